Source: an optimization exercise on an open RTL-to-GDS flow (aim: small area, a short achievable clock period and few clock cycles per item). Production flows keep margins and buffers that such runs may drop.
At most, simulation tests tie the RTL to the original design; equivalence was not proved.
Runs are listed by start time; runs that overlapped did not see each other's results, and the first one shown may already differ from the original design.
Some runs may be left out. An edit can pass the tests and still lose a function that they never use.
Only the layout flow was run in runs 2 to 10, 13, 17, 18, 21, 26, 27, 38 to 41, 46, 48, 49 and 58 to 60; the RTL was not checked for function there.
Power is estimated from default activity; no workload was simulated.

==> design.v <==
`timescale 1ns/1ps
package mul_pkg;
   typedef logic [16-1:0] operand_t;
   typedef logic [8-1:0] lane_t;
   typedef logic [2*16-1:0] product_t;
   typedef logic [16-1:0] pp_row_t;
   typedef logic [16*16-1:0] pp_matrix_t;
endpackage
`timescale 1ns/1ps
module pp_gen_stage (
   input  logic                 clk,
   input  logic                 arst_n,
   input  logic                 in_valid,
   input  logic                 para_mode,
   input  mul_pkg::operand_t    a,
   input  mul_pkg::operand_t    b,
   output logic                 out_valid,
   output logic                 out_para_mode,
   output mul_pkg::pp_matrix_t  out_pp,
   output mul_pkg::product_t    out_sum,
   output mul_pkg::product_t    out_carry
);
   mul_pkg::lane_t      a_lo;
   mul_pkg::lane_t      a_hi;
   mul_pkg::operand_t   a_low_rows;     
   mul_pkg::operand_t   a_high_rows;
   mul_pkg::pp_matrix_t pp_next;
   logic                valid_q;
   logic                mode_q;
   mul_pkg::pp_matrix_t pp_q;
   assign a_lo = a[8-1:0];
   assign a_hi = a[16-1:8];
   assign a_low_rows  = para_mode ? mul_pkg::operand_t'(a_lo) : a;
   assign a_high_rows = para_mode ? {a_hi, {8{1'b0}}} : a;
   for (genvar r = 0; r < 16; r++) begin : g_pp
      if (r < 8) begin : g_lo
         assign pp_next[r*16 +: 16] = a_low_rows & {16{b[r]}};
      end else begin : g_hi
         assign pp_next[r*16 +: 16] = a_high_rows & {16{b[r]}};
      end
   end
   always_ff @(posedge clk or negedge arst_n) begin
      if (!arst_n) begin
         valid_q <= 1'b0;
      end else begin
         valid_q <= in_valid;
      end
   end
   always_ff @(posedge clk) begin
      if (in_valid) begin
         mode_q <= para_mode;
         pp_q   <= pp_next;
      end
   end
   assign out_valid     = valid_q;
   assign out_para_mode = mode_q;
   assign out_pp        = pp_q;
   assign out_sum       = '0;    
   assign out_carry     = '0;
endmodule
`timescale 1ns/1ps
module csa_row_stage #(
   parameter int FIRST_ROW = 0,
   parameter int NUM_ROWS  = 8
) (
   input  logic                 clk,
   input  logic                 arst_n,
   input  logic                 in_valid,
   input  logic                 in_para_mode,
   input  mul_pkg::pp_matrix_t  in_pp,
   input  mul_pkg::product_t    in_sum,
   input  mul_pkg::product_t    in_carry,
   output logic                 out_valid,
   output logic                 out_para_mode,
   output mul_pkg::pp_matrix_t  out_pp,
   output mul_pkg::product_t    out_sum,
   output mul_pkg::product_t    out_carry
);
   localparam int PW = 2 * 16;
   mul_pkg::product_t   sum_chain   [NUM_ROWS+1];
   mul_pkg::product_t   carry_chain [NUM_ROWS+1];
   mul_pkg::pp_matrix_t pp_left;
   logic                valid_q;
   logic                mode_q;
   mul_pkg::product_t   sum_q;
   mul_pkg::product_t   carry_q;
   mul_pkg::pp_matrix_t pp_q;
   assign sum_chain[0]   = in_sum;
   assign carry_chain[0] = in_carry;
   for (genvar k = 0; k < NUM_ROWS; k++) begin : g_row
      mul_pkg::product_t addend;
      mul_pkg::product_t c_in;
      mul_pkg::product_t s_in;
      assign addend = mul_pkg::product_t'(in_pp[(FIRST_ROW+k)*16 +: 16]) << (FIRST_ROW + k);
      assign c_in   = {carry_chain[k][PW-2:0], 1'b0};    
      assign s_in   = sum_chain[k];
      assign sum_chain[k+1]   = s_in ^ c_in ^ addend;
      assign carry_chain[k+1] = (s_in & c_in)
                              | (s_in & addend)
                              | (c_in & addend);
   end
   for (genvar r = 0; r < 16; r++) begin : g_left
      if (r >= FIRST_ROW && r < FIRST_ROW + NUM_ROWS) begin : g_spent
         assign pp_left[r*16 +: 16] = '0;
      end else begin : g_keep
         assign pp_left[r*16 +: 16] = in_pp[r*16 +: 16];
      end
   end
   always_ff @(posedge clk or negedge arst_n) begin
      if (!arst_n) begin
         valid_q <= 1'b0;
      end else begin
         valid_q <= in_valid;
      end
   end
   always_ff @(posedge clk) begin
      if (in_valid) begin
         mode_q  <= in_para_mode;
         sum_q   <= sum_chain[NUM_ROWS];
         carry_q <= carry_chain[NUM_ROWS];
         pp_q    <= pp_left;
      end
   end
   assign out_valid     = valid_q;
   assign out_para_mode = mode_q;
   assign out_pp        = pp_q;
   assign out_sum       = sum_q;
   assign out_carry     = carry_q;
endmodule
`timescale 1ns/1ps
module cpa_stage (
   input  logic                 clk,
   input  logic                 arst_n,
   input  logic                 in_valid,
   input  logic                 in_para_mode,
   input  mul_pkg::pp_matrix_t  in_pp,
   input  mul_pkg::product_t    in_sum,
   input  mul_pkg::product_t    in_carry,    
   output logic                 out_valid,
   output mul_pkg::product_t    p
);
   localparam int PW = 2 * 16;
   mul_pkg::product_t c_shift;
   mul_pkg::product_t p_next;
   assign c_shift = {in_carry[PW-2:0], 1'b0};
   logic [PW:0] cy;
   assign cy[0] = 1'b0;
   for (genvar i = 0; i < PW; i++) begin : g_rip
      assign p_next[i] = in_sum[i] ^ c_shift[i] ^ cy[i];
      assign cy[i+1]   = (in_sum[i] & c_shift[i])
                       | (in_sum[i] & cy[i])
                       | (c_shift[i] & cy[i]);
   end
   always_ff @(posedge clk or negedge arst_n) begin
      if (!arst_n) begin
         out_valid <= 1'b0;
      end else begin
         out_valid <= in_valid;
      end
   end
   always_ff @(posedge clk) begin
      if (in_valid) begin
         p <= p_next;    
      end
   end
endmodule
`timescale 1ns/1ps
module array_mul_top (
   input  logic              clk,
   input  logic              arst_n,
   input  logic              in_valid,
   input  logic              para_mode,
   input  mul_pkg::operand_t a,
   input  mul_pkg::operand_t b,
   output logic              out_valid,
   output mul_pkg::product_t p
);
   logic                pp_valid,  pp_mode;
   mul_pkg::pp_matrix_t pp_pp;
   mul_pkg::product_t   pp_sum,    pp_carry;
   logic                mid_valid, mid_mode;
   mul_pkg::pp_matrix_t mid_pp;
   mul_pkg::product_t   mid_sum,   mid_carry;
   logic                red_valid, red_mode;
   mul_pkg::pp_matrix_t red_pp;
   mul_pkg::product_t   red_sum,   red_carry;
   pp_gen_stage pp_gen_stage_i (
      .clk           (clk),
      .arst_n        (arst_n),
      .in_valid      (in_valid),
      .para_mode     (para_mode),
      .a             (a),
      .b             (b),
      .out_valid     (pp_valid),
      .out_para_mode (pp_mode),
      .out_pp        (pp_pp),
      .out_sum       (pp_sum),
      .out_carry     (pp_carry)
   );
   csa_row_stage #(
      .FIRST_ROW (0),
      .NUM_ROWS  (8)
   ) csa_row_stage_0_i (
      .clk           (clk),
      .arst_n        (arst_n),
      .in_valid      (pp_valid),
      .in_para_mode  (pp_mode),
      .in_pp         (pp_pp),
      .in_sum        (pp_sum),
      .in_carry      (pp_carry),
      .out_valid     (mid_valid),
      .out_para_mode (mid_mode),
      .out_pp        (mid_pp),
      .out_sum       (mid_sum),
      .out_carry     (mid_carry)
   );
   csa_row_stage #(
      .FIRST_ROW (8),
      .NUM_ROWS  (8)
   ) csa_row_stage_1_i (
      .clk           (clk),
      .arst_n        (arst_n),
      .in_valid      (mid_valid),
      .in_para_mode  (mid_mode),
      .in_pp         (mid_pp),
      .in_sum        (mid_sum),
      .in_carry      (mid_carry),
      .out_valid     (red_valid),
      .out_para_mode (red_mode),
      .out_pp        (red_pp),
      .out_sum       (red_sum),
      .out_carry     (red_carry)
   );
   cpa_stage cpa_stage_i (
      .clk          (clk),
      .arst_n       (arst_n),
      .in_valid     (red_valid),
      .in_para_mode (red_mode),
      .in_pp        (red_pp),
      .in_sum       (red_sum),
      .in_carry     (red_carry),
      .out_valid    (out_valid),
      .p            (p)
   );
endmodule
==> run.sh <==
#!/bin/bash
# synth_recipe.tcl (not shown) runs the flow's synth.tcl, then flattens the netlist and writes it again
# the make line also repeats each setting of config.mk as NAME=value (left out here)
make -C /OpenROAD-flow-scripts/flow DESIGN_CONFIG=/design/flow/config.mk WORK_HOME=/design/flow/orfs CLKGATE_MAP_FILE= SYNTH_SCRIPT=/design/flow/synth_recipe.tcl finish
==> config.mk <==
export PLATFORM = sky130hd
export DESIGN_NAME = array_mul_top
export DESIGN_NICKNAME = array_mul_top
export VERILOG_FILES = /design/flow/design.v
export SDC_FILE = /design/flow/constraint.sdc
export NUM_CORES = 4
export LEC_CHECK = 0
export CAP_MARGIN = 20
export CORE_MARGIN = 2
export CORE_UTILIZATION = 40
export SLEW_MARGIN = 20
==> constraint.sdc <==
create_clock -name core_clock -period 6.0 [get_ports {clk}]
set_input_delay 1.2000 -clock core_clock [delete_from_list [all_inputs] [get_ports {clk}]]
set_output_delay 1.2000 -clock core_clock [all_outputs]
set_load 0.01 [all_outputs]
==> summary.txt, run 1 <==
Clock network
The number of setup buffers added after CTS is 0. TritonCTS created 53 clock buffers. The clock slew at the register clock pins of the worst setup and hold paths is 60 ps. CTS placed an instance of sky130_fd_sc_hd__clkbuf_16 at the clock tree root. The TritonCTS clock tree is built. The clock passes through at most 3 buffers. The number of levels the H-tree was split into is 2. The tree built by TritonCTS fans out to 504 sinks. The hold buffer count at CTS is 0.

The clock latency on the worst-skew pair is 590 ps.

Logic synthesis
The Yosys step of the flow raised 8 warnings. Counting flops and latches in the post-synthesis netlist gives 504. By area the synthesized netlist is led by sky130_fd_sc_hd__edfxtp_1 67%, sky130_fd_sc_hd__fa_1 20%, sky130_fd_sc_hd__and3b_1 5.0%.

The cell taking the most area after synthesis is sky130_fd_sc_hd__edfxtp_1. After synthesis, the most frequently instantiated cells are 500 x sky130_fd_sc_hd__edfxtp_1, 224 x sky130_fd_sc_hd__fa_1, 145 x sky130_fd_sc_hd__inv_1. For this run, asynchronously set or reset flops after synthesis account for 0.794%. The mapped netlist covers 0.0225 mm2. The top flip-flop cell by instance count after synthesis is sky130_fd_sc_hd__edfxtp_1.

By area, the combinational part of the netlist is dominated by adder cells. The XOR/XNOR share of the synthesized area is 0%. The most frequent cell after synthesis is sky130_fd_sc_hd__edfxtp_1. The portion of netlist area occupied by mux cells is 0%. The post-synthesis simple-gate area fraction is 8.53%. Of the total synthesized cell area, the portion taken by full adders, half adders and majority gates is 20.8%. The average size of a mapped cell is 18.9 um2.

The cell count after synthesis came out at 1191. The count of different cell masters after synthesis is 10. Summed over its instances, the top area cell type makes up 66.6% of the synthesized netlist area.

The number of synthesized flops with an enable pin is 500. The synthesized netlist devotes 0% of its cell area to compound gates. For this run, the register share of the synthesized area comes to 67.1%.

Setup path
The worst reg2reg path startpoint is csa_row_stage_1_i.carry_q[15]. The end of the worst register-to-register path is cpa_stage_i.p[30]. STA classifies the critical path startpoint as a flip-flop. For the worst setup path, the data arrival time is 6280 ps. The data required time at the worst endpoint is 6450 ps. The classification of the worst setup path is reg2reg. For flop-to-flop paths, the worst setup slack is 170 ps. The critical path capture point type is a flip-flop. Of all nets on the critical path, the largest fanout is 1. Counting cells, the worst reg-to-reg path comes to 17.

Drt
The detailed router finished its first iteration with 569 violations. Dividing the detail-routed via count by the number of cells gives 4.52. The final antenna-violating net count is 0. Dividing the detail-routed wire length by the instance count gives 17.1 um. After detailed routing, the number of remaining DRC violations is 0. The detailed-route wire length is 35300 um. The total vias in the final route is 9369. The first-pass iteration count of the detailed router is 6.

Run
The tool flagged a number of max-cap violations equal to 0.

Worst hold path
The class of the tightest hold or removal check is reg2reg. The capture endpoint of the worst hold path is csa_row_stage_0_i.pp_q[189]. The worst min-delay path startpoint is pp_gen_stage_i.pp_q[189]. The worst hold path was traced through 0 stages.

GRT
Global routing consumed, on the met1 layer, 18.6% of the routing resources. The met3 usage in global routing is 3.25%. The total routing usage reported by global routing is 12.9%. The number of antenna violations at the first check in global routing is 5.

The via count of the first global-routing pass is 10400. Entering global routing, the biggest net connects 168 pins. The first-pass GRT wire length is 58100 um. Global routing finished with a remaining overflow of 0. The met2 track demand over resource in global routing is 19.4%.

After global routing, the most crowded layer is met2.

Floorplan
The initial core utilization is 40.2%. 69 I/O pins were placed. The die covers 0.0583 mm2.

The die is 241 um wide. In this run the vertical extent of the chip is 241 um. The row count is 87. The area of the core is 0.0561 mm2.

STA
The number of endpoints failing setup at the final stage is 0. The worst relative slew slack is 32.7%. For the pin with the worst max-slew slack, the measured transition is 1010 ps. The final number of max-transition violations came to 0. The shortest period the worst path allows is 5830 ps.

The post-route clock period utilization is 97.1%. The number of hold violations in the final report is 0. The maximum frequency from static timing analysis is 0.172 GHz. Between clock sinks in the finished design, the worst skew comes to 15.1 ps. Setup repair after global routing left no endpoint under its margin.

Hold timing on the final database bottoms out at a slack of 410 ps.

Placed design
Detailed placement ended at an HPWL of 23700 um. During placement, the flow inserted port buffers numbering 68. Routability-driven placement finished with a final weighted congestion of 0.681. After detailed placement, the design holds a cell count of 1976.

Final layout
The proportion of layout cells with a drive suffix above 1 is 7.30%. The finished layout holds 2071 standard cells, fillers aside. The net count of the finished layout is 1551. The repair_antennas step left the layout with diodes totalling 0. The utilization after layout is 45.9%.

Relative to the synthesized area, the layout overhead comes to 14.1%.

Outcome
The run finished with no timing, DRC or antenna violations.
## critical path, stage by stage (launching register included)
cell and delay, ps:
sky130_fd_sc_hd__edfxtp_1 380, sky130_fd_sc_hd__ha_1 220, sky130_fd_sc_hd__fa_1 380, sky130_fd_sc_hd__fa_2 350, sky130_fd_sc_hd__fa_2 350, sky130_fd_sc_hd__fa_2 350, sky130_fd_sc_hd__fa_2 350, sky130_fd_sc_hd__fa_2 340
sky130_fd_sc_hd__fa_2 350, sky130_fd_sc_hd__fa_2 350, sky130_fd_sc_hd__fa_2 350, sky130_fd_sc_hd__fa_2 350, sky130_fd_sc_hd__fa_2 350, sky130_fd_sc_hd__fa_2 350, sky130_fd_sc_hd__fa_1 360, sky130_fd_sc_hd__inv_1 80
sky130_fd_sc_hd__fa_1 400, sky130_fd_sc_hd__inv_1 60
## state kept, by name, indices dropped and copies added, names as in the netlist
register / count
csa_row_stage_1_i.sum_q: 31
csa_row_stage_1_i.valid_q: 1
csa_row_stage_0_i.sum_q: 23
pp_gen_stage_i.pp_q: 256
cpa_stage_i.out_valid: 1
pp_gen_stage_i.valid_q: 1
csa_row_stage_0_i.valid_q: 1
cpa_stage_i.p: 32
csa_row_stage_0_i.pp_q: 128
csa_row_stage_0_i.carry_q: 15
csa_row_stage_1_i.carry_q: 15
## cell families (layout without fill, tap and decap cells)
| kind of cell | Yosys count | count (layout) |
|---|---|---|
| flops | 504 | 504 |
| fa+ha+maj | 240 | 240 |
| buf+inv | 191 | 315 |
| simple gates | 256 | 256 |
## worst max-delay path by stage
stage                     slack, ps                          start  depth (start not counted)           endpoint
after global placement         -190  csa_row_stage_1_i.carry_q[15]                         17  cpa_stage_i.p[30]
after CTS                         8  csa_row_stage_1_i.carry_q[15]                         17  cpa_stage_i.p[30]
final                           170  csa_row_stage_1_i.carry_q[15]                         17  cpa_stage_i.p[30]
after global routing             10  csa_row_stage_1_i.carry_q[15]                         17  cpa_stage_i.p[30]
after detailed placement       -210  csa_row_stage_1_i.carry_q[15]                         17  cpa_stage_i.p[30]
after floorplan                  30  csa_row_stage_1_i.carry_q[15]                         17  cpa_stage_i.p[30]
## layout by cell type, fill, tap and decap left out
master	n
sky130_fd_sc_hd__clkdlybuf4s50_1	66
sky130_fd_sc_hd__clkbuf_1	11
sky130_fd_sc_hd__and2_1	128
sky130_fd_sc_hd__bufinv_16	6
sky130_fd_sc_hd__edfxtp_1	500
sky130_fd_sc_hd__clkinv_4	1
sky130_fd_sc_hd__inv_1	145
sky130_fd_sc_hd__ha_1	16
sky130_fd_sc_hd__dfrtp_4	1
sky130_fd_sc_hd__fa_2	11
sky130_fd_sc_hd__buf_2	1
sky130_fd_sc_hd__and3b_1	128
sky130_fd_sc_hd__fa_1	213
sky130_fd_sc_hd__buf_8	1
sky130_fd_sc_hd__inv_6	1
sky130_fd_sc_hd__buf_4	5
sky130_fd_sc_hd__clkinv_2	10
sky130_fd_sc_hd__clkinv_1	10
sky130_fd_sc_hd__dfrtp_1	2
sky130_fd_sc_hd__dfrtp_2	1
sky130_fd_sc_hd__clkbuf_16	55
sky130_fd_sc_hd__buf_12	2
sky130_fd_sc_hd__clkinvlp_4	1
## through the flow
step                      setup WS, ps  setup TNS, ps  area, um2
final                              172              0      25700
after global routing              14.0              0      25700
after CTS                         7.69              0      25700
after detailed placement          -206           -269      24000
after global placement            -190           -224      24000
after floorplan                   25.2              0      22500
## area by class of cell
type | instances | area (um2)
inverters | 145 | 544
fillers | 4734 | 30300
clock inverters | 29 | 293
flip-flops and latches | 504 | 15100
repair buffers | 75 | 758
clock buffers | 66 | 1420
multi-input cells | 496 | 6630
well taps | 756 | 946
## what timing repair did
item | in CTS | in global routing
endpoints found under the setup margin | 2 | 1
endpoints found under the hold margin | 0 | 0
resized for setup | 5 | 3
## routing by layer
layer	wire length, um	up-vias
met5	62	-
met3	1700	63
met1	16900	4888
met2	15900	141
met4	734	10
li1	-	4267
Testbench counts, summed over its fixed seeds: cycles 4,024, items 4,000.
Power of run 1 is not shown: the default activity estimate is doubtful for this run.
## Run 2: large edit since run 1, in outline
design.v: 245 -> 1990 lines; modules unchanged: 0
  array_mul_top: edited, 78 -> 1989 lines, shown in part
  removed: pp_gen_stage, csa_row_stage, cpa_stage
  code outside the modules changed too, not shown
==> module array_mul_top, changes in run 2, first 49 of 2065 lines <==
@@ -1,78 +1,1989 @@
 module array_mul_top (
-   input  logic              clk,
-   input  logic              arst_n,
-   input  logic              in_valid,
-   input  logic              para_mode,
-   input  mul_pkg::operand_t a,
-   input  mul_pkg::operand_t b,
-   output logic              out_valid,
-   output mul_pkg::product_t p
+   input  logic        clk,
+   input  logic        arst_n,
+   input  logic        in_valid,
+   input  logic        para_mode,
+   input  logic [15:0] a,
+   input  logic [15:0] b,
+   output logic        out_valid,
+   output logic [31:0] p
 );
-   logic                pp_valid,  pp_mode;
-   mul_pkg::pp_matrix_t pp_pp;
-   mul_pkg::product_t   pp_sum,    pp_carry;
-   logic                mid_valid, mid_mode;
-   mul_pkg::pp_matrix_t mid_pp;
-   mul_pkg::product_t   mid_sum,   mid_carry;
-   logic                red_valid, red_mode;
-   mul_pkg::pp_matrix_t red_pp;
-   mul_pkg::product_t   red_sum,   red_carry;
-   pp_gen_stage pp_gen_stage_i (
-      .clk           (clk),
-      .arst_n        (arst_n),
-      .in_valid      (in_valid),
-      .para_mode     (para_mode),
-      .a             (a),
-      .b             (b),
-      .out_valid     (pp_valid),
-      .out_para_mode (pp_mode),
-      .out_pp        (pp_pp),
-      .out_sum       (pp_sum),
-      .out_carry     (pp_carry)
-   );
-   csa_row_stage #(
-      .FIRST_ROW (0),
-      .NUM_ROWS  (8)
-   ) csa_row_stage_0_i (
-      .clk           (clk),
-      .arst_n        (arst_n),
-      .in_valid      (pp_valid),
-      .in_para_mode  (pp_mode),
==> run 2 against run 1 <==
  * Utilization about the same
  * Sequential cell count fell by 436
  * Global-route usage grew 6.2 points
==> summary.txt, run 2 <==
Outcome
The run finished with no timing, DRC or antenna violations.

Final layout
Of the cells placed in the final design, the portion with a size suffix greater than 1 is 5.18%. The library cell used most frequently in the layout, excluding fill and tap cells, is sky130_fd_sc_hd__fa_1. The repair_antennas step left the layout with diodes totalling 0. The final cell area excluding filler cells is 0.0103 mm2. Leaving out fill and tap cells, the most frequent cells in the layout are 198 x sky130_fd_sc_hd__fa_1, 196 x sky130_fd_sc_hd__inv_1, 156 x sky130_fd_sc_hd__nand2_1, 109 x sky130_fd_sc_hd__and2_1, 68 x sky130_fd_sc_hd__clkdlybuf4s50_1.

The layout overhead on the synthesized area is 13.4%. The number of standard cells in the layout, taps in and fillers out is 1288.

Setup path
The buffering stage count on the worst path with inverters included is 3. The family with the most delay on the worst path is compound AO/OA/AOI/OAI gates. Walking the worst path, the cells encountered are fa_1 -> inv_1 -> fa_1 -> inv_1 -> ha_1 -> a21oi_1 -> o21ai_0 -> a221oi_1 -> o211a_2 -> o21ai_1 -> o311ai_1 -> clkdlybuf4s50_1. The largest individual stage delay along the critical path comes from the cell sky130_fd_sc_hd__clkdlybuf4s50_1. The data required time at the worst endpoint is 4800 ps.

In this design, the stage delay of the slowest critical-path cell is 600 ps. The arrival time at the worst endpoint is 4320 ps. Along the worst path, the maximum fanout reaches 6.

Placed design
During placement, the flow inserted port buffers numbering 68. The global placer's final weighted congestion is 0.849. The setup slack after placement is 457 ps. After detailed placement, the total cell area comes to 0.00998 mm2. The wire-length estimate of the detail-placed layout is 17000 um.

Including well taps, the total number of placed cells is 1272.

Logic synthesis
The count of different cell masters after synthesis is 40. The post-synthesis instance area is 0.00908 mm2. A synthesized cell averages 9.52 um2. Sorting the synthesized cells by how often they occur yields 198 x sky130_fd_sc_hd__fa_1, 196 x sky130_fd_sc_hd__inv_1, 156 x sky130_fd_sc_hd__nand2_1. The share of the synthesized area in the top cell type is 43.7%. By area the synthesized netlist is led by sky130_fd_sc_hd__fa_1 44%, sky130_fd_sc_hd__dfxtp_1 15%, sky130_fd_sc_hd__inv_1 8.1%.

The top flip-flop cell by instance count after synthesis is sky130_fd_sc_hd__dfxtp_1. The largest total area in the synthesized netlist belongs to sky130_fd_sc_hd__fa_1. The most frequent cell after synthesis is sky130_fd_sc_hd__fa_1. The sequential area share after synthesis is 15.1%. In this run, synthesis produced a sequential element count of 68. The synthesized design contains 0 enable-type register cells. The count of warnings emitted by yosys is 1.

GRT
The first-pass GRT wire length is 34900 um. The via count of the first global-routing pass is 6753. The number of antenna violations at the first check in global routing came to 0.

The total congestion overflow is 0. The total routing usage reported by global routing is 19.0%.

Floorplan
The initialized floorplan defines 55 standard-cell rows. The core region is 0.0224 mm2. The area of the die is 0.0239 mm2.

The number of ports placed on the die boundary is 69. Measured along the x axis, the die boundary spans 155 um. The initial core utilization is 40.5%.

Worst hold path
The class of the tightest hold or removal check is in2async.

STA
The total negative slack is 0 ps. The worst path uses 92.0% of the clock period. Static timing analysis puts the maximum clock frequency at 0.181 GHz. Final hold analysis gives a worst-case slack of 990 ps. Setup repair after global routing left no endpoint under its margin. The clock period could shrink to 5520 ps. The worst pin sits at a relative slew slack of 51.9%. In the post-route analysis, the smallest setup slack over all paths is 478 ps. For the pin with the worst max-slew slack, the measured transition is 720 ps.

Clock network
After clock tree synthesis, the clock-pin slew on the worst setup and hold paths is 60 ps. The number of setup buffers added after CTS is 0. The number of buffers created by CTS is 9. The clock tree synthesis step divided the H-tree into 3 levels. In this run the clock root is driven by a sky130_fd_sc_hd__clkbuf_16. TritonCTS built the clock tree. The TritonCTS sink count is 68. The hold buffer count at CTS is 0.

Drt
After detailed routing, the number of vias per cell comes to 4.73. The total vias in the final route is 6089. In the routed design, unresolved DRC markers number 0. After detailed routing, the average wire length per cell comes to 16.2 um. The detail route stage leaves a number of antenna-violating nets equal to 0. The detailed-route wire length is 20900 um.

Run
The number of maximum-capacitance violations is 0.
[run 2: cell type report]
type	count	area, um2
timing repair buffer	98	906
multi-input combinational	625	6610
clock inverter	4	72.6
clock buffer	12	246
tap	285	357
inverter	196	736
sequential	68	1370
fill	2165	12100
[run 2: worst paths after layout]
path	cells past startpoint	from	endpoint	slack (ps)
max	12	fc89_q1	p[30]	480
min	1	arst_n	vld	990
max in group asynchronous	1	arst_n	vld	4910
min in group core_clock	1	in_valid	vld	1290
[run 2: cells by family after synthesis]
family / after synthesis / share of synthesized area, %
flip-flops: 68 / 15.1
XOR/XNOR: 23 / 2.22
buffers and inverters: 261 / 12.1
adder cells (fa/ha/maj): 242 / 49.7
AND/OR/NAND/NOR: 307 / 16.7
AO/OA/AOI/OAI: 53 / 4.20
[run 2: per-layer routing]
metal	GRT usage, %	vias up	share of wire, %
met5	0	-	0
li1	-	2840	-
met2	31.7	143	48
met4	5.69	0	1.4
met3	3.98	16	5.5
met1	25.1	3090	45
[run 2: stage by stage]
| step | power, mW | utilization (%) |
|---|---|---|
| floorplan | 2.69 | - |
| global placement | 3.33 | 44.5 |
| detailed placement | 3.37 | 44.5 |
| CTS | 3.97 | 45.9 |
| global route | 4.30 | 45.9 |
| finish | 3.89 | 45.9 |
[run 2: power by group]
part	internal (mW)	total (mW)	leakage [nW]	switching (mW)
logic	1.30	2.59	4.18	1.28
registers	0.642	0.725	0.571	0.0831
clock network	0.375	0.584	0.153	0.209
--- run 3: outline of the changes from run 2 ---
design.v: 1990 -> 2200 lines; modules unchanged: 0
  array_mul_top: edited, 1989 -> 2199 lines, shown in part
==> module array_mul_top, changes in run 3, first 81 of 1072 lines <==
@@ -927,70 +927,175 @@
    logic sm30;
    logic pp_0_0_q1;
-   logic fs44_q1;
-   logic fc44_q1;
-   logic hs9_q1;
-   logic hc9_q1;
-   logic fs54_q1;
-   logic fc54_q1;
-   logic fs65_q1;
-   logic fc65_q1;
-   logic fs77_q1;
-   logic fc77_q1;
-   logic fc89_q1;
-   logic fs90_q1;
-   logic fc90_q1;
-   logic fs101_q1;
-   logic fs102_q1;
-   logic fc102_q1;
-   logic fs115_q1;
-   logic fc115_q1;
-   logic fs126_q1;
-   logic fc126_q1;
-   logic fs127_q1;
-   logic fc127_q1;
-   logic fs138_q1;
-   logic fc138_q1;
-   logic fs147_q1;
-   logic fc147_q1;
-   logic fs148_q1;
-   logic fc148_q1;
-   logic fs157_q1;
-   logic fs166_q1;
-   logic fc166_q1;
-   logic fs173_q1;
-   logic fc173_q1;
-   logic fs179_q1;
+   logic pp_0_0_q2;
+   logic fs9_q1;
+   logic fc9_q1;
+   logic hs4_q1;
+   logic hc4_q1;
+   logic fc13_q1;
+   logic fs14_q1;
+   logic fc14_q1;
+   logic hc5_q1;
+   logic fs18_q1;
+   logic fs19_q1;
+   logic fc19_q1;
+   logic fs25_q1;
+   logic fs26_q1;
+   logic fc26_q1;
+   logic fs33_q1;
+   logic fc33_q1;
+   logic fs34_q1;
+   logic fc34_q1;
+   logic fs40_q1;
+   logic fs41_q1;
+   logic fs42_q1;
+   logic fc42_q1;
+   logic fs50_q1;
+   logic fs51_q1;
+   logic fs52_q1;
+   logic fc52_q1;
+   logic fs61_q1;
+   logic fs62_q1;
+   logic fc62_q1;
+   logic fs63_q1;
+   logic fc63_q1;
+   logic fs74_q1;
+   logic fc74_q1;
+   logic fs75_q1;
+   logic fc75_q1;
+   logic fs84_q1;
+   logic fs85_q1;
+   logic fs86_q1;
+   logic fc86_q1;
+   logic fs87_q1;
+   logic fc87_q1;
+   logic fs98_q1;
+   logic fs99_q1;
==> run 3 against run 2 <==
  * Clock power up 110%
  * Sequential power up 140%
  * Final area up 27%
  * Global-route usage down 2.3 points
  * Cell count up 20%
  * Worst hold slack worse by 660 ps
  * Largest cell class unchanged
==> summary.txt, run 3 <==
Outcome
The run finished with no timing, DRC or antenna violations.

Logic synthesis
In this run, synthesis produced a sequential element count of 174. For this run, the leading register cell type out of synthesis is sky130_fd_sc_hd__dfxtp_1. The cell area that synthesis handed to floorplanning was 0.0116 mm2. Of the synthesized area, sequential elements account for 30.0%. Of all cell types, the one taking the most synthesized area is sky130_fd_sc_hd__fa_1.

For this run, the number of Yosys warnings is 1. In the post-synthesis netlist, the biggest area contributors are sky130_fd_sc_hd__fa_1 34%, sky130_fd_sc_hd__dfxtp_1 30%, sky130_fd_sc_hd__and2_1 6.8%. The post-synthesis async set-or-reset flop share is 1.15%. The number of synthesized flops with an enable pin is 0. In the synthesized netlist, the cells that appear most often are 207 x sky130_fd_sc_hd__inv_1, 198 x sky130_fd_sc_hd__fa_1, 172 x sky130_fd_sc_hd__dfxtp_1. The share of the synthesized area in the top cell type is 34.1%. The count of different cell masters after synthesis is 41. The average size of a mapped cell is 10.4 um2. The post-synthesis instance total is 1119.

Yosys instantiated no cell more often than sky130_fd_sc_hd__inv_1.

GRT
The total overflow left after global routing is 0. The first global-routing pass estimated 39900 um of wire. Entering global routing, the biggest net connects 18 pins.

For this run, the total global-route usage over all layers was measured as 16.7%. The number of antenna violations at the first check in global routing is 0. The via count of the first global-routing pass is 7759.

Clock network
Once the clock tree was built, the resizer swapped 0 gates to a different size. In this run, post-CTS hold repair placed 0 buffers. The buffer cell driving the clock tree root is sky130_fd_sc_hd__clkbuf_16. The TritonCTS sink count is 174.

For the worst-skew pair, the clock arrives at the later sink with an insertion delay of 430 ps.

Final layout
The number of fill cells in the layout is 2668. The flip-flop count of the largest register after layout is 2. The post-route netlist has 3.54% of its cells at a drive strength greater than 1. The most frequent standard cell in the layout excluding fill and tap cells is sky130_fd_sc_hd__inv_1. The multi-input combinational cells in the finished layout cover a total of 0.00701 mm2.

Compared with the post-synthesis result, the final layout area differs by 12.5%. Ranked by flip-flop count, first place goes to vld. In the layout the commonest cells are 207 x sky130_fd_sc_hd__inv_1, 198 x sky130_fd_sc_hd__fa_1, 172 x sky130_fd_sc_hd__dfxtp_1, 147 x sky130_fd_sc_hd__nand2_1, 127 x sky130_fd_sc_hd__and2_1. The final-stage net count is 1423.

Placed design
The detailed placer's ending HPWL is 18600 um. The count of buffers added on input and output ports is 68. At the end of routability-driven placement, the weighted congestion stood at 0.866.

Drt
The final antenna-violating net count is 0. The total vias in the final route is 6996. After detailed routing, the average wire length per cell comes to 15.1 um.

The first-pass iteration count of the detailed router is 5. The detailed router's first-iteration violation count is 390.

Setup path
The arrival time at the worst endpoint is 4330 ps. Among the stages of the critical path, the cell type that occurs most often is sky130_fd_sc_hd__fa_1. The end of the worst register-to-register path is cg23_q2. The number of cells on the worst reg-to-reg path is 9. The cell family contributing the most delay on the critical path is adder cells. The worst setup slack for register-to-register paths is 3340 ps. The critical path depth is 7. The worst setup path is captured at a flip-flop. The worst reg2reg path startpoint is fs50_q1. The critical path in this run is classified as in2reg. The most critical setup path has its startpoint at para_mode. The slowest cell on the critical path is sky130_fd_sc_hd__clkdlybuf4s50_1. STA puts the critical path data required time at 6310 ps. In this run the worst setup path terminates at fs75_q1.

STA
The worst relative slew slack is 43.1%. The number of endpoints failing setup at the final stage is 0. The clock arrives with 16.4 ps of skew. The number of hold violations in the final report is 0.

The slew at the pin closest to its max-slew limit is 847 ps. The post-route clock period utilization is 67.1%.

Run
Max-cap violations in this run came to 0.

Floorplan
The area of the die is 0.0304 mm2. During I/O placement, the number of pins put on the boundary was 69. The chip height is 174 um. The die is 174 um wide. The area of the core is 0.0286 mm2.

Worst hold path
The path class of the tightest hold or removal check is reg2reg.
## run 3: cell types whose count changed in the layout (fill, tap and decap cells not counted), sizes merged, moves of 9 or more
cell	delta
and2	+17
buf	-30
nand2	-9
inv	+15
dfxtp	+105
nor3b	+12
## run 3: how the worst min path moves through the flow
stage / startpoint / endpoint / slack [ps] / cells past startpoint
final: sm4_q1 / sm4_q2 / 330 / 0
after global routing: sm4_q1 / sm4_q2 / 330 / 0
after CTS: sm4_q1 / sm4_q2 / 330 / 0
after detailed placement: sm4_q1 / sm4_q2 / 310 / 0
after global placement: sm4_q1 / sm4_q2 / 310 / 0
after floorplan: p1_q1 / p1_q2 / 310 / 0
## run 3: cells by family after synthesis
logic type	synth area share, %
simple gates	15.5
compound gates	3.87
buf+inv	9.68
fa+ha+maj	38.8
xor+xnor	1.57
mux	0.517
flops	30.0
## run 3: through the flow
| stage | instance area, um2 | cells | worst slack (ps) | hold WS [ps] | power (mW) |
|---|---|---|---|---|---|
| floorplan | 11600 | 1119 | 2530 | 310 | 3.48 |
| global placement | 12400 | 1510 | 1550 | 312 | 4.07 |
| detailed placement | 12400 | 1510 | 1500 | 312 | 4.12 |
| CTS | 13100 | 1542 | 1980 | 327 | 5.34 |
| global route | 13100 | 1542 | 1820 | 333 | 5.76 |
| finish | 13100 | 1542 | 1980 | 327 | 5.26 |
## run 3: where the power goes
group	switching [mW]	internal, mW	total, mW
sequential	0.182	1.53	1.71
combinational	1.20	1.14	2.34
clock	0.485	0.718	1.20
## run 3: routing by layer
metal	global-route usage, %	vias to the layer above	wire length (um)
met2	25.6	199	10000
met4	4.03	0	282
met3	4.00	24	1460
met1	24.0	3441	11600
met5	0	-	0
li1	-	3332	-
## run 3: cell type report
class | instances | area share (%)
Multi-Input combinational cell | 677 | 53.6
Inverter | 207 | 5.94
Timing Repair Buffer | 68 | 5.20
Tap cell | 384 | 3.67
Clock buffer | 18 | 3.36
Clock inverter | 14 | 1.59
Sequential cell | 174 | 26.7
--- run 4: outline of the changes from run 3 ---
design.v: 2200 -> 1794 lines; modules unchanged: 0
  array_mul_top: edited, 2199 -> 1781 lines, shown in part
  mul_fa: new, 4 lines
  mul_ha: new, 4 lines
  mul_han: new, 4 lines
==> module array_mul_top as of run 4, first 45 of 1781 lines <==
module array_mul_top (
   input  logic        clk,
   input  logic        arst_n,
   input  logic        in_valid,
   input  logic        para_mode,
   input  logic [15:0] a,
   input  logic [15:0] b,
   output logic        out_valid,
   output logic [31:0] p
);
   wire a0 = a[0];
   wire a1 = a[1];
   wire a2 = a[2];
   wire a3 = a[3];
   wire a4 = a[4];
   wire a5 = a[5];
   wire a6 = a[6];
   wire a7 = a[7];
   wire a8 = a[8];
   wire a9 = a[9];
   wire a10 = a[10];
   wire a11 = a[11];
   wire a12 = a[12];
   wire a13 = a[13];
   wire a14 = a[14];
   wire a15 = a[15];
   wire b0 = b[0];
   wire b1 = b[1];
   wire b2 = b[2];
   wire b3 = b[3];
   wire b4 = b[4];
   wire b5 = b[5];
   wire b6 = b[6];
   wire b7 = b[7];
   wire b8 = b[8];
   wire b9 = b[9];
   wire b10 = b[10];
   wire b11 = b[11];
   wire b12 = b[12];
   wire b13 = b[13];
   wire b14 = b[14];
   wire b15 = b[15];
   wire md = para_mode;
   logic pp_0_0;
   logic pp_0_1;
==> module mul_fa as of run 4 <==
module mul_fa (input logic x, y, z, output logic s, c);
   assign s = x ^ y ^ z;
   assign c = (x & y) | (x & z) | (y & z);
endmodule
==> module mul_ha as of run 4 <==
module mul_ha (input logic x, y, output logic s, c);
   assign s = x ^ y;
   assign c = x & y;
endmodule
==> module mul_han as of run 4 <==
module mul_han (input logic x, y, output logic s, c);
   assign s = ~(x ^ y);
   assign c = x | y;
endmodule
--- a/config.mk
+++ b/config.mk
@@ -10,2 +10,4 @@
 export CORE_UTILIZATION = 40
 export SLEW_MARGIN = 20
+export SYNTH_HIERARCHICAL = 1
+export SYNTH_MINIMUM_KEEP_SIZE = 0
==> run 4 against run 3 <==
  * Utilization rose by 0.34 points
  * Sequential share of layout area decreased by 13 points
  * Global-route usage grew 2.4 points
  * Area after synthesis is 26% lower
  * Non-clock buffer count grew 31
  * Die area is 25% lower
  * Critical path type is now reg2out
  * Critical endpoint is now p[25]
  * Largest power group unchanged
==> summary.txt, run 4 <==
Outcome
The run finished with no timing, DRC or antenna violations.

Logic synthesis
The number of synthesized flops with an enable pin is 0. Synthesis produced a netlist whose cell count is 911. After synthesis, the most frequently instantiated cells are 257 x sky130_fd_sc_hd__nand2_1, 198 x sky130_fd_sc_hd__fa_1, 122 x sky130_fd_sc_hd__inv_1. The top flip-flop cell by instance count after synthesis is sky130_fd_sc_hd__dfxtp_1. The average size of a mapped cell is 9.50 um2. The sequential area share after synthesis is 15.8%. sky130_fd_sc_hd__nand2_1 is the most common cell in the netlist. The count of different cell masters after synthesis is 39. The Yosys step of the flow raised 7 warnings.

After synthesis, the largest area contributor takes up 45.8% of total cell area. The number of storage elements in the synthesis netlist is 68. The post-synthesis instance area is 0.00865 mm2. The post-synthesis async set-or-reset flop share is 1.47%.

GRT
The first global-routing pass estimated 33000 um of wire. The total routing usage reported by global routing is 19.1%. The total overflow left after global routing is 0. The number of antenna violations at the first check in global routing was 0. The largest net degree at the start of global routing is 17. The via count of the first global-routing pass came to 6345.

Setup path
The worst setup path is captured at an output pin. The classification of the worst setup path is reg2out. The slowest stage of the critical path belongs to the cell sky130_fd_sc_hd__clkdlybuf4s50_1. The largest single stage delay on the critical path is 550 ps. The signal on the critical path passes through fa_1 -> fa_1 -> inv_1 -> ha_1 -> a21o_1 -> a21boi_0 -> o211ai_1 -> a2bb2oi_2 -> nor2b_1 -> xnor2_1 -> clkdlybuf4s50_1. The family with the most delay on the worst path is adder cells.

The kind of launch point of the worst setup path is a flip-flop. Counting stages on the worst path, the most repeated cell is sky130_fd_sc_hd__fa_1. Data on the critical path arrives at its endpoint at 4010 ps.

Clock network
The number of setup buffers added after CTS is 0. The tree is rooted in a sky130_fd_sc_hd__clkbuf_16. The clock slew at the register clock pins of the worst setup and hold paths is 60 ps.

Counting along the longest clock path gives a buffer depth of 2. The H-tree was split into 3 levels. TritonCTS built the clock tree.

The TritonCTS sink count is 68. TritonCTS created 9 clock buffers.

STA
The shortest period the worst path allows is 5210 ps. Derived from the worst setup path, the maximum achievable clock frequency is 0.192 GHz. Setup slack closes at 786 ps. On the final layout, the worst hold slack is 988 ps. The final number of max-transition violations is 0. Setup repair after global routing left no endpoint under its margin. The slew at the pin closest to its max-slew limit is 756 ps.

In the finished design, the share of the clock period the worst path needs comes to 86.9%. The worst relative slew slack is 49.4%. Setup violations remaining at the end of the flow were counted as 0.

Power and ir drop
The total power is 3.93 mW.

Placed design
Detailed placement finished with a half-perimeter wire length of 15700 um. The setup slack after placement is 577 ps. The global placer's final weighted congestion is 0.895.

Drt
In this run the remaining antenna-violating nets after routing total 0. The count of unresolved DRC violations after routing is 0. The first-pass iteration count of the detailed router is 5.

After detailed routing, the total wire length is 19600 um. After the first detailed-routing iteration, the DRC count stood at 287. Summing over every cut layer, the via total after detailed routing is 5869. Dividing the detail-routed wire length by the instance count gives 16.2 um.

Floorplan
The die covers 0.0228 mm2. The row count is 53. The chip height is 151 um.

The die is 151 um wide.

Final layout
The top cell types in the final layout, fill and taps aside, are 257 x sky130_fd_sc_hd__nand2_1, 198 x sky130_fd_sc_hd__fa_1, 122 x sky130_fd_sc_hd__inv_1, 68 x sky130_fd_sc_hd__clkdlybuf4s50_1, 67 x sky130_fd_sc_hd__dfxtp_1. Leaving out fill and tap cells, the most frequent cell in the layout is sky130_fd_sc_hd__nand2_1. The utilization after layout is 46.1%. The number of antenna cells inserted is 0. In the final layout, the share of cells above drive strength 1 is 5.59%. Excluding fillers, the count of instances in the completed layout stands at 1206. The final cell area excluding filler cells is 0.00974 mm2.

Worst hold path
The min-delay analysis places its worst path in the category in2async.

Run
Max-cap violations in this run came to 0.
run 4: changes by cell type in the layout (fill, tap and decap cells not counted), sizes merged, moves of 7 or more:
cell	delta
dfxtp	-105
a21o	-7
buf	+31
nand2	+110
nor3b	-12
and2	-120
clkbuf	-9
nand2b	-8
inv	-85
run 4: logic make-up after synthesis:
| group | Yosys count | synth area share (%) |
|---|---|---|
| AOI/OAI and AO/OA | 51 | 4.12 |
| xor gates and xnor gates | 25 | 2.62 |
| adders and majority gates | 242 | 52.2 |
| buffers and inverters | 217 | 10.8 |
| DFF | 68 | 15.8 |
| and+or+nand+nor | 308 | 14.5 |
run 4: how the worst max path moves through the flow:
stage | to | start | cells past startpoint | slack, ps
2_1_floorplan | p10_q1 | a[9] | 13 | 1350
3_3_place_gp | p25_q1 | para_mode | 10 | 640
3_5_place_dp | p10_q1 | para_mode | 12 | 580
4_1_cts | p[25] | fc89_q1 | 11 | 790
5_1_grt | p[27] | fc89_q1 | 11 | 600
6_report | p[25] | fc89_q1 | 11 | 790
run 4: metal layers:
layer	vias to the layer above	GRT usage (%)	routed length, um
li1	2690	-	-
met1	2950	25.3	8320
met2	209	32.4	9630
met3	20	3.77	1340
met4	0	5.05	287
met5	-	0	0
run 4: where the power goes:
group | switching [mW] | internal [mW] | leakage [nW] | total [mW]
Sequential | 0.0894 | 0.642 | 0.571 | 0.731
Clock | 0.224 | 0.329 | 0.145 | 0.552
Combinational | 1.30 | 1.34 | 3.30 | 2.65
run 4: Yosys stat by module, one instance, submodules excluded:
| module | copies in the design | cells | area, um2 |
|---|---|---|---|
| array_mul_top | 1 | 641 | 4340 |
| mul_han | 15 | 5 | 27.5 |
| mul_fa | 195 | 1 | 20.0 |
run 4: area by class of cell:
cell class,count,area [um2]
clock buffer,9,225
clock inverter,7,82.6
fill,2034,11400
inverter,122,458
multi-input combinational,626,6350
sequential,68,1370
tap,275,344
timing repair buffer,99,913
==> run 5: changes to the inputs <==
--- a/config.mk
+++ b/config.mk
@@ -9,4 +9,6 @@
 export CORE_MARGIN = 2
 export CORE_UTILIZATION = 40
+export GPL_TIMING_DRIVEN = 1
+export SETUP_SLACK_MARGIN = 1.5
 export SLEW_MARGIN = 20
 export SYNTH_HIERARCHICAL = 1
==> run 5 against run 4 <==
  * Still clean
  * Fmax grew 18%
  * Routed wire length grew 1.5%
  * Cell count grew 2.3%
  * Synthesized cell count is the same
  * Final area grew 4.7%
  * Die area is the same
  * Clock-buffer cell count grew 1
  * Utilization grew 2.1 points
  * Sequential cell count is the same
  * Critical path depth shrank 1
  * Critical path type is now in2reg
  * Highest routed layer unchanged
==> summary.txt, run 5 <==
Final layout
The design has 68 sequential cells. The most frequent standard cell in the layout excluding fill and tap cells is sky130_fd_sc_hd__nand2_1. Across the whole layout, multi-input logic makes up 64.6% of the cell area.

The clock network takes up 3.12% of total cell area after layout. The share of the final layout cell area in sequential cells is 13.4%. The sequential cells in the finished layout cover a total of 0.00137 mm2.

The post-route netlist has 14.8% of its cells at a drive strength greater than 1. The number of antenna diodes in the final layout is 0. After layout, the inverter instance count without clock inverters stands at 122. The total area of multi-input combinational cells is 0.00659 mm2. The clock buffer count in the final layout is 10. The number of signal-net buffers in the layout is 127. The final-stage net count is 1232. Fill cells in the final layout number 1981.

Worst hold path
The tightest min-delay check is of the in2async type.

Floorplan
Measured along the y axis, the die boundary spans 151 um. The number of ports placed on the die boundary is 69. The row count is 53.

Across the placement rows, the number of tap cells is 275. The x dimension of the die is 151 um. The region available for standard cell placement spans 0.0212 mm2. The initial utilization of the core area, before any placement, comes to 40.9%. The area of the die is 0.0228 mm2.

Run
Max-cap violations in this run came to 0.

Setup path
The maximum fanout count along the critical path is 9. The worst setup path is of the in2reg kind. The most numerous cell type found on the critical path is sky130_fd_sc_hd__fa_1.

The worst setup path is launched from a primary input. Data arrives at the worst endpoint at 4640 ps. STA puts the critical path data required time at 6220 ps.

Clock network
The number of levels the H-tree was split into is 3. The number of clock buffers added by TritonCTS is 9. TritonCTS built the clock tree.

Clock-pin slew was measured on the worst setup and hold paths at 50 ps. The TritonCTS sink count is 68. The root buffer cell chosen for the clock tree is sky130_fd_sc_hd__clkbuf_16.

Power and ir drop
Net switching is 41.4% of the power. The clock network fraction of design power is 13.7%. The internal portion of total power is 2.42 mW. The combinational power share is 68.6%.

Logic synthesis
Of the synthesized area, sequential elements account for 15.8%. Counting flops with a built-in enable in the synthesized netlist gives 0. The most frequent cell after synthesis is sky130_fd_sc_hd__nand2_1. After synthesis, the cell types taking the most area are sky130_fd_sc_hd__fa_1 46%, sky130_fd_sc_hd__dfxtp_1 16%, sky130_fd_sc_hd__nand2_1 11%.

The share of the synthesized area in the top cell type is 45.8%. Counting instances in the post-synthesis netlist gives the leading cell types as 257 x sky130_fd_sc_hd__nand2_1, 198 x sky130_fd_sc_hd__fa_1, 122 x sky130_fd_sc_hd__inv_1. The count of different cell masters after synthesis is 39.

The count of warnings emitted by yosys is 7.

STA
The post-route clock period utilization is 73.7%. The shortest period the worst path allows is 4420 ps. The final number of max-transition violations is 0. Setup violations remaining at the end of the flow were counted as 0. The total negative slack is 0 ps. In the post-route analysis, the smallest setup slack over all paths is 1580 ps.

The maximum frequency from static timing analysis is 0.226 GHz. The number of hold violations in the final report is 0.

Placed design
The setup slack after placement is 640 ps. The wire-length estimate of the detail-placed layout is 15600 um. The cell count after placement is 1192.

The count of port buffers added during placement is 68.

GRT
Global routing used 19.0% of the available tracks. The first-pass GRT wire length is 32800 um. The largest net degree at the start of global routing is 17. The number of antenna violations at the first check in global routing is 0.

Drt
The final antenna-violating net count is 0. After detailed routing, the number of vias per cell comes to 4.89. In the routed design, unresolved DRC markers number 0.

Detailed routing inserted a total of 6039 vias. The final routed wire length divided by cell count is 16.1 um. The routed design has 19900 um of wire.

Outcome
The run finished with no timing, DRC or antenna violations.
run 5: per-module statistics from Yosys, one instance, submodules excluded:
| module | times used | cells inside | flip-flops and latches |
|---|---|---|---|
| array_mul_top | 1 | 641 | 68 |
| mul_fa | 195 | 1 | 0 |
| mul_han | 15 | 5 | 0 |
run 5: worst paths after layout:
check | cells after the start | to | slack, ps | startpoint
max | 10 | fs77_q1 | 1580 | a[12]
min | 1 | vld | 1000 | arst_n
max in group asynchronous | 1 | vld | 4910 | arst_n
min in group core_clock | 1 | vld | 1300 | in_valid
run 5: logic make-up after synthesis:
group	after synthesis	share of synthesized area [%]
and+or+nand+nor	308	14.5
adders and majority gates	242	52.2
buffers and inverters	217	10.8
DFF	68	15.8
AOI/OAI and AO/OA	51	4.12
xor gates and xnor gates	25	2.62
run 5: power groups by stage:
stage / Combinational, mW / Clock [mW] / Sequential (mW)
after global routing: 3.23 / 0.601 / 0.753
after floorplan: 2.10 / 0 / 0.718
after global placement: 2.67 / 0 / 0.742
after CTS: 2.78 / 0.585 / 0.735
after detailed placement: 2.72 / 0 / 0.744
final: 2.83 / 0.568 / 0.732
run 5: layer usage:
layer / part of all wire [%] / track usage [%]
met3: 7.5 / 3.95
met1: 42 / 25.3
met2: 48 / 31.5
met5: 0 / 0
met4: 1.9 / 5.28
run 5: metrics by stage:
stage	hold WS, ps	cell area (um2)	util [%]	power (mW)
finish	995	10200	48.2	4.13
detailed placement	1350	9450	44.7	3.46
global route	988	10200	48.2	4.58
CTS	983	9930	47.0	4.10
floorplan	904	8660	-	2.81
global placement	1350	9450	44.7	3.41
run 5: timing repair:
action,CTS,global route
pin swaps,11,26
setup endpoints to repair,51,34
endpoints found under the hold margin,0,0
setup buffers,13,13
resized for setup,77,71
hold buffers,0,0
--- run 6: outline of the changes from run 5 ---
design.v: 1794 -> 1794 lines; modules unchanged: 2
  array_mul_top: edited, 1781 -> 1785 lines, shown in part
  removed: mul_han
==> module array_mul_top, changes in run 6, first 78 of 510 lines <==
@@ -779,4 +779,5 @@
    logic g30;
    logic p30;
+   logic cg0;
    logic cg1;
    logic cp1;
@@ -927,8 +928,9 @@
    logic sm29;
    logic sm30;
+   logic sm31;
+   logic hc8_q1;
+   logic fs43_q1;
    logic fs44_q1;
    logic fc44_q1;
-   logic hs9_q1;
-   logic hc9_q1;
    logic fs54_q1;
    logic fc54_q1;
@@ -946,7 +948,7 @@
    logic fc115_q1;
    logic fs126_q1;
-   logic fc126_q1;
    logic fs127_q1;
    logic fc127_q1;
+   logic fs137_q1;
    logic fs138_q1;
    logic fc138_q1;
@@ -961,6 +963,11 @@
    logic fc173_q1;
    logic fs179_q1;
+   logic fc179_q1;
+   logic fs184_q1;
+   logic fc184_q1;
+   logic fs188_q1;
    logic p0_q1;
    logic p1_q1;
+   logic p7_q1;
    logic g8_q1;
    logic p8_q1;
@@ -969,10 +976,4 @@
    logic g10_q1;
    logic p10_q1;
-   logic g23_q1;
-   logic g24_q1;
-   logic g25_q1;
-   logic p25_q1;
-   logic g26_q1;
-   logic p26_q1;
    logic g27_q1;
    logic p27_q1;
@@ -980,12 +981,14 @@
    logic p28_q1;
    logic p29_q1;
+   logic g30_q1;
    logic p30_q1;
+   logic cg2_q1;
+   logic cg3_q1;
+   logic cp3_q1;
    logic cg14_q1;
    logic cp14_q1;
    logic cg17_q1;
-   logic cg19_q1;
    logic cp19_q1;
-   logic cg30_q1;
-   logic cp30_q1;
+   logic cg34_q1;
    logic sm2_q1;
    logic sm3_q1;
@@ -993,5 +996,4 @@
    logic sm5_q1;
    logic sm6_q1;
-   logic sm7_q1;
    assign pp_0_0 = ~(a0 & b0);
    assign pp_0_1 = ~(a1 & b0);
@@ -1250,19 +1252,19 @@
    assign pp_15_14 = ~(a14 & b15);
    assign pp_15_15 = ~(a15 & b15);
-   mul_han u_ha0 (.x(pp_0_2), .y(pp_1_1), .s(hs0), .c(hc0));
==> run 6 against run 5 <==
  * Die area down 2.3%
  * Critical path depth up 1
  * Final area down 2.3%
  * First-iteration DRC count down 15%
  * Largest power group unchanged
  * Utilization down 0.50 points
  * Fmax down 3.2%
  * Still clean on timing, DRC and antenna
  * Largest cell class unchanged
  * Worst hold slack worse by 6.6 ps
==> summary.txt, run 6 <==
Setup path
The worst setup path is captured at an output pin. For this run, the slowest stage of the critical path takes 500 ps. At the worst endpoint, the required time is 4800 ps. The buffering stage count on the worst path with inverters included is 2. In this run the number of cells on the critical path is 11.

The classification of the worst setup path is reg2out. The kind of launch point of the worst setup path is a flip-flop. For this design, the slowest cell found on the critical path is sky130_fd_sc_hd__fa_1. Along the worst path, the maximum fanout reaches 5. Traced cell by cell, the critical path runs through fa_2 -> fa_1 -> ha_1 -> nand2_2 -> or3_1 -> o22a_4 -> o311ai_4 -> buf_4 -> nor4_1 -> a211oi_1 -> buf_2. Among cell families on the critical path, the largest total delay comes from adder cells.

For the worst setup path, the data arrival time is 3370 ps.

Drt
The total vias in the final route is 5769. After detailed routing, the average wire length per cell comes to 17.7 um. The first detailed-routing pass ran for 6 iterations. The average vias per placed instance is 5.01.

The detailed router's first-iteration violation count is 319. The final antenna-violating net count is 0.

Clock network
The number of clock buffers added by TritonCTS is 9. In this run, post-CTS hold repair placed 0 buffers. The number of levels the H-tree was split into is 3. The buffer depth of the longest clock path is 2. The TritonCTS sink count is 68. The number of setup buffers added after CTS is 12. In this run, post-CTS repair resized a total of 98 instances. After clock tree synthesis, the clock-pin slew on the worst setup and hold paths is 60 ps. The TritonCTS clock tree is built.

GRT
The first-pass GRT wire length is 33500 um. The number of antenna violations at the first check in global routing is 0. The largest net degree at the start of global routing is 17. The total routing usage reported by global routing is 20.0%.

The total congestion overflow is 0. The via count of the first global-routing pass is 6352.

Placed design
Prior to clock tree synthesis, the placed netlist has a worst setup slack of 521 ps. Input and output buffers added on the ports amount to 68. The wire-length estimate of the detail-placed layout is 15900 um. At the end of routability-driven placement, the weighted congestion stood at 0.892.

STA
The maximum frequency from static timing analysis is 0.219 GHz. The worst relative slew slack is 43.1%. The number of endpoints failing setup at the final stage is 0. The final number of max-transition violations is 0. Setup repair after global routing could not meet its margin everywhere. The number of hold violations in the final report is 0. The shortest period the worst path allows is 4570 ps. In the post-route analysis, the smallest setup slack over all paths is 1430 ps.

The post-route clock period utilization is 76.1%.

Logic synthesis
The top flip-flop cell by instance count after synthesis is sky130_fd_sc_hd__dfxtp_1. The sequential area share after synthesis is 16.2%. The count of warnings emitted by yosys is 7. In the post-synthesis netlist, the cell with the most instances is sky130_fd_sc_hd__nand2_1.

Yosys attributes the largest share of cell area to sky130_fd_sc_hd__fa_1 50%, sky130_fd_sc_hd__dfxtp_1 16%, sky130_fd_sc_hd__nand2_1 12%. The share of the synthesized area in the top cell type is 50.5%. Synthesis instantiated 43 different standard cells from the library.

The cell taking the most area after synthesis is sky130_fd_sc_hd__fa_1. The post-synthesis async set-or-reset flop share is 1.47%. The average size of a mapped cell is 10.4 um2. The synthesized netlist occupies a cell area of 0.00845 mm2. Counting flops and latches in the post-synthesis netlist gives 68.

Floorplan
The initialized floorplan defines 53 standard-cell rows. 69 I/O pins were placed. The floorplan step defined a die boundary enclosing 0.0223 mm2. The initial utilization of the core area, before any placement, comes to 40.5%. The die is 149 um tall.

Outcome
The flow ran to the end and the layout has no timing, DRC or antenna violations.

Final layout
The most frequent standard cell in the layout excluding fill and tap cells is sky130_fd_sc_hd__nand2_1. The number of antenna cells inserted is 0. The final layout contains 1152 nets. Of the cells placed in the final design, the portion with a size suffix greater than 1 is 15.2%.

The number of fill cells in the layout is 1967.

Worst hold path
The class of the tightest hold or removal check is in2async.

Run
Across the run, the number of max-cap violations was 0.
## run 6: final cells by class
type	count	area, um2	share of cell area [%]
Clock buffer	9	225	2.26
Clock inverter	7	80.1	0.804
Inverter	11	41.3	0.414
Multi-Input combinational cell	654	6810	68.3
Sequential cell	68	1370	13.7
Tap cell	275	344	3.45
Timing Repair Buffer	128	1100	11.0
## run 6: final timing paths
path | slack, ps | to | start
max | 1430 | p[27] | fs90_q1
min | 990 | vld | arst_n
max in group asynchronous | 4910 | vld | arst_n
min in group core_clock | 1290 | vld | in_valid
## run 6: cell families after synthesis
| kind of cell | count (synthesis) | share of synthesized area (%) |
|---|---|---|
| xor+xnor | 21 | 2.18 |
| mux | 4 | 0.474 |
| buf+inv | 106 | 6.13 |
| compound gates | 50 | 4.50 |
| flops | 68 | 16.2 |
| simple gates | 320 | 15.5 |
| fa+ha+maj | 244 | 55.0 |
| other cells | 1 | 0.0444 |
## run 6: per-layer routing
layer  vias up  GRT usage [%]  wire, um
li1       2580              -         -
met1      2945           25.5      8350
met2       203           32.5      9900
met3        41           5.63      1520
met4         0           7.43       632
met5         -              0         0
## run 6: per-stage QoR
stage / utilization (%) / instance area (um2) / cells / power, mW / hold WS [ps]
2_1_floorplan: - / 8530 / 828 / 3.45 / 904
3_3_place_gp: 44.6 / 9320 / 1112 / 4.24 / 1350
3_5_place_dp: 44.6 / 9320 / 1112 / 4.28 / 1350
4_1_cts: 46.8 / 9780 / 1140 / 4.85 / 983
5_1_grt: 47.7 / 9960 / 1152 / 5.42 / 981
6_report: 47.7 / 9960 / 1152 / 4.90 / 989
## run 6: per-module statistics from Yosys, one instance, submodules excluded
module,cells,flip-flops and latches,copies in the design
array_mul_top,604,68,1
mul_fa,1,0,210
## run 6: where the power goes
part	internal, mW	switching (mW)	total (mW)
Clock	0.327	0.223	0.550
Combinational	1.78	1.81	3.59
Sequential	0.665	0.0983	0.764
Total	2.78	2.13	4.90
==> run 7: changes to the inputs <==
--- a/config.mk
+++ b/config.mk
@@ -9,6 +9,5 @@
 export CORE_MARGIN = 2
 export CORE_UTILIZATION = 40
-export GPL_TIMING_DRIVEN = 1
-export SETUP_SLACK_MARGIN = 1.5
+export SETUP_SLACK_MARGIN = 3
 export SLEW_MARGIN = 20
 export SYNTH_HIERARCHICAL = 1
==> run 7 against run 6 <==
  * Clock-buffer cell count is 1 higher
  * Fmax decreased by 1.1%
  * Die area stayed put
  * Utilization increased by 8.2 points
  * Clock power is 0.9% higher
  * Largest power group unchanged
  * Highest routed layer unchanged
==> summary.txt, run 7 <==
STA
Setup violations remaining at the end of the flow were counted as 0. The final number of max-transition violations came to 0. The number of hold violations in the final report is 0. Derived from the worst setup path, the maximum achievable clock frequency is 0.217 GHz.

Hold timing on the final database bottoms out at a slack of 990 ps. Of the available clock period, the critical path in the final layout requires 76.9%. Setup repair after global routing could not meet its margin everywhere. After routing, the total negative slack on setup checks comes to 0 ps. The worst path needs 4620 ps of the cycle, external delays included.

Clock network
The clock slew at the register clock pins of the worst setup and hold paths is 60 ps. The number of cells upsized or downsized after cts is 388. The buffer depth of the longest clock path is 2. Counting the buffers created by CTS gives 9.

The TritonCTS clock tree is built. The number of setup buffers added after CTS is 59. The tree built by TritonCTS fans out to 68 sinks. After clock tree synthesis, the flow added hold-fix buffers numbering 0. The H-tree was split into 3 levels. The root buffer cell chosen for the clock tree is sky130_fd_sc_hd__clkbuf_16.

Floorplan
During I/O placement, the number of pins put on the boundary was 69. The initial core utilization is 40.5%. Measured along the x axis, the die boundary spans 149 um. The row count is 53. The area of the core is 0.0209 mm2.

The floorplan step defined a die boundary enclosing 0.0223 mm2.

Drt
The routed design has 22200 um of wire. The detailed router finished its first iteration with 333 violations. After detailed routing, the average wire length per cell comes to 18.2 um.

The count of unresolved DRC violations after routing is 0. Summing over every cut layer, the via total after detailed routing is 6213. The average vias per placed instance is 5.09. The detail route stage leaves a number of antenna-violating nets equal to 0.

Setup path
The worst stage delay on the critical path is 500 ps. The kind of launch point of the worst setup path is a flip-flop. The signal on the critical path passes through fa_2 -> fa_1 -> ha_4 -> nand2_4 -> or3_4 -> o22a_4 -> o311ai_4 -> buf_4 -> buf_6 -> a21oi_2 -> xor2_1 -> buf_2.

The kind of cell with the highest combined delay along the critical path is adder cells. At the worst endpoint, the required time is 4800 ps. The setup path with the least slack is of type reg2out. Along the worst path, the maximum fanout reaches 4. The arrival time at the worst endpoint is 3420 ps. The slowest cell on the critical path is sky130_fd_sc_hd__fa_1. STA classifies the critical path endpoint as an output pin.

Final layout
The number of antenna diodes in the final layout is 0. After the last flow step, the layout net total stands at 1221. In the layout the commonest cells are 195 x sky130_fd_sc_hd__nand2_1, 149 x sky130_fd_sc_hd__fa_2, 76 x sky130_fd_sc_hd__buf_4, 64 x sky130_fd_sc_hd__fa_1, 62 x sky130_fd_sc_hd__dfxtp_1. The total area of multi-input combinational cells is 0.00768 mm2. The layout has 1758 filler cells. The total area of sequential cells is 0.00137 mm2. The layout overhead on the synthesized area is 38.2%.

Outcome
The run finished with no timing, DRC or antenna violations.

Run
The number of maximum-capacitance violations is 0.

GRT
The total routing usage reported by global routing is 21.1%. Entering global routing, the biggest net connects 17 pins. The total congestion overflow is 0. The via count of the first global-routing pass came to 6828.

Logic synthesis
By count the netlist is led by 262 x sky130_fd_sc_hd__nand2_1, 213 x sky130_fd_sc_hd__fa_1, 67 x sky130_fd_sc_hd__dfxtp_1. The share of synthesized area in the top cell type comes to 50.5%. The average size of a mapped cell is 10.4 um2. The cell taking the most area after synthesis is sky130_fd_sc_hd__fa_1. The post-synthesis async set-or-reset flop share is 1.47%. The synthesized design contains 68 register bits. The share of the Yosys chip area taken by registers is 16.2%. The post-synthesis instance area is 0.00845 mm2. The count of different cell masters after synthesis is 43.

The number of synthesized flops with an enable pin is 0. For this run, the number of Yosys warnings is 7. The most frequent cell after synthesis is sky130_fd_sc_hd__nand2_1.

Placed design
In this run the tool buffered the top-level ports with 68 buffer cells. At the end of routability-driven placement, the weighted congestion stood at 0.900. Once detailed placement completed, the half-perimeter wirelength came to 16100 um.

Worst hold path
The class of the tightest hold or removal check is in2async.
run 7: cell counts after synthesis:
Identical to the previous run, type by type.
run 7: stage by stage:
stage	cells	cell area, um2	setup slack (ps)	power [mW]	utilization [%]
floorplan	828	9560	1890	3.89	-
detailed placement	1108	9890	668	4.70	47.3
global route	1221	11700	1290	6.03	55.9
global placement	1108	9890	706	4.65	47.3
finish	1221	11700	1380	5.48	55.9
CTS	1183	11100	1360	5.29	53.0
run 7: cell type report:
cell class                 count  share of cell area (%)
timing repair buffer         197                    16.5
multi-input combinational    654                    65.8
clock inverter                 6                   0.600
sequential                    68                    11.8
inverter                      11                   0.354
tap                          275                    2.95
clock buffer                  10                    2.05
run 7: cell families (layout without fill, tap and decap cells):
group,count (synthesis),after routing,share of synthesized area [%]
AO/OA/AOI/OAI,50,50,4.50
XOR/XNOR,21,21,2.18
adder cells (fa/ha/maj),244,244,55.0
buffers and inverters,106,224,6.13
flip-flops,68,68,16.2
multiplexers,4,4,0.474
other,1,15,0.0444
AND/OR/NAND/NOR,320,320,15.5
run 7: worst max path at each step:
stage	startpoint	endpoint	slack, ps	cells after the start
detailed placement	para_mode	p10_q1	670	9
floorplan	a[8]	p10_q1	1890	10
finish	fs101_q1	p[26]	1380	12
CTS	fs90_q1	p[27]	1360	11
global placement	para_mode	p10_q1	710	9
global route	fs101_q1	p[26]	1290	12
run 7: routing by layer:
layer | global-route usage [%] | routed length (um) | up-vias
met5 | 0 | 0 | -
met3 | 4.43 | 1390 | 46
met2 | 34.6 | 11000 | 234
met1 | 27.7 | 9210 | 3203
li1 | - | - | 2730
met4 | 7.76 | 598 | 0
run 7: per-module statistics from Yosys, one instance, submodules excluded:
| module | flops+latches | area (um2) |
|---|---|---|
| array_mul_top | 68 | 4250 |
| mul_fa | 0 | 20.0 |
run 7: power by group:
group          internal (mW)  switching (mW)
clock                  0.336           0.218
sequential             0.668           0.104
combinational           2.16            1.99
## Run 8: large edit since run 7, in outline
design.v: 1794 -> 1936 lines; modules unchanged: 2
  array_mul_top: edited, 1785 -> 1927 lines, shown in part
==> module array_mul_top as of run 8, first 67 of 1927 lines <==
module array_mul_top (
   input  logic        clk,
   input  logic        arst_n,
   input  logic        in_valid,
   input  logic        para_mode,
   input  logic [15:0] a,
   input  logic [15:0] b,
   output logic        out_valid,
   output logic [31:0] p
);
   wire a0 = a[0];
   wire a1 = a[1];
   wire a2 = a[2];
   wire a3 = a[3];
   wire a4 = a[4];
   wire a5 = a[5];
   wire a6 = a[6];
   wire a7 = a[7];
   wire a8 = a[8];
   wire a9 = a[9];
   wire a10 = a[10];
   wire a11 = a[11];
   wire a12 = a[12];
   wire a13 = a[13];
   wire a14 = a[14];
   wire a15 = a[15];
   wire b0 = b[0];
   wire b1 = b[1];
   wire b2 = b[2];
   wire b3 = b[3];
   wire b4 = b[4];
   wire b5 = b[5];
   wire b6 = b[6];
   wire b7 = b[7];
   wire b8 = b[8];
   wire b9 = b[9];
   wire b10 = b[10];
   wire b11 = b[11];
   wire b12 = b[12];
   wire b13 = b[13];
   wire b14 = b[14];
   wire b15 = b[15];
   wire md = para_mode;
   logic pp_0_0;
   logic pp_0_1;
   logic pp_0_2;
   logic pp_0_3;
   logic pp_0_4;
   logic pp_0_5;
   logic pp_0_6;
   logic pp_0_7;
   logic pp_0_8;
   logic pp_0_9;
   logic pp_0_10;
   logic pp_0_11;
   logic pp_0_12;
   logic pp_0_13;
   logic pp_0_14;
   logic pp_0_15;
   logic pp_1_0;
   logic pp_1_1;
   logic pp_1_2;
   logic pp_1_3;
   logic pp_1_4;
   logic pp_1_5;
   logic pp_1_6;
   logic pp_1_7;
--- a/config.mk
+++ b/config.mk
@@ -9,5 +9,5 @@
 export CORE_MARGIN = 2
 export CORE_UTILIZATION = 40
-export SETUP_SLACK_MARGIN = 3
+export SETUP_SLACK_MARGIN = 3.2
 export SLEW_MARGIN = 20
 export SYNTH_HIERARCHICAL = 1
==> run 8 against run 7 <==
  * Clock-buffer cell count grew 7
  * Global-route usage shrank 2.4 points
  * Fmax grew 36%
  * Area after synthesis grew 16%
  * Combinational power shrank 29%
  * Sequential cell count grew 73
  * Utilization shrank 3.5 points
  * Final area grew 8.6%
  * Synthesized cell count grew 6.9%
==> summary.txt, run 8 <==
Final layout
The proportion of layout cells with a drive suffix above 1 is 34.7%. The design has 141 sequential cells. By area, the class that comes first in the final layout consists of multi-input combinational cells. The data-path buffer share of cell area in the final layout is 12.0%. The non-clock inverter instance count of the final layout is 11. The share of the final layout cell area in sequential cells is 23.3%. In the layout the commonest cells are 230 x sky130_fd_sc_hd__nand2_1, 109 x sky130_fd_sc_hd__fa_2, 104 x sky130_fd_sc_hd__fa_1, 104 x sky130_fd_sc_hd__dfxtp_1, 68 x sky130_fd_sc_hd__clkdlybuf4s50_1. 0 antenna diodes ended up in the layout. The count of multi-input combinational gates is 637. After layout, the buffer instance count without clock buffers stands at 159.

The clock buffer and inverter area fraction after layout is 4.74%.

Floorplan
The initial core utilization is 40.5%. 69 I/O pins were placed. The floorplan step defined a core boundary enclosing 0.0242 mm2. The flow inserted 324 tap cells. The floorplan step set the die height to 160 um. The area of the die is 0.0257 mm2. From left edge to right edge, the die measures 160 um.

Logic synthesis
The synthesized netlist devotes 13.1% of its cell area to simple gates. The share of the synthesized area in the top cell type is 43.5%. The count of warnings emitted by yosys is 7. The post-synthesis instance total is 870. The portion of netlist area occupied by mux cells is 0%. The most frequent cell after synthesis is sky130_fd_sc_hd__nand2_1.

The post-synthesis async set-or-reset flop share is 2.13%. The synthesized netlist contains 39 unique library cells. The fraction of the mapped netlist area in compound gates is 3.51%. In this run the cell area of the synthesized design comes to 0.00979 mm2. The commonest cells after synthesis are 265 x sky130_fd_sc_hd__nand2_1, 213 x sky130_fd_sc_hd__fa_1, 138 x sky130_fd_sc_hd__dfxtp_1. By area the synthesized netlist is led by sky130_fd_sc_hd__fa_1 44%, sky130_fd_sc_hd__dfxtp_1 28%, sky130_fd_sc_hd__nand2_1 10%. The synthesized design contains 141 register bits.

The synthesized netlist devotes 47.5% of its cell area to adder and majority cells.

STA
For the final routed database, the setup TNS stands at 0 ps. Setup violations remaining at the end of the flow were counted as 0. The clock arrives with 11.4 ps of skew.

The shortest period the worst path allows is 3400 ps. The number of hold violations in the final report is 0. Setup repair after global routing could not meet its margin everywhere. Hold timing on the final database bottoms out at a slack of 319 ps.

GRT
In the global route stage, overall resource usage came out at 18.7%. After global routing the overflow that remains totals 0.

Worst hold path
For hold timing, the worst endpoint is sm6_q3. In this run the most critical hold path is launched from sm6_q2.

Setup path
The classification of the worst setup path is reg2reg. The kind of launch point of the worst setup path is a flip-flop. The maximum fanout count along the critical path is 5.

The worst setup slack for register-to-register paths is 2600 ps. The critical path capture point type is a flip-flop. The number of cells on the worst reg-to-reg path is 9.

Clock network
The clock latency on the worst-skew pair is 430 ps. The TritonCTS clock tree is built. The buffer cell driving the clock tree root is sky130_fd_sc_hd__clkbuf_16. Clock-pin slew was measured on the worst setup and hold paths at 70 ps.

Drt
The total vias in the final route is 6501. The final antenna-violating net count is 0. The average vias per placed instance is 4.99. For this run, design rule violations remaining after detail routing come to 0. The detailed-route wire length is 23000 um.

Placed design
Once placement completed, the tool counted placed cells totaling 1181. After legalization and detailed placement, the total HPWL measured 15800 um. The count of port buffers added during placement is 68. The post-place instance area is 0.0107 mm2.

Power and ir drop
The combinational power share is 53.6%. The clock group total power is 1.09 mW. The relative contribution of sequential cells to total power is 26.7%.

The group that draws the most power in this run is combinational cells. The analysis attributes to net switching a power of 2.03 mW. The share of total power dissipated in the clock network is 19.7%.

The design draws 5.51 mW.

Run
The number of maximum-capacitance violations is 0.

Outcome
The run finished with no timing, DRC or antenna violations.
run 8: changes by cell type in the layout (fill, tap and decap cells not counted), sizes merged, moves of 4 or more:
| cell | previous run | this run |
|---|---|---|
| nor2 | 14 | 6 |
| clkdlybuf4s15 | 4 | 0 |
| dfxtp | 67 | 138 |
| xor2 | 7 | 3 |
| a21o | 9 | 16 |
| mux2i | 4 | 0 |
| clkbuf | 10 | 18 |
| inv | 13 | 19 |
| a21oi | 11 | 6 |
| clkdlybuf4s50 | 15 | 68 |
| buf | 176 | 90 |
run 8: modules after synthesis (local to each module, per instance):
module	cells	flip-flops and latches	copies in the design
mul_fa	1	0	210
array_mul_top	660	141	1
run 8: timing repair:
item	CTS	global route
gates resized for setup	145	63
endpoints found under the setup margin	73	66
setup buffers	66	25
pin swaps	41	41
run 8: how the worst max path moves through the flow:
stage / start / endpoint / slack, ps
floorplan: md_q1 / fs90_q2 / 2790
global placement: a5_q1 / fs90_q2 / 2070
detailed placement: a8_q1 / hs8_q2 / 2070
CTS: md_q1 / fs115_q2 / 2650
global route: md_q1 / fs90_q2 / 2530
finish: md_q1 / fs115_q2 / 2600
run 8: critical path, stage by stage, from the launching register on:
cell	delay, ps
sky130_fd_sc_hd__dfxtp_4	370
sky130_fd_sc_hd__buf_12	150
sky130_fd_sc_hd__nor2b_4	170
sky130_fd_sc_hd__buf_6	140
sky130_fd_sc_hd__nand2_1	70
sky130_fd_sc_hd__fa_1	510
sky130_fd_sc_hd__fa_2	410
sky130_fd_sc_hd__fa_2	540
sky130_fd_sc_hd__fa_2	440
sky130_fd_sc_hd__fa_1	460
run 8: layer usage:
layer	vias to the layer above	global-route usage [%]	part of all wire [%]	wire, um
li1	2834	-	-	-
met1	3391	23.8	40	9140
met2	232	31.3	51	11800
met3	44	3.98	6.5	1500
met4	0	7.37	2.7	623
met5	-	0	0	0
==> run 9: changes to the inputs <==
--- a/config.mk
+++ b/config.mk
@@ -9,4 +9,5 @@
 export CORE_MARGIN = 2
 export CORE_UTILIZATION = 40
+export GPL_TIMING_DRIVEN = 1
 export SETUP_SLACK_MARGIN = 3.2
 export SLEW_MARGIN = 20
==> run 9 against run 8 <==
  * Still clean
  * Global-route usage did not move
  * Clock-buffer cell count is the same
  * Via count did not move
  * Sequential power about the same
  * Critical path type unchanged
  * Largest power group unchanged
  * Highest routed layer unchanged
==> summary.txt, run 9 <==
Outcome
The run finished with no timing, DRC or antenna violations.

Floorplan
The x dimension of the die is 160 um. The floorplan step defined a die boundary enclosing 0.0257 mm2. The number of ports placed on the die boundary is 69. Measured along the y axis, the die boundary spans 160 um.

The row count is 57.

Logic synthesis
sky130_fd_sc_hd__nand2_1 is the most common cell in the netlist. The cell taking the most area after synthesis is sky130_fd_sc_hd__fa_1. Counting flops and latches in the post-synthesis netlist gives 141.

The post-synthesis instance area is 0.00979 mm2. By count the netlist is led by 265 x sky130_fd_sc_hd__nand2_1, 213 x sky130_fd_sc_hd__fa_1, 138 x sky130_fd_sc_hd__dfxtp_1. The share of the Yosys chip area taken by registers is 29.0%. The number of different library cells used by synthesis comes to 39. The post-synthesis async set-or-reset flop share is 2.13%. Yosys attributes the largest share of cell area to sky130_fd_sc_hd__fa_1 44%, sky130_fd_sc_hd__dfxtp_1 28%, sky130_fd_sc_hd__nand2_1 10%. Yosys mapped a number of flops with a built-in enable equal to 0. The average size of a mapped cell is 11.3 um2. The count of warnings emitted by yosys is 7.

The top flip-flop cell by instance count after synthesis is sky130_fd_sc_hd__dfxtp_1.

Clock network
Clock latency on the worst-skew pair, taken at its later pin, is 430 ps. The TritonCTS clock tree is built. The hold buffer count at CTS is 0. The number of levels the H-tree was split into is 4. For this design, the sink count on the clock tree is 141. The buffer depth of the longest clock path is 2. The clock slew at the register clock pins of the worst setup and hold paths is 70 ps. The number of cells upsized or downsized after cts is 145. The number of setup buffers added after CTS is 66.

Placed design
The setup slack after placement is 2070 ps. Detailed placement finished with a half-perimeter wire length of 15800 um. The count of port buffers added during placement is 68. The global placer's final weighted congestion is 0.841. After detailed placement, the total cell area comes to 0.0107 mm2.

GRT
The first global-routing pass estimated 36800 um of wire. Global routing finished with a remaining overflow of 0. The number of antenna violations at the first check in global routing came to 0. The largest net degree at the start of global routing is 17.

Worst hold path
The min-delay analysis places its worst path in the category reg2reg.

Setup path
The kind of launch point of the worst setup path is a flip-flop. The worst setup path is captured at a flip-flop. The slowest cell on the critical path is sky130_fd_sc_hd__fa_2. The signal on the critical path passes through buf_12 -> nor2b_4 -> buf_6 -> nand2_1 -> fa_1 -> fa_2 -> fa_2 -> fa_2 -> fa_1. The worst stage delay on the critical path is 540 ps. The maximum fanout count along the critical path is 5. The arrival time at the worst endpoint is 3700 ps. The critical path contains buffers and inverters numbering 2 combined. The family with the most delay on the worst path is adder cells. The critical path is of the reg2reg type.

Final layout
Of the cells placed in the final design, the portion with a size suffix greater than 1 is 34.7%. The most flop-heavy register is vld. In the layout the commonest cells are 230 x sky130_fd_sc_hd__nand2_1, 109 x sky130_fd_sc_hd__fa_2, 104 x sky130_fd_sc_hd__fa_1, 104 x sky130_fd_sc_hd__dfxtp_1, 68 x sky130_fd_sc_hd__clkdlybuf4s50_1.

The final cell area excluding filler cells is 0.0127 mm2. The final-stage net count is 1247. Compared with the post-synthesis result, the final layout area differs by 29.5%. The register with the most flip-flops in the layout has 3 of them. The number of antenna cells inserted is 0.

Drt
The average vias per placed instance is 4.99. For this run, design rule violations remaining after detail routing come to 0. The first-pass iteration count of the detailed router is 5.

The count of nets left with antenna violations once routing finished came out at 0. The final routed wire length divided by cell count is 17.7 um. For this block, the initial DRC count from the detailed router was 394. The routed design has 23000 um of wire.

STA
Setup repair after global routing could not meet its margin everywhere. The shortest period the worst path allows is 3400 ps. The final number of max-transition violations was 0. The number of hold violations in the final report is 0.

Setup violations remaining at the end of the flow were counted as 0. The post-route clock period utilization is 56.7%. Summed over all failing endpoints, the final setup total negative slack is 0 ps.

Run
The tool flagged a number of max-cap violations equal to 0.
[run 9: Yosys stat by module (local to each module, per instance)]
module,area [um2],copies in the design,flip-flops and latches
array_mul_top,5590,1,141
mul_fa,20.0,210,0
[run 9: final cells by class]
| type | count | area, um2 | share of cell area (%) |
|---|---|---|---|
| clock buffer | 17 | 425 | 3.36 |
| timing repair buffer | 159 | 1520 | 12.0 |
| tap | 324 | 405 | 3.20 |
| clock inverter | 15 | 175 | 1.38 |
| multi-input combinational | 637 | 7160 | 56.4 |
| sequential | 141 | 2950 | 23.3 |
| inverter | 11 | 41.3 | 0.326 |
[run 9: through the flow]
stage / std cells / utilization, % / total power, mW / hold WS, ps
final: 1304 / 52.4 / 5.51 / 319
after global routing: 1304 / 52.4 / 6.00 / 324
after CTS: 1279 / 50.7 / 5.39 / 322
after detailed placement: 1181 / 44.1 / 4.04 / 315
after global placement: 1181 / 44.1 / 4.01 / 311
after floorplan: 884 / - / 3.44 / 310
[run 9: per-layer routing]
metal	track usage, %	vias to the layer above	routed length [um]
met1	23.8	3391	9140
met4	7.37	0	623
met5	0	-	0
li1	-	2834	-
met2	31.3	232	11800
met3	3.98	44	1500
[run 9: kinds of logic after synthesis]
group / synth area share (%)
xor gates and xnor gates: 1.61
buffers and inverters: 5.29
AOI/OAI and AO/OA: 3.51
and+or+nand+nor: 13.1
adders and majority gates: 47.5
other: 0.0383
DFF: 29.0
[run 9: power breakdown]
part / internal (mW) / switching (mW) / total [mW]
combinational: 1.54 / 1.41 / 2.95
clock: 0.627 / 0.460 / 1.09
sequential: 1.31 / 0.157 / 1.47
[run 9: final timing paths]
check                      startpoint  slack, ps        to  cells past startpoint
max in group asynchronous      arst_n       4900    vld[2]                      1
min reg2reg                    sm6_q2        320    sm6_q3                      0
max reg2reg                     md_q1       2600  fs115_q2                      9
min in group asynchronous      arst_n        960    vld[0]                      1
min                            sm6_q2        320    sm6_q3                      0
max                             md_q1       2600  fs115_q2                      9
## Run 10: large edit since run 9, in outline
design.v: 1936 -> 2126 lines; modules unchanged: 2
  array_mul_top: edited, 1927 -> 2117 lines, shown in part
==> module array_mul_top, changes in run 10, first 68 of 1150 lines <==
@@ -962,109 +962,204 @@
    logic b15_q1;
    logic md_q1;
-   logic hc6_q2;
-   logic hs7_q2;
-   logic hc7_q2;
-   logic hs8_q2;
-   logic hc8_q2;
-   logic fs43_q2;
-   logic fs44_q2;
-   logic fc44_q2;
-   logic fs54_q2;
-   logic fc54_q2;
-   logic fs65_q2;
-   logic fc65_q2;
-   logic fs77_q2;
-   logic fc77_q2;
-   logic fc89_q2;
-   logic fs90_q2;
-   logic fc90_q2;
-   logic fs101_q2;
-   logic fs102_q2;
-   logic fc102_q2;
-   logic fs115_q2;
-   logic fc115_q2;
-   logic fs126_q2;
-   logic fs127_q2;
-   logic fc127_q2;
-   logic fs137_q2;
-   logic fs138_q2;
-   logic fc138_q2;
-   logic fs147_q2;
-   logic fc147_q2;
-   logic fs148_q2;
-   logic fc148_q2;
-   logic fs157_q2;
-   logic fs166_q2;
-   logic fc166_q2;
-   logic fs173_q2;
-   logic fc173_q2;
-   logic fs179_q2;
-   logic fc179_q2;
-   logic fs184_q2;
-   logic fc184_q2;
-   logic fs188_q2;
+   logic hc2_q2;
+   logic hs3_q2;
+   logic hc3_q2;
+   logic fs8_q2;
+   logic fs9_q2;
+   logic fc9_q2;
+   logic fc13_q2;
+   logic fs14_q2;
+   logic fc14_q2;
+   logic fs18_q2;
+   logic fs19_q2;
+   logic fc19_q2;
+   logic fs25_q2;
+   logic fs26_q2;
+   logic fc26_q2;
+   logic fs33_q2;
+   logic fc33_q2;
+   logic fs34_q2;
+   logic fc34_q2;
+   logic fs40_q2;
+   logic fs41_q2;
+   logic fs42_q2;
+   logic fc42_q2;
--- a/config.mk
+++ b/config.mk
@@ -9,6 +9,5 @@
 export CORE_MARGIN = 2
 export CORE_UTILIZATION = 40
-export GPL_TIMING_DRIVEN = 1
-export SETUP_SLACK_MARGIN = 3.2
+export SETUP_SLACK_MARGIN = 3.8
 export SLEW_MARGIN = 20
 export SYNTH_HIERARCHICAL = 1
==> run 10 against run 9 <==
  * Area after synthesis is 22% higher
  * Sequential power rose by 65%
  * Power increased by 29%
  * Largest cell class unchanged
==> summary.txt, run 10 <==
Power and ir drop
The internal portion of total power is 4.80 mW. Per report_power, the clock group accounts for 24.4% of the total. The relative contribution of sequential cells to total power is 34.1%. In this run switching power makes up 32.2% of total power. The total power is 7.08 mW.

Logic synthesis
Counting flops with a built-in enable in the synthesized netlist gives 0. The most frequent cell after synthesis is sky130_fd_sc_hd__nand2_1. The Yosys step of the flow raised 7 warnings. Counting flops and latches in the post-synthesis netlist gives 237. The post-synthesis instance total is 1008.

The cell taking the most area after synthesis is sky130_fd_sc_hd__dfxtp_1. In this run the biggest area consumer among cell types represents 39.0% of the synthesized area. By count the netlist is led by 266 x sky130_fd_sc_hd__nand2_1, 233 x sky130_fd_sc_hd__dfxtp_1, 212 x sky130_fd_sc_hd__fa_1. The post-synthesis async set-or-reset flop share is 1.69%. In the synthesized netlist the dominant register cell turns out to be sky130_fd_sc_hd__dfxtp_1.

STA
Setup repair after global routing could not meet its margin everywhere. The smallest setup slack after layout is 3450 ps. The post-route clock period utilization is 42.4%. The maximum frequency from static timing analysis is 0.393 GHz. The post-route worst hold slack is 324 ps. After routing, the total negative slack on setup checks comes to 0 ps. The slew at the pin closest to its max-slew limit is 720 ps. The final number of max-transition violations is 0. For the final database, setup skew stands at 14.3 ps. The shortest period the worst path allows is 2550 ps. Measured against its own limit, the worst slew margin works out to 52.0%.

GRT
The first-pass GRT wire length is 43300 um. The total congestion overflow is 0. The via count of the first global-routing pass was 8304. The total routing usage reported by global routing is 18.0%.

Setup path
The largest single stage delay on the critical path is 550 ps. The end of the critical path is p16_q3. The setup check on the worst reg-to-reg path leaves a slack of 3450 ps. The worst setup path is captured at a flip-flop.

For the worst setup path, the data arrival time is 2970 ps. Traced cell by cell, the critical path runs through fa_1 -> fa_1 -> fa_2 -> fa_1 -> ha_1. The startpoint identified for the worst register-to-register timing path is fs85_q2. The worst register-to-register path ends at p16_q3. The buffering stage count on the worst path with inverters included is 0. The family with the most delay on the worst path is adder cells. The most critical setup path has its startpoint at fs85_q2. The classification of the worst setup path is reg2reg.

Data on the critical path is required at its endpoint by 6420 ps. The critical path depth is 5. The worst setup path is launched from a flip-flop.

The number of cells on the worst reg-to-reg path is 5.

Clock network
The clock slew at the register clock pins of the worst setup and hold paths is 60 ps. The TritonCTS sink count is 237. The buffer cell driving the clock tree root is sky130_fd_sc_hd__clkbuf_16.

For the worst-skew pair, the clock arrives at the later sink with an insertion delay of 540 ps.

Placed design
The count of port buffers added during placement is 68. The detailed placer's ending HPWL is 18000 um. The setup slack after placement is 2870 ps.

Summing all placed instances gives a cell area of 0.0129 mm2.

Final layout
The number of standard cells in the layout, taps in and fillers out is 1561. In the final design database the tool counted 1431 nets. The utilization after layout is 54.1%.

The number of antenna diodes in the final layout is 0. The final cell area excluding filler cells is 0.0160 mm2. The top cell types in the final layout, fill and taps aside, are 199 x sky130_fd_sc_hd__nand2_1, 176 x sky130_fd_sc_hd__dfxtp_1, 129 x sky130_fd_sc_hd__fa_2, 83 x sky130_fd_sc_hd__fa_1, 68 x sky130_fd_sc_hd__buf_4.

In the final layout, the share of cells above drive strength 1 is 43.7%.

Worst hold path
The worst hold path terminates at sm7_q4.

Run
Across the run, the number of max-cap violations was 0.

Drt
The detailed router placed 7595 vias in this run. The detailed router's first-iteration violation count is 570. The count of nets left with antenna violations once routing finished came out at 0.

Floorplan
The area of the core is 0.0296 mm2. For this configuration, the core starts out at a cell density of 40.4%. Measured along the y axis, the die boundary spans 177 um. The area of the die is 0.0313 mm2.

Outcome
The run finished with no timing, DRC or antenna violations.
run 10: timing repair:
action / in CTS / in global routing
gates resized for setup: 369 / 99
pin swaps: 112 / 86
gates cloned: 0 / 0
endpoints found under the setup margin: 159 / 110
setup buffers: 91 / 39
run 10: power groups by stage:
stage	combinational, mW	clock (mW)	sequential [mW]
CTS	2.76	1.77	2.41
finish	2.94	1.73	2.42
global placement	2.38	0	2.44
detailed placement	2.42	0	2.45
global route	3.35	1.84	2.47
floorplan	1.88	0	2.33
run 10: cell families after synthesis:
| group | count (synthesis) | synth area share (%) |
|---|---|---|
| AO/OA/AOI/OAI | 55 | 3.31 |
| XOR/XNOR | 18 | 1.32 |
| adder cells (fa/ha/maj) | 244 | 38.9 |
| buffers and inverters | 109 | 4.44 |
| flip-flops | 237 | 39.9 |
| other | 1 | 0.0314 |
| AND/OR/NAND/NOR | 344 | 12.2 |
run 10: layout make-up:
| type | count | area, um2 | area share [%] |
|---|---|---|---|
| multi-input combinational | 676 | 7670 | 48.0 |
| timing repair buffer | 198 | 1930 | 12.0 |
| tap | 390 | 488 | 3.05 |
| sequential | 237 | 4910 | 30.7 |
| clock buffer | 38 | 788 | 4.93 |
| inverter | 12 | 45.0 | 0.282 |
| clock inverter | 10 | 160 | 1.00 |
run 10: Yosys stat by module (local to each module, per instance):
module | cell area [um2] | flops+latches | times used | cells inside
array_mul_top | 7750 | 237 | 1 | 798
mul_fa | 20.0 | 0 | 210 | 1
run 10: worst reg2reg max path: stages, from the launching register on:
cell	delay, ps
sky130_fd_sc_hd__dfxtp_2	320
sky130_fd_sc_hd__fa_1	550
sky130_fd_sc_hd__fa_1	450
sky130_fd_sc_hd__fa_2	380
sky130_fd_sc_hd__fa_1	460
sky130_fd_sc_hd__ha_1	270
run 10: routing by layer:
metal	vias up	GRT usage [%]	wire, um
met5	-	0	0
met4	0	6.20	893
met3	69	4.08	2330
met2	312	29.8	13700
met1	3846	23.3	11400
li1	3368	-	-
## Run 11: large edit since run 10, in outline
design.v: 2126 -> 1980 lines; modules unchanged: 2
  array_mul_top: edited, 2117 -> 1971 lines, shown in part
==> module array_mul_top as of run 11, first 67 of 1971 lines <==
module array_mul_top (
   input  logic        clk,
   input  logic        arst_n,
   input  logic        in_valid,
   input  logic        para_mode,
   input  logic [15:0] a,
   input  logic [15:0] b,
   output logic        out_valid,
   output logic [31:0] p
);
   wire a0 = a[0];
   wire a1 = a[1];
   wire a2 = a[2];
   wire a3 = a[3];
   wire a4 = a[4];
   wire a5 = a[5];
   wire a6 = a[6];
   wire a7 = a[7];
   wire a8 = a[8];
   wire a9 = a[9];
   wire a10 = a[10];
   wire a11 = a[11];
   wire a12 = a[12];
   wire a13 = a[13];
   wire a14 = a[14];
   wire a15 = a[15];
   wire b0 = b[0];
   wire b1 = b[1];
   wire b2 = b[2];
   wire b3 = b[3];
   wire b4 = b[4];
   wire b5 = b[5];
   wire b6 = b[6];
   wire b7 = b[7];
   wire b8 = b[8];
   wire b9 = b[9];
   wire b10 = b[10];
   wire b11 = b[11];
   wire b12 = b[12];
   wire b13 = b[13];
   wire b14 = b[14];
   wire b15 = b[15];
   wire md = para_mode;
   logic pp_0_0;
   logic pp_0_1;
   logic pp_0_2;
   logic pp_0_3;
   logic pp_0_4;
   logic pp_0_5;
   logic pp_0_6;
   logic pp_0_7;
   logic pp_0_8;
   logic pp_0_9;
   logic pp_0_10;
   logic pp_0_11;
   logic pp_0_12;
   logic pp_0_13;
   logic pp_0_14;
   logic pp_0_15;
   logic pp_1_0;
   logic pp_1_1;
   logic pp_1_2;
   logic pp_1_3;
   logic pp_1_4;
   logic pp_1_5;
   logic pp_1_6;
   logic pp_1_7;
--- a/config.mk
+++ b/config.mk
@@ -9,5 +9,5 @@
 export CORE_MARGIN = 2
 export CORE_UTILIZATION = 40
-export SETUP_SLACK_MARGIN = 3.8
+export SETUP_SLACK_MARGIN = 3.3
 export SLEW_MARGIN = 20
 export SYNTH_HIERARCHICAL = 1
==> run 11 against run 10 <==
  * Die area down 14%
  * Routed wire length down 18%
  * Sequential cell count down 75
  * Register-to-register slack worse by 430 ps
  * Combinational power up 12%
  * Fmax down 14%
  * Final area down 18%
  * Still clean
  * Area after synthesis down 15%
  * Non-clock buffer count down 59
==> summary.txt, run 11 <==
Outcome
The flow ran to the end and the layout has no timing, DRC or antenna violations.

Placed design
The count of buffers added on input and output ports is 68. The detailed placer's ending HPWL is 16300 um. The cell count after placement is 1206.

Floorplan
Row generation in the floorplan step produced 58 rows. The chip height is 164 um. The initial core utilization is 40.6%. The die covers 0.0268 mm2. The core region is 0.0251 mm2. The x dimension of the die is 164 um.

Setup path
The signal on the critical path passes through buf_16 -> nor2b_4 -> buf_6 -> nand2_4 -> fa_2 -> fa_2 -> fa_2. The kind of launch point of the worst setup path is a primary input. The number of cells on the worst reg-to-reg path is 8. The critical path depth is 7. Together, buffers and inverters on the worst path number 2. STA puts the critical path data required time at 6310 ps.

The arrival time at the worst endpoint is 3290 ps. The maximum fanout count along the critical path is 8. The cell seen most often among critical-path stages is sky130_fd_sc_hd__fa_2. The family with the most delay on the worst path is adder cells.

Clock network
After clock tree synthesis, the clock-pin slew on the worst setup and hold paths is 80 ps. The later pin in the worst-skew pair is clocked with a latency of 440 ps. TritonCTS built the clock tree.

The number of levels the H-tree was split into is 4. The TritonCTS sink count is 162. In this run, CTS created clock tree buffers numbering 17.

The hold buffer count at CTS is 0. The buffer depth of the longest clock path is 2.

STA
The final number of max-transition violations is 0. Derived from the worst setup path, the maximum achievable clock frequency is 0.336 GHz. Setup violations remaining at the end of the flow were counted as 0. Setup repair after global routing could not meet its margin everywhere. The shortest period the worst path allows is 2980 ps. The number of hold violations in the final report came to 0.

Logic synthesis
The synthesized design spends more area on one cell type than any other, namely sky130_fd_sc_hd__fa_1. The most frequent cell after synthesis is sky130_fd_sc_hd__nand2_1. The post-synthesis instance total is 888.

The area share of fa/ha/maj cells after synthesis is 45.5%. A synthesized cell averages 11.5 um2. The number of storage elements in the synthesis netlist is 162. The count of different cell masters after synthesis is 32. For this run, the register share of the synthesized area comes to 31.9%. The number of synthesized flops with an enable pin is 0. The count of warnings emitted by yosys is 7. Summed over its instances, the top area cell type makes up 41.6% of the synthesized netlist area.

By area, the combinational part of the netlist is dominated by adder cells. The top flip-flop cell by instance count after synthesis is sky130_fd_sc_hd__dfxtp_1.

Drt
The total vias in the final route is 6451. The final antenna-violating net count is 0. Dividing the detail-routed wire length by the instance count gives 17.8 um. The detailed-route wire length is 23200 um. The first-pass iteration count of the detailed router is 5. The average vias per placed instance is 4.94.

Power and ir drop
Ranked by power, first place goes to combinational cells. The sequential logic power is 1.64 mW. Per report_power, the Combinational row totals 3.29 mW. The total power is 6.03 mW. The relative contribution of sequential cells to total power is 27.2%. Of the total power, combinational logic draws 54.5%. In this run the power spent charging and discharging nets is 2.29 mW. Cell internal power was estimated by the tool at 3.74 mW.

GRT
The first-pass GRT wire length is 37700 um. Global routing used 18.6% of the available tracks across all layers. Entering global routing, the biggest net connects 20 pins. The via count of the first global-routing pass is 7087.

The number of antenna violations at the first check in global routing is 0.

Final layout
The number of standard cells in the layout, taps in and fillers out is 1307. The top cell types in the final layout, fill and taps aside, are 191 x sky130_fd_sc_hd__nand2_1, 156 x sky130_fd_sc_hd__dfxtp_1, 121 x sky130_fd_sc_hd__fa_2, 91 x sky130_fd_sc_hd__fa_1, 51 x sky130_fd_sc_hd__nand2_2. The number of antenna cells inserted is 0. The register with the most flip-flops in the layout has 2 of them.

Worst hold path
The class of the tightest hold or removal check is reg2reg.
-- run 11: changes by cell type after synthesis, sizes merged, moves of 6 or more --
cell,before,now
nor2,23,5
a311oi,6,0
and4b,6,0
o21ai,11,3
nand2,267,255
xor2,9,15
dfxtp,233,160
-- run 11: through the flow --
| stage | setup slack [ps] | hold WS, ps | cell area (um2) |
|---|---|---|---|
| final | 3020 | 318 | 13100 |
| after global routing | 2940 | 324 | 13100 |
| after CTS | 2990 | 318 | 12700 |
| after detailed placement | 1450 | 312 | 11200 |
| after global placement | 1460 | 311 | 11200 |
| after floorplan | 2750 | 310 | 11100 |
-- run 11: modules after synthesis (local to each module, per instance) --
| module | times used | cells inside | cell area [um2] |
|---|---|---|---|
| mul_fa | 210 | 1 | 20.0 |
| array_mul_top | 1 | 678 | 6000 |
-- run 11: layer usage --
metal | GRT usage, % | routed length (um) | up-vias
met1 | 25.5 | 9610 | 3324
met4 | 5.58 | 440 | 0
met2 | 29.8 | 11300 | 266
met3 | 3.84 | 1840 | 34
li1 | - | - | 2827
met5 | 0 | 0 | -
-- run 11: what timing repair did --
item                                   CTS  global route
setup endpoints to repair              125            68
cloned                                   1             0
gates resized for setup                413            64
endpoints found under the hold margin    0             0
pin swaps                               80            61
setup buffers                           49            19
-- run 11: path summary, 6_finish.rpt --
path                                start        to  slack (ps)
worst max-delay path            para_mode  fs125_q1        3020
worst min-delay path                p1_q1     p1_q2         320
worst max register to register    fs87_q1   cg25_q2        3020
worst min register to register      p1_q1     p1_q2         320
max in group asynchronous          arst_n    vld[0]        4960
min in group asynchronous          arst_n    vld[1]         920
-- run 11: area by class of cell --
| type | count | area, um2 |
|---|---|---|
| Fill cell | 2179 | 12000 |
| Timing Repair Buffer | 139 | 1520 |
| Clock inverter | 15 | 184 |
| Clock buffer | 17 | 425 |
| Inverter | 11 | 41.3 |
| Multi-Input combinational cell | 633 | 7290 |
| Sequential cell | 162 | 3260 |
| Tap cell | 330 | 413 |
Testbench counts for the RTL of run 11, summed over its fixed seeds: cycles 4,008, items 4,000.
==> run 12: changes to the inputs <==
--- a/config.mk
+++ b/config.mk
@@ -9,5 +9,5 @@
 export CORE_MARGIN = 2
 export CORE_UTILIZATION = 40
-export SETUP_SLACK_MARGIN = 3.3
+export SETUP_SLACK_MARGIN = 3.6
 export SLEW_MARGIN = 20
 export SYNTH_HIERARCHICAL = 1
==> run 12 against run 11 <==
  * Non-clock buffer count increased by 48
  * Final area grew 8.7%
  * Largest cell class unchanged
  * Sequential cell count stayed put
  * Synthesized cell count did not move
  * Still clean on timing, DRC and antenna
  * Global-route usage is 0.79 points higher
  * Clock skew down 4.1 ps
  * Combinational power grew 16%
  * Critical endpoint is now cg25_q2
==> summary.txt, run 12 <==
Power and ir drop
Sequential cells burn 24.5% of the power. The clock group total power is 1.27 mW. In this run, the clock network consumes 18.9% of the power.

The dominant power group in this design is combinational cells. The combinational power is 3.80 mW. Combinational cells account for 56.5% of the total power. The fraction of power spent switching nets is 35.9%. The power dissipated by switching net loads is 2.41 mW. Total power for the finished layout comes to 6.71 mW. The internal portion of total power is 4.30 mW.

Placed design
Detailed placement finished with a half-perimeter wire length of 16400 um. The global placer's final weighted congestion is 0.857. The count of buffers added on input and output ports is 68.

The cell count after placement is 1208.

Setup path
The kind of launch point of the worst setup path is a flip-flop. The classification of the worst setup path is reg2reg. The critical path capture point type is a flip-flop. The arrival time at the worst endpoint is 3320 ps. The maximum fanout count along the critical path is 2.

The data required time at the worst endpoint is 6320 ps.

Logic synthesis
The post-synthesis async set-or-reset flop share is 1.23%. The synthesized design contains 0 enable-type register cells. The number of storage elements in the synthesis netlist is 162.

The synthesized design devotes to its leading area cell type 41.6% of total area. The post-synthesis instance total is 888. By area the synthesized netlist is led by sky130_fd_sc_hd__fa_1 42%, sky130_fd_sc_hd__dfxtp_1 31%, sky130_fd_sc_hd__nand2_1 9.4%. A synthesized cell averages 11.5 um2. The most frequent cell after synthesis is sky130_fd_sc_hd__nand2_1.

Summing the sequential cell areas from Yosys gives 31.9% of the chip area. During synthesis, Yosys emitted a total of 7 warnings.

Clock network
The number of buffers created by CTS is 17. The clock slew at the register clock pins of the worst setup and hold paths is 70 ps. The clock latency on the worst-skew pair is 430 ps. The TritonCTS sink count is 162. The buffer cell driving the clock tree root is sky130_fd_sc_hd__clkbuf_16. The TritonCTS clock tree is built.

GRT
The met3 usage in global routing is 4.39%. The first-pass GRT wire length is 38900 um. The via count of the first global-routing pass is 7268. For this run the aggregate overflow at the end of global routing stands at 0. The met2 track demand over resource in global routing is 32.2%. The met1 track demand over resource is 25.5%.

Drt
The final routed wire length divided by cell count is 18.4 um. After detailed routing, the met2 layer carries 12500 um of wire. The average vias per placed instance is 4.97. The first detailed-routing pass took 7 iterations. The routed length on met3 is 1810 um.

The total vias in the final route is 6730. For this block, the routed nets add up to 24900 um of wire. In this run the remaining antenna-violating nets after routing total 0.

Final layout
The most frequent standard cell in the layout excluding fill and tap cells is sky130_fd_sc_hd__nand2_1. The proportion of layout cells with a drive suffix above 1 is 51.0%. 0 antenna diodes ended up in the layout. The final-stage net count is 1292.

Summing all multi-input logic gate instances after layout gives 0.00777 mm2. The layout has 2016 filler cells. The layout overhead on the synthesized area is 39.9%.

The finished layout holds 1355 standard cells, fillers aside. The flip-flop count of the largest register after layout is 2.

STA
Setup repair after global routing could not meet its margin everywhere. Of the available clock period, the critical path in the final layout requires 50.0%. The number of hold violations in the final report is 0. The number of endpoints failing setup at the final stage is 0. On the final layout, the worst clock skew is 8.62 ps.

The shortest period the worst path allows is 3000 ps.

Floorplan
The floorplan has 58 rows. The area of the die is 0.0268 mm2. The die is 164 um wide.

Worst hold path
The class of the tightest hold or removal check is reg2reg.

Outcome
The flow ran to the end and the layout has no timing, DRC or antenna violations.

Run
Max-cap violations in this run came to 0.
## run 12: area by class of cell
type | instances | area share [%]
clock buffers | 17 | 2.98
clock inverters | 15 | 1.88
inverters | 11 | 0.307
multi-input cells | 633 | 54.4
flip-flops and latches | 162 | 22.9
well taps | 330 | 2.89
repair buffers | 187 | 14.7
## run 12: modules after synthesis, one instance, submodules excluded
| module | cell area, um2 | copies in the design |
|---|---|---|
| mul_fa | 20.0 | 210 |
| array_mul_top | 6000 | 1 |
## run 12: critical path: stages (launching register included)
cell and delay [ps]:
sky130_fd_sc_hd__dfxtp_2 320, sky130_fd_sc_hd__fa_1 570, sky130_fd_sc_hd__fa_2 460, sky130_fd_sc_hd__fa_2 400, sky130_fd_sc_hd__fa_2 420, sky130_fd_sc_hd__ha_4 230
sky130_fd_sc_hd__a21o_1 190, sky130_fd_sc_hd__a21o_1 170, sky130_fd_sc_hd__a21o_1 150
## run 12: timing repair
item,4_1_cts,5_1_grt
resized for setup,524,81
cloned,3,0
pin swaps,106,69
setup buffers,81,31
endpoints found under the setup margin,153,119
## run 12: logic make-up after synthesis
group           count (synthesis)  synth area share, %
simple gates                  301                 12.0
fa+ha+maj                     244                 45.5
flops                         162                 31.9
buf+inv                       107                 5.11
compound gates                 50                 3.46
xor+xnor                       23                 1.97
other cells                     1               0.0368
## run 12: path summary, 6_finish.rpt
check                      endpoint    start  depth (start not counted)  slack, ps
max                         cg25_q2  fc75_q1                          8       3000
min                           p0_q2    p0_q1                          0        330
max reg2reg                 cg25_q2  fc75_q1                          8       3000
min reg2reg                   p0_q2    p0_q1                          0        330
max in group asynchronous    vld[1]   arst_n                          1       4960
min in group asynchronous    vld[0]   arst_n                          1        930
## run 12: through the flow
stage	utilization, %	setup WS, ps	area [um2]
final	56.9	3000	14300
after global routing	56.9	2910	14300
after CTS	54.7	2980	13700
after detailed placement	45.7	1500	11500
after global placement	45.7	1510	11500
after floorplan	-	2750	11400
## Run 13: large edit since run 12, in outline
design.v: 1980 -> 2130 lines; modules unchanged: 2
  array_mul_top: edited, 1971 -> 2121 lines, shown in part
==> module array_mul_top, changes in run 13, first 71 of 1315 lines <==
@@ -929,164 +929,239 @@
    logic sm30;
    logic sm31;
+   logic pp_15_15_q1;
+   logic fs2_q1;
+   logic fc2_q1;
+   logic hs2_q1;
    logic hc2_q1;
-   logic hs3_q1;
-   logic hc3_q1;
+   logic fs5_q1;
+   logic fc5_q1;
+   logic fs6_q1;
+   logic fs7_q1;
    logic fs8_q1;
-   logic fs9_q1;
-   logic fc9_q1;
+   logic fc8_q1;
+   logic fs12_q1;
+   logic fc12_q1;
+   logic fs13_q1;
    logic fc13_q1;
-   logic fs14_q1;
-   logic fc14_q1;
+   logic fs16_q1;
+   logic fs17_q1;
    logic fs18_q1;
-   logic fs19_q1;
-   logic fc19_q1;
+   logic fc18_q1;
+   logic fs23_q1;
+   logic fs24_q1;
+   logic fc24_q1;
    logic fs25_q1;
-   logic fs26_q1;
-   logic fc26_q1;
-   logic fs33_q1;
-   logic fc33_q1;
-   logic fs34_q1;
-   logic fc34_q1;
+   logic fc25_q1;
+   logic fs29_q1;
+   logic fs30_q1;
+   logic fs31_q1;
+   logic fc31_q1;
+   logic fs32_q1;
+   logic fc32_q1;
+   logic fs39_q1;
    logic fs40_q1;
+   logic fc40_q1;
    logic fs41_q1;
-   logic fs42_q1;
-   logic fc42_q1;
+   logic fc41_q1;
+   logic fs49_q1;
+   logic fc49_q1;
    logic fs50_q1;
+   logic fc50_q1;
    logic fs51_q1;
-   logic fs52_q1;
-   logic fc52_q1;
+   logic fc51_q1;
+   logic fs58_q1;
+   logic fs59_q1;
+   logic fc59_q1;
+   logic fs60_q1;
+   logic fc60_q1;
    logic fs61_q1;
-   logic fs62_q1;
-   logic fc62_q1;
-   logic fs63_q1;
--- a/config.mk
+++ b/config.mk
@@ -9,5 +9,5 @@
 export CORE_MARGIN = 2
 export CORE_UTILIZATION = 40
-export SETUP_SLACK_MARGIN = 3.6
+export SETUP_SLACK_MARGIN = 3.4
 export SLEW_MARGIN = 20
 export SYNTH_HIERARCHICAL = 1
==> run 13 against run 12 <==
  * Still clean on timing, DRC and antenna
  * Utilization shrank 8.8 points
  * Register-to-register slack gained 310 ps
  * Final area shrank 2.9%
  * Via count shrank 0.56%
  * Clock-buffer cell count grew 17
  * Combinational power shrank 44%
  * Global-route usage shrank 2.1 points
  * Critical path depth shrank 3
  * Worst hold slack lost 9.1 ps
  * Routed wire length grew 1.3%
  * Power shrank 9.4%
  * Die area grew 15%
  * Critical path type unchanged
  * Critical endpoint is now p14_q2
  * Largest cell class unchanged
==> summary.txt, run 13 <==
GRT
The largest net degree at the start of global routing is 17. The total routing usage reported by global routing is 17.3%. The first global-routing pass estimated 41300 um of wire. The via count of the first global-routing pass is 7620. The total congestion overflow is 0.

Power and ir drop
The clock group total power is 1.66 mW. The share of total power dissipated in combinational logic is 35.1%. The internal portion of total power is 4.14 mW. The power dissipated by switching net loads is 1.94 mW.

The fraction of power spent switching nets is 31.9%.

Setup path
The critical path capture point type is a flip-flop. The kind of launch point of the worst setup path is a flip-flop. The largest individual stage delay along the critical path comes from the cell sky130_fd_sc_hd__fa_1.

The setup check on the worst reg-to-reg path leaves a slack of 3310 ps. The worst stage delay on the critical path is 570 ps. The buffering stage count on the worst path with inverters included is 0. For the worst setup path, the data arrival time is 3110 ps. The maximum fanout count along the critical path is 1.

Floorplan
The x dimension of the die is 176 um. The initial core utilization is 40.9%. The floorplan step defined a core boundary enclosing 0.0289 mm2. The row count is 62.

Placed design
The count of port buffers added during placement is 68. Including well taps, the total number of placed cells is 1340. The post-place instance area is 0.0127 mm2.

The global placer's final weighted congestion is 0.848.

STA
Setup repair after global routing could not meet its margin everywhere. In the finished design, the share of the clock period the worst path needs comes to 44.9%. The final number of max-transition violations is 0.

Hold is met by 319 ps. At the pin with the least slew margin, the transition time is 533 ps. The number of endpoints failing setup at the final stage is 0. The clock arrives with 18.0 ps of skew.

Logic synthesis
The post-synthesis async set-or-reset flop share is 1.26%. The synthesized design contains 0 enable-type register cells. The share of the synthesized area in the top cell type is 39.9%. The number of storage elements in the synthesis netlist is 238.

The post-synthesis instance area is 0.0118 mm2. The post-synthesis instance total is 968. The top flip-flop cell by instance count after synthesis is sky130_fd_sc_hd__dfxtp_1. Sequential cells were found to cover 40.5% of the synthesized design area.

Clock network
The buffer depth of the longest clock path is 3. The root buffer cell chosen for the clock tree is sky130_fd_sc_hd__clkbuf_16. CTS built an H-tree with a depth of 1.

Drt
The detailed-route wire length is 25200 um. The first routing iteration left 365 violations. For this block, the via count after detailed routing is 6692.

Final layout
Relative to the synthesized area, the layout overhead comes to 17.5%.

Outcome
The run finished with no timing, DRC or antenna violations.
[run 13: changes by cell type in the layout (fill, tap and decap cells not counted), moves of 19 or more]
cell,change
sky130_fd_sc_hd__buf_12,-19
sky130_fd_sc_hd__buf_4,-43
sky130_fd_sc_hd__buf_6,-64
sky130_fd_sc_hd__dfxtp_1,+78
sky130_fd_sc_hd__fa_1,+121
sky130_fd_sc_hd__fa_2,-120
sky130_fd_sc_hd__nand2_1,+61
sky130_fd_sc_hd__nand2_2,-23
sky130_fd_sc_hd__nand2_4,-38
[run 13: kinds of logic after synthesis]
logic type	Yosys count	share of synthesized area, %
AOI/OAI and AO/OA	45	2.98
and+or+nand+nor	309	10.8
buffers and inverters	106	4.39
other	1	0.0318
adders and majority gates	244	39.4
DFF	238	40.5
xor gates and xnor gates	25	1.86
[run 13: layout make-up]
type	instances	area [um2]
Clock buffer	34	762
Tap cell	384	480
Multi-Input combinational cell	638	6840
Inverter	11	41.3
Sequential cell	238	4780
Fill cell	2583	15000
Clock inverter	11	144
Timing Repair Buffer	81	813
[run 13: layer usage]
| layer | share of wire, % | track usage (%) | wire [um] |
|---|---|---|---|
| met3 | 6.0 | 2.73 | 1500 |
| met4 | 1.8 | 4.20 | 457 |
| met1 | 44 | 23.7 | 11200 |
| met5 | 0 | 0 | 0 |
| met2 | 48 | 28.9 | 12000 |
[run 13: repair_timing]
action                     4_1_cts  5_1_grt
setup buffers                   10        2
pin swaps                        6        5
setup endpoints to repair      140       43
gates resized for setup        154       35
[run 13: path summary, 6_finish.rpt]
path / cells past startpoint / to / startpoint
setup / recovery: 5 / p14_q2 / fs58_q1
hold / removal: 0 / sm4_q3 / sm4_q2
setup reg to reg: 5 / p14_q2 / fs58_q1
hold reg to reg: 0 / sm4_q3 / sm4_q2
max in group asynchronous: 1 / vld[0] / arst_n
min in group asynchronous: 1 / vld[2] / arst_n
[run 13: Yosys stat by module (local to each module, per instance)]
module,cells inside,flops+latches
array_mul_top,758,238
mul_fa,1,0
--- run 14: outline of the changes from run 13 ---
design.v: 2130 -> 1980 lines; modules unchanged: 2
  array_mul_top: edited, 2121 -> 1971 lines, shown in part
==> module array_mul_top, changes in run 14, first 67 of 1315 lines <==
@@ -929,239 +929,164 @@
    logic sm30;
    logic sm31;
-   logic pp_15_15_q1;
-   logic fs2_q1;
-   logic fc2_q1;
-   logic hs2_q1;
-   logic hc2_q1;
    logic fs5_q1;
-   logic fc5_q1;
-   logic fs6_q1;
-   logic fs7_q1;
+   logic hs3_q1;
+   logic hc3_q1;
    logic fs8_q1;
-   logic fc8_q1;
-   logic fs12_q1;
-   logic fc12_q1;
-   logic fs13_q1;
+   logic fs9_q1;
+   logic fc9_q1;
    logic fc13_q1;
-   logic fs16_q1;
-   logic fs17_q1;
+   logic fs14_q1;
+   logic fc14_q1;
    logic fs18_q1;
-   logic fc18_q1;
-   logic fs23_q1;
-   logic fs24_q1;
-   logic fc24_q1;
+   logic fs19_q1;
+   logic fc19_q1;
    logic fs25_q1;
-   logic fc25_q1;
-   logic fs29_q1;
-   logic fs30_q1;
-   logic fs31_q1;
-   logic fc31_q1;
-   logic fs32_q1;
-   logic fc32_q1;
-   logic fs39_q1;
+   logic fs26_q1;
+   logic fc26_q1;
+   logic fs33_q1;
+   logic fc33_q1;
+   logic fs34_q1;
+   logic fc34_q1;
    logic fs40_q1;
-   logic fc40_q1;
    logic fs41_q1;
-   logic fc41_q1;
-   logic fs49_q1;
-   logic fc49_q1;
+   logic fs42_q1;
+   logic fc42_q1;
    logic fs50_q1;
-   logic fc50_q1;
    logic fs51_q1;
-   logic fc51_q1;
-   logic fs58_q1;
-   logic fs59_q1;
-   logic fc59_q1;
-   logic fs60_q1;
-   logic fc60_q1;
+   logic fs52_q1;
+   logic fc52_q1;
--- a/config.mk
+++ b/config.mk
@@ -9,5 +9,7 @@
 export CORE_MARGIN = 2
 export CORE_UTILIZATION = 40
-export SETUP_SLACK_MARGIN = 3.4
+export CTS_BUF_LIST = sky130_fd_sc_hd__clkbuf_8
+export CTS_CLUSTER_SIZE = 30
+export SETUP_SLACK_MARGIN = 3.0
 export SLEW_MARGIN = 20
 export SYNTH_HIERARCHICAL = 1
==> run 14 against run 13 <==
  * Via count decreased by 7.8%
  * Clock power decreased by about 50%
  * Non-clock buffer count increased by 24
  * Final area decreased by 14%
  * Fmax decreased by 13%
  * Highest routed layer unchanged
  * First-iteration DRC count decreased by 13%
  * Cell count decreased by 8.8%
  * Worst setup slack got worse by 400 ps
  * Utilization decreased by 0.61 points
  * Worst hold slack improved by 14 ps
  * Sequential cell count decreased by 76
  * Critical endpoint is now p[27]
  * Still clean on timing, DRC and antenna
==> summary.txt, run 14 <==
Setup path
The slowest cell on the critical path is sky130_fd_sc_hd__dfxtp_4. The maximum fanout count along the critical path is 8. The largest single stage delay on the critical path is 370 ps. The critical path capture point type is an output pin. The worst reg2reg path startpoint is fs84_q1. At the worst endpoint, the required time is 4800 ps.

Final layout
The final layout contains a sequential cell count of 162. Cells with a size suffix above 1 make up 26.2% of the layout. The flip-flop count of the largest register after layout is 2. The layout has 2365 filler cells. The clock buffer count in the final layout is 17. The total area of multi-input combinational cells is 0.00694 mm2. The most flop-heavy register is vld.

The non-clock inverters instantiated in the layout total 11. The data-path buffer share of cell area in the final layout is 6.94%. 633 cells are multi-input combinational gates. The final-stage net count is 1210.

The number of signal-net buffers in the layout is 105. After routing the design area is 0.0119 mm2. Multi-input logic gates represent a cell area share of 58.2%.

The clock buffer and inverter area fraction after layout is 3.63%. The most frequent standard cell in the layout excluding fill and tap cells is sky130_fd_sc_hd__nand2_1. The share of the final layout cell area in sequential cells is 27.4%.

Logic synthesis
The fraction of the mapped netlist area in compound gates is 3.46%. Counting instances in the post-synthesis netlist gives the leading cell types as 255 x sky130_fd_sc_hd__nand2_1, 212 x sky130_fd_sc_hd__fa_1, 160 x sky130_fd_sc_hd__dfxtp_1. The count of warnings emitted by yosys is 7. The post-synthesis instance area is 0.0102 mm2. The dominant combinational cell family by area after synthesis is adder cells.

After Yosys synthesis, XOR and XNOR cells account for 1.97% of the synthesized area. After synthesis, the netlist uses 32 different library cells. The top flip-flop cell by instance count after synthesis is sky130_fd_sc_hd__dfxtp_1. By area the synthesized netlist is led by sky130_fd_sc_hd__fa_1 42%, sky130_fd_sc_hd__dfxtp_1 31%, sky130_fd_sc_hd__nand2_1 9.4%. The area share of fa/ha/maj cells after synthesis is 45.5%. After synthesis, flip-flops and latches occupy 31.9% of the total area. The number of storage elements in the synthesis netlist is 162. Among all cell types in the netlist, the one instantiated most often is sky130_fd_sc_hd__nand2_1. The post-synthesis simple-gate area fraction is 12.0%.

STA
Setup repair after global routing could not meet its margin everywhere. The final number of max-transition violations was 0. The shortest period the worst path allows is 3090 ps. The number of hold violations in the final report is 0. Derived from the worst setup path, the maximum achievable clock frequency is 0.323 GHz. Setup violations remaining at the end of the flow were counted as 0. The tightest hold path in the finished design has a slack of 333 ps.

Floorplan
From left edge to right edge, the die measures 164 um. The chip height is 164 um. The floorplan step defined a die boundary enclosing 0.0268 mm2.

The design received a total of 330 well taps at floorplan. In this run the count of I/O pins placed on the die edge is 69.

Drt
The routed design uses 1270 um of met3 wire. The pre-antenna-repair detailed-routing pass consisted of 5 iterations. In this run, the number of DRC markers left after iteration 0 of detailed routing was 318. The wire length the detailed router placed on met1 is 9660 um. After detailed routing, no signal wire sits above met4.

Wires add up to 22100 um. The average vias per placed instance is 4.84. After detailed routing, the average wire length per cell comes to 17.3 um.

Placed design
The global placer's final weighted congestion is 0.874. The placed instances occupy a cell area of 0.0111 mm2. Buffers placed on the I/O ports in this run total 68.

GRT
The number of antenna violations at the first check in global routing is 0. For this run the aggregate overflow at the end of global routing stands at 0.

Clock network
Clock-pin slew was measured on the worst setup and hold paths at 100 ps. Buffers inserted during clock tree synthesis total 17. Hold repair after CTS inserted 0 buffers.

The number of levels the H-tree was split into is 4. In this run the post-CTS setup repair buffer count came out at 24. The clock latency on the worst-skew pair is 470 ps.

The TritonCTS sink count is 162.

Outcome
The run finished with no timing, DRC or antenna violations.

Worst hold path
The tightest min-delay check is of the reg2reg type.
-- run 14: changes by cell type after synthesis, sizes merged, moves of 2 or more --
cell	delta
nand3	+3
a21o	+5
dfxtp	-75
xor2	+2
or2	-2
and3	-2
a31oi	-2
o31a	-2
nor2	-4
xnor2	-4
a21oi	+11
nor3	-2
a221oi	-3
o41ai	-2
-- run 14: per-stage QoR --
| stage | total power [mW] | setup WS, ps | util [%] | instances |
|---|---|---|---|---|
| 6_report | 5.37 | 2910 | 47.4 | 1274 |
| 2_1_floorplan | 3.83 | 2750 | - | 902 |
| 5_1_grt | 5.90 | 2810 | 47.4 | 1273 |
| 4_1_cts | 5.41 | 2840 | 47.2 | 1260 |
| 3_5_place_dp | 4.48 | 1500 | 44.2 | 1204 |
| 3_3_place_gp | 4.45 | 1580 | 44.2 | 1204 |
-- run 14: per-module statistics from Yosys, one instance, submodules excluded --
| module | copies in the design | flops+latches | area (um2) |
|---|---|---|---|
| array_mul_top | 1 | 162 | 6000 |
| mul_fa | 210 | 0 | 20.0 |
-- run 14: worst max-delay path: cells and delay by family (launching register included) --
family,cells,cell delay [ps]
xor gates and xnor gates,1,150
buffers and inverters,2,280
DFF,1,370
AOI/OAI and AO/OA,3,630
-- run 14: worst paths after layout --
path | slack, ps | to | cells past startpoint
setup / recovery | 2910 | p[27] | 6
hold / removal | 330 | p1_q2 | 0
setup reg to reg | 3030 | cg25_q2 | 8
hold reg to reg | 330 | p1_q2 | 0
max in group asynchronous | 5000 | vld[0] | 1
min in group asynchronous | 880 | vld[1] | 1
-- run 14: where the power goes --
part / switching (mW) / total, mW / internal [mW]
Clock: 0.502 / 0.831 / 0.329
Sequential: 0.154 / 1.63 / 1.48
Combinational: 1.46 / 2.91 / 1.45
Total: 2.12 / 5.37 / 3.26
-- run 14: routing by layer --
metal / up-vias / global-route usage (%)
li1: 2760 / -
met1: 3185 / 24.4
met2: 192 / 28.8
met3: 31 / 3.56
met4: 0 / 5.58
met5: - / 0
Testbench counts for the RTL of run 14, summed over its fixed seeds: cycles 4,008, items 4,000.
==> run 15: changes to the inputs <==
--- a/design.v
+++ b/design.v
@@ -930,5 +930,5 @@
    logic sm30;
    logic sm31;
-   logic fs5_q1;
+   logic hc2_q1;
    logic hs3_q1;
    logic hc3_q1;
@@ -1355,5 +1355,5 @@
    mul_fa u_fa4 (.x(pp_3_2), .y(pp_4_1), .z(pp_5_0), .s(fs4), .c(fc4));
    mul_fa u_fa5 (.x(fc1), .y(fs3), .z(fs4), .s(fs5), .c(fc5));
-   mul_fa u_ha3 (.x(hc2), .y(fc2), .z(1'b1), .s(hs3), .c(hc3));
+   mul_fa u_ha3 (.x(fc2), .y(fs5), .z(1'b1), .s(hs3), .c(hc3));
    mul_fa u_fa6 (.x(pp_0_6), .y(pp_1_5), .z(pp_2_4), .s(fs6), .c(fc6));
    mul_fa u_fa7 (.x(pp_3_3), .y(pp_4_2), .z(pp_5_1), .s(fs7), .c(fc7));
@@ -1563,8 +1563,8 @@
    assign g3 = fs0 & hs1;
    assign p3 = fs0 ^ hs1;
-   assign g4 = hs2 & fs2;
-   assign p4 = hs2 ^ fs2;
-   assign g5 = fs5_q1 & hs3_q1;
-   assign p5 = fs5_q1 ^ hs3_q1;
+   assign g4 = fs2 & hs2;
+   assign p4 = fs2 ^ hs2;
+   assign g5 = hc2_q1 & hs3_q1;
+   assign p5 = hc2_q1 ^ hs3_q1;
    assign g6 = fs9_q1 & hs4;
    assign p6 = fs9_q1 ^ hs4;
@@ -1768,5 +1768,5 @@
    assign sm31 = ~cg78;
    always_ff @(posedge clk) begin
-      fs5_q1 <= fs5;
+      hc2_q1 <= hc2;
       hs3_q1 <= hs3;
       hc3_q1 <= hc3;
--- a/config.mk
+++ b/config.mk
@@ -9,6 +9,4 @@
 export CORE_MARGIN = 2
 export CORE_UTILIZATION = 40
-export CTS_BUF_LIST = sky130_fd_sc_hd__clkbuf_8
-export CTS_CLUSTER_SIZE = 30
 export SETUP_SLACK_MARGIN = 3.0
 export SLEW_MARGIN = 20
==> run 15 against run 14 <==
  * Die area did not move
  * Sequential share of layout area fell by 0.60 points
  * Utilization rose by 1.1 points
  * Area after synthesis did not move
  * Cell count barely moved
  * Clock skew rose by 1.6 ps
  * Non-clock buffer count did not move
  * Worst setup slack improved by 56 ps
  * Fmax rose by 1.8%
  * Combinational power rose by 4%
  * Register-to-register slack barely moved
  * Critical endpoint is now p[29]
  * Largest power group unchanged
==> summary.txt, run 15 <==
Floorplan
The x dimension of the die is 164 um. After floorplanning, the core was sized to cover 0.0251 mm2. The number of ports placed on the die boundary is 69.

In this run the vertical extent of the chip is 164 um.

Drt
After detailed routing, the wire length on met1 is 9490 um. The count of unresolved DRC violations after routing is 0. The routed design uses 1520 um of met3 wire. The final antenna-violating net count is 0. The first-pass iteration count of the detailed router is 6. For this block, the initial DRC count from the detailed router was 433. The detailed-route wire length is 22200 um.

Across all layers, the routed design uses 6212 vias. Using the TritonRoute via totals, the vias-per-cell ratio works out to 4.88. In the detailed route, the total length drawn on met2 is 10800 um. After detailed routing, the average wire length per cell comes to 17.4 um.

Clock network
Clock-pin slew was measured on the worst setup and hold paths at 80 ps. The TritonCTS clock tree is built. The number of levels the H-tree was split into is 4.

Buffers inserted to repair hold after CTS numbered 0. Buffers inserted during clock tree synthesis total 17. Clock latency on the worst-skew pair, taken at its later pin, is 440 ps. The buffer cell driving the clock tree root is sky130_fd_sc_hd__clkbuf_16.

Logic synthesis
Of the total synthesized cell area, the portion taken by full adders, half adders and majority gates is 45.5%. The post-synthesis simple-gate area fraction is 12.0%. The average size of a mapped cell is 11.5 um2. After synthesis, the netlist uses 32 different library cells. The top flip-flop cell by instance count after synthesis is sky130_fd_sc_hd__dfxtp_1. The post-synthesis instance total is 888. The XOR/XNOR share of the synthesized area is 1.97%.

The post-synthesis async set-or-reset flop share is 1.23%. The fraction of the mapped netlist area in compound gates is 3.46%. The biggest area contributor in the post-synthesis netlist is sky130_fd_sc_hd__fa_1. The cell area that synthesis handed to floorplanning was 0.0102 mm2. The sequential area share after synthesis is 31.9%. Yosys mapped a number of flops with a built-in enable equal to 0.

GRT
The most utilized layer in the global route result is met2. The number of antenna violations at the first check in global routing is 0. The largest net degree at the start of global routing is 21. For this run, the total global-route usage over all layers was measured as 18.1%. The total overflow left after global routing is 0.

The first-pass GRT wire length is 36800 um. The met3 usage in global routing is 3.66%. The met1 track demand over resource is 24.3%.

STA
The shortest period the worst path allows is 3040 ps. The number of endpoints failing setup at the final stage is 0. The maximum frequency from static timing analysis is 0.329 GHz. The total negative slack is 0 ps. Setup repair after global routing could not meet its margin everywhere. The final number of max-transition violations is 0. The smallest setup slack after layout is 2960 ps. The post-route clock period utilization is 50.6%. The maximum clock skew at final layout is 18.6 ps.

Final layout
vld holds more flip-flops than any other register. The net count of the finished layout is 1210. The area growth from synthesis to layout is 19.4%. The proportion of layout cells with a drive suffix above 1 is 27.4%.

The flip-flop count of the largest register after layout is 2. The number of antenna cells inserted is 0. The most frequent standard cell in the layout excluding fill and tap cells is sky130_fd_sc_hd__nand2_1. The top cell types in the final layout, fill and taps aside, are 231 x sky130_fd_sc_hd__nand2_1, 157 x sky130_fd_sc_hd__dfxtp_1, 131 x sky130_fd_sc_hd__fa_1, 81 x sky130_fd_sc_hd__fa_2, 38 x sky130_fd_sc_hd__buf_4.

Setup path
Along the worst path, the maximum fanout reaches 6. The critical path capture point type is an output pin. Data on the critical path arrives at its endpoint at 1840 ps.

The classification of the worst setup path is reg2out. At the worst endpoint, the required time is 4800 ps.

Placed design
The setup slack after placement is 1470 ps. At the end of routability-driven placement, the weighted congestion stood at 0.846. The detailed placer's ending HPWL is 16300 um.

Outcome
The run finished with no timing, DRC or antenna violations.

Worst hold path
The class of the tightest hold or removal check is reg2reg.

Power and ir drop
The total power is 5.80 mW.
==> run 15: what timing repair did <==
| item | in CTS | in global routing |
|---|---|---|
| resized for setup | 227 | 69 |
| setup buffers | 26 | 9 |
| setup endpoints to repair | 113 | 32 |
| pin swaps | 18 | 17 |
==> run 15: worst paths after layout <==
check,from,end,slack (ps),cells past startpoint
max,cg55_q2,p[29],2960,6
min,sm2_q1,sm2_q2,330,0
max reg2reg,fs84_q1,cg25_q2,3020,8
min reg2reg,sm2_q1,sm2_q2,330,0
max in group asynchronous,arst_n,vld[0],4960,1
min in group asynchronous,arst_n,vld[1],930,1
==> run 15: cell type report <==
type,instances,area [um2]
tap,330,413
multi-input combinational,633,6990
clock buffer,17,425
inverter,11,41.3
fill,2258,12900
clock inverter,15,194
sequential,162,3260
timing repair buffer,105,858
==> run 15: report_power, final <==
group          leakage (nW)  switching, mW  internal, mW
clock network         0.300          0.548         0.574
registers              1.36          0.160          1.48
logic                  2.78           1.51          1.53
==> run 15: critical path, stage by stage, from the launching register on <==
cell and delay, ps:
sky130_fd_sc_hd__dfxtp_4 360, sky130_fd_sc_hd__a21o_4 220, sky130_fd_sc_hd__a21o_4 250, sky130_fd_sc_hd__buf_6 130, sky130_fd_sc_hd__a21oi_4 140, sky130_fd_sc_hd__xor2_2 160, sky130_fd_sc_hd__buf_2 150
==> run 15: modules after synthesis, one instance, submodules excluded <==
module	flops+latches	times used
mul_fa	0	210
array_mul_top	162	1
==> run 15: through the flow <==
step / cells / utilization, %
3_3_place_gp: 1206 / 44.3
6_report: 1273 / 48.5
5_1_grt: 1273 / 48.5
3_5_place_dp: 1206 / 44.3
4_1_cts: 1264 / 48.0
2_1_floorplan: 902 / -
Testbench counts for the RTL of run 15, summed over its fixed seeds: cycles 4,008, items 4,000.
==> run 16: changes to the inputs <==
--- a/design.v
+++ b/design.v
@@ -930,5 +930,5 @@
    logic sm30;
    logic sm31;
-   logic hc2_q1;
+   logic fs5_q1;
    logic hs3_q1;
    logic hc3_q1;
@@ -1355,5 +1355,5 @@
    mul_fa u_fa4 (.x(pp_3_2), .y(pp_4_1), .z(pp_5_0), .s(fs4), .c(fc4));
    mul_fa u_fa5 (.x(fc1), .y(fs3), .z(fs4), .s(fs5), .c(fc5));
-   mul_fa u_ha3 (.x(fc2), .y(fs5), .z(1'b1), .s(hs3), .c(hc3));
+   mul_fa u_ha3 (.x(hc2), .y(fc2), .z(1'b1), .s(hs3), .c(hc3));
    mul_fa u_fa6 (.x(pp_0_6), .y(pp_1_5), .z(pp_2_4), .s(fs6), .c(fc6));
    mul_fa u_fa7 (.x(pp_3_3), .y(pp_4_2), .z(pp_5_1), .s(fs7), .c(fc7));
@@ -1563,8 +1563,8 @@
    assign g3 = fs0 & hs1;
    assign p3 = fs0 ^ hs1;
-   assign g4 = fs2 & hs2;
-   assign p4 = fs2 ^ hs2;
-   assign g5 = hc2_q1 & hs3_q1;
-   assign p5 = hc2_q1 ^ hs3_q1;
+   assign g4 = hs2 & fs2;
+   assign p4 = hs2 ^ fs2;
+   assign g5 = fs5_q1 & hs3_q1;
+   assign p5 = fs5_q1 ^ hs3_q1;
    assign g6 = fs9_q1 & hs4;
    assign p6 = fs9_q1 ^ hs4;
@@ -1768,5 +1768,5 @@
    assign sm31 = ~cg78;
    always_ff @(posedge clk) begin
-      hc2_q1 <= hc2;
+      fs5_q1 <= fs5;
       hs3_q1 <= hs3;
       hc3_q1 <= hc3;
==> run 16 against run 15 <==
  * Area after synthesis unchanged
  * Fmax increased by 1.5%
  * Non-clock buffer count decreased by 1
  * Sequential share of layout area increased by 0.11 points
==> summary.txt, run 16 <==
Final layout
The finished cells cover 0.0121 mm2. The total area of sequential cells is 0.00326 mm2. The library cells used most frequently in the layout, excluding fill and tap cells, are 232 x sky130_fd_sc_hd__nand2_1, 157 x sky130_fd_sc_hd__dfxtp_1, 137 x sky130_fd_sc_hd__fa_1, 75 x sky130_fd_sc_hd__fa_2, 36 x sky130_fd_sc_hd__buf_4. The most flop-heavy register is vld. Of all the cell area in the finished design, non-clock buffers hold 6.85%. The proportion of layout cells with a drive suffix above 1 is 26.3%. The biggest area consumer among cell classes is multi-input combinational cells.

Leaving out fill and tap cells, the most frequent cell in the layout is sky130_fd_sc_hd__nand2_1. The clock buffer count in the final layout is 17. The final-stage net count is 1209. The area growth from synthesis to layout is 18.9%. The sequential cell count of the final layout is 162. The flip-flop count of the largest register after layout is 2.

After layout, the inverter instance count without clock inverters stands at 11.

Placed design
The cell count after placement is 1204. The wire-length estimate of the detail-placed layout is 16200 um. The congestion estimate from routability-driven global placement came to 0.874. The setup slack after placement is 1500 ps.

Floorplan
The row count is 58. The x dimension of the die is 164 um. The number of ports placed on the die boundary is 69. The core region is 0.0251 mm2.

The die covers 0.0268 mm2. During tapcell insertion the tool placed 330 well taps. Once the floorplan was initialized, standard cells occupied 40.6% of the core.

STA
Adding up every negative setup slack in the final design gives 0 ps. Setup violations remaining at the end of the flow were counted as 0. Setup repair after global routing could not meet its margin everywhere. The maximum clock skew at final layout is 12.3 ps.

The worst path uses 49.8% of the clock period. After layout, the worst setup slack is 3010 ps.

Logic synthesis
The synthesized design spends more area on one cell type than any other, namely sky130_fd_sc_hd__fa_1. The commonest cells after synthesis are 255 x sky130_fd_sc_hd__nand2_1, 212 x sky130_fd_sc_hd__fa_1, 160 x sky130_fd_sc_hd__dfxtp_1. The count of warnings emitted by yosys is 7. The synthesized design contains 162 register bits. Counting flops with a built-in enable in the synthesized netlist gives 0. The top flip-flop cell by instance count after synthesis is sky130_fd_sc_hd__dfxtp_1. Averaged over all synthesized cells, the footprint is 11.5 um2. In the post-synthesis netlist, the cell with the most instances is sky130_fd_sc_hd__nand2_1.

The sequential area share after synthesis is 31.9%. The post-synthesis instance total is 888. The post-synthesis async set-or-reset flop share is 1.23%. In this run the cell area of the synthesized design comes to 0.0102 mm2. The synthesized design devotes to its leading area cell type 41.6% of total area.

Worst hold path
The capture endpoint of the worst hold path is p1_q2. The number of cells traversed by the worst hold path is 0.

Clock network
The hold buffer count at CTS is 0. The longest clock path from root to sink contains 2 buffers. The later pin in the worst-skew pair is clocked with a latency of 430 ps. The tree is rooted in a sky130_fd_sc_hd__clkbuf_16. TritonCTS built the clock tree. In this run, CTS created clock tree buffers numbering 17.

Setup path
The number of cells on the worst reg-to-reg path is 8. The endpoint identified for the worst register-to-register timing path is cg25_q2. STA classifies the critical path startpoint as a primary input.

Drt
After detailed routing, the number of remaining DRC violations is 0. The total vias in the final route is 6189. The final layout contains routed wiring with a total length of 22300 um.

The detail route stage leaves a number of antenna-violating nets equal to 0. After the first detailed-routing iteration, the DRC count stood at 333.

Power and ir drop
The completed layout was analyzed and its total power is 5.76 mW. The clock network fraction of design power is 19.3%. The internal portion of total power is 3.57 mW. The power dissipated by switching net loads is 2.19 mW. The share of total power dissipated in combinational logic is 52.5%.

Run
Max-cap violations in this run came to 0.

GRT
The total overflow left after global routing is 0. The largest net degree at the start of global routing is 21. The first global-routing pass estimated 36800 um of wire.

Global routing consumed, over all layers together, 18.1% of the routing resources.

Outcome
The flow ran to the end and the layout has no timing, DRC or antenna violations.
[run 16: worst max-delay path, cell delays in order]
cell and delay, ps:
sky130_fd_sc_hd__buf_4 160, sky130_fd_sc_hd__nor2b_4 280, sky130_fd_sc_hd__buf_4 150, sky130_fd_sc_hd__nand2_2 60
sky130_fd_sc_hd__fa_2 430, sky130_fd_sc_hd__fa_2 600, sky130_fd_sc_hd__fa_1 410
[run 16: metal layers]
metal / up-vias / GRT usage (%) / share of wire, %
met5: - / 0 / 0
met4: 0 / 5.82 / 1.8
met3: 33 / 3.66 / 5.6
met2: 206 / 29.6 / 49
met1: 3192 / 24.4 / 44
li1: 2758 / - / -
[run 16: cell families (layout without fill, tap and decap cells)]
family / Yosys count / count (layout) / synth area share [%]
xor+xnor: 23 / 23 / 1.97
compound gates: 50 / 50 / 3.46
simple gates: 301 / 301 / 12.0
flops: 162 / 162 / 31.9
other cells: 1 / 16 / 0.0368
fa+ha+maj: 244 / 244 / 45.5
buf+inv: 107 / 147 / 5.11
[run 16: worst max path at each step]
| stage | cells past startpoint | from | to |
|---|---|---|---|
| 4_1_cts | 5 | cg55_q2 | p[29] |
| 2_1_floorplan | 7 | a[11] | fs75_q1 |
| 5_1_grt | 5 | cg55_q2 | p[29] |
| 3_5_place_dp | 6 | para_mode | fs125_q1 |
| 6_report | 7 | a[13] | fs75_q1 |
| 3_3_place_gp | 6 | para_mode | fs125_q1 |
[run 16: power by group through the flow]
stage	registers (mW)	clock network [mW]	logic, mW
after CTS	1.63	1.14	3.01
after global placement	1.64	0	2.81
final	1.63	1.11	3.02
after floorplan	1.61	0	2.22
after detailed placement	1.65	0	2.83
after global routing	1.67	1.19	3.44
[run 16: modules after synthesis (local to each module, per instance)]
module | flops+latches | cells inside | area [um2] | times used
mul_fa | 0 | 1 | 20.0 | 210
array_mul_top | 162 | 678 | 6000 | 1
Testbench counts for the RTL of run 16, summed over its fixed seeds: cycles 4,008, items 4,000.
## Run 17: large edit since run 16, in outline
design.v: 1980 -> 1918 lines; modules unchanged: 2
  array_mul_top: edited, 1971 -> 1909 lines, shown in part
==> module array_mul_top, changes in run 17, first 71 of 889 lines <==
@@ -929,113 +929,77 @@
    logic sm30;
    logic sm31;
-   logic fs5_q1;
-   logic hs3_q1;
-   logic hc3_q1;
-   logic fs8_q1;
-   logic fs9_q1;
-   logic fc9_q1;
-   logic fc13_q1;
-   logic fs14_q1;
-   logic fc14_q1;
-   logic fs18_q1;
+   logic hc4_q1;
+   logic hs5_q1;
+   logic hc5_q1;
    logic fs19_q1;
-   logic fc19_q1;
-   logic fs25_q1;
-   logic fs26_q1;
-   logic fc26_q1;
-   logic fs33_q1;
-   logic fc33_q1;
-   logic fs34_q1;
+   logic fs20_q1;
+   logic fc20_q1;
+   logic fs27_q1;
+   logic fc27_q1;
    logic fc34_q1;
-   logic fs40_q1;
-   logic fs41_q1;
+   logic fs35_q1;
+   logic fc35_q1;
    logic fs42_q1;
-   logic fc42_q1;
-   logic fs50_q1;
-   logic fs51_q1;
+   logic fs43_q1;
+   logic fc43_q1;
    logic fs52_q1;
-   logic fc52_q1;
-   logic fs61_q1;
-   logic fs62_q1;
-   logic fc62_q1;
+   logic fs53_q1;
+   logic fc53_q1;
    logic fs63_q1;
-   logic fc63_q1;
-   logic fs74_q1;
-   logic fc74_q1;
+   logic fs64_q1;
+   logic fc64_q1;
    logic fs75_q1;
-   logic fc75_q1;
-   logic fs84_q1;
-   logic fs85_q1;
-   logic fs86_q1;
-   logic fc86_q1;
-   logic fs87_q1;
-   logic fc87_q1;
-   logic fs98_q1;
+   logic fs76_q1;
+   logic fc76_q1;
+   logic fs88_q1;
+   logic fc88_q1;
+   logic fs89_q1;
+   logic fc89_q1;
    logic fs99_q1;
-   logic fc99_q1;
    logic fs100_q1;
-   logic fc100_q1;
--- a/config.mk
+++ b/config.mk
@@ -9,5 +9,5 @@
 export CORE_MARGIN = 2
 export CORE_UTILIZATION = 40
-export SETUP_SLACK_MARGIN = 3.0
+export SETUP_SLACK_MARGIN = 2.8
 export SLEW_MARGIN = 20
 export SYNTH_HIERARCHICAL = 1
==> run 17 against run 16 <==
  * Synthesized cell count fell by 0.23%
  * Critical path depth rose by 1
  * Register-to-register slack got worse by 130 ps
  * Sequential power fell by 14%
  * First-iteration DRC count rose by 38%
  * Clock skew rose by 0.77 ps
  * Final area rose by 4.2%
  * Non-clock buffer count rose by 40
  * Die area fell by 3.7%
  * Clock-buffer cell count did not move
  * Routed wire length rose by 5.7%
  * Fmax fell by 10%
==> summary.txt, run 17 <==
Floorplan
69 I/O pins were placed. The floorplan step defined a die boundary enclosing 0.0258 mm2. The initial core utilization is 40.6%. After floorplanning, the core was sized to cover 0.0242 mm2.

GRT
The via count of the first global-routing pass is 7288. The number of antenna violations at the first check in global routing is 0. The first-pass GRT wire length is 38600 um. In the global route stage, overall resource usage came out at 19.5%. The largest net degree at the start of global routing is 17.

STA
The smallest clock period supported by the final layout is computed as 3320 ps. The number of hold violations in the final report is 0. In the post-route analysis, the smallest setup slack over all paths is 2680 ps. Timing would allow up to 0.301 GHz. The maximum clock skew at final layout is 13.1 ps. The final number of max-transition violations is 0. Setup violations remaining at the end of the flow were counted as 0. The post-route clock period utilization is 55.4%.

Setup path
The end of the critical path is fs35_q1. STA puts the critical path data required time at 6300 ps. Of all nets on the critical path, the largest fanout is 8.

The family with the most delay on the worst path is adder cells. In this run the number of cells on the critical path is 8. STA classifies the critical path startpoint as a primary input.

In this run the critical register-to-register path is captured at cg62_q2. The worst setup slack for register-to-register paths is 2910 ps. The worst register-to-register path begins at fs88_q1.

In this design, the critical path's most frequently occurring cell is sky130_fd_sc_hd__fa_1. The buffering stage count on the worst path with inverters included is 2. Traced cell by cell, the critical path runs through buf_16 -> nor2b_4 -> buf_12 -> nand2_2 -> fa_1 -> fa_1 -> fa_1 -> fa_2.

Logic synthesis
In this run, distinct cell masters in the synthesized netlist total 46. The cell taking the most area after synthesis is sky130_fd_sc_hd__fa_1. The average size of a mapped cell is 11.1 um2.

The mapped netlist covers 0.00981 mm2. The post-synthesis instance total is 886. The share of the Yosys chip area taken by registers is 26.8%. By instance count, the leading cell after synthesis is sky130_fd_sc_hd__nand2_1. The number of synthesized flops with an enable pin is 0. Counting flops with an async set or reset pin after synthesis yields a share of 1.53%.

The top cell type by area accounts for 43.7% of the synthesized area. By count the netlist is led by 265 x sky130_fd_sc_hd__nand2_1, 214 x sky130_fd_sc_hd__fa_1, 129 x sky130_fd_sc_hd__dfxtp_1. The number of storage elements in the synthesis netlist is 131.

Drt
In the routed design, unresolved DRC markers number 0. The detailed router finished its first iteration with 458 violations. Using the TritonRoute via totals, the vias-per-cell ratio works out to 5.02. The detailed-route wire length is 23500 um.

After detailed routing, the average wire length per cell comes to 18.0 um. The pre-antenna-repair detailed-routing pass consisted of 6 iterations.

Placed design
The count of port buffers added during placement is 68. After detailed placement, the design holds a cell count of 1201. The global placer's final weighted congestion is 0.830.

Once placement finished, the instance area stood at 0.0108 mm2. The detailed placer's ending HPWL is 16700 um.

Final layout
The library cells used most frequently in the layout, excluding fill and tap cells, are 218 x sky130_fd_sc_hd__nand2_1, 127 x sky130_fd_sc_hd__dfxtp_1, 116 x sky130_fd_sc_hd__fa_2, 98 x sky130_fd_sc_hd__fa_1, 58 x sky130_fd_sc_hd__buf_4. The proportion of layout cells with a drive suffix above 1 is 35.3%. vld holds more flip-flops than any other register.

The count of cells in the finished layout, fillers not included, comes to 1305. The register with the most flip-flops in the layout has 2 of them. The number of antenna cells inserted is 0.

The final cell area excluding filler cells is 0.0126 mm2. The layout overhead on the synthesized area is 28.7%. The final-stage net count is 1248.

Clock network
The hold buffer count at CTS is 0. The number of buffers created by CTS is 17. The TritonCTS sink count is 131. In this run the deepest clock path goes through 2 buffers.

The TritonCTS clock tree is built. Clock tree synthesis selected as its root buffer the cell sky130_fd_sc_hd__clkbuf_16. The number of levels the H-tree was split into is 4.

Worst hold path
The number of cells traversed by the worst hold path is 0. The class of the tightest hold or removal check is reg2reg.

Outcome
The flow ran to the end and the layout has no timing, DRC or antenna violations.
==> run 17: per-stage QoR <==
step / hold WS (ps) / util [%]
after global routing: 339 / 52.2
after global placement: 311 / 44.6
after CTS: 328 / 50.8
after floorplan: 310 / -
final: 328 / 52.2
after detailed placement: 312 / 44.6
==> run 17: cell families (layout without fill, tap and decap cells) <==
| family | after synthesis | in the layout | share of synthesized area [%] |
|---|---|---|---|
| flip-flops | 131 | 131 | 26.8 |
| buffers and inverters | 106 | 187 | 5.28 |
| AO/OA/AOI/OAI | 55 | 55 | 4.35 |
| other | 1 | 15 | 0.0382 |
| XOR/XNOR | 22 | 22 | 1.96 |
| AND/OR/NAND/NOR | 327 | 327 | 14.1 |
| adder cells (fa/ha/maj) | 244 | 244 | 47.5 |
==> run 17: per-layer routing <==
metal / wire (um) / track usage, % / share of wire, %
met5: 0 / 0 / 0
met3: 1460 / 4.03 / 6.2
met4: 485 / 6.55 / 2.1
met2: 12100 / 34.0 / 51
met1: 9490 / 24.2 / 40
==> run 17: final cells by class <==
class | count | area [um2]
Fill cell | 2028 | 11500
Multi-Input combinational cell | 663 | 7390
Sequential cell | 131 | 2640
Timing Repair Buffer | 144 | 1570
Clock buffer | 17 | 425
Tap cell | 324 | 405
Clock inverter | 15 | 161
Inverter | 11 | 41.3
==> run 17: where the power goes <==
part	total [mW]	leakage, nW	internal (mW)	switching [mW]
registers	1.40	1.10	1.26	0.144
logic	3.92	3.20	1.93	1.99
clock network	1.06	0.290	0.592	0.471
total	6.39	4.60	3.78	2.60
==> run 17: repair_timing <==
action                                 CTS  global route
resized for setup                      319            58
gates cloned                             2             0
pin swaps                               73            61
endpoints found under the hold margin    0             0
setup endpoints to repair               89            45
setup buffers                           49            21
==> run 17: per-module statistics from Yosys, one instance, submodules excluded <==
module / flops+latches / cells
array_mul_top: 131 / 676
mul_fa: 0 / 1
--- run 18: outline of the changes from run 17 ---
design.v: 1918 -> 2134 lines; modules unchanged: 2
  array_mul_top: edited, 1909 -> 2125 lines, shown in part
==> module array_mul_top, changes in run 18, first 69 of 1296 lines <==
@@ -929,133 +929,241 @@
    logic sm30;
    logic sm31;
-   logic hc4_q1;
-   logic hs5_q1;
-   logic hc5_q1;
-   logic fs19_q1;
-   logic fs20_q1;
-   logic fc20_q1;
-   logic fs27_q1;
-   logic fc27_q1;
-   logic fc34_q1;
-   logic fs35_q1;
-   logic fc35_q1;
-   logic fs42_q1;
-   logic fs43_q1;
-   logic fc43_q1;
-   logic fs52_q1;
-   logic fs53_q1;
-   logic fc53_q1;
-   logic fs63_q1;
-   logic fs64_q1;
-   logic fc64_q1;
-   logic fs75_q1;
-   logic fs76_q1;
-   logic fc76_q1;
-   logic fs88_q1;
-   logic fc88_q1;
-   logic fs89_q1;
-   logic fc89_q1;
-   logic fs99_q1;
-   logic fs100_q1;
-   logic fs101_q1;
-   logic fc101_q1;
-   logic fs113_q1;
-   logic fc113_q1;
-   logic fs114_q1;
-   logic fc114_q1;
-   logic fs125_q1;
-   logic fs126_q1;
-   logic fc126_q1;
-   logic fs135_q1;
-   logic fs136_q1;
-   logic fc136_q1;
-   logic fs137_q1;
-   logic fc137_q1;
-   logic fs146_q1;
-   logic fs147_q1;
-   logic fc147_q1;
-   logic fs157_q1;
-   logic fc157_q1;
-   logic fs164_q1;
-   logic fs165_q1;
-   logic fc165_q1;
-   logic fs171_q1;
-   logic fs172_q1;
-   logic fc172_q1;
-   logic fs177_q1;
-   logic fc177_q1;
-   logic fs178_q1;
-   logic fc178_q1;
-   logic fs183_q1;
-   logic fs188_q1;
-   logic fc188_q1;
-   logic fs191_q1;
-   logic fc191_q1;
-   logic fs193_q1;
+   logic pp_15_15_q1;
+   logic fs2_q1;
--- a/config.mk
+++ b/config.mk
@@ -9,5 +9,5 @@
 export CORE_MARGIN = 2
 export CORE_UTILIZATION = 40
-export SETUP_SLACK_MARGIN = 2.8
+export SETUP_SLACK_MARGIN = 3.4
 export SLEW_MARGIN = 20
 export SYNTH_HIERARCHICAL = 1
==> run 18 against run 17 <==
  * Still clean
  * Clock skew is 2.2 ps higher
  * Clock power increased by about 60%
  * Final area grew 12%
  * Clock-buffer cell count up 18
  * Worst hold slack got worse by 3.2 ps
  * Critical path type is now reg2reg
  * Critical endpoint is now hs14_q2
  * Highest routed layer unchanged
==> summary.txt, run 18 <==
Outcome
The flow ran to the end and the layout has no timing, DRC or antenna violations.

Final layout
The proportion of layout cells with a drive suffix above 1 is 22.0%. After the last flow step, the layout net total stands at 1290. Relative to the synthesized area, the layout overhead comes to 19.6%.

GRT
The via count of the first global-routing pass is 7862. The largest net degree at the start of global routing is 17. After global routing the overflow that remains totals 0.

Logic synthesis
The post-synthesis instance total is 974. The most frequent cell after synthesis is sky130_fd_sc_hd__nand2_1. Summing the areas of all and, or, nand and nor instances in the mapped netlist gives 10.7% of the synthesized area.

The portion of netlist area occupied by mux cells is 0%. In this run the cell area of the synthesized design comes to 0.0118 mm2. In the post-synthesis netlist, the biggest area contributors are sky130_fd_sc_hd__dfxtp_1 40%, sky130_fd_sc_hd__fa_1 36%, sky130_fd_sc_hd__nand2_1 8.3%. Ranked by instance count, the synthesized netlist is headed by 260 x sky130_fd_sc_hd__nand2_1, 237 x sky130_fd_sc_hd__dfxtp_1, 214 x sky130_fd_sc_hd__fa_1. The fraction of the mapped netlist area in compound gates is 3.08%.

The post-synthesis async set-or-reset flop share is 1.25%. The cell taking the most area after synthesis is sky130_fd_sc_hd__dfxtp_1. After Yosys synthesis, full adders, half adders and majority gates account for 39.4% of the synthesized area.

In the synthesized netlist the dominant register cell turns out to be sky130_fd_sc_hd__dfxtp_1. The count of warnings emitted by yosys is 7. After synthesis, the largest family of logic cells by area is adder cells. The synthesized netlist devotes 1.63% of its cell area to XOR and XNOR gates.

Clock network
The buffer depth of the longest clock path is 3. Hold repair after CTS inserted 0 buffers. The number of buffers created by CTS is 26.

TritonCTS built the clock tree. The buffer cell driving the clock tree root is sky130_fd_sc_hd__clkbuf_16. CTS built an H-tree with a depth of 1. The clock latency on the worst-skew pair is 530 ps. The TritonCTS sink count is 240.

Setup path
The number of cells on the worst reg-to-reg path is 5. The slowest cell on the critical path is sky130_fd_sc_hd__fa_1. The most numerous cell type found on the critical path is sky130_fd_sc_hd__fa_1. The worst setup path is launched from a flip-flop. Of all nets on the critical path, the largest fanout is 1. The critical path depth is 5. The worst setup path is captured at a flip-flop. The family with the most delay on the worst path is adder cells. The classification of the worst setup path is reg2reg. The worst stage delay on the critical path is 560 ps.

Power and ir drop
Of the total power, the share spent switching nets is 32.0%. The internal portion of total power is 4.47 mW. The power dissipated by switching net loads is 2.11 mW.

The sequential logic power is 2.31 mW. The combinational power share is 39.0%. The clock group total power is 1.70 mW.

The dominant power group is combinational cells. The clock network accounts for 25.8% of the total power.

Placed design
The global placer's final weighted congestion is 0.818. The detailed placer's ending HPWL is 17700 um. Input and output buffers added on the ports amount to 68.

Worst hold path
The tightest min-delay check is of the reg2reg type.

Drt
For this block, the initial DRC count from the detailed router was 355. The first TritonRoute pass finished after 5 iterations. The total vias in the final route is 6782. The average vias per placed instance is 4.80.

Floorplan
In this run the core area contains 62 standard-cell rows. The initial core utilization is 40.9%. The die is 176 um tall. The x dimension of the die is 176 um. The number of ports placed on the die boundary is 69.

STA
After layout, the worst setup slack is 3170 ps. Setup repair after global routing could not meet its margin everywhere. The final number of max-transition violations came to 0. The shortest period the worst path allows is 2830 ps. The maximum frequency from static timing analysis is 0.354 GHz. Setup violations remaining at the end of the flow were counted as 0.

The post-route worst hold slack is 325 ps. In this run the tightest slew margin relative to its limit is 63.9%. The total negative slack is 0 ps.

Run
Across the run, the number of max-cap violations was 0.
-- run 18: cell count changes in the layout (fill, tap and decap cells not counted), sizes merged, moves of 5 or more --
cell	change
clkbuf	+17
dlygate4sd2	+10
xnor2	+6
clkdlybuf4s50	-17
nor2	-8
nand2	-5
xor2	-6
dlymetal6s2s	+7
dfxtp	+108
clkdlybuf4s15	+16
o21ai	+5
inv	-6
a21oi	-8
buf	-69
-- run 18: routing by layer --
layer	GRT usage [%]	wire, um	up-vias
li1	-	-	3017
met1	22.4	11100	3512
met2	27.4	11400	212
met3	3.90	1690	41
met4	4.79	557	0
met5	0	0	-
-- run 18: final timing paths --
check / slack, ps / startpoint / end
max: 3170 / fs82_q1 / hs14_q2
min: 330 / p27_q2 / p27_q3
max reg2reg: 3170 / fs82_q1 / hs14_q2
min reg2reg: 330 / p27_q2 / p27_q3
max in group asynchronous: 5000 / arst_n / vld[1]
min in group asynchronous: 860 / arst_n / vld[0]
-- run 18: logic make-up after synthesis --
kind of cell	Yosys count
simple gates	307
fa+ha+maj	244
flops	240
buf+inv	108
compound gates	52
xor+xnor	22
other cells	1
-- run 18: layout make-up --
class	count	area [um2]
clock buffer	35	746
clock inverter	12	180
fill	2571	14800
inverter	13	48.8
multi-input combinational	640	7020
sequential	240	4830
tap	384	480
timing repair buffer	89	826
-- run 18: metrics by stage --
step	total power, mW	utilization [%]	instances	instance area, um2
3_5_place_dp	4.61	44.1	1346	12800
4_1_cts	6.44	48.5	1405	14000
6_report	6.58	48.9	1413	14100
2_1_floorplan	4.01	-	988	12500
5_1_grt	7.12	48.9	1413	14100
3_3_place_gp	4.57	44.1	1346	12800
-- run 18: per-module statistics from Yosys, one instance, submodules excluded --
module         flops+latches  times used  cell area [um2]  cells inside
array_mul_top            240           1             7620           764
mul_fa                     0         210             20.0             1
-- run 18: timing repair --
action / CTS / global route
cloned: 0 / 0
gates resized for setup: 169 / 63
setup buffers: 12 / 8
endpoints found under the setup margin: 150 / 53
pin swaps: 21 / 25
==> run 19: changes to the inputs <==
==> design.v: back to that of run 11 <==
--- a/config.mk
+++ b/config.mk
@@ -6,8 +6,9 @@
 export NUM_CORES = 4
 export LEC_CHECK = 0
+export ABC_AREA = 1
 export CAP_MARGIN = 20
 export CORE_MARGIN = 2
 export CORE_UTILIZATION = 40
-export SETUP_SLACK_MARGIN = 3.4
+export SETUP_SLACK_MARGIN = 3.0
 export SLEW_MARGIN = 20
 export SYNTH_HIERARCHICAL = 1
==> run 19 against run 18 <==
  * Critical path depth is 3 higher
  * Area after synthesis shrank 11%
  * Still clean on timing, DRC and antenna
  * Routed wire length fell by 12%
  * Power fell by 13%
  * Sequential power is about 30% lower
  * Clock power shrank 36%
  * Sequential share of layout area is 7.9 points lower
  * Clock skew shrank 2.7 ps
  * Via count decreased by 4.0%
  * Critical path type is now in2reg
==> summary.txt, run 19 <==
Setup path
STA classifies the critical path startpoint as a primary input. The classification of the worst setup path is in2reg. The critical path capture point type is a flip-flop. STA puts the critical path data arrival time at 3320 ps. The startpoint identified for the worst register-to-register timing path is fs84_q1. Of all nets on the critical path, the largest fanout is 8.

Drt
The final antenna-violating net count is 0. The final routed wire length divided by cell count is 15.8 um. For this run, design rule violations remaining after detail routing come to 0.

Across all layers, the routed design uses 6508 vias. The routed design uses 1220 um of met3 wire. The detailed-route wire length is 21800 um. The wire length the detailed router placed on met1 is 9750 um.

Placed design
Routability-driven placement finished with a final weighted congestion of 0.863. The detailed placer's ending HPWL is 16400 um. The post-place instance area is 0.0114 mm2.

GRT
The met1 track demand over resource is 23.7%. The first-pass GRT wire length is 36900 um. After global routing the overflow that remains totals 0. The total routing usage reported by global routing is 17.0%. The met2 track demand over resource in global routing is 27.7%.

Floorplan
In this run the core area contains 59 standard-cell rows. In this run the horizontal extent of the chip is 166 um. The floorplan step defined a core boundary enclosing 0.0259 mm2. For this design the top-level I/O count stands at 69.

The area of the die is 0.0276 mm2. The tap cell count is 335.

Final layout
The count of multi-input combinational gates is 685. The layout overhead on the synthesized area is 18.0%. The register with the most flip-flops in the layout has 2 of them. The share of the final layout cell area in multi-input gates is 56.0%. The clock buffer and inverter area fraction after layout is 4.77%.

The library cell used most frequently in the layout, excluding fill and tap cells, is sky130_fd_sc_hd__nand2_1. The sequential cell count of the final layout is 162. The biggest area consumer among cell classes is multi-input combinational cells. In the final layout, the share of cells above drive strength 1 is 22.0%. The number of antenna cells inserted is 0.

The share of the final layout cell area in sequential cells is 26.3%.

Logic synthesis
The mapped netlist covers 0.0105 mm2. Summing the areas of all fa, ha and maj instances in the mapped netlist gives 44.2% of the synthesized area. The synthesized netlist devotes 1.17% of its cell area to XOR and XNOR gates.

Synthesis produced 976 cells. The synthesized netlist devotes 15.3% of its cell area to simple gates. Yosys printed 7 warnings. For this run, the register share of the synthesized area comes to 31.0%. The post-synthesis async set-or-reset flop share is 1.23%. Counting flops and latches in the post-synthesis netlist gives 162. In the post-synthesis netlist, the cell with the most instances is sky130_fd_sc_hd__nand2_1. By count the netlist is led by 324 x sky130_fd_sc_hd__nand2_1, 212 x sky130_fd_sc_hd__fa_1, 160 x sky130_fd_sc_hd__dfxtp_1. The share of the synthesized area in the top cell type is 40.4%.

The number of different library cells used by synthesis comes to 28.

STA
Setup repair after global routing could not meet its margin everywhere. The maximum frequency from static timing analysis is 0.331 GHz. The post-route clock period utilization is 50.3%. The shortest period the worst path allows is 3020 ps. The post-route worst hold slack is 329 ps. The number of endpoints failing setup at the final stage is 0. For the final database, setup skew stands at 12.5 ps. The number of hold violations in the final report is 0.

The final number of max-transition violations is 0. In the final timing run, aggregate negative setup slack is 0 ps.

Clock network
The clock slew at the register clock pins of the worst setup and hold paths is 70 ps. The number of levels the H-tree was split into is 4. The clock reaches the later pin of the worst-skew pair after 430 ps. The hold buffer count at CTS is 0. The number of buffers created by CTS is 17. The number of setup buffers added after CTS is 16. The buffer depth of the longest clock path is 2. The root buffer cell chosen for the clock tree is sky130_fd_sc_hd__clkbuf_16.

Worst hold path
The class of the tightest hold or removal check is reg2reg.

Outcome
The run finished with no timing, DRC or antenna violations.
run 19: worst paths after layout:
| path | endpoint | slack, ps | cells past startpoint |
|---|---|---|---|
| max | fs100_q1 | 2980 | 8 |
| min | p1_q2 | 330 | 0 |
| max reg2reg | cg25_q2 | 3080 | 8 |
| min reg2reg | p1_q2 | 330 | 0 |
| max in group asynchronous | vld[0] | 4960 | 1 |
| min in group asynchronous | vld[1] | 920 | 1 |
run 19: per-stage QoR:
| step | utilization, % | instances | total power, mW | worst slack (ps) |
|---|---|---|---|---|
| 2_1_floorplan | - | 990 | 3.89 | 2720 |
| 3_3_place_gp | 43.8 | 1312 | 4.53 | 1810 |
| 3_5_place_dp | 43.8 | 1312 | 4.59 | 1790 |
| 4_1_cts | 46.8 | 1361 | 5.71 | 2940 |
| 5_1_grt | 47.8 | 1378 | 6.35 | 2940 |
| 6_report | 47.8 | 1378 | 5.75 | 2980 |
run 19: logic make-up after synthesis:
logic type                 Yosys count
and+or+nand+nor                    384
adders and majority gates          244
AOI/OAI and AO/OA                   28
DFF                                162
buffers and inverters              143
other                                1
xor gates and xnor gates            14
run 19: power breakdown:
| part | leakage (nW) | internal, mW | switching [mW] |
|---|---|---|---|
| combinational | 3.09 | 1.41 | 1.65 |
| clock | 0.281 | 0.557 | 0.520 |
| sequential | 1.36 | 1.47 | 0.141 |
| total | 4.73 | 3.44 | 2.31 |
run 19: modules after synthesis, one instance, submodules excluded:
module | flops+latches | cells inside
array_mul_top | 162 | 766
mul_fa | 0 | 1
run 19: worst max-delay path, stage by stage:
cell and delay, ps:
sky130_fd_sc_hd__buf_12 110, sky130_fd_sc_hd__buf_16 150, sky130_fd_sc_hd__nor2_4 150, sky130_fd_sc_hd__buf_12 140, sky130_fd_sc_hd__nand2_4 50, sky130_fd_sc_hd__fa_1 590
sky130_fd_sc_hd__fa_1 460, sky130_fd_sc_hd__fa_1 480
Testbench counts for the RTL of run 19, summed over its fixed seeds: cycles 4,008, items 4,000.
==> run 20: changes to the inputs <==
--- a/design.v
+++ b/design.v
@@ -930,5 +930,5 @@
    logic sm30;
    logic sm31;
-   logic hc2_q1;
+   logic fs5_q1;
    logic hs3_q1;
    logic hc3_q1;
@@ -1355,5 +1355,5 @@
    mul_fa u_fa4 (.x(pp_3_2), .y(pp_4_1), .z(pp_5_0), .s(fs4), .c(fc4));
    mul_fa u_fa5 (.x(fc1), .y(fs3), .z(fs4), .s(fs5), .c(fc5));
-   mul_fa u_ha3 (.x(fc2), .y(fs5), .z(1'b1), .s(hs3), .c(hc3));
+   mul_fa u_ha3 (.x(hc2), .y(fc2), .z(1'b1), .s(hs3), .c(hc3));
    mul_fa u_fa6 (.x(pp_0_6), .y(pp_1_5), .z(pp_2_4), .s(fs6), .c(fc6));
    mul_fa u_fa7 (.x(pp_3_3), .y(pp_4_2), .z(pp_5_1), .s(fs7), .c(fc7));
@@ -1563,8 +1563,8 @@
    assign g3 = fs0 & hs1;
    assign p3 = fs0 ^ hs1;
-   assign g4 = fs2 & hs2;
-   assign p4 = fs2 ^ hs2;
-   assign g5 = hc2_q1 & hs3_q1;
-   assign p5 = hc2_q1 ^ hs3_q1;
+   assign g4 = hs2 & fs2;
+   assign p4 = hs2 ^ fs2;
+   assign g5 = fs5_q1 & hs3_q1;
+   assign p5 = fs5_q1 ^ hs3_q1;
    assign g6 = fs9_q1 & hs4;
    assign p6 = fs9_q1 ^ hs4;
@@ -1768,5 +1768,5 @@
    assign sm31 = ~cg78;
    always_ff @(posedge clk) begin
-      hc2_q1 <= hc2;
+      fs5_q1 <= fs5;
       hs3_q1 <= hs3;
       hc3_q1 <= hc3;
--- a/config.mk
+++ b/config.mk
@@ -6,9 +6,8 @@
 export NUM_CORES = 4
 export LEC_CHECK = 0
-export ABC_AREA = 1
 export CAP_MARGIN = 20
 export CORE_MARGIN = 2
 export CORE_UTILIZATION = 40
-export SETUP_SLACK_MARGIN = 3.0
+export SETUP_SLACK_MARGIN = 2.7
 export SLEW_MARGIN = 20
 export SYNTH_HIERARCHICAL = 1
==> run 20 against run 19 <==
  * Clock-buffer cell count unchanged
  * Sequential power about the same
  * Final area down 6.0%
  * Area after synthesis down 2.9%
  * Clock power increased by 6%
  * Routed wire length shrank 2.0%
  * Non-clock buffer count is 21 lower
  * Combinational power fell by 8.8%
  * Cell count decreased by 9.3%
  * Fmax fell by 6.9%
  * Worst hold slack gained 7.7 ps
  * Register-to-register slack worse by 250 ps
  * Critical path type unchanged
==> summary.txt, run 20 <==
Floorplan
The x dimension of the die is 164 um. The initial utilization of the core area, before any placement, comes to 40.6%. The floorplan step defined a core boundary enclosing 0.0251 mm2. The area of the die is 0.0268 mm2. 69 I/O pins were placed. The die is 164 um tall. Row generation in the floorplan step produced 58 rows.

Final layout
The layout overhead on the synthesized area is 14.3%. The final cell area excluding filler cells is 0.0117 mm2. The register with the most flip-flops in the final layout is vld. Leaving out fill and tap cells, the most frequent cell in the layout is sky130_fd_sc_hd__nand2_1.

In the final layout, the share of cells above drive strength 1 is 11.2%. Leaving out fill and tap cells, the most frequent cells in the layout are 255 x sky130_fd_sc_hd__nand2_1, 211 x sky130_fd_sc_hd__fa_1, 160 x sky130_fd_sc_hd__dfxtp_1, 31 x sky130_fd_sc_hd__ha_1, 25 x sky130_fd_sc_hd__clkdlybuf4s50_1.

Clock network
The clock slew at the register clock pins of the worst setup and hold paths is 70 ps. The later pin in the worst-skew pair is clocked with a latency of 440 ps. The hold buffer count at CTS is 0.

Drt
For this run, the detailed router's first-pass iteration total came to 4. Wire segments on met3 add up to 1450 um in the final route. The final antenna-violating net count is 0. The total vias in the final route is 6060. The highest metal layer with signal wires is met4.

The detailed router put a total of 9280 um of wire on met1. After detailed routing, the average wire length per cell comes to 17.1 um. The detailed-route wire length is 21300 um.

Worst hold path
The min-delay analysis places its worst path in the category reg2reg. The number of cells traversed by the worst hold path is 0. In this run the most critical hold path is launched from sm2_q1. The capture endpoint of the worst hold path is sm2_q2.

Logic synthesis
The share of the synthesized area in the top cell type is 41.6%. The post-synthesis instance area is 0.0102 mm2. The synthesized design contains 0 enable-type register cells. The number of storage elements in the synthesis netlist is 162.

The count of warnings emitted by yosys is 7. The average size of a mapped cell is 11.5 um2. The count of different cell masters after synthesis is 32. The cell taking the most area after synthesis is sky130_fd_sc_hd__fa_1. In the synthesized netlist the async set-or-reset flop fraction comes to 1.23%.

STA
The maximum frequency from static timing analysis is 0.308 GHz. The final number of max-transition violations is 0. The worst path uses 54.1% of the clock period. For the final database, setup skew stands at 14.3 ps.

The shortest period the worst path allows is 3240 ps. The slew at the pin closest to its max-slew limit is 735 ps. The number of hold violations in the final report came to 0. The number of endpoints failing setup at the final stage is 0. Setup repair after global routing could not meet its margin everywhere. The worst pin sits at a relative slew slack of 51.0%.

Summed over all failing endpoints, the final setup total negative slack is 0 ps.

Power and ir drop
Of the total power, combinational logic draws 50.3%. The combinational power is 2.79 mW. The fraction of power spent switching nets is 37.9%. The power dissipated by switching net loads is 2.10 mW.

The clock network accounts for 20.6% of the total power.

Placed design
The placed instances occupy a cell area of 0.0109 mm2. The detailed placer's ending HPWL is 15800 um. The congestion estimate from routability-driven global placement came to 0.887.

Setup path
In this run the worst setup path begins at b[14]. The critical path capture point type is a flip-flop. Data on the critical path is required at its endpoint by 6310 ps. Counting cells, the worst reg-to-reg path comes to 8. In this run the critical register-to-register path is launched from fs85_q1. At the worst endpoint, the arrival time is 3550 ps.

The classification of the worst setup path is in2reg. Across all register-to-register paths, the minimum setup slack is 2830 ps. The kind of launch point of the worst setup path is a primary input.

GRT
The first global-routing pass estimated 35200 um of wire. The largest net degree at the start of global routing is 20. The total overflow left after global routing is 0.

The number of antenna violations at the first check in global routing is 0.

Run
Across the run, the number of max-cap violations was 0.

Outcome
The flow ran to the end and the layout has no timing, DRC or antenna violations.
## run 20: kinds of logic (layout without fill, tap and decap cells)
group | after synthesis | count (layout) | synth area share, %
adders and majority gates | 244 | 244 | 45.5
and+or+nand+nor | 301 | 301 | 12.0
buffers and inverters | 107 | 125 | 5.11
DFF | 162 | 162 | 31.9
other | 1 | 15 | 0.0368
AOI/OAI and AO/OA | 50 | 50 | 3.46
xor gates and xnor gates | 23 | 23 | 1.97
## run 20: per-layer routing
layer	global-route usage, %	vias to the layer above
li1	-	2709
met1	23.5	3089
met2	27.5	232
met3	4.09	30
met4	6.18	0
met5	0	-
## run 20: through the flow
| step | util (%) | setup WS [ps] | hold WS [ps] | total power [mW] | cells |
|---|---|---|---|---|---|
| after floorplan | - | 2690 | 310 | 3.79 | 902 |
| after global placement | 43.3 | 1550 | 311 | 4.43 | 1204 |
| after detailed placement | 43.3 | 1460 | 317 | 4.48 | 1204 |
| after CTS | 46.6 | 2660 | 336 | 5.62 | 1247 |
| after global routing | 46.4 | 2670 | 344 | 6.09 | 1250 |
| final | 46.4 | 2760 | 336 | 5.56 | 1250 |
## run 20: cell type report
| cell class | count | area, um2 | area share [%] |
|---|---|---|---|
| Multi-Input combinational cell | 633 | 6640 | 56.9 |
| Sequential cell | 162 | 3250 | 27.9 |
| Timing Repair Buffer | 82 | 682 | 5.85 |
| Clock buffer | 17 | 425 | 3.65 |
| Tap cell | 330 | 413 | 3.54 |
| Clock inverter | 15 | 208 | 1.78 |
| Inverter | 11 | 41.3 | 0.354 |
## run 20: worst max-delay path: stages
cell and delay [ps]:
sky130_fd_sc_hd__dlygate4sd2_1 670, sky130_fd_sc_hd__nand2_1 170, sky130_fd_sc_hd__fa_1 520, sky130_fd_sc_hd__fa_1 550, sky130_fd_sc_hd__fa_1 430
## run 20: what timing repair did
action,CTS,global route
resized for setup,101,40
pin swaps,0,2
setup buffers,11,3
endpoints found under the setup margin,94,45
Testbench counts for the RTL of run 20, summed over its fixed seeds: cycles 4,008, items 4,000.
==> run 21: changes to the inputs <==
==> design.v: back to that of run 17 <==
--- a/config.mk
+++ b/config.mk
@@ -9,5 +9,5 @@
 export CORE_MARGIN = 2
 export CORE_UTILIZATION = 40
-export SETUP_SLACK_MARGIN = 2.7
+export SETUP_SLACK_MARGIN = 2.5
 export SLEW_MARGIN = 20
 export SYNTH_HIERARCHICAL = 1
==> run 21 against run 20 <==
  * Via count is 1.8% higher
  * Worst setup slack worse by 240 ps
  * Final area is 1.8% lower
  * Power is 6.1% higher
  * Critical path depth is 3 higher
  * Sequential cell count is 31 lower
  * Sequential share of layout area is 4.9 points lower
  * Utilization is 0.92 points higher
  * Highest routed layer unchanged
  * Synthesized cell count is 0.23% lower
  * Fmax is 7.0% lower
  * First-iteration DRC count is 12% higher
==> summary.txt, run 21 <==
Placed design
The number of placed instances, taps included, is 1201. The global placer's final weighted congestion is 0.877. The post-place instance area is 0.0107 mm2.

GRT
The first-pass GRT wire length is 37200 um. For this run, global-route usage on met1 was measured as 25.4%. The number of antenna violations at the first check in global routing came to 0.

The met2 track demand over resource in global routing is 30.9%. For met3 alone, demand over resource in global routing was 4.36%. The most utilized layer in the global route result is met2. Entering global routing, the biggest net connects 18 pins.

Global routing used 18.9% of the available tracks across all layers.

Clock network
The TritonCTS clock tree is built. The TritonCTS sink count is 131. The H-tree was split into 4 levels.

The clock passes through at most 2 buffers. The clock latency on the worst-skew pair is 430 ps. The clock slew at the register clock pins of the worst setup and hold paths is 70 ps. Buffers inserted during clock tree synthesis total 17.

Power and ir drop
The clock network fraction of design power is 18.0%. The relative contribution of sequential cells to total power is 23.7%. The fraction of power spent switching nets is 41.9%. The internal portion of the total power is 3.42 mW.

The combinational power is 3.44 mW. The total power is 5.90 mW.

Outcome
The run finished with no timing, DRC or antenna violations.

Drt
The length of routed met2 wiring is 11100 um. The wire length the detailed router placed on met1 is 9680 um. The detailed-route wire length is 22600 um. Dividing the detail-routed wire length by the instance count gives 18.1 um. The average vias per placed instance is 4.94. For this block, the initial DRC count from the detailed router was 377. In the detailed route, the total length drawn on met3 is 1540 um. In this run the remaining antenna-violating nets after routing total 0.

The total vias in the final route is 6171.

Worst hold path
The path class of the tightest hold or removal check is reg2reg. The number of cells traversed by the worst hold path is 0.

STA
The number of hold violations in the final report is 0. For the final routed database, the setup TNS stands at 0 ps. Static timing analysis puts the maximum clock frequency at 0.287 GHz.

Setup violations remaining at the end of the flow were counted as 0. The maximum clock skew at final layout is 15.5 ps. After layout, the worst setup slack is 2510 ps. Setup repair after global routing could not meet its margin everywhere. On the final layout, the worst hold slack is 329 ps.

Logic synthesis
The most frequent cell after synthesis is sky130_fd_sc_hd__nand2_1. Among all flip-flop cells after synthesis, the most frequent one is sky130_fd_sc_hd__dfxtp_1. The number of synthesized flops with an enable pin is 0. The largest total area in the synthesized netlist belongs to sky130_fd_sc_hd__fa_1. The average size of a mapped cell is 11.1 um2. The count of warnings emitted by yosys is 7.

Ranked by total cell area, the synthesized netlist is headed by sky130_fd_sc_hd__fa_1 44%, sky130_fd_sc_hd__dfxtp_1 26%, sky130_fd_sc_hd__nand2_1 10%. The share of synthesized area in the top cell type comes to 43.7%.

Floorplan
In this run the horizontal extent of the chip is 161 um. The area of the die is 0.0258 mm2. The area of the core is 0.0242 mm2. The number of ports placed on the die boundary is 69.

Final layout
The library cell used most frequently in the layout, excluding fill and tap cells, is sky130_fd_sc_hd__nand2_1. The number of standard cells in the layout, taps in and fillers out is 1248. The register with the most flip-flops in the layout has 2 of them. The utilization after layout is 47.3%. The number of fill cells in the layout is 2229. For this run, the post-layout net count is 1190. Relative to the synthesized area, the layout overhead comes to 16.7%. Leaving out fill and tap cells, the most frequent cells in the layout are 251 x sky130_fd_sc_hd__nand2_1, 159 x sky130_fd_sc_hd__fa_1, 129 x sky130_fd_sc_hd__dfxtp_1, 55 x sky130_fd_sc_hd__fa_2, 35 x sky130_fd_sc_hd__clkdlybuf4s50_1. The proportion of layout cells with a drive suffix above 1 is 20.0%. Counting flops per register, the top entry is vld.

Setup path
The classification of the worst setup path is in2reg. Measured in cells, the most critical reg-to-reg path has a length of 9. The endpoint identified for the worst register-to-register timing path is sm20_q2.

The kind of launch point of the worst setup path is a primary input.

Run
Max-cap violations in this run came to 0.
-- run 21: how the worst max path moves through the flow --
stage	depth (start not counted)	start	endpoint	slack (ps)
floorplan	8	a[15]	fs157_q1	2360
global placement	8	b[1]	p6_q1	1180
detailed placement	7	para_mode	fs89_q1	1130
CTS	8	a[0]	fs89_q1	2440
global route	11	fs88_q1	cp62_q2	2470
finish	8	a[3]	fs126_q1	2510
-- run 21: repair_timing --
| action | 4_1_cts | 5_1_grt |
|---|---|---|
| gates resized for setup | 152 | 47 |
| endpoints found under the setup margin | 75 | 34 |
| setup buffers | 9 | 5 |
| pin swaps | 7 | 5 |
-- run 21: final cells by class --
class,instances,area [um2],share of cell area [%]
inverters,11,41.3,0.361
clock buffers,17,425,3.72
repair buffers,86,751,6.56
clock inverters,15,179,1.56
diodes,1,2.50,0.0219
multi-input cells,663,7010,61.2
flip-flops and latches,131,2630,23.0
well taps,324,405,3.54
-- run 21: modules after synthesis, one instance, submodules excluded --
module | cells inside | area, um2 | copies in the design
array_mul_top | 676 | 5610 | 1
mul_fa | 1 | 20.0 | 210
-- run 21: critical path, cell delays in order --
cell and delay, ps:
sky130_fd_sc_hd__clkdlybuf4s18_2 310, sky130_fd_sc_hd__nor2b_4 300, sky130_fd_sc_hd__buf_4 160, sky130_fd_sc_hd__nand2_1 60
sky130_fd_sc_hd__fa_1 430, sky130_fd_sc_hd__fa_2 400, sky130_fd_sc_hd__fa_1 500, sky130_fd_sc_hd__fa_1 420
-- run 21: logic make-up (layout without fill, tap and decap cells) --
logic type / Yosys count / count (layout) / share of synthesized area [%]
AOI/OAI and AO/OA: 55 / 55 / 4.35
xor gates and xnor gates: 22 / 22 / 1.96
adders and majority gates: 244 / 244 / 47.5
buffers and inverters: 106 / 129 / 5.28
DFF: 131 / 131 / 26.8
other: 1 / 16 / 0.0382
and+or+nand+nor: 327 / 327 / 14.1
==> run 22: changes to the inputs <==
==> design.v: back to that of run 14 <==
--- a/config.mk
+++ b/config.mk
@@ -8,6 +8,7 @@
 export CAP_MARGIN = 20
 export CORE_MARGIN = 2
-export CORE_UTILIZATION = 40
-export SETUP_SLACK_MARGIN = 2.5
+export CORE_UTILIZATION = 60
+export PLACE_DENSITY = 0.8
+export SETUP_SLACK_MARGIN = 3.0
 export SLEW_MARGIN = 20
 export SYNTH_HIERARCHICAL = 1
==> run 22 against run 21 <==
  * Worst setup slack better by 410 ps
  * Critical path depth down 2
  * Power down 2.4%
  * Global-route usage up 7.0 points
  * Critical endpoint is now p[29]
==> summary.txt, run 22 <==
Logic synthesis
The average size of a mapped cell is 11.5 um2. Counting instances in the post-synthesis netlist gives the leading cell types as 255 x sky130_fd_sc_hd__nand2_1, 212 x sky130_fd_sc_hd__fa_1, 160 x sky130_fd_sc_hd__dfxtp_1. The area share of fa/ha/maj cells after synthesis is 45.5%.

The post-synthesis simple-gate area fraction is 12.0%. In the synthesized netlist the dominant register cell turns out to be sky130_fd_sc_hd__dfxtp_1. The dominant combinational cell family by area after synthesis is adder cells. The post-synthesis instance area is 0.0102 mm2.

The portion of synthesized area spent on multiplexers is 0%. After Yosys synthesis, XOR and XNOR cells account for 1.97% of the synthesized area. The number of synthesized flops with an enable pin is 0. The cell count after synthesis came out at 888. The sequential area share after synthesis is 31.9%.

The count of warnings emitted by yosys is 7. The post-synthesis async set-or-reset flop share is 1.23%. Counting distinct cell types in the post-synthesis netlist gives 32. The cell taking the most area after synthesis is sky130_fd_sc_hd__fa_1.

Summing the areas of all compound-gate instances in the mapped netlist gives 3.46% of the synthesized area.

Final layout
The sequential cells in the finished layout cover a total of 0.00326 mm2. The most frequent standard cell in the layout excluding fill and tap cells is sky130_fd_sc_hd__nand2_1. The final-stage net count is 1213.

The layout overhead on the synthesized area is 17.8%. Of the cells placed in the final design, the portion with a size suffix greater than 1 is 26.4%. Fill cells in the final layout number 1070. Summing all multi-input logic gate instances after layout gives 0.00694 mm2.

STA
Based on the critical path, the design can be clocked at up to 0.325 GHz. Setup repair after global routing could not meet its margin everywhere. The final number of max-transition violations is 0. The maximum clock skew at final layout is 6.78 ps.

Setup violations remaining at the end of the flow were counted as 0. The post-route clock period utilization is 51.3%. The shortest period the worst path allows is 3080 ps.

The number of hold violations in the final report was 0. The post-route worst hold slack is 329 ps. Setup slack closes at 2920 ps.

Floorplan
Once the floorplan was initialized, standard cells occupied 61.5% of the core. The area of the core is 0.0166 mm2. The row count is 47. The chip height is 134 um. The area of the die is 0.0181 mm2.

The x dimension of the die is 134 um.

Setup path
The slowest cell on the critical path is sky130_fd_sc_hd__dfxtp_4. The worst setup slack for register-to-register paths is 3030 ps. STA puts the critical path data arrival time at 1880 ps. By instance count, the cell type seen most on the critical path is sky130_fd_sc_hd__a21o_4. The worst setup path is launched from a flip-flop.

The data required time at the worst endpoint is 4800 ps. The worst setup path is of the reg2out kind. In this design, the stage delay of the slowest critical-path cell is 360 ps. The family with the most delay on the worst path is compound AO/OA/AOI/OAI gates.

Drt
The wire length the detailed router placed on met1 is 8250 um. The detail route stage leaves a number of antenna-violating nets equal to 0. The highest layer touched by signal routing is met4.

The count of unresolved DRC violations after routing is 0.

Worst hold path
The class of the tightest hold or removal check is reg2reg.

Outcome
The flow ran to the end and the layout has no timing, DRC or antenna violations.

Clock network
The hold buffer count at CTS is 0. The clock passes through at most 2 buffers. The number of levels the H-tree was split into is 4.

The buffer cell driving the clock tree root is sky130_fd_sc_hd__clkbuf_16. The number of buffers created by CTS is 17. TritonCTS built the clock tree. The clock slew at the register clock pins of the worst setup and hold paths is 60 ps.

GRT
After global routing the overflow that remains totals 0. The via count of the first global-routing pass was 6946. The first-pass GRT wire length is 35100 um.

The number of antenna violations at the first check in global routing is 0. The largest net degree at the start of global routing is 17.

Run
The number of maximum-capacitance violations is 0.

Placed design
Input and output buffers added on the ports amount to 68. The global placer's final weighted congestion is 0.929. The setup slack after placement is 1550 ps.
## run 22: where the power goes
group | internal [mW] | switching [mW]
Sequential | 1.48 | 0.154
Clock | 0.640 | 0.477
Combinational | 1.51 | 1.49
## run 22: per-layer routing
metal / global-route usage, % / vias up
li1: - / 2759
met1: 32.8 / 3195
met2: 42.7 / 437
met3: 8.47 / 82
met4: 8.71 / 0
met5: 0 / -
## run 22: per-stage QoR
stage	std cells	util, %	instance area, um2	total power [mW]
finish	1166	72.5	12000	5.75
global route	1166	72.5	12000	6.21
CTS	1151	71.5	11900	5.70
detailed placement	1094	66.1	11000	4.46
global placement	1094	66.1	11000	4.35
floorplan	902	-	10800	3.83
## run 22: layout make-up
| cell class | count | share of cell area, % |
|---|---|---|
| well taps | 220 | 2.29 |
| inverters | 11 | 0.343 |
| clock buffers | 18 | 3.65 |
| repair buffers | 108 | 7.46 |
| clock inverters | 14 | 1.43 |
| multi-input cells | 633 | 57.7 |
| flip-flops and latches | 162 | 27.1 |
## run 22: what timing repair did
item                       in CTS  in global routing
setup endpoints to repair     113                 29
cloned                          0                  1
resized for setup             224                 51
setup buffers                  25                 14
pin swaps                      17                 23
## run 22: per-module statistics from Yosys, one instance, submodules excluded
module / copies in the design / flops+latches / area [um2] / cells
array_mul_top: 1 / 162 / 6000 / 678
mul_fa: 210 / 0 / 20.0 / 1
## run 22: path summary, 6_finish.rpt
| path | depth (start not counted) | start | to |
|---|---|---|---|
| hold reg to reg | 0 | p0_q1 | p0_q2 |
| setup reg to reg | 8 | fs86_q1 | cg25_q2 |
| max in group asynchronous | 1 | arst_n | vld[0] |
| min in group asynchronous | 1 | arst_n | vld[1] |
| setup / recovery | 6 | cg55_q2 | p[29] |
| hold / removal | 0 | p0_q1 | p0_q2 |
## run 22: cells by family after synthesis
logic type	Yosys count
fa+ha+maj	244
flops	162
simple gates	301
other cells	1
xor+xnor	23
buf+inv	107
compound gates	50
Testbench counts for the RTL of run 22, summed over its fixed seeds: cycles 4,008, items 4,000.
==> run 23: changes to the inputs <==
--- a/config.mk
+++ b/config.mk
@@ -9,5 +9,4 @@
 export CORE_MARGIN = 2
 export CORE_UTILIZATION = 60
-export PLACE_DENSITY = 0.8
 export SETUP_SLACK_MARGIN = 3.0
 export SLEW_MARGIN = 20
==> run 23 against run 22 <==
  * Sequential cell count unchanged
  * Final area up 0.12%
  * Still clean on timing, DRC and antenna
  * Non-clock buffer count up 5
  * Synthesized cell count did not move
  * Power increased by 0.86%
  * Critical endpoint is now p[31]
  * Utilization is 0.091 points higher
  * Area after synthesis unchanged
==> summary.txt, run 23 <==
Final layout
Counting the fill cells in the layout gives 1199. The most flop-heavy register is vld. The number of antenna cells inserted is 0. For this run, the share of the core covered by cells in the final layout is 72.6%. The total area of sequential cells is 0.00326 mm2.

At the end of the flow, the number of nets in the layout was 1218. The library cell used most frequently in the layout, excluding fill and tap cells, is sky130_fd_sc_hd__nand2_1. The flip-flop count of the largest register after layout is 2. The total area of multi-input combinational cells is 0.00695 mm2. The library cells used most frequently in the layout, excluding fill and tap cells, are 233 x sky130_fd_sc_hd__nand2_1, 157 x sky130_fd_sc_hd__dfxtp_1, 135 x sky130_fd_sc_hd__fa_1, 77 x sky130_fd_sc_hd__fa_2, 49 x sky130_fd_sc_hd__buf_4. The area growth from synthesis to layout is 18.0%. The finished cells cover 0.0120 mm2.

The count of cells in the finished layout, fillers not included, comes to 1171.

Floorplan
The initial core utilization is 61.5%. The number of ports placed on the die boundary is 69. The die is 134 um tall. The area of the core is 0.0166 mm2. The area of the die is 0.0181 mm2.

STA
The routed design could run at a clock period as short as 3010 ps. For this run, the top clock speed supported by timing is 0.332 GHz. The post-route worst hold slack is 331 ps. Setup repair after global routing could not meet its margin everywhere. The number of endpoints failing setup at the final stage is 0. The post-route clock period utilization is 50.1%.

Setup path
The kind of launch point of the worst setup path is a flip-flop. In this design, the stage delay of the slowest critical-path cell is 360 ps. The cell seen most often among critical-path stages is sky130_fd_sc_hd__a21o_4. Of all nets on the critical path, the largest fanout is 8. The classification of the worst setup path is reg2out. The number of cells on the worst reg-to-reg path is 8. Together, buffers and inverters on the worst path number 2. The worst register-to-register path has a setup slack of 3030 ps. On the critical path, the stage with the largest delay is an instance of sky130_fd_sc_hd__dfxtp_4.

The data required time at the worst endpoint is 4800 ps. The arrival time at the worst endpoint is 1810 ps.

Logic synthesis
The top flip-flop cell by instance count after synthesis is sky130_fd_sc_hd__dfxtp_1. The number of synthesized flops with an enable pin is 0. The count of warnings emitted by yosys is 7. Among all cell types in the netlist, the one instantiated most often is sky130_fd_sc_hd__nand2_1.

Summed over all instances, the cell type with the most area after synthesis is sky130_fd_sc_hd__fa_1. The cell area that synthesis handed to floorplanning was 0.0102 mm2. After synthesis, the netlist uses 32 different library cells. The post-synthesis instance total is 888. By area the synthesized netlist is led by sky130_fd_sc_hd__fa_1 42%, sky130_fd_sc_hd__dfxtp_1 31%, sky130_fd_sc_hd__nand2_1 9.4%. Of all flip-flops after synthesis, the portion carrying an async set or reset was 1.23%.

GRT
The number of antenna violations at the first check in global routing is 0. The via count of the first global-routing pass is 7226. Summed over all layers, the global routing overflow is 0. The largest net degree at the start of global routing is 18.

The first-pass GRT wire length is 37500 um. Across every metal layer, demand over resource in global routing totals 27.7%.

Clock network
The TritonCTS sink count is 162. The buffer depth of the longest clock path is 2. The TritonCTS clock tree is built. The clock tree synthesis step divided the H-tree into 4 levels.

Run
Across the run, the number of max-cap violations was 0.

Outcome
The flow ran to the end and the layout has no timing, DRC or antenna violations.

Drt
The detailed router's first-iteration violation count is 484. Dividing the detail-routed wire length by the instance count gives 19.5 um. Once detail routing completed, the nets flagged for antenna violations numbered 0. The average vias per placed instance is 5.50.

Placed design
Detailed placement finished with a half-perimeter wire length of 16800 um. The congestion estimate from routability-driven global placement came to 0.938. The setup slack after placement is 1440 ps.

The post-place instance area is 0.0110 mm2. The cell count after placement is 1095.

Power and ir drop
The design draws 5.80 mW.

Worst hold path
The tightest min-delay check is of the reg2reg type. The worst min-delay path startpoint is p0_q1. Counting instances, the worst hold path has a depth of 0. The capture endpoint of the worst hold path is p0_q2.
==> run 23: what timing repair did <==
item                       4_1_cts  5_1_grt
hold endpoints to repair         0        0
pin swaps                       16       23
setup endpoints to repair      113       40
setup buffers                   29       15
resized for setup              220       75
==> run 23: Yosys stat by module, one instance, submodules excluded <==
module,cells,copies in the design
array_mul_top,678,1
mul_fa,1,210
==> run 23: how the worst max path moves through the flow <==
| stage | start | endpoint | cells after the start |
|---|---|---|---|
| floorplan | a[11] | fs75_q1 | 7 |
| global placement | para_mode | fs100_q1 | 6 |
| detailed placement | para_mode | fs87_q1 | 6 |
| CTS | cg55_q2 | p[22] | 4 |
| global route | fs84_q1 | cg25_q2 | 8 |
| finish | cg55_q2 | p[31] | 5 |
==> run 23: final cells by class <==
cell class	instances	share of cell area (%)
multi-input cells	633	57.8
well taps	220	2.29
inverters	11	0.343
flip-flops and latches	162	27.1
clock inverters	14	1.27
repair buffers	113	7.68
clock buffers	18	3.57
==> run 23: metal layers <==
layer | vias up | wire length (um) | GRT usage [%] | part of all wire [%]
li1 | 2773 | - | - | -
met1 | 3313 | 9270 | 37.9 | 41
met2 | 316 | 11100 | 44.2 | 48
met3 | 43 | 1990 | 7.29 | 8.7
met4 | 0 | 514 | 8.48 | 2.2
met5 | - | 0 | 0 | 0
==> run 23: cells by family (layout without fill, tap and decap cells) <==
kind of cell	after synthesis	after routing	synth area share, %
AO/OA/AOI/OAI	50	50	3.46
adder cells (fa/ha/maj)	244	244	45.5
XOR/XNOR	23	23	1.97
buffers and inverters	107	156	5.11
other	1	15	0.0368
AND/OR/NAND/NOR	301	301	12.0
flip-flops	162	162	31.9
==> run 23: report_power, final <==
part	internal [mW]	leakage [nW]	total [mW]	switching, mW
clock	0.584	0.266	1.05	0.470
combinational	1.55	2.81	3.11	1.56
sequential	1.48	1.36	1.64	0.159
==> run 24: changes to the inputs <==
--- a/config.mk
+++ b/config.mk
@@ -8,5 +8,7 @@
 export CAP_MARGIN = 20
 export CORE_MARGIN = 2
-export CORE_UTILIZATION = 60
+export CORE_UTILIZATION = 40
+export CTS_BUF_LIST = sky130_fd_sc_hd__clkbuf_4 sky130_fd_sc_hd__clkbuf_8
+export CTS_CLUSTER_SIZE = 20
 export SETUP_SLACK_MARGIN = 3.0
 export SLEW_MARGIN = 20
==> run 24 against run 23 <==
  * Via count fell by 4.3%
  * Synthesized cell count did not move
  * Sequential power barely moved
  * Area after synthesis did not move
  * Cell count rose by 8.8%
  * Die area rose by 48%
  * Sequential cell count did not move
  * First-iteration DRC count fell by 34%
  * Utilization fell by 25 points
  * Still clean on timing, DRC and antenna
  * Worst hold slack improved by 2.1 ps
  * Combinational power fell by 6.4%
==> summary.txt, run 24 <==
GRT
The number of antenna violations at the first check in global routing is 0. The first-pass GRT wire length is 36400 um.

Logic synthesis
The post-synthesis simple-gate area fraction is 12.0%. The synthesized netlist devotes 3.46% of its cell area to compound gates. After synthesis, the share of flip-flops with an asynchronous set or reset is 1.23%.

The most frequent cell after synthesis is sky130_fd_sc_hd__nand2_1. Counting every instance in the synthesized netlist gives 888. Averaged over all synthesized cells, the footprint is 11.5 um2. By area the synthesized netlist is led by sky130_fd_sc_hd__fa_1 42%, sky130_fd_sc_hd__dfxtp_1 31%, sky130_fd_sc_hd__nand2_1 9.4%. By count the netlist is led by 255 x sky130_fd_sc_hd__nand2_1, 212 x sky130_fd_sc_hd__fa_1, 160 x sky130_fd_sc_hd__dfxtp_1. The synthesized design contains 0 enable-type register cells.

The area share of fa/ha/maj cells after synthesis is 45.5%. Of the total synthesized cell area, the portion taken by XOR and XNOR cells is 1.97%.

Clock network
After clock tree synthesis, the clock-pin slew on the worst setup and hold paths is 100 ps. The TritonCTS sink count is 162. The hold buffer count at CTS is 0. The root buffer cell chosen for the clock tree is sky130_fd_sc_hd__clkbuf_8.

The buffer depth of the longest clock path is 2.

Setup path
The kind of launch point of the worst setup path is a flip-flop. Measured in cells, the most critical reg-to-reg path has a length of 8. The worst register-to-register path ends at cg25_q2. The cell that appears most often on the critical path is sky130_fd_sc_hd__a21o_4. On the worst path, the slowest cell contributes a delay of 370 ps. For the worst setup path, the data required time is 4800 ps. Across all register-to-register paths, the minimum setup slack is 3030 ps. The worst reg2reg path startpoint is fs84_q1.

The critical path goes through a21o_4 -> a21o_4 -> buf_6 -> a21oi_2 -> xor2_1 -> buf_2.

Final layout
The layout overhead on the synthesized area is 16.8%. The net count of the finished layout is 1210. The utilization after layout is 47.4%.

The library cell used most frequently in the layout, excluding fill and tap cells, is sky130_fd_sc_hd__nand2_1. The flip-flop count of the largest register after layout is 2. The proportion of layout cells with a drive suffix above 1 is 26.2%.

STA
The post-route worst hold slack is 333 ps. The number of hold violations in the final report is 0. Setup repair after global routing could not meet its margin everywhere. The shortest period the worst path allows is 3090 ps.

Setup violations remaining at the end of the flow were counted as 0. The post-route clock period utilization is 51.5%. Between clock sinks in the finished design, the worst skew comes to 17.0 ps.

Floorplan
The x dimension of the die is 164 um. The chip height is 164 um.

Placed design
The detailed placer's ending HPWL is 16200 um. The number of placed instances, taps included, is 1204.

Drt
In the routed design, unresolved DRC markers number 0. Detailed routing inserted a total of 6168 vias.

Run
The number of maximum-capacitance violations is 0.

Outcome
The flow ran to the end and the layout has no timing, DRC or antenna violations.

Worst hold path
The tightest min-delay check is of the reg2reg type.
run 24: cell counts after synthesis:
No cell type changed its count.
run 24: where the power goes:
group / total [mW] / internal (mW) / switching [mW]
clock network: 0.831 / 0.329 / 0.502
registers: 1.63 / 1.48 / 0.154
logic: 2.91 / 1.45 / 1.46
run 24: through the flow:
step           power, mW  area, um2
6_report            5.37      11900
5_1_grt             5.90      11900
4_1_cts             5.41      11900
3_5_place_dp        4.48      11100
3_3_place_gp        4.45      11100
2_1_floorplan       3.83      10800
run 24: routing by layer:
metal / vias to the layer above / track usage [%] / part of all wire, %
li1: 2760 / - / -
met1: 3185 / 24.4 / 44
met2: 192 / 28.8 / 49
met3: 31 / 3.56 / 5.8
met4: 0 / 5.58 / 1.4
met5: - / 0 / 0
run 24: final cells by class:
cell class	count	area (um2)	area share [%]
Antenna cell	1	2.50	0.0210
Clock buffer	17	234	1.96
Clock inverter	15	199	1.67
Inverter	11	41.3	0.347
Multi-Input combinational cell	633	6940	58.2
Sequential cell	162	3260	27.4
Tap cell	330	413	3.47
Timing Repair Buffer	105	827	6.94
run 24: worst max-delay path by stage:
| stage | startpoint | end | slack, ps | depth (start not counted) |
|---|---|---|---|---|
| 5_1_grt | cg55_q2 | p[30] | 2810 | 6 |
| 2_1_floorplan | a[11] | fs75_q1 | 2750 | 7 |
| 3_5_place_dp | para_mode | fs125_q1 | 1500 | 6 |
| 4_1_cts | cg55_q2 | p[30] | 2840 | 6 |
| 3_3_place_gp | para_mode | fs125_q1 | 1580 | 6 |
| 6_report | cg55_q2 | p[27] | 2910 | 6 |
run 24: cell families after synthesis:
family	count (synthesis)
compound gates	50
xor+xnor	23
fa+ha+maj	244
buf+inv	107
flops	162
other cells	1
simple gates	301
run 24: what timing repair did:
| item | 4_1_cts | 5_1_grt |
|---|---|---|
| pin swaps | 18 | 14 |
| gates cloned | 0 | 0 |
| setup endpoints to repair | 110 | 40 |
| setup buffers | 24 | 13 |
| gates resized for setup | 204 | 53 |
==> run 25: changes to the inputs <==
--- a/config.mk
+++ b/config.mk
@@ -9,8 +9,7 @@
 export CORE_MARGIN = 2
 export CORE_UTILIZATION = 40
-export CTS_BUF_LIST = sky130_fd_sc_hd__clkbuf_4 sky130_fd_sc_hd__clkbuf_8
-export CTS_CLUSTER_SIZE = 20
 export SETUP_SLACK_MARGIN = 3.0
 export SLEW_MARGIN = 20
 export SYNTH_HIERARCHICAL = 1
 export SYNTH_MINIMUM_KEEP_SIZE = 0
+export TNS_END_PERCENT = 5
==> run 25 against run 24 <==
  * Clock power up 35%
  * Sequential cell count unchanged
  * Fmax down 4.1%
  * Critical path depth unchanged
  * Power up 4.6%
  * Global-route usage down 0.28 points
  * Combinational power about the same
  * Area after synthesis unchanged
  * Sequential power about the same
  * Clock-buffer cell count unchanged
  * Utilization down 0.58 points
  * Critical endpoint is now fs75_q1
==> summary.txt, run 25 <==
Drt
The detailed router's first-iteration violation count is 368. In this run the remaining antenna-violating nets after routing total 0. In the routed layout, each cell is associated on average with a via count of 4.88. The routed length on met3 is 1540 um.

The routed layout has 6106 vias. For this run, design rule violations remaining after detail routing come to 0.

Final layout
The total area of sequential cells is 0.00325 mm2. The most flop-heavy register is vld. The proportion of layout cells with a drive suffix above 1 is 13.4%. The most frequent standard cell in the layout excluding fill and tap cells is sky130_fd_sc_hd__nand2_1. Leaving out fill and tap cells, the most frequent cells in the layout are 248 x sky130_fd_sc_hd__nand2_1, 206 x sky130_fd_sc_hd__fa_1, 159 x sky130_fd_sc_hd__dfxtp_1, 31 x sky130_fd_sc_hd__ha_1, 27 x sky130_fd_sc_hd__clkdlybuf4s50_1. The register with the most flip-flops in the layout has 2 of them.

STA
After routing, the total negative slack on setup checks comes to 0 ps. The worst relative slew slack is 65.7%. The maximum clock skew at final layout is 11.2 ps. The slew at the pin closest to its max-slew limit is 515 ps. After layout, the minimum clock period comes to 3220 ps.

Logic synthesis
The average size of a mapped cell is 11.5 um2. Summing the areas of all compound-gate instances in the mapped netlist gives 3.46% of the synthesized area. The largest total area in the synthesized netlist belongs to sky130_fd_sc_hd__fa_1.

By area the synthesized netlist is led by sky130_fd_sc_hd__fa_1 42%, sky130_fd_sc_hd__dfxtp_1 31%, sky130_fd_sc_hd__nand2_1 9.4%. The number of different library cells used by synthesis comes to 32. The portion of netlist area occupied by mux cells is 0%. The number of synthesized flops with an enable pin is 0. The area share of fa/ha/maj cells after synthesis is 45.5%.

The commonest cells after synthesis are 255 x sky130_fd_sc_hd__nand2_1, 212 x sky130_fd_sc_hd__fa_1, 160 x sky130_fd_sc_hd__dfxtp_1.

Power and ir drop
The total power is 5.62 mW.

Clock network
The tree built by TritonCTS fans out to 162 sinks. The number of clock buffers added by TritonCTS is 17. The buffer depth of the longest clock path is 2. The H-tree generated during clock tree synthesis spans 4 levels.

Setup path
The maximum fanout count along the critical path is 9. The family with the most delay on the worst path is adder cells. The classification of the worst setup path is in2reg. The signal on the critical path passes through dlygate4sd2_1 -> nor2b_4 -> nand2_1 -> fa_1 -> fa_1 -> fa_1. The critical path depth is 6. At the worst endpoint, the arrival time is 3530 ps. The number of cells on the worst reg-to-reg path is 8.

Floorplan
After floorplanning, the core was sized to cover 0.0251 mm2. For this design the top-level I/O count stands at 69. The initial core utilization is 40.6%. The die is 164 um tall. The row count is 58.

GRT
Across every metal layer, demand over resource in global routing totals 17.6%. The number of antenna violations at the first check in global routing is 0. Entering global routing, the biggest net connects 21 pins.

Outcome
The flow ran to the end and the layout has no timing, DRC or antenna violations.

Placed design
The count of port buffers added during placement is 68. Detailed placement ended at an HPWL of 16000 um.
-- run 25: cell counts after synthesis --
Identical to the previous run, type by type.
-- run 25: cell families after synthesis --
family | Yosys count
compound gates | 50
xor+xnor | 23
fa+ha+maj | 244
buf+inv | 107
flops | 162
other cells | 1
simple gates | 301
-- run 25: routing by layer --
layer / GRT usage [%] / vias to the layer above
li1: - / 2710
met5: 0 / -
met3: 4.60 / 26
met2: 28.0 / 229
met4: 4.90 / 0
met1: 23.9 / 3141
-- run 25: timing repair --
action	in CTS	in global routing
gates resized for setup	172	11
pin swaps	0	8
setup buffers	12	2
cloned	0	0
endpoints found under the setup margin	112	70
hold buffers	0	0
-- run 25: final cells by class --
cell class	instances	share of cell area (%)
clock buffers	17	3.62
clock inverters	15	1.65
inverters	11	0.351
multi-input cells	633	56.7
flip-flops and latches	162	27.7
well taps	330	3.51
repair buffers	83	6.50
-- run 25: power breakdown --
part,switching (mW),leakage (nW),internal (mW)
clock network,0.544,0.300,0.575
logic,1.44,2.62,1.44
registers,0.148,1.36,1.47
total,2.13,4.28,3.49
-- run 25: path summary, 6_finish.rpt --
check	endpoint	start
min in group asynchronous	vld[1]	arst_n
setup reg to reg	cg25_q2	fs85_q1
hold reg to reg	p0_q2	p0_q1
hold / removal	p0_q2	p0_q1
setup / recovery	fs75_q1	a[0]
max in group asynchronous	vld[0]	arst_n
-- run 25: per-stage QoR --
stage	hold WS [ps]	utilization (%)	instances	instance area [um2]	setup slack (ps)
3_3_place_gp	311	43.4	1205	10900	1540
4_1_cts	341	46.7	1249	11700	2740
5_1_grt	346	46.9	1251	11800	2700
6_report	334	46.9	1251	11800	2780
3_5_place_dp	312	43.4	1205	10900	1530
2_1_floorplan	310	-	902	10500	2750
-- run 25: Yosys stat by module (local to each module, per instance) --
| module | copies in the design | cells | flops+latches | area, um2 |
|---|---|---|---|---|
| array_mul_top | 1 | 678 | 162 | 6000 |
| mul_fa | 210 | 1 | 0 | 20.0 |
==> run 26: too many edits to list; what changed since run 25 <==
design.v: 1980 -> 1936 lines; modules unchanged: 2
  array_mul_top: edited, 1971 -> 1927 lines, shown in part
==> module array_mul_top, changes in run 26, first 80 of 1354 lines <==
@@ -314,20 +314,24 @@
    logic fs4;
    logic fc4;
-   logic fs5;
-   logic fc5;
    logic hs3;
    logic hc3;
+   logic fs5;
+   logic fc5;
    logic fs6;
    logic fc6;
    logic fs7;
    logic fc7;
+   logic hs4;
+   logic hc4;
    logic fs8;
    logic fc8;
+   logic hs5;
+   logic hc5;
    logic fs9;
    logic fc9;
-   logic hs4;
-   logic hc4;
    logic fs10;
    logic fc10;
+   logic hs6;
+   logic hc6;
    logic fs11;
    logic fc11;
@@ -336,8 +340,8 @@
    logic fs13;
    logic fc13;
+   logic hs7;
+   logic hc7;
    logic fs14;
    logic fc14;
-   logic hs5;
-   logic hc5;
    logic fs15;
    logic fc15;
@@ -352,6 +356,4 @@
    logic fs20;
    logic fc20;
-   logic hs6;
-   logic hc6;
    logic fs21;
    logic fc21;
@@ -368,6 +370,4 @@
    logic fs27;
    logic fc27;
-   logic hs7;
-   logic hc7;
    logic fs28;
    logic fc28;
@@ -386,6 +386,4 @@
    logic fs35;
    logic fc35;
-   logic hs8;
-   logic hc8;
    logic fs36;
    logic fc36;
@@ -406,6 +404,4 @@
    logic fs44;
    logic fc44;
-   logic hs9;
-   logic hc9;
    logic fs45;
    logic fc45;
@@ -414,10 +410,16 @@
    logic fs47;
    logic fc47;
+   logic hs8;
+   logic hc8;
    logic fs48;
    logic fc48;
+   logic hs9;
+   logic hc9;
    logic fs49;
    logic fc49;
    logic fs50;
--- a/config.mk
+++ b/config.mk
@@ -9,7 +9,6 @@
 export CORE_MARGIN = 2
 export CORE_UTILIZATION = 40
-export SETUP_SLACK_MARGIN = 3.0
+export SETUP_SLACK_MARGIN = 2.7
 export SLEW_MARGIN = 20
 export SYNTH_HIERARCHICAL = 1
 export SYNTH_MINIMUM_KEEP_SIZE = 0
-export TNS_END_PERCENT = 5
==> run 26 against run 25 <==
  * Critical path depth rose by 2
  * Sequential share of layout area fell by 4.6 points
  * Register-to-register slack improved by 110 ps
  * Critical endpoint is now fs151_q1
  * Die area decreased by 2.2%
  * Worst setup slack worse by 260 ps
  * Via count rose by 6.8%
  * Sequential cell count down 22
  * Largest power group unchanged
==> summary.txt, run 26 <==
Power and ir drop
The total power is 5.85 mW. The power dissipated by switching net loads is 2.41 mW. The relative contribution of sequential cells to total power is 26.2%. The clock network fraction of design power is 18.4%.

The largest share of the power goes to combinational cells. Power attributed to the clock group is 1.08 mW. Power attributed to sequential cells is 1.53 mW.

Placed design
At the placement stage, the worst setup path has a slack of 957 ps. In this run the tool buffered the top-level ports with 68 buffer cells. In this run, placement finished with an instance count of 1222.

Logic synthesis
Synthesis handed over a netlist of 901 instances. For this run, the leading register cell type out of synthesis is sky130_fd_sc_hd__dfxtp_1. The dominant combinational cell family by area after synthesis is adder cells. For this run, asynchronously set or reset flops after synthesis account for 1.43%.

After synthesis, the share of cell area in mux cells is 0%. The synthesized netlist devotes 2.28% of its cell area to XOR and XNOR gates. Averaged over all synthesized cells, the footprint is 11.1 um2.

Synthesis instantiated 44 different standard cells from the library. The fraction of the mapped netlist area in compound gates is 4.28%. After synthesis the netlist holds a flip-flop and latch count of 140. The largest total area in the synthesized netlist belongs to sky130_fd_sc_hd__fa_1.

By count the netlist is led by 261 x sky130_fd_sc_hd__nand2_1, 213 x sky130_fd_sc_hd__fa_1, 138 x sky130_fd_sc_hd__dfxtp_1.

Clock network
Clock-pin slew was measured on the worst setup and hold paths at 70 ps. At the later pin of the worst-skew pair, clock insertion delay measures 430 ps. The number of buffers created by CTS is 17. The buffer cell driving the clock tree root is sky130_fd_sc_hd__clkbuf_16. The number of levels the H-tree was split into is 4. No sink is reached through more buffers than the 2 on the longest clock path.

The tree built by TritonCTS fans out to 140 sinks. TritonCTS built the clock tree. The hold buffer count at CTS is 0.

Drt
The final routed wire length divided by cell count is 18.4 um. The first routing iteration left 433 violations. The detailed-route wire length is 23900 um. In the routed design, unresolved DRC markers number 0. In this run the remaining antenna-violating nets after routing total 0.

GRT
Entering global routing, the biggest net connects 19 pins. The number of antenna violations at the first check in global routing came to 0. The total routing usage reported by global routing is 19.2%.

Setup path
The slowest cell on the critical path is sky130_fd_sc_hd__fa_2. The worst setup path is of the in2reg kind. The maximum fanout count along the critical path is 8. The kind of launch point of the worst setup path is a primary input. The end of the worst register-to-register path is cg69_q2. The arrival time at the worst endpoint is 3790 ps. The worst setup path is captured at a flip-flop. The most critical setup path has its startpoint at para_mode.

The buffering stage count on the worst path with inverters included is 2. The startpoint identified for the worst register-to-register timing path is fc122_q1.

STA
Counting I/O delays and the setup requirement, the final critical path takes 3480 ps. The post-route worst hold slack is 329 ps. The worst relative slew slack is 61.5%. The slew at the pin closest to its max-slew limit is 578 ps. The final number of max-transition violations is 0. The number of hold violations in the final report is 0.

Setup repair after global routing could not meet its margin everywhere. Summed over all failing endpoints, the final setup total negative slack is 0 ps. Across the routed clock network, the largest skew measured is 15.6 ps.

Floorplan
The x dimension of the die is 162 um. Once the floorplan was initialized, standard cells occupied 40.9% of the core. The die covers 0.0262 mm2. In this run the vertical extent of the chip is 162 um. The row count is 57.

Final layout
The final-stage net count is 1243. The number of antenna cells inserted is 0. The proportion of layout cells with a drive suffix above 1 is 24.1%. The utilization after layout is 50.0%.

Run
Max-cap violations in this run came to 0.

Worst hold path
The number of cells traversed by the worst hold path is 0. The startpoint identified for the worst hold timing path is p1_q1.

Outcome
The flow ran to the end and the layout has no timing, DRC or antenna violations.
[run 26: cell count changes after synthesis, moves of 3 or more]
| cell | change |
|---|---|
| sky130_fd_sc_hd__a21o_1 | -3 |
| sky130_fd_sc_hd__dfxtp_1 | -22 |
| sky130_fd_sc_hd__ha_1 | -3 |
| sky130_fd_sc_hd__nand2_1 | +6 |
| sky130_fd_sc_hd__nand4_1 | +3 |
| sky130_fd_sc_hd__nor2_1 | +7 |
| sky130_fd_sc_hd__o21a_1 | +3 |
| sky130_fd_sc_hd__o21ai_0 | +4 |
| sky130_fd_sc_hd__xnor2_1 | +7 |
| sky130_fd_sc_hd__xor2_1 | -4 |
[run 26: cell type report]
cell class	count	area (um2)	share of cell area, %
clock buffer	17	425	3.49
clock inverter	15	189	1.55
inverter	10	37.5	0.308
multi-input combinational	669	7080	58.0
sequential	140	2810	23.0
tap	324	405	3.32
timing repair buffer	127	1260	10.3
[run 26: logic make-up after synthesis]
family                   after synthesis
AND/OR/NAND/NOR                      324
adder cells (fa/ha/maj)              242
flip-flops                           140
buffers and inverters                106
AO/OA/AOI/OAI                         62
XOR/XNOR                              26
other                                  1
[run 26: repair_timing]
| item | in CTS | in global routing |
|---|---|---|
| pin swaps | 34 | 44 |
| gates cloned | 0 | 1 |
| setup buffers | 31 | 16 |
| setup endpoints to repair | 79 | 35 |
| resized for setup | 236 | 61 |
[run 26: routing by layer]
metal	vias to the layer above	part of all wire, %	track usage, %
met5	-	0	0
met4	0	1.1	5.43
met3	20	7.1	4.11
met2	227	49	31.6
met1	3388	43	25.8
li1	2886	-	-
[run 26: worst max path at each step]
stage | endpoint | slack (ps) | depth (start not counted)
2_1_floorplan | fs123_q1 | 2260 | 8
3_3_place_gp | fs152_q1 | 1090 | 7
3_5_place_dp | fs152_q1 | 960 | 7
4_1_cts | fs125_q1 | 2580 | 7
5_1_grt | fs151_q1 | 2510 | 8
6_report | fs151_q1 | 2520 | 8
--- run 27: outline of the changes from run 26 ---
design.v: 1936 -> 2006 lines; modules unchanged: 2
  array_mul_top: edited, 1927 -> 1997 lines, shown in part
==> module array_mul_top, changes in run 27, first 68 of 851 lines <==
@@ -929,85 +929,118 @@
    logic sm30;
    logic sm31;
+   logic fc64_q1;
+   logic fc65_q1;
+   logic fc67_q1;
+   logic fs68_q1;
+   logic fc68_q1;
+   logic fs71_q1;
+   logic fc71_q1;
+   logic fc72_q1;
+   logic fs73_q1;
+   logic fc73_q1;
+   logic fs74_q1;
+   logic fc74_q1;
+   logic fs75_q1;
+   logic fs76_q1;
+   logic fc76_q1;
+   logic fs77_q1;
+   logic fc77_q1;
+   logic fc79_q1;
+   logic fs80_q1;
+   logic fc80_q1;
+   logic fc81_q1;
+   logic fc82_q1;
+   logic fs83_q1;
+   logic fc83_q1;
+   logic fs103_q1;
+   logic fc103_q1;
+   logic fc106_q1;
+   logic fs107_q1;
+   logic fc107_q1;
+   logic fs108_q1;
+   logic fc108_q1;
    logic fs109_q1;
    logic fc109_q1;
+   logic fs110_q1;
+   logic fc110_q1;
+   logic fs111_q1;
    logic fc111_q1;
+   logic fs112_q1;
+   logic fc112_q1;
+   logic fs113_q1;
    logic fc113_q1;
+   logic fs114_q1;
+   logic fc114_q1;
+   logic fs115_q1;
+   logic fc115_q1;
+   logic fs116_q1;
    logic fc116_q1;
-   logic fs117_q1;
-   logic fc117_q1;
    logic fs118_q1;
    logic fc118_q1;
-   logic fs119_q1;
-   logic fc119_q1;
    logic fs120_q1;
    logic fc120_q1;
-   logic fs121_q1;
-   logic fc121_q1;
-   logic fs122_q1;
-   logic fc122_q1;
-   logic fs123_q1;
-   logic fc123_q1;
    logic fs124_q1;
    logic fc124_q1;
-   logic fs125_q1;
-   logic fc125_q1;
--- a/config.mk
+++ b/config.mk
@@ -9,5 +9,5 @@
 export CORE_MARGIN = 2
 export CORE_UTILIZATION = 40
-export SETUP_SLACK_MARGIN = 2.7
+export SETUP_SLACK_MARGIN = 3.0
 export SLEW_MARGIN = 20
 export SYNTH_HIERARCHICAL = 1
==> run 27 against run 26 <==
  * Routed wire length shrank 4.3%
  * Largest power group unchanged
  * Cell count increased by 0.92%
  * Register-to-register slack gained 250 ps
  * Sequential power grew 17%
  * Die area is 6.0% higher
  * Final area grew 2.8%
  * Fmax grew 6.7%
==> summary.txt, run 27 <==
Outcome
The flow ran to the end and the layout has no timing, DRC or antenna violations.

Logic synthesis
By count the netlist is led by 260 x sky130_fd_sc_hd__nand2_1, 212 x sky130_fd_sc_hd__fa_1, 173 x sky130_fd_sc_hd__dfxtp_1. Summing the sequential cell areas from Yosys gives 33.2% of the chip area. Summed over all instances, the cell type with the most area after synthesis is sky130_fd_sc_hd__fa_1. Synthesis handed over a netlist of 920 instances. The post-synthesis instance area is 0.0106 mm2. The Yosys step of the flow raised 7 warnings.

The most frequent cell after synthesis is sky130_fd_sc_hd__nand2_1. The average size of a mapped cell is 11.5 um2. In the synthesized netlist the async set-or-reset flop fraction comes to 1.14%.

Setup path
The buffering stage count on the worst path with inverters included is 2. The signal on the critical path passes through a21o_4 -> a221o_2 -> buf_6 -> a21oi_2 -> xor2_1 -> buf_2. The worst setup path is captured at an output pin.

The arrival time at the worst endpoint is 2060 ps. In this design, the stage delay of the slowest critical-path cell is 420 ps. The kind of cell with the highest combined delay along the critical path is compound AO/OA/AOI/OAI gates. The maximum fanout count along the critical path is 8. The critical path depth is 6. At the worst endpoint, the required time is 4800 ps. The number of cells on the worst reg-to-reg path is 7.

Clock network
TritonCTS built the clock tree. In this run the number of H-tree levels came out at 4. After clock tree synthesis, the repair step resized 243 gates. The hold buffer count at CTS is 0. TritonCTS created 17 clock buffers. The number of setup buffers added after CTS is 19.

The buffer depth of the longest clock path is 2.

STA
The post-route clock period utilization is 54.3%. The number of hold violations in the final report is 0. After routing, the total negative slack on setup checks comes to 0 ps. Setup repair after global routing could not meet its margin everywhere. Across the routed clock network, the largest skew measured is 14.1 ps. For the pin with the worst max-slew slack, the measured transition is 784 ps.

The final number of max-transition violations was 0. The shortest period the worst path allows is 3260 ps. The maximum frequency from static timing analysis is 0.307 GHz.

Final layout
The flip-flop count of the largest register after layout is 2. After the flow finishes, the layout carries non-filler instances totaling 1314. The final-stage net count is 1246.

Compared with the post-synthesis result, the final layout area differs by 18.5%. Cells fill 48.1% of the core in the end. The number of antenna cells inserted is 0. In the layout the commonest cells are 219 x sky130_fd_sc_hd__nand2_1, 182 x sky130_fd_sc_hd__fa_1, 172 x sky130_fd_sc_hd__dfxtp_1, 41 x sky130_fd_sc_hd__nand2_2, 34 x sky130_fd_sc_hd__buf_4. In the final layout, the share of cells above drive strength 1 is 22.5%.

Power and ir drop
Summing internal, switching and leakage power gives 5.95 mW.

Placed design
The detailed placer's ending HPWL is 16900 um. The post-place instance area is 0.0114 mm2. The count of port buffers added during placement is 68. Prior to clock tree synthesis, the placed netlist has a worst setup slack of 1420 ps.

Floorplan
The chip height is 167 um. The area of the die is 0.0278 mm2. From left edge to right edge, the die measures 167 um. The initial core utilization is 40.6%. The initialized floorplan defines 59 standard-cell rows.

The number of ports placed on the die boundary is 69. The area of the core is 0.0261 mm2.

GRT
The number of antenna violations at the first check in global routing came to 0. The via count of the first global-routing pass is 7240. The met3 usage in global routing is 4.49%. The met2 track demand over resource in global routing is 29.2%. The total routing usage reported by global routing is 17.7%. The total congestion overflow is 0.

Drt
Dividing the detail-routed wire length by the instance count gives 17.4 um. The detailed router put a total of 9870 um of wire on met1. The detailed-route wire length is 22900 um. The final antenna-violating net count is 0. In this run the top signal layer used is met4. The routed length on met3 is 1510 um. The count of unresolved DRC violations after routing is 0. For this run, the detailed router's first-pass iteration total came to 5.

The length of routed met2 wiring is 11200 um.
run 27: changes by cell type in the layout (fill, tap and decap cells not counted), moves of 6 or more:
cell                              before  now
sky130_fd_sc_hd__nand2_4               9    0
sky130_fd_sc_hd__xor2_1               11   17
sky130_fd_sc_hd__dfxtp_1             138  172
sky130_fd_sc_hd__clkdlybuf4s50_1      37   20
sky130_fd_sc_hd__fa_2                 51   30
sky130_fd_sc_hd__nand2_2              33   41
sky130_fd_sc_hd__buf_6                26   17
sky130_fd_sc_hd__buf_2                 2   25
sky130_fd_sc_hd__buf_4                50   34
sky130_fd_sc_hd__xnor2_1              15    7
sky130_fd_sc_hd__o21ai_0               7    1
sky130_fd_sc_hd__fa_1                162  182
sky130_fd_sc_hd__a21oi_1              20    9
run 27: area by class of cell:
| class | count | area [um2] |
|---|---|---|
| inverters | 9 | 33.8 |
| fillers | 2341 | 13500 |
| clock inverters | 15 | 193 |
| flip-flops and latches | 175 | 3510 |
| multi-input cells | 652 | 6970 |
| well taps | 335 | 419 |
| repair buffers | 111 | 991 |
| clock buffers | 17 | 425 |
run 27: logic make-up (layout without fill, tap and decap cells):
group                      after synthesis  count (layout)  synth area share, %
buffers and inverters                  107             152                 4.95
adders and majority gates              244             244                 43.9
and+or+nand+nor                        316             316                 12.3
muxes                                    1               1               0.0945
DFF                                    175             175                 33.2
xor gates and xnor gates                24              24                 1.99
other                                    1              15               0.0354
AOI/OAI and AO/OA                       52              52                 3.56
run 27: final timing paths:
path,slack [ps],to,startpoint
min,340,sm2_q2,sm2_q1
min reg2reg,340,sm2_q2,sm2_q1
max in group asynchronous,4940,vld[0],arst_n
min in group asynchronous,930,vld[1],arst_n
max,2740,p[28],cg35_q2
max reg2reg,3180,cg25_q2,fs77_q1
run 27: where the power goes:
group / internal (mW) / total, mW / switching [mW] / leakage (nW)
clock network: 0.604 / 1.14 / 0.540 / 0.302
registers: 1.61 / 1.79 / 0.182 / 1.47
logic: 1.45 / 3.02 / 1.57 / 2.93
==> run 28: changes to the inputs <==
==> design.v: back to that of run 14 <==
==> flow/run.sh (new file) <==
#!/bin/bash
# Own layout flow: the standard flow (standard.sh, unchanged synthesis and steps), with the
# port buffers that global placement inserts made of sky130_fd_sc_hd__buf_2 instead of the
# cell buffer_ports picks by default. make's full output goes to orfs_make.log here; each
# ORFS step also keeps its own log under orfs/logs/.
set -euo pipefail
bash standard.sh "BUFFER_PORTS_ARGS=-buffer_cell sky130_fd_sc_hd__buf_2" finish > orfs_make.log 2>&1
==> standard.sh (new file) <==
#!/bin/bash
# synth_recipe.tcl (not shown) runs the flow's synth.tcl, then flattens the netlist and writes it again
# the make line also repeats each setting of config.mk as NAME=value (left out here)
make -C /OpenROAD-flow-scripts/flow DESIGN_CONFIG=/design/flow/config.mk WORK_HOME=/design/flow/orfs CLKGATE_MAP_FILE= SYNTH_SCRIPT=/design/flow/synth_recipe.tcl "${@:-finish}"
removed: run.sh
==> run 28 against run 27 <==
  * Still clean on timing, DRC and antenna
  * Area after synthesis shrank 3.7%
  * Clock power is essentially flat
  * Worst hold slack lost 15 ps
  * First-iteration DRC count grew 11%
  * Utilization shrank 0.25 points
  * Cell count shrank 3.2%
  * Largest cell class unchanged
  * Largest power group unchanged
  * Highest routed layer unchanged
==> summary.txt, run 28 <==
Power and ir drop
The power dissipated by switching net loads is 2.21 mW. The combinational power is 2.94 mW. The clock network is responsible for 20.3% of the overall power. The combinational power share is 51.3%. The relative contribution of sequential cells to total power is 28.4%. The dominant power group is combinational cells. Net switching is 38.6% of the power. Cell internal power was estimated by the tool at 3.51 mW.

STA
Hold is met by 323 ps. The shortest period the worst path allows is 2990 ps. The maximum clock skew at final layout is 12.1 ps.

After layout, the worst setup slack is 3010 ps. Timing would allow up to 0.334 GHz. The number of hold violations in the final report is 0. Setup repair after global routing could not meet its margin everywhere. The number of endpoints failing setup at the final stage is 0.

Of the available clock period, the critical path in the final layout requires 49.9%.

Drt
Wire segments on met2 add up to 10900 um in the final route. Signal routing reaches up to met4. The final routed wire length divided by cell count is 17.5 um. Across all layers, the routed design uses 6214 vias. The count of unresolved DRC violations after routing is 0. The detailed-route wire length is 22200 um.

The wire length the detailed router placed on met1 is 9430 um. In this run, the number of DRC markers left after iteration 0 of detailed routing was 385. The routed length on met3 is 1560 um.

Logic synthesis
Summing the areas of all xor and xnor instances in the mapped netlist gives 1.97% of the synthesized area. Counting instances in the post-synthesis netlist gives the leading cell types as 255 x sky130_fd_sc_hd__nand2_1, 212 x sky130_fd_sc_hd__fa_1, 160 x sky130_fd_sc_hd__dfxtp_1. Synthesis inferred 162 register bits. Ranked by total cell area, the synthesized netlist is headed by sky130_fd_sc_hd__fa_1 42%, sky130_fd_sc_hd__dfxtp_1 31%, sky130_fd_sc_hd__nand2_1 9.4%.

Yosys instantiated no cell more often than sky130_fd_sc_hd__nand2_1. The average size of a mapped cell is 11.5 um2. The fraction of the mapped netlist area in compound gates is 3.46%.

The sequential area share after synthesis is 31.9%. The top flip-flop cell by instance count after synthesis is sky130_fd_sc_hd__dfxtp_1. Of all cell types, the one taking the most synthesized area is sky130_fd_sc_hd__fa_1.

The count of different cell masters after synthesis is 32. For this run, asynchronously set or reset flops after synthesis account for 1.23%. The area share of fa/ha/maj cells after synthesis is 45.5%.

Setup path
Among all stages on the critical path, the largest delay is contributed by sky130_fd_sc_hd__fa_2. The cell seen most often among critical-path stages is sky130_fd_sc_hd__fa_2. The worst setup path is launched from a primary input. STA puts the critical path data arrival time at 3290 ps. STA puts the critical path data required time at 6300 ps.

The critical path goes through buf_12 -> nor2b_4 -> buf_4 -> nand2_2 -> fa_1 -> fa_2 -> fa_2. STA classifies the critical path endpoint as a flip-flop. The classification of the worst setup path is in2reg.

Floorplan
The chip height is 164 um. The x dimension of the die is 164 um.

Final layout
The most flop-heavy register is vld. The most frequent standard cell in the layout excluding fill and tap cells is sky130_fd_sc_hd__nand2_1. For this run, the share of the core covered by cells in the final layout is 47.9%.

The register with the most flip-flops in the layout has 2 of them. After the last flow step, the layout net total stands at 1209. The number of antenna cells inserted is 0.

Run
The number of maximum-capacitance violations is 0.

GRT
The first global-routing pass estimated 36200 um of wire. The via count of the first global-routing pass was 6872. Entering global routing, the biggest net connects 23 pins. The number of antenna violations at the first check in global routing is 0. Global routing used 18.0% of the available tracks across all layers.

Clock network
The clock slew at the register clock pins of the worst setup and hold paths is 80 ps. In this run the clock root is driven by a sky130_fd_sc_hd__clkbuf_16. The number of levels the H-tree was split into is 4.

Counting along the longest clock path gives a buffer depth of 2. For this design, the sink count on the clock tree is 162.

Outcome
The run finished with no timing, DRC or antenna violations.

Placed design
The count of port buffers added during placement is 68. OpenSTA, run right after detailed placement, puts the worst setup slack at 2070 ps. After detailed placement, the design holds a cell count of 1204.

Worst hold path
The class of the tightest hold or removal check is reg2reg.
-- run 28: cell types whose count changed after synthesis, moves of 3 or more --
cell and change:
sky130_fd_sc_hd__a21oi_1 +4, sky130_fd_sc_hd__dfxtp_1 -13, sky130_fd_sc_hd__a221oi_1 -5, sky130_fd_sc_hd__and3_1 -5
sky130_fd_sc_hd__nand2_1 -5, sky130_fd_sc_hd__o21bai_1 -3, sky130_fd_sc_hd__nor2_1 -3, sky130_fd_sc_hd__inv_1 +3
-- run 28: logic make-up (layout without fill, tap and decap cells) --
logic type / after synthesis / in the layout
fa+ha+maj: 244 / 244
xor+xnor: 23 / 23
other cells: 1 / 15
compound gates: 50 / 50
simple gates: 301 / 301
flops: 162 / 162
buf+inv: 107 / 147
-- run 28: layout make-up --
cell class                      count  area, um2  share of cell area [%]
Inverter                           11       41.3                   0.343
Clock inverter                     15        225                    1.87
Clock buffer                       17        425                    3.54
Multi-Input combinational cell    633       6950                    57.8
Timing Repair Buffer              104        714                    5.94
Tap cell                          330        413                    3.43
Sequential cell                   162       3260                    27.1
-- run 28: what timing repair did --
item                       CTS  global route
hold buffers                 0             0
resized for setup           56            35
setup endpoints to repair   63            26
pin swaps                   15            25
setup buffers               19            17
-- run 28: worst paths after layout --
kind	slack, ps	to	cells past startpoint	startpoint
worst max-delay path	3010	fs34_q1	7	para_mode
worst min-delay path	320	p1_q2	0	p1_q1
worst max register to register	3010	cg25_q2	8	fs87_q1
worst min register to register	320	p1_q2	0	p1_q1
max in group asynchronous	5370	vld[0]	1	arst_n
min in group asynchronous	540	vld[1]	1	arst_n
-- run 28: Yosys stat by module (local to each module, per instance) --
module,cell area (um2),cells,flops+latches
array_mul_top,6000,678,162
mul_fa,20.0,1,0
-- run 28: routing by layer --
metal / GRT usage (%) / vias to the layer above
li1: - / 2755
met1: 23.9 / 3173
met2: 29.6 / 251
met3: 4.12 / 35
met4: 5.26 / 0
met5: 0 / -
Testbench counts for the RTL of run 28, summed over its fixed seeds: cycles 4,008, items 4,000.
==> run 29: changes to the inputs <==
--- a/config.mk
+++ b/config.mk
@@ -9,5 +9,5 @@
 export CORE_MARGIN = 2
 export CORE_UTILIZATION = 40
-export SETUP_SLACK_MARGIN = 3.0
+export SETUP_SLACK_MARGIN = 3.1
 export SLEW_MARGIN = 20
 export SYNTH_HIERARCHICAL = 1
==> run 29 against run 28 <==
  * Still clean
  * Synthesized cell count is the same
  * Critical path depth grew 1
  * Die area is the same
  * Critical path type is now reg2reg
  * Highest routed layer unchanged
==> summary.txt, run 29 <==
Floorplan
The chip height is 164 um. The die covers 0.0268 mm2. In this run the core area contains 58 standard-cell rows. The number of ports placed on the die boundary is 69. The x dimension of the die is 164 um. The initial core utilization is 40.6%.

Logic synthesis
The area share of fa/ha/maj cells after synthesis is 45.5%. The most used flip-flop cell after synthesis is sky130_fd_sc_hd__dfxtp_1. The fraction of the mapped netlist area in compound gates is 3.46%. The synthesized design contains 0 enable-type register cells. The portion of netlist area occupied by mux cells is 0%. After synthesis, the most frequently instantiated cells are 255 x sky130_fd_sc_hd__nand2_1, 212 x sky130_fd_sc_hd__fa_1, 160 x sky130_fd_sc_hd__dfxtp_1.

For this run, the register share of the synthesized area comes to 31.9%. The cell taking the most area after synthesis is sky130_fd_sc_hd__fa_1. The share of the synthesized area in the top cell type is 41.6%. The post-synthesis instance area is 0.0102 mm2. Of the total synthesized cell area, the portion taken by XOR and XNOR cells is 1.97%. By area the synthesized netlist is led by sky130_fd_sc_hd__fa_1 42%, sky130_fd_sc_hd__dfxtp_1 31%, sky130_fd_sc_hd__nand2_1 9.4%. By area, the combinational part of the netlist is dominated by adder cells. The number of storage elements in the synthesis netlist is 162. The average size of a mapped cell is 11.5 um2.

Drt
Dividing the detail-routed wire length by the instance count gives 17.3 um. Summed over all layers, the routed wires come to 22300 um. The detailed router's first-iteration violation count is 337. The average vias per placed instance is 4.89. The count of nets left with antenna violations once routing finished came out at 0.

Setup path
Walking the worst path, the cells encountered are fa_1 -> fa_2 -> fa_2 -> fa_2 -> ha_4 -> a21o_1 -> a21o_1 -> a21o_1. The critical path in this run is classified as reg2reg. The data required time at the worst endpoint is 6330 ps.

Along the worst path, the maximum fanout reaches 2. Together, buffers and inverters on the worst path number 0. In this design, the stage delay of the slowest critical-path cell is 570 ps.

Placed design
Port buffering added 68 buffers. The cell count after placement is 1204. In this run the cell area measured after placement is 0.0108 mm2.

Timing analysis after detailed placement gives a worst setup slack of 2080 ps.

Final layout
The layout has 2253 filler cells. After routing the design area is 0.0124 mm2. The library cell used most frequently in the layout, excluding fill and tap cells, is sky130_fd_sc_hd__nand2_1. The total area of sequential cells is 0.00326 mm2. The area growth from synthesis to layout is 21.8%. The number of standard cells in the layout, taps in and fillers out is 1288. The flip-flop count of the largest register after layout is 2. The library cells used most frequently in the layout, excluding fill and tap cells, are 214 x sky130_fd_sc_hd__nand2_1, 157 x sky130_fd_sc_hd__dfxtp_1, 118 x sky130_fd_sc_hd__fa_1, 94 x sky130_fd_sc_hd__fa_2, 42 x sky130_fd_sc_hd__buf_2. The utilization after layout is 49.5%. The most flop-heavy register is vld. The total area of multi-input combinational cells is 0.00708 mm2.

Of the cells placed in the final design, the portion with a size suffix greater than 1 is 35.1%.

STA
Clock skew on the completed layout was measured at 11.4 ps. Setup repair after global routing could not meet its margin everywhere. The final number of max-transition violations is 0. The worst path in the final design needs a cycle of 2970 ps, including I/O delays and setup. Hold is met by 328 ps. The post-route clock period utilization is 49.5%.

Clock network
TritonCTS built the clock tree. The buffer depth of the longest clock path is 2. Buffers inserted to repair hold after CTS numbered 0. Counting every sink on the clock net gives 162. The number of levels the H-tree was split into is 4. The clock latency on the worst-skew pair is 440 ps. The clock slew at the register clock pins of the worst setup and hold paths is 70 ps.

GRT
The met2 track demand over resource in global routing is 29.0%. The number of antenna violations at the first check in global routing is 0. In the global route stage, overall resource usage came out at 18.0%.

The met1 track demand over resource is 23.8%. The first-pass GRT wire length is 36400 um. The largest net degree at the start of global routing is 21. The total congestion overflow is 0.

Outcome
The flow ran to the end and the layout has no timing, DRC or antenna violations.

Power and ir drop
After layout, the design draws a total of 5.82 mW.

Worst hold path
The tightest min-delay check is of the reg2reg type.
run 29: cell counts after synthesis:
No cell type changed its count.
run 29: final cells by class:
class / count / share of cell area, %
Sequential cell: 162 / 26.2
Inverter: 11 / 0.332
Multi-Input combinational cell: 633 / 57.0
Clock inverter: 15 / 1.60
Clock buffer: 17 / 3.42
Timing Repair Buffer: 120 / 8.08
Tap cell: 330 / 3.32
run 29: power breakdown:
part           switching, mW  leakage (nW)  internal, mW
clock network          0.541         0.301         0.575
logic                   1.54          2.91          1.54
registers              0.154          1.36          1.48
run 29: layer usage:
metal / wire length [um] / vias to the layer above
li1: - / 2786
met1: 9490 / 3237
met2: 10800 / 254
met3: 1630 / 27
met4: 359 / 0
met5: 0 / -
run 29: worst paths after layout:
path / start / end / slack, ps / depth (start not counted)
worst min register to register: p0_q1 / p0_q2 / 330 / 0
worst max register to register: fs84_q1 / cg25_q2 / 3030 / 8
max in group asynchronous: arst_n / vld[0] / 5370 / 1
worst min-delay path: p0_q1 / p0_q2 / 330 / 0
worst max-delay path: fs84_q1 / cg25_q2 / 3030 / 8
min in group asynchronous: arst_n / vld[1] / 540 / 1
run 29: cell families after synthesis:
kind of cell             after synthesis
flip-flops                           162
AND/OR/NAND/NOR                      301
adder cells (fa/ha/maj)              244
other                                  1
buffers and inverters                107
XOR/XNOR                              23
AO/OA/AOI/OAI                         50
run 29: per-module statistics from Yosys (local to each module, per instance):
module	copies in the design	flip-flops and latches	cells
mul_fa	210	0	1
array_mul_top	1	162	678
run 29: timing repair:
item,4_1_cts,5_1_grt
hold endpoints to repair,0,0
resized for setup,90,66
pin swaps,37,40
cloned,1,0
setup endpoints to repair,77,41
setup buffers,26,25
==> run 30: changes to the inputs <==
==> flow/run.sh (replaced) <==
#!/bin/bash
# Own layout flow: the standard flow (standard.sh, unchanged steps) with three changes:
# port buffers of sky130_fd_sc_hd__buf_2, the delay cells (clkdlybuf4s*, dlygate*, dlymetal*)
# added to the platform's don't-use list so that repair uses plain buffers, and CTS without
# dummy loads. make's full output goes to orfs_make.log here; each ORFS step also keeps its
# own log under orfs/logs/.
set -euo pipefail
bash standard.sh "BUFFER_PORTS_ARGS=-buffer_cell sky130_fd_sc_hd__buf_2" \
  "DONT_USE_CELLS=sky130_fd_sc_hd__probe_p_8 sky130_fd_sc_hd__probec_p_8 sky130_fd_sc_hd__lpflow_bleeder_1 sky130_fd_sc_hd__lpflow_clkbufkapwr_1 sky130_fd_sc_hd__lpflow_clkbufkapwr_16 sky130_fd_sc_hd__lpflow_clkbufkapwr_2 sky130_fd_sc_hd__lpflow_clkbufkapwr_4 sky130_fd_sc_hd__lpflow_clkbufkapwr_8 sky130_fd_sc_hd__lpflow_clkinvkapwr_1 sky130_fd_sc_hd__lpflow_clkinvkapwr_16 sky130_fd_sc_hd__lpflow_clkinvkapwr_2 sky130_fd_sc_hd__lpflow_clkinvkapwr_4 sky130_fd_sc_hd__lpflow_clkinvkapwr_8 sky130_fd_sc_hd__lpflow_decapkapwr_12 sky130_fd_sc_hd__lpflow_decapkapwr_3 sky130_fd_sc_hd__lpflow_decapkapwr_4 sky130_fd_sc_hd__lpflow_decapkapwr_6 sky130_fd_sc_hd__lpflow_decapkapwr_8 sky130_fd_sc_hd__lpflow_inputiso0n_1 sky130_fd_sc_hd__lpflow_inputiso0p_1 sky130_fd_sc_hd__lpflow_inputiso1n_1 sky130_fd_sc_hd__lpflow_inputiso1p_1 sky130_fd_sc_hd__lpflow_inputisolatch_1 sky130_fd_sc_hd__lpflow_isobufsrc_1 sky130_fd_sc_hd__lpflow_isobufsrc_16 sky130_fd_sc_hd__lpflow_isobufsrc_2 sky130_fd_sc_hd__lpflow_isobufsrc_4 sky130_fd_sc_hd__lpflow_isobufsrc_8 sky130_fd_sc_hd__lpflow_isobufsrckapwr_16 sky130_fd_sc_hd__lpflow_lsbuf_lh_hl_isowell_tap_1 sky130_fd_sc_hd__lpflow_lsbuf_lh_hl_isowell_tap_2 sky130_fd_sc_hd__lpflow_lsbuf_lh_hl_isowell_tap_4 sky130_fd_sc_hd__lpflow_lsbuf_lh_isowell_4 sky130_fd_sc_hd__lpflow_lsbuf_lh_isowell_tap_1 sky130_fd_sc_hd__lpflow_lsbuf_lh_isowell_tap_2 sky130_fd_sc_hd__lpflow_lsbuf_lh_isowell_tap_4  sky130_fd_sc_hd__clkdlybuf4s15_1 sky130_fd_sc_hd__clkdlybuf4s15_2 sky130_fd_sc_hd__clkdlybuf4s18_1 sky130_fd_sc_hd__clkdlybuf4s18_2 sky130_fd_sc_hd__clkdlybuf4s25_1 sky130_fd_sc_hd__clkdlybuf4s25_2 sky130_fd_sc_hd__clkdlybuf4s50_1 sky130_fd_sc_hd__clkdlybuf4s50_2 sky130_fd_sc_hd__dlygate4sd1_1 sky130_fd_sc_hd__dlygate4sd2_1 sky130_fd_sc_hd__dlygate4sd3_1 sky130_fd_sc_hd__dlymetal6s2s_1 sky130_fd_sc_hd__dlymetal6s4s_1 sky130_fd_sc_hd__dlymetal6s6s_1" \
  "CTS_ARGS=-sink_clustering_enable -repair_clock_nets -dont_use_dummy_load" \
  finish > orfs_make.log 2>&1
--- a/config.mk
+++ b/config.mk
@@ -9,5 +9,5 @@
 export CORE_MARGIN = 2
 export CORE_UTILIZATION = 40
-export SETUP_SLACK_MARGIN = 3.1
+export SETUP_SLACK_MARGIN = 3.0
 export SLEW_MARGIN = 20
 export SYNTH_HIERARCHICAL = 1
==> run 30 against run 29 <==
  * Still clean
  * Fmax shrank 0.61%
  * Worst setup slack worse by 18 ps
  * Via count shrank 2.2%
  * Power fell by 7.4%
  * Cell count fell by 1.3%
  * Sequential share of layout area is 1.5 points higher
  * Area after synthesis did not move
  * Utilization fell by 2.7 points
  * Routed wire length is 2.6% lower
  * First-iteration DRC count is 1.8% lower
  * Global-route usage is 0.43 points lower
  * Clock skew is 12 ps higher
  * Critical path type is now in2reg
  * Critical endpoint is now fs125_q1
  * Largest cell class unchanged
  * Highest routed layer unchanged
==> summary.txt, run 30 <==
Clock network
The buffer cell driving the clock tree root is sky130_fd_sc_hd__clkbuf_16. The clock latency on the worst-skew pair is 440 ps. The buffer depth of the longest clock path is 2. The hold buffer count at CTS is 0.

TritonCTS built the clock tree. The number of buffers created by CTS is 17. CTS built an H-tree with a depth of 4.

Setup path
In this design, the stage delay of the slowest critical-path cell is 560 ps. STA puts the critical path data arrival time at 3280 ps. The classification of the worst setup path is in2reg. The critical path goes through clkbuf_4 -> nor2b_4 -> nand2_2 -> fa_1 -> fa_1 -> fa_1.

The family with the most delay on the worst path is adder cells. The cell seen most often among critical-path stages is sky130_fd_sc_hd__fa_1. The slowest cell on the critical path is sky130_fd_sc_hd__fa_1.

Power and ir drop
The clock network fraction of design power is 16.3%. Registers are responsible for 30.1% of the overall power. The fraction of power spent switching nets is 37.3%.

The design draws 5.39 mW. The internal portion of total power is 3.38 mW. Combinational logic is responsible for 53.6% of the overall power. The power dissipated by switching net loads is 2.01 mW.

GRT
In the global route stage, overall resource usage came out at 17.6%. Entering global routing, the biggest net connects 20 pins. The total congestion overflow is 0. For this run, global-route usage on met2 was measured as 27.0%.

The met1 track demand over resource is 24.4%. The via count of the first global-routing pass is 6730. The met3 usage in global routing is 4.44%. The most utilized layer in the global route result is met2.

Outcome
The flow ran to the end and the layout has no timing, DRC or antenna violations.

Floorplan
From left edge to right edge, the die measures 164 um. The initial core utilization is 40.6%. The number of ports placed on the die boundary is 69. The floorplan step defined a die boundary enclosing 0.0268 mm2.

Logic synthesis
A synthesized cell averages 11.5 um2. Counting flops with an async set or reset pin after synthesis yields a share of 1.23%. Ranked by total cell area, the synthesized netlist is headed by sky130_fd_sc_hd__fa_1 42%, sky130_fd_sc_hd__dfxtp_1 31%, sky130_fd_sc_hd__nand2_1 9.4%. The count of different cell masters after synthesis is 32. The commonest cells after synthesis are 255 x sky130_fd_sc_hd__nand2_1, 212 x sky130_fd_sc_hd__fa_1, 160 x sky130_fd_sc_hd__dfxtp_1. Among all cell types in the netlist, the one instantiated most often is sky130_fd_sc_hd__nand2_1. For this run, the number of Yosys warnings is 7. After synthesis, flip-flops and latches occupy 31.9% of the total area.

The number of synthesized flops with an enable pin is 0. The post-synthesis instance total is 888.

STA
After routing, the total negative slack on setup checks comes to 0 ps. The maximum frequency from static timing analysis is 0.335 GHz. The number of hold violations in the final report is 0. The worst path meets setup with 3010 ps of slack. Subtracting the final worst setup slack from the clock period gives 2990 ps. Setup repair after global routing could not meet its margin everywhere. Of the available clock period, the critical path in the final layout requires 49.8%. Setup violations remaining at the end of the flow were counted as 0. The final number of max-transition violations is 0.

Final layout
The final layout contains 1223 nets. The finished cells cover 0.0118 mm2. The register with the most flip-flops in the layout has 2 of them. The proportion of layout cells with a drive suffix above 1 is 27.4%. The library cell used most frequently in the layout, excluding fill and tap cells, is sky130_fd_sc_hd__nand2_1.

Drt
The count of unresolved DRC violations after routing is 0. For this run, the detailed router's first-pass iteration total came to 4. The first routing iteration left 331 violations. In this run the remaining antenna-violating nets after routing total 0. The wire length the detailed router placed on met1 is 9630 um. The routed length on met3 is 1440 um. The highest metal layer with signal wires is met4.

Worst hold path
The worst min-delay path startpoint is p0_q1.

Placed design
Counting tap cells, the placed design contains a total of 1204 instances. At the end of routability-driven placement, the weighted congestion stood at 0.853. The setup slack after placement is 2140 ps. The count of port buffers added during placement is 68.

Run
Max-cap violations in this run came to 0.
-- run 30: cell counts after synthesis --
Identical to the previous run, type by type.
-- run 30: final timing paths --
path	cells past startpoint	slack, ps	to
setup reg to reg	8	3030	cg25_q2
setup / recovery	6	3010	fs125_q1
hold / removal	0	320	p0_q2
max in group asynchronous	1	5350	vld[1]
hold reg to reg	0	320	p0_q2
min in group asynchronous	1	550	vld[0]
-- run 30: timing repair --
| action | in CTS | in global routing |
|---|---|---|
| pin swaps | 12 | 17 |
| endpoints found under the setup margin | 64 | 29 |
| endpoints found under the hold margin | 0 | 0 |
| setup buffers | 17 | 33 |
| gates resized for setup | 48 | 36 |
-- run 30: power groups by stage --
stage | Combinational (mW) | Clock (mW) | Sequential, mW
after global placement | 2.64 | 0 | 1.64
after detailed placement | 2.69 | 0 | 1.64
after CTS | 2.86 | 0.910 | 1.62
after global routing | 3.34 | 0.949 | 1.66
final | 2.89 | 0.878 | 1.62
after floorplan | 2.23 | 0 | 1.61
-- run 30: cell families (layout without fill, tap and decap cells) --
family | Yosys count | after routing | synth area share [%]
AOI/OAI and AO/OA | 50 | 50 | 3.46
xor gates and xnor gates | 23 | 23 | 1.97
adders and majority gates | 244 | 244 | 45.5
buffers and inverters | 107 | 146 | 5.11
DFF | 162 | 162 | 31.9
other | 1 | 15 | 0.0368
and+or+nand+nor | 301 | 301 | 12.0
-- run 30: final cells by class --
class | instances | area (um2)
Timing Repair Buffer | 118 | 681
Fill cell | 2331 | 13400
Sequential cell | 162 | 3260
Multi-Input combinational cell | 633 | 6940
Clock buffer | 17 | 425
Inverter | 11 | 41.3
Tap cell | 330 | 413
-- run 30: Yosys stat by module, one instance, submodules excluded --
module,cell area (um2),times used
array_mul_top,6000,1
mul_fa,20.0,210
==> run 31: changes to the inputs <==
--- a/flow/run.sh
+++ b/flow/run.sh
@@ -9,3 +9,3 @@
   "DONT_USE_CELLS=sky130_fd_sc_hd__probe_p_8 sky130_fd_sc_hd__probec_p_8 sky130_fd_sc_hd__lpflow_bleeder_1 sky130_fd_sc_hd__lpflow_clkbufkapwr_1 sky130_fd_sc_hd__lpflow_clkbufkapwr_16 sky130_fd_sc_hd__lpflow_clkbufkapwr_2 sky130_fd_sc_hd__lpflow_clkbufkapwr_4 sky130_fd_sc_hd__lpflow_clkbufkapwr_8 sky130_fd_sc_hd__lpflow_clkinvkapwr_1 sky130_fd_sc_hd__lpflow_clkinvkapwr_16 sky130_fd_sc_hd__lpflow_clkinvkapwr_2 sky130_fd_sc_hd__lpflow_clkinvkapwr_4 sky130_fd_sc_hd__lpflow_clkinvkapwr_8 sky130_fd_sc_hd__lpflow_decapkapwr_12 sky130_fd_sc_hd__lpflow_decapkapwr_3 sky130_fd_sc_hd__lpflow_decapkapwr_4 sky130_fd_sc_hd__lpflow_decapkapwr_6 sky130_fd_sc_hd__lpflow_decapkapwr_8 sky130_fd_sc_hd__lpflow_inputiso0n_1 sky130_fd_sc_hd__lpflow_inputiso0p_1 sky130_fd_sc_hd__lpflow_inputiso1n_1 sky130_fd_sc_hd__lpflow_inputiso1p_1 sky130_fd_sc_hd__lpflow_inputisolatch_1 sky130_fd_sc_hd__lpflow_isobufsrc_1 sky130_fd_sc_hd__lpflow_isobufsrc_16 sky130_fd_sc_hd__lpflow_isobufsrc_2 sky130_fd_sc_hd__lpflow_isobufsrc_4 sky130_fd_sc_hd__lpflow_isobufsrc_8 sky130_fd_sc_hd__lpflow_isobufsrckapwr_16 sky130_fd_sc_hd__lpflow_lsbuf_lh_hl_isowell_tap_1 sky130_fd_sc_hd__lpflow_lsbuf_lh_hl_isowell_tap_2 sky130_fd_sc_hd__lpflow_lsbuf_lh_hl_isowell_tap_4 sky130_fd_sc_hd__lpflow_lsbuf_lh_isowell_4 sky130_fd_sc_hd__lpflow_lsbuf_lh_isowell_tap_1 sky130_fd_sc_hd__lpflow_lsbuf_lh_isowell_tap_2 sky130_fd_sc_hd__lpflow_lsbuf_lh_isowell_tap_4  sky130_fd_sc_hd__clkdlybuf4s15_1 sky130_fd_sc_hd__clkdlybuf4s15_2 sky130_fd_sc_hd__clkdlybuf4s18_1 sky130_fd_sc_hd__clkdlybuf4s18_2 sky130_fd_sc_hd__clkdlybuf4s25_1 sky130_fd_sc_hd__clkdlybuf4s25_2 sky130_fd_sc_hd__clkdlybuf4s50_1 sky130_fd_sc_hd__clkdlybuf4s50_2 sky130_fd_sc_hd__dlygate4sd1_1 sky130_fd_sc_hd__dlygate4sd2_1 sky130_fd_sc_hd__dlygate4sd3_1 sky130_fd_sc_hd__dlymetal6s2s_1 sky130_fd_sc_hd__dlymetal6s4s_1 sky130_fd_sc_hd__dlymetal6s6s_1" \
   "CTS_ARGS=-sink_clustering_enable -repair_clock_nets -dont_use_dummy_load" \
-  finish > orfs_make.log 2>&1
+  "RECOVER_POWER=30" finish > orfs_make.log 2>&1
==> run 31 against run 30 <==
  * Still clean
  * Utilization fell by 0.15 points
  * Worst hold slack is essentially flat
  * Sequential share of layout area rose by 0.078 points
  * Area after synthesis is the same
  * Clock power about the same
  * Critical path type unchanged
  * Critical endpoint unchanged
==> summary.txt, run 31 <==
Logic synthesis
Sequential cells were found to cover 31.9% of the synthesized design area. The post-synthesis simple-gate area fraction is 12.0%. After synthesis, the largest family of logic cells by area is adder cells. The most frequent cell after synthesis is sky130_fd_sc_hd__nand2_1. In the synthesized netlist, the number of instances is 888.

Summing the areas of all fa, ha and maj instances in the mapped netlist gives 45.5% of the synthesized area. The Yosys step of the flow raised 7 warnings. In the synthesized netlist the dominant register cell turns out to be sky130_fd_sc_hd__dfxtp_1.

The number of synthesized flops with an enable pin is 0. The XOR/XNOR share of the synthesized area is 1.97%. The post-synthesis instance area is 0.0102 mm2. By count the netlist is led by 255 x sky130_fd_sc_hd__nand2_1, 212 x sky130_fd_sc_hd__fa_1, 160 x sky130_fd_sc_hd__dfxtp_1. The largest total area in the synthesized netlist belongs to sky130_fd_sc_hd__fa_1.

GRT
The first global-routing pass estimated 35500 um of wire. Across every metal layer, demand over resource in global routing totals 17.6%. The largest net degree at the start of global routing is 20.

The via count of the first global-routing pass is 6730.

Drt
The total vias in the final route is 6157. The first-pass iteration count of the detailed router is 4. The routed design has 21700 um of wire. The average vias per placed instance is 4.84. Dividing the detail-routed wire length by the instance count gives 17.1 um.

Final layout
Once layout is complete, the utilization of the core stands at 46.7%. The number of standard cells in the layout, taps in and fillers out is 1271. The proportion of layout cells with a drive suffix above 1 is 24.9%. The flip-flop count of the largest register after layout is 2. The most flop-heavy register is vld.

The top cell types in the final layout, fill and taps aside, are 229 x sky130_fd_sc_hd__nand2_1, 157 x sky130_fd_sc_hd__dfxtp_1, 141 x sky130_fd_sc_hd__fa_1, 71 x sky130_fd_sc_hd__fa_2, 54 x sky130_fd_sc_hd__buf_2.

STA
The final number of max-transition violations is 0. Adding up every negative setup slack in the final design gives 0 ps. The worst path uses 57.6% of the clock period. Setup repair after global routing could not meet its margin everywhere. The smallest setup slack after layout is 2540 ps. The number of endpoints failing setup at the final stage is 0. At the pin with the least slew margin, the transition time is 1150 ps.

Placed design
Routability-driven placement finished with a final weighted congestion of 0.853. The detailed placer's ending HPWL is 16000 um. During placement, the flow inserted port buffers numbering 68.

Setup path
The classification of the worst setup path is in2reg. Measured in cells, the most critical reg-to-reg path has a length of 8. STA puts the critical path data required time at 6290 ps.

The worst register-to-register path ends at cg25_q2. The maximum fanout count along the critical path is 16. STA classifies the critical path endpoint as a flip-flop. The worst reg2reg path startpoint is fs85_q1.

STA classifies the critical path startpoint as a primary input.

Power and ir drop
In this run the power spent charging and discharging nets is 2.01 mW. Registers are responsible for 30.3% of the overall power. The internal power of the cells totals 3.36 mW. The clock network burns 16.4% of the power. The combinational power share is 53.4%. Net switching is 37.4% of the power.

The total power is 5.37 mW.

Clock network
The hold buffer count at CTS is 0. The number of clock buffers added by TritonCTS is 17. Clock latency on the worst-skew pair, taken at its later pin, is 440 ps. The TritonCTS sink count is 162. The buffer depth of the longest clock path is 2. The clock tree synthesis step divided the H-tree into 4 levels. The clock slew at the register clock pins of the worst setup and hold paths is 50 ps.

Worst hold path
In this run the worst hold path is classified as reg2reg. The worst min-delay path startpoint is p0_q1. The capture endpoint of the worst hold path is p0_q2.

Run
The number of maximum-capacitance violations is 0.

Floorplan
The x dimension of the die is 164 um. In this run the vertical extent of the chip is 164 um. The initial core utilization is 40.6%. Row generation in the floorplan step produced 58 rows. After floorplanning, the core was sized to cover 0.0251 mm2.

The floorplan step defined a die boundary enclosing 0.0268 mm2.

Outcome
The run finished with no timing, DRC or antenna violations.
## run 31: how the worst max path moves through the flow
stage / start / end / slack (ps) / cells past startpoint
2_1_floorplan: para_mode / fs75_q1 / 2770 / 7
3_3_place_gp: a[5] / fs100_q1 / 2130 / 6
3_5_place_dp: para_mode / fs100_q1 / 2140 / 6
4_1_cts: fs33_q1 / cg55_q2 / 3000 / 9
5_1_grt: b[9] / fs125_q1 / 2480 / 5
6_report: b[9] / fs125_q1 / 2540 / 5
## run 31: power groups by stage
stage / logic (mW) / clock network [mW] / registers (mW)
after floorplan: 2.23 / 0 / 1.61
after global placement: 2.64 / 0 / 1.64
after detailed placement: 2.69 / 0 / 1.64
after CTS: 2.86 / 0.910 / 1.62
after global routing: 3.30 / 0.949 / 1.66
final: 2.86 / 0.878 / 1.63
## run 31: area by class of cell
type                       count  area [um2]
clock buffer                  17         425
fill                        2338       13400
inverter                      11        41.3
multi-input combinational    633        6930
sequential                   162        3260
tap                          330         413
timing repair buffer         118         654
## run 31: critical path, stage by stage
cell                       delay [ps]
sky130_fd_sc_hd__clkbuf_1         830
sky130_fd_sc_hd__nand2_1          190
sky130_fd_sc_hd__fa_1             530
sky130_fd_sc_hd__fa_1             580
sky130_fd_sc_hd__fa_1             410
## run 31: per-layer routing
metal / up-vias / track usage, % / part of all wire (%)
met5: - / 0 / 0
met4: 0 / 6.10 / 1.7
met3: 32 / 4.44 / 6.8
met2: 211 / 27.0 / 47
met1: 3154 / 24.4 / 45
li1: 2760 / - / -
## run 31: Yosys stat by module, one instance, submodules excluded
module	flops+latches	cells inside	times used	cell area, um2
array_mul_top	162	678	1	6000
mul_fa	0	1	210	20.0
## run 31: through the flow
step,instance area [um2],hold WS [ps]
final,11700,323
after global routing,11700,332
after global placement,10800,311
after floorplan,11000,310
after detailed placement,10800,312
after CTS,11500,326
## run 31: what timing repair did
action                     in CTS  in global routing
pin swaps                      12                 17
gates resized for setup        48                 36
setup endpoints to repair      64                 29
setup buffers                  17                 33
==> run 32: changes to the inputs <==
--- a/flow/run.sh
+++ b/flow/run.sh
@@ -9,3 +9,3 @@
   "DONT_USE_CELLS=sky130_fd_sc_hd__probe_p_8 sky130_fd_sc_hd__probec_p_8 sky130_fd_sc_hd__lpflow_bleeder_1 sky130_fd_sc_hd__lpflow_clkbufkapwr_1 sky130_fd_sc_hd__lpflow_clkbufkapwr_16 sky130_fd_sc_hd__lpflow_clkbufkapwr_2 sky130_fd_sc_hd__lpflow_clkbufkapwr_4 sky130_fd_sc_hd__lpflow_clkbufkapwr_8 sky130_fd_sc_hd__lpflow_clkinvkapwr_1 sky130_fd_sc_hd__lpflow_clkinvkapwr_16 sky130_fd_sc_hd__lpflow_clkinvkapwr_2 sky130_fd_sc_hd__lpflow_clkinvkapwr_4 sky130_fd_sc_hd__lpflow_clkinvkapwr_8 sky130_fd_sc_hd__lpflow_decapkapwr_12 sky130_fd_sc_hd__lpflow_decapkapwr_3 sky130_fd_sc_hd__lpflow_decapkapwr_4 sky130_fd_sc_hd__lpflow_decapkapwr_6 sky130_fd_sc_hd__lpflow_decapkapwr_8 sky130_fd_sc_hd__lpflow_inputiso0n_1 sky130_fd_sc_hd__lpflow_inputiso0p_1 sky130_fd_sc_hd__lpflow_inputiso1n_1 sky130_fd_sc_hd__lpflow_inputiso1p_1 sky130_fd_sc_hd__lpflow_inputisolatch_1 sky130_fd_sc_hd__lpflow_isobufsrc_1 sky130_fd_sc_hd__lpflow_isobufsrc_16 sky130_fd_sc_hd__lpflow_isobufsrc_2 sky130_fd_sc_hd__lpflow_isobufsrc_4 sky130_fd_sc_hd__lpflow_isobufsrc_8 sky130_fd_sc_hd__lpflow_isobufsrckapwr_16 sky130_fd_sc_hd__lpflow_lsbuf_lh_hl_isowell_tap_1 sky130_fd_sc_hd__lpflow_lsbuf_lh_hl_isowell_tap_2 sky130_fd_sc_hd__lpflow_lsbuf_lh_hl_isowell_tap_4 sky130_fd_sc_hd__lpflow_lsbuf_lh_isowell_4 sky130_fd_sc_hd__lpflow_lsbuf_lh_isowell_tap_1 sky130_fd_sc_hd__lpflow_lsbuf_lh_isowell_tap_2 sky130_fd_sc_hd__lpflow_lsbuf_lh_isowell_tap_4  sky130_fd_sc_hd__clkdlybuf4s15_1 sky130_fd_sc_hd__clkdlybuf4s15_2 sky130_fd_sc_hd__clkdlybuf4s18_1 sky130_fd_sc_hd__clkdlybuf4s18_2 sky130_fd_sc_hd__clkdlybuf4s25_1 sky130_fd_sc_hd__clkdlybuf4s25_2 sky130_fd_sc_hd__clkdlybuf4s50_1 sky130_fd_sc_hd__clkdlybuf4s50_2 sky130_fd_sc_hd__dlygate4sd1_1 sky130_fd_sc_hd__dlygate4sd2_1 sky130_fd_sc_hd__dlygate4sd3_1 sky130_fd_sc_hd__dlymetal6s2s_1 sky130_fd_sc_hd__dlymetal6s4s_1 sky130_fd_sc_hd__dlymetal6s6s_1" \
   "CTS_ARGS=-sink_clustering_enable -repair_clock_nets -dont_use_dummy_load" \
-  "RECOVER_POWER=30" finish > orfs_make.log 2>&1
+  "RECOVER_POWER=100" finish > orfs_make.log 2>&1
==> run 32 against run 31 <==
  * Die area did not move
  * Utilization fell by 0.75 points
  * Routed wire length rose by 0.17%
  * Sequential power barely moved
  * Non-clock buffer count did not move
  * Via count rose by 0.18%
  * Cell count did not move
  * First-iteration DRC count rose by 0.60%
  * Power fell by 4.5%
  * Clock skew barely moved
  * Sequential share of layout area rose by 0.44 points
  * Critical path type unchanged
==> summary.txt, run 32 <==
Outcome
The run finished with no timing, DRC or antenna violations.

Setup path
The family with the most delay on the worst path is adder cells. The buffering stage count on the worst path with inverters included is 1. The arrival time at the worst endpoint is 3750 ps. STA classifies the critical path startpoint as a primary input.

The data required time at the worst endpoint is 6290 ps. The worst setup path is captured at a flip-flop. The cell seen most often among critical-path stages is sky130_fd_sc_hd__fa_1.

The worst setup slack for register-to-register paths is 2710 ps.

Logic synthesis
The area share of fa/ha/maj cells after synthesis is 45.5%. By area the synthesized netlist is led by sky130_fd_sc_hd__fa_1 42%, sky130_fd_sc_hd__dfxtp_1 31%, sky130_fd_sc_hd__nand2_1 9.4%. In the synthesized netlist the dominant register cell turns out to be sky130_fd_sc_hd__dfxtp_1. The post-synthesis instance area is 0.0102 mm2.

The post-synthesis instance total is 888. The dominant combinational cell family by area after synthesis is adder cells. The synthesized design spends more area on one cell type than any other, namely sky130_fd_sc_hd__fa_1. The average instance in the mapped netlist occupies 11.5 um2. The count of different cell masters after synthesis is 32. The share of the synthesized area in the top cell type is 41.6%.

The post-synthesis simple-gate area fraction is 12.0%. The post-synthesis async set-or-reset flop share is 1.23%. For this run, the number of Yosys warnings is 7.

The synthesized netlist devotes 3.46% of its cell area to compound gates. Summing the areas of all xor and xnor instances in the mapped netlist gives 1.97% of the synthesized area.

STA
The number of endpoints failing setup at the final stage is 0. For the pin with the worst max-slew slack, the measured transition is 1100 ps. Setup total negative slack on the finished layout was measured at 0 ps.

The maximum clock skew at final layout is 23.5 ps. The post-route clock period utilization is 57.6%. The worst pin sits at a relative slew slack of 26.7%. Setup repair after global routing could not meet its margin everywhere. The shortest period the worst path allows is 3460 ps.

Drt
The count of unresolved DRC violations after routing is 0. For this block, the initial DRC count from the detailed router was 336. The final antenna-violating net count is 0.

The final routed wire length divided by cell count is 17.1 um. The pre-antenna-repair detailed-routing pass consisted of 5 iterations. The detailed-route wire length is 21800 um.

Floorplan
The number of ports placed on the die boundary is 69. Once the floorplan was initialized, standard cells occupied 40.6% of the core. The area of the die is 0.0268 mm2. The x dimension of the die is 164 um. The core region is 0.0251 mm2. From bottom edge to top edge, the die measures 164 um.

Final layout
In the final layout, the share of cells above drive strength 1 is 18.5%. The most frequent standard cell in the layout excluding fill and tap cells is sky130_fd_sc_hd__nand2_1. The most flop-heavy register is vld. The utilization after layout is 45.9%. The layout overhead on the synthesized area is 13.0%.

Clock network
The number of levels the H-tree was split into is 4. The TritonCTS clock tree is built. No sink is reached through more buffers than the 2 on the longest clock path. The clock slew at the register clock pins of the worst setup and hold paths is 50 ps. Clock tree synthesis found a total of 162 sinks. The clock latency on the worst-skew pair is 440 ps. After clock tree synthesis, the flow added hold-fix buffers numbering 0. The number of buffers created by CTS is 17.

Power and ir drop
The combinational power is 2.63 mW. The power dissipated by switching net loads is 1.94 mW. The relative contribution of sequential cells to total power is 31.6%. The largest share of the power goes to combinational cells.

Of the total power, combinational logic draws 51.2%.

GRT
Entering global routing, the biggest net connects 20 pins. The via count of the first global-routing pass is 6730. After global routing the overflow that remains totals 0. The total routing usage reported by global routing is 17.6%. The first global-routing pass estimated 35500 um of wire.

Run
The tool flagged a number of max-cap violations equal to 0.

Placed design
At the end of routability-driven placement, the weighted congestion stood at 0.853. The wire-length estimate of the detail-placed layout is 16000 um.

Worst hold path
The class of the tightest hold or removal check is reg2reg.
## run 32: cell counts after synthesis
No cell type changed its count.
## run 32: final timing paths
check                      startpoint      end  depth (start not counted)
max                              b[0]   hs3_q1                          6
min                             p1_q1    p1_q2                          0
max reg2reg                   fs34_q1  sm13_q2                         10
min reg2reg                     p1_q1    p1_q2                          0
max in group asynchronous      arst_n   vld[1]                          1
min in group asynchronous      arst_n   vld[0]                          1
## run 32: per-module statistics from Yosys, one instance, submodules excluded
module,flip-flops and latches,times used
mul_fa,0,210
array_mul_top,162,1
## run 32: routing by layer
| metal | track usage [%] | wire [um] |
|---|---|---|
| met5 | 0 | 0 |
| met4 | 6.10 | 374 |
| met3 | 4.44 | 1580 |
| met2 | 27.0 | 10200 |
| met1 | 24.4 | 9660 |
## run 32: timing repair
| action | 4_1_cts | 5_1_grt |
|---|---|---|
| pin swaps | 12 | 17 |
| endpoints found under the setup margin | 64 | 29 |
| cloned | 0 | 0 |
| resized for setup | 48 | 36 |
| setup buffers | 17 | 33 |
## run 32: cells by family after synthesis
| family | count (synthesis) |
|---|---|
| flops | 162 |
| other cells | 1 |
| fa+ha+maj | 244 |
| buf+inv | 107 |
| compound gates | 50 |
| xor+xnor | 23 |
| simple gates | 301 |
## run 32: layout make-up
type / count / area, um2
Tap cell: 330 / 413
Timing Repair Buffer: 118 / 637
Inverter: 11 / 41.3
Fill cell: 2377 / 13600
Sequential cell: 162 / 3260
Clock buffer: 17 / 425
Multi-Input combinational cell: 633 / 6760
## run 32: per-stage QoR
stage | std cells | hold WS [ps] | total power [mW] | worst slack (ps) | instance area [um2]
after floorplan | 902 | 310 | 3.84 | 2770 | 11000
final | 1271 | 325 | 5.13 | 2540 | 11500
after global placement | 1204 | 311 | 4.27 | 2130 | 10800
after global routing | 1271 | 332 | 5.67 | 2460 | 11500
after detailed placement | 1204 | 312 | 4.33 | 2140 | 10800
after CTS | 1238 | 326 | 5.39 | 3000 | 11500
==> run 33: changes to the inputs <==
--- a/flow/run.sh
+++ b/flow/run.sh
@@ -8,4 +8,4 @@
 bash standard.sh "BUFFER_PORTS_ARGS=-buffer_cell sky130_fd_sc_hd__buf_2" \
   "DONT_USE_CELLS=sky130_fd_sc_hd__probe_p_8 sky130_fd_sc_hd__probec_p_8 sky130_fd_sc_hd__lpflow_bleeder_1 sky130_fd_sc_hd__lpflow_clkbufkapwr_1 sky130_fd_sc_hd__lpflow_clkbufkapwr_16 sky130_fd_sc_hd__lpflow_clkbufkapwr_2 sky130_fd_sc_hd__lpflow_clkbufkapwr_4 sky130_fd_sc_hd__lpflow_clkbufkapwr_8 sky130_fd_sc_hd__lpflow_clkinvkapwr_1 sky130_fd_sc_hd__lpflow_clkinvkapwr_16 sky130_fd_sc_hd__lpflow_clkinvkapwr_2 sky130_fd_sc_hd__lpflow_clkinvkapwr_4 sky130_fd_sc_hd__lpflow_clkinvkapwr_8 sky130_fd_sc_hd__lpflow_decapkapwr_12 sky130_fd_sc_hd__lpflow_decapkapwr_3 sky130_fd_sc_hd__lpflow_decapkapwr_4 sky130_fd_sc_hd__lpflow_decapkapwr_6 sky130_fd_sc_hd__lpflow_decapkapwr_8 sky130_fd_sc_hd__lpflow_inputiso0n_1 sky130_fd_sc_hd__lpflow_inputiso0p_1 sky130_fd_sc_hd__lpflow_inputiso1n_1 sky130_fd_sc_hd__lpflow_inputiso1p_1 sky130_fd_sc_hd__lpflow_inputisolatch_1 sky130_fd_sc_hd__lpflow_isobufsrc_1 sky130_fd_sc_hd__lpflow_isobufsrc_16 sky130_fd_sc_hd__lpflow_isobufsrc_2 sky130_fd_sc_hd__lpflow_isobufsrc_4 sky130_fd_sc_hd__lpflow_isobufsrc_8 sky130_fd_sc_hd__lpflow_isobufsrckapwr_16 sky130_fd_sc_hd__lpflow_lsbuf_lh_hl_isowell_tap_1 sky130_fd_sc_hd__lpflow_lsbuf_lh_hl_isowell_tap_2 sky130_fd_sc_hd__lpflow_lsbuf_lh_hl_isowell_tap_4 sky130_fd_sc_hd__lpflow_lsbuf_lh_isowell_4 sky130_fd_sc_hd__lpflow_lsbuf_lh_isowell_tap_1 sky130_fd_sc_hd__lpflow_lsbuf_lh_isowell_tap_2 sky130_fd_sc_hd__lpflow_lsbuf_lh_isowell_tap_4  sky130_fd_sc_hd__clkdlybuf4s15_1 sky130_fd_sc_hd__clkdlybuf4s15_2 sky130_fd_sc_hd__clkdlybuf4s18_1 sky130_fd_sc_hd__clkdlybuf4s18_2 sky130_fd_sc_hd__clkdlybuf4s25_1 sky130_fd_sc_hd__clkdlybuf4s25_2 sky130_fd_sc_hd__clkdlybuf4s50_1 sky130_fd_sc_hd__clkdlybuf4s50_2 sky130_fd_sc_hd__dlygate4sd1_1 sky130_fd_sc_hd__dlygate4sd2_1 sky130_fd_sc_hd__dlygate4sd3_1 sky130_fd_sc_hd__dlymetal6s2s_1 sky130_fd_sc_hd__dlymetal6s4s_1 sky130_fd_sc_hd__dlymetal6s6s_1" \
-  "CTS_ARGS=-sink_clustering_enable -repair_clock_nets -dont_use_dummy_load" \
-  "RECOVER_POWER=100" finish > orfs_make.log 2>&1
+  "CTS_ARGS=-sink_clustering_enable -repair_clock_nets -dont_use_dummy_load -buf_list {sky130_fd_sc_hd__clkbuf_4 sky130_fd_sc_hd__clkbuf_8} -sink_clustering_size 20" \
+  finish > orfs_make.log 2>&1
--- a/config.mk
+++ b/config.mk
@@ -9,4 +9,6 @@
 export CORE_MARGIN = 2
 export CORE_UTILIZATION = 40
+export CTS_BUF_LIST = sky130_fd_sc_hd__clkbuf_4 sky130_fd_sc_hd__clkbuf_8
+export CTS_CLUSTER_SIZE = 20
 export SETUP_SLACK_MARGIN = 3.0
 export SLEW_MARGIN = 20
==> run 33 against run 32 <==
  * Synthesized cell count unchanged
  * Power grew 0.18%
  * Die area is the same
  * Clock-buffer cell count unchanged
  * Sequential cell count unchanged
  * Largest power group unchanged
==> summary.txt, run 33 <==
Outcome
The flow ran to the end and the layout has no timing, DRC or antenna violations.

Clock network
The buffer depth of the longest clock path is 2. The number of cells upsized or downsized after cts is 50. The number of levels the H-tree was split into is 4. In this run the post-CTS setup repair buffer count came out at 15. The clock reaches the later pin of the worst-skew pair after 470 ps. The cell sitting at the root of the clock tree is a sky130_fd_sc_hd__clkbuf_8. Clock tree synthesis found a total of 162 sinks. Clock-pin slew was measured on the worst setup and hold paths at 70 ps.

GRT
The via count of the first global-routing pass came to 6718. For this run, the total global-route usage over all layers was measured as 17.6%. The total congestion overflow is 0.

The first-pass GRT wire length is 35500 um. The number of antenna violations at the first check in global routing is 0.

Setup path
The critical path capture point type is a flip-flop. The classification of the worst setup path is in2reg. The maximum fanout count along the critical path is 9.

The number of cells on the worst reg-to-reg path is 8. The kind of launch point of the worst setup path is a primary input. The data required time at the worst endpoint is 6310 ps.

The arrival time at the worst endpoint is 3310 ps.

Logic synthesis
Sorting the synthesized cells by how often they occur yields 255 x sky130_fd_sc_hd__nand2_1, 212 x sky130_fd_sc_hd__fa_1, 160 x sky130_fd_sc_hd__dfxtp_1. Of the total synthesized cell area, the portion taken by XOR and XNOR cells is 1.97%. By area the synthesized netlist is led by sky130_fd_sc_hd__fa_1 42%, sky130_fd_sc_hd__dfxtp_1 31%, sky130_fd_sc_hd__nand2_1 9.4%. The portion of netlist area occupied by mux cells is 0%. The synthesized netlist contains 32 unique library cells. In this run the mean area of a mapped cell was 11.5 um2. The number of storage elements in the synthesis netlist is 162.

The post-synthesis async set-or-reset flop share is 1.23%. The fraction of the mapped netlist area in compound gates is 3.46%. After synthesis, the largest family of logic cells by area is adder cells. The post-synthesis simple-gate area fraction is 12.0%. The most common cell in the synthesized netlist is sky130_fd_sc_hd__nand2_1. The post-synthesis instance area is 0.0102 mm2.

Placed design
The congestion estimate from routability-driven global placement came to 0.853. The count of port buffers added during placement is 68. The setup slack after placement is 2140 ps.

The detailed placer's ending HPWL is 16000 um.

STA
Setup violations remaining at the end of the flow were counted as 0. The final number of max-transition violations is 0. The post-route clock period utilization is 50.0%.

Setup repair after global routing could not meet its margin everywhere. The post-route worst hold slack is 328 ps. On the final layout, the worst clock skew is 41.8 ps.

The number of hold violations in the final report is 0. Based on the critical path, the design can be clocked at up to 0.334 GHz. After layout, the minimum clock period comes to 3000 ps.

Power and ir drop
For the clock group, total power comes out at 0.603 mW. The clock network fraction of design power is 11.7%. Net switching is 38.8% of the power.

The internal portion of total power is 3.14 mW. Summing internal, switching and leakage power gives 5.14 mW. For this design the total switching power over the nets is 1.99 mW.

Final layout
The number of standard cells in the layout, taps in and fillers out is 1270. The register with the most flip-flops in the layout has 2 of them. Leaving out fill and tap cells, the most frequent cell in the layout is sky130_fd_sc_hd__nand2_1. The most flop-heavy register is vld. At the end of the flow, the number of nets in the layout was 1222. The top cell types in the final layout, fill and taps aside, are 229 x sky130_fd_sc_hd__nand2_1, 156 x sky130_fd_sc_hd__dfxtp_1, 141 x sky130_fd_sc_hd__fa_1, 80 x sky130_fd_sc_hd__buf_2, 71 x sky130_fd_sc_hd__fa_2. Cells fill 45.9% of the core in the end. After routing the design area is 0.0115 mm2. The post-route netlist has 27.2% of its cells at a drive strength greater than 1.

Drt
The final antenna-violating net count is 0. The total vias in the final route is 6179. In the routed design, unresolved DRC markers number 0.

The first-pass iteration count of the detailed router is 5. The final routed wire length divided by cell count is 17.1 um.

Worst hold path
The tightest min-delay check is of the reg2reg type.

Floorplan
Measured along the y axis, the die boundary spans 164 um. The region available for standard cell placement spans 0.0251 mm2.

Run
Across the run, the number of max-cap violations was 0.
==> run 33: cell counts after synthesis <==
No cell type changed its count.
==> run 33: layout make-up <==
cell class / count / area (um2)
Fill cell: 2363 / 13600
Multi-Input combinational cell: 633 / 6950
Sequential cell: 162 / 3260
Timing Repair Buffer: 117 / 637
Tap cell: 330 / 413
Clock buffer: 17 / 234
Inverter: 11 / 41.3
==> run 33: per-module statistics from Yosys, one instance, submodules excluded <==
module / area [um2] / cells inside
array_mul_top: 6000 / 678
mul_fa: 20.0 / 1
==> run 33: kinds of logic (layout without fill, tap and decap cells) <==
family                   Yosys count  after routing
adder cells (fa/ha/maj)          244            244
other                              1             15
XOR/XNOR                          23             23
buffers and inverters            107            145
AND/OR/NAND/NOR                  301            301
AO/OA/AOI/OAI                     50             50
flip-flops                       162            162
==> run 33: final timing paths <==
| check | start | endpoint | slack (ps) |
|---|---|---|---|
| setup reg to reg | fs85_q1 | cg25_q2 | 3020 |
| setup / recovery | a[11] | fs75_q1 | 3000 |
| max in group asynchronous | arst_n | vld[1] | 5380 |
| hold reg to reg | p1_q1 | p1_q2 | 330 |
| min in group asynchronous | arst_n | vld[0] | 530 |
| hold / removal | p1_q1 | p1_q2 | 330 |
==> run 33: per-layer routing <==
| layer | share of wire, % | track usage (%) | vias to the layer above | routed length [um] |
|---|---|---|---|---|
| li1 | - | - | 2758 | - |
| met1 | 44 | 24.9 | 3147 | 9610 |
| met2 | 46 | 26.8 | 241 | 10100 |
| met3 | 7.4 | 4.07 | 33 | 1610 |
| met4 | 2.1 | 5.82 | 0 | 451 |
| met5 | 0 | 0 | - | 0 |
==> run 33: worst max-delay path, cell delays in order <==
cell and delay (ps):
sky130_fd_sc_hd__buf_2 220, sky130_fd_sc_hd__nor2b_4 220, sky130_fd_sc_hd__buf_6 140, sky130_fd_sc_hd__nand2_2 60, sky130_fd_sc_hd__fa_1 520, sky130_fd_sc_hd__fa_1 540
sky130_fd_sc_hd__fa_1 400
==> run 34: changes to the inputs <==
--- a/flow/run.sh
+++ b/flow/run.sh
@@ -6,6 +6,6 @@
 # own log under orfs/logs/.
 set -euo pipefail
-bash standard.sh "BUFFER_PORTS_ARGS=-buffer_cell sky130_fd_sc_hd__buf_2" \
+bash standard.sh "BUFFER_PORTS_ARGS=-buffer_cell sky130_fd_sc_hd__buf_1" \
   "DONT_USE_CELLS=sky130_fd_sc_hd__probe_p_8 sky130_fd_sc_hd__probec_p_8 sky130_fd_sc_hd__lpflow_bleeder_1 sky130_fd_sc_hd__lpflow_clkbufkapwr_1 sky130_fd_sc_hd__lpflow_clkbufkapwr_16 sky130_fd_sc_hd__lpflow_clkbufkapwr_2 sky130_fd_sc_hd__lpflow_clkbufkapwr_4 sky130_fd_sc_hd__lpflow_clkbufkapwr_8 sky130_fd_sc_hd__lpflow_clkinvkapwr_1 sky130_fd_sc_hd__lpflow_clkinvkapwr_16 sky130_fd_sc_hd__lpflow_clkinvkapwr_2 sky130_fd_sc_hd__lpflow_clkinvkapwr_4 sky130_fd_sc_hd__lpflow_clkinvkapwr_8 sky130_fd_sc_hd__lpflow_decapkapwr_12 sky130_fd_sc_hd__lpflow_decapkapwr_3 sky130_fd_sc_hd__lpflow_decapkapwr_4 sky130_fd_sc_hd__lpflow_decapkapwr_6 sky130_fd_sc_hd__lpflow_decapkapwr_8 sky130_fd_sc_hd__lpflow_inputiso0n_1 sky130_fd_sc_hd__lpflow_inputiso0p_1 sky130_fd_sc_hd__lpflow_inputiso1n_1 sky130_fd_sc_hd__lpflow_inputiso1p_1 sky130_fd_sc_hd__lpflow_inputisolatch_1 sky130_fd_sc_hd__lpflow_isobufsrc_1 sky130_fd_sc_hd__lpflow_isobufsrc_16 sky130_fd_sc_hd__lpflow_isobufsrc_2 sky130_fd_sc_hd__lpflow_isobufsrc_4 sky130_fd_sc_hd__lpflow_isobufsrc_8 sky130_fd_sc_hd__lpflow_isobufsrckapwr_16 sky130_fd_sc_hd__lpflow_lsbuf_lh_hl_isowell_tap_1 sky130_fd_sc_hd__lpflow_lsbuf_lh_hl_isowell_tap_2 sky130_fd_sc_hd__lpflow_lsbuf_lh_hl_isowell_tap_4 sky130_fd_sc_hd__lpflow_lsbuf_lh_isowell_4 sky130_fd_sc_hd__lpflow_lsbuf_lh_isowell_tap_1 sky130_fd_sc_hd__lpflow_lsbuf_lh_isowell_tap_2 sky130_fd_sc_hd__lpflow_lsbuf_lh_isowell_tap_4  sky130_fd_sc_hd__clkdlybuf4s15_1 sky130_fd_sc_hd__clkdlybuf4s15_2 sky130_fd_sc_hd__clkdlybuf4s18_1 sky130_fd_sc_hd__clkdlybuf4s18_2 sky130_fd_sc_hd__clkdlybuf4s25_1 sky130_fd_sc_hd__clkdlybuf4s25_2 sky130_fd_sc_hd__clkdlybuf4s50_1 sky130_fd_sc_hd__clkdlybuf4s50_2 sky130_fd_sc_hd__dlygate4sd1_1 sky130_fd_sc_hd__dlygate4sd2_1 sky130_fd_sc_hd__dlygate4sd3_1 sky130_fd_sc_hd__dlymetal6s2s_1 sky130_fd_sc_hd__dlymetal6s4s_1 sky130_fd_sc_hd__dlymetal6s6s_1" \
-  "CTS_ARGS=-sink_clustering_enable -repair_clock_nets -dont_use_dummy_load -buf_list {sky130_fd_sc_hd__clkbuf_4 sky130_fd_sc_hd__clkbuf_8} -sink_clustering_size 20" \
+  "CTS_ARGS=-sink_clustering_enable -repair_clock_nets -dont_use_dummy_load" \
   finish > orfs_make.log 2>&1
--- a/config.mk
+++ b/config.mk
@@ -9,6 +9,4 @@
 export CORE_MARGIN = 2
 export CORE_UTILIZATION = 40
-export CTS_BUF_LIST = sky130_fd_sc_hd__clkbuf_4 sky130_fd_sc_hd__clkbuf_8
-export CTS_CLUSTER_SIZE = 20
 export SETUP_SLACK_MARGIN = 3.0
 export SLEW_MARGIN = 20
==> run 34 against run 33 <==
  * Clock skew fell by 15 ps
  * Largest power group unchanged
  * Final area rose by 1.3%
  * Routed wire length rose by 0.98%
  * Clock-buffer cell count did not move
  * Critical endpoint is now fs100_q1
  * First-iteration DRC count rose by 7.1%
  * Global-route usage rose by 0.34 points
==> summary.txt, run 34 <==
Drt
The wire length the detailed router placed on met1 is 9610 um. The final antenna-violating net count is 0. The first-pass iteration count of the detailed router is 5. The average vias per placed instance is 4.87. The final route contains 6163 vias. Wires add up to 22000 um. The count of unresolved DRC violations after routing is 0. Wire segments on met2 add up to 10200 um in the final route.

STA
The clock arrives with 26.3 ps of skew. The total negative slack is 0 ps. The post-route worst hold slack is 325 ps. The shortest period the worst path allows is 2990 ps.

Setup repair after global routing could not meet its margin everywhere. The number of endpoints failing setup at the final stage is 0. The post-route clock period utilization is 49.9%. For this run, the top clock speed supported by timing is 0.334 GHz.

Setup path
Data arrives at the worst endpoint at 3350 ps. Of all nets on the critical path, the largest fanout is 9. The critical path capture point type is a flip-flop.

The number of buffers and inverters on the critical path is 1. The critical path goes through clkbuf_4 -> nor2b_4 -> nand2_2 -> fa_1 -> fa_1 -> fa_2. The cell seen most often among critical-path stages is sky130_fd_sc_hd__fa_1. Data on the critical path is required at its endpoint by 6360 ps.

In this design, the largest share of critical-path delay is due to adder cells. The kind of launch point of the worst setup path is a primary input. The worst setup slack for register-to-register paths is 3020 ps.

The slowest cell on the critical path is sky130_fd_sc_hd__fa_1. The classification of the worst setup path is in2reg. The number of cells on the worst reg-to-reg path is 8.

Final layout
The most flop-heavy register is vld. In the layout the commonest cells are 230 x sky130_fd_sc_hd__nand2_1, 157 x sky130_fd_sc_hd__dfxtp_1, 143 x sky130_fd_sc_hd__fa_1, 69 x sky130_fd_sc_hd__fa_2, 49 x sky130_fd_sc_hd__buf_1. The number of antenna diodes in the final layout is 0. The proportion of layout cells with a drive suffix above 1 is 23.3%.

The flip-flop count of the largest register after layout is 2. Compared with the post-synthesis result, the final layout area differs by 14.5%.

Logic synthesis
For this run, asynchronously set or reset flops after synthesis account for 1.23%. Summing the areas of all and, or, nand and nor instances in the mapped netlist gives 12.0% of the synthesized area. Ranked by instance count, the synthesized netlist is headed by 255 x sky130_fd_sc_hd__nand2_1, 212 x sky130_fd_sc_hd__fa_1, 160 x sky130_fd_sc_hd__dfxtp_1.

Yosys mapped a number of flops with a built-in enable equal to 0. The synthesized netlist devotes 3.46% of its cell area to compound gates. The number of storage elements in the synthesis netlist is 162. After synthesis, the mean cell area works out to 11.5 um2. The synthesized netlist occupies a cell area of 0.0102 mm2. Yosys instantiated no cell more often than sky130_fd_sc_hd__nand2_1. The count of different cell masters after synthesis is 32.

During synthesis, Yosys emitted a total of 7 warnings. The dominant combinational cell family by area after synthesis is adder cells.

Floorplan
For this configuration, the core starts out at a cell density of 40.6%. The number of ports placed on the die boundary is 69. The chip height is 164 um. Measured along the x axis, the die boundary spans 164 um.

The total area inside the core boundary comes to 0.0251 mm2.

Power and ir drop
The total power is 5.39 mW.

GRT
The total routing usage reported by global routing is 17.9%. Entering global routing, the biggest net connects 21 pins. The number of antenna violations at the first check in global routing came to 0.

Worst hold path
The class of the tightest hold or removal check is reg2reg. The worst hold path begins at p0_q1. Along the worst hold path, the cell count comes to 0.

Placed design
The number of placed instances, taps included, is 1207. The global placer's final weighted congestion is 0.885. The count of port buffers added during placement is 68.

Run
Across the run, the number of max-cap violations was 0.

Outcome
The flow ran to the end and the layout has no timing, DRC or antenna violations.

Clock network
The cell sitting at the root of the clock tree is a sky130_fd_sc_hd__clkbuf_16. In this run, post-CTS hold repair placed 0 buffers. TritonCTS created 17 clock buffers.

The TritonCTS sink count is 162. The clock latency on the worst-skew pair is 440 ps. The buffer depth of the longest clock path is 2. The H-tree generated during clock tree synthesis spans 4 levels.
run 34: how the worst max path moves through the flow:
stage                           to  slack (ps)      start  cells after the start
after CTS                 fs125_q1        2960      a[12]                      6
final                     fs100_q1        3010      a[15]                      6
after detailed placement  fs125_q1        1910       a[4]                      6
after global placement     fs75_q1        1910       a[3]                      6
after global routing       cg25_q2        2930    fs86_q1                      8
after floorplan            fs75_q1        2770  para_mode                      7
run 34: logic make-up after synthesis:
logic type                 after synthesis
xor gates and xnor gates                23
other                                    1
AOI/OAI and AO/OA                       50
buffers and inverters                  107
DFF                                    162
adders and majority gates              244
and+or+nand+nor                        301
run 34: final cells by class:
cell class	instances	area [um2]
Fill cell	2312	13400
Timing Repair Buffer	113	607
Multi-Input combinational cell	633	6940
Inverter	11	41.3
Clock buffer	17	425
Sequential cell	162	3260
Tap cell	330	413
run 34: layer usage:
layer	GRT usage, %	vias up
li1	-	2755
met1	24.9	3137
met2	27.8	237
met3	4.34	34
met4	5.70	0
met5	0	-
run 34: per-stage QoR:
stage / util [%] / cell area, um2 / setup slack, ps
after CTS: 45.7 / 11500 / 2960
after global routing: 46.5 / 11700 / 2930
after floorplan: - / 11000 / 2770
final: 46.5 / 11700 / 3010
after detailed placement: 42.5 / 10700 / 1910
after global placement: 42.5 / 10700 / 1910
run 34: Yosys stat by module (local to each module, per instance):
module / flip-flops and latches / copies in the design / area (um2) / cells
array_mul_top: 162 / 1 / 6000 / 678
mul_fa: 0 / 210 / 20.0 / 1
run 34: timing repair:
action | in CTS | in global routing
endpoints found under the setup margin | 96 | 36
setup buffers | 19 | 23
gates resized for setup | 91 | 45
pin swaps | 10 | 23
run 34: power by group:
group | total [mW] | internal (mW) | switching, mW | leakage [nW]
Sequential | 1.63 | 1.48 | 0.152 | 1.36
Combinational | 2.88 | 1.38 | 1.50 | 2.62
Clock | 0.878 | 0.491 | 0.387 | 0.209
==> run 35: changes to the inputs <==
--- a/flow/run.sh
+++ b/flow/run.sh
@@ -8,4 +8,4 @@
 bash standard.sh "BUFFER_PORTS_ARGS=-buffer_cell sky130_fd_sc_hd__buf_1" \
   "DONT_USE_CELLS=sky130_fd_sc_hd__probe_p_8 sky130_fd_sc_hd__probec_p_8 sky130_fd_sc_hd__lpflow_bleeder_1 sky130_fd_sc_hd__lpflow_clkbufkapwr_1 sky130_fd_sc_hd__lpflow_clkbufkapwr_16 sky130_fd_sc_hd__lpflow_clkbufkapwr_2 sky130_fd_sc_hd__lpflow_clkbufkapwr_4 sky130_fd_sc_hd__lpflow_clkbufkapwr_8 sky130_fd_sc_hd__lpflow_clkinvkapwr_1 sky130_fd_sc_hd__lpflow_clkinvkapwr_16 sky130_fd_sc_hd__lpflow_clkinvkapwr_2 sky130_fd_sc_hd__lpflow_clkinvkapwr_4 sky130_fd_sc_hd__lpflow_clkinvkapwr_8 sky130_fd_sc_hd__lpflow_decapkapwr_12 sky130_fd_sc_hd__lpflow_decapkapwr_3 sky130_fd_sc_hd__lpflow_decapkapwr_4 sky130_fd_sc_hd__lpflow_decapkapwr_6 sky130_fd_sc_hd__lpflow_decapkapwr_8 sky130_fd_sc_hd__lpflow_inputiso0n_1 sky130_fd_sc_hd__lpflow_inputiso0p_1 sky130_fd_sc_hd__lpflow_inputiso1n_1 sky130_fd_sc_hd__lpflow_inputiso1p_1 sky130_fd_sc_hd__lpflow_inputisolatch_1 sky130_fd_sc_hd__lpflow_isobufsrc_1 sky130_fd_sc_hd__lpflow_isobufsrc_16 sky130_fd_sc_hd__lpflow_isobufsrc_2 sky130_fd_sc_hd__lpflow_isobufsrc_4 sky130_fd_sc_hd__lpflow_isobufsrc_8 sky130_fd_sc_hd__lpflow_isobufsrckapwr_16 sky130_fd_sc_hd__lpflow_lsbuf_lh_hl_isowell_tap_1 sky130_fd_sc_hd__lpflow_lsbuf_lh_hl_isowell_tap_2 sky130_fd_sc_hd__lpflow_lsbuf_lh_hl_isowell_tap_4 sky130_fd_sc_hd__lpflow_lsbuf_lh_isowell_4 sky130_fd_sc_hd__lpflow_lsbuf_lh_isowell_tap_1 sky130_fd_sc_hd__lpflow_lsbuf_lh_isowell_tap_2 sky130_fd_sc_hd__lpflow_lsbuf_lh_isowell_tap_4  sky130_fd_sc_hd__clkdlybuf4s15_1 sky130_fd_sc_hd__clkdlybuf4s15_2 sky130_fd_sc_hd__clkdlybuf4s18_1 sky130_fd_sc_hd__clkdlybuf4s18_2 sky130_fd_sc_hd__clkdlybuf4s25_1 sky130_fd_sc_hd__clkdlybuf4s25_2 sky130_fd_sc_hd__clkdlybuf4s50_1 sky130_fd_sc_hd__clkdlybuf4s50_2 sky130_fd_sc_hd__dlygate4sd1_1 sky130_fd_sc_hd__dlygate4sd2_1 sky130_fd_sc_hd__dlygate4sd3_1 sky130_fd_sc_hd__dlymetal6s2s_1 sky130_fd_sc_hd__dlymetal6s4s_1 sky130_fd_sc_hd__dlymetal6s6s_1" \
-  "CTS_ARGS=-sink_clustering_enable -repair_clock_nets -dont_use_dummy_load" \
+  "CTS_ARGS=-sink_clustering_enable -repair_clock_nets -dont_use_dummy_load -buf_list {sky130_fd_sc_hd__clkbuf_4 sky130_fd_sc_hd__clkbuf_8} -sink_clustering_size 30" \
   finish > orfs_make.log 2>&1
--- a/config.mk
+++ b/config.mk
@@ -9,4 +9,6 @@
 export CORE_MARGIN = 2
 export CORE_UTILIZATION = 40
+export CTS_BUF_LIST = sky130_fd_sc_hd__clkbuf_4 sky130_fd_sc_hd__clkbuf_8
+export CTS_CLUSTER_SIZE = 30
 export SETUP_SLACK_MARGIN = 3.0
 export SLEW_MARGIN = 20
==> run 35 against run 34 <==
  * Sequential power barely moved
  * Highest routed layer unchanged
  * Still clean
  * Fmax shrank 0.25%
  * Routed wire length decreased by 0.30%
  * Critical endpoint is now fs125_q1
  * Via count decreased by 0.23%
  * Largest power group unchanged
  * Non-clock buffer count fell by 3
  * Critical path type unchanged
==> summary.txt, run 35 <==
Outcome
The run finished with no timing, DRC or antenna violations.

Logic synthesis
The top flip-flop cell by instance count after synthesis is sky130_fd_sc_hd__dfxtp_1. In this run the biggest area consumer among cell types represents 41.6% of the synthesized area. Of the synthesized area, sequential elements account for 31.9%. The count of warnings emitted by yosys is 7.

The post-synthesis instance area is 0.0102 mm2. A synthesized cell averages 11.5 um2. The number of synthesized flops with an enable pin is 0. The count of different cell masters after synthesis is 32.

The largest total area in the synthesized netlist belongs to sky130_fd_sc_hd__fa_1. Sorting the synthesized cells by area gives the leading types as sky130_fd_sc_hd__fa_1 42%, sky130_fd_sc_hd__dfxtp_1 31%, sky130_fd_sc_hd__nand2_1 9.4%. Yosys instantiated no cell more often than sky130_fd_sc_hd__nand2_1.

STA
Derived from the worst setup path, the maximum achievable clock frequency is 0.333 GHz. The number of hold violations in the final report is 0. The final number of max-transition violations is 0. On the final layout, the worst hold slack is 328 ps. The shortest period the worst path allows is 3000 ps.

Setup path
On the critical path the largest part of the delay comes from adder cells. The number of cells on the worst reg-to-reg path is 8. Setup slack on the worst reg-to-reg path comes out at 3010 ps.

Of all nets on the critical path, the largest fanout is 9. The classification of the worst setup path is in2reg. The slowest cell on the critical path is sky130_fd_sc_hd__fa_1. The critical path depth is 6. The worst setup path startpoint is a[5].

Drt
The first-pass iteration count of the detailed router is 5. The detailed router's first-iteration violation count is 389. The total vias in the final route is 6149. The average vias per placed instance is 4.87. For this run, design rule violations remaining after detail routing come to 0.

Final layout
In the final layout, the multi-input gates occupy 0.00693 mm2. After the flow finishes, the layout carries non-filler instances totaling 1263. The layout overhead on the synthesized area is 11.9%. The proportion of layout cells with a drive suffix above 1 is 22.7%.

The top cell types in the final layout, fill and taps aside, are 230 x sky130_fd_sc_hd__nand2_1, 157 x sky130_fd_sc_hd__dfxtp_1, 142 x sky130_fd_sc_hd__fa_1, 70 x sky130_fd_sc_hd__fa_2, 51 x sky130_fd_sc_hd__buf_1. The register with the most flip-flops in the layout has 2 of them.

Placed design
The detailed placer's ending HPWL is 16300 um. The cell count after placement is 1207.

Clock network
CTS placed an instance of sky130_fd_sc_hd__clkbuf_8 at the clock tree root. For this design, the CTS-stage hold fixing added 0 buffers. The clock slew at the register clock pins of the worst setup and hold paths is 60 ps. The TritonCTS sink count is 162. The buffer depth of the longest clock path is 2.

Floorplan
The die is 164 um wide. The row count is 58. The number of ports placed on the die boundary is 69.

GRT
The number of antenna violations at the first check in global routing was 0. The total routing usage reported by global routing is 17.7%.

Run
Across the run, the number of max-cap violations was 0.
==> run 35: cell counts after synthesis <==
No cell type changed its count.
==> run 35: modules after synthesis, one instance, submodules excluded <==
| module | cell area, um2 | cells |
|---|---|---|
| mul_fa | 20.0 | 1 |
| array_mul_top | 6000 | 678 |
==> run 35: kinds of logic (layout without fill, tap and decap cells) <==
| family | count (synthesis) | after routing | synth area share (%) |
|---|---|---|---|
| simple gates | 301 | 301 | 12.0 |
| fa+ha+maj | 244 | 244 | 45.5 |
| flops | 162 | 162 | 31.9 |
| buf+inv | 107 | 138 | 5.11 |
| compound gates | 50 | 50 | 3.46 |
| xor+xnor | 23 | 23 | 1.97 |
| other cells | 1 | 15 | 0.0368 |
==> run 35: worst register-to-register path, delay by kind of cell, from the launching register on <==
kind                       cells  cell delay (ps)
adders and majority gates      5             2080
AOI/OAI and AO/OA              3              500
DFF                            1              320
==> run 35: per-stage QoR <==
step	cell area (um2)	setup WS, ps	total power [mW]	util [%]
3_3_place_gp	10700	1910	4.24	42.5
5_1_grt	11400	2920	5.60	45.5
2_1_floorplan	11000	2770	3.84	-
3_5_place_dp	10700	1910	4.30	42.5
4_1_cts	11300	2960	5.09	44.8
6_report	11400	3000	5.06	45.5
==> run 35: per-layer routing <==
layer | wire length, um | GRT usage [%]
met1 | 9370 | 24.8
met2 | 10300 | 27.6
met3 | 1800 | 4.47
met4 | 431 | 4.78
met5 | 0 | 0
==> run 35: where the power goes <==
group / total (mW) / switching (mW) / internal, mW / leakage (nW)
Clock: 0.597 / 0.346 / 0.250 / 0.122
Combinational: 2.84 / 1.49 / 1.35 / 2.58
Sequential: 1.63 / 0.152 / 1.48 / 1.36
Total: 5.06 / 1.99 / 3.08 / 4.07
==> run 35: area by class of cell <==
type	count	share of cell area [%]
multi-input cells	633	60.7
well taps	330	3.62
clock buffers	17	2.05
inverters	11	0.362
repair buffers	110	4.72
flip-flops and latches	162	28.5
==> run 36: changes to the inputs <==
--- a/flow/run.sh
+++ b/flow/run.sh
@@ -8,4 +8,4 @@
 bash standard.sh "BUFFER_PORTS_ARGS=-buffer_cell sky130_fd_sc_hd__buf_1" \
   "DONT_USE_CELLS=sky130_fd_sc_hd__probe_p_8 sky130_fd_sc_hd__probec_p_8 sky130_fd_sc_hd__lpflow_bleeder_1 sky130_fd_sc_hd__lpflow_clkbufkapwr_1 sky130_fd_sc_hd__lpflow_clkbufkapwr_16 sky130_fd_sc_hd__lpflow_clkbufkapwr_2 sky130_fd_sc_hd__lpflow_clkbufkapwr_4 sky130_fd_sc_hd__lpflow_clkbufkapwr_8 sky130_fd_sc_hd__lpflow_clkinvkapwr_1 sky130_fd_sc_hd__lpflow_clkinvkapwr_16 sky130_fd_sc_hd__lpflow_clkinvkapwr_2 sky130_fd_sc_hd__lpflow_clkinvkapwr_4 sky130_fd_sc_hd__lpflow_clkinvkapwr_8 sky130_fd_sc_hd__lpflow_decapkapwr_12 sky130_fd_sc_hd__lpflow_decapkapwr_3 sky130_fd_sc_hd__lpflow_decapkapwr_4 sky130_fd_sc_hd__lpflow_decapkapwr_6 sky130_fd_sc_hd__lpflow_decapkapwr_8 sky130_fd_sc_hd__lpflow_inputiso0n_1 sky130_fd_sc_hd__lpflow_inputiso0p_1 sky130_fd_sc_hd__lpflow_inputiso1n_1 sky130_fd_sc_hd__lpflow_inputiso1p_1 sky130_fd_sc_hd__lpflow_inputisolatch_1 sky130_fd_sc_hd__lpflow_isobufsrc_1 sky130_fd_sc_hd__lpflow_isobufsrc_16 sky130_fd_sc_hd__lpflow_isobufsrc_2 sky130_fd_sc_hd__lpflow_isobufsrc_4 sky130_fd_sc_hd__lpflow_isobufsrc_8 sky130_fd_sc_hd__lpflow_isobufsrckapwr_16 sky130_fd_sc_hd__lpflow_lsbuf_lh_hl_isowell_tap_1 sky130_fd_sc_hd__lpflow_lsbuf_lh_hl_isowell_tap_2 sky130_fd_sc_hd__lpflow_lsbuf_lh_hl_isowell_tap_4 sky130_fd_sc_hd__lpflow_lsbuf_lh_isowell_4 sky130_fd_sc_hd__lpflow_lsbuf_lh_isowell_tap_1 sky130_fd_sc_hd__lpflow_lsbuf_lh_isowell_tap_2 sky130_fd_sc_hd__lpflow_lsbuf_lh_isowell_tap_4  sky130_fd_sc_hd__clkdlybuf4s15_1 sky130_fd_sc_hd__clkdlybuf4s15_2 sky130_fd_sc_hd__clkdlybuf4s18_1 sky130_fd_sc_hd__clkdlybuf4s18_2 sky130_fd_sc_hd__clkdlybuf4s25_1 sky130_fd_sc_hd__clkdlybuf4s25_2 sky130_fd_sc_hd__clkdlybuf4s50_1 sky130_fd_sc_hd__clkdlybuf4s50_2 sky130_fd_sc_hd__dlygate4sd1_1 sky130_fd_sc_hd__dlygate4sd2_1 sky130_fd_sc_hd__dlygate4sd3_1 sky130_fd_sc_hd__dlymetal6s2s_1 sky130_fd_sc_hd__dlymetal6s4s_1 sky130_fd_sc_hd__dlymetal6s6s_1" \
-  "CTS_ARGS=-sink_clustering_enable -repair_clock_nets -dont_use_dummy_load -buf_list {sky130_fd_sc_hd__clkbuf_4 sky130_fd_sc_hd__clkbuf_8} -sink_clustering_size 30" \
+  "CTS_ARGS=-sink_clustering_enable -repair_clock_nets -dont_use_dummy_load -buf_list {sky130_fd_sc_hd__clkbuf_4 sky130_fd_sc_hd__clkbuf_8} -sink_clustering_size 20" \
   finish > orfs_make.log 2>&1
--- a/config.mk
+++ b/config.mk
@@ -10,5 +10,5 @@
 export CORE_UTILIZATION = 40
 export CTS_BUF_LIST = sky130_fd_sc_hd__clkbuf_4 sky130_fd_sc_hd__clkbuf_8
-export CTS_CLUSTER_SIZE = 30
+export CTS_CLUSTER_SIZE = 20
 export SETUP_SLACK_MARGIN = 3.0
 export SLEW_MARGIN = 20
==> run 36 against run 35 <==
  * Critical path depth unchanged
  * Combinational power about the same
  * Register-to-register slack barely moved
  * Cell count unchanged
  * Die area did not move
  * Sequential cell count did not move
  * Worst hold slack did not move
  * Utilization stayed put
  * Highest routed layer unchanged
==> summary.txt, run 36 <==
Final layout
Counting flops per register, the top entry is vld. In the layout the commonest cells are 230 x sky130_fd_sc_hd__nand2_1, 157 x sky130_fd_sc_hd__dfxtp_1, 142 x sky130_fd_sc_hd__fa_1, 70 x sky130_fd_sc_hd__fa_2, 51 x sky130_fd_sc_hd__buf_1. Leaving out fill and tap cells, the most frequent cell in the layout is sky130_fd_sc_hd__nand2_1. The number of antenna cells inserted is 0. Cells with a size suffix above 1 make up 22.7% of the layout.

STA
On the final layout, the worst clock skew is 42.6 ps. Dividing the final minimum period by the clock period gives 50.0%. The number of endpoints failing setup at the final stage is 0.

Setup repair after global routing could not meet its margin everywhere. The final number of max-transition violations is 0. Once routing completed, OpenROAD measured the worst setup slack at 3000 ps. The number of hold violations in the final report is 0. After routing, the total negative slack on setup checks comes to 0 ps.

Setup path
Walking the worst path, the cells encountered are clkbuf_4 -> nor2b_4 -> nand2_2 -> fa_1 -> fa_1 -> fa_1. The maximum fanout count along the critical path is 9. On the critical path the largest part of the delay comes from adder cells. The worst setup path is captured at a flip-flop. The end of the critical path is fs125_q1. On the worst path, the slowest cell contributes a delay of 570 ps. The data required time at the worst endpoint is 6300 ps. The critical path depth is 6.

Across all register-to-register paths, the minimum setup slack is 3010 ps. Counting cells, the worst reg-to-reg path comes to 8. The classification of the worst setup path is in2reg. The startpoint identified for the worst register-to-register timing path is fs87_q1. The critical path starts at a[5].

At the worst endpoint, the arrival time is 3300 ps. The endpoint identified for the worst register-to-register timing path is cg25_q2.

Floorplan
For this design the top-level I/O count stands at 69. The floorplan step set the die width to 164 um. In this run the vertical extent of the chip is 164 um. The die covers 0.0268 mm2.

GRT
Entering global routing, the biggest net connects 21 pins. For this run, the total global-route usage over all layers was measured as 17.7%.

Drt
The average vias per placed instance is 4.87. The final antenna-violating net count is 0. In this run, the number of DRC markers left after iteration 0 of detailed routing was 389. The count of unresolved DRC violations after routing is 0. The final routed wire length divided by cell count is 17.3 um.

Logic synthesis
Counting flops with a built-in enable in the synthesized netlist gives 0. The portion of netlist area occupied by mux cells is 0%. In the post-synthesis netlist, the biggest area contributors are sky130_fd_sc_hd__fa_1 42%, sky130_fd_sc_hd__dfxtp_1 31%, sky130_fd_sc_hd__nand2_1 9.4%. The count of warnings emitted by yosys is 7. The biggest area contributor in the post-synthesis netlist is sky130_fd_sc_hd__fa_1. Summing every instance area after synthesis gives 0.0102 mm2. The number of storage elements in the synthesis netlist is 162. The synthesized netlist devotes 12.0% of its cell area to simple gates.

The most frequent cell after synthesis is sky130_fd_sc_hd__nand2_1. The number of different library cells used by synthesis comes to 32. The average size of a mapped cell is 11.5 um2. The XOR/XNOR share of the synthesized area is 1.97%. Of all flip-flops after synthesis, the portion carrying an async set or reset was 1.23%.

The top flip-flop cell by instance count after synthesis is sky130_fd_sc_hd__dfxtp_1.

Power and ir drop
The fraction of power spent switching nets is 39.2%. In this run, flip-flops and latches consume 32.2% of the power. The internal power of the cells totals 3.08 mW. The clock network fraction of design power is 11.8%. The share of total power dissipated in combinational logic is 56.0%.

Clock network
The TritonCTS clock tree is built. The clock latency on the worst-skew pair is 470 ps. The number of levels the H-tree was split into is 4.

The buffer depth of the longest clock path is 2. The buffer cell driving the clock tree root is sky130_fd_sc_hd__clkbuf_8. The clock slew at the register clock pins of the worst setup and hold paths is 60 ps.

Placed design
Routability-driven placement finished with a final weighted congestion of 0.885. Port buffering added 68 buffers. The setup slack after placement is 1910 ps.

Worst hold path
The startpoint identified for the worst hold timing path is p0_q1. The class of the tightest hold or removal check is reg2reg. The capture endpoint of the worst hold path is p0_q2.

Outcome
The run finished with no timing, DRC or antenna violations.
[run 36: cell counts in the layout (fill, tap and decap cells not counted)]
No cell type changed its count.
[run 36: cell type report]
class | count | area, um2
fill | 2360 | 13700
multi-input combinational | 633 | 6930
sequential | 162 | 3260
timing repair buffer | 110 | 539
tap | 330 | 413
clock buffer | 17 | 234
inverter | 11 | 41.3
[run 36: repair_timing]
| item | in CTS | in global routing |
|---|---|---|
| gates cloned | 0 | 0 |
| setup buffers | 16 | 23 |
| resized for setup | 91 | 20 |
| setup endpoints to repair | 96 | 29 |
| pin swaps | 11 | 22 |
[run 36: layer usage]
metal / track usage (%) / vias up / part of all wire, %
li1: - / 2749 / -
met1: 24.8 / 3140 / 43
met2: 27.6 / 229 / 47
met3: 4.47 / 31 / 8.2
met4: 4.78 / 0 / 2.0
met5: 0 / - / 0
[run 36: metrics by stage]
step / std cells / hold slack (ps) / utilization (%) / power (mW) / area (um2)
final: 1263 / 328 / 45.5 / 5.06 / 11400
after CTS: 1240 / 330 / 44.8 / 5.09 / 11300
after global placement: 1207 / 313 / 42.5 / 4.24 / 10700
after global routing: 1263 / 334 / 45.5 / 5.60 / 11400
after detailed placement: 1207 / 312 / 42.5 / 4.30 / 10700
after floorplan: 902 / 310 / - / 3.84 / 11000
[run 36: power by group through the flow]
| stage | registers [mW] | logic, mW | clock network, mW |
|---|---|---|---|
| after floorplan | 1.61 | 2.23 | 0 |
| after global placement | 1.64 | 2.60 | 0 |
| after detailed placement | 1.65 | 2.65 | 0 |
| after global routing | 1.67 | 3.27 | 0.667 |
| final | 1.63 | 2.84 | 0.597 |
| after CTS | 1.63 | 2.83 | 0.627 |
[run 36: modules after synthesis (local to each module, per instance)]
module,cells,times used,area (um2),flops+latches
array_mul_top,678,1,6000,162
mul_fa,1,210,20.0,0
==> run 37: changes to the inputs <==
==> flow/run.sh (replaced) <==
#!/bin/bash
# Own layout flow: the standard flow (standard.sh: the standard synthesis and ORFS steps,
# unchanged) with a few ORFS variables set on the make command line:
#  - port buffers made of sky130_fd_sc_hd__buf_1 (buffer_ports -buffer_cell), instead of the
#    delay cell buffer_ports picks by default; repair upsizes the critical ones;
#  - the delay cells (clkdlybuf4s*, dlygate*, dlymetal*) added to the platform's don't-use
#    list, so that repair buffers with plain buffers;
#  - clock tree of clkbuf_4/clkbuf_8 without dummy loads.
# make's full output goes to orfs_make.log in this folder; each ORFS step also keeps its own
# log under orfs/logs/.
set -euo pipefail
PLATFORM_DONT_USE="sky130_fd_sc_hd__probe_p_8 sky130_fd_sc_hd__probec_p_8 sky130_fd_sc_hd__lpflow_bleeder_1 sky130_fd_sc_hd__lpflow_clkbufkapwr_1 sky130_fd_sc_hd__lpflow_clkbufkapwr_16 sky130_fd_sc_hd__lpflow_clkbufkapwr_2 sky130_fd_sc_hd__lpflow_clkbufkapwr_4 sky130_fd_sc_hd__lpflow_clkbufkapwr_8 sky130_fd_sc_hd__lpflow_clkinvkapwr_1 sky130_fd_sc_hd__lpflow_clkinvkapwr_16 sky130_fd_sc_hd__lpflow_clkinvkapwr_2 sky130_fd_sc_hd__lpflow_clkinvkapwr_4 sky130_fd_sc_hd__lpflow_clkinvkapwr_8 sky130_fd_sc_hd__lpflow_decapkapwr_12 sky130_fd_sc_hd__lpflow_decapkapwr_3 sky130_fd_sc_hd__lpflow_decapkapwr_4 sky130_fd_sc_hd__lpflow_decapkapwr_6 sky130_fd_sc_hd__lpflow_decapkapwr_8 sky130_fd_sc_hd__lpflow_inputiso0n_1 sky130_fd_sc_hd__lpflow_inputiso0p_1 sky130_fd_sc_hd__lpflow_inputiso1n_1 sky130_fd_sc_hd__lpflow_inputiso1p_1 sky130_fd_sc_hd__lpflow_inputisolatch_1 sky130_fd_sc_hd__lpflow_isobufsrc_1 sky130_fd_sc_hd__lpflow_isobufsrc_16 sky130_fd_sc_hd__lpflow_isobufsrc_2 sky130_fd_sc_hd__lpflow_isobufsrc_4 sky130_fd_sc_hd__lpflow_isobufsrc_8 sky130_fd_sc_hd__lpflow_isobufsrckapwr_16 sky130_fd_sc_hd__lpflow_lsbuf_lh_hl_isowell_tap_1 sky130_fd_sc_hd__lpflow_lsbuf_lh_hl_isowell_tap_2 sky130_fd_sc_hd__lpflow_lsbuf_lh_hl_isowell_tap_4 sky130_fd_sc_hd__lpflow_lsbuf_lh_isowell_4 sky130_fd_sc_hd__lpflow_lsbuf_lh_isowell_tap_1 sky130_fd_sc_hd__lpflow_lsbuf_lh_isowell_tap_2 sky130_fd_sc_hd__lpflow_lsbuf_lh_isowell_tap_4"
DELAY_CELLS="sky130_fd_sc_hd__clkdlybuf4s15_1 sky130_fd_sc_hd__clkdlybuf4s15_2 sky130_fd_sc_hd__clkdlybuf4s18_1 sky130_fd_sc_hd__clkdlybuf4s18_2 sky130_fd_sc_hd__clkdlybuf4s25_1 sky130_fd_sc_hd__clkdlybuf4s25_2 sky130_fd_sc_hd__clkdlybuf4s50_1 sky130_fd_sc_hd__clkdlybuf4s50_2 sky130_fd_sc_hd__dlygate4sd1_1 sky130_fd_sc_hd__dlygate4sd2_1 sky130_fd_sc_hd__dlygate4sd3_1 sky130_fd_sc_hd__dlymetal6s2s_1 sky130_fd_sc_hd__dlymetal6s4s_1 sky130_fd_sc_hd__dlymetal6s6s_1"
bash standard.sh "BUFFER_PORTS_ARGS=-buffer_cell sky130_fd_sc_hd__buf_1" \
  "DONT_USE_CELLS=$PLATFORM_DONT_USE $DELAY_CELLS" \
  "CTS_ARGS=-sink_clustering_enable -repair_clock_nets -dont_use_dummy_load -buf_list {sky130_fd_sc_hd__clkbuf_4 sky130_fd_sc_hd__clkbuf_8} -sink_clustering_size 20" \
  finish > orfs_make.log 2>&1
==> run 37 against run 36 <==
  * Worst hold slack is the same
  * Critical path type unchanged
  * Utilization is the same
  * Die area is the same
  * Area after synthesis is the same
  * Non-clock buffer count is the same
  * Cell count is the same
  * Power is the same
  * Sequential cell count is the same
==> summary.txt, run 37 <==
Final layout
After the flow finishes, the layout carries non-filler instances totaling 1263. Leaving out fill and tap cells, the most frequent cells in the layout are 230 x sky130_fd_sc_hd__nand2_1, 157 x sky130_fd_sc_hd__dfxtp_1, 142 x sky130_fd_sc_hd__fa_1, 70 x sky130_fd_sc_hd__fa_2, 51 x sky130_fd_sc_hd__buf_1. With fillers left out, the area of the finished cells amounts to 0.0114 mm2. The number of antenna diodes in the final layout is 0. Cells with a size suffix above 1 make up 22.7% of the layout. Counting flops per register, the top entry is vld.

The flip-flop count of the largest register after layout is 2. Leaving out fill and tap cells, the most frequent cell in the layout is sky130_fd_sc_hd__nand2_1. Summing all flip-flop and latch instances after layout gives 0.00326 mm2.

The layout overhead on the synthesized area is 11.9%. The final layout contains 1215 nets.

Logic synthesis
The post-synthesis instance area is 0.0102 mm2. Sequential elements use 31.9% of the synthesized area. The post-synthesis instance total is 888. Synthesis instantiated 32 different standard cells from the library. The number of synthesized flops with an enable pin is 0. Yosys printed 7 warnings. The post-synthesis async set-or-reset flop share is 1.23%. The share of the synthesized area in the top cell type is 41.6%. In the post-synthesis netlist, the biggest area contributors are sky130_fd_sc_hd__fa_1 42%, sky130_fd_sc_hd__dfxtp_1 31%, sky130_fd_sc_hd__nand2_1 9.4%. The top flip-flop cell by instance count after synthesis is sky130_fd_sc_hd__dfxtp_1.

Summed over all instances, the cell type with the most area after synthesis is sky130_fd_sc_hd__fa_1.

Power and ir drop
The fraction of power spent switching nets is 39.2%. In this run, the combinational gates consume 56.0% of the power. In this run, the clock network consumes 11.8% of the power. The total power is 5.06 mW.

Drt
Before antenna repair, the detailed router went through 5 iterations. The final antenna-violating net count is 0. The total vias in the final route is 6149. The detailed router's first-iteration violation count is 389.

Clock network
The number of buffers created by CTS is 17. The clock slew at the register clock pins of the worst setup and hold paths is 60 ps. The buffer depth of the longest clock path is 2. The clock latency on the worst-skew pair is 470 ps.

The TritonCTS clock tree is built. The number of levels the H-tree was split into is 4.

Placed design
Prior to clock tree synthesis, the placed netlist has a worst setup slack of 1910 ps. The count of port buffers added during placement is 68. Counting tap cells, the placed design contains a total of 1207 instances. The global placer's final weighted congestion is 0.885.

Setup path
The cell seen most often among critical-path stages is sky130_fd_sc_hd__fa_1. Walking the worst path, the cells encountered are clkbuf_4 -> nor2b_4 -> nand2_2 -> fa_1 -> fa_1 -> fa_1. In this run the critical register-to-register path is launched from fs87_q1. For flop-to-flop paths, the worst setup slack is 3010 ps. STA classifies the critical path endpoint as a flip-flop. The worst stage delay on the critical path is 570 ps.

The arrival time at the worst endpoint is 3300 ps. The data required time at the worst endpoint is 6300 ps. The worst register-to-register path ends at cg25_q2.

The buffering stage count on the worst path with inverters included is 1. The maximum fanout count along the critical path is 9.

Floorplan
The chip height is 164 um. The initial utilization of the core area, before any placement, comes to 40.6%. The x dimension of the die is 164 um. After floorplanning, the core was divided into 58 placement rows. The floorplan step defined a die boundary enclosing 0.0268 mm2.

For this design the top-level I/O count stands at 69.

GRT
The total overflow left after global routing is 0. The number of antenna violations at the first check in global routing is 0. The total routing usage reported by global routing is 17.7%. The via count of the first global-routing pass is 6707.

STA
The maximum clock skew at final layout is 42.6 ps. Setup repair after global routing could not meet its margin everywhere. The post-route worst hold slack is 328 ps. The number of endpoints failing setup at the final stage is 0.

The final number of max-transition violations was 0. Setup total negative slack on the finished layout was measured at 0 ps. The worst path uses 50.0% of the clock period.

Worst hold path
The number of cells traversed by the worst hold path is 0. The worst hold path begins at p0_q1.

Outcome
The run finished with no timing, DRC or antenna violations.
==> run 37: cell counts in the layout (fill, tap and decap cells not counted) <==
Identical to the previous run, type by type.
==> run 37: worst max-delay path by stage <==
stage | depth (start not counted) | startpoint | slack (ps) | end
CTS | 6 | para_mode | 2960 | fs125_q1
global route | 5 | cg55_q2 | 2920 | p[30]
floorplan | 7 | para_mode | 2770 | fs75_q1
finish | 6 | a[5] | 3000 | fs125_q1
global placement | 6 | a[3] | 1910 | fs75_q1
detailed placement | 6 | a[4] | 1910 | fs125_q1
==> run 37: per-layer routing <==
metal	vias to the layer above	wire length (um)	track usage (%)	part of all wire [%]
li1	2749	-	-	-
met1	3140	9370	24.8	43
met2	229	10300	27.6	47
met3	31	1800	4.47	8.2
met4	0	431	4.78	2.0
met5	-	0	0	0
==> run 37: power groups by stage <==
stage	Sequential [mW]	Combinational [mW]	Clock, mW
after global placement	1.64	2.60	0
after CTS	1.63	2.83	0.627
after global routing	1.67	3.27	0.667
after floorplan	1.61	2.23	0
after detailed placement	1.65	2.65	0
final	1.63	2.84	0.597
==> run 37: logic make-up after synthesis <==
logic type                 count (synthesis)  share of synthesized area, %
and+or+nand+nor                          301                          12.0
adders and majority gates                244                          45.5
DFF                                      162                          31.9
buffers and inverters                    107                          5.11
AOI/OAI and AO/OA                         50                          3.46
xor gates and xnor gates                  23                          1.97
other                                      1                        0.0368
==> run 37: area by class of cell <==
type	count	area share, %
repair buffers	110	4.72
well taps	330	3.62
inverters	11	0.362
clock buffers	17	2.05
flip-flops and latches	162	28.5
multi-input cells	633	60.7
==> run 37: Yosys stat by module (local to each module, per instance) <==
| module | copies in the design | cells inside |
|---|---|---|
| mul_fa | 210 | 1 |
| array_mul_top | 1 | 678 |
==> run 37: timing repair <==
| action | in CTS | in global routing |
|---|---|---|
| endpoints found under the setup margin | 96 | 29 |
| setup buffers | 16 | 23 |
| pin swaps | 11 | 22 |
| resized for setup | 91 | 20 |
| hold buffers | 0 | 0 |
==> run 38: changes to the inputs <==
--- a/design.v
+++ b/design.v
@@ -930,6 +930,4 @@
    logic sm30;
    logic sm31;
-   logic fs5_q1;
-   logic hs3_q1;
    logic hc3_q1;
    logic fs8_q1;
@@ -1027,4 +1025,8 @@
    logic g4_q1;
    logic p4_q1;
+   logic g5_q1;
+   logic p5_q1;
+   logic p13_q2;
+   logic p14_q2;
    logic p15_q2;
    logic g16_q2;
@@ -1067,4 +1069,8 @@
    logic cg29_q2;
    logic cp29_q2;
+   logic cp40_q2;
+   logic cp41_q2;
+   logic cp42_q2;
+   logic cp43_q2;
    logic cg44_q2;
    logic cp44_q2;
@@ -1073,4 +1079,6 @@
    logic cg46_q2;
    logic cp46_q2;
+   logic cg52_q2;
+   logic cg53_q2;
    logic cg54_q2;
    logic cg55_q2;
@@ -1088,6 +1096,4 @@
    logic sm11_q2;
    logic sm12_q2;
-   logic sm13_q2;
-   logic sm14_q2;
    assign pp_0_0 = ~(a0 & b0);
    assign pp_0_1 = ~(a1 & b0);
@@ -1355,5 +1361,5 @@
    mul_fa u_fa4 (.x(pp_3_2), .y(pp_4_1), .z(pp_5_0), .s(fs4), .c(fc4));
    mul_fa u_fa5 (.x(fc1), .y(fs3), .z(fs4), .s(fs5), .c(fc5));
-   mul_fa u_ha3 (.x(hc2), .y(fc2), .z(1'b1), .s(hs3), .c(hc3));
+   mul_fa u_ha3 (.x(fc2), .y(hc2), .z(1'b1), .s(hs3), .c(hc3));
    mul_fa u_fa6 (.x(pp_0_6), .y(pp_1_5), .z(pp_2_4), .s(fs6), .c(fc6));
    mul_fa u_fa7 (.x(pp_3_3), .y(pp_4_2), .z(pp_5_1), .s(fs7), .c(fc7));
@@ -1372,6 +1378,6 @@
    mul_fa u_fa18 (.x(fc10), .y(fc11), .z(fs15), .s(fs18), .c(fc18));
    mul_fa u_fa19 (.x(fs16), .y(fs17), .z(fc12), .s(fs19), .c(fc19));
-   mul_fa u_fa20 (.x(fc13_q1), .y(fs18_q1), .z(fc14_q1), .s(fs20), .c(fc20));
-   mul_fa u_ha6 (.x(fs19_q1), .y(hc5), .z(1'b1), .s(hs6), .c(hc6));
+   mul_fa u_fa20 (.x(fc13_q1), .y(fs18_q1), .z(fs19_q1), .s(fs20), .c(fc20));
+   mul_fa u_ha6 (.x(fc14_q1), .y(hc5), .z(1'b1), .s(hs6), .c(hc6));
    mul_fa u_fa21 (.x(pp_0_9), .y(pp_1_8), .z(pp_2_7), .s(fs21), .c(fc21));
    mul_fa u_fa22 (.x(pp_3_6), .y(pp_4_5), .z(pp_5_4), .s(fs22), .c(fc22));
@@ -1399,6 +1405,6 @@
    mul_fa u_fa42 (.x(fs39), .y(fc31), .z(fc32), .s(fs42), .c(fc42));
    mul_fa u_fa43 (.x(fs40_q1), .y(fs41_q1), .z(fc33_q1), .s(fs43), .c(fc43));
-   mul_fa u_fa44 (.x(fc34_q1), .y(fs42_q1), .z(fc35), .s(fs44), .c(fc44));
-   mul_fa u_ha9 (.x(fs43), .y(hc8), .z(1'b1), .s(hs9), .c(hc9));
+   mul_fa u_fa44 (.x(fc34_q1), .y(fs42_q1), .z(fs43), .s(fs44), .c(fc44));
+   mul_fa u_ha9 (.x(fc35), .y(fs44), .z(1'b1), .s(hs9), .c(hc9));
    mul_fa u_fa45 (.x(pp_0_12), .y(pp_1_11), .z(pp_2_10), .s(fs45), .c(fc45));
    mul_fa u_fa46 (.x(pp_3_9), .y(pp_4_8), .z(pp_5_7), .s(fs46), .c(fc46));
@@ -1448,5 +1454,5 @@
    mul_fa u_fa87 (.x(fc72), .y(fc73), .z(fs83), .s(fs87), .c(fc87));
    mul_fa u_fa88 (.x(fs84_q1), .y(fs85_q1), .z(fc74_q1), .s(fs88), .c(fc88));
-   mul_fa u_fa89 (.x(fc75_q1), .y(fs86_q1), .z(fs87_q1), .s(fs89), .c(fc89));
+   mul_fa u_fa89 (.x(fs86_q1), .y(fc75_q1), .z(fs87_q1), .s(fs89), .c(fc89));
    mul_fa u_fa90 (.x(fc76), .y(fs88), .z(fs89), .s(fs90), .c(fc90));
    mul_fa u_ha13 (.x(fc77), .y(fs90), .z(1'b1), .s(hs13), .c(hc13));
@@ -1463,6 +1469,6 @@
    mul_fa u_fa101 (.x(fs98_q1), .y(fc86_q1), .z(fc87_q1), .s(fs101), .c(fc101));
    mul_fa u_fa102 (.x(fs99_q1), .y(fs100_q1), .z(fc88), .s(fs102), .c(fc102));
-   mul_fa u_fa103 (.x(fc89), .y(fs101), .z(fc90), .s(fs103), .c(fc103));
-   mul_fa u_ha14 (.x(fs102), .y(hc13), .z(1'b1), .s(hs14), .c(hc14));
+   mul_fa u_fa103 (.x(fc89), .y(fs101), .z(fs102), .s(fs103), .c(fc103));
+   mul_fa u_ha14 (.x(fc90), .y(hc13), .z(1'b1), .s(hs14), .c(hc14));
    mul_fa u_fa104 (.x(pp_2_15), .y(pp_3_14), .z(pp_4_13), .s(fs104), .c(fc104));
    mul_fa u_fa105 (.x(pp_5_12), .y(pp_6_11), .z(pp_7_10), .s(fs105), .c(fc105));
@@ -1475,5 +1481,5 @@
    mul_fa u_fa112 (.x(fc97), .y(fc98), .z(fs108), .s(fs112), .c(fc112));
    mul_fa u_fa113 (.x(fs109_q1), .y(fs110_q1), .z(fc99_q1), .s(fs113), .c(fc113));
-   mul_fa u_fa114 (.x(fc100_q1), .y(fs111_q1), .z(fs112_q1), .s(fs114), .c(fc114));
+   mul_fa u_fa114 (.x(fs111_q1), .y(fc100_q1), .z(fs112_q1), .s(fs114), .c(fc114));
    mul_fa u_fa115 (.x(fc101), .y(fs113), .z(fs114), .s(fs115), .c(fc115));
    mul_fa u_fa116 (.x(fc102), .y(fs115), .z(fc103), .s(fs116), .c(fc116));
@@ -1498,6 +1504,6 @@
    mul_fa u_fa135 (.x(fs131), .y(fs132), .z(fc121), .s(fs135), .c(fc135));
    mul_fa u_fa136 (.x(fc122), .y(fc123), .z(fs133), .s(fs136), .c(fc136));
-   mul_fa u_fa137 (.x(fs134_q1), .y(fc124_q1), .z(fc125_q1), .s(fs137), .c(fc137));
-   mul_fa u_fa138 (.x(fs135_q1), .y(fs136_q1), .z(fc126), .s(fs138), .c(fc138));
+   mul_fa u_fa137 (.x(fs134_q1), .y(fc124_q1), .z(fs135_q1), .s(fs137), .c(fc137));
+   mul_fa u_fa138 (.x(fc125_q1), .y(fs136_q1), .z(fc126), .s(fs138), .c(fc138));
    mul_fa u_fa139 (.x(fs137), .y(fc127), .z(fs138), .s(fs139), .c(fc139));
    mul_fa u_fa140 (.x(pp_5_15), .y(pp_6_14), .z(pp_7_13), .s(fs140), .c(fc140));
@@ -1563,8 +1569,8 @@
    assign g3 = fs0 & hs1;
    assign p3 = fs0 ^ hs1;
-   assign g4 = hs2 & fs2;
-   assign p4 = hs2 ^ fs2;
-   assign g5 = fs5_q1 & hs3_q1;
-   assign p5 = fs5_q1 ^ hs3_q1;
+   assign g4 = fs2 & hs2;
+   assign p4 = fs2 ^ hs2;
+   assign g5 = fs5 & hs3;
+   assign p5 = fs5 ^ hs3;
    assign g6 = fs9_q1 & hs4;
    assign p6 = fs9_q1 ^ hs4;
@@ -1577,6 +1583,6 @@
    assign g10 = hc7 & hs8;
    assign p10 = hc7 ^ hs8;
-   assign g11 = fs44 & hs9;
-   assign p11 = fs44 ^ hs9;
+   assign g11 = hc8 & hs9;
+   assign p11 = hc8 ^ hs9;
    assign g12 = hc9 & hs10;
    assign p12 = hc9 ^ hs10;
@@ -1620,6 +1626,6 @@
    assign cg1 = g3 | (p3 & g2);
    assign cp1 = p3 & p2;
-   assign cg2 = g5 | (p5 & g4_q1);
-   assign cp2 = p5 & p4_q1;
+   assign cg2 = g5_q1 | (p5_q1 & g4_q1);
+   assign cp2 = p5_q1 & p4_q1;
    assign cg3 = g7 | (p7 & g6);
    assign cp3 = p7 & p6;
@@ -1687,11 +1693,11 @@
    assign cp39 = cp23 & cp21;
    assign cg40 = g20_q2 | (p20_q2 & cg25_q2);
-   assign cp40 = p20_q2 & cp25_q2;
+   assign cp40 = p20 & cp25;
    assign cg41 = cg10_q2 | (cp10_q2 & cg25_q2);
-   assign cp41 = cp10_q2 & cp25_q2;
+   assign cp41 = cp10 & cp25;
    assign cg42 = cg26_q2 | (cp26_q2 & cg25_q2);
-   assign cp42 = cp26_q2 & cp25_q2;
+   assign cp42 = cp26 & cp25;
    assign cg43 = cg27_q2 | (cp27_q2 & cg25_q2);
-   assign cp43 = cp27_q2 & cp25_q2;
+   assign cp43 = cp27 & cp25;
    assign cg44 = g28 | (p28 & cg29);
    assign cp44 = p28 & cp29;
@@ -1709,25 +1715,25 @@
    assign cg55 = cg39 | (cp39 & cg35);
    assign cg56 = g24_q2 | (p24_q2 & cg43);
-   assign cp56 = p24_q2 & cp43;
+   assign cp56 = p24_q2 & cp43_q2;
    assign cg57 = cg12_q2 | (cp12_q2 & cg43);
-   assign cp57 = cp12_q2 & cp43;
+   assign cp57 = cp12_q2 & cp43_q2;
    assign cg58 = cg28_q2 | (cp28_q2 & cg43);
-   assign cp58 = cp28_q2 & cp43;
+   assign cp58 = cp28_q2 & cp43_q2;
    assign cg59 = cg29_q2 | (cp29_q2 & cg43);
-   assign cp59 = cp29_q2 & cp43;
+   assign cp59 = cp29_q2 & cp43_q2;
    assign cg60 = cg44_q2 | (cp44_q2 & cg43);
-   assign cp60 = cp44_q2 & cp43;
+   assign cp60 = cp44_q2 & cp43_q2;
    assign cg61 = cg45_q2 | (cp45_q2 & cg43);
-   assign cp61 = cp45_q2 & cp43;
+   assign cp61 = cp45_q2 & cp43_q2;
    assign cg62 = cg46_q2 | (cp46_q2 & cg43);
-   assign cp62 = cp46_q2 & cp43;
+   assign cp62 = cp46_q2 & cp43_q2;
    assign cg64 = g16_q2 | (p16_q2 & cg55_q2);
    assign cg65 = cg8_q2 | (cp8_q2 & cg55_q2);
    assign cg66 = cg24_q2 | (cp24_q2 & cg55_q2);
    assign cg67 = cg25_q2 | (cp25_q2 & cg55_q2);
-   assign cg68 = cg40 | (cp40 & cg55_q2);
-   assign cg69 = cg41 | (cp41 & cg55_q2);
-   assign cg70 = cg42 | (cp42 & cg55_q2);
-   assign cg71 = cg43 | (cp43 & cg55_q2);
+   assign cg68 = cg40 | (cp40_q2 & cg55_q2);
+   assign cg69 = cg41 | (cp41_q2 & cg55_q2);
+   assign cg70 = cg42 | (cp42_q2 & cg55_q2);
+   assign cg71 = cg43 | (cp43_q2 & cg55_q2);
    assign cg72 = cg56 | (cp56 & cg55_q2);
    assign cg73 = cg57 | (cp57 & cg55_q2);
@@ -1740,5 +1746,5 @@
    assign sm3 = ~(p3 ^ cg16);
    assign sm4 = ~(p4_q1 ^ cg17_q1);
-   assign sm5 = ~(p5 ^ cg32);
+   assign sm5 = ~(p5_q1 ^ cg32);
    assign sm6 = ~(p6 ^ cg33);
    assign sm7 = ~(p7 ^ cg34);
@@ -1748,6 +1754,6 @@
    assign sm11 = ~(p11 ^ cg50);
    assign sm12 = ~(p12 ^ cg51);
-   assign sm13 = ~(p13 ^ cg52);
-   assign sm14 = ~(p14 ^ cg53);
+   assign sm13 = ~(p13_q2 ^ cg52_q2);
+   assign sm14 = ~(p14_q2 ^ cg53_q2);
    assign sm15 = ~(p15_q2 ^ cg54_q2);
    assign sm16 = ~(p16_q2 ^ cg55_q2);
@@ -1768,6 +1774,4 @@
    assign sm31 = ~cg78;
    always_ff @(posedge clk) begin
-      fs5_q1 <= fs5;
-      hs3_q1 <= hs3;
       hc3_q1 <= hc3;
       fs8_q1 <= fs8;
@@ -1865,4 +1869,8 @@
       g4_q1 <= g4;
       p4_q1 <= p4;
+      g5_q1 <= g5;
+      p5_q1 <= p5;
+      p13_q2 <= p13;
+      p14_q2 <= p14;
       p15_q2 <= p15;
       g16_q2 <= g16;
@@ -1905,4 +1913,8 @@
       cg29_q2 <= cg29;
       cp29_q2 <= cp29;
+      cp40_q2 <= cp40;
+      cp41_q2 <= cp41;
+      cp42_q2 <= cp42;
+      cp43_q2 <= cp43;
       cg44_q2 <= cg44;
       cp44_q2 <= cp44;
@@ -1911,4 +1923,6 @@
       cg46_q2 <= cg46;
       cp46_q2 <= cp46;
+      cg52_q2 <= cg52;
+      cg53_q2 <= cg53;
       cg54_q2 <= cg54;
       cg55_q2 <= cg55;
@@ -1926,6 +1940,4 @@
       sm11_q2 <= sm11;
       sm12_q2 <= sm12;
-      sm13_q2 <= sm13;
-      sm14_q2 <= sm14;
    end
    logic [1:0] vld;
@@ -1951,6 +1963,6 @@
    assign p[11] = sm11_q2;
    assign p[12] = sm12_q2;
-   assign p[13] = sm13_q2;
-   assign p[14] = sm14_q2;
+   assign p[13] = sm13;
+   assign p[14] = sm14;
    assign p[15] = sm15;
    assign p[16] = sm16;
==> flow/run.sh: back to that of run 36 <==
==> run 38 against run 37 <==
  * Combinational power up 7%
  * Largest cell class unchanged
  * Synthesized cell count up 0.45%
  * Area after synthesis up 1.1%
  * Non-clock buffer count up 8
  * Register-to-register slack worse by 70 ps
  * Critical endpoint is now cg55_q2
  * Worst hold slack about the same
==> summary.txt, run 38 <==
Logic synthesis
In this run the mean area of a mapped cell was 11.6 um2. Of all flip-flops after synthesis, the portion carrying an async set or reset was 1.19%. The sequential area share after synthesis is 32.7%. In the synthesized netlist, the cells that appear most often are 257 x sky130_fd_sc_hd__nand2_1, 212 x sky130_fd_sc_hd__fa_1, 166 x sky130_fd_sc_hd__dfxtp_1. The post-synthesis instance area is 0.0103 mm2. The count of warnings emitted by yosys is 7. The post-synthesis instance total is 892. For this run, the leading register cell type out of synthesis is sky130_fd_sc_hd__dfxtp_1.

The synthesized design contains 0 enable-type register cells. After synthesis, the cell types taking the most area are sky130_fd_sc_hd__fa_1 41%, sky130_fd_sc_hd__dfxtp_1 32%, sky130_fd_sc_hd__nand2_1 9.4%.

Power and ir drop
The clock network fraction of design power is 11.5%. The fraction of power spent switching nets is 38.8%. The power dissipated by switching net loads is 2.07 mW. For the combinational group, total power comes out at 3.03 mW. The dominant power group is combinational cells. Sequential cells burn 31.8% of the power. Cell internal power was estimated by the tool at 3.26 mW.

For the sequential group, total power comes out at 1.70 mW.

STA
The number of endpoints failing setup at the final stage is 0. The maximum clock skew at final layout is 37.8 ps. After layout, the minimum clock period comes to 3060 ps.

The post-route clock period utilization is 51.0%. Setup repair after global routing could not meet its margin everywhere. The worst relative slew slack is 65.0%. For the pin with the worst max-slew slack, the measured transition is 525 ps.

Setup path
The worst setup path is of the reg2reg kind. The buffering stage count on the worst path with inverters included is 0. The slowest cell on the critical path is sky130_fd_sc_hd__fa_1. The maximum fanout count along the critical path is 4. Grouping stages by cell kind, the critical path spends the most delay in adder cells. The cell that appears most often on the critical path is sky130_fd_sc_hd__fa_1. The signal on the critical path passes through fa_1 -> fa_1 -> fa_1 -> ha_4 -> a21oi_2 -> o21ai_2 -> a221oi_2 -> a21bo_2 -> a21o_1. The worst stage delay on the critical path is 570 ps. At the worst endpoint, the required time is 6330 ps. The critical path capture point type is a flip-flop.

Final layout
The proportion of layout cells with a drive suffix above 1 is 24.0%. The most flop-heavy register is vld. In the layout the commonest cells are 231 x sky130_fd_sc_hd__nand2_1, 160 x sky130_fd_sc_hd__dfxtp_1, 141 x sky130_fd_sc_hd__fa_1, 71 x sky130_fd_sc_hd__fa_2, 49 x sky130_fd_sc_hd__buf_1. The final-stage net count is 1227. The area growth from synthesis to layout is 13.3%. The most frequent standard cell in the layout excluding fill and tap cells is sky130_fd_sc_hd__nand2_1.

Drt
The routed design uses 10600 um of met2 wire. After detailed routing, the number of remaining DRC violations is 0. The total vias in the final route is 6230. In the routed layout, each cell is associated on average with a via count of 4.88. Routed signal wires occupy layers up through met4. In the final routing, the length of wire on met1 measures 9880 um. The routed length on met3 is 1730 um. Dividing the detail-routed wire length by the instance count gives 17.7 um. The first-pass iteration count of the detailed router is 5. The routed design has 22500 um of wire.

GRT
The total routing usage reported by global routing is 18.0%. The first-pass GRT wire length is 36800 um. Entering global routing, the biggest net connects 19 pins. The number of antenna violations at the first check in global routing is 2. For met3 alone, demand over resource in global routing was 4.95%. Global routing consumed, on the met2 layer, 28.1% of the routing resources.

Clock network
The tree built by TritonCTS fans out to 168 sinks. The hold buffer count at CTS is 0. The clock passes through at most 2 buffers. After clock tree synthesis, the clock-pin slew on the worst setup and hold paths is 80 ps. The tree is rooted in a sky130_fd_sc_hd__clkbuf_8. The TritonCTS clock tree is built.

Outcome
The flow ran to the end and the layout has no timing, DRC or antenna violations.

Placed design
Port buffering added 68 buffers. The detailed placer's ending HPWL is 16800 um. Summing all placed instances gives a cell area of 0.0108 mm2.

Floorplan
For this design the top-level I/O count stands at 69. Row generation in the floorplan step produced 58 rows. The floorplan step defined a die boundary enclosing 0.0271 mm2. Measured along the x axis, the die boundary spans 165 um.
[run 38: cells by family after synthesis]
family	synth area share (%)
and+or+nand+nor	12.4
muxes	0.194
buffers and inverters	4.84
AOI/OAI and AO/OA	2.84
other	0.0364
xor gates and xnor gates	1.95
adders and majority gates	45.0
DFF	32.7
[run 38: timing repair]
action,CTS,global route
endpoints found under the hold margin,0,0
setup buffers,22,27
pin swaps,27,21
cloned,0,0
resized for setup,109,26
setup endpoints to repair,99,32
[run 38: final timing paths]
| kind | slack [ps] | to | startpoint | depth (start not counted) |
|---|---|---|---|---|
| max in group asynchronous | 5380 | vld[1] | arst_n | 1 |
| min reg2reg | 330 | sm3_q2 | sm3_q1 | 0 |
| min in group asynchronous | 500 | vld[0] | arst_n | 1 |
| min | 330 | sm3_q2 | sm3_q1 | 0 |
| max reg2reg | 2940 | cg55_q2 | fs40_q1 | 9 |
| max | 2940 | cg55_q2 | fs40_q1 | 9 |
[run 38: layout make-up]
type	count	area [um2]
Timing Repair Buffer	118	619
Inverter	5	18.8
Antenna cell	1	2.50
Multi-Input combinational cell	637	7010
Fill cell	2347	13600
Clock buffer	17	234
Sequential cell	168	3390
Tap cell	330	413
[run 38: per-stage QoR]
step	total power, mW	instances	utilization (%)	setup WS (ps)	hold slack [ps]
floorplan	3.84	906	-	2770	310
global placement	4.28	1209	42.8	1900	313
detailed placement	4.33	1209	42.8	1910	313
CTS	5.33	1248	45.4	2880	330
global route	5.91	1275	46.2	2820	334
finish	5.33	1276	46.3	2940	328
[run 38: worst register-to-register path, delay by kind of cell, from the launching register on]
kind                     cells  cell delay (ps)
adder cells (fa/ha/maj)      4             1780
flip-flops                   1              320
AO/OA/AOI/OAI                5              860
[run 38: Yosys stat by module, one instance, submodules excluded]
module | cells | area [um2]
mul_fa | 1 | 20.0
array_mul_top | 682 | 6110
==> run 39: changes to the inputs <==
==> design.v: back to that of run 13 <==
--- a/config.mk
+++ b/config.mk
@@ -11,5 +11,5 @@
 export CTS_BUF_LIST = sky130_fd_sc_hd__clkbuf_4 sky130_fd_sc_hd__clkbuf_8
 export CTS_CLUSTER_SIZE = 20
-export SETUP_SLACK_MARGIN = 3.0
+export SETUP_SLACK_MARGIN = 3.4
 export SLEW_MARGIN = 20
 export SYNTH_HIERARCHICAL = 1
==> run 39 against run 38 <==
  * Still clean
  * Clock skew down 7.9 ps
  * Power is 4.1% higher
  * Sequential cell count is 70 higher
  * Final area up 13%
  * Critical endpoint is now p13_q2
  * Cell count up 9.1%
  * Global-route usage shrank 1.0 points
==> summary.txt, run 39 <==
Outcome
The run finished with no timing, DRC or antenna violations.

Clock network
The clock slew at the register clock pins of the worst setup and hold paths is 50 ps. TritonCTS built the clock tree. The number of buffers created by CTS is 41. Clock tree synthesis found a total of 238 sinks. In this run the clock root is driven by a sky130_fd_sc_hd__clkbuf_8. The number of levels the H-tree was split into is 2.

GRT
The first global-routing pass estimated 40500 um of wire. The via count of the first global-routing pass is 7641. The total congestion overflow is 0. After global routing, the most crowded layer is met2. Entering global routing, the biggest net connects 17 pins.

STA
The post-route clock period utilization is 44.5%. Clock skew on the completed layout was measured at 29.9 ps. The final number of max-transition violations is 0. The maximum frequency from static timing analysis is 0.375 GHz.

The post-route worst hold slack is 314 ps. Counting I/O delays and the setup requirement, the final critical path takes 2670 ps. Setup total negative slack on the finished layout was measured at 0 ps. Setup repair after global routing could not meet its margin everywhere.

Floorplan
The x dimension of the die is 176 um. The number of ports placed on the die boundary is 69. The die is 176 um tall. The initialized floorplan defines 62 standard-cell rows.

The region available for standard cell placement spans 0.0289 mm2. Once the floorplan was initialized, standard cells occupied 40.9% of the core. The area of the die is 0.0309 mm2.

Placed design
The count of port buffers added during placement is 68. The cell count after placement is 1340.

Setup path
The number of cells on the worst reg-to-reg path is 5. Of all nets on the critical path, the largest fanout is 1. The critical path capture point type is a flip-flop.

The data required time at the worst endpoint is 6390 ps. The kind of launch point of the worst setup path is a flip-flop. STA puts the critical path data arrival time at 3060 ps. The critical path is of the reg2reg type.

Logic synthesis
During synthesis, Yosys emitted a total of 7 warnings. The portion of netlist area occupied by mux cells is 0%. The count of different cell masters after synthesis is 43. Counting flops with a built-in enable in the synthesized netlist gives 0. In this run, synthesis produced a sequential element count of 238. The biggest area contributor in the post-synthesis netlist is sky130_fd_sc_hd__dfxtp_1. The fraction of the mapped netlist area in compound gates is 2.98%. Of the total synthesized cell area, the portion taken by AND, OR, NAND and NOR gates is 10.8%. sky130_fd_sc_hd__nand2_1 is the most common cell in the netlist. By area, the combinational part of the netlist is dominated by adder cells. Sorting the synthesized cells by how often they occur yields 255 x sky130_fd_sc_hd__nand2_1, 235 x sky130_fd_sc_hd__dfxtp_1, 213 x sky130_fd_sc_hd__fa_1.

The post-synthesis instance area is 0.0118 mm2. The XOR/XNOR share of the synthesized area is 1.86%. The top flip-flop cell by instance count after synthesis is sky130_fd_sc_hd__dfxtp_1. The area share of fa/ha/maj cells after synthesis is 39.4%. The post-synthesis async set-or-reset flop share is 1.26%. The share of the synthesized area in the top cell type is 39.9%. By area the synthesized netlist is led by sky130_fd_sc_hd__dfxtp_1 40%, sky130_fd_sc_hd__fa_1 36%, sky130_fd_sc_hd__nand2_1 8.1%.

Drt
Summed over all nets, wire length on met2 after detailed routing comes to 11400 um. After detailed routing, the average wire length per cell comes to 17.6 um. The average vias per placed instance is 4.83.

The first TritonRoute pass finished after 7 iterations. In the detailed route, the total length drawn on met3 is 1600 um. The wire length the detailed router placed on met1 is 11000 um.

After detailed routing, the number of remaining DRC violations is 0. Summed over all layers, the routed wires come to 24500 um. For this block, the via count after detailed routing is 6727.

Final layout
For this run, the share of the core covered by cells in the final layout is 45.7%. The register with the most flip-flops in the layout has 3 of them. Leaving out fill and tap cells, the most frequent cell in the layout is sky130_fd_sc_hd__dfxtp_1. The number of standard cells in the layout, taps in and fillers out is 1392. The number of antenna diodes in the final layout is 0.

The final-stage net count is 1290. The proportion of layout cells with a drive suffix above 1 is 19.9%.

Run
The number of maximum-capacitance violations is 0.
-- run 39: Yosys stat by module (local to each module, per instance) --
module	cells inside	times used	flip-flops and latches
array_mul_top	758	1	238
mul_fa	1	210	0
-- run 39: critical path, stage by stage, from the launching register on --
cell,delay (ps)
sky130_fd_sc_hd__dfxtp_2,320
sky130_fd_sc_hd__fa_1,550
sky130_fd_sc_hd__fa_1,430
sky130_fd_sc_hd__fa_1,470
sky130_fd_sc_hd__fa_1,550
sky130_fd_sc_hd__ha_1,220
-- run 39: layout make-up --
type                       count  area (um2)  share of cell area, %
clock buffer                  41         564                   4.28
inverter                      11        41.3                  0.313
multi-input combinational    638        6920                   52.5
sequential                   238        4780                   36.3
tap                          384         480                   3.65
timing repair buffer          80         388                   2.94
-- run 39: metrics by stage --
step                cell area, um2  power (mW)
global route                 13200        6.07
floorplan                    12600        3.95
global placement             12300        4.33
finish                       13200        5.55
detailed placement           12300        4.40
CTS                          13100        5.60
-- run 39: power breakdown --
group	internal (mW)	leakage [nW]	switching, mW
Sequential	2.08	2.00	0.219
Clock	0.601	0.295	0.559
Combinational	0.971	2.51	1.12
-- run 39: final timing paths --
check,from,endpoint,slack [ps]
worst max register to register,fs58_q1,p13_q2,3330
worst min-delay path,sm7_q2,sm7_q3,310
max in group asynchronous,arst_n,vld[1],5350
min in group asynchronous,arst_n,vld[0],500
worst max-delay path,fs58_q1,p13_q2,3330
worst min register to register,sm7_q2,sm7_q3,310
-- run 39: cells by family after synthesis --
family,after synthesis
and+or+nand+nor,309
adders and majority gates,244
DFF,238
AOI/OAI and AO/OA,45
buffers and inverters,106
other,1
xor gates and xnor gates,25
-- run 39: timing repair --
action,4_1_cts,5_1_grt
gates resized for setup,68,15
pin swaps,6,13
setup endpoints to repair,113,52
setup buffers,4,7
hold buffers,0,0
==> run 40: too many edits to list; what changed since run 39 <==
design.v: 2130 -> 1980 lines; modules unchanged: 2
  array_mul_top: edited, 2121 -> 1971 lines, shown in part
==> module array_mul_top, changes in run 40, first 67 of 1423 lines <==
@@ -929,239 +929,164 @@
    logic sm30;
    logic sm31;
-   logic pp_15_15_q1;
-   logic fs2_q1;
-   logic fc2_q1;
-   logic hs2_q1;
-   logic hc2_q1;
-   logic fs5_q1;
-   logic fc5_q1;
-   logic fs6_q1;
-   logic fs7_q1;
-   logic fs8_q1;
-   logic fc8_q1;
-   logic fs12_q1;
-   logic fc12_q1;
-   logic fs13_q1;
+   logic fs9_q1;
+   logic hs4_q1;
+   logic hc4_q1;
    logic fc13_q1;
-   logic fs16_q1;
-   logic fs17_q1;
+   logic fc14_q1;
+   logic hs5_q1;
+   logic hc5_q1;
    logic fs18_q1;
-   logic fc18_q1;
-   logic fs23_q1;
-   logic fs24_q1;
-   logic fc24_q1;
+   logic fs19_q1;
+   logic fc19_q1;
    logic fs25_q1;
-   logic fc25_q1;
-   logic fs29_q1;
-   logic fs30_q1;
-   logic fs31_q1;
-   logic fc31_q1;
-   logic fs32_q1;
-   logic fc32_q1;
-   logic fs39_q1;
+   logic fs26_q1;
+   logic fc26_q1;
+   logic fs33_q1;
+   logic fc33_q1;
+   logic fs34_q1;
+   logic fc34_q1;
    logic fs40_q1;
-   logic fc40_q1;
    logic fs41_q1;
-   logic fc41_q1;
-   logic fs49_q1;
-   logic fc49_q1;
+   logic fs42_q1;
+   logic fc42_q1;
    logic fs50_q1;
-   logic fc50_q1;
    logic fs51_q1;
-   logic fc51_q1;
-   logic fs58_q1;
-   logic fs59_q1;
-   logic fc59_q1;
-   logic fs60_q1;
-   logic fc60_q1;
+   logic fs52_q1;
+   logic fc52_q1;
--- a/config.mk
+++ b/config.mk
@@ -11,5 +11,5 @@
 export CTS_BUF_LIST = sky130_fd_sc_hd__clkbuf_4 sky130_fd_sc_hd__clkbuf_8
 export CTS_CLUSTER_SIZE = 20
-export SETUP_SLACK_MARGIN = 3.4
+export SETUP_SLACK_MARGIN = 3.0
 export SLEW_MARGIN = 20
 export SYNTH_HIERARCHICAL = 1
==> run 40 against run 39 <==
  * Still clean on timing, DRC and antenna
  * Combinational power is 94% higher
  * Global-route usage up 0.77 points
  * Sequential power fell by 29%
  * Power up 13%
  * Register-to-register slack lost 720 ps
  * Synthesized cell count is 6.5% lower
  * Non-clock buffer count grew 52
  * Cell count is 6.5% lower
  * Highest routed layer unchanged
==> summary.txt, run 40 <==
Final layout
The flip-flop count of the largest register after layout is 2. The total area of multi-input combinational cells is 0.00728 mm2. The finished layout holds 1301 standard cells, fillers aside. The final cell area excluding filler cells is 0.0121 mm2. The post-route netlist has 26.9% of its cells at a drive strength greater than 1. The number of fill cells in the layout is 2253. The number of antenna cells inserted is 0. At the end of the flow, the number of nets in the layout was 1253. The total area of sequential cells is 0.00326 mm2. From synthesis to final layout, the design area changed by 16.9%. Leaving out fill and tap cells, the most frequent cells in the layout are 226 x sky130_fd_sc_hd__nand2_1, 155 x sky130_fd_sc_hd__dfxtp_1, 137 x sky130_fd_sc_hd__fa_1, 77 x sky130_fd_sc_hd__fa_2, 57 x sky130_fd_sc_hd__buf_1. The library cell used most frequently in the layout, excluding fill and tap cells, is sky130_fd_sc_hd__nand2_1. Counting flops per register, the top entry is vld.

Clock network
Clock-pin slew was measured on the worst setup and hold paths at 70 ps. The H-tree was split into 4 levels. In this run, post-CTS hold repair placed 0 buffers. CTS saw 162 sinks.

The TritonCTS clock tree is built. The clock latency on the worst-skew pair is 470 ps.

GRT
The largest net degree at the start of global routing is 18. The total overflow left after global routing is 0. The most utilized layer in the global route result is met2. For met1 alone, demand over resource in global routing was 24.6%. The via count of the first global-routing pass is 7094. The met2 track demand over resource in global routing is 28.0%.

Setup path
Together, buffers and inverters on the worst path number 1. Data on the critical path is required at its endpoint by 6350 ps. For the worst flop-to-flop path, the logic depth is 10. The worst reg2reg path startpoint is fc63_q1. The critical path capture point type is a flip-flop. The critical path depth is 10. The end of the worst register-to-register path is sm16_q2. The worst setup slack for register-to-register paths is 2620 ps.

Traced cell by cell, the critical path runs through fa_1 -> fa_1 -> fa_1 -> ha_4 -> and3_4 -> and2_4 -> a211oi_4 -> nand2_2 -> fa_1 -> inv_1. The maximum fanout count along the critical path is 4. The slowest cell on the critical path is sky130_fd_sc_hd__fa_1. The kind of launch point of the worst setup path is a flip-flop. The critical path starts at fc63_q1.

STA
After layout, the worst path uses 56.4% of the clock period. Setup slack on the critical path of the routed design comes to 2620 ps. Across the routed clock network, the largest skew measured is 29.5 ps. Setup repair after global routing could not meet its margin everywhere. Counting I/O delays and the setup requirement, the final critical path takes 3380 ps. Adding up every negative setup slack in the final design gives 0 ps. Final hold analysis gives a worst-case slack of 340 ps.

Power and ir drop
The total power is 6.29 mW.

Drt
The detailed router's first-iteration violation count is 339. The routed layout has 6427 vias. Wires add up to 22300 um. The first-pass iteration count of the detailed router is 5.

Worst hold path
Along the worst hold path, the cell count comes to 0. The class of the tightest hold or removal check is reg2reg. The capture endpoint of the worst hold path is sm2_q2.

Floorplan
The total area inside the core boundary comes to 0.0253 mm2. The initial core utilization is 40.9%. The die is 165 um tall. 69 I/O pins were placed. The die is 165 um wide.

Logic synthesis
Yosys mapped a number of flops with a built-in enable equal to 0. Yosys attributes the largest share of cell area to sky130_fd_sc_hd__fa_1 41%, sky130_fd_sc_hd__dfxtp_1 31%, sky130_fd_sc_hd__nand2_1 9.4%. The post-synthesis instance area is 0.0104 mm2. The count of different cell masters after synthesis is 42. The number of storage elements in the synthesis netlist is 162. The post-synthesis instance total is 905.

The sequential area share after synthesis is 31.4%.

Placed design
Routability-driven placement finished with a final weighted congestion of 0.851. The detailed placer's ending HPWL is 16600 um. Once placement completed, the tool counted placed cells totaling 1221. The setup slack after placement is 1770 ps.

Run
Max-cap violations in this run came to 0.

Outcome
The run finished with no timing, DRC or antenna violations.
[run 40: changes by cell type in the layout (fill, tap and decap cells not counted), moves of 6 or more]
cell / previous run / this run
sky130_fd_sc_hd__nand2_2: 45 / 30
sky130_fd_sc_hd__fa_2: 38 / 77
sky130_fd_sc_hd__a21oi_2: 1 / 9
sky130_fd_sc_hd__dfxtp_1: 231 / 155
sky130_fd_sc_hd__buf_1: 41 / 57
sky130_fd_sc_hd__fa_1: 175 / 137
sky130_fd_sc_hd__nand2_1: 210 / 226
sky130_fd_sc_hd__ha_4: 2 / 10
sky130_fd_sc_hd__buf_2: 26 / 42
sky130_fd_sc_hd__clkbuf_8: 41 / 17
sky130_fd_sc_hd__ha_1: 29 / 20
sky130_fd_sc_hd__buf_12: 0 / 6
[run 40: timing repair]
item,4_1_cts,5_1_grt
pin swaps,20,46
gates resized for setup,149,42
setup endpoints to repair,100,32
setup buffers,45,18
[run 40: per-module statistics from Yosys (local to each module, per instance)]
module | cell area [um2] | flip-flops and latches
mul_fa | 20.0 | 0
array_mul_top | 6150 | 162
[run 40: metal layers]
metal	share of wire (%)	wire length [um]
met2	47	10500
met4	1.9	416
met3	6.1	1360
met5	0	0
met1	45	10000
[run 40: layout make-up]
cell class | count | area share [%]
Clock buffer | 17 | 1.93
Sequential cell | 162 | 26.9
Tap cell | 330 | 3.41
Timing Repair Buffer | 132 | 7.29
Multi-Input combinational cell | 650 | 60.1
Inverter | 10 | 0.310
[run 40: logic make-up (layout without fill, tap and decap cells)]
kind of cell	count (synthesis)	after routing	synth area share, %
other cells	1	15	0.0362
compound gates	56	56	4.15
xor+xnor	21	21	1.78
flops	162	162	31.4
fa+ha+maj	244	244	45.0
buf+inv	107	159	5.04
simple gates	314	314	12.6
[run 40: report_power, final]
group	internal [mW]	switching (mW)	leakage (nW)
clock network	0.250	0.346	0.122
registers	1.49	0.151	1.36
logic	2.00	2.05	2.79
==> run 41: changes to the inputs <==
==> design.v: back to that of run 13 <==
--- a/config.mk
+++ b/config.mk
@@ -11,5 +11,5 @@
 export CTS_BUF_LIST = sky130_fd_sc_hd__clkbuf_4 sky130_fd_sc_hd__clkbuf_8
 export CTS_CLUSTER_SIZE = 20
-export SETUP_SLACK_MARGIN = 3.0
+export SETUP_SLACK_MARGIN = 3.5
 export SLEW_MARGIN = 20
 export SYNTH_HIERARCHICAL = 1
==> run 41 against run 40 <==
  * Utilization shrank 1.4 points
  * Highest routed layer unchanged
  * Die area grew 14%
  * Worst hold slack worse by 17 ps
  * Sequential power up about 40%
  * Critical endpoint is now p13_q2
  * Sequential cell count is 76 higher
  * Critical path depth fell by 5
  * Clock power is 91% higher
  * Combinational power is 47% lower
==> summary.txt, run 41 <==
Drt
After detailed routing, the average wire length per cell comes to 17.4 um. The final antenna-violating net count is 0. For this block, the routed nets add up to 24500 um of wire. The routed length on met3 is 1520 um. After detailed routing, the wire length on met1 is 10900 um. The count of unresolved DRC violations after routing is 0.

STA
The number of hold violations in the final report is 0. The maximum clock skew at final layout is 39.6 ps. Summed over all failing endpoints, the final setup total negative slack is 0 ps. On the final layout, the worst hold slack is 322 ps. Setup violations remaining at the end of the flow were counted as 0. The worst relative slew slack is 66.5%.

At the pin with the least slew margin, the transition time is 502 ps. The smallest setup slack after layout is 3330 ps. Based on the critical path, the design can be clocked at up to 0.374 GHz.

Placed design
The global placer's final weighted congestion is 0.825. The detailed placer's ending HPWL is 18500 um. After detailed placement, the total cell area comes to 0.0124 mm2.

Setup path
For the worst setup path, the data required time is 6400 ps. The end of the worst register-to-register path is p13_q2. The worst stage delay on the critical path is 550 ps. The number of cells on the worst reg-to-reg path is 5. The kind of launch point of the worst setup path is a flip-flop. Along the worst path, the maximum fanout reaches 1. The worst setup slack for register-to-register paths is 3330 ps. The worst reg2reg path startpoint is fs58_q1. The critical path contains buffers and inverters numbering 0 combined. The critical path goes through fa_1 -> fa_2 -> fa_2 -> fa_1 -> ha_2.

Final layout
The total area of multi-input combinational cells is 0.00703 mm2. The sequential cell count of the final layout is 238. The layout overhead on the synthesized area is 13.4%. The share of the final layout cell area in multi-input gates is 52.6%. The number of fill cells in the layout is 2658. The most flop-heavy register is vld. Of all the cell area in the finished design, the clock network holds 4.12%. The most frequent standard cell in the layout excluding fill and tap cells is sky130_fd_sc_hd__dfxtp_1. The clock buffer count in the final layout is 40.

The share of the final layout cell area in sequential cells is 35.8%. The final cell area excluding filler cells is 0.0134 mm2. The number of antenna cells inserted is 0.

Worst hold path
The capture endpoint of the worst hold path is sm5_q3.

GRT
The first global-routing pass estimated 39900 um of wire. In this run the most used layer during global routing was met2. Entering global routing, the biggest net connects 17 pins.

The number of antenna violations at the first check in global routing came to 0. The total congestion overflow is 0. The via count of the first global-routing pass is 7520.

Clock network
Clock tree synthesis found a total of 238 sinks. The hold buffer count at CTS is 0. The number of levels the H-tree was split into is 2. TritonCTS built the clock tree. The buffer depth of the longest clock path is 3.

Floorplan
The floorplan step set the die width to 176 um. The tap cell count is 384. The floorplan step defined a core boundary enclosing 0.0289 mm2.

Logic synthesis
Yosys mapped a number of flops with a built-in enable equal to 0. The portion of netlist area occupied by mux cells is 0%. Of the total synthesized cell area, the portion taken by AND, OR, NAND and NOR gates is 10.8%. sky130_fd_sc_hd__dfxtp_1 takes more of the synthesized area than any other cell. The share of the synthesized area in the top cell type is 39.9%. The count of warnings emitted by yosys is 7. Synthesis produced a netlist whose cell count is 968. The sequential area share after synthesis is 40.5%.

The average size of a mapped cell is 12.2 um2. The fraction of the mapped netlist area in compound gates is 2.98%. The netlist uses 43 different library cells. Summing the areas of all fa, ha and maj instances in the mapped netlist gives 39.4% of the synthesized area. After Yosys synthesis, XOR and XNOR cells account for 1.86% of the synthesized area. The post-synthesis async set-or-reset flop share is 1.26%.

Run
Max-cap violations in this run came to 0.

Outcome
The flow ran to the end and the layout has no timing, DRC or antenna violations.
## run 41: cell types whose count changed in the layout (fill, tap and decap cells not counted), sizes merged, moves of 3 or more
cell and delta:
a211oi -3, a21oi -11, and2 -4, buf -35
clkbuf +19, dfxtp +75, nand2 -3, nand3 -5
nor2 +3, nor3 +4, xnor2 +5
## run 41: worst reg2reg max path, stage by stage, from the launching register on
cell and delay (ps):
sky130_fd_sc_hd__dfxtp_2 320, sky130_fd_sc_hd__fa_1 480, sky130_fd_sc_hd__fa_2 550, sky130_fd_sc_hd__fa_2 450, sky130_fd_sc_hd__fa_1 520, sky130_fd_sc_hd__ha_2 260
## run 41: Yosys stat by module, one instance, submodules excluded
module         cells inside  flip-flops and latches  times used  area, um2
array_mul_top           758                     238           1       7600
mul_fa                    1                       0         210       20.0
## run 41: power breakdown
group          total [mW]  switching (mW)  leakage (nW)  internal [mW]
clock                1.14           0.553         0.288          0.587
sequential           2.30           0.214          2.00           2.08
combinational        2.15            1.13          2.58           1.01
total                5.58            1.90          4.87           3.68
## run 41: metrics by stage
stage                     util (%)  cells  total power, mW
after floorplan                  -    982             3.97
after global placement        43.0   1341             4.34
after detailed placement      43.0   1341             4.41
after CTS                     45.9   1393             5.63
after global routing          46.4   1404             6.10
final                         46.4   1404             5.58
## run 41: worst max path at each step
stage	from	to	cells past startpoint	slack (ps)
5_1_grt	fc59_q1	p14_q2	5	3280
6_report	fs58_q1	p13_q2	5	3330
3_3_place_gp	a[12]	fs134_q1	5	2340
2_1_floorplan	para_mode	fs110_q1	6	3240
3_5_place_dp	a[9]	fs61_q1	5	2350
4_1_cts	fc72_q1	p15_q2	5	3330
## run 41: cells by family (layout without fill, tap and decap cells)
family / Yosys count / count (layout)
flops: 238 / 238
xor+xnor: 25 / 25
other cells: 1 / 15
fa+ha+maj: 244 / 244
buf+inv: 106 / 144
simple gates: 309 / 309
compound gates: 45 / 45
==> run 42: changes to the inputs <==
==> design.v: back to that of run 14 <==
==> flow/run.sh: back to that of run 37 <==
--- a/config.mk
+++ b/config.mk
@@ -11,5 +11,5 @@
 export CTS_BUF_LIST = sky130_fd_sc_hd__clkbuf_4 sky130_fd_sc_hd__clkbuf_8
 export CTS_CLUSTER_SIZE = 20
-export SETUP_SLACK_MARGIN = 3.5
+export SETUP_SLACK_MARGIN = 3.05
 export SLEW_MARGIN = 20
 export SYNTH_HIERARCHICAL = 1
==> run 42 against run 41 <==
  * Combinational power is about 40% higher
  * Final area shrank 13%
  * Via count shrank 7.6%
  * Critical path type unchanged
  * Largest cell class unchanged
==> summary.txt, run 42 <==
GRT
The most utilized layer in the global route result is met2. The first global-routing pass estimated 36500 um of wire. For this run, the total global-route usage over all layers was measured as 17.9%. In the global route stage, met2 resource usage came out at 29.0%. The number of antenna violations at the first check in global routing is 0. The met1 track demand over resource is 24.8%.

STA
For this run, the top clock speed supported by timing is 0.336 GHz. The final number of max-transition violations was 0. The final critical path takes up 49.6% of the cycle.

The maximum clock skew at final layout is 32.3 ps. Adding up every negative setup slack in the final design gives 0 ps. The number of hold violations in the final report is 0.

The shortest period the worst path allows is 2980 ps. Setup violations remaining at the end of the flow were counted as 0.

Power and ir drop
Sequential cells consume a total of 1.63 mW. The share of total power dissipated in the clock network is 11.4%. The clock group total power is 0.595 mW.

The total power is 5.23 mW. Per report_power, the Combinational row totals 3.01 mW. The group that draws the most power in this run is combinational cells.

Worst hold path
The worst hold path belongs to the class reg2reg. The number of cells traversed by the worst hold path is 0.

Logic synthesis
In the post-synthesis netlist, the cell with the most instances is sky130_fd_sc_hd__nand2_1. The number of synthesized flops with an enable pin is 0. For this run, the number of Yosys warnings is 7. The number of storage elements in the synthesis netlist is 162.

The post-synthesis async set-or-reset flop share is 1.23%. The average size of a mapped cell is 11.5 um2. The fraction of the mapped netlist area in compound gates is 3.46%.

After synthesis, the largest family of logic cells by area is adder cells. After Yosys synthesis, XOR and XNOR cells account for 1.97% of the synthesized area. Summing the areas of all fa, ha and maj instances in the mapped netlist gives 45.5% of the synthesized area. The cell count after synthesis came out at 888. The top flip-flop cell by instance count after synthesis is sky130_fd_sc_hd__dfxtp_1.

Final layout
In the layout the commonest cells are 225 x sky130_fd_sc_hd__nand2_1, 155 x sky130_fd_sc_hd__dfxtp_1, 132 x sky130_fd_sc_hd__fa_1, 80 x sky130_fd_sc_hd__fa_2, 47 x sky130_fd_sc_hd__buf_1. 0 antenna diodes ended up in the layout. For this run, the share of the core covered by cells in the final layout is 46.4%. The filler cells instantiated in the layout total 2382.

The most frequent standard cell in the layout excluding fill and tap cells is sky130_fd_sc_hd__nand2_1. More flip-flops sit in one register than any other, and that register is vld.

Floorplan
The floorplan has 58 rows. The core region is 0.0251 mm2. The die is 164 um tall.

The floorplan step defined a die boundary enclosing 0.0268 mm2. The die is 164 um wide. Once the floorplan was initialized, standard cells occupied 40.6% of the core.

Drt
For this run, design rule violations remaining after detail routing come to 0. The detailed router's first-iteration violation count is 339. The count of nets left with antenna violations once routing finished came out at 0.

The routed layout has 6211 vias. The final routed wire length divided by cell count is 17.3 um. The average vias per placed instance is 4.89.

Placed design
The cell count after placement is 1205. Port buffering added 68 buffers. The global placer's final weighted congestion is 0.846.

Outcome
The run finished with no timing, DRC or antenna violations.

Setup path
The end of the worst register-to-register path is cg25_q2. The worst setup path is launched from a flip-flop. For the worst setup path, the data arrival time is 3320 ps. The number of cells on the worst reg-to-reg path is 8.

The maximum fanout count along the critical path is 4. The worst register-to-register path begins at fs86_q1. The most critical setup path has its startpoint at fs86_q1.

Clock network
The buffer cell driving the clock tree root is sky130_fd_sc_hd__clkbuf_8. TritonCTS built the clock tree. After clock tree synthesis, the clock-pin slew on the worst setup and hold paths is 80 ps. The number of levels the H-tree was split into is 4. Clock tree synthesis found a total of 162 sinks.

The clock latency on the worst-skew pair is 470 ps. Counting the buffers created by CTS gives 17.

Run
The number of maximum-capacitance violations is 0.
[run 42: cell count changes in the layout (fill, tap and decap cells not counted), sizes merged, moves of 3 or more]
cell    delta
a221oi     -3
nand3      +3
nor2       -4
clkbuf    -15
dfxtp     -75
a21o       +5
buf       +16
a21oi     +11
xnor2      -4
[run 42: how the worst max path moves through the flow]
stage	endpoint	slack [ps]
3_3_place_gp	fs125_q1	1960
2_1_floorplan	fs75_q1	2770
5_1_grt	cg25_q2	2920
6_report	cg25_q2	3020
4_1_cts	cg25_q2	3010
3_5_place_dp	fs100_q1	1910
[run 42: per-stage QoR]
stage / worst slack (ps) / hold WS (ps) / area, um2
6_report: 3020 / 331 / 11600
5_1_grt: 2920 / 342 / 11600
4_1_cts: 3010 / 335 / 11400
3_5_place_dp: 1910 / 312 / 10700
3_3_place_gp: 1960 / 314 / 10700
2_1_floorplan: 2770 / 310 / 11000
[run 42: timing repair]
action | CTS | global route
hold buffers | 0 | 0
setup buffers | 27 | 21
pin swaps | 27 | 19
endpoints found under the setup margin | 99 | 34
gates resized for setup | 96 | 61
endpoints found under the hold margin | 0 | 0
[run 42: worst max-delay path: stages, from the launching register on]
cell and delay (ps):
sky130_fd_sc_hd__dfxtp_2 320, sky130_fd_sc_hd__fa_1 570, sky130_fd_sc_hd__fa_2 460, sky130_fd_sc_hd__fa_2 390
sky130_fd_sc_hd__fa_2 420, sky130_fd_sc_hd__ha_4 240, sky130_fd_sc_hd__a21o_1 190, sky130_fd_sc_hd__a21o_1 170
sky130_fd_sc_hd__a21o_1 150
[run 42: layout make-up]
class                      count  area [um2]  share of cell area [%]
multi-input combinational    633        7030                    60.4
sequential                   162        3260                    28.0
timing repair buffer         117         663                    5.70
tap                          330         413                    3.55
clock buffer                  17         234                    2.01
inverter                      11        41.3                   0.355
[run 42: routing by layer]
layer | up-vias | wire length (um)
met5 | - | 0
met4 | 0 | 254
met3 | 21 | 1610
met2 | 251 | 10500
met1 | 3181 | 9610
li1 | 2758 | -
Testbench counts for the RTL of run 42, summed over its fixed seeds: cycles 4,008, items 4,000.
==> run 43: changes to the inputs <==
--- a/config.mk
+++ b/config.mk
@@ -8,8 +8,8 @@
 export CAP_MARGIN = 20
 export CORE_MARGIN = 2
-export CORE_UTILIZATION = 40
+export CORE_UTILIZATION = 50
 export CTS_BUF_LIST = sky130_fd_sc_hd__clkbuf_4 sky130_fd_sc_hd__clkbuf_8
 export CTS_CLUSTER_SIZE = 20
-export SETUP_SLACK_MARGIN = 3.05
+export SETUP_SLACK_MARGIN = 3.0
 export SLEW_MARGIN = 20
 export SYNTH_HIERARCHICAL = 1
==> run 43 against run 42 <==
  * Final area down 2.6%
  * Worst hold slack worse by 22 ps
  * Critical path type is now reg2out
  * Largest power group unchanged
  * Area after synthesis stayed put
  * Combinational power fell by 3%
  * Non-clock buffer count fell by 14
  * Synthesized cell count stayed put
  * Critical path depth fell by 3
  * Cell count shrank 5.8%
  * Sequential power about the same
  * Highest routed layer unchanged
  * Fmax fell by 0.16%
  * Register-to-register slack better by 30 ps
==> summary.txt, run 43 <==
Outcome
The run finished with no timing, DRC or antenna violations.

Setup path
Setup slack on the worst reg-to-reg path comes out at 3050 ps. Data on the critical path is required at its endpoint by 4800 ps. Along the worst path, the maximum fanout reaches 8.

Drt
The count of nets left with antenna violations once routing finished came out at 0. Using the TritonRoute via totals, the vias-per-cell ratio works out to 5.12. The count of unresolved DRC violations after routing is 0. The first routing iteration left 453 violations.

Final layout
Counting flops per register, the top entry is vld. Excluding fillers, the count of instances in the completed layout stands at 1196. From synthesis to final layout, the design area changed by 11.1%. Leaving out fill and tap cells, the most frequent cells in the layout are 229 x sky130_fd_sc_hd__nand2_1, 156 x sky130_fd_sc_hd__dfxtp_1, 142 x sky130_fd_sc_hd__fa_1, 70 x sky130_fd_sc_hd__fa_2, 45 x sky130_fd_sc_hd__buf_1.

STA
The number of hold violations in the final report is 0. The post-route worst hold slack is 309 ps. Setup repair after global routing could not meet its margin everywhere. The maximum frequency from static timing analysis is 0.335 GHz. In the post-route analysis, the smallest setup slack over all paths is 3020 ps. Setup violations remaining at the end of the flow were counted as 0. The final number of max-transition violations is 0.

Logic synthesis
The most frequent cell after synthesis is sky130_fd_sc_hd__nand2_1. The top flip-flop cell by instance count after synthesis is sky130_fd_sc_hd__dfxtp_1. The count of different cell masters after synthesis is 32. Yosys attributes the largest share of cell area to sky130_fd_sc_hd__fa_1 42%, sky130_fd_sc_hd__dfxtp_1 31%, sky130_fd_sc_hd__nand2_1 9.4%. Yosys mapped a number of flops with a built-in enable equal to 0. Sequential cells were found to cover 31.9% of the synthesized design area. The average size of a mapped cell is 11.5 um2. In the synthesized netlist, the cells that appear most often are 255 x sky130_fd_sc_hd__nand2_1, 212 x sky130_fd_sc_hd__fa_1, 160 x sky130_fd_sc_hd__dfxtp_1. The biggest area contributor in the post-synthesis netlist is sky130_fd_sc_hd__fa_1.

Clock network
For this design, the CTS-stage hold fixing added 0 buffers. The clock latency on the worst-skew pair is 470 ps. The buffer cell driving the clock tree root is sky130_fd_sc_hd__clkbuf_8. The number of buffers created by CTS is 17.

Run
The number of maximum-capacitance violations is 0.

GRT
The met1 track demand over resource is 29.5%. Global routing used 21.2% of the available tracks. The number of antenna violations at the first check in global routing is 0. In the global route stage, met3 resource usage came out at 4.91%.

Power and ir drop
Sequential cells consume a total of 1.62 mW. The internal power of the cells totals 3.14 mW. The clock network fraction of design power is 11.5%.

The power dissipated by switching net loads is 1.98 mW.

Floorplan
The initial core utilization is 50.7%. The number of ports placed on the die boundary is 69. The area of the die is 0.0216 mm2.

The x dimension of the die is 147 um.

Placed design
The setup slack after placement is 1960 ps. The count of port buffers added during placement is 68. The global placer's final weighted congestion is 0.870. Including well taps, the total number of placed cells is 1145.
## run 43: changes by cell type in the layout (fill, tap and decap cells not counted), sizes merged
cell    change
clkbuf      -1
buf        -13
## run 43: routing by layer
metal | vias up | share of wire, %
li1 | 2728 | -
met1 | 3122 | 44
met2 | 250 | 47
met3 | 23 | 7.5
met4 | 0 | 1.5
met5 | - | 0
## run 43: layout make-up
cell class,instances,area [um2],area share [%]
inverter,11,41.3,0.364
multi-input combinational,633,6940,61.3
tap,270,338,2.98
clock buffer,17,234,2.06
sequential,162,3260,28.8
timing repair buffer,103,517,4.56
## run 43: critical path, stage by stage, from the launching register on
cell and delay, ps:
sky130_fd_sc_hd__dfxtp_4 360, sky130_fd_sc_hd__a21o_4 240, sky130_fd_sc_hd__a21o_4 260, sky130_fd_sc_hd__a21oi_2 150, sky130_fd_sc_hd__xor2_1 170, sky130_fd_sc_hd__buf_2 150
## run 43: worst min path at each step
stage,start,to,slack [ps],cells past startpoint
4_1_cts,p0_q1,p0_q2,310,0
3_3_place_gp,sm2_q1,sm2_q2,310,0
6_report,p0_q1,p0_q2,310,0
5_1_grt,p1_q1,p1_q2,320,0
2_1_floorplan,p0_q1,p0_q2,310,0
3_5_place_dp,sm3_q1,sm3_q2,320,0
## run 43: cell families (layout without fill, tap and decap cells)
kind of cell / Yosys count / after routing / share of synthesized area, %
AND/OR/NAND/NOR: 301 / 301 / 12.0
adder cells (fa/ha/maj): 244 / 244 / 45.5
buffers and inverters: 107 / 131 / 5.11
XOR/XNOR: 23 / 23 / 1.97
AO/OA/AOI/OAI: 50 / 50 / 3.46
other: 1 / 15 / 0.0368
flip-flops: 162 / 162 / 31.9
## run 43: per-stage QoR
step | util [%] | total power [mW] | area (um2)
2_1_floorplan | - | 3.84 | 11000
3_3_place_gp | 52.7 | 4.22 | 10600
3_5_place_dp | 52.7 | 4.25 | 10600
4_1_cts | 55.5 | 5.05 | 11200
5_1_grt | 56.4 | 5.71 | 11300
6_report | 56.4 | 5.13 | 11300
==> run 44: changes to the inputs <==
--- a/config.mk
+++ b/config.mk
@@ -8,8 +8,8 @@
 export CAP_MARGIN = 20
 export CORE_MARGIN = 2
-export CORE_UTILIZATION = 50
+export CORE_UTILIZATION = 40
 export CTS_BUF_LIST = sky130_fd_sc_hd__clkbuf_4 sky130_fd_sc_hd__clkbuf_8
 export CTS_CLUSTER_SIZE = 20
-export SETUP_SLACK_MARGIN = 3.0
+export SETUP_SLACK_MARGIN = 2.95
 export SLEW_MARGIN = 20
 export SYNTH_HIERARCHICAL = 1
==> run 44 against run 43 <==
  * Routed wire length increased by 2.7%
  * Synthesized cell count unchanged
  * Critical path type is now in2reg
  * Largest cell class unchanged
  * Sequential cell count unchanged
  * Register-to-register slack got worse by 40 ps
  * Critical path depth increased by 1
  * Utilization decreased by 11 points
  * Cell count increased by 4.1%
  * Via count decreased by 1.0%
  * Fmax decreased by 1.8%
  * Clock skew increased by 6.2 ps
  * Worst hold slack improved by 23 ps
  * Clock-buffer cell count unchanged
==> summary.txt, run 44 <==
Drt
In the routed layout, each cell is associated on average with a via count of 4.87. For this run, design rule violations remaining after detail routing come to 0. Before antenna repair, the detailed router went through 5 iterations.

After detailed routing, the average wire length per cell comes to 17.4 um. The routed design has 21700 um of wire. The detailed router's first-iteration violation count is 333. The final antenna-violating net count is 0.

STA
The number of hold violations in the final report is 0. Setup repair after global routing could not meet its margin everywhere. The clock arrives with 33.9 ps of skew. Timing would allow up to 0.329 GHz. The total negative slack is 0 ps. The post-route clock period utilization is 50.6%.

The shortest period the worst path allows is 3040 ps.

GRT
The first-pass GRT wire length is 35600 um. The total congestion overflow is 0. The via count of the first global-routing pass is 6785. The largest net degree at the start of global routing is 21.

The number of antenna violations at the first check in global routing is 0.

Power and ir drop
The internal portion of total power is 3.08 mW. The total power is 5.06 mW. Registers are responsible for 32.0% of the overall power. The combinational power share is 56.3%. The fraction of power spent switching nets is 39.2%. The clock network fraction of design power is 11.6%.

Summed over all nets, the switching power comes to 1.99 mW. The dominant power group is combinational cells. Power attributed to combinational cells is 2.85 mW. The clock group total power is 0.589 mW.

Final layout
Of the cells placed in the final design, the portion with a size suffix greater than 1 is 20.5%. After the flow finishes, the layout carries non-filler instances totaling 1245. The library cells used most frequently in the layout, excluding fill and tap cells, are 230 x sky130_fd_sc_hd__nand2_1, 158 x sky130_fd_sc_hd__dfxtp_1, 153 x sky130_fd_sc_hd__fa_1, 59 x sky130_fd_sc_hd__fa_2, 43 x sky130_fd_sc_hd__buf_2.

The number of fill cells in the layout is 2431. The layout overhead on the synthesized area is 10.5%. The final-stage net count is 1197. The total area of multi-input combinational cells is 0.00688 mm2.

The register with the most flip-flops in the layout has 2 of them. More flip-flops sit in one register than any other, and that register is vld. The most frequent standard cell in the layout excluding fill and tap cells is sky130_fd_sc_hd__nand2_1.

Logic synthesis
In the synthesized netlist the dominant register cell turns out to be sky130_fd_sc_hd__dfxtp_1. The number of different library cells used by synthesis comes to 32. By instance count, the leading cell after synthesis is sky130_fd_sc_hd__nand2_1. Ranked by total cell area, the synthesized netlist is headed by sky130_fd_sc_hd__fa_1 42%, sky130_fd_sc_hd__dfxtp_1 31%, sky130_fd_sc_hd__nand2_1 9.4%. The post-synthesis async set-or-reset flop share is 1.23%. In this run, synthesis produced a sequential element count of 162. The biggest area contributor in the post-synthesis netlist is sky130_fd_sc_hd__fa_1. By count the netlist is led by 255 x sky130_fd_sc_hd__nand2_1, 212 x sky130_fd_sc_hd__fa_1, 160 x sky130_fd_sc_hd__dfxtp_1. After synthesis, the largest area contributor takes up 41.6% of total cell area. The post-synthesis instance total is 888. The number of synthesized flops with an enable pin is 0. The post-synthesis instance area is 0.0102 mm2.

Yosys printed 7 warnings.

Placed design
The cell count after placement is 1205. The setup slack after placement is 1930 ps. Routability-driven placement finished with a final weighted congestion of 0.844. Input and output buffers added on the ports amount to 68.

Floorplan
The die covers 0.0268 mm2. The floorplan has 58 rows. During I/O placement, the number of pins put on the boundary was 69.

Setup path
STA puts the critical path data required time at 6320 ps. The arrival time at the worst endpoint is 3350 ps. The classification of the worst setup path is in2reg.

Clock network
The number of setup buffers added after CTS is 9. The clock latency on the worst-skew pair is 470 ps. Once the clock tree was built, the resizer swapped 78 gates to a different size. The tree is rooted in a sky130_fd_sc_hd__clkbuf_8.

The longest clock path from root to sink contains 2 buffers. TritonCTS built the clock tree. After clock tree synthesis, the clock-pin slew on the worst setup and hold paths is 80 ps.

Run
Across the run, the number of max-cap violations was 0.

Outcome
The run finished with no timing, DRC or antenna violations.
==> run 44: routing by layer <==
metal / global-route usage, % / vias to the layer above / routed length, um
met5: 0 / - / 0
met4: 5.66 / 0 / 367
met1: 23.5 / 3141 / 9620
met3: 4.22 / 27 / 1300
met2: 28.3 / 188 / 10400
li1: - / 2704 / -
==> run 44: area by class of cell <==
type | instances | area share, %
repair buffers | 92 | 3.96
inverters | 11 | 0.366
flip-flops and latches | 162 | 28.9
well taps | 330 | 3.66
clock buffers | 17 | 2.08
multi-input cells | 633 | 61.0
==> run 44: per-stage QoR <==
stage / utilization (%) / instance area, um2
CTS: 44.4 / 11200
global route: 44.9 / 11300
floorplan: - / 10900
detailed placement: 42.4 / 10600
finish: 44.9 / 11300
global placement: 42.4 / 10600
==> run 44: critical path, cell delays in order <==
cell,delay [ps]
sky130_fd_sc_hd__buf_2,220
sky130_fd_sc_hd__nor2b_4,330
sky130_fd_sc_hd__nand2_1,110
sky130_fd_sc_hd__fa_1,490
sky130_fd_sc_hd__fa_1,580
sky130_fd_sc_hd__fa_1,420
==> run 44: final timing paths <==
check                      cells after the start  startpoint  endpoint  slack [ps]
max                                            6        a[7]  fs125_q1        2960
min                                            0       p0_q1     p0_q2         330
max reg2reg                                   10     fc26_q1   sm13_q2        3010
min reg2reg                                    0       p0_q1     p0_q2         330
max in group asynchronous                      1      arst_n    vld[0]        5360
min in group asynchronous                      1      arst_n    vld[1]         510
==> run 44: modules after synthesis, one instance, submodules excluded <==
module,flip-flops and latches,cells inside
array_mul_top,162,678
mul_fa,0,1
==> run 44: cell families after synthesis <==
kind of cell | Yosys count | synth area share, %
flip-flops | 162 | 31.9
XOR/XNOR | 23 | 1.97
buffers and inverters | 107 | 5.11
adder cells (fa/ha/maj) | 244 | 45.5
other | 1 | 0.0368
AO/OA/AOI/OAI | 50 | 3.46
AND/OR/NAND/NOR | 301 | 12.0
==> run 45: changes to the inputs <==
--- a/config.mk
+++ b/config.mk
@@ -8,8 +8,8 @@
 export CAP_MARGIN = 20
 export CORE_MARGIN = 2
-export CORE_UTILIZATION = 40
+export CORE_UTILIZATION = 30
 export CTS_BUF_LIST = sky130_fd_sc_hd__clkbuf_4 sky130_fd_sc_hd__clkbuf_8
 export CTS_CLUSTER_SIZE = 20
-export SETUP_SLACK_MARGIN = 2.95
+export SETUP_SLACK_MARGIN = 3.0
 export SLEW_MARGIN = 20
 export SYNTH_HIERARCHICAL = 1
==> run 45 against run 44 <==
  * Die area up 32%
  * Global-route usage down 4.2 points
  * Register-to-register slack better by 20 ps
  * Sequential power hardly changed
  * Cell count grew 11%
  * Power increased by 3.5%
  * Critical endpoint is now p[27]
  * Largest power group unchanged
==> summary.txt, run 45 <==
STA
The final number of max-transition violations is 0. Of the available clock period, the critical path in the final layout requires 50.1%. The number of endpoints failing setup at the final stage is 0. The total negative slack is 0 ps. The routed design could run at a clock period as short as 3010 ps. Across the routed clock network, the largest skew measured is 32.3 ps. The number of hold violations in the final report is 0. Setup repair after global routing could not meet its margin everywhere.

Power and ir drop
Combinational logic burns 57.2% of the power. The total power is 5.24 mW. The clock network fraction of design power is 11.5%.

The internal portion of total power is 3.15 mW. The power dissipated by switching net loads is 2.09 mW.

Run
The number of maximum-capacitance violations is 0.

Floorplan
For this configuration, the core starts out at a cell density of 30.4%. After floorplanning, the core was divided into 67 placement rows. The area of the core is 0.0335 mm2.

The die covers 0.0355 mm2. The chip height is 188 um.

Setup path
At the worst endpoint, the arrival time is 1810 ps. The buffering stage count on the worst path with inverters included is 1. Traced cell by cell, the critical path runs through a21o_4 -> a21o_4 -> a21oi_2 -> xor2_1 -> buf_2. The slowest cell on the critical path is sky130_fd_sc_hd__dfxtp_4. Of all nets on the critical path, the largest fanout is 8. STA classifies the critical path endpoint as an output pin.

STA puts the critical path data required time at 4800 ps. The largest single stage delay on the critical path is 350 ps.

GRT
The number of antenna violations at the first check in global routing was 0. The via count of the first global-routing pass came to 6866. Global routing finished with a remaining overflow of 0. Entering global routing, the biggest net connects 17 pins. Global routing used 13.4% of the available tracks.

Logic synthesis
After synthesis the netlist holds a flip-flop and latch count of 162. The count of warnings emitted by yosys is 7. Counting every instance in the synthesized netlist gives 888. The sequential area share after synthesis is 31.9%. The cell taking the most area after synthesis is sky130_fd_sc_hd__fa_1.

In this run the biggest area consumer among cell types represents 41.6% of the synthesized area. The number of synthesized flops with an enable pin is 0. The commonest cells after synthesis are 255 x sky130_fd_sc_hd__nand2_1, 212 x sky130_fd_sc_hd__fa_1, 160 x sky130_fd_sc_hd__dfxtp_1. By instance count, the leading cell after synthesis is sky130_fd_sc_hd__nand2_1.

The average size of a mapped cell is 11.5 um2. The count of different cell masters after synthesis is 32. The cell area that synthesis handed to floorplanning was 0.0102 mm2.

Final layout
After filler insertion, the fill cell instance count of the layout stands at 3354. Relative to the synthesized area, the layout overhead comes to 14.0%. The most frequent standard cell in the layout excluding fill and tap cells is sky130_fd_sc_hd__nand2_1. The register with the most flip-flops in the layout has 2 of them.

At the end of the flow, the number of nets in the layout was 1212. The utilization after layout is 34.7%. The most flop-heavy register is vld. The proportion of layout cells with a drive suffix above 1 is 24.4%. Leaving out fill and tap cells, the most frequent cells in the layout are 230 x sky130_fd_sc_hd__nand2_1, 156 x sky130_fd_sc_hd__dfxtp_1, 144 x sky130_fd_sc_hd__fa_1, 68 x sky130_fd_sc_hd__fa_2, 48 x sky130_fd_sc_hd__buf_2. With fillers left out, the area of the finished cells amounts to 0.0116 mm2.

Drt
The count of unresolved DRC violations after routing is 0. The final antenna-violating net count is 0. The total vias in the final route is 6201. The routed design has 22300 um of wire. The detailed router's first-iteration violation count is 346.

Clock network
Buffers added to address setup during post-CTS repair amount to 19. The clock latency on the worst-skew pair is 470 ps. The TritonCTS clock tree is built.

The H-tree was split into 4 levels. The number of clock buffers added by TritonCTS is 17. After clock tree synthesis, the clock-pin slew on the worst setup and hold paths is 70 ps. Counting along the longest clock path gives a buffer depth of 2.

The cell sitting at the root of the clock tree is a sky130_fd_sc_hd__clkbuf_8. After clock tree synthesis, the repair step resized 93 gates.

Placed design
The global placer's final weighted congestion is 0.842. The post-place instance area is 0.0108 mm2.

Outcome
The flow ran to the end and the layout has no timing, DRC or antenna violations.
run 45: cell families (layout without fill, tap and decap cells):
| group | after synthesis | count (layout) | share of synthesized area, % |
|---|---|---|---|
| adder cells (fa/ha/maj) | 244 | 244 | 45.5 |
| flip-flops | 162 | 162 | 31.9 |
| XOR/XNOR | 23 | 23 | 1.97 |
| buffers and inverters | 107 | 135 | 5.11 |
| other | 1 | 15 | 0.0368 |
| AND/OR/NAND/NOR | 301 | 301 | 12.0 |
| AO/OA/AOI/OAI | 50 | 50 | 3.46 |
run 45: path summary, 6_finish.rpt:
path                            startpoint       to  slack [ps]  cells after the start
max in group asynchronous           arst_n   vld[0]        5380                      1
worst min register to register      sm2_q1   sm2_q2         330                      0
worst max-delay path               cg55_q2    p[27]        2990                      5
worst max register to register     fs85_q1  cg25_q2        3030                      8
min in group asynchronous           arst_n   vld[1]         500                      1
worst min-delay path                sm2_q1   sm2_q2         330                      0
run 45: layout make-up:
cell class                 instances  area [um2]  share of cell area, %
multi-input combinational        633        6990                   60.1
sequential                       162        3260                   28.0
tap                              448         561                   4.82
timing repair buffer             107         546                   4.69
clock buffer                      17         234                   2.01
inverter                          11        41.3                  0.355
run 45: power groups by stage:
stage | clock network (mW) | registers, mW | logic [mW]
floorplan | 0 | 1.61 | 2.23
global placement | 0 | 1.64 | 2.64
detailed placement | 0 | 1.65 | 2.69
CTS | 0.632 | 1.64 | 2.87
global route | 0.668 | 1.68 | 3.44
finish | 0.603 | 1.64 | 2.99
run 45: routing by layer:
metal  track usage, %  vias to the layer above  routed length, um
met4             5.05                        0                588
met5                0                        -                  0
met1             16.8                     3186               9370
met2             22.5                      240              11000
li1                 -                     2735                  -
met3             3.17                       40               1370
run 45: stage by stage:
step | worst slack, ps | instances | hold WS, ps
after floorplan | 2770 | 902 | 310
after global placement | 1950 | 1323 | 311
after detailed placement | 1900 | 1323 | 312
after CTS | 2950 | 1359 | 332
after global routing | 2900 | 1378 | 333
final | 2990 | 1378 | 330
==> run 46: too many edits to list; what changed since run 45 <==
design.v: 1980 -> 1976 lines; modules unchanged: 2
  array_mul_top: edited, 1971 -> 1967 lines, shown in part
==> module array_mul_top, changes in run 46, first 81 of 1306 lines <==
@@ -298,16 +298,10 @@
    logic pp_15_14;
    logic pp_15_15;
-   logic hs0;
-   logic hc0;
    logic fs0;
    logic fc0;
-   logic hs1;
-   logic hc1;
    logic fs1;
    logic fc1;
    logic fs2;
    logic fc2;
-   logic hs2;
-   logic hc2;
    logic fs3;
    logic fc3;
@@ -316,6 +310,4 @@
    logic fs5;
    logic fc5;
-   logic hs3;
-   logic hc3;
    logic fs6;
    logic fc6;
@@ -326,6 +318,4 @@
    logic fs9;
    logic fc9;
-   logic hs4;
-   logic hc4;
    logic fs10;
    logic fc10;
@@ -338,6 +328,4 @@
    logic fs14;
    logic fc14;
-   logic hs5;
-   logic hc5;
    logic fs15;
    logic fc15;
@@ -350,8 +338,8 @@
    logic fs19;
    logic fc19;
+   logic hs0;
+   logic hc0;
    logic fs20;
    logic fc20;
-   logic hs6;
-   logic hc6;
    logic fs21;
    logic fc21;
@@ -368,6 +356,4 @@
    logic fs27;
    logic fc27;
-   logic hs7;
-   logic hc7;
    logic fs28;
    logic fc28;
@@ -386,6 +372,4 @@
    logic fs35;
    logic fc35;
-   logic hs8;
-   logic hc8;
    logic fs36;
    logic fc36;
@@ -402,10 +386,10 @@
    logic fs42;
    logic fc42;
+   logic hs1;
+   logic hc1;
    logic fs43;
    logic fc43;
    logic fs44;
    logic fc44;
-   logic hs9;
-   logic hc9;
    logic fs45;
    logic fc45;
@@ -428,6 +412,4 @@
    logic fs54;
    logic fc54;
-   logic hs10;
-   logic hc10;
--- a/config.mk
+++ b/config.mk
@@ -8,5 +8,5 @@
 export CAP_MARGIN = 20
 export CORE_MARGIN = 2
-export CORE_UTILIZATION = 30
+export CORE_UTILIZATION = 40
 export CTS_BUF_LIST = sky130_fd_sc_hd__clkbuf_4 sky130_fd_sc_hd__clkbuf_8
 export CTS_CLUSTER_SIZE = 20
==> run 46 against run 45 <==
  * Sequential cell count increased by 9
  * First-iteration DRC count increased by 15%
  * Clock-buffer cell count unchanged
  * Worst hold slack improved by 0.83 ps
  * Register-to-register slack about the same
  * Area after synthesis increased by 0.85%
  * Clock skew increased by 7.4 ps
  * Global-route usage increased by 4.0 points
  * Cell count decreased by 8.6%
  * Critical path type unchanged
==> summary.txt, run 46 <==
Drt
The detailed-route wire length is 22000 um. The final routed wire length divided by cell count is 17.5 um. Before antenna repair, the detailed router went through 5 iterations. The highest metal layer with signal wires is met4. Using the TritonRoute via totals, the vias-per-cell ratio works out to 4.89.

The length of routed met2 wiring is 10500 um. The count of unresolved DRC violations after routing is 0. In this run the remaining antenna-violating nets after routing total 0. The final route contains 6153 vias.

Final layout
The filler cells instantiated in the layout total 2314. In the layout the tool counted multi-input logic cells amounting to 612. The share of the final layout cell area in sequential cells is 29.8%. At the end of the flow, the number of nets in the layout was 1200. The utilization after layout is 45.8%.

0 antenna diodes ended up in the layout. The most frequent standard cell in the layout excluding fill and tap cells is sky130_fd_sc_hd__nand2_1. The layout has 17 clock buffers. In the final layout, non-clock buffers account for 5.24% of the cell area.

More flip-flops sit in one register than any other, and that register is vld. In the final layout, multi-input gates take up 58.9% of the cell area. The sequential cell count of the final layout is 171.

Measured on the final layout, the clock distribution area share stands at 2.03%. The layout overhead on the synthesized area is 12.1%. Counting the inverters off the clock network in the layout gives 13. The total area of multi-input combinational cells is 0.00679 mm2.

Summing all flip-flop and latch instances after layout gives 0.00344 mm2. The register with the most flip-flops in the layout has 2 of them.

Clock network
The clock reaches the later pin of the worst-skew pair after 460 ps. TritonCTS created 17 clock buffers. Counting along the longest clock path gives a buffer depth of 2.

The hold buffer count at CTS is 0. The H-tree was split into 4 levels. CTS placed an instance of sky130_fd_sc_hd__clkbuf_8 at the clock tree root. TritonCTS built the clock tree.

GRT
The first-pass GRT wire length is 35700 um. The met3 usage in global routing is 4.42%. Global routing consumed, on the met2 layer, 27.8% of the routing resources. The largest net degree at the start of global routing is 21.

Floorplan
The floorplan has 58 rows. In this run the standard cell core region covers 0.0252 mm2. From left edge to right edge, the die measures 164 um. The flow inserted 330 tap cells.

The initial core utilization is 40.9%. The chip height is 164 um. 69 I/O pins were placed. The die covers 0.0270 mm2.

STA
The final number of max-transition violations is 0. The number of endpoints failing setup at the final stage is 0. The routed design could run at a clock period as short as 3060 ps.

The post-route clock period utilization is 51.0%. The maximum frequency from static timing analysis is 0.327 GHz.

Setup path
Of all nets on the critical path, the largest fanout is 8. Data arrives at the worst endpoint at 1860 ps. The classification of the worst setup path is reg2out. The worst setup path is launched from a flip-flop.

Placed design
The global placer's final weighted congestion is 0.837. The detailed placer's ending HPWL is 16400 um.

Run
Max-cap violations in this run came to 0.

Logic synthesis
The number of storage elements in the synthesis netlist is 171. The top flip-flop cell by instance count after synthesis is sky130_fd_sc_hd__dfxtp_1. The post-synthesis instance total is 889. The most frequent cell after synthesis is sky130_fd_sc_hd__nand2_1. The biggest area contributor in the post-synthesis netlist is sky130_fd_sc_hd__fa_1. By area the synthesized netlist is led by sky130_fd_sc_hd__fa_1 41%, sky130_fd_sc_hd__dfxtp_1 33%, sky130_fd_sc_hd__nand2_1 9.4%. The post-synthesis instance area is 0.0103 mm2. The average size of a mapped cell is 11.6 um2. The number of synthesized flops with an enable pin is 0.

The count of different cell masters after synthesis is 42. Of the synthesized area, sequential elements account for 33.4%.

Outcome
The flow ran to the end and the layout has no timing, DRC or antenna violations.

Worst hold path
The min-delay analysis places its worst path in the category reg2reg.
## run 46: changes by cell type in the layout (fill, tap and decap cells not counted), moves of 7 or more
cell and change:
sky130_fd_sc_hd__conb_1 -11, sky130_fd_sc_hd__ha_1 -9, sky130_fd_sc_hd__dfxtp_1 +10, sky130_fd_sc_hd__a21oi_1 -7, sky130_fd_sc_hd__buf_2 +12
## run 46: logic make-up after synthesis
group | share of synthesized area [%]
and+or+nand+nor | 12.6
other | 0.0365
adders and majority gates | 43.7
AOI/OAI and AO/OA | 3.22
DFF | 33.4
xor gates and xnor gates | 1.96
buffers and inverters | 5.14
## run 46: critical path, cell delays in order (launching register included)
cell                       delay, ps
sky130_fd_sc_hd__dfxtp_4         370
sky130_fd_sc_hd__a211oi_4        230
sky130_fd_sc_hd__buf_6           150
sky130_fd_sc_hd__o211ai_4        150
sky130_fd_sc_hd__a31oi_2         200
sky130_fd_sc_hd__xor2_1          160
sky130_fd_sc_hd__buf_2           150
## run 46: final timing paths
check / slack (ps) / from / to
setup / recovery: 2940 / cg35_q2 / p[30]
hold / removal: 330 / p0_q1 / p0_q2
setup reg to reg: 3020 / fs94_q1 / cg25_q2
hold reg to reg: 330 / p0_q1 / p0_q2
max in group asynchronous: 5330 / arst_n / vld[1]
min in group asynchronous: 550 / arst_n / vld[0]
## run 46: through the flow
step	hold WS, ps	worst slack [ps]	power [mW]	cell area [um2]
finish	331	2940	5.13	11500
global route	340	2800	5.66	11500
CTS	332	2890	5.15	11300
detailed placement	312	1960	4.36	10700
global placement	312	1950	4.31	10700
floorplan	310	2770	3.89	11000
## run 46: timing repair
| action | CTS | global route |
|---|---|---|
| setup buffers | 16 | 31 |
| setup endpoints to repair | 100 | 32 |
| gates resized for setup | 96 | 25 |
| pin swaps | 27 | 9 |
## run 46: power breakdown
part           total [mW]  internal [mW]  switching, mW
sequential           1.73           1.56          0.168
clock               0.618          0.251          0.367
combinational        2.79           1.32           1.47
## Run 47: large edit since run 46, in outline
design.v: 1976 -> 1972 lines; modules unchanged: 2
  array_mul_top: edited, 1967 -> 1963 lines, shown in part
==> module array_mul_top, changes in run 47, first 96 of 1148 lines <==
@@ -316,4 +316,6 @@
    logic fs8;
    logic fc8;
+   logic hs0;
+   logic hc0;
    logic fs9;
    logic fc9;
@@ -336,8 +338,8 @@
    logic fs18;
    logic fc18;
+   logic hs1;
+   logic hc1;
    logic fs19;
    logic fc19;
-   logic hs0;
-   logic hc0;
    logic fs20;
    logic fc20;
@@ -366,4 +368,6 @@
    logic fs32;
    logic fc32;
+   logic hs2;
+   logic hc2;
    logic fs33;
    logic fc33;
@@ -382,10 +386,10 @@
    logic fs40;
    logic fc40;
+   logic hs3;
+   logic hc3;
    logic fs41;
    logic fc41;
    logic fs42;
    logic fc42;
-   logic hs1;
-   logic hc1;
    logic fs43;
    logic fc43;
@@ -424,4 +428,6 @@
    logic fs60;
    logic fc60;
+   logic hs4;
+   logic hc4;
    logic fs61;
    logic fc61;
@@ -446,4 +452,6 @@
    logic fs71;
    logic fc71;
+   logic hs5;
+   logic hc5;
    logic fs72;
    logic fc72;
@@ -452,6 +460,4 @@
    logic fs74;
    logic fc74;
-   logic hs2;
-   logic hc2;
    logic fs75;
    logic fc75;
@@ -472,4 +478,6 @@
    logic fs83;
    logic fc83;
+   logic hs6;
+   logic hc6;
    logic fs84;
    logic fc84;
@@ -498,4 +506,6 @@
    logic fs96;
    logic fc96;
+   logic hs7;
+   logic hc7;
    logic fs97;
    logic fc97;
@@ -506,6 +516,4 @@
    logic fs100;
    logic fc100;
-   logic hs3;
-   logic hc3;
    logic fs101;
    logic fc101;
@@ -710,12 +718,4 @@
    logic fs201;
    logic fc201;
-   logic fs202;
-   logic fc202;
-   logic fs203;
-   logic fc203;
-   logic fs204;
-   logic fc204;
-   logic fs205;
-   logic fc205;
    logic p0;
    logic g1;
@@ -724,4 +724,5 @@
    logic p3;
    logic p4;
==> run 47 against run 46 <==
  * Register-to-register slack about the same
  * Power decreased by 1.4%
  * Routed wire length decreased by 1.6%
  * Clock power decreased by 4.5%
  * Sequential cell count decreased by 6
  * Final area decreased by 1.5%
  * Global-route usage increased by 0.063 points
  * Via count decreased by 0.26%
  * Sequential share of layout area decreased by 0.62 points
  * Cell count decreased by 0.56%
  * Largest power group unchanged
  * Sequential power decreased by 4%
  * Critical path type is now in2reg
==> summary.txt, run 47 <==
Outcome
The flow ran to the end and the layout has no timing, DRC or antenna violations.

Setup path
In this design, the stage delay of the slowest critical-path cell is 580 ps. The data required time at the worst endpoint is 6310 ps. STA puts the critical path data arrival time at 3290 ps.

By startpoint and endpoint, the worst setup path is classified as in2reg. Of all nets on the critical path, the largest fanout is 9. The buffering stage count on the worst path with inverters included is 1.

The cell seen most often among critical-path stages is sky130_fd_sc_hd__fa_1.

GRT
Global routing finished with a remaining overflow of 0. The number of antenna violations at the first check in global routing was 0.

Run
The number of maximum-capacitance violations is 0.

Logic synthesis
The count of different cell masters after synthesis is 35. The count of warnings emitted by yosys is 7. The largest total area in the synthesized netlist belongs to sky130_fd_sc_hd__fa_1.

After synthesis, the cell types taking the most area are sky130_fd_sc_hd__fa_1 41%, sky130_fd_sc_hd__dfxtp_1 32%, sky130_fd_sc_hd__nand2_1 9.5%. The post-synthesis async set-or-reset flop share is 1.21%. Yosys mapped a number of flops with a built-in enable equal to 0. The sequential area share after synthesis is 32.6%. The average size of a mapped cell is 11.5 um2. The number of storage elements in the synthesis netlist is 165. After synthesis the cells add up to 0.0102 mm2.

By instance count, the leading cell after synthesis is sky130_fd_sc_hd__nand2_1.

Floorplan
The area of the die is 0.0267 mm2. The initialized floorplan defines 58 standard-cell rows. The number of ports placed on the die boundary is 69.

Clock network
The clock passes through at most 2 buffers. The TritonCTS clock tree is built. The TritonCTS sink count is 165. The cell sitting at the root of the clock tree is a sky130_fd_sc_hd__clkbuf_8. The clock latency on the worst-skew pair is 460 ps.

The number of buffers created by CTS is 17.

STA
The number of endpoints failing setup at the final stage is 0. The shortest period the worst path allows is 2990 ps. Adding up every negative setup slack in the final design gives 0 ps. The final number of max-transition violations was 0. The worst path uses 49.8% of the clock period.

Final layout
The library cell used most frequently in the layout, excluding fill and tap cells, is sky130_fd_sc_hd__nand2_1. The proportion of layout cells with a drive suffix above 1 is 23.5%. The number of antenna cells inserted is 0.

The final-stage net count is 1197. The number of fill cells in the layout is 2308. The register with the most flip-flops in the layout has 2 of them.

Drt
For this block, the initial DRC count from the detailed router was 306. The final antenna-violating net count is 0. After detailed routing, the total wire length is 21600 um.

Placed design
Detailed placement finished with a half-perimeter wire length of 16100 um. The global placer's final weighted congestion is 0.842. The post-place instance area is 0.0106 mm2.

Power and ir drop
The total power is 5.06 mW.
## run 47: area by class of cell
type	count	area share [%]
Multi-Input combinational cell	619	59.7
Tap cell	330	3.64
Sequential cell	165	29.2
Timing Repair Buffer	110	5.00
Clock buffer	17	2.06
Inverter	11	0.364
## run 47: layer usage
metal  routed length, um  global-route usage, %
met1                9100                   23.4
met3                1490                   3.94
met4                 439                   5.43
met2               10600                   28.5
met5                   0                      0
## run 47: timing repair
| action | CTS | global route |
|---|---|---|
| hold buffers | 0 | 0 |
| gates resized for setup | 88 | 31 |
| setup buffers | 19 | 22 |
| endpoints found under the setup margin | 93 | 24 |
| pin swaps | 11 | 21 |
## run 47: where the power goes
part	switching (mW)	internal, mW	total [mW]
Combinational	1.47	1.33	2.81
Clock	0.339	0.251	0.590
Sequential	0.156	1.51	1.66
## run 47: worst register-to-register path, delay by kind of cell, from the launching register on
kind / cells / cell delay (ps)
flops: 1 / 320
compound gates: 3 / 480
fa+ha+maj: 5 / 2090
## run 47: kinds of logic (layout without fill, tap and decap cells)
kind of cell / after synthesis / in the layout / synth area share [%]
xor gates and xnor gates: 23 / 23 / 2.06
buffers and inverters: 107 / 138 / 5.21
DFF: 165 / 165 / 32.6
AOI/OAI and AO/OA: 43 / 43 / 2.89
other: 1 / 8 / 0.0369
and+or+nand+nor: 308 / 308 / 12.5
adders and majority gates: 237 / 237 / 44.7
## run 47: path summary, 6_finish.rpt
check / depth (start not counted) / slack [ps] / startpoint / endpoint
max reg2reg: 8 / 3020 / fs93_q1 / cg25_q2
min in group asynchronous: 1 / 550 / arst_n / vld[0]
min reg2reg: 0 / 330 / p1_q1 / p1_q2
min: 0 / 330 / p1_q1 / p1_q2
max: 6 / 3010 / a[7] / fs132_q1
max in group asynchronous: 1 / 5330 / arst_n / vld[1]
## run 47: modules after synthesis, one instance, submodules excluded
module | cells inside | area [um2] | flops+latches | copies in the design
array_mul_top | 674 | 5950 | 165 | 1
mul_fa | 1 | 20.0 | 0 | 210
Testbench counts for the RTL of run 47, summed over its fixed seeds: cycles 4,008, items 4,000.
## Run 48: large edit since run 47, in outline
design.v: 1972 -> 2128 lines; modules unchanged: 2
  array_mul_top: edited, 1963 -> 2119 lines, shown in part
==> module array_mul_top, changes in run 48, first 77 of 1727 lines <==
@@ -298,10 +298,16 @@
    logic pp_15_14;
    logic pp_15_15;
+   logic hs0;
+   logic hc0;
    logic fs0;
    logic fc0;
+   logic hs1;
+   logic hc1;
    logic fs1;
    logic fc1;
    logic fs2;
    logic fc2;
+   logic hs2;
+   logic hc2;
    logic fs3;
    logic fc3;
@@ -310,4 +316,6 @@
    logic fs5;
    logic fc5;
+   logic hs3;
+   logic hc3;
    logic fs6;
    logic fc6;
@@ -316,8 +324,8 @@
    logic fs8;
    logic fc8;
-   logic hs0;
-   logic hc0;
    logic fs9;
    logic fc9;
+   logic hs4;
+   logic hc4;
    logic fs10;
    logic fc10;
@@ -330,4 +338,6 @@
    logic fs14;
    logic fc14;
+   logic hs5;
+   logic hc5;
    logic fs15;
    logic fc15;
@@ -338,10 +348,10 @@
    logic fs18;
    logic fc18;
-   logic hs1;
-   logic hc1;
    logic fs19;
    logic fc19;
    logic fs20;
    logic fc20;
+   logic hs6;
+   logic hc6;
    logic fs21;
    logic fc21;
@@ -358,4 +368,6 @@
    logic fs27;
    logic fc27;
+   logic hs7;
+   logic hc7;
    logic fs28;
    logic fc28;
@@ -368,6 +380,4 @@
    logic fs32;
    logic fc32;
-   logic hs2;
-   logic hc2;
    logic fs33;
    logic fc33;
@@ -376,4 +386,6 @@
    logic fs35;
    logic fc35;
+   logic hs8;
+   logic hc8;
    logic fs36;
    logic fc36;
@@ -386,6 +398,4 @@
==> flow/run.sh: back to that of run 36 <==
--- a/config.mk
+++ b/config.mk
@@ -11,5 +11,5 @@
 export CTS_BUF_LIST = sky130_fd_sc_hd__clkbuf_4 sky130_fd_sc_hd__clkbuf_8
 export CTS_CLUSTER_SIZE = 20
-export SETUP_SLACK_MARGIN = 3.0
+export SETUP_SLACK_MARGIN = 3.4
 export SLEW_MARGIN = 20
 export SYNTH_HIERARCHICAL = 1
==> run 48 against run 47 <==
  * Still clean on timing, DRC and antenna
  * Clock-buffer cell count up 26
  * Sequential share of layout area up 7.3 points
  * Power up 9.9%
  * First-iteration DRC count up 0.65%
  * Utilization up 0.082 points
  * Sequential power up 35%
  * Area after synthesis up 15%
  * Via count up 7.8%
  * Critical path depth up 3
  * Die area up 15%
  * Worst hold slack worse by 3.0 ps
  * Critical endpoint is now cg74_q3
  * Largest cell class unchanged
  * Largest power group is now sequential cells
==> summary.txt, run 48 <==
Setup path
The data required time at the worst endpoint is 6400 ps. The end of the critical path is cg74_q3. For this design, the slowest cell found on the critical path is sky130_fd_sc_hd__fa_1. The worst register-to-register path has a depth of 9. The worst register-to-register path ends at cg74_q3. Broken down by cell family, the worst path's largest delay share belongs to adder cells. The classification of the worst setup path is reg2reg. The arrival time at the worst endpoint is 3030 ps.

The worst reg2reg path startpoint is fc102_q2. Traced cell by cell, the critical path runs through fa_1 -> ha_4 -> a21o_1 -> a31o_1 -> or3b_4 -> a21oi_4 -> buf_1 -> buf_1 -> o31ai_1.

Logic synthesis
The top flip-flop cell by instance count after synthesis is sky130_fd_sc_hd__dfxtp_1. The count of different cell masters after synthesis is 35. The number of storage elements in the synthesis netlist is 237. Sequential cells were found to cover 40.7% of the synthesized design area. Yosys printed 7 warnings. Ranked by total cell area, the synthesized netlist is headed by sky130_fd_sc_hd__dfxtp_1 40%, sky130_fd_sc_hd__fa_1 36%, sky130_fd_sc_hd__nand2_1 8.4%. The share of the synthesized area in the top cell type is 40.1%. The average size of a mapped cell is 12.2 um2. In the synthesized netlist, the number of instances is 962. The cell area that synthesis handed to floorplanning was 0.0117 mm2. The largest total area in the synthesized netlist belongs to sky130_fd_sc_hd__dfxtp_1.

By instance count, the leading cell after synthesis is sky130_fd_sc_hd__nand2_1.

STA
The number of endpoints failing setup at the final stage is 0. The number of hold violations in the final report is 0. The total negative slack is 0 ps. The tightest hold path in the finished design has a slack of 323 ps. The slew at the pin closest to its max-slew limit is 586 ps.

Setup repair after global routing could not meet its margin everywhere. The final number of max-transition violations is 0. The post-route clock period utilization is 43.8%.

Between clock sinks in the finished design, the worst skew comes to 42.0 ps. For the finished layout, the period the worst path requires is 2630 ps.

Final layout
The flip-flop count of the largest register after layout is 3. The number of antenna cells inserted is 0. The layout has 2702 filler cells. The area growth from synthesis to layout is 11.6%. In the layout the commonest cells are 233 x sky130_fd_sc_hd__dfxtp_1, 221 x sky130_fd_sc_hd__nand2_1, 189 x sky130_fd_sc_hd__fa_1, 45 x sky130_fd_sc_hd__buf_1, 43 x sky130_fd_sc_hd__clkbuf_8. The most flop-heavy register is vld. The most frequent standard cell in the layout excluding fill and tap cells is sky130_fd_sc_hd__dfxtp_1. The final cell area excluding filler cells is 0.0130 mm2. Cells with a size suffix above 1 make up 17.0% of the layout.

Drt
The detail route stage leaves a number of antenna-violating nets equal to 0. In this run, the number of DRC markers left after iteration 0 of detailed routing was 308. The total vias in the final route is 6618.

The final routed wire length divided by cell count is 17.2 um. The count of unresolved DRC violations after routing is 0. The first-pass iteration count of the detailed router is 4.

Placed design
The global placer's final weighted congestion is 0.814. Summing all placed instances gives a cell area of 0.0122 mm2. The detailed placer's ending HPWL is 17600 um.

Floorplan
The area of the core is 0.0287 mm2. The area of the die is 0.0306 mm2. The initial core utilization is 40.7%. After floorplanning, the core was divided into 62 placement rows. The x dimension of the die is 175 um.

Outcome
The run finished with no timing, DRC or antenna violations.

GRT
Global routing used 16.7% of the available tracks across all layers. The number of antenna violations at the first check in global routing is 0. Summed over all layers, the global routing overflow is 0. The first global-routing pass estimated 39600 um of wire. The via count of the first global-routing pass was 7406.

Run
The number of maximum-capacitance violations is 0.

Clock network
The number of buffers created by CTS is 43. The TritonCTS clock tree is built. The clock tree synthesis step divided the H-tree into 2 levels.

The clock latency on the worst-skew pair is 540 ps. The buffer depth of the longest clock path is 3. The tree is rooted in a sky130_fd_sc_hd__clkbuf_8.

The clock net in this run drives a total of 237 sinks. Clock-pin slew was measured on the worst setup and hold paths at 60 ps.

Worst hold path
The class of the tightest hold or removal check is reg2reg.
## run 48: Yosys stat by module, one instance, submodules excluded
module         copies in the design  flops+latches
array_mul_top                     1            237
mul_fa                          210              0
## run 48: final cells by class
type,instances,area [um2],area share (%)
Multi-Input combinational cell,632,6770,51.9
Tap cell,384,480,3.68
Inverter,12,45.0,0.345
Clock buffer,43,592,4.54
Sequential cell,237,4760,36.5
Timing Repair Buffer,85,400,3.07
## run 48: power by group
part           internal [mW]  switching [mW]
clock                  0.629           0.578
combinational          0.956            1.15
sequential              2.07           0.180
total                   3.65            1.91
## run 48: logic make-up after synthesis
logic type / synth area share [%]
compound gates: 2.69
xor+xnor: 1.65
fa+ha+maj: 39.8
buf+inv: 4.46
flops: 40.7
other cells: 0.0321
simple gates: 10.7
## run 48: timing repair
item | in CTS | in global routing
setup buffers | 6 | 9
pin swaps | 1 | 11
hold endpoints to repair | 0 | 0
resized for setup | 63 | 8
endpoints found under the setup margin | 101 | 38
## run 48: worst min path at each step
stage,from,to,slack [ps],cells after the start
after global routing,sm4_q2,sm4_q3,330,0
after CTS,sm4_q2,sm4_q3,330,0
final,p27_q2,p27_q3,320,0
after global placement,sm7_q2,sm7_q3,310,0
after detailed placement,sm4_q2,sm4_q3,310,0
after floorplan,p0_q1,p0_q2,310,0
## run 48: through the flow
stage / std cells / utilization [%]
after floorplan: 976 / -
after global placement: 1335 / 42.4
after detailed placement: 1335 / 42.4
after CTS: 1384 / 45.2
after global routing: 1393 / 45.4
final: 1393 / 45.4
## run 48: metal layers
metal,track usage [%],part of all wire (%),up-vias
li1,-,-,2966
met4,5.66,1.7,0
met2,25.8,46,233
met1,23.3,45,3393
met5,0,0,-
met3,3.83,6.9,26
==> run 49: changes to the inputs <==
--- a/config.mk
+++ b/config.mk
@@ -11,5 +11,5 @@
 export CTS_BUF_LIST = sky130_fd_sc_hd__clkbuf_4 sky130_fd_sc_hd__clkbuf_8
 export CTS_CLUSTER_SIZE = 20
-export SETUP_SLACK_MARGIN = 3.4
+export SETUP_SLACK_MARGIN = 3.45
 export SLEW_MARGIN = 20
 export SYNTH_HIERARCHICAL = 1
==> run 49 against run 48 <==
  * Utilization shrank 0.083 points
  * Still clean
  * Largest power group unchanged
  * Power shrank 1.9%
  * Clock power shrank 5%
  * First-iteration DRC count shrank 7.8%
==> summary.txt, run 49 <==
Setup path
For the worst setup path, the data required time is 6390 ps. Measured in cells, the most critical reg-to-reg path has a length of 8. The setup check on the worst reg-to-reg path leaves a slack of 3470 ps.

The end of the critical path is fs98_q1. The end of the worst register-to-register path is cg76_q3. The worst reg2reg path startpoint is fc102_q2. The kind of launch point of the worst setup path is a primary input.

The worst setup path is of the in2reg kind. The critical path capture point type is a flip-flop. STA puts the critical path data arrival time at 2960 ps.

Logic synthesis
The dominant combinational cell family by area after synthesis is adder cells. The number of storage elements in the synthesis netlist is 237. Of the total synthesized cell area, the portion taken by full adders, half adders and majority gates is 39.8%.

The number of synthesized flops with an enable pin is 0. The XOR/XNOR share of the synthesized area is 1.65%. Summing the areas of all compound-gate instances in the mapped netlist gives 2.69% of the synthesized area. The count of warnings emitted by yosys is 7.

The most used flip-flop cell after synthesis is sky130_fd_sc_hd__dfxtp_1. The commonest cells after synthesis are 262 x sky130_fd_sc_hd__nand2_1, 234 x sky130_fd_sc_hd__dfxtp_1, 213 x sky130_fd_sc_hd__fa_1. The post-synthesis simple-gate area fraction is 10.7%. The post-synthesis instance total is 962. The count of different cell masters after synthesis is 35. The portion of netlist area occupied by mux cells is 0%.

The mapped netlist covers 0.0117 mm2. Yosys instantiated no cell more often than sky130_fd_sc_hd__nand2_1.

Clock network
The clock latency on the worst-skew pair is 530 ps. The TritonCTS clock tree is built. The clock slew at the register clock pins of the worst setup and hold paths is 60 ps. The buffer depth of the longest clock path is 3.

The TritonCTS sink count is 237. After clock tree synthesis, the flow added hold-fix buffers numbering 0. The cell sitting at the root of the clock tree is a sky130_fd_sc_hd__clkbuf_8. In this run, CTS created clock tree buffers numbering 40.

Drt
After detailed routing, the number of vias per cell comes to 4.76. The detailed router placed 6592 vias in this run. The first-pass iteration count of the detailed router is 5.

Floorplan
The area of the die is 0.0306 mm2. The area of the core is 0.0287 mm2. Measured along the y axis, the die boundary spans 175 um. After floorplanning, the core was divided into 62 placement rows.

The number of ports placed on the die boundary is 69. In this run the horizontal extent of the chip is 175 um.

Final layout
The number of antenna cells inserted is 0. More flip-flops sit in one register than any other, and that register is vld. The library cells used most frequently in the layout, excluding fill and tap cells, are 233 x sky130_fd_sc_hd__dfxtp_1, 217 x sky130_fd_sc_hd__nand2_1, 179 x sky130_fd_sc_hd__fa_1, 45 x sky130_fd_sc_hd__nand2_2, 43 x sky130_fd_sc_hd__buf_1. The number of standard cells in the layout, taps in and fillers out is 1386.

The layout overhead on the synthesized area is 11.4%. The library cell used most frequently in the layout, excluding fill and tap cells, is sky130_fd_sc_hd__dfxtp_1. The flip-flop count of the largest register after layout is 3. The final cell area excluding filler cells is 0.0130 mm2.

GRT
The met2 track demand over resource in global routing is 25.5%. The largest net degree at the start of global routing is 17. Global routing used 16.3% of the available tracks across all layers. The first global-routing pass estimated 38600 um of wire.

After global routing the overflow that remains totals 0. The number of antenna violations at the first check in global routing is 0.

STA
The number of endpoints failing setup at the final stage is 0. Setup total negative slack on the finished layout was measured at 0 ps. Static timing analysis puts the maximum clock frequency at 0.389 GHz. The worst relative slew slack is 60.4%.

The slew at the pin closest to its max-slew limit is 594 ps. Setup repair after global routing could not meet its margin everywhere. The maximum clock skew at final layout is 30.3 ps. The final number of max-transition violations is 0. The number of hold violations in the final report is 0. The post-route worst hold slack is 325 ps.

Placed design
The setup slack after placement is 2300 ps. Routability-driven placement finished with a final weighted congestion of 0.832.

Worst hold path
The class of the tightest hold or removal check is reg2reg.

Outcome
The run finished with no timing, DRC or antenna violations.

Run
Across the run, the number of max-cap violations was 0.
==> run 49: modules after synthesis (local to each module, per instance) <==
module	flops+latches	area [um2]
array_mul_top	237	7480
mul_fa	0	20.0
==> run 49: worst max-delay path: stages <==
cell and delay (ps):
sky130_fd_sc_hd__buf_4 250, sky130_fd_sc_hd__nor2b_4 360, sky130_fd_sc_hd__nand2_1 130, sky130_fd_sc_hd__fa_1 580
sky130_fd_sc_hd__fa_1 420
==> run 49: where the power goes <==
part | switching, mW | total [mW] | internal, mW
registers | 0.179 | 2.24 | 2.06
clock network | 0.561 | 1.15 | 0.587
logic | 1.13 | 2.06 | 0.935
==> run 49: worst min path at each step <==
stage / startpoint / depth (start not counted) / end / slack (ps)
after CTS: p1_q1 / 0 / p1_q2 / 330
after floorplan: p0_q1 / 0 / p0_q2 / 310
after global placement: sm6_q2 / 0 / sm6_q3 / 310
after detailed placement: sm2_q2 / 0 / sm2_q3 / 310
final: p30_q2 / 0 / p30_q3 / 320
after global routing: p29_q2 / 0 / p29_q3 / 330
==> run 49: layout make-up <==
| class | count | area (um2) |
|---|---|---|
| multi-input combinational | 632 | 6800 |
| sequential | 237 | 4760 |
| tap | 384 | 480 |
| clock buffer | 40 | 551 |
| inverter | 12 | 45.0 |
| fill | 2629 | 15700 |
| timing repair buffer | 81 | 383 |
==> run 49: what timing repair did <==
item	4_1_cts	5_1_grt
gates resized for setup	67	3
endpoints found under the setup margin	111	18
gates cloned	0	0
setup buffers	8	4
pin swaps	6	1
==> run 49: layer usage <==
metal	vias up	share of wire, %
met2	237	45
met3	57	7.2
met5	-	0
met4	0	3.0
li1	2953	-
met1	3345	44
--- run 50: outline of the changes from run 49 ---
design.v: 2128 -> 2114 lines; modules unchanged: 2
  array_mul_top: edited, 2119 -> 2105 lines, shown in part
==> module array_mul_top, changes in run 50, first 79 of 1408 lines <==
@@ -298,16 +298,10 @@
    logic pp_15_14;
    logic pp_15_15;
-   logic hs0;
-   logic hc0;
    logic fs0;
    logic fc0;
-   logic hs1;
-   logic hc1;
    logic fs1;
    logic fc1;
    logic fs2;
    logic fc2;
-   logic hs2;
-   logic hc2;
    logic fs3;
    logic fc3;
@@ -316,6 +310,4 @@
    logic fs5;
    logic fc5;
-   logic hs3;
-   logic hc3;
    logic fs6;
    logic fc6;
@@ -324,8 +316,8 @@
    logic fs8;
    logic fc8;
+   logic hs0;
+   logic hc0;
    logic fs9;
    logic fc9;
-   logic hs4;
-   logic hc4;
    logic fs10;
    logic fc10;
@@ -338,6 +330,4 @@
    logic fs14;
    logic fc14;
-   logic hs5;
-   logic hc5;
    logic fs15;
    logic fc15;
@@ -348,10 +338,10 @@
    logic fs18;
    logic fc18;
+   logic hs1;
+   logic hc1;
    logic fs19;
    logic fc19;
    logic fs20;
    logic fc20;
-   logic hs6;
-   logic hc6;
    logic fs21;
    logic fc21;
@@ -368,6 +358,4 @@
    logic fs27;
    logic fc27;
-   logic hs7;
-   logic hc7;
    logic fs28;
    logic fc28;
@@ -380,4 +368,6 @@
    logic fs32;
    logic fc32;
+   logic hs2;
+   logic hc2;
    logic fs33;
    logic fc33;
@@ -386,6 +376,4 @@
    logic fs35;
    logic fc35;
-   logic hs8;
-   logic hc8;
    logic fs36;
    logic fc36;
@@ -398,4 +386,6 @@
    logic fs40;
    logic fc40;
--- a/config.mk
+++ b/config.mk
@@ -11,5 +11,5 @@
 export CTS_BUF_LIST = sky130_fd_sc_hd__clkbuf_4 sky130_fd_sc_hd__clkbuf_8
 export CTS_CLUSTER_SIZE = 20
-export SETUP_SLACK_MARGIN = 3.45
+export SETUP_SLACK_MARGIN = 3.4
 export SLEW_MARGIN = 20
 export SYNTH_HIERARCHICAL = 1
==> run 50 against run 49 <==
  * Sequential power barely moved
  * First-iteration DRC count is 14% higher
  * Critical path type unchanged
  * Still clean
  * Synthesized cell count is the same
  * Non-clock buffer count is 4 lower
  * Final area fell by 0.41%
  * Clock skew increased by 42 ps
==> summary.txt, run 50 <==
Setup path
The family with the most delay on the worst path is adder cells. The worst setup slack for register-to-register paths is 3480 ps. The kind of launch point of the worst setup path is a primary input. Walking the worst path, the cells encountered are buf_4 -> nor2b_4 -> nand2_1 -> fa_1 -> fa_1. The worst setup path is captured at a flip-flop. In this design, the critical path's most frequently occurring cell is sky130_fd_sc_hd__fa_1. The slowest cell on the critical path is sky130_fd_sc_hd__fa_1.

The critical path is of the in2reg type. The maximum fanout count along the critical path is 16. Data on the critical path arrives at its endpoint at 2960 ps.

The buffering stage count on the worst path with inverters included is 1.

GRT
The total congestion overflow is 0. The number of antenna violations at the first check in global routing was 1. The via count of the first global-routing pass was 7494.

Final layout
The most flop-heavy register is vld. The number of antenna cells inserted is 0. The flip-flop count of the largest register after layout is 3.

The final-stage net count is 1267. The finished layout holds 1376 standard cells, fillers aside. The library cell used most frequently in the layout, excluding fill and tap cells, is sky130_fd_sc_hd__dfxtp_1. At the end of the flow the core is filled with cells to 45.2%.

Logic synthesis
The share of the synthesized area in the top cell type is 40.2%. The count of different cell masters after synthesis is 39. The number of storage elements in the synthesis netlist is 237. The number of synthesized flops with an enable pin is 0. For this run, the leading register cell type out of synthesis is sky130_fd_sc_hd__dfxtp_1. During synthesis, Yosys emitted a total of 7 warnings. By instance count, the leading cell after synthesis is sky130_fd_sc_hd__nand2_1. The share of the Yosys chip area taken by registers is 40.8%. The mapped netlist covers 0.0117 mm2. Of all flip-flops after synthesis, the portion carrying an async set or reset was 1.27%. After synthesis, the mean cell area works out to 12.1 um2.

Power and ir drop
The largest share of the power goes to sequential cells. The combinational power is 2.16 mW. The internal portion of the total power is 3.66 mW. The combinational power share is 38.6%. Sequential cells consume a total of 2.26 mW. The fraction of power spent switching nets is 34.5%. The relative contribution of sequential cells to total power is 40.4%. Summed over the clock group, the power is 1.17 mW. The clock network accounts for 21.0% of the total power.

STA
The post-route worst hold slack is 323 ps. The final number of max-transition violations is 0. The maximum clock skew at final layout is 72.4 ps. In the post-route analysis, the smallest setup slack over all paths is 3410 ps. The slew at the pin closest to its max-slew limit is 491 ps.

The total negative slack is 0 ps. The number of hold violations in the final report is 0.

Clock network
No sink is reached through more buffers than the 3 on the longest clock path. The number of levels the H-tree was split into is 2. Clock tree synthesis selected as its root buffer the cell sky130_fd_sc_hd__clkbuf_8. The TritonCTS clock tree is built. After clock tree synthesis, the clock-pin slew on the worst setup and hold paths is 60 ps. TritonCTS created 41 clock buffers. Post-CTS repair changed the size of 64 cells.

For this design, the CTS-stage hold fixing added 0 buffers.

Placed design
Routability-driven placement finished with a final weighted congestion of 0.827. The count of port buffers added during placement is 68. Including well taps, the total number of placed cells is 1326.

Run
The number of maximum-capacitance violations is 0.

Drt
For this block, the initial DRC count from the detailed router was 323. The first-pass iteration count of the detailed router is 5. The count of unresolved DRC violations after routing is 0. After detailed routing, the average wire length per cell comes to 17.6 um. The detailed-route wire length is 24300 um. The final antenna-violating net count is 0.

Floorplan
Once the floorplan was initialized, standard cells occupied 40.6% of the core. The area of the die is 0.0305 mm2. In this run the standard cell core region covers 0.0287 mm2.

Worst hold path
The class of the tightest hold or removal check is reg2reg.

Outcome
The run finished with no timing, DRC or antenna violations.
-- run 50: changes by cell type after synthesis, moves of 2 or more --
cell,before,now
sky130_fd_sc_hd__fa_1,213,210
sky130_fd_sc_hd__a21o_1,14,12
sky130_fd_sc_hd__and3_1,2,5
sky130_fd_sc_hd__o21ai_0,4,8
sky130_fd_sc_hd__nor2_1,6,9
sky130_fd_sc_hd__a21oi_1,12,10
sky130_fd_sc_hd__nand2_1,262,257
sky130_fd_sc_hd__a21o_2,0,3
sky130_fd_sc_hd__ha_1,31,27
sky130_fd_sc_hd__xor2_1,5,9
sky130_fd_sc_hd__inv_1,12,14
sky130_fd_sc_hd__xnor2_1,17,13
-- run 50: kinds of logic after synthesis --
| logic type | after synthesis | share of synthesized area, % |
|---|---|---|
| simple gates | 306 | 10.7 |
| fa+ha+maj | 237 | 38.9 |
| flops | 237 | 40.8 |
| buf+inv | 109 | 4.54 |
| compound gates | 50 | 3.34 |
| xor+xnor | 22 | 1.65 |
| other cells | 1 | 0.0321 |
-- run 50: cell type report --
type,instances,area (um2)
Multi-Input combinational cell,623,6740
Clock buffer,41,564
Fill cell,2673,15700
Timing Repair Buffer,77,374
Sequential cell,237,4760
Inverter,14,52.6
Tap cell,384,480
-- run 50: metal layers --
| metal | global-route usage (%) | wire length, um | vias to the layer above |
|---|---|---|---|
| li1 | - | - | 2942 |
| met1 | 23.1 | 10700 | 3358 |
| met2 | 26.9 | 11400 | 213 |
| met3 | 3.50 | 1540 | 54 |
| met4 | 6.01 | 584 | 2 |
| met5 | 0 | 13 | - |
-- run 50: worst paths after layout --
kind,start,end,cells after the start
setup reg to reg,fs122_q2,sm21_q3,7
min in group asynchronous,arst_n,vld[1],1
max in group asynchronous,arst_n,vld[2],1
hold / removal,sm2_q1,sm2_q2,0
setup / recovery,para_mode,fs104_q1,5
hold reg to reg,sm2_q1,sm2_q2,0
Testbench counts for the RTL of run 50, summed over its fixed seeds: cycles 4,016, items 4,000.
==> run 51: changes to the inputs <==
--- a/config.mk
+++ b/config.mk
@@ -11,5 +11,5 @@
 export CTS_BUF_LIST = sky130_fd_sc_hd__clkbuf_4 sky130_fd_sc_hd__clkbuf_8
 export CTS_CLUSTER_SIZE = 20
-export SETUP_SLACK_MARGIN = 3.4
+export SETUP_SLACK_MARGIN = 3.45
 export SLEW_MARGIN = 20
 export SYNTH_HIERARCHICAL = 1
==> run 51 against run 50 <==
  * Sequential share of layout area down 0.47 points
  * Clock-buffer cell count unchanged
  * Cell count up 1.6%
  * Worst hold slack about the same
  * Non-clock buffer count up 22
  * Die area unchanged
  * Fmax up 2.5%
  * Sequential power about the same
  * Clock power about the same
  * Power down 0.49%
  * Area after synthesis unchanged
  * Routed wire length down 3.0%
==> summary.txt, run 51 <==
Placed design
The setup slack after placement is 2270 ps. Input and output buffers added on the ports amount to 68. The global placer's final weighted congestion is 0.848. The detailed placer's ending HPWL is 17400 um. Counting tap cells, the placed design contains a total of 1328 instances. The placed instances occupy a cell area of 0.0122 mm2.

STA
In the final timing run, aggregate negative setup slack is 0 ps. The smallest setup slack after layout is 3470 ps. The maximum frequency from static timing analysis is 0.396 GHz. Setup violations remaining at the end of the flow were counted as 0.

The final number of max-transition violations is 0. Setup repair after global routing left no endpoint under its margin. The slew at the pin closest to its max-slew limit is 726 ps. Clock skew on the completed layout was measured at 64.5 ps.

The number of hold violations in the final report was 0. Headroom to the max-slew limit came out at 51.6%. Hold is met by 323 ps.

Power and ir drop
The completed layout was analyzed and its total power is 5.56 mW.

Clock network
The H-tree was split into 2 levels. The buffer depth of the longest clock path is 3. TritonCTS built the clock tree. In this run, CTS created clock tree buffers numbering 41.

Clock latency on the worst-skew pair, taken at its later pin, is 540 ps. The clock slew at the register clock pins of the worst setup and hold paths is 60 ps.

Run
The number of maximum-capacitance violations is 0.

Floorplan
For this configuration, the core starts out at a cell density of 40.6%. In this run the count of I/O pins placed on the die edge is 69. The x dimension of the die is 175 um.

Measured along the y axis, the die boundary spans 175 um.

GRT
The first-pass GRT wire length is 39100 um. The total overflow left after global routing is 0. Global routing used 16.4% of the available tracks. The via count of the first global-routing pass is 7311.

The largest net degree at the start of global routing is 17. The number of antenna violations at the first check in global routing is 2.

Final layout
In the layout the commonest cells are 234 x sky130_fd_sc_hd__dfxtp_1, 209 x sky130_fd_sc_hd__nand2_1, 172 x sky130_fd_sc_hd__fa_1, 48 x sky130_fd_sc_hd__buf_1, 47 x sky130_fd_sc_hd__nand2_2. Compared with the post-synthesis result, the final layout area differs by 12.6%. 0 antenna diodes ended up in the layout.

The utilization after layout is 45.8%. The flip-flop count of the largest register after layout is 3. After routing the design area is 0.0131 mm2. The most flop-heavy register is vld.

Drt
The routed layout has 6616 vias. The count of unresolved DRC violations after routing is 0. Summed over all layers, the routed wires come to 23500 um. The average vias per placed instance is 4.73.

The first-pass iteration count of the detailed router is 4. After the first detailed-routing iteration, the DRC count stood at 334. After detailed routing, the average wire length per cell comes to 16.8 um. Once detail routing completed, the nets flagged for antenna violations numbered 0.

Setup path
Measured in cells, the most critical reg-to-reg path has a length of 4. The worst setup path startpoint is para_mode. The end of the worst register-to-register path is fs135_q2. The critical path ends at fs152_q1. The worst reg2reg path startpoint is fc102_q1. STA classifies the critical path startpoint as a primary input.

For the worst setup path, the data required time is 6350 ps. The classification of the worst setup path is in2reg. STA classifies the critical path endpoint as a flip-flop.

Logic synthesis
The number of storage elements in the synthesis netlist is 237. The post-synthesis instance total is 962. The most frequent cell after synthesis is sky130_fd_sc_hd__nand2_1. The count of different cell masters after synthesis is 39. Yosys printed 7 warnings.

The post-synthesis async set-or-reset flop share is 1.27%. The post-synthesis instance area is 0.0117 mm2. Yosys mapped a number of flops with a built-in enable equal to 0.

Outcome
The flow ran to the end and the layout has no timing, DRC or antenna violations.

Worst hold path
The worst hold path terminates at sm5_q3. Along the worst hold path, the cell count comes to 0. The class of the tightest hold or removal check is reg2reg.
## run 51: cell counts after synthesis
Identical to the previous run, type by type.
## run 51: power by group
| group | leakage [nW] | total [mW] | switching, mW | internal, mW |
|---|---|---|---|---|
| combinational | 2.51 | 2.14 | 1.15 | 0.990 |
| clock | 0.295 | 1.16 | 0.563 | 0.601 |
| sequential | 1.99 | 2.26 | 0.189 | 2.07 |
| total | 4.79 | 5.56 | 1.90 | 3.66 |
## run 51: repair_timing
action                     CTS  global route
gates resized for setup     68             3
pin swaps                    0             2
setup buffers               12            17
setup endpoints to repair  107             6
## run 51: per-module statistics from Yosys, one instance, submodules excluded
| module | cells | flip-flops and latches |
|---|---|---|
| array_mul_top | 752 | 237 |
| mul_fa | 1 | 0 |
## run 51: kinds of logic after synthesis
logic type	Yosys count	synth area share, %
AND/OR/NAND/NOR	306	10.7
buffers and inverters	109	4.54
adder cells (fa/ha/maj)	237	38.9
XOR/XNOR	22	1.65
AO/OA/AOI/OAI	50	3.34
flip-flops	237	40.8
other	1	0.0321
## run 51: critical path: cells and delay by family
| family | cells | cell delay (ps) |
|---|---|---|
| buffers and inverters | 1 | 250 |
| adders and majority gates | 2 | 1030 |
| and+or+nand+nor | 2 | 380 |
## run 51: area by class of cell
cell class / instances / area [um2]
flip-flops and latches: 237 / 4760
well taps: 384 / 480
inverters: 14 / 52.6
repair buffers: 99 / 505
multi-input cells: 623 / 6770
clock buffers: 41 / 564
fillers: 2685 / 15600
## run 51: routing by layer
layer,part of all wire (%),routed length [um],track usage [%],up-vias
met4,2.3,538,5.28,2
met1,45,10700,22.6,3349
met3,6.5,1520,3.44,52
met2,46,10800,26.0,222
met5,0.030,7,0,-
li1,-,-,-,2991
==> run 52: changes to the inputs <==
--- a/config.mk
+++ b/config.mk
@@ -11,5 +11,5 @@
 export CTS_BUF_LIST = sky130_fd_sc_hd__clkbuf_4 sky130_fd_sc_hd__clkbuf_8
 export CTS_CLUSTER_SIZE = 20
-export SETUP_SLACK_MARGIN = 3.45
+export SETUP_SLACK_MARGIN = 3.5
 export SLEW_MARGIN = 20
 export SYNTH_HIERARCHICAL = 1
==> run 52 against run 51 <==
  * Fmax is 1.0% higher
  * Worst hold slack worse by 0.97 ps
  * Non-clock buffer count fell by 2
  * Highest routed layer unchanged
  * Clock skew is 2.6 ps higher
  * Routed wire length grew 0.68%
  * Sequential cell count unchanged
  * Sequential share of layout area fell by 0.13 points
  * Critical path type unchanged
  * Die area stayed put
==> summary.txt, run 52 <==
Final layout
Leaving out fill and tap cells, the most frequent cells in the layout are 231 x sky130_fd_sc_hd__dfxtp_1, 207 x sky130_fd_sc_hd__nand2_1, 167 x sky130_fd_sc_hd__fa_1, 48 x sky130_fd_sc_hd__nand2_2, 48 x sky130_fd_sc_hd__buf_1. For this run, the number of standard cells in the final layout without fillers is 1397. The area growth from synthesis to layout is 13.1%.

For this run, the share of the core covered by cells in the final layout is 46.0%. Leaving out fill and tap cells, the most frequent cell in the layout is sky130_fd_sc_hd__dfxtp_1. The most flop-heavy register is vld. The total area of sequential cells is 0.00476 mm2.

The final layout contains 1288 nets. Once layout is done, the placed cells without fillers occupy 0.0132 mm2. The flip-flop count of the largest register after layout is 3. The post-route netlist has 21.6% of its cells at a drive strength greater than 1.

Clock network
TritonCTS built the clock tree. In this run the post-CTS setup repair buffer count came out at 5. The clock latency on the worst-skew pair is 540 ps. The H-tree was split into 2 levels. The TritonCTS sink count is 237.

No sink is reached through more buffers than the 3 on the longest clock path. The number of cells upsized or downsized after cts is 69.

Drt
Signal routing reaches up to met5. In the routed design, unresolved DRC markers number 0. The detail route stage leaves a number of antenna-violating nets equal to 0. Summed over all nets, wire length on met2 after detailed routing comes to 11100 um. Dividing the detail-routed wire length by the instance count gives 17.0 um. The detailed-route wire length is 23700 um.

Setup path
The cell seen most often among critical-path stages is sky130_fd_sc_hd__fa_1. At the worst endpoint, the arrival time is 2930 ps. The worst setup path is launched from a primary input.

Of all nets on the critical path, the largest fanout is 9. The slowest cell on the critical path is sky130_fd_sc_hd__fa_1. The worst setup path is captured at a flip-flop. The family with the most delay on the worst path is adder cells.

The data required time at the worst endpoint is 6420 ps.

Logic synthesis
Multiplexer cells account for 0% of the synthesized area. The number of synthesized flops with an enable pin is 0. The average size of a mapped cell is 12.1 um2. The count of warnings emitted by yosys is 7.

The commonest cells after synthesis are 257 x sky130_fd_sc_hd__nand2_1, 234 x sky130_fd_sc_hd__dfxtp_1, 210 x sky130_fd_sc_hd__fa_1. Summing the areas of all compound-gate instances in the mapped netlist gives 3.34% of the synthesized area. The post-synthesis instance area is 0.0117 mm2. The XOR/XNOR share of the synthesized area is 1.65%.

After synthesis, the netlist uses 39 different library cells. The sequential area share after synthesis is 40.8%. By area, the combinational part of the netlist is dominated by adder cells.

Ranked by total cell area, the synthesized netlist is headed by sky130_fd_sc_hd__dfxtp_1 40%, sky130_fd_sc_hd__fa_1 36%, sky130_fd_sc_hd__nand2_1 8.3%. The synthesized design devotes to its leading area cell type 40.2% of total area.

Outcome
The run finished with no timing, DRC or antenna violations.

Run
Across the run, the number of max-cap violations was 0.

Placed design
The HPWL after detailed placement is 17500 um. The cell count after placement is 1327. After detailed placement, the total cell area comes to 0.0122 mm2.

Buffers placed on the I/O ports in this run total 68. The setup slack after placement is 2280 ps.

GRT
After global routing the overflow that remains totals 0. The via count of the first global-routing pass is 7397. Global routing used 16.4% of the available tracks across all layers. After global routing, the most crowded layer is met2. The number of antenna violations at the first check in global routing is 1.

The first-pass GRT wire length is 39000 um. The largest net degree at the start of global routing is 17.

Power and ir drop
The combinational power share is 39.1%. The analysis attributes to net switching a power of 1.92 mW. Internal power comes to 3.71 mW.

STA
The post-route worst hold slack is 322 ps. For the final database, setup skew stands at 67.1 ps. Setup slack closes at 3500 ps. The number of hold violations in the final report is 0. The total negative slack is 0 ps. The final number of max-transition violations is 0.

Floorplan
The die is 175 um wide. The area of the die is 0.0305 mm2. The number of ports placed on the die boundary is 69.
## run 52: cell counts after synthesis
Identical to the previous run, type by type.
## run 52: final timing paths
| path | start | endpoint | slack (ps) | depth (start not counted) |
|---|---|---|---|---|
| setup / recovery | a[13] | fs141_q1 | 3500 | 6 |
| hold / removal | p29_q2 | p29_q3 | 320 | 0 |
| setup reg to reg | fs122_q2 | sm21_q3 | 3560 | 7 |
| hold reg to reg | p29_q2 | p29_q3 | 320 | 0 |
| max in group asynchronous | arst_n | vld[2] | 5320 | 1 |
| min in group asynchronous | arst_n | vld[1] | 530 | 1 |
## run 52: worst register-to-register path, stage by stage, from the launching register on
cell and delay (ps):
sky130_fd_sc_hd__dfxtp_2 310, sky130_fd_sc_hd__fa_1 600, sky130_fd_sc_hd__ha_4 230, sky130_fd_sc_hd__and3b_1 180
sky130_fd_sc_hd__and3_1 190, sky130_fd_sc_hd__a22o_4 240, sky130_fd_sc_hd__or4_4 410, sky130_fd_sc_hd__o311a_1 140
## run 52: layout make-up
class,count,share of cell area (%)
Timing Repair Buffer,97,3.90
Inverter,14,0.398
Clock buffer,42,4.38
Sequential cell,237,36.1
Tap cell,384,3.64
Multi-Input combinational cell,623,51.6
## run 52: cell families after synthesis
kind of cell / Yosys count
AOI/OAI and AO/OA: 50
xor gates and xnor gates: 22
adders and majority gates: 237
buffers and inverters: 109
DFF: 237
other: 1
and+or+nand+nor: 306
## run 52: modules after synthesis, one instance, submodules excluded
module | cells | copies in the design | cell area (um2) | flops+latches
mul_fa | 1 | 210 | 20.0 | 0
array_mul_top | 752 | 1 | 7460 | 237
## run 52: power by group through the flow
| stage | sequential, mW | combinational, mW | clock, mW |
|---|---|---|---|
| after global placement | 2.30 | 2.06 | 0 |
| final | 2.27 | 2.20 | 1.16 |
| after CTS | 2.27 | 2.17 | 1.22 |
| after global routing | 2.31 | 2.54 | 1.29 |
| after detailed placement | 2.30 | 2.10 | 0 |
| after floorplan | 2.24 | 1.76 | 0 |
==> run 53: changes to the inputs <==
--- a/config.mk
+++ b/config.mk
@@ -11,5 +11,5 @@
 export CTS_BUF_LIST = sky130_fd_sc_hd__clkbuf_4 sky130_fd_sc_hd__clkbuf_8
 export CTS_CLUSTER_SIZE = 20
-export SETUP_SLACK_MARGIN = 3.5
+export SETUP_SLACK_MARGIN = 3.6
 export SLEW_MARGIN = 20
 export SYNTH_HIERARCHICAL = 1
==> run 53 against run 52 <==
  * Largest power group is now combinational cells
  * Combinational power is 4% higher
  * Clock power is 3% higher
  * Worst hold slack hardly changed
  * Sequential share of layout area is 0.72 points lower
  * Register-to-register slack hardly changed
  * Critical path depth is 2 lower
  * Synthesized cell count stayed put
  * Clock skew is 41 ps lower
  * Cell count is 0.50% higher
  * Worst setup slack better by 62 ps
  * Final area is 2.1% higher
  * Sequential cell count stayed put
==> summary.txt, run 53 <==
GRT
The most utilized layer in the global route result is met2. The met2 track demand over resource in global routing is 26.8%. The met1 track demand over resource is 22.3%. The number of antenna violations at the first check in global routing is 0. Entering global routing, the biggest net connects 17 pins.

The total routing usage reported by global routing is 16.6%. The met3 usage in global routing is 3.85%. The first-pass GRT wire length is 39500 um.

STA
The maximum frequency from static timing analysis is 0.410 GHz. Setup repair after global routing could not meet its margin everywhere. The shortest period the worst path allows is 2440 ps.

Across the routed clock network, the largest skew measured is 25.8 ps. The slew at the pin closest to its max-slew limit is 583 ps. The tightest hold path in the finished design has a slack of 322 ps. The worst relative slew slack is 60.7%.

The number of endpoints failing setup at the final stage is 0. For the final routed database, the setup TNS stands at 0 ps.

Clock network
The clock slew at the register clock pins of the worst setup and hold paths is 60 ps. The clock latency on the worst-skew pair is 530 ps. The buffer cell driving the clock tree root is sky130_fd_sc_hd__clkbuf_8.

The number of buffers created by CTS is 43.

Logic synthesis
The sequential area share after synthesis is 40.8%. The number of storage elements in the synthesis netlist is 237. After synthesis, the largest area contributor takes up 40.2% of total cell area. The post-synthesis instance total is 962.

For this run, the leading register cell type out of synthesis is sky130_fd_sc_hd__dfxtp_1. The synthesized design spends more area on one cell type than any other, namely sky130_fd_sc_hd__dfxtp_1. Counting distinct cell types in the post-synthesis netlist gives 39. Counting flops with an async set or reset pin after synthesis yields a share of 1.27%. Among all cell types in the netlist, the one instantiated most often is sky130_fd_sc_hd__nand2_1.

Final layout
The final cell area excluding filler cells is 0.0135 mm2. 0 antenna diodes ended up in the layout. The number of fill cells in the layout is 2614. Leaving out fill and tap cells, the most frequent cell in the layout is sky130_fd_sc_hd__dfxtp_1. The proportion of layout cells with a drive suffix above 1 is 26.6%. The register with the most flip-flops in the layout has 3 of them.

The most flop-heavy register is vld. Compared with the post-synthesis result, the final layout area differs by 15.4%.

Setup path
The critical path contains buffers and inverters numbering 0 combined. Data on the critical path arrives at its endpoint at 2820 ps. The critical path capture point type is a flip-flop.

The startpoint identified for the worst register-to-register timing path is fc67_q1. For flop-to-flop paths, the worst setup slack is 3560 ps. The number of cells on the worst reg-to-reg path is 4. The worst stage delay on the critical path is 540 ps. Grouping stages by cell kind, the critical path spends the most delay in adder cells. Data on the critical path is required at its endpoint by 6380 ps.

Floorplan
The die covers 0.0305 mm2. The row count is 62. The floorplan step defined a core boundary enclosing 0.0287 mm2. In this run the horizontal extent of the chip is 175 um.

The initial core utilization is 40.6%.

Drt
The detailed-route wire length is 23900 um. The final antenna-violating net count is 0. The average vias per placed instance is 4.74. The detailed router's first-iteration violation count is 326.

Placed design
The detailed placer's ending HPWL is 17800 um. The congestion estimate from routability-driven global placement came to 0.832. The post-place instance area is 0.0123 mm2.

Buffers placed on the I/O ports in this run total 68.

Power and ir drop
The power dissipated by switching net loads is 1.97 mW. Internal power comes to 3.78 mW. The clock network accounts for 20.8% of the total power. In this run switching power makes up 34.2% of total power. Sequential cells burn 39.4% of the power. The combinational power share is 39.8%.

Worst hold path
The number of cells traversed by the worst hold path is 0. The path with the worst hold slack has its endpoint at sm3_q3. The startpoint identified for the worst hold timing path is sm3_q2.

Run
The number of maximum-capacitance violations is 0.

Outcome
The run finished with no timing, DRC or antenna violations.
run 53: per-module statistics from Yosys (local to each module, per instance):
module | cells | times used | flops+latches
array_mul_top | 752 | 1 | 237
mul_fa | 1 | 210 | 0
run 53: logic make-up after synthesis:
logic type,share of synthesized area [%]
xor gates and xnor gates,1.65
DFF,40.8
other,0.0321
buffers and inverters,4.54
and+or+nand+nor,10.7
AOI/OAI and AO/OA,3.34
adders and majority gates,38.9
run 53: power groups by stage:
| stage | Sequential [mW] | Clock [mW] | Combinational, mW |
|---|---|---|---|
| global placement | 2.29 | 0 | 2.10 |
| global route | 2.32 | 1.32 | 2.65 |
| finish | 2.27 | 1.20 | 2.29 |
| floorplan | 2.24 | 0 | 1.79 |
| detailed placement | 2.30 | 0 | 2.14 |
| CTS | 2.27 | 1.25 | 2.24 |
run 53: how the worst max path moves through the flow:
stage / to / slack, ps / cells past startpoint / from
after detailed placement: fs152_q1 / 2320 / 5 / a[15]
after CTS: sm31_q3 / 3530 / 7 / fs122_q2
after global placement: fs56_q1 / 2380 / 5 / a[10]
after floorplan: fs117_q1 / 3240 / 6 / para_mode
final: hs6_q2 / 3560 / 4 / fc67_q1
after global routing: sm31_q3 / 3480 / 7 / fc108_q2
run 53: final cells by class:
type,count,area share (%)
well taps,384,3.57
flip-flops and latches,237,35.4
repair buffers,103,4.80
inverters,14,0.390
clock buffers,43,4.39
multi-input cells,623,51.5
run 53: what timing repair did:
action | in CTS | in global routing
pin swaps | 19 | 19
setup buffers | 22 | 11
resized for setup | 82 | 45
endpoints found under the setup margin | 135 | 58
hold endpoints to repair | 0 | 0
hold buffers | 0 | 0
cloned | 0 | 0
run 53: stage by stage:
step                setup slack [ps]  utilization (%)
detailed placement              2320             42.7
CTS                             3530             46.2
global route                    3480             46.9
floorplan                       3240                -
global placement                2380             42.7
finish                          3560             46.9
run 53: metal layers:
metal	vias to the layer above	share of wire [%]
met5	-	0
met4	0	2.2
met3	48	6.3
met2	229	47
met1	3374	45
li1	3003	-
==> run 54: changes to the inputs <==
--- a/config.mk
+++ b/config.mk
@@ -11,5 +11,5 @@
 export CTS_BUF_LIST = sky130_fd_sc_hd__clkbuf_4 sky130_fd_sc_hd__clkbuf_8
 export CTS_CLUSTER_SIZE = 20
-export SETUP_SLACK_MARGIN = 3.6
+export SETUP_SLACK_MARGIN = 3.55
 export SLEW_MARGIN = 20
 export SYNTH_HIERARCHICAL = 1
==> run 54 against run 53 <==
  * Still clean
  * Sequential cell count did not move
  * Clock-buffer cell count down 1
  * Register-to-register slack barely moved
  * Critical path type is now in2reg
  * Critical endpoint is now fs117_q1
  * Highest routed layer unchanged
==> summary.txt, run 54 <==
Power and ir drop
Internal power comes to 3.73 mW. The fraction of power spent switching nets is 34.3%. The power dissipated by switching net loads is 1.95 mW. The combinational power share is 39.5%. The clock network fraction of design power is 20.6%. Sequential cells account for 39.9% of the total power. The total power is 5.67 mW.

Run
The number of maximum-capacitance violations is 0.

Setup path
The kind of cell with the highest combined delay along the critical path is adder cells. The worst stage delay on the critical path is 610 ps. The classification of the worst setup path is in2reg. The signal on the critical path passes through buf_6 -> nor2b_4 -> buf_8 -> nand2_2 -> fa_1 -> fa_1. The worst setup path is captured at a flip-flop.

Final layout
The flip-flop count of the largest register after layout is 3. The final-stage net count is 1297. The proportion of layout cells with a drive suffix above 1 is 24.1%. The library cells used most frequently in the layout, excluding fill and tap cells, are 232 x sky130_fd_sc_hd__dfxtp_1, 203 x sky130_fd_sc_hd__nand2_1, 159 x sky130_fd_sc_hd__fa_1, 51 x sky130_fd_sc_hd__nand2_2, 51 x sky130_fd_sc_hd__fa_2. The repair_antennas step left the layout with diodes totalling 0. From synthesis to final layout, the design area changed by 14.5%. Leaving out fill and tap cells, the most frequent cell in the layout is sky130_fd_sc_hd__dfxtp_1.

The finished cells cover 0.0134 mm2.

Logic synthesis
After synthesis, the largest family of logic cells by area is adder cells. The count of different cell masters after synthesis is 39. The post-synthesis instance area is 0.0117 mm2.

Synthesis produced a netlist whose cell count is 962. Of the synthesized area, sequential elements account for 40.8%. Counting flops with an async set or reset pin after synthesis yields a share of 1.27%. The number of synthesized flops with an enable pin is 0.

The most used flip-flop cell after synthesis is sky130_fd_sc_hd__dfxtp_1. Synthesis inferred 237 register bits. The commonest cells after synthesis are 257 x sky130_fd_sc_hd__nand2_1, 234 x sky130_fd_sc_hd__dfxtp_1, 210 x sky130_fd_sc_hd__fa_1.

In this run the mean area of a mapped cell was 12.1 um2. Yosys attributes the largest share of cell area to sky130_fd_sc_hd__dfxtp_1 40%, sky130_fd_sc_hd__fa_1 36%, sky130_fd_sc_hd__nand2_1 8.3%. After synthesis, the share of cell area in mux cells is 0%. The area share of fa/ha/maj cells after synthesis is 38.9%.

Clock network
The buffer depth of the longest clock path is 3. After clock tree synthesis, the clock-pin slew on the worst setup and hold paths is 60 ps. The TritonCTS sink count is 237.

The clock latency on the worst-skew pair is 530 ps. The buffer cell driving the clock tree root is sky130_fd_sc_hd__clkbuf_8. The number of buffers created by CTS is 42.

Floorplan
The die covers 0.0305 mm2. The x dimension of the die is 175 um. The number of ports placed on the die boundary is 69. For this configuration, the core starts out at a cell density of 40.6%.

STA
The worst relative slew slack is 64.4%. Setup violations remaining at the end of the flow were counted as 0. Setup slack closes at 3550 ps. The routed design could run at a clock period as short as 2450 ps. The number of hold violations in the final report is 0.

Setup repair after global routing could not meet its margin everywhere. The maximum clock skew at final layout is 31.3 ps. The post-route worst hold slack is 310 ps.

Drt
The highest metal layer with signal wires is met4. The final antenna-violating net count is 0. The first-pass iteration count of the detailed router is 5. The detailed router's first-iteration violation count is 347. After detailed routing, the number of remaining DRC violations is 0.

GRT
The total routing usage reported by global routing is 16.8%. Summed over all layers, the global routing overflow is 0. The largest net degree at the start of global routing is 17. The met1 track demand over resource is 22.5%. The met3 usage in global routing is 4.00%.

Global routing used 26.7% of the available met2 tracks. The layer flagged by global routing as most heavily used is met2.

Outcome
The run finished with no timing, DRC or antenna violations.

Worst hold path
The class of the tightest hold or removal check is reg2reg.

Placed design
During placement, the flow inserted port buffers numbering 68. Summed over all nets, the half-perimeter wirelength after detailed placement is 17700 um. Including well taps, the total number of placed cells is 1327.

The global placer's final weighted congestion is 0.844.
==> run 54: cell count changes in the layout (fill, tap and decap cells not counted), moves of 2 or more <==
cell,previous run,this run
sky130_fd_sc_hd__nand2_1,201,203
sky130_fd_sc_hd__fa_1,144,159
sky130_fd_sc_hd__dfxtp_1,229,232
sky130_fd_sc_hd__buf_1,37,45
sky130_fd_sc_hd__fa_2,66,51
sky130_fd_sc_hd__dfxtp_2,5,2
sky130_fd_sc_hd__buf_4,7,4
sky130_fd_sc_hd__o21ai_0,7,4
==> run 54: area by class of cell <==
| type | instances | area (um2) |
|---|---|---|
| fillers | 2665 | 15300 |
| multi-input cells | 623 | 6860 |
| inverters | 14 | 52.6 |
| clock buffers | 42 | 578 |
| flip-flops and latches | 237 | 4760 |
| repair buffers | 106 | 621 |
| well taps | 384 | 480 |
==> run 54: modules after synthesis, one instance, submodules excluded <==
module,cells inside,times used,flops+latches,area [um2]
array_mul_top,752,1,237,7460
mul_fa,1,210,0,20.0
==> run 54: cell families (layout without fill, tap and decap cells) <==
| family | Yosys count | count (layout) |
|---|---|---|
| compound gates | 50 | 50 |
| xor+xnor | 22 | 22 |
| fa+ha+maj | 237 | 237 |
| buf+inv | 109 | 162 |
| flops | 237 | 237 |
| other cells | 1 | 8 |
| simple gates | 306 | 306 |
==> run 54: power by group through the flow <==
stage,Sequential [mW],Clock [mW],Combinational (mW)
2_1_floorplan,2.24,0,1.76
3_3_place_gp,2.29,0,2.09
3_5_place_dp,2.30,0,2.13
4_1_cts,2.27,1.23,2.23
5_1_grt,2.31,1.31,2.61
6_report,2.26,1.17,2.24
==> run 54: final timing paths <==
kind	startpoint	end	slack (ps)	depth (start not counted)
min reg2reg	sm5_q2	sm5_q3	310	0
min	sm5_q2	sm5_q3	310	0
max	para_mode	fs117_q1	3550	6
max reg2reg	fc108_q2	sm21_q3	3570	7
max in group asynchronous	arst_n	vld[0]	5360	1
min in group asynchronous	arst_n	vld[2]	500	1
==> run 55: changes to the inputs <==
--- a/config.mk
+++ b/config.mk
@@ -11,5 +11,5 @@
 export CTS_BUF_LIST = sky130_fd_sc_hd__clkbuf_4 sky130_fd_sc_hd__clkbuf_8
 export CTS_CLUSTER_SIZE = 20
-export SETUP_SLACK_MARGIN = 3.55
+export SETUP_SLACK_MARGIN = 3.8
 export SLEW_MARGIN = 20
 export SYNTH_HIERARCHICAL = 1
==> run 55 against run 54 <==
  * Still clean on timing, DRC and antenna
  * Final area rose by 8.5%
  * Critical path depth shrank 2
  * Power is 6.9% higher
  * Sequential power is essentially flat
  * Clock-buffer cell count rose by 1
  * Critical path type is now reg2reg
==> summary.txt, run 55 <==
Drt
Routed signal wires occupy layers up through met4. The routed length on met3 is 1610 um. The detailed router's first-iteration violation count is 360. After detailed routing, the number of remaining DRC violations is 0. The final antenna-violating net count is 0.

The routed layout has 6936 vias. The wire length the detailed router placed on met1 is 11000 um. The final routed wire length divided by cell count is 17.4 um.

GRT
met2 is the most crowded layer. Entering global routing, the biggest net connects 17 pins. The met1 track demand over resource is 23.2%. The first-pass GRT wire length is 41000 um. The via count of the first global-routing pass came to 7834. The total routing usage reported by global routing is 17.4%. The number of antenna violations at the first check in global routing is 0.

Final layout
The number of standard cells in the layout, taps in and fillers out is 1442. The number of fill cells in the layout is 2480. The layout overhead on the synthesized area is 24.3%. Counting flops per register, the top entry is vld. The library cell used most frequently in the layout, excluding fill and tap cells, is sky130_fd_sc_hd__dfxtp_1. The proportion of layout cells with a drive suffix above 1 is 41.8%. The number of antenna cells inserted is 0.

Clock network
After clock tree synthesis, the clock-pin slew on the worst setup and hold paths is 60 ps. Clock latency on the worst-skew pair, taken at its later pin, is 530 ps. The TritonCTS clock tree is built. The number of cells upsized or downsized after cts is 249. The number of clock buffers added by TritonCTS is 43. The hold buffer count at CTS is 0. CTS saw 237 sinks. The buffer depth of the longest clock path is 3. The number of setup buffers added after CTS is 54.

In this run the number of H-tree levels came out at 2.

STA
The post-route clock period utilization is 40.6%. The total negative slack is 0 ps. Setup repair after global routing could not meet its margin everywhere. Setup violations remaining at the end of the flow were counted as 0. The number of hold violations in the final report is 0. Counting I/O delays and the setup requirement, the final critical path takes 2430 ps. The final number of max-transition violations is 0.

The maximum clock skew at final layout is 29.0 ps.

Logic synthesis
The average size of a mapped cell is 12.1 um2. The post-synthesis async set-or-reset flop share is 1.27%. The post-synthesis instance total is 962.

The count of different cell masters after synthesis is 39. The number of synthesized flops with an enable pin is 0. During synthesis, Yosys emitted a total of 7 warnings. The biggest area contributor in the post-synthesis netlist is sky130_fd_sc_hd__dfxtp_1. Sorting the synthesized cells by area gives the leading types as sky130_fd_sc_hd__dfxtp_1 40%, sky130_fd_sc_hd__fa_1 36%, sky130_fd_sc_hd__nand2_1 8.3%.

Power and ir drop
The total power is 6.06 mW. Per report_power, the combinational group accounts for 42.7% of the total. The fraction of power spent switching nets is 34.1%. The power dissipated by switching net loads is 2.07 mW. The clock network fraction of design power is 19.8%. The internal portion of total power is 4.00 mW.

Floorplan
The die covers 0.0305 mm2. The initial core utilization is 40.6%. The x dimension of the die is 175 um. The number of ports placed on the die boundary is 69.

Setup path
The worst setup path is launched from a flip-flop. The critical path capture point type is a flip-flop. The worst setup path is of the reg2reg kind.

Walking the worst path, the cells encountered are fa_1 -> fa_1 -> fa_2 -> fa_2. For this run, the slowest stage of the critical path takes 560 ps. The buffering stage count on the worst path with inverters included is 0. At the worst endpoint, the arrival time is 2820 ps. The slowest stage of the critical path belongs to the cell sky130_fd_sc_hd__fa_1. In this run the worst path has a maximum fanout of 1.

Placed design
The detailed placer's ending HPWL is 17700 um. Once placement completed, the tool counted placed cells totaling 1329.

Run
The number of maximum-capacitance violations is 0.

Outcome
The run finished with no timing, DRC or antenna violations.
==> run 55: power groups by stage <==
stage / logic (mW) / clock network [mW] / registers, mW
final: 2.59 / 1.20 / 2.28
after detailed placement: 2.18 / 0 / 2.30
after CTS: 2.47 / 1.26 / 2.27
after global routing: 2.97 / 1.32 / 2.33
after global placement: 2.13 / 0 / 2.29
after floorplan: 1.81 / 0 / 2.25
==> run 55: layout make-up <==
cell class / count / share of cell area, %
Multi-Input combinational cell: 623 / 50.5
Sequential cell: 237 / 33.0
Timing Repair Buffer: 141 / 8.68
Clock buffer: 43 / 4.08
Tap cell: 384 / 3.31
Inverter: 14 / 0.362
==> run 55: final timing paths <==
check / start / end / slack (ps)
hold / removal: sm6_q2 / sm6_q3 / 320
max in group asynchronous: arst_n / vld[0] / 5360
min in group asynchronous: arst_n / vld[2] / 490
hold reg to reg: sm6_q2 / sm6_q3 / 320
setup / recovery: fc78_q1 / hs7_q2 / 3570
setup reg to reg: fc78_q1 / hs7_q2 / 3570
==> run 55: through the flow <==
step | instance area [um2] | setup WS, ps | utilization, %
2_1_floorplan | 12900 | 3240 | -
3_3_place_gp | 12400 | 2200 | 43.2
3_5_place_dp | 12400 | 2160 | 43.2
4_1_cts | 14100 | 3550 | 49.1
5_1_grt | 14500 | 3510 | 50.5
6_report | 14500 | 3570 | 50.5
==> run 55: kinds of logic after synthesis <==
group / count (synthesis) / synth area share [%]
adder cells (fa/ha/maj): 237 / 38.9
flip-flops: 237 / 40.8
AND/OR/NAND/NOR: 306 / 10.7
other: 1 / 0.0321
AO/OA/AOI/OAI: 50 / 3.34
XOR/XNOR: 22 / 1.65
buffers and inverters: 109 / 4.54
==> run 55: Yosys stat by module, one instance, submodules excluded <==
module | copies in the design | cells | cell area [um2] | flops+latches
mul_fa | 210 | 1 | 20.0 | 0
array_mul_top | 1 | 752 | 7460 | 237
==> run 56: changes to the inputs <==
--- a/config.mk
+++ b/config.mk
@@ -11,5 +11,5 @@
 export CTS_BUF_LIST = sky130_fd_sc_hd__clkbuf_4 sky130_fd_sc_hd__clkbuf_8
 export CTS_CLUSTER_SIZE = 20
-export SETUP_SLACK_MARGIN = 3.8
+export SETUP_SLACK_MARGIN = 3.7
 export SLEW_MARGIN = 20
 export SYNTH_HIERARCHICAL = 1
==> run 56 against run 55 <==
  * Power decreased by 2.4%
  * Sequential power about the same
  * Non-clock buffer count decreased by 15
  * Clock-buffer cell count unchanged
  * First-iteration DRC count increased by 18%
  * Via count decreased by 2.2%
  * Highest routed layer unchanged
  * Global-route usage decreased by 0.30 points
  * Die area unchanged
  * Clock skew increased by 5.4 ps
  * Sequential cell count unchanged
  * Still clean on timing, DRC and antenna
==> summary.txt, run 56 <==
Outcome
The run finished with no timing, DRC or antenna violations.

Drt
The detailed router's first-iteration violation count is 423. The average vias per placed instance is 4.75. The count of unresolved DRC violations after routing is 0.

The final layout contains routed wiring with a total length of 24900 um. The final antenna-violating net count is 0.

Run
The number of maximum-capacitance violations is 0.

Setup path
STA puts the critical path data arrival time at 2870 ps. Traced cell by cell, the critical path runs through fa_1 -> ha_4 -> a21o_1 -> a31o_4 -> or3_4 -> o21a_4 -> a221oi_2. The buffering stage count on the worst path with inverters included is 0. In this run the worst path has a maximum fanout of 5. The largest individual stage delay along the critical path comes from the cell sky130_fd_sc_hd__fa_1. Tracing the worst setup path back leads to its startpoint at fc108_q2.

Grouping stages by cell kind, the critical path spends the most delay in compound AO/OA/AOI/OAI gates. The end of the worst register-to-register path is sm31_q3. The worst setup slack for register-to-register paths is 3580 ps. The kind of launch point of the worst setup path is a flip-flop. The critical path capture point type is a flip-flop.

Final layout
The layout overhead on the synthesized area is 19.0%. In the final design database the tool counted 1318 nets. The most flop-heavy register is vld. Summing all multi-input logic gate instances after layout gives 0.00706 mm2. The number of antenna cells inserted is 0. For this run, the share of the core covered by cells in the final layout is 48.4%. The total area of sequential cells is 0.00477 mm2.

The post-route netlist has 31.2% of its cells at a drive strength greater than 1. In the layout the commonest cells are 223 x sky130_fd_sc_hd__dfxtp_1, 187 x sky130_fd_sc_hd__nand2_1, 120 x sky130_fd_sc_hd__fa_1, 90 x sky130_fd_sc_hd__fa_2, 64 x sky130_fd_sc_hd__nand2_2.

Logic synthesis
Of the synthesized area, sequential elements account for 40.8%. By area the synthesized netlist is led by sky130_fd_sc_hd__dfxtp_1 40%, sky130_fd_sc_hd__fa_1 36%, sky130_fd_sc_hd__nand2_1 8.3%. Synthesis produced 962 cells. Ranked by instance count, the synthesized netlist is headed by 257 x sky130_fd_sc_hd__nand2_1, 234 x sky130_fd_sc_hd__dfxtp_1, 210 x sky130_fd_sc_hd__fa_1. The biggest area contributor in the post-synthesis netlist is sky130_fd_sc_hd__dfxtp_1. Of the post-synthesis cell area, the dominant cell type holds 40.2%. The count of different cell masters after synthesis is 39.

Yosys mapped a number of flops with a built-in enable equal to 0. The top flip-flop cell by instance count after synthesis is sky130_fd_sc_hd__dfxtp_1. For this run, asynchronously set or reset flops after synthesis account for 1.27%.

During synthesis, Yosys emitted a total of 7 warnings. The average size of a mapped cell is 12.1 um2.

Placed design
The setup slack after placement is 2290 ps. The placed instances occupy a cell area of 0.0123 mm2. The detailed placer's ending HPWL is 17500 um. At the end of routability-driven placement, the weighted congestion stood at 0.807.

STA
The smallest setup slack after layout is 3580 ps. On the final layout, the worst hold slack is 309 ps. For this run, the top clock speed supported by timing is 0.413 GHz.

The number of hold violations in the final report is 0.

Floorplan
The initial core utilization is 40.6%. The die is 175 um tall. 69 I/O pins were placed. The area of the die is 0.0305 mm2.

Clock network
Buffers inserted during clock tree synthesis total 43. In this run the number of H-tree levels came out at 2. The hold buffer count at CTS is 0. TritonCTS built the clock tree. The buffer depth of the longest clock path is 3. Clock-pin slew was measured on the worst setup and hold paths at 60 ps.

GRT
The largest net degree at the start of global routing is 17. The total congestion overflow is 0. The total routing usage reported by global routing is 17.1%.

Power and ir drop
The internal portion of the total power is 3.88 mW. The combinational power share is 41.1%. For this design the total switching power over the nets is 2.04 mW. Net switching is 34.5% of the power. The clock network accounts for 20.5% of the total power. The relative contribution of sequential cells to total power is 38.4%. The design draws 5.92 mW.

Worst hold path
The worst min-delay path startpoint is sm4_q2. Along the worst hold path, the cell count comes to 0. The tightest min-delay check is of the reg2reg type. The worst hold path terminates at sm4_q3.
## run 56: cell counts after synthesis
No cell type changed its count.
## run 56: worst max path at each step
stage / to / slack, ps / cells past startpoint
CTS: sm31_q3 / 3540 / 7
global placement: fs46_q1 / 2340 / 5
finish: sm31_q3 / 3580 / 7
global route: hs5_q2 / 3520 / 4
detailed placement: fs79_q1 / 2290 / 5
floorplan: fs117_q1 / 3240 / 6
## run 56: layout make-up
cell class / count / area share [%]
sequential: 237 / 34.4
tap: 384 / 3.46
timing repair buffer: 126 / 6.65
inverter: 14 / 0.378
clock buffer: 43 / 4.26
multi-input combinational: 623 / 50.9
## run 56: routing by layer
metal  GRT usage, %  routed length [um]  vias up
li1               -                   -     3053
met1           23.6               11000     3432
met2           27.3               11800      256
met3           3.55                1600       44
met4           4.97                 547        0
met5              0                   0        -
## run 56: repair_timing
action	4_1_cts	5_1_grt
setup endpoints to repair	152	74
setup buffers	33	23
resized for setup	134	75
cloned	1	0
pin swaps	31	60
## run 56: cells by family after synthesis
family	synth area share (%)
flops	40.8
simple gates	10.7
xor+xnor	1.65
buf+inv	4.54
other cells	0.0321
fa+ha+maj	38.9
compound gates	3.34
## run 56: power by group through the flow
| stage | sequential [mW] | clock (mW) | combinational, mW |
|---|---|---|---|
| 2_1_floorplan | 2.24 | 0 | 1.80 |
| 3_3_place_gp | 2.29 | 0 | 2.10 |
| 3_5_place_dp | 2.30 | 0 | 2.16 |
| 4_1_cts | 2.27 | 1.26 | 2.30 |
| 5_1_grt | 2.32 | 1.33 | 2.78 |
| 6_report | 2.27 | 1.21 | 2.43 |
## run 56: Yosys stat by module (local to each module, per instance)
| module | cells inside | area, um2 | flops+latches |
|---|---|---|---|
| array_mul_top | 752 | 7460 | 237 |
| mul_fa | 1 | 20.0 | 0 |
==> run 57: changes to the inputs <==
==> flow/run.sh: back to that of run 37 <==
--- a/config.mk
+++ b/config.mk
@@ -11,5 +11,5 @@
 export CTS_BUF_LIST = sky130_fd_sc_hd__clkbuf_4 sky130_fd_sc_hd__clkbuf_8
 export CTS_CLUSTER_SIZE = 20
-export SETUP_SLACK_MARGIN = 3.7
+export SETUP_SLACK_MARGIN = 3.6
 export SLEW_MARGIN = 20
 export SYNTH_HIERARCHICAL = 1
==> run 57 against run 56 <==
  * Highest routed layer unchanged
  * Clock power barely moved
  * Via count down 1.9%
  * Critical path type unchanged
  * Final area fell by 3.0%
  * Clock-buffer cell count unchanged
  * Clock skew fell by 8.6 ps
  * Power fell by 2.8%
==> summary.txt, run 57 <==
Outcome
The flow ran to the end and the layout has no timing, DRC or antenna violations.

STA
At the pin with the least slew margin, the transition time is 583 ps. Headroom to the max-slew limit came out at 60.7%. The number of hold violations in the final report is 0.

Setup violations remaining at the end of the flow were counted as 0. Across the routed clock network, the largest skew measured is 25.8 ps. The smallest setup slack after layout is 3560 ps. The maximum frequency from static timing analysis is 0.410 GHz.

The total negative slack is 0 ps. Counting I/O delays and the setup requirement, the final critical path takes 2440 ps.

Clock network
TritonCTS built the clock tree. The buffer depth of the longest clock path is 3. The TritonCTS sink count is 237. TritonCTS created 43 clock buffers. CTS built an H-tree with a depth of 2. The clock reaches the later pin of the worst-skew pair after 530 ps.

Clock-pin slew was measured on the worst setup and hold paths at 60 ps. The hold buffer count at CTS is 0.

Setup path
The family with the most delay on the worst path is adder cells. The arrival time at the worst endpoint is 2820 ps. The worst stage delay on the critical path is 540 ps.

STA classifies the critical path startpoint as a flip-flop. Traced cell by cell, the critical path runs through fa_1 -> fa_1 -> fa_1 -> fa_1. Of all nets on the critical path, the largest fanout is 1.

The slowest stage of the critical path belongs to the cell sky130_fd_sc_hd__fa_1. The data required time at the worst endpoint is 6380 ps.

Drt
The average vias per placed instance is 4.74. The first detailed-routing pass ran for 6 iterations. The count of unresolved DRC violations after routing is 0. Summed over all layers, the routed wires come to 23900 um. Summed over all nets, wire length on met3 after detailed routing comes to 1520 um. The wire length the detailed router placed on met1 is 10700 um.

The detailed router used layers up to and including met4. After detailed routing, the average wire length per cell comes to 17.0 um. The detailed router placed 6654 vias in this run. The detailed router's first-iteration violation count is 326.

GRT
The via count of the first global-routing pass was 7674. The number of antenna violations at the first check in global routing is 0. The total congestion overflow is 0. The total routing usage reported by global routing is 16.6%.

The first-pass GRT wire length is 39500 um.

Logic synthesis
The sequential area share after synthesis is 40.8%. In the synthesized netlist the dominant register cell turns out to be sky130_fd_sc_hd__dfxtp_1. The number of synthesized flops with an enable pin is 0.

Of all cell types, the one taking the most synthesized area is sky130_fd_sc_hd__dfxtp_1. Counting instances in the post-synthesis netlist gives the leading cell types as 257 x sky130_fd_sc_hd__nand2_1, 234 x sky130_fd_sc_hd__dfxtp_1, 210 x sky130_fd_sc_hd__fa_1. The share of synthesized area in the top cell type comes to 40.2%. The count of different cell masters after synthesis is 39. By instance count, the leading cell after synthesis is sky130_fd_sc_hd__nand2_1. The average size of a mapped cell is 12.1 um2. By area the synthesized netlist is led by sky130_fd_sc_hd__dfxtp_1 40%, sky130_fd_sc_hd__fa_1 36%, sky130_fd_sc_hd__nand2_1 8.3%. The number of storage elements in the synthesis netlist is 237.

Final layout
The area growth from synthesis to layout is 15.4%. The final-stage net count is 1295. The most flop-heavy register is vld. The proportion of layout cells with a drive suffix above 1 is 26.6%.

The most frequent standard cell in the layout excluding fill and tap cells is sky130_fd_sc_hd__dfxtp_1. The flip-flop count of the largest register after layout is 3. In the layout the commonest cells are 229 x sky130_fd_sc_hd__dfxtp_1, 201 x sky130_fd_sc_hd__nand2_1, 144 x sky130_fd_sc_hd__fa_1, 66 x sky130_fd_sc_hd__fa_2, 52 x sky130_fd_sc_hd__nand2_2. For this run, the share of the core covered by cells in the final layout is 46.9%.

The final cell area excluding filler cells is 0.0135 mm2. The number of antenna cells inserted is 0.

Floorplan
For this design the top-level I/O count stands at 69. The area of the core is 0.0287 mm2. The row count is 62. The area of the die is 0.0305 mm2.

The die is 175 um wide.

Run
The tool flagged a number of max-cap violations equal to 0.

Placed design
The post-place instance area is 0.0123 mm2. Detailed placement finished with a half-perimeter wire length of 17800 um. The count of port buffers added during placement is 68.
## run 57: changes by cell type in the layout (fill, tap and decap cells not counted), sizes merged
cell | before | now
clkbuf | 53 | 57
buf | 116 | 89
## run 57: timing repair
action	CTS	global route
setup buffers	22	11
resized for setup	82	45
setup endpoints to repair	135	58
pin swaps	19	19
## run 57: cell type report
class / count / area, um2 / area share [%]
multi-input combinational: 623 / 6930 / 51.5
sequential: 237 / 4770 / 35.4
timing repair buffer: 103 / 647 / 4.80
clock buffer: 43 / 592 / 4.39
tap: 384 / 480 / 3.57
inverter: 14 / 52.6 / 0.390
## run 57: kinds of logic (layout without fill, tap and decap cells)
kind of cell | count (synthesis) | count (layout) | share of synthesized area, %
xor+xnor | 22 | 22 | 1.65
simple gates | 306 | 306 | 10.7
buf+inv | 109 | 160 | 4.54
fa+ha+maj | 237 | 237 | 38.9
flops | 237 | 237 | 40.8
other cells | 1 | 8 | 0.0321
compound gates | 50 | 50 | 3.34
## run 57: routing by layer
layer  up-vias  track usage, %
li1       3003               -
met1      3374            22.3
met2       229            26.8
met3        48            3.85
met4         0            5.45
met5         -               0
## run 57: path summary, 6_finish.rpt
check	slack, ps	startpoint	end
setup / recovery	3560	fc67_q1	hs6_q2
hold / removal	320	sm3_q2	sm3_q3
setup reg to reg	3560	fc67_q1	hs6_q2
hold reg to reg	320	sm3_q2	sm3_q3
max in group asynchronous	5360	arst_n	vld[2]
min in group asynchronous	500	arst_n	vld[0]
## run 57: modules after synthesis, one instance, submodules excluded
module         flops+latches  area, um2  cells  times used
mul_fa                     0       20.0      1         210
array_mul_top            237       7460    752           1
## run 57: stage by stage
step	instances	hold slack, ps
2_1_floorplan	969	310
3_3_place_gp	1328	312
3_5_place_dp	1328	312
4_1_cts	1393	324
5_1_grt	1404	324
6_report	1404	322
## run 57: where the power goes
group	switching (mW)	internal [mW]	leakage, nW	total, mW
combinational	1.20	1.08	2.62	2.29
clock	0.567	0.628	0.309	1.20
sequential	0.195	2.07	1.99	2.27
--- run 58: outline of the changes from run 57 ---
design.v: 2114 -> 2128 lines; modules unchanged: 2
  array_mul_top: edited, 2105 -> 2119 lines, shown in part
==> module array_mul_top, changes in run 58, first 91 of 1093 lines <==
@@ -386,6 +386,4 @@
    logic fs40;
    logic fc40;
-   logic hs3;
-   logic hc3;
    logic fs41;
    logic fc41;
@@ -408,4 +406,6 @@
    logic fs50;
    logic fc50;
+   logic hs3;
+   logic hc3;
    logic fs51;
    logic fc51;
@@ -428,6 +428,4 @@
    logic fs60;
    logic fc60;
-   logic hs4;
-   logic hc4;
    logic fs61;
    logic fc61;
@@ -452,8 +450,8 @@
    logic fs71;
    logic fc71;
-   logic hs5;
-   logic hc5;
    logic fs72;
    logic fc72;
+   logic hs4;
+   logic hc4;
    logic fs73;
    logic fc73;
@@ -478,8 +476,8 @@
    logic fs83;
    logic fc83;
-   logic hs6;
-   logic hc6;
    logic fs84;
    logic fc84;
+   logic hs5;
+   logic hc5;
    logic fs85;
    logic fc85;
@@ -506,8 +504,8 @@
    logic fs96;
    logic fc96;
-   logic hs7;
-   logic hc7;
    logic fs97;
    logic fc97;
+   logic hs6;
+   logic hc6;
    logic fs98;
    logic fc98;
@@ -718,4 +716,6 @@
    logic fs201;
    logic fc201;
+   logic fs202;
+   logic fc202;
    logic p0;
    logic g1;
@@ -732,8 +732,7 @@
    logic g9;
    logic p9;
-   logic g10;
    logic p10;
+   logic g11;
    logic p11;
-   logic g12;
    logic p12;
    logic g13;
@@ -955,11 +954,14 @@
    logic fs37_q1;
    logic fc37_q1;
-   logic fs44_q1;
+   logic fs41_q2;
+   logic fc41_q2;
    logic fs45_q1;
-   logic fc45_q1;
    logic fs46_q1;
    logic fc46_q1;
-   logic fs50_q2;
+   logic fs47_q1;
+   logic fc47_q1;
    logic fc50_q2;
+   logic hs3_q2;
+   logic hc3_q2;
    logic fs55_q1;
    logic fc55_q1;
@@ -968,111 +970,110 @@
    logic fs57_q1;
==> flow/run.sh: back to that of run 36 <==
==> run 58 against run 57 <==
  * Still clean on timing, DRC and antenna
  * Cell count increased by 1.0%
  * Worst setup slack improved by 30 ps
  * Power increased by 2.0%
  * Critical path type is now in2reg
  * Clock skew increased by 16 ps
  * Global-route usage increased by 0.072 points
==> summary.txt, run 58 <==
Logic synthesis
Sequential cells were found to cover 41.7% of the synthesized design area. Counting every instance in the synthesized netlist gives 961. The mapped netlist covers 0.0118 mm2.

Ranked by instance count, the synthesized netlist is headed by 258 x sky130_fd_sc_hd__nand2_1, 242 x sky130_fd_sc_hd__dfxtp_1, 210 x sky130_fd_sc_hd__fa_1. The average size of a mapped cell is 12.3 um2. The cell taking the most area after synthesis is sky130_fd_sc_hd__dfxtp_1. The synthesized design contains 0 enable-type register cells. The top cell type by area accounts for 41.1% of the synthesized area. The most frequent cell after synthesis is sky130_fd_sc_hd__nand2_1.

Placed design
The cell count after placement is 1328. Summed over all nets, the half-perimeter wirelength after detailed placement is 17900 um. In this run the tool buffered the top-level ports with 68 buffer cells. The global placer's final weighted congestion is 0.837.

Prior to clock tree synthesis, the placed netlist has a worst setup slack of 2210 ps.

Final layout
The register with the most flip-flops in the layout has 3 of them. The sequential cell count of the final layout is 245. The finished cells cover 0.0138 mm2. The data-path buffer share of cell area in the final layout is 5.61%. The library cells used most frequently in the layout, excluding fill and tap cells, are 233 x sky130_fd_sc_hd__dfxtp_1, 190 x sky130_fd_sc_hd__nand2_1, 137 x sky130_fd_sc_hd__fa_1, 73 x sky130_fd_sc_hd__fa_2, 61 x sky130_fd_sc_hd__nand2_2. After filler insertion, the fill cell instance count of the layout stands at 2604. The share of the final layout cell area in sequential cells is 35.7%. The number of antenna cells inserted is 0.

The layout has 43 clock buffers. The non-clock inverter instance count of the final layout is 13. The clock buffer and inverter area fraction after layout is 4.29%. The layout overhead on the synthesized area is 17.2%.

The final layout contains 1308 nets. The post-route netlist has 29.9% of its cells at a drive strength greater than 1.

Floorplan
The floorplan has 62 rows. In this run the standard cell core region covers 0.0289 mm2. The x dimension of the die is 176 um. The number of ports placed on the die boundary is 69. The die covers 0.0309 mm2.

STA
In the final timing run, aggregate negative setup slack is 0 ps. The number of hold violations in the final report came to 0. The smallest setup slack after layout is 3590 ps. Based on the critical path, the design can be clocked at up to 0.415 GHz. For the pin with the worst max-slew slack, the measured transition is 554 ps. The number of endpoints failing setup at the final stage is 0. The shortest period the worst path allows is 2410 ps.

Setup path
The classification of the worst setup path is in2reg. The maximum fanout count along the critical path is 16. Measured in cells, the most critical reg-to-reg path has a length of 4.

The worst register-to-register path has a setup slack of 3610 ps. The most critical setup path has its endpoint at fs104_q1. The arrival time at the worst endpoint is 2860 ps. The critical path capture point type is a flip-flop.

The kind of launch point of the worst setup path is a primary input. In this run the worst setup path begins at para_mode.

Worst hold path
The worst hold path begins at p30_q2. The class of the tightest hold or removal check is reg2reg. Counting instances, the worst hold path has a depth of 0.

Drt
The pre-antenna-repair detailed-routing pass consisted of 5 iterations. The average vias per placed instance is 4.73. The final antenna-violating net count is 0. Across all layers, the routed design uses 6709 vias. In the routed design, unresolved DRC markers number 0. The final routed wire length divided by cell count is 17.2 um. The detailed-route wire length is 24300 um.

Clock network
The TritonCTS sink count is 245. The TritonCTS clock tree is built. The clock latency on the worst-skew pair is 530 ps.

The hold buffer count at CTS is 0. The tree is rooted in a sky130_fd_sc_hd__clkbuf_8. The buffer depth of the longest clock path is 3. The number of setup buffers added after CTS is 37.

GRT
The first-pass GRT wire length is 39600 um. The largest net degree at the start of global routing is 17. The total congestion overflow is 0.

Run
The number of maximum-capacitance violations is 0.

Outcome
The flow ran to the end and the layout has no timing, DRC or antenna violations.
==> run 58: cell count changes after synthesis, moves of 3 or more <==
cell,change
sky130_fd_sc_hd__nor2_1,-3
sky130_fd_sc_hd__and3_1,-4
sky130_fd_sc_hd__a21o_2,-3
sky130_fd_sc_hd__xnor2_1,+4
sky130_fd_sc_hd__dfxtp_1,+8
sky130_fd_sc_hd__xor2_1,-4
sky130_fd_sc_hd__a31o_1,+3
sky130_fd_sc_hd__o21ai_0,-4
sky130_fd_sc_hd__nand3_1,-3
sky130_fd_sc_hd__nand2b_1,+4
==> run 58: critical path, cell delays in order <==
cell and delay, ps:
sky130_fd_sc_hd__buf_12 160, sky130_fd_sc_hd__nor2b_4 260, sky130_fd_sc_hd__buf_6 140, sky130_fd_sc_hd__nand2_1 70
sky130_fd_sc_hd__fa_2 440, sky130_fd_sc_hd__fa_2 570
==> run 58: logic make-up after synthesis <==
| kind of cell | count (synthesis) | synth area share (%) |
|---|---|---|
| adder cells (fa/ha/maj) | 236 | 38.4 |
| flip-flops | 245 | 41.7 |
| AND/OR/NAND/NOR | 304 | 10.7 |
| buffers and inverters | 108 | 4.46 |
| AO/OA/AOI/OAI | 45 | 3.04 |
| XOR/XNOR | 22 | 1.63 |
| other | 1 | 0.0318 |
==> run 58: routing by layer <==
metal | track usage [%] | vias to the layer above | part of all wire [%]
met5 | 0 | - | 0
met4 | 4.34 | 0 | 1.5
met3 | 4.22 | 28 | 6.8
met2 | 26.5 | 220 | 46
met1 | 23.0 | 3434 | 46
li1 | - | 3027 | -
==> run 58: where the power goes <==
| group | switching (mW) | internal (mW) | leakage [nW] |
|---|---|---|---|
| combinational | 1.23 | 1.08 | 2.67 |
| sequential | 0.213 | 2.15 | 2.06 |
| clock | 0.563 | 0.628 | 0.309 |
| total | 2.01 | 3.86 | 5.03 |
==> run 58: modules after synthesis, one instance, submodules excluded <==
module | flops+latches | times used
array_mul_top | 245 | 1
mul_fa | 0 | 210
==> run 59: changes to the inputs <==
==> design.v: back to that of run 48 <==
==> run 59 against run 58 <==
  * Still clean
  * Final area fell by 2.8%
  * Area after synthesis fell by 0.84%
  * Non-clock buffer count fell by 13
  * Clock power barely moved
  * Routed wire length fell by 1.4%
  * Global-route usage barely moved
  * Clock skew rose by 45 ps
  * Fmax fell by 1.9%
  * Utilization fell by 1.1 points
  * Sequential power fell by 4%
  * Critical path depth rose by 3
==> summary.txt, run 59 <==
Logic synthesis
Of all cell types, the one taking the most synthesized area is sky130_fd_sc_hd__dfxtp_1. The sequential area share after synthesis is 40.7%. In the post-synthesis netlist, the cell with the most instances is sky130_fd_sc_hd__nand2_1. The count of different cell masters after synthesis is 35. Yosys attributes the largest share of cell area to sky130_fd_sc_hd__dfxtp_1 40%, sky130_fd_sc_hd__fa_1 36%, sky130_fd_sc_hd__nand2_1 8.4%. The dominant combinational cell family by area after synthesis is adder cells.

In the synthesized netlist, the cells that appear most often are 262 x sky130_fd_sc_hd__nand2_1, 234 x sky130_fd_sc_hd__dfxtp_1, 213 x sky130_fd_sc_hd__fa_1. Yosys mapped a number of flops with a built-in enable equal to 0. Synthesis inferred 237 register bits. The synthesized netlist devotes 39.8% of its cell area to adder and majority cells.

The count of warnings emitted by yosys is 7.

GRT
The via count of the first global-routing pass was 7564. Global routing used 16.7% of the available tracks. The first-pass GRT wire length is 39600 um. Global routing used 3.76% of the available met3 tracks.

The number of antenna violations at the first check in global routing was 0. The met2 track demand over resource in global routing is 26.3%. met2 is the most crowded layer. The met1 track demand over resource is 23.1%. The total congestion overflow is 0.

Outcome
The run finished with no timing, DRC or antenna violations.

Floorplan
For this configuration, the core starts out at a cell density of 40.7%. The die covers 0.0306 mm2. The x dimension of the die is 175 um. The area of the core is 0.0287 mm2.

Final layout
The most flop-heavy register is vld. In the final design database the tool counted 1310 nets. The most frequent standard cell in the layout excluding fill and tap cells is sky130_fd_sc_hd__dfxtp_1. The finished layout holds 1412 standard cells, fillers aside. In the layout the commonest cells are 222 x sky130_fd_sc_hd__dfxtp_1, 210 x sky130_fd_sc_hd__nand2_1, 151 x sky130_fd_sc_hd__fa_1, 62 x sky130_fd_sc_hd__fa_2, 47 x sky130_fd_sc_hd__nand2_2. The utilization after layout is 46.8%.

Compared with the post-synthesis result, the final layout area differs by 14.8%. The number of antenna diodes in the final layout is 0.

Drt
The total vias in the final route is 6659. The count of unresolved DRC violations after routing is 0. The average vias per placed instance is 4.72. The final layout contains routed wiring with a total length of 24000 um. The first-pass iteration count of the detailed router is 6. The detailed router's first-iteration violation count is 383.

STA
At the pin with the least slew margin, the transition time is 551 ps. The routed design could run at a clock period as short as 2460 ps. The number of hold violations in the final report came to 0. Setup violations remaining at the end of the flow were counted as 0. The final number of max-transition violations was 0.

The maximum frequency from static timing analysis is 0.407 GHz. After layout, the worst path uses 41.0% of the clock period. Setup repair after global routing could not meet its margin everywhere. The total negative slack is 0 ps. Across the routed clock network, the largest skew measured is 86.0 ps. The post-route worst hold slack is 291 ps.

Clock network
The clock drives 237 sinks. The cell sitting at the root of the clock tree is a sky130_fd_sc_hd__clkbuf_8. At the later pin of the worst-skew pair, clock insertion delay measures 560 ps. The number of buffers created by CTS is 41. The TritonCTS clock tree is built.

The number of levels the H-tree was split into is 2. In this run the deepest clock path goes through 3 buffers. Clock-pin slew was measured on the worst setup and hold paths at 60 ps.

Setup path
The worst setup path startpoint is fs115_q2. The critical path capture point type is a flip-flop. At the worst endpoint, the arrival time is 2880 ps. The data required time at the worst endpoint is 6420 ps. The maximum fanout count along the critical path is 3. The worst stage delay on the critical path is 570 ps. The worst setup slack for register-to-register paths is 3540 ps. The critical path depth is 9.

Placed design
The cell count after placement is 1335. The global placer's final weighted congestion is 0.809. After legalization and detailed placement, the total HPWL measured 18000 um. Input and output buffers added on the ports amount to 68.

Power and ir drop
Power comes to 5.58 mW.
[run 59: cells by family after synthesis]
group	after synthesis
fa+ha+maj	244
compound gates	44
flops	237
simple gates	307
buf+inv	107
other cells	1
xor+xnor	22
[run 59: timing repair]
action / CTS / global route
setup endpoints to repair: 138 / 60
pin swaps: 20 / 26
gates resized for setup: 91 / 45
setup buffers: 23 / 13
[run 59: cell type report]
cell class / count / area (um2)
Fill cell: 2639 / 15300
Multi-Input combinational cell: 632 / 6950
Tap cell: 384 / 480
Clock buffer: 41 / 564
Inverter: 12 / 45.0
Sequential cell: 237 / 4770
Timing Repair Buffer: 106 / 607
[run 59: power breakdown]
group	switching, mW	leakage [nW]	internal (mW)
clock	0.561	0.295	0.599
sequential	0.189	1.99	2.07
combinational	1.15	2.63	1.00
total	1.90	4.91	3.68
[run 59: metrics by stage]
stage               setup slack, ps  cell area, um2
global route                   3420           13400
global placement               2320           12300
floorplan                      3240           12700
detailed placement             2300           12300
CTS                            3500           13300
finish                         3540           13400
[run 59: worst min path at each step]
stage,startpoint,cells after the start,to
6_report,p0_q2,0,p0_q3
3_5_place_dp,p27_q2,0,p27_q3
2_1_floorplan,p0_q1,0,p0_q2
5_1_grt,p0_q2,0,p0_q3
4_1_cts,p0_q2,0,p0_q3
3_3_place_gp,p0_q2,0,p0_q3
[run 59: Yosys stat by module, one instance, submodules excluded]
module | copies in the design | cells inside
mul_fa | 210 | 1
array_mul_top | 1 | 752
[run 59: layer usage]
| layer | up-vias | part of all wire, % | wire length, um |
|---|---|---|---|
| met5 | - | 0 | 0 |
| met4 | 0 | 2.4 | 571 |
| met3 | 46 | 7.3 | 1750 |
| met2 | 244 | 46 | 11100 |
| met1 | 3364 | 44 | 10600 |
| li1 | 3005 | - | - |
--- run 60: outline of the changes from run 59 ---
design.v: 2128 -> 2014 lines; modules unchanged: 2
  array_mul_top: edited, 2119 -> 2005 lines, shown in part
==> module array_mul_top, changes in run 60, first 97 of 1758 lines <==
@@ -298,16 +298,10 @@
    logic pp_15_14;
    logic pp_15_15;
-   logic hs0;
-   logic hc0;
    logic fs0;
    logic fc0;
-   logic hs1;
-   logic hc1;
    logic fs1;
    logic fc1;
    logic fs2;
    logic fc2;
-   logic hs2;
-   logic hc2;
    logic fs3;
    logic fc3;
@@ -316,6 +310,4 @@
    logic fs5;
    logic fc5;
-   logic hs3;
-   logic hc3;
    logic fs6;
    logic fc6;
@@ -324,8 +316,8 @@
    logic fs8;
    logic fc8;
+   logic hs0;
+   logic hc0;
    logic fs9;
    logic fc9;
-   logic hs4;
-   logic hc4;
    logic fs10;
    logic fc10;
@@ -338,6 +330,4 @@
    logic fs14;
    logic fc14;
-   logic hs5;
-   logic hc5;
    logic fs15;
    logic fc15;
@@ -348,10 +338,10 @@
    logic fs18;
    logic fc18;
+   logic hs1;
+   logic hc1;
    logic fs19;
    logic fc19;
    logic fs20;
    logic fc20;
-   logic hs6;
-   logic hc6;
    logic fs21;
    logic fc21;
@@ -368,6 +358,4 @@
    logic fs27;
    logic fc27;
-   logic hs7;
-   logic hc7;
    logic fs28;
    logic fc28;
@@ -380,4 +368,6 @@
    logic fs32;
    logic fc32;
+   logic hs2;
+   logic hc2;
    logic fs33;
    logic fc33;
@@ -386,6 +376,4 @@
    logic fs35;
    logic fc35;
-   logic hs8;
-   logic hc8;
    logic fs36;
    logic fc36;
@@ -398,4 +386,6 @@
    logic fs40;
    logic fc40;
+   logic hs3;
+   logic hc3;
    logic fs41;
    logic fc41;
@@ -406,6 +396,4 @@
    logic fs44;
    logic fc44;
-   logic hs9;
-   logic hc9;
    logic fs45;
    logic fc45;
@@ -428,6 +416,4 @@
    logic fs54;
    logic fc54;
-   logic hs10;
-   logic hc10;
    logic fs55;
    logic fc55;
==> run 60 against run 59 <==
  * Final area about the same
  * Fmax decreased by 3.3%
  * Sequential share of layout area shrank 0.61 points
  * Sequential cell count shrank 4
  * Critical path type unchanged
  * Power increased by 0.78%
  * Combinational power rose by 3%
  * Largest cell class unchanged
  * Highest routed layer unchanged
==> summary.txt, run 60 <==
Placed design
The detailed placer's ending HPWL is 17600 um.

Setup path
The classification of the worst setup path is reg2reg. STA classifies the critical path endpoint as a flip-flop. For this design, the slowest cell found on the critical path is sky130_fd_sc_hd__fa_2. Walking the worst path, the cells encountered are fa_2 -> ha_4 -> nand4b_1 -> buf_2 -> o211ai_1 -> o21ai_4 -> inv_2 -> a21o_1 -> ha_4 -> or2_4. The worst setup slack for register-to-register paths is 3460 ps. The arrival time at the worst endpoint is 2980 ps.

Clock network
The buffer depth of the longest clock path is 3. The clock slew at the register clock pins of the worst setup and hold paths is 60 ps. The number of levels the H-tree was split into is 2. The TritonCTS sink count is 233.

At the later pin of the worst-skew pair, clock insertion delay measures 540 ps.

Logic synthesis
The post-synthesis instance total is 950. Sequential elements use 40.6% of the synthesized area. The share of synthesized area in the top cell type comes to 40.0%. The synthesized netlist contains 29 unique library cells. The post-synthesis async set-or-reset flop share is 1.29%. The post-synthesis instance area is 0.0115 mm2.

The average size of a mapped cell is 12.1 um2. The synthesized netlist devotes 1.94% of its cell area to compound gates. The dominant combinational cell family by area after synthesis is adder cells. Of the total synthesized cell area, the portion taken by full adders, half adders and majority gates is 40.9%. The number of storage elements in the synthesis netlist is 233. The XOR/XNOR share of the synthesized area is 1.06%. For this run, the leading register cell type out of synthesis is sky130_fd_sc_hd__dfxtp_1. Multiplexer cells account for 0% of the synthesized area. In the post-synthesis netlist, the biggest area contributors are sky130_fd_sc_hd__dfxtp_1 40%, sky130_fd_sc_hd__fa_1 37%, sky130_fd_sc_hd__nand2_1 8.4%.

Floorplan
The region available for standard cell placement spans 0.0285 mm2. The initial core utilization is 40.4%. The initialized floorplan defines 62 standard-cell rows.

The x dimension of the die is 174 um. For this design the top-level I/O count stands at 69. The floorplan step defined a die boundary enclosing 0.0302 mm2. The chip height is 174 um.

Power and ir drop
For the clock group, total power comes out at 1.17 mW. The relative contribution of sequential cells to total power is 39.5%. The fraction of power spent switching nets is 34.3%. The clock network accounts for 20.9% of the total power. Cell internal power was estimated by the tool at 3.69 mW. The sequential logic power is 2.22 mW. The power dissipated by switching net loads is 1.93 mW.

STA
The post-route clock period utilization is 42.4%. The number of endpoints failing setup at the final stage is 0. The smallest clock period supported by the final layout is computed as 2540 ps. Adding up every negative setup slack in the final design gives 0 ps. Setup repair after global routing could not meet its margin everywhere. The number of hold violations in the final report came to 0.

Drt
The detailed-route wire length is 24000 um. Before antenna repair, the detailed router went through 5 iterations. The total vias in the final route is 6519. The length of routed met2 wiring is 11100 um. The average vias per placed instance is 4.67. The detailed router's first-iteration violation count is 335. The detailed router used layers up to and including met4. After detailed routing, the average wire length per cell comes to 17.2 um.

GRT
The total overflow left after global routing is 0. The first-pass GRT wire length is 39100 um. For this run, the total global-route usage over all layers was measured as 16.7%. The largest net degree at the start of global routing is 17. The most utilized layer in the global route result is met2. The via count of the first global-routing pass is 7363.

Final layout
Relative to the synthesized area, the layout overhead comes to 16.4%. The flip-flop count of the largest register after layout is 3. After filler insertion, the fill cell instance count of the layout stands at 2660.

After routing the design area is 0.0134 mm2. The most flop-heavy register is vld. In the final design database the tool counted 1298 nets.

The number of standard cells in the layout, taps in and fillers out is 1396. The proportion of layout cells with a drive suffix above 1 is 27.0%.

Outcome
The flow ran to the end and the layout has no timing, DRC or antenna violations.

Run
The number of maximum-capacitance violations is 0.
run 60: changes by cell type after synthesis, moves of 3 or more:
| cell | delta |
|---|---|
| sky130_fd_sc_hd__nand3_1 | -4 |
| sky130_fd_sc_hd__a21o_1 | -5 |
| sky130_fd_sc_hd__o21bai_1 | -3 |
| sky130_fd_sc_hd__nor3_1 | -3 |
| sky130_fd_sc_hd__inv_1 | +14 |
| sky130_fd_sc_hd__xor2_1 | +6 |
| sky130_fd_sc_hd__xnor2_1 | -14 |
| sky130_fd_sc_hd__dfxtp_1 | -4 |
| sky130_fd_sc_hd__nand2_1 | -4 |
| sky130_fd_sc_hd__nor2_1 | +5 |
run 60: repair_timing:
item	CTS	global route
setup buffers	31	8
resized for setup	101	46
pin swaps	28	23
setup endpoints to repair	140	56
hold endpoints to repair	0	0
hold buffers	0	0
run 60: modules after synthesis, one instance, submodules excluded:
| module | times used | cell area [um2] | cells inside |
|---|---|---|---|
| array_mul_top | 1 | 7320 | 740 |
| mul_fa | 210 | 20.0 | 1 |
run 60: path summary, 6_finish.rpt:
check	startpoint	to	cells past startpoint
worst min register to register	g30_q2	g30_q3	0
worst max register to register	fc108_q2	cg55_q3	10
max in group asynchronous	arst_n	vld[2]	1
worst min-delay path	g30_q2	g30_q3	0
worst max-delay path	fc108_q2	cg55_q3	10
min in group asynchronous	arst_n	vld[0]	1
run 60: through the flow:
stage | hold slack, ps | setup slack [ps] | power, mW | utilization [%]
after CTS | 320 | 3440 | 5.61 | 46.4
after global placement | 311 | 2330 | 4.18 | 42.5
after global routing | 330 | 3370 | 6.15 | 47.0
after floorplan | 310 | 3240 | 3.80 | -
final | 318 | 3460 | 5.62 | 47.0
after detailed placement | 312 | 2310 | 4.22 | 42.5
run 60: final cells by class:
class	instances	area [um2]	share of cell area (%)
clock buffer	42	578	4.31
multi-input combinational	602	6880	51.3
inverter	27	101	0.756
tap	384	480	3.58
sequential	233	4690	35.0
timing repair buffer	108	683	5.09
==> run 61: changes to the inputs <==
==> design.v: back to that of run 50 <==
--- a/config.mk
+++ b/config.mk
@@ -8,5 +8,5 @@
 export CAP_MARGIN = 20
 export CORE_MARGIN = 2
-export CORE_UTILIZATION = 40
+export CORE_UTILIZATION = 50
 export CTS_BUF_LIST = sky130_fd_sc_hd__clkbuf_4 sky130_fd_sc_hd__clkbuf_8
 export CTS_CLUSTER_SIZE = 20
==> run 61 against run 60 <==
  * Clock power about the same
  * Sequential power increased by 2%
  * Non-clock buffer count rose by 7
  * Critical endpoint is now p11_q2
  * Final area increased by 0.20%
  * Area after synthesis increased by 1.2%
==> summary.txt, run 61 <==
Outcome
The flow ran to the end and the layout has no timing, DRC or antenna violations.

Logic synthesis
The post-synthesis instance area is 0.0117 mm2. The synthesized design contains 237 register bits. The share of synthesized area in the top cell type comes to 40.2%. The Yosys step of the flow raised 7 warnings. The synthesized netlist devotes 10.7% of its cell area to simple gates. The number of synthesized flops with an enable pin is 0.

The average size of a mapped cell is 12.1 um2. Synthesis produced a netlist whose cell count is 962. Summing the areas of all compound-gate instances in the mapped netlist gives 3.34% of the synthesized area.

The XOR/XNOR share of the synthesized area is 1.65%. The sequential area share after synthesis is 40.8%. After synthesis, the share of cell area in mux cells is 0%.

Power and ir drop
In this run the power spent charging and discharging nets is 1.98 mW. The fraction of power spent switching nets is 34.3%. The clock network burns 19.9% of the power. The relative contribution of sequential cells to total power is 39.3%.

The internal portion of total power is 3.80 mW.

Clock network
The TritonCTS clock tree is built. Clock tree synthesis found a total of 237 sinks. The cell sitting at the root of the clock tree is a sky130_fd_sc_hd__clkbuf_8. The clock tree synthesis step divided the H-tree into 2 levels. Buffers inserted during clock tree synthesis total 41.

The buffer depth of the longest clock path is 3.

Final layout
The most frequent standard cell in the layout excluding fill and tap cells is sky130_fd_sc_hd__dfxtp_1. Cells with a size suffix above 1 make up 26.5% of the layout. For this run, the number of standard cells in the final layout without fillers is 1344. The register with the most flip-flops in the layout has 3 of them. vld holds more flip-flops than any other register. The utilization after layout is 59.0%.

GRT
Global routing consumed, on the met2 layer, 33.5% of the routing resources. The most utilized layer in the global route result is met2. Global routing used 21.0% of the available tracks across all layers. The met1 track demand over resource is 29.7%. The largest net degree at the start of global routing is 17.

The number of antenna violations at the first check in global routing was 1. The first global-routing pass estimated 38800 um of wire. After global routing the overflow that remains totals 0.

Drt
The total vias in the final route is 6686. The detail route stage leaves a number of antenna-violating nets equal to 0. Detailed routing placed a total of 11500 um of wire on met2. The detailed router used layers up to and including met5.

The pre-antenna-repair detailed-routing pass consisted of 4 iterations. The final routed wire length divided by cell count is 17.9 um. Wires add up to 24000 um. After detailed routing, the wire length on met1 is 10700 um.

Placed design
OpenSTA, run right after detailed placement, puts the worst setup slack at 2300 ps. In this run, placement finished with an instance count of 1256. Input and output buffers added on the ports amount to 68.

The detailed placer's ending HPWL is 17300 um.

Run
Max-cap violations in this run came to 0.

Floorplan
The initialized floorplan defines 55 standard-cell rows. The chip height is 157 um. The x dimension of the die is 157 um. The initial core utilization is 51.2%.

Setup path
The signal on the critical path passes through fa_1 -> fa_2 -> fa_2 -> fa_1 -> inv_1. Counting cells, the worst reg-to-reg path comes to 5. The worst stage delay on the critical path is 570 ps. STA classifies the critical path endpoint as a flip-flop. The worst setup slack for register-to-register paths is 3560 ps. The classification of the worst setup path is reg2reg. For the worst setup path, the data required time is 6400 ps.

The slowest stage of the critical path belongs to the cell sky130_fd_sc_hd__fa_1.

STA
The smallest setup slack after layout is 3560 ps. At the pin with the least slew margin, the transition time is 578 ps. The number of hold violations in the final report is 0.

The post-route clock period utilization is 40.6%. The final number of max-transition violations was 0. Setup violations remaining at the end of the flow were counted as 0.

Worst hold path
The class of the tightest hold or removal check is reg2reg. Counting instances, the worst hold path has a depth of 0.
[run 61: cell count changes in the layout (fill, tap and decap cells not counted), moves of 4 or more]
cell                      change
sky130_fd_sc_hd__inv_1       -11
sky130_fd_sc_hd__xnor2_1      +9
sky130_fd_sc_hd__dfxtp_1      +6
sky130_fd_sc_hd__and3_1       +5
sky130_fd_sc_hd__buf_2        +4
sky130_fd_sc_hd__buf_6        +4
sky130_fd_sc_hd__fa_2         -4
[run 61: area by class of cell]
cell class | count | area, um2
clock buffers | 41 | 564
well taps | 313 | 392
diodes | 1 | 2.50
multi-input cells | 623 | 6930
fillers | 1862 | 9340
repair buffers | 115 | 734
inverters | 14 | 52.6
flip-flops and latches | 237 | 4770
[run 61: per-module statistics from Yosys (local to each module, per instance)]
module,times used,cells
array_mul_top,1,752
mul_fa,210,1
[run 61: power groups by stage]
stage          Clock, mW  Combinational (mW)  Sequential (mW)
5_1_grt             1.27                2.71             2.32
6_report            1.15                2.36             2.27
3_3_place_gp           0                2.09             2.29
2_1_floorplan          0                1.79             2.24
4_1_cts             1.20                2.29             2.27
3_5_place_dp           0                2.12             2.30
[run 61: final timing paths]
check                         from      to
min in group asynchronous   arst_n  vld[1]
hold reg to reg             sm7_q2  sm7_q3
setup / recovery           fs37_q1  p11_q2
hold / removal              sm7_q2  sm7_q3
max in group asynchronous   arst_n  vld[2]
setup reg to reg           fs37_q1  p11_q2
[run 61: worst register-to-register path: stages (launching register included)]
cell and delay (ps):
sky130_fd_sc_hd__dfxtp_2 330, sky130_fd_sc_hd__fa_1 570, sky130_fd_sc_hd__fa_2 480, sky130_fd_sc_hd__fa_2 390, sky130_fd_sc_hd__fa_1 530, sky130_fd_sc_hd__inv_1 40
[run 61: per-stage QoR]
stage / instance area, um2 / hold WS, ps
after floorplan: 12700 / 310
after CTS: 13300 / 326
after global routing: 13400 / 325
after global placement: 12200 / 310
after detailed placement: 12200 / 312
final: 13400 / 319
Testbench counts for the RTL of run 61, summed over its fixed seeds: cycles 4,016, items 4,000.
==> run 62: changes to the inputs <==
--- a/config.mk
+++ b/config.mk
@@ -8,8 +8,8 @@
 export CAP_MARGIN = 20
 export CORE_MARGIN = 2
-export CORE_UTILIZATION = 50
+export CORE_UTILIZATION = 40
 export CTS_BUF_LIST = sky130_fd_sc_hd__clkbuf_4 sky130_fd_sc_hd__clkbuf_8
 export CTS_CLUSTER_SIZE = 20
-export SETUP_SLACK_MARGIN = 3.6
+export SETUP_SLACK_MARGIN = 3.65
 export SLEW_MARGIN = 20
 export SYNTH_HIERARCHICAL = 1
==> run 62 against run 61 <==
  * Sequential cell count did not move
  * Global-route usage fell by 3.8 points
  * Register-to-register slack barely moved
  * Sequential share of layout area fell by 0.59 points
==> summary.txt, run 62 <==
STA
At the pin with the least slew margin, the transition time is 569 ps. The number of hold violations in the final report is 0. The final number of max-transition violations is 0.

In this run the tightest slew margin relative to its limit is 61.6%. The post-route clock period utilization is 40.5%. The post-route worst hold slack is 320 ps.

The maximum clock skew at final layout is 88.7 ps. The smallest setup slack after layout is 3570 ps. The maximum frequency from static timing analysis is 0.411 GHz.

Final layout
Leaving out fill and tap cells, the most frequent cells in the layout are 224 x sky130_fd_sc_hd__dfxtp_1, 194 x sky130_fd_sc_hd__nand2_1, 129 x sky130_fd_sc_hd__fa_1, 81 x sky130_fd_sc_hd__fa_2, 59 x sky130_fd_sc_hd__nand2_2. Measured on the finished design, the core utilization comes to 47.7%. The proportion of layout cells with a drive suffix above 1 is 28.8%.

With fillers left out, the area of the finished cells amounts to 0.0137 mm2. The layout overhead on the synthesized area is 17.3%. The number of standard cells in the layout, taps in and fillers out is 1417. 0 antenna diodes ended up in the layout. The most flop-heavy register is vld.

Logic synthesis
Summing the areas of all compound-gate instances in the mapped netlist gives 3.34% of the synthesized area. The synthesized design contains 0 enable-type register cells. By area, the combinational part of the netlist is dominated by adder cells.

After synthesis the netlist holds a flip-flop and latch count of 237. By count the netlist is led by 257 x sky130_fd_sc_hd__nand2_1, 234 x sky130_fd_sc_hd__dfxtp_1, 210 x sky130_fd_sc_hd__fa_1. The share of synthesized area in the top cell type comes to 40.2%. The count of different cell masters after synthesis is 39. sky130_fd_sc_hd__nand2_1 is the most common cell in the netlist. The average size of a mapped cell is 12.1 um2. After Yosys synthesis, XOR and XNOR cells account for 1.65% of the synthesized area. The synthesized netlist occupies a cell area of 0.0117 mm2. The area share of fa/ha/maj cells after synthesis is 38.9%. After technology mapping, the gate count stands at 962.

Clock network
The clock latency on the worst-skew pair is 550 ps. The TritonCTS sink count is 237. In this run the number of H-tree levels came out at 2. The TritonCTS clock tree is built. The hold buffer count at CTS is 0. The buffer cell driving the clock tree root is sky130_fd_sc_hd__clkbuf_8. The number of buffers created by CTS is 43. The buffer depth of the longest clock path is 3.

Floorplan
The number of ports placed on the die boundary is 69. The core region is 0.0287 mm2. The floorplan has 62 rows. For this configuration, the core starts out at a cell density of 40.6%. The chip height is 175 um.

GRT
The first global-routing pass estimated 40800 um of wire. Summed over all layers, the global routing overflow is 0. The number of antenna violations at the first check in global routing is 1. Entering global routing, the biggest net connects 17 pins.

Drt
The total vias in the final route is 6818. The final routed wire length divided by cell count is 17.6 um. In the routed design, unresolved DRC markers number 0. The final antenna-violating net count is 0. The detailed-route wire length is 24900 um. The average vias per placed instance is 4.81.

Setup path
The family with the most delay on the worst path is adder cells. Along the worst path, the maximum fanout reaches 1. The classification of the worst setup path is reg2reg. The critical path capture point type is a flip-flop. The kind of launch point of the worst setup path is a flip-flop. Walking the worst path, the cells encountered are fa_1 -> fa_2 -> fa_1 -> fa_1. The number of buffers and inverters on the critical path is 0.

The data required time at the worst endpoint is 6410 ps.

Run
Across the run, the number of max-cap violations was 0.

Placed design
The post-place instance area is 0.0123 mm2. Once detailed placement completed, the half-perimeter wirelength came to 18100 um. OpenSTA, run right after detailed placement, puts the worst setup slack at 2290 ps. Port buffering added 68 buffers.

The number of placed instances, taps included, is 1327. The congestion estimate from routability-driven global placement came to 0.833.

Worst hold path
The class of the tightest hold or removal check is reg2reg.

Outcome
The run finished with no timing, DRC or antenna violations.

Power and ir drop
The total power is 5.85 mW.
==> run 62: cell counts after synthesis <==
No cell type changed its count.
==> run 62: worst paths after layout <==
path | cells past startpoint | startpoint | slack (ps) | endpoint
hold / removal | 0 | sm6_q2 | 320 | sm6_q3
setup reg to reg | 4 | fc55_q1 | 3570 | hs5_q2
max in group asynchronous | 1 | arst_n | 5320 | vld[2]
setup / recovery | 4 | fc55_q1 | 3570 | hs5_q2
hold reg to reg | 0 | sm6_q2 | 320 | sm6_q3
min in group asynchronous | 1 | arst_n | 530 | vld[0]
==> run 62: area by class of cell <==
type,count,area [um2]
well taps,384,480
multi-input cells,623,7000
clock buffers,43,592
fillers,2592,15000
repair buffers,116,786
flip-flops and latches,237,4770
inverters,14,52.6
==> run 62: what timing repair did <==
action                     in CTS  in global routing
setup endpoints to repair     147                 72
setup buffers                  45                  1
pin swaps                      23                 37
gates resized for setup       110                 69
cloned                          0                  1
==> run 62: modules after synthesis, one instance, submodules excluded <==
module / flops+latches / cells / times used / area [um2]
array_mul_top: 237 / 752 / 1 / 7460
mul_fa: 0 / 1 / 210 / 20.0
==> run 62: routing by layer <==
metal / part of all wire, % / global-route usage (%)
met1: 44 / 22.8
met2: 47 / 27.8
met3: 6.1 / 3.66
met4: 3.1 / 6.42
met5: 0 / 0
==> run 62: worst reg2reg max path, cell delays in order, from the launching register on <==
cell,delay [ps]
sky130_fd_sc_hd__dfxtp_2,320
sky130_fd_sc_hd__fa_1,500
sky130_fd_sc_hd__fa_2,560
sky130_fd_sc_hd__fa_1,440
sky130_fd_sc_hd__fa_1,470
==> run 62: power by group <==
| group | switching (mW) | internal (mW) |
|---|---|---|
| Combinational | 1.24 | 1.13 |
| Sequential | 0.201 | 2.07 |
| Clock | 0.581 | 0.628 |
| Total | 2.02 | 3.83 |

-- re-timing with driven ports --
In the flow no input, the clock included, has a driving cell. The finished layouts below were timed again as built, in two steps. Step 1: set_driving_cell puts a clkbuf_16 on clk and a buf_2 on each other input, an assumption about the parent block. Step 2 moves the port delays by t, midway between the first and last clock arrival at a register: inputs arrive t later, outputs are due t later. That takes back most of the time a late clock gives input paths. a / b / c = ideal / step 1 / step 2; a / b = the first two.
| run | shift t [ns] | setup WS [ns] | clock arrival spread, ns | cell pins on the clock port's net |
|---|---|---|---|---|
| run 1 | 0.637 | 0.172 / 0.172 / 0.172 | 0.017 / 0.017 | 1 |
| run 2 | 0.391 | 0.478 / 0.431 / 0.403 | 0.010 / 0.010 | 1 |
| run 3 | 0.470 | 1.975 / 1.989 / 1.519 | 0.017 / 0.017 | 1 |
| run 4 | 0.394 | 0.786 / 0.739 / 0.538 | 0.012 / 0.012 | 1 |
| run 5 | 0.387 | 1.580 / 1.589 / 1.217 | 0.011 / 0.011 | 1 |
| run 6 | 0.396 | 1.434 / 1.389 / 1.201 | 0.014 / 0.013 | 1 |
| run 7 | 0.392 | 1.384 / 1.338 / 1.446 | 0.011 / 0.011 | 1 |
| run 8 | 0.469 | 2.598 / 2.598 / 2.598 | 0.011 / 0.012 | 1 |
| run 9 | 0.469 | 2.598 / 2.598 / 2.598 | 0.011 / 0.012 | 1 |
| run 10 | 0.581 | 3.454 / 3.454 / 3.454 | 0.015 / 0.014 | 1 |
| run 11 | 0.480 | 3.023 / 2.953 / 2.473 | 0.020 / 0.020 | 1 |
| run 12 | 0.468 | 3.001 / 2.965 / 2.497 | 0.009 / 0.009 | 1 |
| run 13 | 0.568 | 3.308 / 3.308 / 2.883 | 0.018 / 0.018 | 1 |
| run 14 | 0.504 | 2.909 / 2.865 / 2.539 | 0.026 / 0.026 | 1 |
| run 15 | 0.478 | 2.965 / 2.919 / 2.546 | 0.019 / 0.019 | 1 |
| run 16 | 0.481 | 3.009 / 2.981 / 2.540 | 0.018 / 0.018 | 1 |
| run 17 | 0.462 | 2.678 / 2.612 / 2.150 | 0.014 / 0.014 | 1 |
| run 18 | 0.566 | 3.173 / 3.173 / 2.900 | 0.018 / 0.018 | 1 |
| run 19 | 0.480 | 2.980 / 2.979 / 2.499 | 0.019 / 0.020 | 1 |
| run 20 | 0.476 | 2.756 / 2.783 / 2.308 | 0.019 / 0.019 | 1 |
| run 21 | 0.470 | 2.513 / 2.536 / 2.066 | 0.016 / 0.016 | 1 |
| run 22 | 0.470 | 2.923 / 2.878 / 2.499 | 0.009 / 0.009 | 1 |
| run 23 | 0.464 | 2.991 / 2.946 / 2.552 | 0.020 / 0.021 | 1 |
| run 24 | 0.504 | 2.909 / 2.865 / 2.539 | 0.026 / 0.026 | 1 |
| run 25 | 0.469 | 2.777 / 2.796 / 2.327 | 0.018 / 0.018 | 1 |
| run 26 | 0.474 | 2.522 / 2.465 / 1.991 | 0.015 / 0.015 | 1 |
| run 27 | 0.478 | 2.740 / 2.693 / 2.515 | 0.015 / 0.014 | 1 |
| run 28 | 0.474 | 3.008 / 2.993 / 2.519 | 0.017 / 0.017 | 1 |
| run 29 | 0.482 | 3.032 / 2.990 / 2.534 | 0.021 / 0.022 | 1 |
| run 30 | 0.468 | 3.013 / 3.011 / 2.543 | 0.028 / 0.028 | 1 |
| run 31 | 0.468 | 2.541 / 2.546 / 2.078 | 0.029 / 0.030 | 1 |
| run 32 | 0.467 | 2.542 / 2.561 / 2.094 | 0.030 / 0.030 | 1 |
| run 33 | 0.491 | 3.003 / 3.002 / 2.534 | 0.049 / 0.050 | 1 |
| run 34 | 0.469 | 3.007 / 3.017 / 2.549 | 0.031 / 0.031 | 1 |
| run 35 | 0.488 | 3.000 / 3.006 / 2.519 | 0.049 / 0.049 | 1 |
| run 36 | 0.488 | 3.000 / 3.006 / 2.519 | 0.049 / 0.049 | 1 |
| run 37 | 0.488 | 3.000 / 3.006 / 2.519 | 0.049 / 0.049 | 1 |
| run 38 | 0.485 | 2.942 / 2.942 / 2.535 | 0.053 / 0.052 | 1 |
| run 39 | 0.551 | 3.332 / 3.332 / 2.910 | 0.033 / 0.034 | 1 |
| run 40 | 0.490 | 2.617 / 2.617 / 2.398 | 0.046 / 0.046 | 1 |
| run 41 | 0.560 | 3.326 / 3.326 / 2.961 | 0.040 / 0.040 | 1 |
| run 42 | 0.488 | 3.023 / 3.023 / 2.572 | 0.038 / 0.038 | 1 |
| run 43 | 0.500 | 3.018 / 2.975 / 2.540 | 0.034 / 0.035 | 1 |
| run 44 | 0.488 | 2.963 / 2.960 / 2.472 | 0.051 / 0.051 | 1 |
| run 45 | 0.496 | 2.991 / 2.947 / 2.536 | 0.034 / 0.034 | 1 |
| run 46 | 0.476 | 2.939 / 2.899 / 2.562 | 0.050 / 0.050 | 1 |
| run 47 | 0.471 | 3.011 / 3.005 / 2.549 | 0.054 / 0.053 | 1 |
| run 48 | 0.560 | 3.372 / 3.372 / 2.887 | 0.042 / 0.043 | 1 |
| run 49 | 0.562 | 3.429 / 3.432 / 2.870 | 0.032 / 0.032 | 1 |
| run 50 | 0.558 | 3.409 / 3.416 / 2.858 | 0.079 / 0.080 | 1 |
| run 51 | 0.544 | 3.472 / 3.469 / 2.925 | 0.066 / 0.067 | 1 |
| run 52 | 0.551 | 3.497 / 3.516 / 2.965 | 0.075 / 0.075 | 1 |
| run 53 | 0.561 | 3.559 / 3.559 / 3.024 | 0.041 / 0.042 | 1 |
| run 54 | 0.554 | 3.553 / 3.544 / 2.990 | 0.036 / 0.035 | 1 |
| run 55 | 0.566 | 3.565 / 3.556 / 2.991 | 0.044 / 0.045 | 1 |
| run 56 | 0.570 | 3.580 / 3.580 / 3.016 | 0.048 / 0.048 | 1 |
| run 57 | 0.561 | 3.559 / 3.559 / 3.024 | 0.041 / 0.042 | 1 |
| run 58 | 0.557 | 3.589 / 3.575 / 3.018 | 0.052 / 0.051 | 1 |
| run 59 | 0.565 | 3.542 / 3.542 / 3.026 | 0.086 / 0.086 | 1 |
| run 60 | 0.570 | 3.459 / 3.459 / 3.053 | 0.048 / 0.048 | 1 |
| run 61 | 0.553 | 3.564 / 3.564 / 3.059 | 0.064 / 0.065 | 1 |
| run 62 | 0.546 | 3.568 / 3.568 / 3.049 | 0.096 / 0.095 | 1 |
After both steps every run listed still meets setup and hold. For run 55, which loses most, drivers alone change the setup slack by -0.009 ns; drivers and shift together by -0.574 ns.
